Background: an optimization exercise with open tools, aiming at small area and a short achievable clock period. Do not read the settings as production practice.
Where RTL was checked, it was by simulation tests only, not by an equivalence proof against the original.
Runs are listed by start time; runs that overlapped did not see each other's results, and the first one shown may already differ from the original design.
The series may have gaps, and a smaller design here may also do less where the tests do not look.
No functional check of the RTL was part of runs 5, 6, 8 to 14, 18, 24 and 28.
Power is estimated from default activity; no workload was simulated.

`flow/config.mk`:
```
export PLATFORM = sky130hd
export DESIGN_NAME = fp16_fma_top
export DESIGN_NICKNAME = fp16_fma_top
export VERILOG_FILES = /design/flow/design.v
export SDC_FILE = /design/flow/constraint.sdc
export NUM_CORES = 4
export LEC_CHECK = 0
export CAP_MARGIN = 20
export CORE_MARGIN = 2
export CORE_UTILIZATION = 40
export SLEW_MARGIN = 20
```
`flow/constraint.sdc`:
```
create_clock -name core_clock -period 8.0 [get_ports {clk}]
set_input_delay 1.6000 -clock core_clock [delete_from_list [all_inputs] [get_ports {clk}]]
set_output_delay 1.6000 -clock core_clock [all_outputs]
set_load 0.01 [all_outputs]
```
`flow/design.v`:
```
`default_nettype none
package fp16_pkg;
    typedef struct packed {
        logic       sign;
        logic [4:0] exp;         
        logic [9:0] frac;        
    } fp16_t;
    typedef struct packed {
        logic is_nan;
        logic is_inf;
        logic is_zero;
    } fp16_class_t;
endpackage
`default_nettype wire
`default_nettype none
package fma_pkg;
    typedef struct packed {
        logic       sign;
        logic [4:0] exp;
        logic [9:0] frac;
    } fp16_t;
    typedef struct packed {
        logic is_nan;
        logic is_inf;
        logic is_zero;
    } fp16_class_t;
    typedef enum logic [1:0] {PROD_NONE, PROD_NAN, PROD_INF, PROD_ZERO} prod_special_t;
    typedef enum logic [1:0] {SPEC_NAN, SPEC_INF, SPEC_PASS_C} special_kind_t;
    typedef struct packed {
        logic signed [6:0]     exp_sum;      
        logic                  sign;         
        logic [10:0]           sig_a;        
        logic [10:0]           sig_b;
        fp16_class_t           c_class;
        fp16_t                 c;
        prod_special_t         prod_special;
    } unpacked_t;
    typedef struct packed {
        logic signed [6:0] exp;              
        logic              sign;
        logic [47:0]       mag;              
        logic              special;
    } sum_t;
    typedef struct packed {
        logic [30:0]   pad;
        special_kind_t kind;
        logic [4:0]    exp;                  
        logic [9:0]    frac;
    } special_payload_t;
endpackage
`default_nettype wire
`timescale 1ns/1ns
`default_nettype none
module fp16_unpack (
    input  logic               clk,
    input  logic               rst_n,
    input  logic               in_valid,
    input  fp16_pkg::fp16_t    a,
    input  fp16_pkg::fp16_t    b,
    input  fp16_pkg::fp16_t    c,
    output fma_pkg::unpacked_t stage,
    output logic               stage_valid
);
    fp16_pkg::fp16_class_t cls_a;
    fp16_pkg::fp16_class_t cls_b;
    logic [6:0]            eff_exp_a;
    logic [6:0]            eff_exp_b;
    fma_pkg::unpacked_t    next_stage;
    always_comb begin
        cls_a.is_nan  = (a.exp == 5'h1f) && (a.frac != '0);
        cls_a.is_inf  = (a.exp == 5'h1f) && (a.frac == '0);
        cls_a.is_zero = (a.exp == '0) && (a.frac == '0);
        cls_b.is_nan  = (b.exp == 5'h1f) && (b.frac != '0);
        cls_b.is_inf  = (b.exp == 5'h1f) && (b.frac == '0);
        cls_b.is_zero = (b.exp == '0) && (b.frac == '0);
        eff_exp_a = (a.exp == '0) ? 7'd1 : {2'b00, a.exp};     
        eff_exp_b = (b.exp == '0) ? 7'd1 : {2'b00, b.exp};
        next_stage.exp_sum = eff_exp_a + eff_exp_b - 7'(15);
        next_stage.sign    = a.sign ^ b.sign;
        next_stage.sig_a   = {a.exp != '0, a.frac};
        next_stage.sig_b   = {b.exp != '0, b.frac};
        next_stage.c_class.is_nan  = (c.exp == 5'h1f) && (c.frac != '0);
        next_stage.c_class.is_inf  = (c.exp == 5'h1f) && (c.frac == '0);
        next_stage.c_class.is_zero = (c.exp == '0) && (c.frac == '0);
        next_stage.c       = c;
        if (cls_a.is_nan || cls_b.is_nan || (cls_a.is_inf && cls_b.is_zero) ||
            (cls_a.is_zero && cls_b.is_inf)) begin
            next_stage.prod_special = fma_pkg::PROD_NAN;
        end else if (cls_a.is_inf || cls_b.is_inf) begin
            next_stage.prod_special = fma_pkg::PROD_INF;
        end else if (cls_a.is_zero || cls_b.is_zero) begin
            next_stage.prod_special = fma_pkg::PROD_ZERO;
        end else begin
            next_stage.prod_special = fma_pkg::PROD_NONE;
        end
    end
    always_ff @(posedge clk) begin
        stage <= next_stage;
    end
    always_ff @(posedge clk or negedge rst_n) begin
        if (!rst_n) begin
            stage_valid <= 1'b0;
        end else begin
            stage_valid <= in_valid;
        end
    end
endmodule
`default_nettype wire
`timescale 1ns/1ns
`default_nettype none
module fma_multiply_align (
    input  logic               clk,
    input  logic               rst_n,
    input  fma_pkg::unpacked_t stage,
    input  logic               stage_valid,
    output fma_pkg::sum_t      sum,
    output logic               sum_valid
);
    localparam logic signed [6:0] ZERO_C_EXP = 7'h40;   
    logic [21:0]               product;
    logic [4:0]                prod_lead;
    logic [21:0]               prod_norm;
    logic signed [6:0]         prod_exp;
    logic [10:0]               c_sig;
    logic [3:0]                c_lead;
    logic [10:0]               c_norm;
    logic signed [6:0]         c_exp;
    logic                      special;
    fma_pkg::special_kind_t    kind;
    logic [21:0]               s2_prod_mant;
    logic signed [6:0]         s2_prod_exp;
    logic                      s2_prod_sign;
    logic [10:0]               s2_c_mant;
    logic signed [6:0]         s2_c_exp;
    fp16_pkg::fp16_t           s2_c;
    logic                      s2_special;
    fma_pkg::special_kind_t    s2_kind;
    logic                      s2_valid;
    logic [47:0]               prod_field;
    logic [47:0]               c_field;
    logic [47:0]               big_field;
    logic [47:0]               small_field;
    logic                      prod_bigger;
    logic [7:0]                exp_diff;
    fma_pkg::special_payload_t spec;
    fma_pkg::sum_t             next_sum;
    always_comb begin
        product   = stage.sig_a * stage.sig_b;
        prod_lead = '0;
        for (int i = 0; i < 22; i++) begin
            if (product[i]) begin
                prod_lead = 5'(i);
            end
        end
        prod_norm = product << (5'd21 - prod_lead);          
        prod_exp  = stage.exp_sum + 7'(prod_lead) - 7'd20;
        c_sig  = {stage.c.exp != '0, stage.c.frac};
        c_lead = '0;
        for (int j = 0; j < 11; j++) begin
            if (c_sig[j]) begin
                c_lead = 4'(j);
            end
        end
        c_norm = c_sig << (4'd10 - c_lead);
        if (stage.c_class.is_zero) begin
            c_exp = ZERO_C_EXP;
        end else begin
            c_exp = ((stage.c.exp == '0) ? 7'd1 : {2'b00, stage.c.exp}) + 7'(c_lead) - 7'd10;
        end
        special = 1'b1;
        kind    = fma_pkg::SPEC_PASS_C;
        if (stage.prod_special == fma_pkg::PROD_NAN || stage.c_class.is_nan) begin
            kind = fma_pkg::SPEC_NAN;
        end else if (stage.prod_special == fma_pkg::PROD_INF && stage.c_class.is_inf &&
                     stage.sign != stage.c.sign) begin
            kind = fma_pkg::SPEC_NAN;                        
        end else if (stage.prod_special == fma_pkg::PROD_INF) begin
            kind = fma_pkg::SPEC_INF;
        end else if (!stage.c_class.is_inf && stage.prod_special != fma_pkg::PROD_ZERO) begin
            special = 1'b0;
        end
    end
    always_ff @(posedge clk) begin
        s2_prod_mant <= prod_norm;
        s2_prod_exp  <= prod_exp;
        s2_prod_sign <= stage.sign;
        s2_c_mant    <= c_norm;
        s2_c_exp     <= c_exp;
        s2_c         <= stage.c;
        s2_special   <= special;
        s2_kind      <= kind;
    end
    always_comb begin
        prod_field  = {1'b0, s2_prod_mant, 25'b0};           
        c_field     = {1'b0, s2_c_mant, 36'b0};
        prod_bigger = (s2_prod_exp > s2_c_exp) ||
                      ((s2_prod_exp == s2_c_exp) && (prod_field >= c_field));
        if (prod_bigger) begin
            exp_diff      = 8'(s2_prod_exp) - 8'(s2_c_exp);
            big_field     = prod_field;
            small_field   = c_field >> exp_diff;
            next_sum.exp  = s2_prod_exp;
            next_sum.sign = s2_prod_sign;
        end else begin
            exp_diff      = 8'(s2_c_exp) - 8'(s2_prod_exp);
            big_field     = c_field;
            small_field   = prod_field >> exp_diff;
            next_sum.exp  = s2_c_exp;
            next_sum.sign = s2_c.sign;
        end
        if (s2_prod_sign == s2_c.sign) begin
            next_sum.mag = big_field + small_field;
        end else begin
            next_sum.mag = big_field - small_field;          
        end
        next_sum.special = s2_special;
        spec.pad  = '0;
        spec.kind = s2_kind;
        spec.exp  = s2_c.exp;
        spec.frac = s2_c.frac;
        if (s2_special) begin
            next_sum.sign = (s2_kind == fma_pkg::SPEC_INF) ? s2_prod_sign : s2_c.sign;
            next_sum.mag  = spec;
            next_sum.exp  = '0;
        end
    end
    always_ff @(posedge clk) begin
        sum <= next_sum;
    end
    always_ff @(posedge clk or negedge rst_n) begin
        if (!rst_n) begin
            s2_valid  <= 1'b0;
            sum_valid <= 1'b0;
        end else begin
            s2_valid  <= stage_valid;
            sum_valid <= s2_valid;
        end
    end
endmodule
`default_nettype wire
`timescale 1ns/1ns
`default_nettype none
module fma_normalize_pack (
    input  logic            clk,
    input  logic            rst_n,
    input  fma_pkg::sum_t   sum,
    input  logic            sum_valid,
    output fp16_pkg::fp16_t result,
    output logic            out_valid
);
    fma_pkg::special_payload_t spec;
    logic [5:0]                lead;
    logic [47:0]               mag;
    logic signed [8:0]         exp_n;
    logic [8:0]                sub_shift;
    fp16_pkg::fp16_t           packed_res;
    always_comb begin
        spec  = sum.mag;
        mag   = sum.mag;
        exp_n = 9'(sum.exp);                                 
        lead  = '0;
        for (int i = 0; i < 48; i++) begin
            if (mag[i]) begin
                lead = 6'(i);
            end
        end
        if (mag[47]) begin                                   
            mag   = mag >> 1;
            exp_n = exp_n + 9'sd1;
        end else begin
            mag   = mag << (6'd46 - lead);
            exp_n = exp_n - 9'(6'd46 - lead);
        end
        sub_shift       = '0;
        packed_res.sign = sum.sign;
        packed_res.exp  = exp_n[4:0];
        packed_res.frac = mag[45:36];
        if (mag == '0) begin
            packed_res = 16'h0000;                         
        end else if (exp_n >= 9'sd31) begin
            packed_res.exp  = 5'h1f;
            packed_res.frac = '0;
        end else if (exp_n <= 9'sd0) begin
            sub_shift       = 9'(9'sd1 - exp_n);
            packed_res.exp  = '0;
            packed_res.frac = 10'(mag[46:36] >> sub_shift);
        end
        if (sum.special) begin
            case (spec.kind)
                fma_pkg::SPEC_NAN: packed_res = 16'h7e00;
                fma_pkg::SPEC_INF: packed_res = {sum.sign, 5'h1f, 10'b0};
                default:           packed_res = {sum.sign, spec.exp, spec.frac};
            endcase
        end
    end
    always_ff @(posedge clk or negedge rst_n) begin
        if (!rst_n) begin
            result    <= 16'h0000;
            out_valid <= 1'b0;
        end else begin
            result    <= packed_res;
            out_valid <= sum_valid;
        end
    end
endmodule
`default_nettype wire
`timescale 1ns/1ns
`default_nettype none
module fp16_fma_top (
    input  logic            clk,
    input  logic            rst_n,
    input  logic            in_valid,
    input  fp16_pkg::fp16_t a,
    input  fp16_pkg::fp16_t b,
    input  fp16_pkg::fp16_t c,
    output fp16_pkg::fp16_t result,
    output logic            out_valid
);
    fma_pkg::unpacked_t stage;
    logic               stage_valid;
    fma_pkg::sum_t      sum;
    logic               sum_valid;
    fp16_unpack u_unpack (
        .clk         (clk),
        .rst_n       (rst_n),
        .in_valid    (in_valid),
        .a           (a),
        .b           (b),
        .c           (c),
        .stage       (stage),
        .stage_valid (stage_valid)
    );
    fma_multiply_align u_multiply_align (
        .clk         (clk),
        .rst_n       (rst_n),
        .stage       (stage),
        .stage_valid (stage_valid),
        .sum         (sum),
        .sum_valid   (sum_valid)
    );
    fma_normalize_pack u_normalize_pack (
        .clk       (clk),
        .rst_n     (rst_n),
        .sum       (sum),
        .sum_valid (sum_valid),
        .result    (result),
        .out_valid (out_valid)
    );
endmodule
`default_nettype wire
```
`flow/run.sh`:
```
#!/bin/bash
# synth_recipe.tcl (not shown) runs the flow's synth.tcl, then flattens the netlist and writes it again
# the make line also repeats each setting of config.mk as NAME=value (left out here)
make -C /OpenROAD-flow-scripts/flow DESIGN_CONFIG=/design/flow/config.mk WORK_HOME=/design/flow/orfs CLKGATE_MAP_FILE= SYNTH_SCRIPT=/design/flow/synth_recipe.tcl finish
```
==> flow_summary.yaml, run 1 <==
synthesis:
  synthArstFlopShare_pct: 10.3
  syn-num-nets: 3335
  synthCells: 3047
  synth_top_area_share_pct: 14.8
  syn_avg_cell_area_um2: 7.78
  ys_ff_latch: 195
  synth_edf_count: 0
  yosysTopAreaCell: "dfxtp_1"
  yosys_warnings: 3
  syn_area_um2: 23700
  ys_types: 104
  synth-main-ff-cell: "dfxtp_1"
  synth_seq_area_share_pct: 16.9
  synthTopCellsByArea: "dfxtp_1, ha_1, fa_1"
grt:
  grt_pass1_vias: 23000
  grt.overflow.total: 0
  antenna_found_initial: 2
  grt_max_degree: 76
  grt_pass1_wl_mm: 140
  grt_usage_pct: 29.8
sta:
  setup_viol: 0
  final_hold_viol_count: 0
  slew_viol_final: 0
  finClkSkew_ns: 0.0264
  fin_crit_ns: 7.57
  post-route-period-util_pct: 94.6
  hold_ws_ns: 0.360
  relSlewSlack_pct: 24.2
  clock.fmax_ghz: 0.132
  worst_pin_slew_ns: 1.13
worst_setup_path:
  required_ns: 8.42
  r2r_cells: 27
  cp_num_buf_inv: 6
  cp-start-kind: "flop"
  critPathMaxFanout: 10
  crit_path_max_incr_delay_ns: 0.63
  r2r_end: "u_multiply_align.s2_prod_exp[6]"
  reg2reg_from: "u_unpack.stage[36]"
  cp_common_cell: "inv_1"
  slowest_stage: "or4b_2"
  reg2reg_slack_ns: 0.43
  path_class: "flop to flop"
  setup.worst_path.end_class: "flop"
  crit_family: "adder cells"
  cp.arrival_ns: 7.99
  worstSetupStartpoint: "u_unpack.stage[36]"
hold_path:
  worstHoldStart: "u_multiply_align.sum_valid"
  min_path_type: "flop to flop"
  worstHoldEndpoint: "u_normalize_pack.out_valid"
  hold_depth: 0
routing:
  drc_errors: 0
  drt_pre_antenna_iters: 6
  wl_per_cell_um: 23.7
  viasPerCell: 6.23
  drtIter0Drc: 2743
  ant_nets: 0
  route.vias.total: 24500
  wl_mm: 93.1
place:
  hpwl_mm: 75.1
  port_buffers: 67
  gp_congestion: 1.10
floorplan:
  start_util_pct: 40.3
  fp.dieArea_um2: 61200
  core_area_um2: 58800
  die_x_um: 247
  io-pin-count: 68
  rows: 89
  die_h_um: 247
outcome:
  status: "finished clean"
clocking:
  clock_path_buffers: 2
  path_clk_slew_ns: 0.09
  cts_sinks: 195
  cts_made_buffers: 17
  ctsHtreeMaxLevel: 4
  tritoncts: "built"
  clk-insertion-delay-late_ns: 0.50
  cts_root_buf: "clkbuf_16"
final_layout:
  syn_to_final_growth_pct: 13.9
  layout-drive-gt1-share_pct: 11.9
  finalNetCount: 3428
job:
  drv_cap: 0
==> cell usage after synthesis (all sizes together) (15+ instances only) <==
library cell / instances
dfxtp: 175
and3: 34
nor2: 240
mux2: 45
nand3: 90
a21o: 26
a22oi: 15
nor4: 29
a21oi: 180
a2111oi: 18
o31ai: 25
ha: 150
o21a: 29
a211oi: 51
dfrtp: 20
and2: 158
nand4: 22
o21ai: 159
nor2b: 36
buf: 50
xnor2: 69
a211o: 17
nor3: 105
o211ai: 28
xor2: 50
nand2b: 22
a221oi: 15
or4: 24
or3: 24
o22ai: 36
a31oi: 36
o21bai: 17
fa: 87
clkbuf: 134
nand2: 212
mux2i: 159
inv: 219
==> worst max-delay path by stage <==
stage | endpoint | slack, ns | depth (start not counted)
after floorplan | u_normalize_pack.result[1] | 0.27 | 39
after global placement | u_normalize_pack.result[1] | 0.30 | 36
after detailed placement | u_normalize_pack.result[1] | 0.02 | 36
after CTS | u_normalize_pack.result[1] | 0.06 | 36
after global routing | u_normalize_pack.result[1] | -0.17 | 39
final | u_multiply_align.s2_prod_exp[6] | 0.43 | 27
==> sequential cells by signal (all words and copies together), names as in the netlist <==
signal	flops
u_unpack.stage_valid	1
u_multiply_align.s2_prod_mant	22
u_multiply_align.s2_prod_exp	7
u_multiply_align.s2_special	1
u_multiply_align.s2_valid	1
u_multiply_align.s2_c_exp	7
u_multiply_align.s2_prod_sign	1
u_multiply_align.s2_c_mant	11
u_normalize_pack.out_valid	1
u_multiply_align.sum	57
u_multiply_align.s2_kind	2
u_multiply_align.s2_c	16
u_normalize_pack.result	16
u_multiply_align.sum_valid	1
u_unpack.stage	51
==> logic make-up (layout without fill, tap and decap cells) <==
family / after synthesis / in the layout / share of synthesized area [%]
compound gates: 831 / 831 / 24.2
xor+xnor: 119 / 119 / 4.46
fa+ha+maj: 237 / 237 / 15.3
buf+inv: 405 / 511 / 6.63
flops: 195 / 195 / 16.9
mux: 218 / 218 / 10.2
other cells: 0 / 1 / 0
simple gates: 1042 / 1042 / 22.3
==> worst register-to-register path, stage by stage, from the launching register on <==
cell and delay, ns:
dfxtp_1 0.33, buf_4 0.16, and2_1 0.16, fa_1 0.55, inv_1 0.06, fa_1 0.49, inv_1 0.04, ha_1 0.29
fa_1 0.53, inv_1 0.05, fa_1 0.52, inv_1 0.04, ha_1 0.37, o2111a_1 0.19, nor4_1 0.50, o211ai_1 0.26
and3_1 0.22, o211a_1 0.25, a2111oi_2 0.33, or4b_2 0.63, nand2b_1 0.23, ha_1 0.30, inv_1 0.04, ha_1 0.32
a21oi_1 0.21, o21bai_1 0.09, a21oi_1 0.18, xnor2_1 0.13
==> layer usage <==
layer	up-vias	track usage [%]	wire, µm
met5	-	0.477	24
met3	156	7.69	9690
met1	11800	42.7	42100
met4	4	8.52	2360
li1	11300	-	-
met2	1201	43.9	38900
==> cell type report <==
cell class                 instances  area (µm²)
fill                            5920       31800
multi-input combinational       2447       18400
sequential                       195        4010
timing repair buffer             258        2130
tap                              773         967
inverter                         221         833
clock buffer                      17         425
clock inverter                    15         243
antenna                            1        2.50
==> cell usage in the layout, fill, tap and decap left out, types with 89 or more instances in the layout <==
cell and n:
nand3_1 89, inv_1 215, nor3_1 102, o21ai_0 138, nor2_1 238, a21oi_1 178
mux2i_1 159, ha_1 146, nand2_1 207, dfxtp_1 173, and2_1 157, buf_4 189
==> what timing repair did <==
item | 4_1_cts | 5_1_grt
setup buffers | 0 | 14
gates resized for setup | 2 | 53
pin swaps | 0 | 27
hold buffers | 0 | 0
endpoints found under the setup margin | 2 | 15
==> stage by stage <==
step | worst slack (ns) | util [%] | TNS [ns] | instance area [µm²] | cells
after floorplan | 0.272 | - | 0 | 23700 | 3047
after global placement | 0.301 | 44.2 | 0 | 26000 | 3880
after detailed placement | 0.0214 | 44.2 | 0 | 26000 | 3880
after CTS | 0.0644 | 45.4 | 0 | 26700 | 3912
after global routing | -0.171 | 45.9 | -0.883 | 27000 | 3926
final | 0.432 | 45.9 | 0 | 27000 | 3927
Power of run 1 is left out: the tool's default activity adds up to more than one toggle a clock period on the data nets, which glitch-free logic cannot reach.
==> inputs of run 2 (changes only) <==
==> flow/design.v (replaced) <==
`default_nettype none
package fp16_pkg;
    typedef struct packed {
        logic       sign;
        logic [4:0] exp;         
        logic [9:0] frac;        
    } fp16_t;
    typedef struct packed {
        logic is_nan;
        logic is_inf;
        logic is_zero;
    } fp16_class_t;
endpackage
`default_nettype wire
`default_nettype none
package fma_pkg;
    typedef struct packed {
        logic       sign;
        logic [4:0] exp;
        logic [9:0] frac;
    } fp16_t;
    typedef struct packed {
        logic is_nan;
        logic is_inf;
        logic is_zero;
    } fp16_class_t;
    typedef enum logic [1:0] {PROD_NONE, PROD_NAN, PROD_INF, PROD_ZERO} prod_special_t;
    typedef enum logic [1:0] {SPEC_NAN, SPEC_INF, SPEC_PASS_C} special_kind_t;
    typedef struct packed {
        logic signed [6:0]     exp_sum;      
        logic                  sign;         
        logic [10:0]           sig_a;        
        logic [10:0]           sig_b;
        fp16_class_t           c_class;
        fp16_t                 c;
        prod_special_t         prod_special;
    } unpacked_t;
    typedef struct packed {
        logic signed [6:0] exp;              
        logic              sign;
        logic [47:0]       mag;              
        logic              special;
    } sum_t;
    typedef struct packed {
        logic [30:0]   pad;
        special_kind_t kind;
        logic [4:0]    exp;                  
        logic [9:0]    frac;
    } special_payload_t;
endpackage
`default_nettype wire
`default_nettype none
module fp16_unpack (
    input  logic [10:0] sig,
    output logic [3:0]  lz,
    output logic [9:0]  frac
);
    logic [10:0] norm;
    always_comb begin
        lz = '0;
        for (int i = 0; i < 11; i++) begin
            if (sig[i]) begin
                lz = 4'(10 - i);
            end
        end
        norm = sig << lz;
        frac = norm[9:0];
    end
endmodule
`default_nettype wire
module fma_mul_tree (
    input  logic [9:0]  fa,
    input  logic [9:0]  fb,
    output logic [21:0] r0,
    output logic [21:0] r1
);
    logic t1, t2, t3, t4, t5, t6, t7, t8, t9, t10, t11, t12, t13, t14, t15, t16, t17, t18, t19, t20, t21, t22, t23, t24, t25, t26, t27, t28, t29, t30, t31, t32, t33, t34, t35, t36, t37, t38, t39, t40, t41, t42, t43, t44, t45, t46, t47, t48, t49, t50, t51, t52, t53, t54, t55, t56, t57, t58, t59, t60, t61, t62, t63, t64, t65, t66, t67, t68, t69, t70, t71, t72, t73, t74, t75, t76, t77, t78, t79, t80, t81, t82, t83, t84, t85, t86, t87, t88, t89, t90, t91, t92, t93, t94, t95, t96, t97, t98, t99, t100, t101, t102, t103, t104, t105, t106, t107, t108, t109, t110, t111, t112, t113, t114, t115, t116, t117, t118, t119, t120, t121, t122, t123, t124, t125, t126, t127, t128, t129, t130, t131, t132, t133, t134, t135, t136, t137, t138, t139, t140, t141, t142, t143, t144, t145, t146, t147, t148, t149, t150, t151, t152, t153, t154, t155, t156, t157, t158, t159, t160, t161, t162, t163, t164, t165, t166, t167, t168, t169, t170, t171, t172, t173, t174, t175, t176, t177, t178, t179, t180;
    assign {t2, t1} = (fa[0] & fb[9]) + (fa[1] & fb[8]);
    assign {t4, t3} = (fa[1] & fb[9]) + (fa[2] & fb[8]) + (fa[3] & fb[7]);
    assign {t6, t5} = (fa[4] & fb[6]) + (fa[5] & fb[5]);
    assign {t8, t7} = (fa[2] & fb[9]) + (fa[3] & fb[8]) + (fa[4] & fb[7]);
    assign {t10, t9} = (fa[5] & fb[6]) + (fa[6] & fb[5]);
    assign {t12, t11} = (fa[3] & fb[9]) + (fa[4] & fb[8]) + (fa[5] & fb[7]);
    assign {t14, t13} = (fa[0] & fb[6]) + (fa[1] & fb[5]);
    assign {t16, t15} = (fa[0] & fb[7]) + (fa[1] & fb[6]) + (fa[2] & fb[5]);
    assign {t18, t17} = (fa[3] & fb[4]) + (fa[4] & fb[3]);
    assign {t20, t19} = (fa[0] & fb[8]) + (fa[1] & fb[7]) + (fa[2] & fb[6]);
    assign {t22, t21} = (fa[3] & fb[5]) + (fa[4] & fb[4]) + (fa[5] & fb[3]);
    assign {t24, t23} = (fa[6] & fb[2]) + (fa[7] & fb[1]);
    assign {t26, t25} = (fa[2] & fb[7]) + (fa[3] & fb[6]) + (fa[4] & fb[5]);
    assign {t28, t27} = (fa[5] & fb[4]) + (fa[6] & fb[3]) + (fa[7] & fb[2]);
    assign {t30, t29} = (fa[8] & fb[1]) + (fa[9] & fb[0]) + t1;
    assign {t32, t31} = (fa[6] & fb[4]) + (fa[7] & fb[3]) + (fa[8] & fb[2]);
    assign {t34, t33} = (fa[9] & fb[1]) + fa[0] + fb[0];
    assign {t36, t35} = t3 + t5 + t2;
    assign {t38, t37} = (fa[7] & fb[4]) + (fa[8] & fb[3]) + (fa[9] & fb[2]);
    assign {t40, t39} = fa[1] + fb[1] + t7;
    assign {t42, t41} = t9 + t4 + t6;
    assign {t44, t43} = (fa[6] & fb[6]) + (fa[7] & fb[5]) + (fa[8] & fb[4]);
    assign {t46, t45} = (fa[9] & fb[3]) + fa[2] + fb[2];
    assign {t48, t47} = t11 + t8 + t10;
    assign {t50, t49} = (fa[4] & fb[9]) + (fa[5] & fb[8]) + (fa[6] & fb[7]);
    assign {t52, t51} = (fa[7] & fb[6]) + (fa[8] & fb[5]) + (fa[9] & fb[4]);
    assign {t54, t53} = fa[3] + fb[3] + t12;
    assign {t56, t55} = (fa[5] & fb[9]) + (fa[6] & fb[8]) + (fa[7] & fb[7]);
    assign {t58, t57} = (fa[8] & fb[6]) + (fa[9] & fb[5]) + fa[4];
    assign {t60, t59} = (fa[6] & fb[9]) + (fa[7] & fb[8]) + (fa[8] & fb[7]);
    assign {t62, t61} = (fa[0] & fb[4]) + (fa[1] & fb[3]);
    assign {t64, t63} = (fa[0] & fb[5]) + (fa[1] & fb[4]) + (fa[2] & fb[3]);
    assign {t66, t65} = (fa[3] & fb[2]) + (fa[4] & fb[1]);
    assign {t68, t67} = (fa[2] & fb[4]) + (fa[3] & fb[3]) + (fa[4] & fb[2]);
    assign {t70, t69} = (fa[5] & fb[1]) + (fa[6] & fb[0]) + t13;
    assign {t72, t71} = (fa[5] & fb[2]) + (fa[6] & fb[1]) + (fa[7] & fb[0]);
    assign {t74, t73} = t15 + t17 + t14;
    assign {t76, t75} = (fa[8] & fb[0]) + t19 + t21;
    assign {t78, t77} = t23 + t16 + t18;
    assign {t80, t79} = t25 + t27 + t29;
    assign {t82, t81} = t20 + t22 + t24;
    assign {t84, t83} = t31 + t33 + t35;
    assign {t86, t85} = t26 + t28 + t30;
    assign {t88, t87} = t37 + t39 + t41;
    assign {t90, t89} = t32 + t34 + t36;
    assign {t92, t91} = t43 + t45 + t47;
    assign {t94, t93} = t38 + t40 + t42;
    assign {t96, t95} = t49 + t51 + t53;
    assign {t98, t97} = t44 + t46 + t48;
    assign {t100, t99} = fb[4] + t55 + t57;
    assign {t102, t101} = t50 + t52 + t54;
    assign {t104, t103} = (fa[9] & fb[6]) + fa[5] + fb[5];
    assign {t106, t105} = t59 + t56 + t58;
    assign {t108, t107} = (fa[7] & fb[9]) + (fa[8] & fb[8]) + (fa[9] & fb[7]);
    assign {t110, t109} = fa[6] + fb[6] + t60;
    assign {t112, t111} = (fa[8] & fb[9]) + (fa[9] & fb[8]) + fa[7];
    assign {t114, t113} = (fa[0] & fb[3]) + (fa[1] & fb[2]);
    assign {t116, t115} = (fa[2] & fb[2]) + (fa[3] & fb[1]) + (fa[4] & fb[0]);
    assign {t118, t117} = (fa[5] & fb[0]) + t63 + t65;
    assign {t120, t119} = t67 + t69 + t64;
    assign {t122, t121} = t71 + t73 + t68;
    assign {t124, t123} = t75 + t77 + t72;
    assign {t126, t125} = t79 + t81 + t76;
    assign {t128, t127} = t83 + t85 + t80;
    assign {t130, t129} = t87 + t89 + t84;
    assign {t132, t131} = t91 + t93 + t88;
    assign {t134, t133} = t95 + t97 + t92;
    assign {t136, t135} = t99 + t101 + t96;
    assign {t138, t137} = t103 + t105 + t100;
    assign {t140, t139} = t107 + t109 + t104;
    assign {t142, t141} = fb[7] + t111 + t108;
    assign {t144, t143} = (fa[9] & fb[9]) + fa[8] + fb[8];
    assign {t146, t145} = (fa[0] & fb[2]) + (fa[1] & fb[1]);
    assign {t148, t147} = (fa[2] & fb[1]) + (fa[3] & fb[0]) + t113;
    assign {t150, t149} = t61 + t115 + t114;
    assign {t152, t151} = t62 + t117 + t116;
    assign {t154, t153} = t66 + t119 + t118;
    assign {t156, t155} = t70 + t121 + t120;
    assign {t158, t157} = t74 + t123 + t122;
    assign {t160, t159} = t78 + t125 + t124;
    assign {t162, t161} = t82 + t127 + t126;
    assign {t164, t163} = t86 + t129 + t128;
    assign {t166, t165} = t90 + t131 + t130;
    assign {t168, t167} = t94 + t133 + t132;
    assign {t170, t169} = t98 + t135 + t134;
    assign {t172, t171} = t102 + t137 + t136;
    assign {t174, t173} = t106 + t139 + t138;
    assign {t176, t175} = t110 + t141 + t140;
    assign {t178, t177} = t112 + t143 + t142;
    assign {t180, t179} = fa[9] + fb[9] + t144;
    assign r0[0] = (fa[0] & fb[0]);
    assign r1[0] = '0;
    assign r0[1] = (fa[0] & fb[1]);
    assign r1[1] = (fa[1] & fb[0]);
    assign r0[2] = (fa[2] & fb[0]);
    assign r1[2] = t145;
    assign r0[3] = t147;
    assign r1[3] = t146;
    assign r0[4] = t149;
    assign r1[4] = t148;
    assign r0[5] = t151;
    assign r1[5] = t150;
    assign r0[6] = t153;
    assign r1[6] = t152;
    assign r0[7] = t155;
    assign r1[7] = t154;
    assign r0[8] = t157;
    assign r1[8] = t156;
    assign r0[9] = t159;
    assign r1[9] = t158;
    assign r0[10] = t161;
    assign r1[10] = t160;
    assign r0[11] = t163;
    assign r1[11] = t162;
    assign r0[12] = t165;
    assign r1[12] = t164;
    assign r0[13] = t167;
    assign r1[13] = t166;
    assign r0[14] = t169;
    assign r1[14] = t168;
    assign r0[15] = t171;
    assign r1[15] = t170;
    assign r0[16] = t173;
    assign r1[16] = t172;
    assign r0[17] = t175;
    assign r1[17] = t174;
    assign r0[18] = t177;
    assign r1[18] = t176;
    assign r0[19] = t179;
    assign r1[19] = t178;
    assign r0[20] = 1'b1;
    assign r1[20] = t180;
    assign r0[21] = '0;
    assign r1[21] = '0;
endmodule
`default_nettype none
module fma_normalize_pack (
    input  logic [24:0] x,
    output logic [4:0]  lead
);
    always_comb begin
        lead = '0;
        for (int i = 0; i < 25; i++) begin
            if (x[i]) begin
                lead = 5'(i);
            end
        end
    end
endmodule
`default_nettype wire
`timescale 1ns/1ns
`default_nettype none
module fp16_fma_top (
    input  logic        clk,
    input  logic        rst_n,
    input  logic        in_valid,
    input  logic [15:0] a,
    input  logic [15:0] b,
    input  logic [15:0] c,
    output logic [15:0] result,
    output logic        out_valid
);
    logic        a_sub, b_sub, c_sub;
    logic        a_nan, a_inf, a_zero, b_nan, b_inf, b_zero, c_nan, c_inf, c_zero;
    logic        prod_nan, prod_inf, prod_zero;
    logic [3:0]  lz_a, lz_b, lz_c;
    logic [9:0]  fa_n, fb_n, fc_n;
    logic [6:0]  pe0, ce;
    fp16_unpack u_na (.sig({~a_sub, a[9:0]}), .lz(lz_a), .frac(fa_n));
    fp16_unpack u_nb (.sig({~b_sub, b[9:0]}), .lz(lz_b), .frac(fb_n));
    fp16_unpack u_nc (.sig({~c_sub, c[9:0]}), .lz(lz_c), .frac(fc_n));
    always_comb begin
        a_sub  = a[14:10] == '0;
        b_sub  = b[14:10] == '0;
        c_sub  = c[14:10] == '0;
        a_nan  = (&a[14:10]) & (|a[9:0]);
        a_inf  = (&a[14:10]) & ~(|a[9:0]);
        a_zero = a_sub & ~(|a[9:0]);
        b_nan  = (&b[14:10]) & (|b[9:0]);
        b_inf  = (&b[14:10]) & ~(|b[9:0]);
        b_zero = b_sub & ~(|b[9:0]);
        c_nan  = (&c[14:10]) & (|c[9:0]);
        c_inf  = (&c[14:10]) & ~(|c[9:0]);
        c_zero = c_sub & ~(|c[9:0]);
        prod_nan  = a_nan | b_nan | (a_inf & b_zero) | (a_zero & b_inf);
        prod_inf  = ~prod_nan & (a_inf | b_inf);
        prod_zero = a_zero | b_zero;
        pe0 = 7'({1'b0, a[14:10]} + {1'b0, b[14:10]}) + 7'(a_sub) + 7'(b_sub) + 7'd20
              - 7'(lz_a) - 7'(lz_b);
        ce  = 7'(c[14:10]) + 7'(c_sub) + 7'd35 - 7'(lz_c);
    end
    logic [9:0]  s2_fa, s2_fb, s2_fc;
    logic [6:0]  s2_pe0, s2_ce;
    logic        s2_cz, s2_sp, s2_sc, s2_nan, s2_inf, s2_pc;
    always_ff @(posedge clk) begin
        s2_fa  <= fa_n;
        s2_fb  <= fb_n;
        s2_fc  <= fc_n;
        s2_pe0 <= pe0;
        s2_ce  <= ce;
        s2_cz  <= c_zero;
        s2_sp  <= a[15] ^ b[15];
        s2_sc  <= c[15];
        s2_nan <= prod_nan | c_nan | (prod_inf & c_inf & (a[15] ^ b[15] ^ c[15]));
        s2_inf <= prod_inf;
        s2_pc  <= c_inf | prod_zero;
    end
    logic [21:0] t_r0, t_r1;
    fma_mul_tree u_tree (.fa(s2_fa), .fb(s2_fb), .r0(t_r0), .r1(t_r1));
    logic [21:0] s3_r0, s3_r1;
    logic [9:0]  s3_fc;
    logic [6:0]  s3_pe0, s3_ce;
    logic        s3_cz, s3_sp, s3_sc, s3_nan, s3_inf, s3_pc;
    always_ff @(posedge clk) begin
        s3_r0  <= t_r0;
        s3_r1  <= t_r1;
        s3_fc  <= s2_fc;
        s3_pe0 <= s2_pe0;
        s3_ce  <= s2_ce;
        s3_cz  <= s2_cz;
        s3_sp  <= s2_sp;
        s3_sc  <= s2_sc;
        s3_nan <= s2_nan;
        s3_inf <= s2_inf;
        s3_pc  <= s2_pc;
    end
    logic [21:0] prod;
    logic [20:0] pn;
    logic [6:0]  pe;
    always_comb begin
        prod = s3_r0 + s3_r1;
        pn   = prod[21] ? prod[20:0] : {prod[19:0], 1'b0};
        pe   = s3_pe0 + 7'(prod[21]);
    end
    logic [20:0] s4_pn;
    logic [9:0]  s4_fc;
    logic [6:0]  s4_pe, s4_ce;
    logic        s4_cz, s4_sp, s4_sc, s4_nan, s4_inf, s4_pc;
    always_ff @(posedge clk) begin
        s4_pn  <= pn;
        s4_fc  <= s3_fc;
        s4_pe  <= pe;
        s4_ce  <= s3_ce;
        s4_cz  <= s3_cz;
        s4_sp  <= s3_sp;
        s4_sc  <= s3_sc;
        s4_nan <= s3_nan;
        s4_inf <= s3_inf;
        s4_pc  <= s3_pc;
    end
    logic        prod_bigger;
    logic [6:0]  diff;
    logic [21:0] big_f, small_f, c_frame;
    logic [4:0]  shamt, sidx;
    logic        st_en;
    always_comb begin
        c_frame     = s4_cz ? 22'b0 : {1'b1, s4_fc, 11'b0};
        prod_bigger = ~s4_pc & (s4_cz || (s4_pe > s4_ce) ||
                                ((s4_pe == s4_ce) && (s4_pn[20:11] >= s4_fc)));
        diff        = prod_bigger ? (s4_pe - s4_ce) : (s4_ce - s4_pe);
        big_f       = prod_bigger ? {1'b1, s4_pn} : c_frame;
        small_f     = s4_pc ? 22'b0 : (prod_bigger ? c_frame : {1'b1, s4_pn});
        shamt       = (diff > 7'd23) ? 5'd23 : diff[4:0];
        st_en       = (diff >= 7'd2) && (diff <= 7'd46);
        sidx        = (diff > 7'd23) ? 5'd21 : 5'(diff - 7'd2);
    end
    logic [21:0] s5_big, s5_small;
    logic [4:0]  s5_shamt, s5_sidx;
    logic        s5_st_en;
    logic [6:0]  s5_e;
    logic        s5_sign, s5_sub, s5_nan, s5_inf;
    always_ff @(posedge clk) begin
        s5_big   <= big_f;
        s5_small <= small_f;
        s5_shamt <= shamt;
        s5_sidx  <= sidx;
        s5_st_en <= st_en;
        s5_e     <= prod_bigger ? s4_pe : s4_ce;
        s5_sign  <= (s4_inf | prod_bigger) ? s4_sp : s4_sc;
        s5_sub   <= ~s4_pc & (s4_sp ^ s4_sc);
        s5_nan   <= s4_nan;
        s5_inf   <= s4_inf;
    end
    logic [22:0] s_hi;
    logic [21:0] po;
    logic        sticky;
    logic [24:0] fsum;
    always_comb begin
        s_hi  = {s5_small, 1'b0} >> s5_shamt;
        po[0] = s5_small[0];
        for (int k = 1; k < 22; k++) begin
            po[k] = po[k-1] | s5_small[k];
        end
        sticky = s5_st_en & po[s5_sidx];
        if (s5_sub) begin
            fsum = {1'b0, s5_big, 2'b0} - {1'b0, s_hi, sticky};
        end else begin
            fsum = {1'b0, s5_big, 2'b0} + {1'b0, s_hi, sticky};
        end
    end
    logic [24:0] s6_f;
    logic [6:0]  s6_e;
    logic        s6_sign, s6_sub, s6_nan, s6_inf;
    always_ff @(posedge clk) begin
        s6_f    <= fsum;
        s6_e    <= s5_e;
        s6_sign <= s5_sign;
        s6_sub  <= s5_sub;
        s6_nan  <= s5_nan;
        s6_inf  <= s5_inf;
    end
    logic [4:0]  lead;
    logic [7:0]  en;
    logic        ovf, subn, fzero;
    logic [5:0]  nsh;
    logic [6:0]  sube;
    logic [4:0]  exp_r;
    fma_normalize_pack u_lead (.x(s6_f), .lead(lead));
    always_comb begin
        en    = 8'(s6_e) + 8'(lead);
        ovf   = en >= 8'd89;
        subn  = en <= 8'd58;
        fzero = s6_f == '0;
        sube  = 7'd59 - s6_e;
        nsh   = subn ? ((sube > 7'd35) ? 6'd35 : sube[5:0]) : 6'(lead);
        exp_r = (subn | fzero) ? 5'd0 : 5'(en - 8'd58);
    end
    logic [24:0] s7_f;
    logic [5:0]  s7_nsh;
    logic [4:0]  s7_exp;
    logic        s7_sign, s7_ovf, s7_nan;
    always_ff @(posedge clk) begin
        s7_f    <= s6_f;
        s7_nsh  <= nsh;
        s7_exp  <= exp_r;
        s7_sign <= s6_inf ? s6_sign : (s6_sign & ~(fzero & s6_sub));
        s7_ovf  <= s6_inf | (ovf & ~fzero);
        s7_nan  <= s6_nan;
    end
    logic [34:0] win;
    logic [15:0] packed_res;
    always_comb begin
        win = {s7_f, 10'b0} >> s7_nsh;
        if (s7_nan) begin
            packed_res = 16'h7e00;
        end else if (s7_ovf) begin
            packed_res = {s7_sign, 5'h1f, 10'b0};
        end else begin
            packed_res = {s7_sign, s7_exp, win[9:0]};
        end
    end
    always_ff @(posedge clk) begin
        result <= packed_res;
    end
    logic [6:0] vld;
    always_ff @(posedge clk or negedge rst_n) begin
        if (!rst_n) begin
            vld <= '0;
        end else begin
            vld <= {vld[5:0], in_valid};
        end
    end
    assign out_valid = vld[6];
endmodule
`default_nettype wire
==> run 2 against run 1 <==
Effect of this change:
- clock skew barely moved
- highest routed layer is now met4
- critical path depth fell by 10
- still clean on timing, DRC and antenna
- core utilization fell by 0.81 points
- largest cell class unchanged
- via count fell by 40%
- count of clock-buffer cells in the layout rose by 33
==> flow_summary.yaml, run 2 <==
outcome:
  status: "finished clean"
final_layout:
  num_antenna_cells: 0
  mostFrequentLayoutCell: "dfxtp_1"
  syn_to_final_growth_pct: 12.0
  reg_top3: "s6_f x25, s7_f x25"
  final_util_pct: 45.1
  mostFrequentLayoutCells: "dfxtp_1, inv_1, nor2_1"
  stdcell_count: 2818
  final_area_um2: 21900
  layout-drive-gt1-share_pct: 6.79
  finalNetCount: 2450
worst_setup_path:
  cp-start-kind: "input port"
  cp.arrival_ns: 6.31
  cp_num_buf_inv: 5
  critPathMaxFanout: 12
  r2r_cells: 18
  required_ns: 8.45
  slowest_stage: "nor2b_1"
  setup.worst_path.end_class: "flop"
  reg2reg_slack_ns: 2.66
  path_class: "input port to flop"
  cp_num_cells: 17
  crit_family: "adder cells"
  path_cells: "clkdlybuf4s50_1 -> or4_1 -> nor2_1 -> buf_4 -> o31a_1 -> nor2b_1 -> ha_1 -> inv_1 -> fa_1 -> fa_1 -> ha_1 -> inv_1 -> fa_1 -> inv_1 -> a21o_1 -> a21oi_1 -> xnor2_1"
  crit_path_max_incr_delay_ns: 0.81
  r2r_end: "s6_f[22]"
  reg2reg_from: "s5_shamt[0]"
synthesis:
  ys_types: 79
  synth_edf_count: 0
  synthTopCellsByArea: "dfxtp_1, fa_1, ha_1"
  synthArstFlopShare_pct: 2.10
  syn_avg_cell_area_um2: 9.18
  ys_ff_latch: 334
  yosysTopAreaCell: "dfxtp_1"
  synth_top_area_share_pct: 33.4
  synth.most_common_cell: "dfxtp_1"
  syn-num-nets: 2408
  syn_area_um2: 19600
  synthTopCellsByCount: "dfxtp_1, inv_1, nor2_1"
  synthCells: 2132
  synth-main-ff-cell: "dfxtp_1"
  yosys_warnings: 3
  synth_seq_area_share_pct: 34.3
sta:
  slew_viol_final: 0
  layout_setup_ws_ns: 2.14
  rsz0062_at_grt: "false"
  finalSetupTns_ns: 0
  post-route-period-util_pct: 73.3
  clock.fmax_ghz: 0.171
  setup_viol: 0
  fin_crit_ns: 5.86
  final_hold_viol_count: 0
  worst_pin_slew_ns: 1.07
  finClkSkew_ns: 0.0260
  relSlewSlack_pct: 28.8
  hold_ws_ns: 0.324
routing:
  viasPerCell: 5.17
  ant_nets: 0
  drc_errors: 0
  route.vias.total: 14600
  drt_pre_antenna_iters: 5
  drtIter0Drc: 757
  wl_mm: 43.3
  wl_per_cell_um: 15.4
clocking:
  path_clk_slew_ns: 0.06
  tritoncts: "built"
  clk-insertion-delay-late_ns: 0.55
  clock_path_buffers: 3
  cts_sinks: 334
  ctsHoldBuffers: 0
  postCtsSetupRepairBufs: 0
  ctsHtreeMaxLevel: 2
  cts_root_buf: "clkbuf_16"
  cts_made_buffers: 35
  cts.repair.resized: 0
hold_path:
  hold_depth: 0
  worstHoldEndpoint: "s6_nan"
  min_path_type: "flop to flop"
  worstHoldStart: "s5_nan"
pwr:
  power_mw: 8.47
  ir_worst_vdd_mv: 0.152
  power_density_nw_per_um2: 386
  power.leakage_nw: 9.95
place:
  hpwl_mm: 34.2
  place_ws_ns: 1.55
  gp_congestion: 0.888
  port_buffers: 67
  dp_cells: 2759
  placed_area_um2: 20800
floorplan:
  die_x_um: 225
  io-pin-count: 68
  start_util_pct: 40.2
  die_h_um: 225
  core_area_um2: 48600
  fp.dieArea_um2: 50700
  rows: 81
grt:
  grt.overflow.total: 0
  grt_pass1_wl_mm: 72.8
  antenna_found_initial: 0
  grt_max_degree: 61
  grt_usage_pct: 17.6
  grt_pass1_vias: 14600
job:
  drv_cap: 0
-- run 2: cell count changes after synthesis, moves of 35 or more --
cell | before | now
nand2_1 | 211 | 123
o21ai_0 | 145 | 81
clkbuf_1 | 134 | 58
mux2i_1 | 159 | 82
dfxtp_1 | 175 | 327
xor2_1 | 49 | 14
and2_1 | 158 | 100
nand3_1 | 89 | 25
nor3_1 | 104 | 49
nor2_1 | 240 | 183
-- run 2: layout make-up --
class	instances	area (µm²)
clock buffers	50	992
clock inverters	9	115
fillers	4760	26700
well taps	622	778
repair buffers	77	746
flip-flops and latches	334	6720
multi-input cells	1481	11700
inverters	245	920
-- run 2: cells by family after synthesis --
family                   share of synthesized area [%]
flip-flops                                        34.3
multiplexers                                      8.64
adder cells (fa/ha/maj)                           18.1
AO/OA/AOI/OAI                                     14.5
AND/OR/NAND/NOR                                   15.3
buffers and inverters                             6.19
XOR/XNOR                                          2.91
-- run 2: worst max-delay path by stage --
stage | startpoint | endpoint | slack [ns]
global route | b[12] | s2_pe0[5] | 1.90
global placement | b[12] | s2_pe0[5] | 1.65
detailed placement | b[12] | s2_pe0[5] | 1.55
finish | b[12] | s2_pe0[5] | 2.14
floorplan | b[12] | s2_pe0[5] | 2.58
CTS | b[12] | s2_pe0[5] | 2.14
-- run 2: per-layer routing --
metal / track usage (%) / vias up / routed length (µm)
met4: 5.53 / 0 / 1040
met1: 22.7 / 6888 / 20000
li1: - / 7340 / -
met2: 30.1 / 265 / 20700
met5: 0 / - / 0
met3: 2.96 / 74 / 1600
-- run 2: power breakdown --
group / switching [mW] / internal, mW / leakage (nW) / total [mW]
clock: 0.655 / 0.902 / 0.534 / 1.56
combinational: 2.31 / 1.90 / 6.60 / 4.20
sequential: 0.456 / 2.25 / 2.82 / 2.71
total: 3.42 / 5.05 / 9.95 / 8.47
-- run 2: worst reg2reg max path, stage by stage (launching register included) --
cell and delay [ns]:
dfxtp_1 0.84, inv_2 0.39, o21ai_0 0.31, nor2_1 0.06, a21oi_1 0.33, nand2_1 0.10
o21ai_0 0.10, o22a_1 0.21, ha_1 0.33, a21o_1 0.21, a21o_1 0.19, a2111oi_0 0.84
o41ai_1 0.28, a21o_1 0.23, a21oi_1 0.21, o211ai_1 0.16, a31oi_1 0.22, a211o_1 0.14
xnor2_1 0.12
==> inputs of run 3 (changes only) <==
--- a/flow/config.mk
+++ b/flow/config.mk
@@ -8,4 +8,5 @@
 export CAP_MARGIN = 20
 export CORE_MARGIN = 2
 export CORE_UTILIZATION = 40
+export SETUP_SLACK_MARGIN = 3.0
 export SLEW_MARGIN = 20
==> run 3 against run 2 <==
Effect of this change:
- via count up 1.2%
- clock power rose by 13%
- largest cell class unchanged
- highest routed layer unchanged
- die area is the same
- area after synthesis did not move
- critical path type unchanged
==> flow_summary.yaml, run 3 <==
outcome:
  status: "finished clean"
synthesis:
  synth.most_common_cell: "dfxtp_1"
  yosys_warnings: 3
  syn_area_um2: 19600
  synthCells: 2132
  syn-num-nets: 2408
  synth_edf_count: 0
  ys_ff_latch: 334
  ys_types: 79
  synthTopCellsByArea: "dfxtp_1, fa_1, ha_1"
  syn_avg_cell_area_um2: 9.18
  synth_top_area_share_pct: 33.4
  synth-main-ff-cell: "dfxtp_1"
  synthArstFlopShare_pct: 2.10
  synth_seq_area_share_pct: 34.3
  yosysTopAreaCell: "dfxtp_1"
  synthTopCellsByCount: "dfxtp_1, inv_1, nor2_1"
worst_setup_path:
  critPathMaxFanout: 6
  path_class: "input port to flop"
  crit_path_max_incr_delay_ns: 0.57
  worstSetupStartpoint: "b[1]"
  reg2reg_from: "s5_shamt[0]"
  cp_num_buf_inv: 4
  cp.arrival_ns: 5.30
  slowest_stage: "clkdlybuf4s50_1"
  r2r_cells: 17
  setup.worst_path.end_class: "flop"
  path_cells: "clkdlybuf4s50_1 -> nor2_1 -> a211oi_1 -> nor3_1 -> o31a_1 -> nor2b_4 -> ha_1 -> inv_1 -> fa_1 -> fa_1 -> ha_1 -> inv_1 -> fa_2 -> inv_1 -> a21o_1 -> a21oi_1 -> xnor2_1"
  r2r_end: "s6_f[22]"
  cp_num_cells: 17
  endpoint: "s2_pe0[5]"
  required_ns: 8.48
  cp_common_cell: "inv_1"
  crit_family: "adder cells"
  reg2reg_slack_ns: 3.37
  cp-start-kind: "input port"
clocking:
  cts_root_buf: "clkbuf_16"
  cts_sinks: 334
  clock_path_buffers: 3
  clk-insertion-delay-late_ns: 0.55
  ctsHtreeMaxLevel: 2
  tritoncts: "built"
  cts_made_buffers: 36
  path_clk_slew_ns: 0.06
sta:
  final_hold_viol_count: 0
  worst_pin_slew_ns: 0.879
  layout_setup_ws_ns: 3.18
  fin_crit_ns: 4.82
  slew_viol_final: 0
  post-route-period-util_pct: 60.2
  finClkSkew_ns: 0.0242
  finalSetupTns_ns: 0
  rsz0062_at_grt: "false"
  setup_viol: 0
  clock.fmax_ghz: 0.208
  relSlewSlack_pct: 41.0
hold_path:
  worstHoldStart: "s3_ce[5]"
  hold_depth: 0
  min_path_type: "flop to flop"
place:
  port_buffers: 67
  gp_congestion: 0.893
  dp_cells: 2758
  place_ws_ns: 1.96
  hpwl_mm: 34.3
routing:
  drtIter0Drc: 619
  wl_mm: 43.7
  viasPerCell: 5.21
  route.vias.total: 14700
  wl_per_cell_um: 15.5
  drt_pre_antenna_iters: 5
  drc_errors: 0
  ant_nets: 0
final_layout:
  seqCellArea_um2: 6730
  reg_top3: "s6_f x25, s7_f x25"
  mostFrequentLayoutCell: "dfxtp_1"
  nFillCells: 4685
  syn_to_final_growth_pct: 13.6
  multi_input_area_um2: 11700
  mostFrequentLayoutCells: "dfxtp_1, inv_1, nor2_1"
  stdcell_count: 2830
  finalNetCount: 2458
  num_antenna_cells: 0
  layout-drive-gt1-share_pct: 8.20
floorplan:
  io-pin-count: 68
  die_x_um: 225
  fp.dieArea_um2: 50700
  core_area_um2: 48600
  rows: 81
  die_h_um: 225
  start_util_pct: 40.2
grt:
  antenna_found_initial: 0
  grt_usage_pct: 17.5
  grt_pass1_wl_mm: 72.9
  grt.overflow.total: 0
  grt_max_degree: 62
  grt_pass1_vias: 14900
pwr:
  power_density_nw_per_um2: 390
  power.leakage_nw: 10.1
  ir_worst_vdd_mv: 0.189
job:
  drv_cap: 0
run 3: cell counts after synthesis:
Identical to the previous run, type by type.
run 3: worst min-delay path by stage:
| stage | slack (ns) | end |
|---|---|---|
| floorplan | 0.31 | s3_ce[0] |
| CTS | 0.32 | s4_ce[5] |
| global placement | 0.31 | s4_pc |
| finish | 0.32 | s4_ce[5] |
| global route | 0.33 | s3_ce[6] |
| detailed placement | 0.31 | s3_ce[2] |
run 3: kinds of logic after synthesis:
family | after synthesis | synth area share [%]
xor+xnor | 65 | 2.91
simple gates | 608 | 15.3
fa+ha+maj | 225 | 18.1
flops | 334 | 34.3
compound gates | 440 | 14.5
buf+inv | 317 | 6.19
mux | 143 | 8.64
run 3: through the flow:
| stage | area (µm²) | power [mW] | hold slack [ns] | util, % |
|---|---|---|---|---|
| 2_1_floorplan | 19600 | 5.85 | 0.310 | - |
| 3_3_place_gp | 20900 | 6.87 | 0.312 | 42.9 |
| 3_5_place_dp | 20900 | 6.93 | 0.312 | 42.9 |
| 4_1_cts | 22200 | 8.74 | 0.324 | 45.6 |
| 5_1_grt | 22200 | 9.42 | 0.328 | 45.7 |
| 6_report | 22200 | 8.68 | 0.324 | 45.7 |
run 3: what timing repair did:
item                       CTS  global route
setup buffers                3             5
resized for setup            7            15
hold buffers                 0             0
pin swaps                    2             3
setup endpoints to repair   12            14
gates cloned                 0             0
run 3: final cells by class:
class,instances,area share [%]
multi-input cells,1481,52.8
flip-flops and latches,334,30.3
clock buffers,46,4.40
inverters,245,4.13
repair buffers,84,3.64
well taps,622,3.50
clock inverters,18,1.30
run 3: report_power, final:
group          internal, mW  switching (mW)  total [mW]
clock                  1.07           0.685        1.76
sequential             2.25           0.459        2.71
combinational          1.90            2.31        4.21
total                  5.23            3.45        8.68
run 3: layer usage:
layer | GRT usage [%] | part of all wire (%)
met2 | 30.6 | 48
met4 | 5.47 | 2.5
met3 | 2.78 | 3.9
met5 | 0 | 0
met1 | 22.2 | 46
==> inputs of run 4 (changes only) <==
--- a/flow/design.v
+++ b/flow/design.v
@@ -212,12 +212,12 @@
 endmodule
 `default_nettype none
 module fma_normalize_pack (
-    input  logic [24:0] x,
+    input  logic [25:0] x,
     output logic [4:0]  lead
 );
     always_comb begin
         lead = '0;
-        for (int i = 0; i < 25; i++) begin
+        for (int i = 0; i < 26; i++) begin
             if (x[i]) begin
                 lead = 5'(i);
             end
@@ -242,7 +242,7 @@
     logic        prod_nan, prod_inf, prod_zero;
     logic [3:0]  lz_a, lz_b, lz_c;
     logic [9:0]  fa_n, fb_n, fc_n;
-    logic [6:0]  pe0, ce;
+    logic [5:0]  xa, xb, xc;
     fp16_unpack u_na (.sig({~a_sub, a[9:0]}), .lz(lz_a), .frac(fa_n));
     fp16_unpack u_nb (.sig({~b_sub, b[9:0]}), .lz(lz_b), .frac(fb_n));
     fp16_unpack u_nc (.sig({~c_sub, c[9:0]}), .lz(lz_c), .frac(fc_n));
@@ -262,19 +262,20 @@
         prod_nan  = a_nan | b_nan | (a_inf & b_zero) | (a_zero & b_inf);
         prod_inf  = ~prod_nan & (a_inf | b_inf);
         prod_zero = a_zero | b_zero;
-        pe0 = 7'({1'b0, a[14:10]} + {1'b0, b[14:10]}) + 7'(a_sub) + 7'(b_sub) + 7'd20
-              - 7'(lz_a) - 7'(lz_b);
-        ce  = 7'(c[14:10]) + 7'(c_sub) + 7'd35 - 7'(lz_c);
+        xa = a_sub ? 6'(6'd1 - 6'(lz_a)) : {1'b0, a[14:10]};
+        xb = b_sub ? 6'(6'd1 - 6'(lz_b)) : {1'b0, b[14:10]};
+        xc = c_sub ? 6'(6'd1 - 6'(lz_c)) : {1'b0, c[14:10]};
     end
     logic [9:0]  s2_fa, s2_fb, s2_fc;
-    logic [6:0]  s2_pe0, s2_ce;
+    logic [5:0]  s2_xa, s2_xb, s2_xc;
     logic        s2_cz, s2_sp, s2_sc, s2_nan, s2_inf, s2_pc;
     always_ff @(posedge clk) begin
         s2_fa  <= fa_n;
         s2_fb  <= fb_n;
         s2_fc  <= fc_n;
-        s2_pe0 <= pe0;
-        s2_ce  <= ce;
+        s2_xa  <= xa;
+        s2_xb  <= xb;
+        s2_xc  <= xc;
         s2_cz  <= c_zero;
         s2_sp  <= a[15] ^ b[15];
         s2_sc  <= c[15];
@@ -283,17 +284,22 @@
         s2_pc  <= c_inf | prod_zero;
     end
     logic [21:0] t_r0, t_r1;
+    logic [7:0]  d;
     fma_mul_tree u_tree (.fa(s2_fa), .fb(s2_fb), .r0(t_r0), .r1(t_r1));
+    always_comb begin
+        d = 8'(signed'(s2_xa)) + 8'(signed'(s2_xb)) - 8'd14 - 8'(signed'(s2_xc));
+    end
     logic [21:0] s3_r0, s3_r1;
     logic [9:0]  s3_fc;
-    logic [6:0]  s3_pe0, s3_ce;
+    logic [7:0]  s3_d;
+    logic [5:0]  s3_xc;
     logic        s3_cz, s3_sp, s3_sc, s3_nan, s3_inf, s3_pc;
     always_ff @(posedge clk) begin
         s3_r0  <= t_r0;
         s3_r1  <= t_r1;
         s3_fc  <= s2_fc;
-        s3_pe0 <= s2_pe0;
-        s3_ce  <= s2_ce;
+        s3_d   <= d;
+        s3_xc  <= s2_xc;
         s3_cz  <= s2_cz;
         s3_sp  <= s2_sp;
         s3_sc  <= s2_sc;
@@ -301,81 +307,99 @@
         s3_inf <= s2_inf;
         s3_pc  <= s2_pc;
     end
-    logic [21:0] prod;
-    logic [20:0] pn;
-    logic [6:0]  pe;
-    always_comb begin
-        prod = s3_r0 + s3_r1;
-        pn   = prod[21] ? prod[20:0] : {prod[19:0], 1'b0};
-        pe   = s3_pe0 + 7'(prod[21]);
+    logic [21:0]       prod;
+    logic signed [7:0] sd;
+    logic              p21, mant_ge, pb;
+    logic [7:0]        ad;
+    logic [4:0]        shc, sidx;
+    logic              st_en;
+    logic [6:0]        ep;
+    always_comb begin
+        prod    = s3_r0 + s3_r1;
+        p21     = prod[21];
+        sd      = signed'(s3_d);
+        mant_ge = p21 ? (prod[20:11] >= s3_fc) : (prod[19:10] >= s3_fc);
+        pb      = ~s3_pc & (s3_cz | (p21 ? ((sd > 0) | ((sd == 0) & mant_ge))
+                                         : ((sd > 1) | ((sd == 1) & mant_ge))));
+        ad      = (sd >= 1) ? 8'(sd + 8'sd1) : 8'(8'sd1 - sd);
+        shc     = (ad > 8'd25) ? 5'd25 : ad[4:0];
+        sidx    = (ad > 8'd25) ? 5'd22 : 5'(ad[4:0] - 5'd3);
+        st_en   = ((sd >= 2) & (sd <= 8'sd47 - 8'(p21))) |
+                  ((sd <= -2) & (sd >= -8'sd45 - 8'(p21)));
+        ep      = 7'(signed'(s3_xc)) + 7'(s3_d);
     end
-    logic [20:0] s4_pn;
+    logic [21:0] s4_prod;
     logic [9:0]  s4_fc;
-    logic [6:0]  s4_pe, s4_ce;
+    logic [4:0]  s4_shc, s4_sidx;
+    logic [6:0]  s4_ep;
+    logic [5:0]  s4_xc;
+    logic        s4_pb, s4_deq1, s4_st_en;
     logic        s4_cz, s4_sp, s4_sc, s4_nan, s4_inf, s4_pc;
     always_ff @(posedge clk) begin
-        s4_pn  <= pn;
-        s4_fc  <= s3_fc;
-        s4_pe  <= pe;
-        s4_ce  <= s3_ce;
-        s4_cz  <= s3_cz;
-        s4_sp  <= s3_sp;
-        s4_sc  <= s3_sc;
-        s4_nan <= s3_nan;
-        s4_inf <= s3_inf;
-        s4_pc  <= s3_pc;
-    end
-    logic        prod_bigger;
-    logic [6:0]  diff;
-    logic [21:0] big_f, small_f, c_frame;
-    logic [4:0]  shamt, sidx;
-    logic        st_en;
-    always_comb begin
-        c_frame     = s4_cz ? 22'b0 : {1'b1, s4_fc, 11'b0};
-        prod_bigger = ~s4_pc & (s4_cz || (s4_pe > s4_ce) ||
-                                ((s4_pe == s4_ce) && (s4_pn[20:11] >= s4_fc)));
-        diff        = prod_bigger ? (s4_pe - s4_ce) : (s4_ce - s4_pe);
-        big_f       = prod_bigger ? {1'b1, s4_pn} : c_frame;
-        small_f     = s4_pc ? 22'b0 : (prod_bigger ? c_frame : {1'b1, s4_pn});
-        shamt       = (diff > 7'd23) ? 5'd23 : diff[4:0];
-        st_en       = (diff >= 7'd2) && (diff <= 7'd46);
-        sidx        = (diff > 7'd23) ? 5'd21 : 5'(diff - 7'd2);
-    end
-    logic [21:0] s5_big, s5_small;
-    logic [4:0]  s5_shamt, s5_sidx;
-    logic        s5_st_en;
+        s4_prod  <= prod;
+        s4_fc    <= s3_fc;
+        s4_shc   <= shc;
+        s4_sidx  <= sidx;
+        s4_ep    <= ep;
+        s4_xc    <= s3_xc;
+        s4_pb    <= pb;
+        s4_deq1  <= sd == 1;
+        s4_st_en <= st_en;
+        s4_cz    <= s3_cz;
+        s4_sp    <= s3_sp;
+        s4_sc    <= s3_sc;
+        s4_nan   <= s3_nan;
+        s4_inf   <= s3_inf;
+        s4_pc    <= s3_pc;
+    end
+    logic [21:0] c_frame, big;
+    logic [22:0] sml;
+    logic [22:0] po;
+    logic [4:0]  shamt;
+    logic [24:0] s_win;
+    logic        sticky;
+    always_comb begin
+        c_frame = s4_cz ? 22'b0 : {1'b1, s4_fc, 11'b0};
+        big     = s4_pb ? s4_prod : c_frame;
+        if (s4_pc) begin
+            sml = '0;
+        end else if (s4_pb) begin
+            sml = {c_frame, 1'b0};
+        end else begin
+            sml = {s4_prod, 1'b0};
+        end
+        shamt   = s4_deq1 ? {2'b0, s4_pb, 1'b0} : s4_shc;
+        s_win   = {sml, 2'b0} >> shamt;
+        po[0]   = sml[0];
+        for (int k = 1; k < 23; k++) begin
+            po[k] = po[k-1] | sml[k];
+        end
+        sticky  = s4_st_en & po[s4_sidx];
+    end
+    logic [21:0] s5_big;
+    logic [24:0] s5_small;
+    logic        s5_sticky;
     logic [6:0]  s5_e;
     logic        s5_sign, s5_sub, s5_nan, s5_inf;
     always_ff @(posedge clk) begin
-        s5_big   <= big_f;
-        s5_small <= small_f;
-        s5_shamt <= shamt;
-        s5_sidx  <= sidx;
-        s5_st_en <= st_en;
-        s5_e     <= prod_bigger ? s4_pe : s4_ce;
-        s5_sign  <= (s4_inf | prod_bigger) ? s4_sp : s4_sc;
-        s5_sub   <= ~s4_pc & (s4_sp ^ s4_sc);
-        s5_nan   <= s4_nan;
-        s5_inf   <= s4_inf;
+        s5_big    <= big;
+        s5_small  <= s_win;
+        s5_sticky <= sticky;
+        s5_e      <= s4_pb ? s4_ep : 7'(signed'(s4_xc));
+        s5_sign   <= (s4_inf | s4_pb) ? s4_sp : s4_sc;
+        s5_sub    <= ~s4_pc & (s4_sp ^ s4_sc);
+        s5_nan    <= s4_nan;
+        s5_inf    <= s4_inf;
     end
-    logic [22:0] s_hi;
-    logic [21:0] po;
-    logic        sticky;
-    logic [24:0] fsum;
+    logic [25:0] fsum;
     always_comb begin
-        s_hi  = {s5_small, 1'b0} >> s5_shamt;
-        po[0] = s5_small[0];
-        for (int k = 1; k < 22; k++) begin
-            po[k] = po[k-1] | s5_small[k];
-        end
-        sticky = s5_st_en & po[s5_sidx];
         if (s5_sub) begin
-            fsum = {1'b0, s5_big, 2'b0} - {1'b0, s_hi, sticky};
+            fsum = {1'b0, s5_big, 3'b0} - {s5_small, s5_sticky};
         end else begin
-            fsum = {1'b0, s5_big, 2'b0} + {1'b0, s_hi, sticky};
+            fsum = {1'b0, s5_big, 3'b0} + {s5_small, s5_sticky};
         end
     end
-    logic [24:0] s6_f;
+    logic [25:0] s6_f;
     logic [6:0]  s6_e;
     logic        s6_sign, s6_sub, s6_nan, s6_inf;
     always_ff @(posedge clk) begin
@@ -386,23 +410,23 @@
         s6_nan  <= s5_nan;
         s6_inf  <= s5_inf;
     end
-    logic [4:0]  lead;
-    logic [7:0]  en;
-    logic        ovf, subn, fzero;
-    logic [5:0]  nsh;
-    logic [6:0]  sube;
-    logic [4:0]  exp_r;
+    logic [4:0]        lead;
+    logic signed [7:0] en;
+    logic signed [7:0] sube;
+    logic              ovf, subn, fzero;
+    logic [5:0]        nsh;
+    logic [4:0]        exp_r;
     fma_normalize_pack u_lead (.x(s6_f), .lead(lead));
     always_comb begin
-        en    = 8'(s6_e) + 8'(lead);
-        ovf   = en >= 8'd89;
-        subn  = en <= 8'd58;
+        en    = signed'(8'(signed'(s6_e)) + 8'(lead) - 8'd24);
+        ovf   = en >= 8'sd31;
+        subn  = en <= 8'sd0;
         fzero = s6_f == '0;
-        sube  = 7'd59 - s6_e;
-        nsh   = subn ? ((sube > 7'd35) ? 6'd35 : sube[5:0]) : 6'(lead);
-        exp_r = (subn | fzero) ? 5'd0 : 5'(en - 8'd58);
+        sube  = signed'(8'd25 - 8'(signed'(s6_e)));
+        nsh   = subn ? ((sube > 8'sd36) ? 6'd36 : sube[5:0]) : 6'(lead);
+        exp_r = (subn | fzero) ? 5'd0 : en[4:0];
     end
-    logic [24:0] s7_f;
+    logic [25:0] s7_f;
     logic [5:0]  s7_nsh;
     logic [4:0]  s7_exp;
     logic        s7_sign, s7_ovf, s7_nan;
@@ -414,7 +438,7 @@
         s7_ovf  <= s6_inf | (ovf & ~fzero);
         s7_nan  <= s6_nan;
     end
-    logic [34:0] win;
+    logic [35:0] win;
     logic [15:0] packed_res;
     always_comb begin
         win = {s7_f, 10'b0} >> s7_nsh;
--- a/flow/config.mk
+++ b/flow/config.mk
@@ -8,5 +8,5 @@
 export CAP_MARGIN = 20
 export CORE_MARGIN = 2
 export CORE_UTILIZATION = 40
-export SETUP_SLACK_MARGIN = 3.0
+export SETUP_SLACK_MARGIN = 5.0
 export SLEW_MARGIN = 20
==> run 4 against run 3 <==
Effect of this change:
- still clean
- final area up 8.7%
- setup slack better by 0.90 ns
- final cell count up 6.0%
- maximum frequency up 23%
- first-iteration DRC count up 35%
- register-to-register slack better by 0.71 ns
- sequential share of layout area down 1.1 points
- flip-flop and latch count up 13
==> flow_summary.yaml, run 4 <==
final_layout:
  layout-drive-gt1-share_pct: 18.7
  num_antenna_cells: 0
  mostFrequentLayoutCells: "dfxtp_1, inv_1, nor2_1"
  nFillCells: 4710
  seqCellArea_um2: 7040
  syn_to_final_growth_pct: 20.2
  multi_input_area_um2: 12900
  finalNetCount: 2582
  reg_top3: "s6_f x26, s7_f x26, s5_small x25"
  mostFrequentLayoutCell: "dfxtp_1"
  stdcell_count: 2999
clocking:
  cts_made_buffers: 39
  cts_sinks: 347
  clk-insertion-delay-late_ns: 0.55
  ctsHtreeMaxLevel: 2
  path_clk_slew_ns: 0.06
  cts_root_buf: "clkbuf_16"
  tritoncts: "built"
  clock_path_buffers: 3
sta:
  final_hold_viol_count: 0
  slew_viol_final: 0
  hold_ws_ns: 0.324
  setup_viol: 0
  clock.fmax_ghz: 0.255
  worst_pin_slew_ns: 1.02
  rsz0062_at_grt: "true"
  post-route-period-util_pct: 49.0
  finClkSkew_ns: 0.0113
  relSlewSlack_pct: 32.3
  finalSetupTns_ns: 0
  fin_crit_ns: 3.92
floorplan:
  die_x_um: 228
  rows: 82
  start_util_pct: 40.3
  io-pin-count: 68
  die_h_um: 228
  fp.dieArea_um2: 52100
  core_area_um2: 49900
worst_setup_path:
  cp-start-kind: "flop"
  crit_family: "compound AO/OA/AOI/OAI gates"
  required_ns: 8.44
  path_cells: "nor2_2 -> o31ai_2 -> a21boi_2 -> o31ai_1 -> a211oi_1 -> nor3_1 -> o31a_1 -> ha_1 -> ha_2 -> inv_2 -> fa_2 -> nor2b_2 -> o21ai_2 -> a21boi_2 -> a21oi_2 -> o31a_1 -> o41a_1 -> buf_6 -> mux2_2"
  critPathMaxFanout: 14
  cp.arrival_ns: 4.36
  slowest_stage: "o41a_1"
  crit_path_max_incr_delay_ns: 0.43
  path_class: "flop to flop"
  setup.worst_path.end_class: "flop"
  cp_num_buf_inv: 2
synthesis:
  ys_types: 80
  syn-num-nets: 2467
  yosys_warnings: 3
  synth_edf_count: 0
  synth.most_common_cell: "dfxtp_1"
  yosysTopAreaCell: "dfxtp_1"
  ys_ff_latch: 347
  synth_top_area_share_pct: 33.8
  synthCells: 2185
  syn_area_um2: 20100
  synthTopCellsByArea: "dfxtp_1, fa_1, ha_1"
  synthTopCellsByCount: "dfxtp_1, inv_1, nor2_1"
  syn_avg_cell_area_um2: 9.21
  synth-main-ff-cell: "dfxtp_1"
  synthArstFlopShare_pct: 2.02
  synth_seq_area_share_pct: 34.7
grt:
  grt_pass1_vias: 15800
  grt_max_degree: 69
  antenna_found_initial: 0
  grt_pass1_wl_mm: 79.5
  grt.overflow.total: 0
  grt_usage_pct: 18.5
pwr:
  power.leakage_nw: 10.6
  ir_worst_vdd_mv: 0.147
  p_sw_share_pct: 41.0
  p_sw_mw: 3.92
  p_seq_share_pct: 28.4
  clkPwrFrac_pct: 19.0
  p_comb_share_pct: 52.6
  p_int_mw: 5.64
  power_density_nw_per_um2: 395
routing:
  route.vias.total: 15800
  drtIter0Drc: 834
  wl_mm: 48.9
  wl_per_cell_um: 16.3
  viasPerCell: 5.26
  drc_errors: 0
  ant_nets: 0
  drt_pre_antenna_iters: 5
place:
  gp_congestion: 0.944
  dp_cells: 2855
  port_buffers: 67
  hpwl_mm: 36.9
job:
  drv_cap: 0
hold_path:
  min_path_type: "flop to flop"
outcome:
  status: "finished clean"
run 4: power groups by stage:
stage | Combinational (mW) | Clock (mW) | Sequential, mW
2_1_floorplan | 3.54 | 0 | 2.55
3_3_place_gp | 4.42 | 0 | 2.73
3_5_place_dp | 4.50 | 0 | 2.74
4_1_cts | 4.76 | 1.87 | 2.70
5_1_grt | 5.60 | 1.94 | 2.78
6_report | 5.03 | 1.81 | 2.71
run 4: worst paths after layout:
path,from,end,slack [ns],cells after the start
max reg2reg,s6_f[7],s7_nsh[1],4.08,19
max in group asynchronous,rst_n,vld[5],6.47,1
max,s6_f[7],s7_nsh[1],4.08,19
min,s2_cz,s3_cz,0.32,0
min reg2reg,s2_cz,s3_cz,0.32,0
min in group asynchronous,rst_n,vld[1],1.30,1
run 4: timing repair:
action,CTS,global route
gates cloned,2,0
setup buffers,54,20
endpoints found under the setup margin,100,68
hold buffers,0,0
resized for setup,153,129
pin swaps,43,71
run 4: final cells by class:
type	instances	area share [%]
tap	672	3.48
clock buffer	49	4.57
timing repair buffer	149	5.10
multi-input combinational	1534	53.2
clock inverter	19	0.890
inverter	229	3.64
sequential	347	29.1
run 4: cell families after synthesis:
logic type | count (synthesis) | synth area share, %
compound gates | 444 | 14.4
xor+xnor | 65 | 2.83
fa+ha+maj | 231 | 17.7
buf+inv | 306 | 5.75
flops | 347 | 34.7
mux | 123 | 7.89
simple gates | 669 | 16.7
run 4: worst register-to-register path: cells and delay by family (launching register included):
family / cells / cell delay, ns
AOI/OAI and AO/OA: 10 / 1.83
buffers and inverters: 2 / 0.20
muxes: 1 / 0.27
and+or+nand+nor: 3 / 0.35
adders and majority gates: 3 / 0.84
DFF: 1 / 0.34
run 4: per-stage QoR:
| step | utilization, % | worst slack (ns) | power [mW] | instance area [µm²] |
|---|---|---|---|---|
| after global routing | 48.5 | 3.91 | 10.3 | 24200 |
| after global placement | 43.4 | 3.67 | 7.15 | 21600 |
| after floorplan | - | 4.40 | 6.09 | 20400 |
| final | 48.5 | 4.08 | 9.56 | 24200 |
| after detailed placement | 43.4 | 3.55 | 7.24 | 21600 |
| after CTS | 47.5 | 4.06 | 9.33 | 23700 |
run 4: routing by layer:
metal | vias up | part of all wire [%] | GRT usage, %
met5 | - | 0 | 0
met4 | 0 | 4.6 | 8.68
met3 | 147 | 4.0 | 2.69
met2 | 420 | 50 | 33.0
met1 | 7458 | 41 | 21.9
li1 | 7749 | - | -
==> inputs of run 5 (changes only) <==
--- a/flow/design.v
+++ b/flow/design.v
@@ -412,15 +412,22 @@
     end
     logic [4:0]        lead;
     logic signed [7:0] en;
-    logic signed [7:0] sube;
+    logic signed [7:0] sube, lim_sub, lim_ovf;
+    logic [25:0]       above_sub, from_ovf;
     logic              ovf, subn, fzero;
     logic [5:0]        nsh;
     logic [4:0]        exp_r;
     fma_normalize_pack u_lead (.x(s6_f), .lead(lead));
     always_comb begin
+        lim_sub = signed'(8'd24 - 8'(signed'(s6_e)));
+        lim_ovf = signed'(8'd55 - 8'(signed'(s6_e)));
+        for (int i = 0; i < 26; i++) begin
+            above_sub[i] = signed'(8'(i)) > lim_sub;
+            from_ovf[i]  = signed'(8'(i)) >= lim_ovf;
+        end
+        subn  = ~|(s6_f & above_sub);
+        ovf   = |(s6_f & from_ovf);
         en    = signed'(8'(signed'(s6_e)) + 8'(lead) - 8'd24);
-        ovf   = en >= 8'sd31;
-        subn  = en <= 8'sd0;
         fzero = s6_f == '0;
         sube  = signed'(8'd25 - 8'(signed'(s6_e)));
         nsh   = subn ? ((sube > 8'sd36) ? 6'd36 : sube[5:0]) : 6'(lead);
--- a/flow/config.mk
+++ b/flow/config.mk
@@ -8,5 +8,5 @@
 export CAP_MARGIN = 20
 export CORE_MARGIN = 2
 export CORE_UTILIZATION = 40
-export SETUP_SLACK_MARGIN = 5.0
+export SETUP_SLACK_MARGIN = 4.0
 export SLEW_MARGIN = 20
==> run 5 against run 4 <==
Effect of this change:
- core utilization shrank 3.0 points
- first-iteration DRC count is 53% higher
- clock power is 2% higher
- non-clock buffer count decreased by 68
- area after synthesis grew 5.5%
- critical path type unchanged
==> flow_summary.yaml, run 5 <==
routing:
  wl_mm: 56.8
  route.vias.total: 17200
  drc_errors: 0
  viasPerCell: 5.44
  wl_per_cell_um: 17.9
  drtIter0Drc: 1279
  drt_pre_antenna_iters: 5
  ant_nets: 0
clocking:
  ctsHtreeMaxLevel: 2
  clk-insertion-delay-late_ns: 0.56
  cts_sinks: 347
  cts_root_buf: "clkbuf_16"
  tritoncts: "built"
  cts_made_buffers: 39
  path_clk_slew_ns: 0.06
  clock_path_buffers: 3
synthesis:
  synth.most_common_cell: "dfxtp_1"
  synthTopCellsByCount: "dfxtp_1, inv_1, nor2_1"
  ys_ff_latch: 347
  synth_seq_area_share_pct: 32.9
  synth_top_area_share_pct: 32.1
  synthTopCellsByArea: "dfxtp_1, ha_1, fa_1"
  syn_avg_cell_area_um2: 8.75
  synth_edf_count: 0
  synthCells: 2424
  yosys_warnings: 3
  syn-num-nets: 2714
  synthArstFlopShare_pct: 2.02
  yosysTopAreaCell: "dfxtp_1"
  ys_types: 90
  synth-main-ff-cell: "dfxtp_1"
  syn_area_um2: 21200
sta:
  relSlewSlack_pct: 27.6
  post-route-period-util_pct: 48.6
  finClkSkew_ns: 0.0245
  setup_viol: 0
  fin_crit_ns: 3.88
  finalSetupTns_ns: 0
  worst_pin_slew_ns: 1.08
  rsz0062_at_grt: "true"
  clock.fmax_ghz: 0.257
  final_hold_viol_count: 0
  slew_viol_final: 0
worst_setup_path:
  path_class: "flop to flop"
  required_ns: 8.44
  cp-start-kind: "flop"
  cp.arrival_ns: 4.32
  slowest_stage: "a221oi_1"
  cp_common_cell: "o21ai_0"
  crit_family: "compound AO/OA/AOI/OAI gates"
  critPathMaxFanout: 5
  setup.worst_path.end_class: "flop"
  cp_num_buf_inv: 0
  crit_path_max_incr_delay_ns: 0.54
  path_cells: "ha_1 -> a21o_1 -> a21oi_1 -> nor2b_1 -> o21ai_0 -> a21o_1 -> a31oi_1 -> and2_1 -> o21ai_0 -> a221oi_1 -> ha_1 -> o21a_1 -> o21ai_0 -> a31oi_1 -> o21ai_0 -> nor4bb_2 -> a311oi_1"
pwr:
  p_sw_share_pct: 43.8
  power.leakage_nw: 10.4
  p_sw_mw: 4.31
  ir_worst_vdd_mv: 0.158
  p_comb_share_pct: 51.2
  p_seq_share_pct: 30.1
  power_density_nw_per_um2: 412
  p_int_mw: 5.53
  clkPwrFrac_pct: 18.7
final_layout:
  finalNetCount: 2741
  num_antenna_cells: 0
  layout-drive-gt1-share_pct: 6.70
  mostFrequentLayoutCell: "dfxtp_1"
  final_util_pct: 45.5
  reg_top3: "s6_f x26, s7_f x26, s5_small x25"
  syn_to_final_growth_pct: 12.7
  mostFrequentLayoutCells: "dfxtp_1, inv_1, nor2_1"
grt:
  grt_max_degree: 59
  grt_pass1_vias: 16800
  grt_pass1_wl_mm: 90.3
  antenna_found_initial: 0
  grt.overflow.total: 0
  grt_usage_pct: 20.7
floorplan:
  rows: 84
  core_area_um2: 52600
  start_util_pct: 40.4
  die_h_um: 234
  io-pin-count: 68
  die_x_um: 234
  fp.dieArea_um2: 54900
place:
  hpwl_mm: 44.2
  port_buffers: 67
  gp_congestion: 0.914
job:
  drv_cap: 0
hold_path:
  min_path_type: "flop to flop"
outcome:
  status: "finished clean"
==> run 5: cell types whose count changed in the layout (fill, tap and decap cells not counted), sizes merged, moves of 28 or more <==
| cell | previous run | this run |
|---|---|---|
| clkdlybuf4s50 | 13 | 67 |
| nand2 | 138 | 177 |
| a21oi | 135 | 164 |
| nor2 | 180 | 213 |
| o21ai | 86 | 133 |
| dlygate4sd2 | 28 | 0 |
| buf | 86 | 14 |
==> run 5: stage by stage <==
step / worst slack, ns / cells / hold WS (ns) / area [µm²] / power (mW)
3_3_place_gp: 3.61 / 3096 / 0.311 / 22500 / 7.83
4_1_cts: 4.06 / 3163 / 0.323 / 23800 / 9.82
6_report: 4.12 / 3165 / 0.320 / 23900 / 9.84
2_1_floorplan: 4.30 / 2424 / 0.310 / 21200 / 6.46
3_5_place_dp: 3.56 / 3096 / 0.312 / 22500 / 7.91
5_1_grt: 3.83 / 3165 / 0.330 / 23900 / 10.6
==> run 5: final timing paths <==
path / from / end / slack, ns / depth (start not counted)
max in group asynchronous: rst_n / vld[4] / 6.47 / 1
hold reg to reg: s3_r0[0] / s4_prod[0] / 0.32 / 0
setup reg to reg: s3_r0[8] / s4_pb / 4.12 / 17
setup / recovery: s3_r0[8] / s4_pb / 4.12 / 17
hold / removal: s3_r0[0] / s4_prod[0] / 0.32 / 0
min in group asynchronous: rst_n / vld[5] / 1.31 / 1
==> run 5: timing repair <==
action / 4_1_cts / 5_1_grt
setup buffers: 0 / 2
hold buffers: 0 / 0
pin swaps: 0 / 3
gates resized for setup: 4 / 16
cloned: 0 / 0
endpoints found under the setup margin: 6 / 11
==> run 5: layer usage <==
layer / routed length [µm] / vias up / global-route usage [%]
li1: - / 8443 / -
met1: 25100 / 8200 / 26.8
met2: 27000 / 490 / 34.8
met3: 3080 / 97 / 3.70
met4: 1580 / 0 / 6.90
met5: 0 / - / 0
==> run 5: kinds of logic (layout without fill, tap and decap cells) <==
kind of cell    count (synthesis)  after routing  share of synthesized area (%)
compound gates                558            558                           17.0
xor+xnor                       70             70                           2.93
fa+ha+maj                     239            239                           17.3
buf+inv                       325            378                           5.82
flops                         347            347                           32.9
mux                           109            109                           5.96
simple gates                  776            776                           18.1
==> run 5: final cells by class <==
cell class	count	area (µm²)
clock buffer	50	1110
clock inverter	17	231
fill	5180	28600
inverter	230	863
multi-input combinational	1752	13100
sequential	347	6990
tap	688	861
timing repair buffer	81	776
==> run 5: power groups by stage <==
stage | Sequential [mW] | Clock [mW] | Combinational [mW]
finish | 2.96 | 1.85 | 5.04
detailed placement | 2.98 | 0 | 4.94
floorplan | 2.58 | 0 | 3.88
global route | 3.02 | 1.97 | 5.65
global placement | 2.96 | 0 | 4.87
CTS | 2.94 | 1.91 | 4.97
==> inputs of run 6 (changes only) <==
--- a/flow/config.mk
+++ b/flow/config.mk
@@ -8,5 +8,5 @@
 export CAP_MARGIN = 20
 export CORE_MARGIN = 2
 export CORE_UTILIZATION = 40
-export SETUP_SLACK_MARGIN = 4.0
+export SETUP_SLACK_MARGIN = 5.0
 export SLEW_MARGIN = 20
==> run 6 against run 5 <==
Effect of this change:
- still clean on timing, DRC and antenna
- via count rose by 2.9%
- flip-flop and latch count unchanged
- maximum frequency increased by 9.4%
- critical path depth is 5 higher
- final cell count is 3.0% higher
- sequential power barely moved
- area after synthesis did not move
- combinational power up 13%
- sequential share of layout area decreased by 1.8 points
- non-clock buffer count up 88
- clock skew fell by 0.0023 ns
- clock power barely moved
- critical endpoint unchanged
==> flow_summary.yaml, run 6 <==
routing:
  wl_per_cell_um: 17.8
  viasPerCell: 5.44
  drc_errors: 0
  wl_mm: 57.9
  route.vias.total: 17700
  ant_nets: 0
  drtIter0Drc: 1351
  drt_pre_antenna_iters: 5
worst_setup_path:
  required_ns: 8.45
  critPathMaxFanout: 3
  cp-start-kind: "flop"
  cp.arrival_ns: 4.00
  setup.worst_path.end_class: "flop"
  path_class: "flop to flop"
synthesis:
  synth.most_common_cell: "dfxtp_1"
  synthTopCellsByCount: "dfxtp_1, inv_1, nor2_1"
  syn-num-nets: 2714
  synth_top_area_share_pct: 32.1
  ys_ff_latch: 347
  synth_seq_area_share_pct: 32.9
  synthCells: 2424
  syn_area_um2: 21200
  synthArstFlopShare_pct: 2.02
  yosysTopAreaCell: "dfxtp_1"
  ys_types: 90
  syn_avg_cell_area_um2: 8.75
  yosys_warnings: 3
  synth_edf_count: 0
  synthTopCellsByArea: "dfxtp_1, ha_1, fa_1"
  synth-main-ff-cell: "dfxtp_1"
sta:
  fin_crit_ns: 3.55
  clock.fmax_ghz: 0.282
  worst_pin_slew_ns: 0.920
  relSlewSlack_pct: 38.5
  post-route-period-util_pct: 44.4
  rsz0062_at_grt: "true"
  setup_viol: 0
  finClkSkew_ns: 0.0222
  finalSetupTns_ns: 0
  final_hold_viol_count: 0
  slew_viol_final: 0
  hold_ws_ns: 0.316
final_layout:
  mostFrequentLayoutCell: "dfxtp_1"
  layout-drive-gt1-share_pct: 17.8
  mostFrequentLayoutCells: "dfxtp_1, inv_1, nor2_1"
  final_util_pct: 49.0
  syn_to_final_growth_pct: 21.3
  reg_top3: "s6_f x26, s7_f x26, s5_small x25"
  stdcell_count: 3259
  finalNetCount: 2830
clocking:
  cts_root_buf: "clkbuf_16"
  ctsHtreeMaxLevel: 2
  cts_sinks: 347
  cts_made_buffers: 40
  path_clk_slew_ns: 0.06
  clk-insertion-delay-late_ns: 0.57
  ctsHoldBuffers: 0
  clock_path_buffers: 3
  tritoncts: "built"
place:
  port_buffers: 67
  hpwl_mm: 43.0
  gp_congestion: 0.900
  dp_cells: 3092
pwr:
  p_seq_share_pct: 28.0
  p_int_mw: 5.95
  power_density_nw_per_um2: 410
  p_comb_share_pct: 54.2
  power_mw: 10.5
  power.leakage_nw: 11.2
  p_sw_mw: 4.60
  clkPwrFrac_pct: 17.8
  ir_worst_vdd_mv: 0.199
  p_sw_share_pct: 43.6
floorplan:
  rows: 84
  io-pin-count: 68
  start_util_pct: 40.4
  core_area_um2: 52600
  die_h_um: 234
  die_x_um: 234
  fp.dieArea_um2: 54900
grt:
  antenna_found_initial: 2
  grt_pass1_wl_mm: 90.2
  grt_max_degree: 58
  grt_pass1_vias: 17000
  grt_usage_pct: 20.6
  grt.overflow.total: 0
outcome:
  status: "finished clean"
hold_path:
  min_path_type: "flop to flop"
job:
  drv_cap: 0
[run 6: cell counts after synthesis]
No cell type changed its count.
[run 6: area by class of cell]
type                    instances  area, µm²
well taps                     688        861
clock buffers                  52       1110
clock inverters                20        269
fillers                      5002      26800
diodes                          1       2.50
repair buffers                169       1500
inverters                     230        912
flip-flops and latches        347       7070
multi-input cells            1752      14000
[run 6: worst paths after layout]
path                       startpoint         end  slack, ns  cells past startpoint
min                          s3_r0[0]  s4_prod[0]       0.32                      0
max in group asynchronous       rst_n      vld[1]       6.49                      1
max reg2reg                  s3_r0[1]       s4_pb       4.45                     22
min reg2reg                  s3_r0[0]  s4_prod[0]       0.32                      0
max                          s3_r0[1]       s4_pb       4.45                     22
min in group asynchronous       rst_n      vld[6]       1.28                      1
[run 6: critical path: stages (launching register included)]
cell and delay (ns):
dfxtp_2 0.34, ha_4 0.13, inv_2 0.03, fa_2 0.35, nor2b_4 0.14, o2111ai_2 0.13
nand3_2 0.15, o21a_1 0.17, o21ai_2 0.07, a21boi_2 0.15, o21ai_1 0.08, nand2_1 0.10
nand2_1 0.06, ha_1 0.26, nand2b_4 0.13, a21o_1 0.16, a21oi_2 0.15, nor2b_1 0.06
o211ai_1 0.22, a21oi_2 0.10, o211ai_1 0.19, a31o_2 0.18, a311oi_1 0.07
[run 6: metrics by stage]
stage               worst slack, ns  cell area [µm²]
floorplan                      4.74            21500
global placement               3.67            22700
detailed placement             3.60            22700
CTS                            4.41            24800
global route                   4.22            25700
finish                         4.45            25700
[run 6: power by group through the flow]
stage,sequential (mW),combinational [mW],clock (mW)
2_1_floorplan,2.58,3.92,0
5_1_grt,3.01,6.33,2.00
3_5_place_dp,2.99,4.91,0
3_3_place_gp,2.98,4.86,0
6_report,2.95,5.72,1.88
4_1_cts,2.93,5.23,1.93
[run 6: repair_timing]
action | 4_1_cts | 5_1_grt
gates resized for setup | 160 | 168
hold endpoints to repair | 0 | 0
pin swaps | 49 | 83
endpoints found under the setup margin | 98 | 82
setup buffers | 51 | 43
[run 6: routing by layer]
layer	GRT usage, %	vias to the layer above	routed length (µm)
met2	35.0	510	27600
li1	-	8625	-
met4	6.43	2	1730
met5	0	-	11
met1	26.5	8484	25300
met3	3.90	112	3250
[run 6: kinds of logic (layout without fill, tap and decap cells)]
kind of cell               count (synthesis)  count (layout)  share of synthesized area, %
DFF                                      347             347                          32.9
adders and majority gates                239             239                          17.3
xor gates and xnor gates                  70              70                          2.93
muxes                                    109             109                          5.96
and+or+nand+nor                          776             776                          18.1
AOI/OAI and AO/OA                        558             558                          17.0
buffers and inverters                    325             471                          5.82
other                                      0               1                             0
==> inputs of run 7 (changes only) <==
--- a/flow/design.v
+++ b/flow/design.v
@@ -412,22 +412,15 @@
     end
     logic [4:0]        lead;
     logic signed [7:0] en;
-    logic signed [7:0] sube, lim_sub, lim_ovf;
-    logic [25:0]       above_sub, from_ovf;
+    logic signed [7:0] sube;
     logic              ovf, subn, fzero;
     logic [5:0]        nsh;
     logic [4:0]        exp_r;
     fma_normalize_pack u_lead (.x(s6_f), .lead(lead));
     always_comb begin
-        lim_sub = signed'(8'd24 - 8'(signed'(s6_e)));
-        lim_ovf = signed'(8'd55 - 8'(signed'(s6_e)));
-        for (int i = 0; i < 26; i++) begin
-            above_sub[i] = signed'(8'(i)) > lim_sub;
-            from_ovf[i]  = signed'(8'(i)) >= lim_ovf;
-        end
-        subn  = ~|(s6_f & above_sub);
-        ovf   = |(s6_f & from_ovf);
         en    = signed'(8'(signed'(s6_e)) + 8'(lead) - 8'd24);
+        ovf   = en >= 8'sd31;
+        subn  = en <= 8'sd0;
         fzero = s6_f == '0;
         sube  = signed'(8'd25 - 8'(signed'(s6_e)));
         nsh   = subn ? ((sube > 8'sd36) ? 6'd36 : sube[5:0]) : 6'(lead);
--- a/flow/config.mk
+++ b/flow/config.mk
@@ -8,5 +8,5 @@
 export CAP_MARGIN = 20
 export CORE_MARGIN = 2
 export CORE_UTILIZATION = 40
-export SETUP_SLACK_MARGIN = 5.0
+export SETUP_SLACK_MARGIN = 4.0
 export SLEW_MARGIN = 20
==> run 7 against run 6 <==
Effect of this change:
- via count shrank 14%
- combinational power shrank 19%
- power shrank 14%
- register-to-register slack lost 0.37 ns
- sequential power shrank 8.1%
- sequential share of layout area grew 3.1 points
- wire length shrank 18%
==> flow_summary.yaml, run 7 <==
synthesis:
  yosys_warnings: 3
  synthTopCellsByCount: "dfxtp_1, inv_1, nor2_1"
  synth-main-ff-cell: "dfxtp_1"
  ys_ff_latch: 347
  syn_avg_cell_area_um2: 9.21
  synthCells: 2185
  syn_area_um2: 20100
  synthArstFlopShare_pct: 2.02
  yosysTopAreaCell: "dfxtp_1"
  synth_top_area_share_pct: 33.8
  synth.most_common_cell: "dfxtp_1"
  synth_seq_area_share_pct: 34.7
  synthTopCellsByArea: "dfxtp_1, fa_1, ha_1"
  syn-num-nets: 2467
  ys_types: 80
  synth_edf_count: 0
place:
  port_buffers: 67
  gp_congestion: 0.927
  hpwl_mm: 37.6
pwr:
  power.leakage_nw: 10.0
  power_density_nw_per_um2: 397
  ir_worst_vdd_mv: 0.164
  power_mw: 9.07
worst_setup_path:
  setup.worst_path.end_class: "flop"
  cp-start-kind: "flop"
  critPathMaxFanout: 7
  path_class: "flop to flop"
  required_ns: 8.44
  cp.arrival_ns: 4.36
clocking:
  clk-insertion-delay-late_ns: 0.56
  ctsHoldBuffers: 0
  tritoncts: "built"
  ctsHtreeMaxLevel: 2
  path_clk_slew_ns: 0.06
  cts_root_buf: "clkbuf_16"
  cts_made_buffers: 38
  clock_path_buffers: 3
  cts_sinks: 347
floorplan:
  core_area_um2: 49900
  die_h_um: 228
  start_util_pct: 40.3
  fp.dieArea_um2: 52100
  rows: 82
  die_x_um: 228
  io-pin-count: 68
sta:
  finalSetupTns_ns: 0
  final_hold_viol_count: 0
  relSlewSlack_pct: 28.4
  worst_pin_slew_ns: 1.06
  fin_crit_ns: 3.92
  post-route-period-util_pct: 49.0
  slew_viol_final: 0
  rsz0062_at_grt: "true"
  setup_viol: 0
  clock.fmax_ghz: 0.255
  finClkSkew_ns: 0.0239
routing:
  drc_errors: 0
  wl_mm: 47.5
  viasPerCell: 5.21
  route.vias.total: 15300
  drt_pre_antenna_iters: 4
  ant_nets: 0
  wl_per_cell_um: 16.2
  drtIter0Drc: 790
final_layout:
  reg_top3: "s6_f x26, s7_f x26, s5_small x25"
  final_util_pct: 45.8
  mostFrequentLayoutCell: "dfxtp_1"
  syn_to_final_growth_pct: 13.6
  num_antenna_cells: 0
  layout-drive-gt1-share_pct: 8.29
  mostFrequentLayoutCells: "dfxtp_1, inv_1, nor2_1"
  nFillCells: 4853
  finalNetCount: 2512
hold_path:
  min_path_type: "flop to flop"
grt:
  antenna_found_initial: 0
  grt_pass1_wl_mm: 76.6
  grt_usage_pct: 17.9
  grt.overflow.total: 0
  grt_max_degree: 69
  grt_pass1_vias: 15300
outcome:
  status: "finished clean"
job:
  drv_cap: 0
-- run 7: worst max-delay path, cell delays in order (launching register included) --
cell      delay [ns]
dfxtp_1         0.34
nor2_1          0.16
a21boi_2        0.20
o31ai_2         0.07
a211oi_2        0.25
nor3_1          0.08
o31a_1          0.26
ha_1            0.28
ha_2            0.18
inv_2           0.04
fa_2            0.35
nor2b_2         0.13
o21ai_2         0.08
a21boi_2        0.18
a21oi_2         0.07
o31a_1          0.26
o41a_1          0.45
buf_6           0.16
mux2_2          0.26
-- run 7: logic make-up after synthesis --
logic type      synth area share, %
buf+inv                        5.75
xor+xnor                       2.83
flops                          34.7
fa+ha+maj                      17.7
compound gates                 14.4
simple gates                   16.7
mux                            7.89
-- run 7: power by group --
group	internal [mW]	switching [mW]	total, mW
logic	2.04	2.56	4.61
registers	2.28	0.431	2.71
clock network	1.04	0.720	1.76
total	5.36	3.72	9.07
-- run 7: cell type report --
cell class	instances	area [µm²]	share of cell area, %
multi-input combinational	1532	12100	53.0
sequential	347	6990	30.6
clock buffer	45	997	4.37
inverter	229	860	3.76
tap	672	841	3.68
timing repair buffer	82	785	3.43
clock inverter	22	270	1.18
-- run 7: final timing paths --
check	start	endpoint	slack, ns	depth (start not counted)
setup reg to reg	s6_f[11]	s7_nsh[1]	4.08	18
setup / recovery	s6_f[11]	s7_nsh[1]	4.08	18
hold / removal	s4_nan	s5_nan	0.32	0
min in group asynchronous	rst_n	vld[6]	1.31	1
hold reg to reg	s4_nan	s5_nan	0.32	0
max in group asynchronous	rst_n	vld[2]	6.46	1
-- run 7: routing by layer --
layer / routed length (µm) / GRT usage [%] / part of all wire (%) / up-vias
met3: 1700 / 2.70 / 3.6 / 107
met4: 1810 / 7.39 / 3.8 / 0
met2: 23700 / 32.2 / 50 / 320
li1: - / - / - / 7616
met1: 20300 / 21.2 / 43 / 7210
met5: 0 / 0 / 0 / -
-- run 7: per-stage QoR --
step                      hold WS (ns)  cells  cell area, µm²  setup WS, ns
after floorplan                  0.310   2185           20100          4.13
after global placement           0.311   2855           21400          3.72
after detailed placement         0.312   2856           21400          3.65
after CTS                        0.318   2924           22700          3.99
after global routing             0.320   2929           22800          3.93
final                            0.320   2929           22800          4.08
-- run 7: timing repair --
| action | in CTS | in global routing |
|---|---|---|
| gates cloned | 0 | 1 |
| endpoints found under the setup margin | 12 | 12 |
| gates resized for setup | 5 | 33 |
| pin swaps | 2 | 9 |
| setup buffers | 1 | 4 |
==> inputs of run 8 (changes only) <==
--- a/flow/design.v
+++ b/flow/design.v
@@ -309,158 +309,181 @@
     end
     logic [21:0]       prod;
     logic signed [7:0] sd;
-    logic              p21, mant_ge, pb;
     logic [7:0]        ad;
     logic [4:0]        shc, sidx;
-    logic              st_en;
     logic [6:0]        ep;
     always_comb begin
-        prod    = s3_r0 + s3_r1;
-        p21     = prod[21];
-        sd      = signed'(s3_d);
-        mant_ge = p21 ? (prod[20:11] >= s3_fc) : (prod[19:10] >= s3_fc);
-        pb      = ~s3_pc & (s3_cz | (p21 ? ((sd > 0) | ((sd == 0) & mant_ge))
-                                         : ((sd > 1) | ((sd == 1) & mant_ge))));
-        ad      = (sd >= 1) ? 8'(sd + 8'sd1) : 8'(8'sd1 - sd);
-        shc     = (ad > 8'd25) ? 5'd25 : ad[4:0];
-        sidx    = (ad > 8'd25) ? 5'd22 : 5'(ad[4:0] - 5'd3);
-        st_en   = ((sd >= 2) & (sd <= 8'sd47 - 8'(p21))) |
-                  ((sd <= -2) & (sd >= -8'sd45 - 8'(p21)));
-        ep      = 7'(signed'(s3_xc)) + 7'(s3_d);
+        prod = s3_r0 + s3_r1;
+        sd   = signed'(s3_d);
+        ad   = (sd >= 1) ? 8'(sd + 8'sd1) : 8'(8'sd1 - sd);
+        shc  = (ad > 8'd25) ? 5'd25 : ad[4:0];
+        sidx = (ad > 8'd25) ? 5'd22 : 5'(ad[4:0] - 5'd3);
+        ep   = 7'(signed'(s3_xc)) + 7'(s3_d);
     end
     logic [21:0] s4_prod;
     logic [9:0]  s4_fc;
     logic [4:0]  s4_shc, s4_sidx;
     logic [6:0]  s4_ep;
     logic [5:0]  s4_xc;
-    logic        s4_pb, s4_deq1, s4_st_en;
+    logic        s4_dgt1, s4_deq1, s4_deq0, s4_st_en0, s4_st_en1;
     logic        s4_cz, s4_sp, s4_sc, s4_nan, s4_inf, s4_pc;
     always_ff @(posedge clk) begin
-        s4_prod  <= prod;
-        s4_fc    <= s3_fc;
-        s4_shc   <= shc;
-        s4_sidx  <= sidx;
-        s4_ep    <= ep;
-        s4_xc    <= s3_xc;
-        s4_pb    <= pb;
-        s4_deq1  <= sd == 1;
-        s4_st_en <= st_en;
-        s4_cz    <= s3_cz;
-        s4_sp    <= s3_sp;
-        s4_sc    <= s3_sc;
-        s4_nan   <= s3_nan;
-        s4_inf   <= s3_inf;
-        s4_pc    <= s3_pc;
+        s4_prod   <= prod;
+        s4_fc     <= s3_fc;
+        s4_shc    <= shc;
+        s4_sidx   <= sidx;
+        s4_ep     <= ep;
+        s4_xc     <= s3_xc;
+        s4_dgt1   <= sd > 8'sd1;
+        s4_deq1   <= sd == 8'sd1;
+        s4_deq0   <= sd == 8'sd0;
+        s4_st_en0 <= ((sd >= 8'sd2) & (sd <= 8'sd47)) | ((sd <= -8'sd2) & (sd >= -8'sd45));
+        s4_st_en1 <= ((sd >= 8'sd2) & (sd <= 8'sd46)) | ((sd <= -8'sd2) & (sd >= -8'sd46));
+        s4_cz     <= s3_cz;
+        s4_sp     <= s3_sp;
+        s4_sc     <= s3_sc;
+        s4_nan    <= s3_nan;
+        s4_inf    <= s3_inf;
+        s4_pc     <= s3_pc;
     end
+    logic        p21, mant_ge, pb, st_en;
+    logic [9:0]  pm;
     logic [21:0] c_frame, big;
     logic [22:0] sml;
-    logic [22:0] po;
     logic [4:0]  shamt;
-    logic [24:0] s_win;
-    logic        sticky;
     always_comb begin
+        p21     = s4_prod[21];
+        pm      = p21 ? s4_prod[20:11] : s4_prod[19:10];
+        mant_ge = pm >= s4_fc;
+        pb      = ~s4_pc & (s4_cz | s4_dgt1 | (s4_deq1 & (p21 | mant_ge)) |
+                            (s4_deq0 & p21 & mant_ge));
+        st_en   = p21 ? s4_st_en1 : s4_st_en0;
         c_frame = s4_cz ? 22'b0 : {1'b1, s4_fc, 11'b0};
-        big     = s4_pb ? s4_prod : c_frame;
+        big     = pb ? s4_prod : c_frame;
         if (s4_pc) begin
             sml = '0;
-        end else if (s4_pb) begin
+        end else if (pb) begin
             sml = {c_frame, 1'b0};
         end else begin
             sml = {s4_prod, 1'b0};
         end
-        shamt   = s4_deq1 ? {2'b0, s4_pb, 1'b0} : s4_shc;
-        s_win   = {sml, 2'b0} >> shamt;
-        po[0]   = sml[0];
-        for (int k = 1; k < 23; k++) begin
-            po[k] = po[k-1] | sml[k];
-        end
-        sticky  = s4_st_en & po[s4_sidx];
+        shamt   = s4_deq1 ? {2'b0, pb, 1'b0} : s4_shc;
     end
     logic [21:0] s5_big;
-    logic [24:0] s5_small;
-    logic        s5_sticky;
+    logic [22:0] s5_sml;
+    logic [4:0]  s5_shamt, s5_sidx;
+    logic        s5_st_en;
     logic [6:0]  s5_e;
     logic        s5_sign, s5_sub, s5_nan, s5_inf;
     always_ff @(posedge clk) begin
-        s5_big    <= big;
-        s5_small  <= s_win;
-        s5_sticky <= sticky;
-        s5_e      <= s4_pb ? s4_ep : 7'(signed'(s4_xc));
-        s5_sign   <= (s4_inf | s4_pb) ? s4_sp : s4_sc;
-        s5_sub    <= ~s4_pc & (s4_sp ^ s4_sc);
-        s5_nan    <= s4_nan;
-        s5_inf    <= s4_inf;
+        s5_big   <= big;
+        s5_sml   <= sml;
+        s5_shamt <= shamt;
+        s5_sidx  <= s4_sidx;
+        s5_st_en <= st_en;
+        s5_e     <= pb ? s4_ep : 7'(signed'(s4_xc));
+        s5_sign  <= (s4_inf | pb) ? s4_sp : s4_sc;
+        s5_sub   <= ~s4_pc & (s4_sp ^ s4_sc);
+        s5_nan   <= s4_nan;
+        s5_inf   <= s4_inf;
     end
-    logic [25:0] fsum;
+    logic [22:0] po;
+    logic [24:0] s_win;
+    logic        sticky;
     always_comb begin
-        if (s5_sub) begin
-            fsum = {1'b0, s5_big, 3'b0} - {s5_small, s5_sticky};
-        end else begin
-            fsum = {1'b0, s5_big, 3'b0} + {s5_small, s5_sticky};
+        s_win  = {s5_sml, 2'b0} >> s5_shamt;
+        po[0]  = s5_sml[0];
+        for (int k = 1; k < 23; k++) begin
+            po[k] = po[k-1] | s5_sml[k];
         end
+        sticky = s5_st_en & po[s5_sidx];
     end
-    logic [25:0] s6_f;
+    logic [21:0] s6_big;
+    logic [25:0] s6_small;
     logic [6:0]  s6_e;
     logic        s6_sign, s6_sub, s6_nan, s6_inf;
     always_ff @(posedge clk) begin
-        s6_f    <= fsum;
-        s6_e    <= s5_e;
-        s6_sign <= s5_sign;
-        s6_sub  <= s5_sub;
-        s6_nan  <= s5_nan;
-        s6_inf  <= s5_inf;
+        s6_big   <= s5_big;
+        s6_small <= {s_win, sticky} ^ {26{s5_sub}};
+        s6_e     <= s5_e;
+        s6_sign  <= s5_sign;
+        s6_sub   <= s5_sub;
+        s6_nan   <= s5_nan;
+        s6_inf   <= s5_inf;
+    end
+    logic [25:0] fsum;
+    always_comb begin
+        fsum = {1'b0, s6_big, 3'b0} + s6_small + 26'(s6_sub);
+    end
+    logic [25:0] s7_f;
+    logic [6:0]  s7_e;
+    logic        s7_sign, s7_sub, s7_nan, s7_inf;
+    always_ff @(posedge clk) begin
+        s7_f    <= fsum;
+        s7_e    <= s6_e;
+        s7_sign <= s6_sign;
+        s7_sub  <= s6_sub;
+        s7_nan  <= s6_nan;
+        s7_inf  <= s6_inf;
     end
     logic [4:0]        lead;
     logic signed [7:0] en;
-    logic signed [7:0] sube;
+    logic signed [7:0] sube, lim_sub, lim_ovf;
+    logic [25:0]       above_sub, from_ovf;
     logic              ovf, subn, fzero;
     logic [5:0]        nsh;
     logic [4:0]        exp_r;
-    fma_normalize_pack u_lead (.x(s6_f), .lead(lead));
+    fma_normalize_pack u_lead (.x(s7_f), .lead(lead));
     always_comb begin
-        en    = signed'(8'(signed'(s6_e)) + 8'(lead) - 8'd24);
-        ovf   = en >= 8'sd31;
-        subn  = en <= 8'sd0;
-        fzero = s6_f == '0;
-        sube  = signed'(8'd25 - 8'(signed'(s6_e)));
+        lim_sub = signed'(8'd24 - 8'(signed'(s7_e)));
+        lim_ovf = signed'(8'd55 - 8'(signed'(s7_e)));
+        for (int i = 0; i < 26; i++) begin
+            above_sub[i] = signed'(8'(i)) > lim_sub;
+            from_ovf[i]  = signed'(8'(i)) >= lim_ovf;
+        end
+        subn  = ~|(s7_f & above_sub);
+        ovf   = |(s7_f & from_ovf);
+        en    = signed'(8'(signed'(s7_e)) + 8'(lead) - 8'd24);
+        fzero = s7_f == '0;
+        sube  = signed'(8'd25 - 8'(signed'(s7_e)));
         nsh   = subn ? ((sube > 8'sd36) ? 6'd36 : sube[5:0]) : 6'(lead);
         exp_r = (subn | fzero) ? 5'd0 : en[4:0];
     end
-    logic [25:0] s7_f;
-    logic [5:0]  s7_nsh;
-    logic [4:0]  s7_exp;
-    logic        s7_sign, s7_ovf, s7_nan;
-    always_ff @(posedge clk) begin
-        s7_f    <= s6_f;
-        s7_nsh  <= nsh;
-        s7_exp  <= exp_r;
-        s7_sign <= s6_inf ? s6_sign : (s6_sign & ~(fzero & s6_sub));
-        s7_ovf  <= s6_inf | (ovf & ~fzero);
-        s7_nan  <= s6_nan;
+    logic [25:0] s8_f;
+    logic [5:0]  s8_nsh;
+    logic [4:0]  s8_exp;
+    logic        s8_sign, s8_ovf, s8_nan;
+    always_ff @(posedge clk) begin
+        s8_f    <= s7_f;
+        s8_nsh  <= nsh;
+        s8_exp  <= exp_r;
+        s8_sign <= s7_inf ? s7_sign : (s7_sign & ~(fzero & s7_sub));
+        s8_ovf  <= s7_inf | (ovf & ~fzero);
+        s8_nan  <= s7_nan;
     end
     logic [35:0] win;
     logic [15:0] packed_res;
     always_comb begin
-        win = {s7_f, 10'b0} >> s7_nsh;
-        if (s7_nan) begin
+        win = {s8_f, 10'b0} >> s8_nsh;
+        if (s8_nan) begin
             packed_res = 16'h7e00;
-        end else if (s7_ovf) begin
-            packed_res = {s7_sign, 5'h1f, 10'b0};
+        end else if (s8_ovf) begin
+            packed_res = {s8_sign, 5'h1f, 10'b0};
         end else begin
-            packed_res = {s7_sign, s7_exp, win[9:0]};
+            packed_res = {s8_sign, s8_exp, win[9:0]};
         end
     end
     always_ff @(posedge clk) begin
         result <= packed_res;
     end
-    logic [6:0] vld;
+    logic [7:0] vld;
     always_ff @(posedge clk or negedge rst_n) begin
         if (!rst_n) begin
             vld <= '0;
         end else begin
-            vld <= {vld[5:0], in_valid};
+            vld <= {vld[6:0], in_valid};
         end
     end
-    assign out_valid = vld[6];
+    assign out_valid = vld[7];
 endmodule
 `default_nettype wire
--- a/flow/config.mk
+++ b/flow/config.mk
@@ -8,5 +8,5 @@
 export CAP_MARGIN = 20
 export CORE_MARGIN = 2
 export CORE_UTILIZATION = 40
-export SETUP_SLACK_MARGIN = 4.0
+export SETUP_SLACK_MARGIN = 5.0
 export SLEW_MARGIN = 20
==> run 8 against run 7 <==
Effect of this change:
- setup slack improved by 0.76 ns
- count of clock-buffer cells in the layout rose by 13
- sequential power rose by 28%
- via count rose by 11%
- global-route usage rose by 1.6 points
- critical path type unchanged
- flip-flop and latch count rose by 69
- register-to-register slack improved by 0.76 ns
- non-clock buffer count rose by 111
- final area rose by 17%
- clock power rose by 23%
==> flow_summary.yaml, run 8 <==
outcome:
  status: "finished clean"
place:
  hpwl_mm: 40.2
  placed_area_um2: 23400
  port_buffers: 67
  dp_cells: 2958
  gp_congestion: 0.921
  place_ws_ns: 3.93
worst_setup_path:
  cp-start-kind: "flop"
  crit_family: "adder cells"
  path_cells: "inv_8 -> nor2_4 -> fa_1 -> fa_1 -> inv_2 -> fa_1 -> inv_1 -> fa_1 -> fa_1"
  reg2reg_slack_ns: 4.83
  setup.worst_path.end_class: "flop"
  r2r_cells: 9
  cp_common_cell: "fa_1"
  required_ns: 8.45
  slowest_stage: "fa_1"
  r2r_end: "s3_r0[10]"
  crit_path_max_incr_delay_ns: 0.53
  path_class: "flop to flop"
  cp.arrival_ns: 3.62
  critPathMaxFanout: 4
  cp_num_buf_inv: 3
  reg2reg_from: "s2_fa[3]"
final_layout:
  finalNetCount: 2694
  final_area_um2: 26700
  syn_to_final_growth_pct: 22.0
  reg_top3: "s6_small x26, s7_f x26, s8_f x26"
  mostFrequentLayoutCells: "dfxtp_1, inv_1, nor2_1"
  num_antenna_cells: 0
  layout-drive-gt1-share_pct: 20.2
  mostFrequentLayoutCell: "dfxtp_1"
  stdcell_count: 3171
routing:
  wl_mm: 55.8
  wl_per_cell_um: 17.6
  drc_errors: 0
  viasPerCell: 5.35
  drt_pre_antenna_iters: 5
  route.vias.total: 17000
  drtIter0Drc: 1008
  ant_nets: 0
sta:
  fin_crit_ns: 3.17
  layout_setup_ws_ns: 4.83
  post-route-period-util_pct: 39.6
  final_hold_viol_count: 0
  relSlewSlack_pct: 31.7
  slew_viol_final: 0
  setup_viol: 0
  clock.fmax_ghz: 0.316
  rsz0062_at_grt: "true"
  worst_pin_slew_ns: 1.02
  finalSetupTns_ns: 0
  finClkSkew_ns: 0.0504
floorplan:
  io-pin-count: 68
  die_x_um: 238
  start_util_pct: 40.5
  fp.dieArea_um2: 56500
  rows: 85
  core_area_um2: 53900
  die_h_um: 238
pwr:
  ir_worst_vdd_mv: 0.165
  clkPwrFrac_pct: 20.4
  power_mw: 10.6
  p_sw_share_pct: 39.8
  power.leakage_nw: 11.7
  p_sw_mw: 4.20
  p_int_mw: 6.35
  p_comb_share_pct: 46.6
  power_density_nw_per_um2: 396
  p_seq_share_pct: 33.0
synthesis:
  synthCells: 2265
  ys_ff_latch: 416
  synth_edf_count: 0
  syn_avg_cell_area_um2: 9.64
  yosys_warnings: 3
  syn_area_um2: 21800
  synthArstFlopShare_pct: 1.92
  ys_types: 97
  synthTopCellsByArea: "dfxtp_1, fa_1, ha_1"
  syn-num-nets: 2521
  synth_top_area_share_pct: 37.4
  synthTopCellsByCount: "dfxtp_1, inv_1, nor2_1"
  synth_seq_area_share_pct: 38.3
  synth-main-ff-cell: "dfxtp_1"
  synth.most_common_cell: "dfxtp_1"
  yosysTopAreaCell: "dfxtp_1"
grt:
  antenna_found_initial: 0
  grt_usage_pct: 19.5
  grt_pass1_wl_mm: 88.6
  grt_pass1_vias: 16600
  met1_usage_pct: 24.3
  grt.met3_usage_pct: 2.78
  grt_use_met2_pct: 34.4
  grt_max_degree: 36
  grt.overflow.total: 0
  busiest_layer: "met2"
clocking:
  cts_sinks: 416
  path_clk_slew_ns: 0.07
  tritoncts: "built"
  cts_root_buf: "clkbuf_16"
  cts_made_buffers: 46
  ctsHtreeMaxLevel: 2
  clk-insertion-delay-late_ns: 0.60
  ctsHoldBuffers: 0
  clock_path_buffers: 3
hold_path:
  worstHoldEndpoint: "s6_sign"
  min_path_type: "flop to flop"
  worstHoldStart: "s5_sign"
  hold_depth: 0
job:
  drv_cap: 0
## run 8: how the worst max path moves through the flow
| stage | slack [ns] | to | cells after the start | from |
|---|---|---|---|---|
| after floorplan | 4.71 | s2_xa[3] | 6 | a[14] |
| after detailed placement | 3.93 | s2_nan | 10 | b[3] |
| after CTS | 4.86 | s3_r0[12] | 8 | s2_fb[7] |
| final | 4.83 | s3_r0[10] | 9 | s2_fa[3] |
| after global placement | 3.96 | s2_nan | 10 | b[3] |
| after global routing | 4.76 | s3_r0[10] | 9 | s2_fa[3] |
## run 8: logic make-up (layout without fill, tap and decap cells)
family	Yosys count	in the layout	synth area share, %
AO/OA/AOI/OAI	470	476	14.6
XOR/XNOR	100	100	4.20
adder cells (fa/ha/maj)	205	205	14.8
buffers and inverters	280	482	4.93
flip-flops	416	416	38.3
multiplexers	157	157	8.64
AND/OR/NAND/NOR	637	639	14.5
## run 8: layout make-up
type,instances,area [µm²]
Fill cell,4922,27300
Multi-Input combinational cell,1577,13200
Sequential cell,416,8450
Timing Repair Buffer,193,1670
Clock buffer,58,1310
Tap cell,696,871
Inverter,204,820
Clock inverter,27,294
## run 8: worst reg2reg max path: cells and delay by family (launching register included)
| family | cells | cell delay, ns |
|---|---|---|
| buffers and inverters | 3 | 0.16 |
| flip-flops | 1 | 0.40 |
| adder cells (fa/ha/maj) | 5 | 2.39 |
| AND/OR/NAND/NOR | 1 | 0.10 |
## run 8: power by group through the flow
stage | clock [mW] | sequential (mW) | combinational [mW]
after global placement | 0 | 3.52 | 4.35
after global routing | 2.30 | 3.56 | 5.44
after floorplan | 0 | 3.12 | 3.58
final | 2.16 | 3.48 | 4.92
after detailed placement | 0 | 3.53 | 4.38
after CTS | 2.22 | 3.46 | 4.65
## run 8: what timing repair did
item / in CTS / in global routing
pin swaps: 32 / 57
cloned: 5 / 4
setup buffers: 64 / 55
gates resized for setup: 133 / 130
hold endpoints to repair: 0 / 0
setup endpoints to repair: 139 / 99
## run 8: through the flow
step	util (%)	hold WS [ns]
5_1_grt	49.4	0.327
4_1_cts	47.9	0.316
2_1_floorplan	-	0.309
3_3_place_gp	43.3	0.311
3_5_place_dp	43.3	0.312
6_report	49.4	0.316
## run 8: per-layer routing
layer	part of all wire, %	vias to the layer above	wire, µm
li1	-	8224	-
met1	43	8108	23900
met2	49	503	27400
met3	4.9	129	2730
met4	3.1	0	1740
met5	0	-	0
==> inputs of run 9 (changes only) <==
--- a/flow/config.mk
+++ b/flow/config.mk
@@ -8,5 +8,5 @@
 export CAP_MARGIN = 20
 export CORE_MARGIN = 2
 export CORE_UTILIZATION = 40
-export SETUP_SLACK_MARGIN = 5.0
+export SETUP_SLACK_MARGIN = 4.5
 export SLEW_MARGIN = 20
==> run 9 against run 8 <==
Effect of this change:
- power is 3.0% lower
- first-iteration DRC count shrank 6.9%
- clock power about the same
- non-clock buffer count fell by 72
- via count is 4.0% lower
- critical path depth is the same
- hold slack gained 0.0076 ns
- wire length decreased by 5.4%
- final area is 4.8% lower
- synthesized cell count stayed put
- die area unchanged
- critical path type unchanged
- critical endpoint unchanged
- largest power group unchanged
==> flow_summary.yaml, run 9 <==
pwr:
  ir_worst_vdd_mv: 0.177
  p_int_mw: 6.18
  power_mw: 10.2
  power.leakage_nw: 11.1
  p_comb_share_pct: 45.5
  p_sw_share_pct: 39.6
  p_sw_mw: 4.05
  p_seq_share_pct: 33.7
  power_density_nw_per_um2: 403
  clkPwrFrac_pct: 20.8
final_layout:
  final_area_um2: 25400
  finalNetCount: 2613
  stdcell_count: 3090
  layout-drive-gt1-share_pct: 12.0
  nFillCells: 5054
  num_antenna_cells: 0
  seqCellArea_um2: 8400
  multi_input_area_um2: 12600
  mostFrequentLayoutCell: "dfxtp_1"
  reg_top3: "s6_small x26, s7_f x26, s8_f x26"
  mostFrequentLayoutCells: "dfxtp_1, inv_1, nor2_1"
  syn_to_final_growth_pct: 16.1
routing:
  ant_nets: 0
  drtIter0Drc: 938
  wl_per_cell_um: 17.1
  drt_pre_antenna_iters: 7
  viasPerCell: 5.27
  drc_errors: 0
  route.vias.total: 16300
  wl_mm: 52.8
synthesis:
  synth_seq_area_share_pct: 38.3
  synth.most_common_cell: "dfxtp_1"
  ys_types: 97
  syn_avg_cell_area_um2: 9.64
  synth_edf_count: 0
  synthArstFlopShare_pct: 1.92
  synthTopCellsByArea: "dfxtp_1, fa_1, ha_1"
  synth-main-ff-cell: "dfxtp_1"
  syn-num-nets: 2521
  ys_ff_latch: 416
  syn_area_um2: 21800
  synth_top_area_share_pct: 37.4
  yosys_warnings: 3
  synthTopCellsByCount: "dfxtp_1, inv_1, nor2_1"
  yosysTopAreaCell: "dfxtp_1"
  synthCells: 2265
place:
  dp_cells: 2962
  place_ws_ns: 3.73
  placed_area_um2: 23200
  port_buffers: 67
  hpwl_mm: 40.5
  gp_congestion: 0.954
sta:
  finalSetupTns_ns: 0
  fin_crit_ns: 3.47
  slew_viol_final: 0
  rsz0062_at_grt: "true"
  post-route-period-util_pct: 43.4
  final_hold_viol_count: 0
  layout_setup_ws_ns: 4.53
  relSlewSlack_pct: 37.7
  finClkSkew_ns: 0.0275
  clock.fmax_ghz: 0.288
  worst_pin_slew_ns: 0.933
  setup_viol: 0
grt:
  grt_pass1_vias: 16100
  grt_usage_pct: 18.5
  grt_pass1_wl_mm: 84.5
  antenna_found_initial: 0
  grt.overflow.total: 0
  grt_max_degree: 36
clocking:
  ctsHtreeMaxLevel: 2
  clock_path_buffers: 3
  clk-insertion-delay-late_ns: 0.60
  cts_root_buf: "clkbuf_16"
  cts_sinks: 416
  cts_made_buffers: 45
  path_clk_slew_ns: 0.06
  tritoncts: "built"
floorplan:
  start_util_pct: 40.5
  io-pin-count: 68
  fp.dieArea_um2: 56500
  die_h_um: 238
  core_area_um2: 53900
  rows: 85
  die_x_um: 238
worst_setup_path:
  cp-start-kind: "flop"
  slowest_stage: "fa_2"
  required_ns: 8.47
  crit_path_max_incr_delay_ns: 0.56
  critPathMaxFanout: 6
  path_class: "flop to flop"
  cp_common_cell: "fa_1"
  cp.arrival_ns: 3.94
  setup.worst_path.end_class: "flop"
  path_cells: "clkinvlp_4 -> nor2_2 -> fa_1 -> fa_1 -> inv_1 -> fa_1 -> inv_1 -> fa_2 -> fa_1"
job:
  drv_cap: 0
hold_path:
  min_path_type: "flop to flop"
outcome:
  status: "finished clean"
[run 9: cells by family after synthesis]
family	after synthesis	share of synthesized area (%)
AND/OR/NAND/NOR	637	14.5
AO/OA/AOI/OAI	470	14.6
flip-flops	416	38.3
buffers and inverters	280	4.93
adder cells (fa/ha/maj)	205	14.8
multiplexers	157	8.64
XOR/XNOR	100	4.20
[run 9: critical path, delay by kind of cell (launching register included)]
kind	cells	cell delay (ns)
buffers and inverters	3	0.31
DFF	1	0.40
and+or+nand+nor	1	0.15
adders and majority gates	5	2.49
[run 9: path summary, 6_finish.rpt]
kind / from / endpoint / cells past startpoint / slack (ns)
max: s2_fa[3] / s3_r0[10] / 9 / 4.53
min: s6_e[2] / s7_e[2] / 0 / 0.32
max reg2reg: s2_fa[3] / s3_r0[10] / 9 / 4.53
min reg2reg: s6_e[2] / s7_e[2] / 0 / 0.32
max in group asynchronous: rst_n / vld[1] / 1 / 6.46
min in group asynchronous: rst_n / vld[0] / 1 / 1.29
[run 9: area by class of cell]
cell class,count,share of cell area (%)
repair buffers,121,4.43
flip-flops and latches,416,33.1
multi-input cells,1569,49.7
well taps,696,3.43
clock inverters,21,1.17
clock buffers,63,5.06
inverters,204,3.08
[run 9: what timing repair did]
action                                  in CTS  in global routing
endpoints found under the setup margin      36                 41
hold buffers                                 0                  0
cloned                                       0                  0
hold endpoints to repair                     0                  0
pin swaps                                    3                 12
resized for setup                           24                 40
setup buffers                               10                 34
[run 9: metal layers]
layer,share of wire (%),vias up,GRT usage [%],wire [µm]
met3,4.4,112,2.38,2310
li1,-,8024,-,-
met4,3.3,0,7.53,1740
met1,42,7687,22.4,22300
met5,0,-,0,0
met2,50,455,33.2,26400
[run 9: power by group through the flow]
| stage | sequential [mW] | combinational, mW | clock (mW) |
|---|---|---|---|
| after floorplan | 3.11 | 3.54 | 0 |
| after global placement | 3.48 | 4.36 | 0 |
| after detailed placement | 3.49 | 4.38 | 0 |
| after CTS | 3.45 | 4.48 | 2.20 |
| after global routing | 3.52 | 5.16 | 2.28 |
| final | 3.45 | 4.66 | 2.13 |
[run 9: metrics by stage]
stage	hold WS (ns)	utilization, %
after CTS	0.325	46.2
final	0.324	47.1
after global placement	0.311	43.0
after floorplan	0.310	-
after detailed placement	0.312	43.0
after global routing	0.329	47.1
==> inputs of run 10 (changes only) <==
--- a/flow/config.mk
+++ b/flow/config.mk
@@ -7,6 +7,7 @@
 export LEC_CHECK = 0
 export CAP_MARGIN = 20
 export CORE_MARGIN = 2
-export CORE_UTILIZATION = 40
-export SETUP_SLACK_MARGIN = 4.5
+export CORE_UTILIZATION = 65
+export PLACE_DENSITY = 0.75
+export SETUP_SLACK_MARGIN = 5.0
 export SLEW_MARGIN = 20
==> run 10 against run 9 <==
Effect of this change:
- still clean
- register-to-register slack gained 0.29 ns
- final area grew 1.6%
- sequential share of layout area shrank 0.28 points
- die area shrank 38%
- maximum frequency grew 9.1%
- critical path depth is the same
- power grew 1.2%
- first-iteration DRC count grew 19%
- global-route usage grew 12 points
- clock skew shrank 0.013 ns
- clock power shrank 3%
- critical endpoint unchanged
==> flow_summary.yaml, run 10 <==
outcome:
  status: "finished clean"
synthesis:
  synth_seq_area_share_pct: 38.3
  synthTopCellsByArea: "dfxtp_1, fa_1, ha_1"
  synthTopCellsByCount: "dfxtp_1, inv_1, nor2_1"
  synth.most_common_cell: "dfxtp_1"
  synth_edf_count: 0
  syn-num-nets: 2521
  synthArstFlopShare_pct: 1.92
  yosys_warnings: 3
  synthCells: 2265
  ys_ff_latch: 416
  syn_avg_cell_area_um2: 9.64
  syn_area_um2: 21800
  synth_top_area_share_pct: 37.4
  ys_types: 97
  synth-main-ff-cell: "dfxtp_1"
  yosysTopAreaCell: "dfxtp_1"
final_layout:
  syn_to_final_growth_pct: 18.0
  seqCellArea_um2: 8450
  mostFrequentLayoutCells: "dfxtp_1, inv_1, nor2_1"
  finalNetCount: 2653
  stdcell_count: 2879
  reg_top3: "s6_small x26, s7_f x26, s8_f x26"
  nFillCells: 2214
  layout-drive-gt1-share_pct: 18.2
  multi_input_area_um2: 13100
  mostFrequentLayoutCell: "dfxtp_1"
worst_setup_path:
  required_ns: 8.42
  path_cells: "inv_8 -> nor2_4 -> fa_1 -> fa_1 -> inv_2 -> fa_1 -> inv_2 -> fa_1 -> fa_1"
  cp_common_cell: "fa_1"
  cp-start-kind: "flop"
  critPathMaxFanout: 6
  r2r_cells: 9
  path_class: "flop to flop"
  slowest_stage: "fa_1"
  reg2reg_from: "s2_fa[3]"
  worstSetupStartpoint: "s2_fa[3]"
  cp.arrival_ns: 3.60
  setup.worst_path.end_class: "flop"
  reg2reg_slack_ns: 4.82
  crit_path_max_incr_delay_ns: 0.55
pwr:
  power.leakage_nw: 11.4
  p_int_mw: 6.26
  p_sw_mw: 4.10
  p_sw_share_pct: 39.6
  power_density_nw_per_um2: 402
  clkPwrFrac_pct: 19.9
  ir_worst_vdd_mv: 0.228
  p_comb_share_pct: 46.5
  p_seq_share_pct: 33.6
hold_path:
  worstHoldStart: "s2_fc[3]"
  min_path_type: "flop to flop"
  hold_depth: 0
grt:
  grt_pass1_vias: 17200
  antenna_found_initial: 2
  grt_pass1_wl_mm: 86.6
  grt_usage_pct: 30.5
  grt.overflow.total: 0
  grt_max_degree: 36
clocking:
  cts_sinks: 416
  ctsHtreeMaxLevel: 2
  clk-insertion-delay-late_ns: 0.54
  ctsHoldBuffers: 0
  tritoncts: "built"
  cts_made_buffers: 43
  clock_path_buffers: 3
  cts_root_buf: "clkbuf_16"
  path_clk_slew_ns: 0.06
routing:
  wl_per_cell_um: 19.0
  ant_nets: 0
  drt_pre_antenna_iters: 5
  route.vias.total: 17200
  viasPerCell: 5.98
  drc_errors: 0
  wl_mm: 54.6
  drtIter0Drc: 1118
sta:
  finalSetupTns_ns: 0
  fin_crit_ns: 3.18
  post-route-period-util_pct: 39.8
  worst_pin_slew_ns: 0.978
  setup_viol: 0
  clock.fmax_ghz: 0.314
  slew_viol_final: 0
  finClkSkew_ns: 0.0141
  relSlewSlack_pct: 34.7
  rsz0062_at_grt: "true"
  final_hold_viol_count: 0
place:
  hpwl_mm: 38.8
  gp_congestion: 1.03
  dp_cells: 2712
  port_buffers: 67
job:
  drv_cap: 0
floorplan:
  die_h_um: 187
  io-pin-count: 68
  die_x_um: 187
  fp.dieArea_um2: 35100
  start_util_pct: 65.6
  core_area_um2: 33300
  rows: 67
-- run 10: final timing paths --
path / endpoint
worst min-delay path: s3_fc[3]
worst max register to register: s3_r0[10]
worst max-delay path: s3_r0[10]
max in group asynchronous: vld[4]
min in group asynchronous: vld[5]
worst min register to register: s3_fc[3]
-- run 10: cells by family (layout without fill, tap and decap cells) --
family,Yosys count,in the layout,synth area share [%]
other,0,2,0
AOI/OAI and AO/OA,470,472,14.6
buffers and inverters,280,442,4.93
muxes,157,157,8.64
and+or+nand+nor,637,637,14.5
DFF,416,416,38.3
xor gates and xnor gates,100,100,4.20
adders and majority gates,205,205,14.8
-- run 10: worst max-delay path: cells and delay by family, from the launching register on --
| family | cells | cell delay [ns] |
|---|---|---|
| DFF | 1 | 0.42 |
| adders and majority gates | 5 | 2.40 |
| buffers and inverters | 3 | 0.14 |
| and+or+nand+nor | 1 | 0.10 |
-- run 10: metal layers --
layer	global-route usage (%)	up-vias	part of all wire (%)	wire, µm
met1	33.6	8130	37	20400
met2	56.1	728	51	27800
met4	16.5	0	5.8	3150
met5	0	-	0	0
li1	-	8117	-	-
met3	4.67	228	5.9	3230
-- run 10: layout make-up --
cell class,count,share of cell area (%)
timing repair buffer,161,5.29
clock buffer,66,5.15
antenna,2,0.0194
sequential,416,32.8
clock inverter,11,0.675
inverter,204,3.11
tap,448,2.18
multi-input combinational,1571,50.8
-- run 10: power groups by stage --
stage / sequential (mW) / combinational [mW] / clock [mW]
6_report: 3.48 / 4.82 / 2.06
5_1_grt: 3.54 / 5.29 / 2.18
4_1_cts: 3.44 / 4.59 / 2.10
3_5_place_dp: 3.50 / 4.36 / 0
3_3_place_gp: 3.48 / 4.27 / 0
2_1_floorplan: 3.12 / 3.58 / 0
-- run 10: through the flow --
step	hold WS [ns]	setup WS, ns	power [mW]	util [%]	area [µm²]
2_1_floorplan	0.309	4.71	6.70	-	22100
4_1_cts	0.321	4.84	10.1	75.8	25200
5_1_grt	0.320	4.76	11.0	77.4	25800
3_5_place_dp	0.312	3.94	7.86	69.3	23100
6_report	0.324	4.82	10.4	77.4	25800
3_3_place_gp	0.310	4.02	7.75	69.3	23100
-- run 10: repair_timing --
action,in CTS,in global routing
pin swaps,35,52
gates cloned,1,1
setup endpoints to repair,128,95
resized for setup,125,142
setup buffers,56,30
==> inputs of run 11 (changes only) <==
--- a/flow/config.mk
+++ b/flow/config.mk
@@ -7,7 +7,6 @@
 export LEC_CHECK = 0
 export CAP_MARGIN = 20
 export CORE_MARGIN = 2
-export CORE_UTILIZATION = 65
-export PLACE_DENSITY = 0.75
-export SETUP_SLACK_MARGIN = 5.0
+export CORE_UTILIZATION = 40
+export SETUP_SLACK_MARGIN = 4.8
 export SLEW_MARGIN = 20
==> run 11 against run 10 <==
Effect of this change:
- sequential share of layout area down 0.13 points
- via count down 3.9%
- count of clock-buffer cells in the layout down 7
- setup slack worse by 0.047 ns
- first-iteration DRC count up 5.0%
- wire length up 1.3%
- still clean
- flip-flop and latch count unchanged
- global-route usage down 11 points
- final area down 0.12%
- synthesized cell count unchanged
==> flow_summary.yaml, run 11 <==
floorplan:
  start_util_pct: 40.5
  core_area_um2: 53900
  io-pin-count: 68
  fp.dieArea_um2: 56500
  rows: 85
  die_x_um: 238
  die_h_um: 238
synthesis:
  synth_edf_count: 0
  yosysTopAreaCell: "dfxtp_1"
  ys_types: 97
  syn_area_um2: 21800
  synth_seq_area_share_pct: 38.3
  synth-main-ff-cell: "dfxtp_1"
  synth.most_common_cell: "dfxtp_1"
  yosys_warnings: 3
  syn_avg_cell_area_um2: 9.64
  synthArstFlopShare_pct: 1.92
  ys_ff_latch: 416
  synthCells: 2265
  syn-num-nets: 2521
  synth_top_area_share_pct: 37.4
  synthTopCellsByCount: "dfxtp_1, inv_1, nor2_1"
  synthTopCellsByArea: "dfxtp_1, fa_1, ha_1"
pwr:
  power_mw: 10.4
  p_seq_share_pct: 33.4
  p_int_mw: 6.27
  power_density_nw_per_um2: 405
  p_sw_mw: 4.16
  p_comb_share_pct: 46.1
  p_sw_share_pct: 39.9
  clkPwrFrac_pct: 20.5
  power.leakage_nw: 11.3
  ir_worst_vdd_mv: 0.159
final_layout:
  nFillCells: 5042
  mostFrequentLayoutCells: "dfxtp_1, inv_1, nor2_1"
  finalNetCount: 2630
  layout-drive-gt1-share_pct: 14.5
  syn_to_final_growth_pct: 17.8
  mostFrequentLayoutCell: "dfxtp_1"
  reg_top3: "s6_small x26, s7_f x26, s8_f x26"
  stdcell_count: 3103
  num_antenna_cells: 0
worst_setup_path:
  r2r_cells: 10
  cp_common_cell: "fa_1"
  cp.arrival_ns: 3.68
  cp_num_buf_inv: 4
  critPathMaxFanout: 4
  crit_path_max_incr_delay_ns: 0.53
  required_ns: 8.45
  setup.worst_path.end_class: "flop"
  slowest_stage: "fa_1"
  reg2reg_from: "s2_fb[9]"
  r2r_end: "s3_r0[10]"
  crit_family: "adder cells"
  path_class: "flop to flop"
  path_cells: "buf_6 -> inv_4 -> nor2_2 -> fa_1 -> fa_1 -> inv_1 -> fa_1 -> inv_1 -> fa_1 -> fa_1"
  cp-start-kind: "flop"
  reg2reg_slack_ns: 4.77
clocking:
  ctsHtreeMaxLevel: 2
  path_clk_slew_ns: 0.06
  tritoncts: "built"
  cts_made_buffers: 43
  clock_path_buffers: 3
  cts_root_buf: "clkbuf_16"
  clk-insertion-delay-late_ns: 0.57
  cts_sinks: 416
  ctsHoldBuffers: 0
routing:
  drc_errors: 0
  route.vias.total: 16500
  drt_pre_antenna_iters: 5
  drtIter0Drc: 1174
  viasPerCell: 5.33
  wl_per_cell_um: 17.8
  ant_nets: 0
  wl_mm: 55.3
grt:
  grt_pass1_vias: 16400
  antenna_found_initial: 1
  grt_pass1_wl_mm: 88.3
  grt_usage_pct: 19.5
  grt.overflow.total: 0
  grt_max_degree: 36
hold_path:
  min_path_type: "flop to flop"
  worstHoldEndpoint: "s4_fc[1]"
  worstHoldStart: "s3_fc[1]"
  hold_depth: 0
outcome:
  status: "finished clean"
sta:
  finClkSkew_ns: 0.0235
  clock.fmax_ghz: 0.309
  slew_viol_final: 0
  hold_ws_ns: 0.321
  final_hold_viol_count: 0
  finalSetupTns_ns: 0
  post-route-period-util_pct: 40.4
  rsz0062_at_grt: "true"
  fin_crit_ns: 3.23
  worst_pin_slew_ns: 1.03
  setup_viol: 0
  layout_setup_ws_ns: 4.77
  relSlewSlack_pct: 31.5
place:
  hpwl_mm: 42.0
  gp_congestion: 0.949
  place_ws_ns: 3.98
  port_buffers: 67
  dp_cells: 2961
job:
  drv_cap: 0
[run 11: cell counts after synthesis]
No cell type changed its count.
[run 11: through the flow]
stage / util, % / cell area (µm²)
6_report: 47.7 / 25700
5_1_grt: 47.7 / 25700
4_1_cts: 47.0 / 25300
3_5_place_dp: 43.1 / 23200
3_3_place_gp: 43.1 / 23200
2_1_floorplan: - / 21900
[run 11: area by class of cell]
type / instances / area, µm² / area share, %
repair buffers: 137 / 1250 / 4.84
well taps: 696 / 871 / 3.38
clock inverters: 19 / 328 / 1.27
clock buffers: 59 / 1220 / 4.73
flip-flops and latches: 416 / 8410 / 32.7
inverters: 204 / 797 / 3.10
multi-input cells: 1572 / 12900 / 50.0
[run 11: worst max path at each step]
stage | to | cells past startpoint | from | slack (ns)
after global routing | s3_r0[10] | 10 | s2_fb[9] | 4.68
after detailed placement | s2_xa[3] | 8 | a[2] | 3.98
final | s3_r0[10] | 10 | s2_fb[9] | 4.77
after CTS | s3_r0[11] | 8 | s2_fb[9] | 4.75
after floorplan | s2_xa[3] | 6 | a[14] | 4.71
after global placement | s2_xa[3] | 8 | a[2] | 3.99
[run 11: power groups by stage]
stage          clock network [mW]  registers, mW  logic [mW]
5_1_grt                      2.29           3.57        5.33
4_1_cts                      2.20           3.49        4.65
6_report                     2.14           3.48        4.81
2_1_floorplan                   0           3.11        3.54
3_3_place_gp                    0           3.52        4.45
3_5_place_dp                    0           3.52        4.49
[run 11: routing by layer]
layer	up-vias	routed length (µm)	track usage, %
met2	457	27300	34.6
met1	7881	23400	23.9
li1	8063	-	-
met4	0	2080	7.39
met5	-	0	0
met3	124	2420	2.91
[run 11: kinds of logic after synthesis]
logic type / count (synthesis) / synth area share (%)
adders and majority gates: 205 / 14.8
buffers and inverters: 280 / 4.93
DFF: 416 / 38.3
muxes: 157 / 8.64
xor gates and xnor gates: 100 / 4.20
AOI/OAI and AO/OA: 470 / 14.6
and+or+nand+nor: 637 / 14.5
[run 11: what timing repair did]
action,CTS,global route
setup buffers,38,23
gates cloned,2,1
gates resized for setup,85,63
pin swaps,26,35
endpoints found under the setup margin,87,73
==> inputs of run 12 (changes only) <==
--- a/flow/design.v
+++ b/flow/design.v
@@ -74,141 +74,219 @@
     output logic [21:0] r0,
     output logic [21:0] r1
 );
-    logic t1, t2, t3, t4, t5, t6, t7, t8, t9, t10, t11, t12, t13, t14, t15, t16, t17, t18, t19, t20, t21, t22, t23, t24, t25, t26, t27, t28, t29, t30, t31, t32, t33, t34, t35, t36, t37, t38, t39, t40, t41, t42, t43, t44, t45, t46, t47, t48, t49, t50, t51, t52, t53, t54, t55, t56, t57, t58, t59, t60, t61, t62, t63, t64, t65, t66, t67, t68, t69, t70, t71, t72, t73, t74, t75, t76, t77, t78, t79, t80, t81, t82, t83, t84, t85, t86, t87, t88, t89, t90, t91, t92, t93, t94, t95, t96, t97, t98, t99, t100, t101, t102, t103, t104, t105, t106, t107, t108, t109, t110, t111, t112, t113, t114, t115, t116, t117, t118, t119, t120, t121, t122, t123, t124, t125, t126, t127, t128, t129, t130, t131, t132, t133, t134, t135, t136, t137, t138, t139, t140, t141, t142, t143, t144, t145, t146, t147, t148, t149, t150, t151, t152, t153, t154, t155, t156, t157, t158, t159, t160, t161, t162, t163, t164, t165, t166, t167, t168, t169, t170, t171, t172, t173, t174, t175, t176, t177, t178, t179, t180;
-    assign {t2, t1} = (fa[0] & fb[9]) + (fa[1] & fb[8]);
-    assign {t4, t3} = (fa[1] & fb[9]) + (fa[2] & fb[8]) + (fa[3] & fb[7]);
-    assign {t6, t5} = (fa[4] & fb[6]) + (fa[5] & fb[5]);
-    assign {t8, t7} = (fa[2] & fb[9]) + (fa[3] & fb[8]) + (fa[4] & fb[7]);
-    assign {t10, t9} = (fa[5] & fb[6]) + (fa[6] & fb[5]);
-    assign {t12, t11} = (fa[3] & fb[9]) + (fa[4] & fb[8]) + (fa[5] & fb[7]);
-    assign {t14, t13} = (fa[0] & fb[6]) + (fa[1] & fb[5]);
-    assign {t16, t15} = (fa[0] & fb[7]) + (fa[1] & fb[6]) + (fa[2] & fb[5]);
-    assign {t18, t17} = (fa[3] & fb[4]) + (fa[4] & fb[3]);
-    assign {t20, t19} = (fa[0] & fb[8]) + (fa[1] & fb[7]) + (fa[2] & fb[6]);
-    assign {t22, t21} = (fa[3] & fb[5]) + (fa[4] & fb[4]) + (fa[5] & fb[3]);
-    assign {t24, t23} = (fa[6] & fb[2]) + (fa[7] & fb[1]);
-    assign {t26, t25} = (fa[2] & fb[7]) + (fa[3] & fb[6]) + (fa[4] & fb[5]);
-    assign {t28, t27} = (fa[5] & fb[4]) + (fa[6] & fb[3]) + (fa[7] & fb[2]);
-    assign {t30, t29} = (fa[8] & fb[1]) + (fa[9] & fb[0]) + t1;
-    assign {t32, t31} = (fa[6] & fb[4]) + (fa[7] & fb[3]) + (fa[8] & fb[2]);
-    assign {t34, t33} = (fa[9] & fb[1]) + fa[0] + fb[0];
-    assign {t36, t35} = t3 + t5 + t2;
-    assign {t38, t37} = (fa[7] & fb[4]) + (fa[8] & fb[3]) + (fa[9] & fb[2]);
-    assign {t40, t39} = fa[1] + fb[1] + t7;
-    assign {t42, t41} = t9 + t4 + t6;
-    assign {t44, t43} = (fa[6] & fb[6]) + (fa[7] & fb[5]) + (fa[8] & fb[4]);
-    assign {t46, t45} = (fa[9] & fb[3]) + fa[2] + fb[2];
-    assign {t48, t47} = t11 + t8 + t10;
-    assign {t50, t49} = (fa[4] & fb[9]) + (fa[5] & fb[8]) + (fa[6] & fb[7]);
-    assign {t52, t51} = (fa[7] & fb[6]) + (fa[8] & fb[5]) + (fa[9] & fb[4]);
-    assign {t54, t53} = fa[3] + fb[3] + t12;
-    assign {t56, t55} = (fa[5] & fb[9]) + (fa[6] & fb[8]) + (fa[7] & fb[7]);
-    assign {t58, t57} = (fa[8] & fb[6]) + (fa[9] & fb[5]) + fa[4];
-    assign {t60, t59} = (fa[6] & fb[9]) + (fa[7] & fb[8]) + (fa[8] & fb[7]);
-    assign {t62, t61} = (fa[0] & fb[4]) + (fa[1] & fb[3]);
-    assign {t64, t63} = (fa[0] & fb[5]) + (fa[1] & fb[4]) + (fa[2] & fb[3]);
-    assign {t66, t65} = (fa[3] & fb[2]) + (fa[4] & fb[1]);
-    assign {t68, t67} = (fa[2] & fb[4]) + (fa[3] & fb[3]) + (fa[4] & fb[2]);
-    assign {t70, t69} = (fa[5] & fb[1]) + (fa[6] & fb[0]) + t13;
-    assign {t72, t71} = (fa[5] & fb[2]) + (fa[6] & fb[1]) + (fa[7] & fb[0]);
-    assign {t74, t73} = t15 + t17 + t14;
-    assign {t76, t75} = (fa[8] & fb[0]) + t19 + t21;
-    assign {t78, t77} = t23 + t16 + t18;
-    assign {t80, t79} = t25 + t27 + t29;
-    assign {t82, t81} = t20 + t22 + t24;
-    assign {t84, t83} = t31 + t33 + t35;
-    assign {t86, t85} = t26 + t28 + t30;
-    assign {t88, t87} = t37 + t39 + t41;
-    assign {t90, t89} = t32 + t34 + t36;
-    assign {t92, t91} = t43 + t45 + t47;
-    assign {t94, t93} = t38 + t40 + t42;
-    assign {t96, t95} = t49 + t51 + t53;
-    assign {t98, t97} = t44 + t46 + t48;
-    assign {t100, t99} = fb[4] + t55 + t57;
-    assign {t102, t101} = t50 + t52 + t54;
-    assign {t104, t103} = (fa[9] & fb[6]) + fa[5] + fb[5];
-    assign {t106, t105} = t59 + t56 + t58;
-    assign {t108, t107} = (fa[7] & fb[9]) + (fa[8] & fb[8]) + (fa[9] & fb[7]);
-    assign {t110, t109} = fa[6] + fb[6] + t60;
-    assign {t112, t111} = (fa[8] & fb[9]) + (fa[9] & fb[8]) + fa[7];
-    assign {t114, t113} = (fa[0] & fb[3]) + (fa[1] & fb[2]);
-    assign {t116, t115} = (fa[2] & fb[2]) + (fa[3] & fb[1]) + (fa[4] & fb[0]);
-    assign {t118, t117} = (fa[5] & fb[0]) + t63 + t65;
-    assign {t120, t119} = t67 + t69 + t64;
-    assign {t122, t121} = t71 + t73 + t68;
-    assign {t124, t123} = t75 + t77 + t72;
-    assign {t126, t125} = t79 + t81 + t76;
-    assign {t128, t127} = t83 + t85 + t80;
-    assign {t130, t129} = t87 + t89 + t84;
-    assign {t132, t131} = t91 + t93 + t88;
-    assign {t134, t133} = t95 + t97 + t92;
-    assign {t136, t135} = t99 + t101 + t96;
-    assign {t138, t137} = t103 + t105 + t100;
-    assign {t140, t139} = t107 + t109 + t104;
-    assign {t142, t141} = fb[7] + t111 + t108;
-    assign {t144, t143} = (fa[9] & fb[9]) + fa[8] + fb[8];
-    assign {t146, t145} = (fa[0] & fb[2]) + (fa[1] & fb[1]);
-    assign {t148, t147} = (fa[2] & fb[1]) + (fa[3] & fb[0]) + t113;
-    assign {t150, t149} = t61 + t115 + t114;
-    assign {t152, t151} = t62 + t117 + t116;
-    assign {t154, t153} = t66 + t119 + t118;
-    assign {t156, t155} = t70 + t121 + t120;
-    assign {t158, t157} = t74 + t123 + t122;
-    assign {t160, t159} = t78 + t125 + t124;
-    assign {t162, t161} = t82 + t127 + t126;
-    assign {t164, t163} = t86 + t129 + t128;
-    assign {t166, t165} = t90 + t131 + t130;
-    assign {t168, t167} = t94 + t133 + t132;
-    assign {t170, t169} = t98 + t135 + t134;
-    assign {t172, t171} = t102 + t137 + t136;
-    assign {t174, t173} = t106 + t139 + t138;
-    assign {t176, t175} = t110 + t141 + t140;
-    assign {t178, t177} = t112 + t143 + t142;
-    assign {t180, t179} = fa[9] + fb[9] + t144;
-    assign r0[0] = (fa[0] & fb[0]);
-    assign r1[0] = '0;
-    assign r0[1] = (fa[0] & fb[1]);
-    assign r1[1] = (fa[1] & fb[0]);
-    assign r0[2] = (fa[2] & fb[0]);
-    assign r1[2] = t145;
-    assign r0[3] = t147;
-    assign r1[3] = t146;
-    assign r0[4] = t149;
-    assign r1[4] = t148;
-    assign r0[5] = t151;
-    assign r1[5] = t150;
-    assign r0[6] = t153;
-    assign r1[6] = t152;
-    assign r0[7] = t155;
-    assign r1[7] = t154;
-    assign r0[8] = t157;
-    assign r1[8] = t156;
-    assign r0[9] = t159;
-    assign r1[9] = t158;
-    assign r0[10] = t161;
-    assign r1[10] = t160;
-    assign r0[11] = t163;
-    assign r1[11] = t162;
-    assign r0[12] = t165;
-    assign r1[12] = t164;
-    assign r0[13] = t167;
-    assign r1[13] = t166;
-    assign r0[14] = t169;
-    assign r1[14] = t168;
-    assign r0[15] = t171;
-    assign r1[15] = t170;
-    assign r0[16] = t173;
-    assign r1[16] = t172;
-    assign r0[17] = t175;
-    assign r1[17] = t174;
-    assign r0[18] = t177;
-    assign r1[18] = t176;
-    assign r0[19] = t179;
-    assign r1[19] = t178;
-    assign r0[20] = 1'b1;
-    assign r1[20] = t180;
-    assign r0[21] = '0;
-    assign r1[21] = '0;
+    logic one0, two0, neg0, pp0_0, pp0_1, pp0_2, pp0_3, pp0_4, pp0_5, pp0_6, pp0_7, pp0_8;
+    logic pp0_9, pp0_10, pp0_11, sn0, one1, two1, neg1, pp1_0, pp1_1, pp1_2, pp1_3, pp1_4;
+    logic pp1_5, pp1_6, pp1_7, pp1_8, pp1_9, pp1_10, pp1_11, sn1, one2, two2, neg2, pp2_0;
+    logic pp2_1, pp2_2, pp2_3, pp2_4, pp2_5, pp2_6, pp2_7, pp2_8, pp2_9, pp2_10, pp2_11, sn2;
+    logic one3, two3, neg3, pp3_0, pp3_1, pp3_2, pp3_3, pp3_4, pp3_5, pp3_6, pp3_7, pp3_8;
+    logic pp3_9, pp3_10, pp3_11, sn3, one4, two4, neg4, pp4_0, pp4_1, pp4_2, pp4_3, pp4_4;
+    logic pp4_5, pp4_6, pp4_7, pp4_8, pp4_9, pp4_10, pp4_11, sn4, one5, two5, neg5, pp5_0;
+    logic pp5_1, pp5_2, pp5_3, pp5_4, pp5_5, pp5_6, pp5_7, pp5_8, pp5_9, pp5_10, pp5_11, t1;
+    logic t2, t3, t4, t5, t6, t7, t8, t9, t10, t11, t12, t13;
+    logic t14, t15, t16, t17, t18, t19, t20, t21, t22, t23, t24, t25;
+    logic t26, t27, t28, t29, t30, t31, t32, t33, t34, t35, t36, t37;
+    logic t38, t39, t40, t41, t42, t43, t44, t45, t46, t47, t48, t49;
+    logic t50, t51, t52, t53, t54, t55, t56, t57, t58, t59, t60, t61;
+    logic t62, t63, t64, t65, t66, t67, t68, t69, t70, t71, t72, t73;
+    logic t74, t75, t76, t77, t78, t79, t80, t81, t82, t83, t84, t85;
+    logic t86, t87, t88, t89, t90, t91, t92, t93, t94, t95, t96, t97;
+    logic t98, t99, t100, t101, t102, t103, t104, t105, t106, t107, t108, t109;
+    logic t110, t111, t112;
+    assign one0 = fb[0] ^ 1'b0;
+    assign two0 = (fb[1] & ~fb[0] & ~1'b0) | (~fb[1] & fb[0] & 1'b0);
+    assign neg0 = fb[1];
+    assign pp0_0 = ((one0 & fa[0]) | (two0 & 1'b0)) ^ neg0;
+    assign pp0_1 = ((one0 & fa[1]) | (two0 & fa[0])) ^ neg0;
+    assign pp0_2 = ((one0 & fa[2]) | (two0 & fa[1])) ^ neg0;
+    assign pp0_3 = ((one0 & fa[3]) | (two0 & fa[2])) ^ neg0;
+    assign pp0_4 = ((one0 & fa[4]) | (two0 & fa[3])) ^ neg0;
+    assign pp0_5 = ((one0 & fa[5]) | (two0 & fa[4])) ^ neg0;
+    assign pp0_6 = ((one0 & fa[6]) | (two0 & fa[5])) ^ neg0;
+    assign pp0_7 = ((one0 & fa[7]) | (two0 & fa[6])) ^ neg0;
+    assign pp0_8 = ((one0 & fa[8]) | (two0 & fa[7])) ^ neg0;
+    assign pp0_9 = ((one0 & fa[9]) | (two0 & fa[8])) ^ neg0;
+    assign pp0_10 = ((one0 & 1'b1) | (two0 & fa[9])) ^ neg0;
+    assign pp0_11 = ((one0 & 1'b0) | (two0 & 1'b1)) ^ neg0;
+    assign sn0 = ~neg0;
+    assign one1 = fb[2] ^ fb[1];
+    assign two1 = (fb[3] & ~fb[2] & ~fb[1]) | (~fb[3] & fb[2] & fb[1]);
+    assign neg1 = fb[3];
+    assign pp1_0 = ((one1 & fa[0]) | (two1 & 1'b0)) ^ neg1;
+    assign pp1_1 = ((one1 & fa[1]) | (two1 & fa[0])) ^ neg1;
+    assign pp1_2 = ((one1 & fa[2]) | (two1 & fa[1])) ^ neg1;
+    assign pp1_3 = ((one1 & fa[3]) | (two1 & fa[2])) ^ neg1;
+    assign pp1_4 = ((one1 & fa[4]) | (two1 & fa[3])) ^ neg1;
+    assign pp1_5 = ((one1 & fa[5]) | (two1 & fa[4])) ^ neg1;
+    assign pp1_6 = ((one1 & fa[6]) | (two1 & fa[5])) ^ neg1;
+    assign pp1_7 = ((one1 & fa[7]) | (two1 & fa[6])) ^ neg1;
+    assign pp1_8 = ((one1 & fa[8]) | (two1 & fa[7])) ^ neg1;
+    assign pp1_9 = ((one1 & fa[9]) | (two1 & fa[8])) ^ neg1;
+    assign pp1_10 = ((one1 & 1'b1) | (two1 & fa[9])) ^ neg1;
+    assign pp1_11 = ((one1 & 1'b0) | (two1 & 1'b1)) ^ neg1;
+    assign sn1 = ~neg1;
+    assign one2 = fb[4] ^ fb[3];
+    assign two2 = (fb[5] & ~fb[4] & ~fb[3]) | (~fb[5] & fb[4] & fb[3]);
+    assign neg2 = fb[5];
+    assign pp2_0 = ((one2 & fa[0]) | (two2 & 1'b0)) ^ neg2;
+    assign pp2_1 = ((one2 & fa[1]) | (two2 & fa[0])) ^ neg2;
+    assign pp2_2 = ((one2 & fa[2]) | (two2 & fa[1])) ^ neg2;
+    assign pp2_3 = ((one2 & fa[3]) | (two2 & fa[2])) ^ neg2;
+    assign pp2_4 = ((one2 & fa[4]) | (two2 & fa[3])) ^ neg2;
+    assign pp2_5 = ((one2 & fa[5]) | (two2 & fa[4])) ^ neg2;
+    assign pp2_6 = ((one2 & fa[6]) | (two2 & fa[5])) ^ neg2;
+    assign pp2_7 = ((one2 & fa[7]) | (two2 & fa[6])) ^ neg2;
+    assign pp2_8 = ((one2 & fa[8]) | (two2 & fa[7])) ^ neg2;
+    assign pp2_9 = ((one2 & fa[9]) | (two2 & fa[8])) ^ neg2;
+    assign pp2_10 = ((one2 & 1'b1) | (two2 & fa[9])) ^ neg2;
+    assign pp2_11 = ((one2 & 1'b0) | (two2 & 1'b1)) ^ neg2;
+    assign sn2 = ~neg2;
+    assign one3 = fb[6] ^ fb[5];
+    assign two3 = (fb[7] & ~fb[6] & ~fb[5]) | (~fb[7] & fb[6] & fb[5]);
+    assign neg3 = fb[7];
+    assign pp3_0 = ((one3 & fa[0]) | (two3 & 1'b0)) ^ neg3;
+    assign pp3_1 = ((one3 & fa[1]) | (two3 & fa[0])) ^ neg3;
+    assign pp3_2 = ((one3 & fa[2]) | (two3 & fa[1])) ^ neg3;
+    assign pp3_3 = ((one3 & fa[3]) | (two3 & fa[2])) ^ neg3;
+    assign pp3_4 = ((one3 & fa[4]) | (two3 & fa[3])) ^ neg3;
+    assign pp3_5 = ((one3 & fa[5]) | (two3 & fa[4])) ^ neg3;
+    assign pp3_6 = ((one3 & fa[6]) | (two3 & fa[5])) ^ neg3;
+    assign pp3_7 = ((one3 & fa[7]) | (two3 & fa[6])) ^ neg3;
+    assign pp3_8 = ((one3 & fa[8]) | (two3 & fa[7])) ^ neg3;
+    assign pp3_9 = ((one3 & fa[9]) | (two3 & fa[8])) ^ neg3;
+    assign pp3_10 = ((one3 & 1'b1) | (two3 & fa[9])) ^ neg3;
+    assign pp3_11 = ((one3 & 1'b0) | (two3 & 1'b1)) ^ neg3;
+    assign sn3 = ~neg3;
+    assign one4 = fb[8] ^ fb[7];
+    assign two4 = (fb[9] & ~fb[8] & ~fb[7]) | (~fb[9] & fb[8] & fb[7]);
+    assign neg4 = fb[9];
+    assign pp4_0 = ((one4 & fa[0]) | (two4 & 1'b0)) ^ neg4;
+    assign pp4_1 = ((one4 & fa[1]) | (two4 & fa[0])) ^ neg4;
+    assign pp4_2 = ((one4 & fa[2]) | (two4 & fa[1])) ^ neg4;
+    assign pp4_3 = ((one4 & fa[3]) | (two4 & fa[2])) ^ neg4;
+    assign pp4_4 = ((one4 & fa[4]) | (two4 & fa[3])) ^ neg4;
+    assign pp4_5 = ((one4 & fa[5]) | (two4 & fa[4])) ^ neg4;
+    assign pp4_6 = ((one4 & fa[6]) | (two4 & fa[5])) ^ neg4;
+    assign pp4_7 = ((one4 & fa[7]) | (two4 & fa[6])) ^ neg4;
+    assign pp4_8 = ((one4 & fa[8]) | (two4 & fa[7])) ^ neg4;
+    assign pp4_9 = ((one4 & fa[9]) | (two4 & fa[8])) ^ neg4;
+    assign pp4_10 = ((one4 & 1'b1) | (two4 & fa[9])) ^ neg4;
+    assign pp4_11 = ((one4 & 1'b0) | (two4 & 1'b1)) ^ neg4;
+    assign sn4 = ~neg4;
+    assign one5 = 1'b1 ^ fb[9];
+    assign two5 = (1'b0 & ~1'b1 & ~fb[9]) | (~1'b0 & 1'b1 & fb[9]);
+    assign neg5 = 1'b0;
+    assign pp5_0 = ((one5 & fa[0]) | (two5 & 1'b0)) ^ neg5;
+    assign pp5_1 = ((one5 & fa[1]) | (two5 & fa[0])) ^ neg5;
+    assign pp5_2 = ((one5 & fa[2]) | (two5 & fa[1])) ^ neg5;
+    assign pp5_3 = ((one5 & fa[3]) | (two5 & fa[2])) ^ neg5;
+    assign pp5_4 = ((one5 & fa[4]) | (two5 & fa[3])) ^ neg5;
+    assign pp5_5 = ((one5 & fa[5]) | (two5 & fa[4])) ^ neg5;
+    assign pp5_6 = ((one5 & fa[6]) | (two5 & fa[5])) ^ neg5;
+    assign pp5_7 = ((one5 & fa[7]) | (two5 & fa[6])) ^ neg5;
+    assign pp5_8 = ((one5 & fa[8]) | (two5 & fa[7])) ^ neg5;
+    assign pp5_9 = ((one5 & fa[9]) | (two5 & fa[8])) ^ neg5;
+    assign pp5_10 = ((one5 & 1'b1) | (two5 & fa[9])) ^ neg5;
+    assign pp5_11 = ((one5 & 1'b0) | (two5 & 1'b1)) ^ neg5;
+    assign {t2, t1} = pp0_6 + pp1_4;
+    assign {t4, t3} = pp0_7 + pp1_5;
+    assign {t6, t5} = pp0_8 + pp1_6 + pp2_4;
+    assign {t8, t7} = pp3_2 + pp4_0;
+    assign {t10, t9} = pp0_9 + pp1_7 + pp2_5;
+    assign {t12, t11} = pp3_3 + pp4_1;
+    assign {t14, t13} = pp0_10 + pp1_8 + pp2_6;
+    assign {t16, t15} = pp3_4 + pp4_2 + pp5_0;
+    assign {t18, t17} = pp0_11 + pp1_9 + pp2_7;
+    assign {t20, t19} = pp3_5 + pp4_3 + pp5_1;
+    assign {t22, t21} = neg0 + pp1_10 + pp2_8;
+    assign {t24, t23} = pp3_6 + pp4_4 + pp5_2;
+    assign {t26, t25} = pp1_11 + pp2_9 + pp3_7;
+    assign {t28, t27} = pp4_5 + pp5_3 + neg0;
+    assign {t30, t29} = sn1 + pp2_10 + pp3_8;
+    assign {t32, t31} = pp4_6 + pp5_4 + sn0;
+    assign {t34, t33} = pp2_11 + pp3_9 + pp4_7;
+    assign {t36, t35} = pp5_5 + 1'b1;
+    assign {t38, t37} = sn2 + pp3_10 + pp4_8;
+    assign {t40, t39} = pp3_11 + pp4_9;
+    assign {t42, t41} = pp0_4 + pp1_2;
+    assign {t44, t43} = pp0_5 + pp1_3;
+    assign {t46, t45} = pp2_2 + pp3_0 + neg3;
+    assign {t48, t47} = pp2_3 + pp3_1 + t3;
+    assign {t50, t49} = neg4 + t5 + t7;
+    assign {t52, t51} = t9 + t11 + t6;
+    assign {t54, t53} = t13 + t15 + t10;
+    assign {t56, t55} = t17 + t19 + t14;
+    assign {t58, t57} = t21 + t23 + t18;
+    assign {t60, t59} = t25 + t27 + t22;
+    assign {t62, t61} = t29 + t31 + t26;
+    assign {t64, t63} = t33 + t35 + t30;
+    assign {t66, t65} = pp5_6 + t37 + t34;
+    assign {t68, t67} = pp5_7 + 1'b1 + t39;
+    assign {t70, t69} = sn3 + pp4_10 + pp5_8;
+    assign {t72, t71} = pp4_11 + pp5_9;
+    assign {t74, t73} = pp0_2 + pp1_0;
+    assign {t76, t75} = pp0_3 + pp1_1;
+    assign {t78, t77} = pp2_0 + neg2 + t41;
+    assign {t80, t79} = pp2_1 + t43 + t42;
+    assign {t82, t81} = t1 + t45 + t44;
+    assign {t84, t83} = t2 + t47 + t46;
+    assign {t86, t85} = t4 + t49 + t48;
+    assign {t88, t87} = t8 + t51 + t50;
+    assign {t90, t89} = t12 + t53 + t52;
+    assign {t92, t91} = t16 + t55 + t54;
+    assign {t94, t93} = t20 + t57 + t56;
+    assign {t96, t95} = t24 + t59 + t58;
+    assign {t98, t97} = t28 + t61 + t60;
+    assign {t100, t99} = t32 + t63 + t62;
+    assign {t102, t101} = t36 + t65 + t64;
+    assign {t104, t103} = t38 + t67 + t66;
+    assign {t106, t105} = t40 + t69 + t68;
+    assign {t108, t107} = 1'b1 + t71 + t70;
+    assign {t110, t109} = sn4 + pp5_10 + t72;
+    assign {t112, t111} = pp5_11 + 1'b1;
+    assign r0[0] = pp0_0;
+    assign r1[0] = neg0;
+    assign r0[1] = pp0_1;
+    assign r1[1] = '0;
+    assign r0[2] = neg1;
+    assign r1[2] = t73;
+    assign r0[3] = t75;
+    assign r1[3] = t74;
+    assign r0[4] = t77;
+    assign r1[4] = t76;
+    assign r0[5] = t79;
+    assign r1[5] = t78;
+    assign r0[6] = t81;
+    assign r1[6] = t80;
+    assign r0[7] = t83;
+    assign r1[7] = t82;
+    assign r0[8] = t85;
+    assign r1[8] = t84;
+    assign r0[9] = t87;
+    assign r1[9] = t86;
+    assign r0[10] = t89;
+    assign r1[10] = t88;
+    assign r0[11] = t91;
+    assign r1[11] = t90;
+    assign r0[12] = t93;
+    assign r1[12] = t92;
+    assign r0[13] = t95;
+    assign r1[13] = t94;
+    assign r0[14] = t97;
+    assign r1[14] = t96;
+    assign r0[15] = t99;
+    assign r1[15] = t98;
+    assign r0[16] = t101;
+    assign r1[16] = t100;
+    assign r0[17] = t103;
+    assign r1[17] = t102;
+    assign r0[18] = t105;
+    assign r1[18] = t104;
+    assign r0[19] = t107;
+    assign r1[19] = t106;
+    assign r0[20] = t109;
+    assign r1[20] = t108;
+    assign r0[21] = t111;
+    assign r1[21] = t110;
 endmodule
 `default_nettype none
 module fma_normalize_pack (
==> run 12 against run 11 <==
Effect of this change:
- still clean on timing, DRC and antenna
- power shrank 0.34%
- final cell count grew 5.3%
- setup slack lost 0.0061 ns
- critical path depth grew 1
- flip-flop and latch count grew 3
- combinational power shrank 2%
- clock power is essentially flat
- via count grew 6.0%
- synthesized cell count grew 8.4%
- non-clock buffer count shrank 15
- largest power group unchanged
==> flow_summary.yaml, run 12 <==
place:
  port_buffers: 67
  hpwl_mm: 40.5
  place_ws_ns: 3.48
  gp_congestion: 0.926
clocking:
  ctsHtreeMaxLevel: 2
  cts_made_buffers: 46
  clk-insertion-delay-late_ns: 0.60
  path_clk_slew_ns: 0.06
  clock_path_buffers: 3
  cts_sinks: 419
  cts_root_buf: "clkbuf_16"
  tritoncts: "built"
  ctsHoldBuffers: 0
worst_setup_path:
  path_cells: "inv_8 -> ha_4 -> nor2b_4 -> nor3_4 -> a2111o_1 -> or4_4 -> o221a_4 -> nor4_4 -> o2111ai_2 -> buf_6 -> mux2_4"
  reg2reg_from: "s7_e[1]"
  crit_path_max_incr_delay_ns: 0.63
  worstSetupStartpoint: "s7_e[1]"
  setup.worst_path.end_class: "flop"
  slowest_stage: "or4_4"
  cp.arrival_ns: 3.72
  cp-start-kind: "flop"
  critPathMaxFanout: 7
  path_class: "flop to flop"
  required_ns: 8.48
final_layout:
  reg_top3: "s6_small x26, s7_f x26, s8_f x26"
  finalNetCount: 2706
  nFillCells: 5166
  layout-drive-gt1-share_pct: 13.1
  syn_to_final_growth_pct: 16.6
  mostFrequentLayoutCell: "dfxtp_1"
  mostFrequentLayoutCells: "dfxtp_1, nor2_1, a21oi_1"
  num_antenna_cells: 0
grt:
  grt_max_degree: 66
  grt_pass1_wl_mm: 88.5
  grt_usage_pct: 19.0
  grt.overflow.total: 0
  antenna_found_initial: 0
  grt_pass1_vias: 16900
floorplan:
  io-pin-count: 68
  core_area_um2: 55000
  fp.dieArea_um2: 57500
  die_x_um: 240
  rows: 86
  start_util_pct: 40.4
  die_h_um: 240
sta:
  fin_crit_ns: 3.24
  setup_viol: 0
  worst_pin_slew_ns: 0.908
  relSlewSlack_pct: 39.4
  post-route-period-util_pct: 40.5
  finClkSkew_ns: 0.0347
  layout_setup_ws_ns: 4.76
  slew_viol_final: 0
  rsz0062_at_grt: "true"
  clock.fmax_ghz: 0.309
  final_hold_viol_count: 0
  finalSetupTns_ns: 0
synthesis:
  ys_types: 82
  yosys.area_share.simple_pct: 14.9
  synth_top_area_share_pct: 37.0
  synth.most_common_cell: "dfxtp_1"
  synth_comb_area_leader: "compound AO/OA/AOI/OAI gates"
  syn_avg_cell_area_um2: 9.05
  synth_seq_area_share_pct: 37.9
  synthArstFlopShare_pct: 1.91
  synthTopCellsByCount: "dfxtp_1, nor2_1, a21oi_1"
  syn_area_um2: 22200
  synth_edf_count: 0
  ys_ff_latch: 419
  synthTopCellsByArea: "dfxtp_1, ha_1, fa_1"
  synthAdderAreaFrac_pct: 11.9
  synth-main-ff-cell: "dfxtp_1"
  yosysTopAreaCell: "dfxtp_1"
  synth_mux_area_share_pct: 8.85
  syn-num-nets: 2674
  synth-xor-area-share_pct: 4.89
  yosys_warnings: 3
  synthCells: 2455
  synth_compound_area_share_pct: 16.7
routing:
  viasPerCell: 5.36
  drc_errors: 0
  drtIter0Drc: 1077
  route.vias.total: 17500
  wl_per_cell_um: 16.8
  ant_nets: 0
  wl_mm: 55.1
  drt_pre_antenna_iters: 5
pwr:
  ir_worst_vdd_mv: 0.179
  power.leakage_nw: 11.1
  power_mw: 10.4
  power_density_nw_per_um2: 401
job:
  drv_cap: 0
hold_path:
  min_path_type: "flop to flop"
  worstHoldStart: "s3_fc[3]"
outcome:
  status: "finished clean"
[run 12: cell types whose count changed in the layout (fill, tap and decap cells not counted), sizes merged, moves of 18 or more]
cell,previous run,this run
and2,101,28
inv,204,147
o21ai,79,124
nand2,132,176
fa,89,47
nor2,196,230
a21oi,146,179
maj3,0,18
[run 12: worst max-delay path, delay by kind of cell (launching register included)]
| kind | cells | cell delay, ns |
|---|---|---|
| compound gates | 3 | 0.88 |
| fa+ha+maj | 1 | 0.16 |
| buf+inv | 2 | 0.25 |
| flops | 1 | 0.36 |
| mux | 1 | 0.29 |
| simple gates | 4 | 1.17 |
[run 12: layout make-up]
cell class	instances	area, µm²	share of cell area (%)
Clock inverter	23	315	1.22
Timing Repair Buffer	122	1190	4.60
Inverter	146	566	2.18
Multi-Input combinational cell	1752	13100	50.7
Sequential cell	419	8470	32.7
Tap cell	748	936	3.61
Clock buffer	59	1300	5.02
[run 12: worst paths after layout]
kind	cells past startpoint	endpoint	slack [ns]
worst max-delay path	11	s8_nsh[1]	4.76
worst min-delay path	0	s4_fc[3]	0.32
worst max register to register	11	s8_nsh[1]	4.76
worst min register to register	0	s4_fc[3]	0.32
max in group asynchronous	1	vld[7]	6.47
min in group asynchronous	1	vld[2]	1.27
[run 12: layer usage]
layer  vias to the layer above  GRT usage, %  wire length, µm
met3                       112          2.75             2620
met4                         0          6.08             1570
met2                       495          33.8            27400
li1                       8692             -                -
met5                         -             0                0
met1                      8220          23.5            23400
[run 12: metrics by stage]
| stage | util [%] | hold WS (ns) | std cells | instance area [µm²] |
|---|---|---|---|---|
| 2_1_floorplan | - | 0.310 | 2455 | 22300 |
| 3_3_place_gp | 42.7 | 0.310 | 3143 | 23500 |
| 3_5_place_dp | 42.7 | 0.312 | 3143 | 23500 |
| 4_1_cts | 46.1 | 0.324 | 3236 | 25400 |
| 5_1_grt | 47.1 | 0.328 | 3269 | 25900 |
| 6_report | 47.1 | 0.323 | 3269 | 25900 |
[run 12: cell families (layout without fill, tap and decap cells)]
| family | count (synthesis) | in the layout |
|---|---|---|
| fa+ha+maj | 186 | 186 |
| buf+inv | 286 | 350 |
| flops | 419 | 419 |
| simple gates | 693 | 693 |
| mux | 164 | 164 |
| xor+xnor | 124 | 124 |
| compound gates | 583 | 585 |
[run 12: power breakdown]
group	internal (mW)	switching, mW	leakage [nW]
registers	2.84	0.683	3.54
clock network	1.29	0.880	0.794
logic	2.20	2.50	6.72
total	6.33	4.07	11.1
[run 12: timing repair]
action	4_1_cts	5_1_grt
setup buffers	11	30
endpoints found under the setup margin	76	87
gates cloned	0	3
resized for setup	48	90
pin swaps	5	18
endpoints found under the hold margin	0	0
==> inputs of run 13 (changes only) <==
==> flow/design.v: back to that of run 8 <==
--- a/flow/config.mk
+++ b/flow/config.mk
@@ -7,6 +7,7 @@
 export LEC_CHECK = 0
 export CAP_MARGIN = 20
 export CORE_MARGIN = 2
-export CORE_UTILIZATION = 40
+export CORE_UTILIZATION = 65
+export PLACE_DENSITY = 0.75
 export SETUP_SLACK_MARGIN = 4.8
 export SLEW_MARGIN = 20
==> run 13 against run 12 <==
Effect of this change:
- clock power is 6% lower
- global-route usage is 11 points higher
- still clean
- register-to-register slack worse by 0.099 ns
- count of clock-buffer cells in the layout is 5 lower
- hold slack worse by 0.017 ns
- largest cell class unchanged
- first-iteration DRC count is 1.9% lower
- flip-flop and latch count is 3 lower
==> flow_summary.yaml, run 13 <==
sta:
  setup_viol: 0
  slew_viol_final: 0
  clock.fmax_ghz: 0.300
  fin_crit_ns: 3.34
  layout_setup_ws_ns: 4.66
  post-route-period-util_pct: 41.7
  final_hold_viol_count: 0
  rsz0062_at_grt: "true"
  relSlewSlack_pct: 32.2
  finClkSkew_ns: 0.0235
  worst_pin_slew_ns: 1.02
  finalSetupTns_ns: 0
final_layout:
  syn_to_final_growth_pct: 15.9
  layout-drive-gt1-share_pct: 14.6
  final_area_um2: 25300
  stdcell_count: 2857
  mostFrequentLayoutCells: "dfxtp_1, nor2_1, inv_1"
  mostFrequentLayoutCell: "dfxtp_1"
  finalNetCount: 2633
  final_util_pct: 76.1
  reg_top3: "s6_small x26, s7_f x26, s8_f x26"
synthesis:
  syn_avg_cell_area_um2: 9.64
  synth_seq_area_share_pct: 38.3
  ys_types: 97
  synthTopCellsByCount: "dfxtp_1, inv_1, nor2_1"
  syn-num-nets: 2521
  yosys_warnings: 3
  synth-main-ff-cell: "dfxtp_1"
  yosysTopAreaCell: "dfxtp_1"
  synthCells: 2265
  synth.most_common_cell: "dfxtp_1"
  syn_area_um2: 21800
  synth_top_area_share_pct: 37.4
  synth_edf_count: 0
  ys_ff_latch: 416
  synthArstFlopShare_pct: 1.92
  synthTopCellsByArea: "dfxtp_1, fa_1, ha_1"
clocking:
  ctsHtreeMaxLevel: 2
  path_clk_slew_ns: 0.06
  tritoncts: "built"
  cts_root_buf: "clkbuf_16"
  clk-insertion-delay-late_ns: 0.55
  cts_made_buffers: 43
  cts_sinks: 416
  clock_path_buffers: 3
pwr:
  power.leakage_nw: 11.2
  ir_worst_vdd_mv: 0.227
  power_density_nw_per_um2: 404
routing:
  drc_errors: 0
  drt_pre_antenna_iters: 5
  drtIter0Drc: 1057
  wl_per_cell_um: 18.9
  viasPerCell: 5.91
  route.vias.total: 16900
  ant_nets: 0
  wl_mm: 53.9
place:
  port_buffers: 67
  gp_congestion: 0.998
  place_ws_ns: 3.97
  hpwl_mm: 39.2
  placed_area_um2: 22900
  dp_cells: 2712
worst_setup_path:
  required_ns: 8.41
  setup.worst_path.end_class: "flop"
  cp.arrival_ns: 3.74
  path_class: "flop to flop"
  cp-start-kind: "flop"
  critPathMaxFanout: 4
grt:
  grt_pass1_vias: 16900
  grt.overflow.total: 0
  grt_usage_pct: 30.2
  grt_pass1_wl_mm: 85.4
  antenna_found_initial: 1
  grt_max_degree: 36
floorplan:
  start_util_pct: 65.6
  rows: 67
  die_x_um: 187
  die_h_um: 187
  fp.dieArea_um2: 35100
  core_area_um2: 33300
  io-pin-count: 68
outcome:
  status: "finished clean"
hold_path:
  min_path_type: "flop to flop"
job:
  drv_cap: 0
-- run 13: power by group --
part	internal (mW)	switching, mW
Sequential	2.78	0.709
Combinational	2.14	2.56
Clock	1.23	0.804
Total	6.16	4.08
-- run 13: cells by family (layout without fill, tap and decap cells) --
kind of cell | count (synthesis) | in the layout | synth area share [%]
DFF | 416 | 416 | 38.3
muxes | 157 | 157 | 8.64
buffers and inverters | 280 | 419 | 4.93
and+or+nand+nor | 637 | 637 | 14.5
AOI/OAI and AO/OA | 470 | 473 | 14.6
xor gates and xnor gates | 100 | 101 | 4.20
other | 0 | 1 | 0
adders and majority gates | 205 | 205 | 14.8
-- run 13: critical path, stage by stage (launching register included) --
cell and delay, ns:
dfxtp_4 0.38, buf_4 0.15, and2_4 0.16, fa_2 0.44, fa_1 0.49, inv_1 0.05
fa_1 0.49, inv_2 0.05, fa_2 0.55, fa_2 0.44
-- run 13: cell type report --
type / count / area, µm²
clock buffer: 54 / 1170
sequential: 416 / 8420
multi-input combinational: 1573 / 12800
timing repair buffer: 139 / 1230
clock inverter: 22 / 288
fill: 2361 / 7960
inverter: 204 / 805
antenna: 1 / 2.50
tap: 448 / 561
-- run 13: through the flow --
step                hold slack [ns]  power [mW]
global route                  0.312        10.9
global placement              0.310        7.76
detailed placement            0.312        7.87
finish                        0.306        10.2
floorplan                     0.310        6.65
CTS                           0.308        10.0
-- run 13: layer usage --
metal  global-route usage, %  share of wire [%]
met5                       0                  0
met4                    16.5                5.7
met3                    4.56                5.1
met2                    55.2                 51
met1                    33.7                 38
-- run 13: timing repair --
item / in CTS / in global routing
setup buffers: 25 / 39
resized for setup: 80 / 68
gates cloned: 1 / 3
pin swaps: 12 / 37
hold buffers: 0 / 0
endpoints found under the setup margin: 80 / 57
-- run 13: path summary, 6_finish.rpt --
path | from | end | slack (ns) | depth (start not counted)
worst max-delay path | s2_fb[8] | s3_r0[10] | 4.66 | 9
worst min-delay path | s2_sc | s3_sc | 0.31 | 0
worst max register to register | s2_fb[8] | s3_r0[10] | 4.66 | 9
worst min register to register | s2_sc | s3_sc | 0.31 | 0
max in group asynchronous | rst_n | vld[4] | 6.45 | 1
min in group asynchronous | rst_n | vld[1] | 1.31 | 1
==> inputs of run 14 (changes only) <==
--- a/flow/design.v
+++ b/flow/design.v
@@ -51,20 +51,22 @@
 `default_nettype wire
 `default_nettype none
 module fp16_unpack (
-    input  logic [10:0] sig,
+    input  logic [9:0]  f,
     output logic [3:0]  lz,
     output logic [9:0]  frac
 );
-    logic [10:0] norm;
+    logic [10:0] sig, s8, s4, s2, s1;
     always_comb begin
-        lz = '0;
-        for (int i = 0; i < 11; i++) begin
-            if (sig[i]) begin
-                lz = 4'(10 - i);
-            end
-        end
-        norm = sig << lz;
-        frac = norm[9:0];
+        sig   = {1'b0, f};
+        lz[3] = ~|sig[10:3];
+        s8    = lz[3] ? {sig[2:0], 8'b0} : sig;
+        lz[2] = ~|s8[10:7];
+        s4    = lz[2] ? {s8[6:0], 4'b0} : s8;
+        lz[1] = ~|s4[10:9];
+        s2    = lz[1] ? {s4[8:0], 2'b0} : s4;
+        lz[0] = ~s2[10];
+        s1    = lz[0] ? {s2[9:0], 1'b0} : s2;
+        frac  = s1[9:0];
     end
 endmodule
 `default_nettype wire
@@ -241,11 +243,11 @@
     logic        a_nan, a_inf, a_zero, b_nan, b_inf, b_zero, c_nan, c_inf, c_zero;
     logic        prod_nan, prod_inf, prod_zero;
     logic [3:0]  lz_a, lz_b, lz_c;
-    logic [9:0]  fa_n, fb_n, fc_n;
+    logic [9:0]  fa_s, fb_s, fc_s, fa_n, fb_n, fc_n;
     logic [5:0]  xa, xb, xc;
-    fp16_unpack u_na (.sig({~a_sub, a[9:0]}), .lz(lz_a), .frac(fa_n));
-    fp16_unpack u_nb (.sig({~b_sub, b[9:0]}), .lz(lz_b), .frac(fb_n));
-    fp16_unpack u_nc (.sig({~c_sub, c[9:0]}), .lz(lz_c), .frac(fc_n));
+    fp16_unpack u_na (.f(a[9:0]), .lz(lz_a), .frac(fa_s));
+    fp16_unpack u_nb (.f(b[9:0]), .lz(lz_b), .frac(fb_s));
+    fp16_unpack u_nc (.f(c[9:0]), .lz(lz_c), .frac(fc_s));
     always_comb begin
         a_sub  = a[14:10] == '0;
         b_sub  = b[14:10] == '0;
@@ -262,6 +264,9 @@
         prod_nan  = a_nan | b_nan | (a_inf & b_zero) | (a_zero & b_inf);
         prod_inf  = ~prod_nan & (a_inf | b_inf);
         prod_zero = a_zero | b_zero;
+        fa_n = a_sub ? fa_s : a[9:0];
+        fb_n = b_sub ? fb_s : b[9:0];
+        fc_n = c_sub ? fc_s : c[9:0];
         xa = a_sub ? 6'(6'd1 - 6'(lz_a)) : {1'b0, a[14:10]};
         xb = b_sub ? 6'(6'd1 - 6'(lz_b)) : {1'b0, b[14:10]};
         xc = c_sub ? 6'(6'd1 - 6'(lz_c)) : {1'b0, c[14:10]};
@@ -311,20 +316,20 @@
     logic signed [7:0] sd;
     logic [7:0]        ad;
     logic [4:0]        shc, sidx;
-    logic [6:0]        ep;
+    logic [6:0]        lp, lc;
     always_comb begin
         prod = s3_r0 + s3_r1;
         sd   = signed'(s3_d);
         ad   = (sd >= 1) ? 8'(sd + 8'sd1) : 8'(8'sd1 - sd);
         shc  = (ad > 8'd25) ? 5'd25 : ad[4:0];
         sidx = (ad > 8'd25) ? 5'd22 : 5'(ad[4:0] - 5'd3);
-        ep   = 7'(signed'(s3_xc)) + 7'(s3_d);
+        lc   = 7'd24 - 7'(signed'(s3_xc));
+        lp   = lc - 7'(s3_d);
     end
     logic [21:0] s4_prod;
     logic [9:0]  s4_fc;
     logic [4:0]  s4_shc, s4_sidx;
-    logic [6:0]  s4_ep;
-    logic [5:0]  s4_xc;
+    logic [6:0]  s4_lp, s4_lc;
     logic        s4_dgt1, s4_deq1, s4_deq0, s4_st_en0, s4_st_en1;
     logic        s4_cz, s4_sp, s4_sc, s4_nan, s4_inf, s4_pc;
     always_ff @(posedge clk) begin
@@ -332,8 +337,8 @@
         s4_fc     <= s3_fc;
         s4_shc    <= shc;
         s4_sidx   <= sidx;
-        s4_ep     <= ep;
-        s4_xc     <= s3_xc;
+        s4_lp     <= lp;
+        s4_lc     <= lc;
         s4_dgt1   <= sd > 8'sd1;
         s4_deq1   <= sd == 8'sd1;
         s4_deq0   <= sd == 8'sd0;
@@ -381,7 +386,7 @@
         s5_shamt <= shamt;
         s5_sidx  <= s4_sidx;
         s5_st_en <= st_en;
-        s5_e     <= pb ? s4_ep : 7'(signed'(s4_xc));
+        s5_e     <= pb ? s4_lp : s4_lc;
         s5_sign  <= (s4_inf | pb) ? s4_sp : s4_sc;
         s5_sub   <= ~s4_pc & (s4_sp ^ s4_sc);
         s5_nan   <= s4_nan;
@@ -428,24 +433,23 @@
     end
     logic [4:0]        lead;
     logic signed [7:0] en;
-    logic signed [7:0] sube, lim_sub, lim_ovf;
+    logic signed [7:0] sube, lim_sub;
     logic [25:0]       above_sub, from_ovf;
     logic              ovf, subn, fzero;
     logic [5:0]        nsh;
     logic [4:0]        exp_r;
     fma_normalize_pack u_lead (.x(s7_f), .lead(lead));
     always_comb begin
-        lim_sub = signed'(8'd24 - 8'(signed'(s7_e)));
-        lim_ovf = signed'(8'd55 - 8'(signed'(s7_e)));
+        lim_sub = signed'(s7_e) + 8'sd0;
         for (int i = 0; i < 26; i++) begin
             above_sub[i] = signed'(8'(i)) > lim_sub;
-            from_ovf[i]  = signed'(8'(i)) >= lim_ovf;
+            from_ovf[i]  = signed'(8'(i - 31)) >= lim_sub;
         end
         subn  = ~|(s7_f & above_sub);
         ovf   = |(s7_f & from_ovf);
-        en    = signed'(8'(signed'(s7_e)) + 8'(lead) - 8'd24);
+        en    = signed'(8'(lead) - 8'(signed'(s7_e)));
         fzero = s7_f == '0;
-        sube  = signed'(8'd25 - 8'(signed'(s7_e)));
+        sube  = lim_sub + 8'sd1;
         nsh   = subn ? ((sube > 8'sd36) ? 6'd36 : sube[5:0]) : 6'(lead);
         exp_r = (subn | fzero) ? 5'd0 : en[4:0];
     end
==> run 14 against run 13 <==
Effect of this change:
- via count up 1.6%
- final area down 2.3%
- sequential share of layout area up 0.83 points
- combinational power down 5.9%
- final cell count down 1.2%
- still clean on timing, DRC and antenna
- largest power group unchanged
- count of clock-buffer cells in the layout unchanged
- die area down 0.76%
- critical path depth unchanged
==> flow_summary.yaml, run 14 <==
grt:
  grt_usage_pct: 31.8
  antenna_found_initial: 1
  grt_pass1_wl_mm: 89.7
  grt_pass1_vias: 17100
  grt_max_degree: 34
  grt.overflow.total: 0
pwr:
  clkPwrFrac_pct: 20.2
  p_sw_share_pct: 40.5
  power_mw: 9.95
  ir_worst_vdd_mv: 0.221
  power.leakage_nw: 10.9
  p_comb_share_pct: 44.5
  p_int_mw: 5.92
  power_density_nw_per_um2: 402
  p_sw_mw: 4.03
  p_seq_share_pct: 35.3
routing:
  wl_per_cell_um: 20.0
  ant_nets: 0
  drc_errors: 0
  drtIter0Drc: 1506
  route.vias.total: 17100
  wl_mm: 56.3
  drt_pre_antenna_iters: 6
  viasPerCell: 6.07
final_layout:
  final_area_um2: 24700
  nFillCells: 2254
  syn_to_final_growth_pct: 14.1
  finalNetCount: 2589
  num_antenna_cells: 0
  reg_top3: "s6_small x26, s7_f x26, s8_f x26"
  layout-drive-gt1-share_pct: 12.4
  final_util_pct: 75.7
  mostFrequentLayoutCell: "dfxtp_1"
  mostFrequentLayoutCells: "dfxtp_1, inv_1, nor2_1"
synthesis:
  synthCells: 2279
  synthAdderAreaFrac_pct: 14.2
  synth_mux_area_share_pct: 8.96
  synth_compound_area_share_pct: 14.4
  ys_types: 86
  yosysTopAreaCell: "dfxtp_1"
  syn_area_um2: 21700
  yosys_warnings: 3
  syn_avg_cell_area_um2: 9.51
  synth_seq_area_share_pct: 38.7
  synthTopCellsByCount: "dfxtp_1, inv_1, nor2_1"
  synthTopCellsByArea: "dfxtp_1, fa_1, ha_1"
  ys_ff_latch: 417
  synth-xor-area-share_pct: 4.00
  synth.most_common_cell: "dfxtp_1"
  synth_comb_area_leader: "simple AND/OR/NAND/NOR gates"
  synth-main-ff-cell: "dfxtp_1"
  yosys.area_share.simple_pct: 14.9
  synth_top_area_share_pct: 37.8
  syn-num-nets: 2523
  synth_edf_count: 0
  synthArstFlopShare_pct: 1.92
clocking:
  ctsHtreeMaxLevel: 2
  cts_made_buffers: 43
  tritoncts: "built"
  cts_sinks: 417
  clk-insertion-delay-late_ns: 0.55
  path_clk_slew_ns: 0.07
  cts_root_buf: "clkbuf_16"
  clock_path_buffers: 3
sta:
  setup_viol: 0
  final_hold_viol_count: 0
  post-route-period-util_pct: 40.7
  worst_pin_slew_ns: 1.02
  finalSetupTns_ns: 0
  finClkSkew_ns: 0.0188
  slew_viol_final: 0
  hold_ws_ns: 0.313
  clock.fmax_ghz: 0.307
  rsz0062_at_grt: "true"
  fin_crit_ns: 3.25
  relSlewSlack_pct: 31.6
outcome:
  status: "finished clean"
place:
  hpwl_mm: 41.2
  placed_area_um2: 22700
  gp_congestion: 0.941
  port_buffers: 67
job:
  drv_cap: 0
floorplan:
  io-pin-count: 68
  die_x_um: 187
  rows: 66
  core_area_um2: 32700
  fp.dieArea_um2: 34800
  die_h_um: 187
  start_util_pct: 66.3
worst_setup_path:
  cp-start-kind: "flop"
  setup.worst_path.end_class: "flop"
  critPathMaxFanout: 5
  cp.arrival_ns: 3.66
  required_ns: 8.41
  path_class: "flop to flop"
hold_path:
  min_path_type: "flop to flop"
## run 14: critical path, cell delays in order, from the launching register on
cell and delay (ns):
dfxtp_4 0.37, inv_4 0.08, nor2_4 0.04, fa_1 0.49, fa_1 0.52, inv_2 0.04
fa_1 0.54, inv_1 0.05, fa_1 0.52, fa_2 0.45
## run 14: area by class of cell
class | instances | area, µm² | area share (%)
Sequential cell | 417 | 8430 | 34.1
Clock inverter | 26 | 268 | 1.08
Tap cell | 442 | 553 | 2.24
Inverter | 184 | 718 | 2.90
Clock buffer | 54 | 1180 | 4.76
Multi-Input combinational cell | 1585 | 12500 | 50.7
Timing Repair Buffer | 114 | 1050 | 4.26
## run 14: worst paths after layout
check                          from         to  slack, ns  depth (start not counted)
setup / recovery           s2_fb[9]  s3_r0[10]       4.75                          9
hold / removal               s4_nan     s5_nan       0.31                          0
setup reg to reg           s2_fb[9]  s3_r0[10]       4.75                          9
hold reg to reg              s4_nan     s5_nan       0.31                          0
max in group asynchronous     rst_n     vld[1]       6.44                          1
min in group asynchronous     rst_n     vld[3]       1.32                          1
## run 14: cell families after synthesis
logic type,after synthesis
AO/OA/AOI/OAI,488
XOR/XNOR,99
adder cells (fa/ha/maj),193
buffers and inverters,277
flip-flops,417
multiplexers,165
AND/OR/NAND/NOR,640
## run 14: per-stage QoR
stage               setup WS, ns  instances
floorplan                   4.72       2279
global placement            3.59       2706
detailed placement          3.49       2706
CTS                         4.70       2810
global route                4.67       2822
finish                      4.75       2822
## run 14: power groups by stage
stage,sequential [mW],combinational (mW),clock [mW]
6_report,3.51,4.43,2.01
2_1_floorplan,3.12,3.37,0
4_1_cts,3.47,4.34,2.03
5_1_grt,3.57,4.86,2.12
3_3_place_gp,3.49,4.12,0
3_5_place_dp,3.51,4.23,0
## run 14: what timing repair did
item,in CTS,in global routing
setup buffers,24,12
gates resized for setup,62,42
pin swaps,21,20
setup endpoints to repair,64,55
hold buffers,0,0
## run 14: routing by layer
| layer | up-vias | global-route usage [%] | part of all wire (%) |
|---|---|---|---|
| met4 | 2 | 15.1 | 5.0 |
| met3 | 196 | 4.12 | 6.2 |
| met5 | - | 0 | 0.023 |
| li1 | 8029 | - | - |
| met2 | 736 | 56.7 | 50 |
| met1 | 8175 | 37.9 | 39 |
==> inputs of run 15 (changes only) <==
--- a/flow/design.v
+++ b/flow/design.v
@@ -312,94 +312,89 @@
         s3_inf <= s2_inf;
         s3_pc  <= s2_pc;
     end
-    logic [21:0]       prod;
-    logic signed [7:0] sd;
-    logic [7:0]        ad;
-    logic [4:0]        shc, sidx;
-    logic [6:0]        lp, lc;
+    logic [21:0] prod;
     always_comb begin
         prod = s3_r0 + s3_r1;
-        sd   = signed'(s3_d);
-        ad   = (sd >= 1) ? 8'(sd + 8'sd1) : 8'(8'sd1 - sd);
-        shc  = (ad > 8'd25) ? 5'd25 : ad[4:0];
-        sidx = (ad > 8'd25) ? 5'd22 : 5'(ad[4:0] - 5'd3);
-        lc   = 7'd24 - 7'(signed'(s3_xc));
-        lp   = lc - 7'(s3_d);
     end
     logic [21:0] s4_prod;
     logic [9:0]  s4_fc;
-    logic [4:0]  s4_shc, s4_sidx;
-    logic [6:0]  s4_lp, s4_lc;
-    logic        s4_dgt1, s4_deq1, s4_deq0, s4_st_en0, s4_st_en1;
+    logic [7:0]  s4_d;
+    logic [5:0]  s4_xc;
     logic        s4_cz, s4_sp, s4_sc, s4_nan, s4_inf, s4_pc;
     always_ff @(posedge clk) begin
-        s4_prod   <= prod;
-        s4_fc     <= s3_fc;
-        s4_shc    <= shc;
-        s4_sidx   <= sidx;
-        s4_lp     <= lp;
-        s4_lc     <= lc;
-        s4_dgt1   <= sd > 8'sd1;
-        s4_deq1   <= sd == 8'sd1;
-        s4_deq0   <= sd == 8'sd0;
-        s4_st_en0 <= ((sd >= 8'sd2) & (sd <= 8'sd47)) | ((sd <= -8'sd2) & (sd >= -8'sd45));
-        s4_st_en1 <= ((sd >= 8'sd2) & (sd <= 8'sd46)) | ((sd <= -8'sd2) & (sd >= -8'sd46));
-        s4_cz     <= s3_cz;
-        s4_sp     <= s3_sp;
-        s4_sc     <= s3_sc;
-        s4_nan    <= s3_nan;
-        s4_inf    <= s3_inf;
-        s4_pc     <= s3_pc;
+        s4_prod <= prod;
+        s4_fc   <= s3_fc;
+        s4_d    <= s3_d;
+        s4_xc   <= s3_xc;
+        s4_cz   <= s3_cz;
+        s4_sp   <= s3_sp;
+        s4_sc   <= s3_sc;
+        s4_nan  <= s3_nan;
+        s4_inf  <= s3_inf;
+        s4_pc   <= s3_pc;
     end
-    logic        p21, mant_ge, pb, st_en;
-    logic [9:0]  pm;
-    logic [21:0] c_frame, big;
-    logic [22:0] sml;
-    logic [4:0]  shamt;
+    logic signed [7:0] sd;
+    logic [7:0]        ad;
+    logic [4:0]        shc, sidx, shamt;
+    logic [6:0]        lp, lc;
+    logic              p21, mant_ge, pb, st_en;
+    logic [9:0]        pm;
     always_comb begin
+        sd      = signed'(s4_d);
         p21     = s4_prod[21];
         pm      = p21 ? s4_prod[20:11] : s4_prod[19:10];
         mant_ge = pm >= s4_fc;
-        pb      = ~s4_pc & (s4_cz | s4_dgt1 | (s4_deq1 & (p21 | mant_ge)) |
-                            (s4_deq0 & p21 & mant_ge));
-        st_en   = p21 ? s4_st_en1 : s4_st_en0;
-        c_frame = s4_cz ? 22'b0 : {1'b1, s4_fc, 11'b0};
-        big     = pb ? s4_prod : c_frame;
-        if (s4_pc) begin
-            sml = '0;
-        end else if (pb) begin
-            sml = {c_frame, 1'b0};
-        end else begin
-            sml = {s4_prod, 1'b0};
-        end
-        shamt   = s4_deq1 ? {2'b0, pb, 1'b0} : s4_shc;
+        pb      = ~s4_pc & (s4_cz | (sd > 8'sd1) | ((sd == 8'sd1) & (p21 | mant_ge)) |
+                            ((sd == 8'sd0) & p21 & mant_ge));
+        ad      = (sd >= 1) ? 8'(sd + 8'sd1) : 8'(8'sd1 - sd);
+        shc     = (ad > 8'd25) ? 5'd25 : ad[4:0];
+        sidx    = (ad > 8'd25) ? 5'd22 : 5'(ad[4:0] - 5'd3);
+        shamt   = (sd == 8'sd1) ? {2'b0, pb, 1'b0} : shc;
+        st_en   = p21 ? (((sd >= 8'sd2) & (sd <= 8'sd46)) | ((sd <= -8'sd2) & (sd >= -8'sd46)))
+                      : (((sd >= 8'sd2) & (sd <= 8'sd47)) | ((sd <= -8'sd2) & (sd >= -8'sd45)));
+        lc      = 7'd24 - 7'(signed'(s4_xc));
+        lp      = lc - 7'(s4_d);
     end
-    logic [21:0] s5_big;
-    logic [22:0] s5_sml;
+    logic [21:0] s5_prod;
+    logic [9:0]  s5_fc;
     logic [4:0]  s5_shamt, s5_sidx;
-    logic        s5_st_en;
+    logic        s5_pb, s5_st_en, s5_cz, s5_pc;
     logic [6:0]  s5_e;
     logic        s5_sign, s5_sub, s5_nan, s5_inf;
     always_ff @(posedge clk) begin
-        s5_big   <= big;
-        s5_sml   <= sml;
+        s5_prod  <= s4_prod;
+        s5_fc    <= s4_fc;
         s5_shamt <= shamt;
-        s5_sidx  <= s4_sidx;
+        s5_sidx  <= sidx;
+        s5_pb    <= pb;
         s5_st_en <= st_en;
-        s5_e     <= pb ? s4_lp : s4_lc;
+        s5_cz    <= s4_cz;
+        s5_pc    <= s4_pc;
+        s5_e     <= pb ? lp : lc;
         s5_sign  <= (s4_inf | pb) ? s4_sp : s4_sc;
         s5_sub   <= ~s4_pc & (s4_sp ^ s4_sc);
         s5_nan   <= s4_nan;
         s5_inf   <= s4_inf;
     end
+    logic [21:0] c_frame, big;
+    logic [22:0] sml;
     logic [22:0] po;
     logic [24:0] s_win;
     logic        sticky;
     always_comb begin
-        s_win  = {s5_sml, 2'b0} >> s5_shamt;
-        po[0]  = s5_sml[0];
+        c_frame = s5_cz ? 22'b0 : {1'b1, s5_fc, 11'b0};
+        big     = s5_pb ? s5_prod : c_frame;
+        if (s5_pc) begin
+            sml = '0;
+        end else if (s5_pb) begin
+            sml = {c_frame, 1'b0};
+        end else begin
+            sml = {s5_prod, 1'b0};
+        end
+        s_win  = {sml, 2'b0} >> s5_shamt;
+        po[0]  = sml[0];
         for (int k = 1; k < 23; k++) begin
-            po[k] = po[k-1] | s5_sml[k];
+            po[k] = po[k-1] | sml[k];
         end
         sticky = s5_st_en & po[s5_sidx];
     end
@@ -408,7 +403,7 @@
     logic [6:0]  s6_e;
     logic        s6_sign, s6_sub, s6_nan, s6_inf;
     always_ff @(posedge clk) begin
-        s6_big   <= s5_big;
+        s6_big   <= big;
         s6_small <= {s_win, sticky} ^ {26{s5_sub}};
         s6_e     <= s5_e;
         s6_sign  <= s5_sign;
--- a/flow/config.mk
+++ b/flow/config.mk
@@ -9,5 +9,5 @@
 export CORE_MARGIN = 2
 export CORE_UTILIZATION = 65
 export PLACE_DENSITY = 0.75
-export SETUP_SLACK_MARGIN = 4.8
+export SETUP_SLACK_MARGIN = 5.0
 export SLEW_MARGIN = 20
==> run 15 against run 14 <==
Effect of this change:
- final area down 1.4%
- critical path type unchanged
- sequential share of layout area down 1.4 points
- still clean on timing, DRC and antenna
- first-iteration DRC count down 12%
- hold slack better by 0.0082 ns
- final cell count down 1.3%
- combinational power down 4%
==> flow_summary.yaml, run 15 <==
outcome:
  status: "finished clean"
synthesis:
  synthTopCellsByArea: "dfxtp_1, fa_1, ha_1"
  synthAdderAreaFrac_pct: 14.7
  synth-xor-area-share_pct: 4.24
  synthCells: 2259
  yosysTopAreaCell: "dfxtp_1"
  yosys.area_share.simple_pct: 15.4
  syn_avg_cell_area_um2: 9.33
  synth_top_area_share_pct: 36.6
  syn_area_um2: 21100
  synthTopCellsByCount: "dfxtp_1, inv_1, nand2_1"
  synth_edf_count: 0
  ys_ff_latch: 393
  synth_mux_area_share_pct: 7.73
  synth_seq_area_share_pct: 37.5
  synthArstFlopShare_pct: 2.04
  synth_compound_area_share_pct: 15.3
  synth_comb_area_leader: "simple AND/OR/NAND/NOR gates"
  synth.most_common_cell: "dfxtp_1"
  synth-main-ff-cell: "dfxtp_1"
  syn-num-nets: 2504
  yosys_warnings: 3
  ys_types: 86
routing:
  wl_per_cell_um: 19.4
  drc_errors: 0
  wl_mm: 54.1
  drtIter0Drc: 1328
  wl_met2_mm: 26.9
  routed-wl-met3_mm: 3.40
  viasPerCell: 6.10
  ant_nets: 0
  wl_met1_mm: 21.3
  drt_pre_antenna_iters: 7
  top_layer: "met4"
  route.vias.total: 17000
final_layout:
  syn_to_final_growth_pct: 15.8
  multi_input_area_um2: 12600
  num_antenna_cells: 0
  finalNetCount: 2597
  mostFrequentLayoutCells: "dfxtp_1, nand2_1, inv_1"
  reg_top3: "s6_small x26, s7_f x26, s8_f x26"
  nFillCells: 2151
  stdcell_count: 2786
  mostFrequentLayoutCell: "dfxtp_1"
  final_area_um2: 24400
  layout-drive-gt1-share_pct: 16.7
  final_util_pct: 76.9
  seqCellArea_um2: 7990
clocking:
  cts_sinks: 393
  tritoncts: "built"
  cts_root_buf: "clkbuf_16"
  ctsHtreeMaxLevel: 2
  clock_path_buffers: 3
  clk-insertion-delay-late_ns: 0.55
  cts_made_buffers: 41
  path_clk_slew_ns: 0.07
worst_setup_path:
  cp.arrival_ns: 3.68
  path_class: "flop to flop"
  cp-start-kind: "flop"
  r2r_cells: 9
  required_ns: 8.41
  critPathMaxFanout: 6
  setup.worst_path.end_class: "flop"
sta:
  finClkSkew_ns: 0.0251
  fin_crit_ns: 3.26
  final_hold_viol_count: 0
  rsz0062_at_grt: "true"
  slew_viol_final: 0
  finalSetupTns_ns: 0
  relSlewSlack_pct: 38.4
  layout_setup_ws_ns: 4.74
  worst_pin_slew_ns: 0.923
  hold_ws_ns: 0.322
  post-route-period-util_pct: 40.8
  clock.fmax_ghz: 0.307
  setup_viol: 0
grt:
  grt_pass1_vias: 16800
  grt_pass1_wl_mm: 86.5
  grt_usage_pct: 32.1
  antenna_found_initial: 0
  grt.overflow.total: 0
  grt_max_degree: 60
floorplan:
  die_x_um: 184
  core_area_um2: 31700
  fp.dieArea_um2: 33900
  rows: 65
  die_h_um: 184
  start_util_pct: 66.4
  io-pin-count: 68
hold_path:
  hold_depth: 0
  min_path_type: "flop to flop"
pwr:
  ir_worst_vdd_mv: 0.250
  power_mw: 9.46
  power.leakage_nw: 10.8
  power_density_nw_per_um2: 388
place:
  placed_area_um2: 22200
  dp_cells: 2643
  gp_congestion: 0.924
  port_buffers: 67
  place_ws_ns: 3.63
  hpwl_mm: 39.1
job:
  drv_cap: 0
[run 15: worst paths after layout]
kind                          start         to  slack, ns
max reg2reg                s2_fa[3]  s3_r0[10]       4.74
min reg2reg                s3_xc[1]   s4_xc[1]       0.32
min in group asynchronous     rst_n     vld[4]       1.33
max                        s2_fa[3]  s3_r0[10]       4.74
max in group asynchronous     rst_n     vld[1]       6.38
min                        s3_xc[1]   s4_xc[1]       0.32
[run 15: kinds of logic after synthesis]
| family | count (synthesis) |
|---|---|
| xor+xnor | 102 |
| buf+inv | 280 |
| simple gates | 655 |
| mux | 130 |
| compound gates | 505 |
| flops | 393 |
| fa+ha+maj | 194 |
[run 15: final cells by class]
class                      instances  area share, %
timing repair buffer             143           4.76
sequential                       393           32.7
inverter                         185           3.02
tap                              402           2.06
clock buffer                      48           4.44
clock inverter                    27           1.43
multi-input combinational       1588           51.6
[run 15: what timing repair did]
item / CTS / global route
hold buffers: 0 / 0
pin swaps: 32 / 41
setup buffers: 34 / 32
resized for setup: 132 / 89
setup endpoints to repair: 83 / 62
cloned: 1 / 1
[run 15: power by group]
group	internal [mW]	switching, mW
clock	1.18	0.817
combinational	1.88	2.39
sequential	2.61	0.578
[run 15: metal layers]
| metal | global-route usage [%] | up-vias |
|---|---|---|
| met5 | 0 | - |
| met4 | 14.4 | 0 |
| met3 | 3.96 | 171 |
| met2 | 57.0 | 712 |
| met1 | 39.1 | 8110 |
| li1 | - | 8003 |
[run 15: critical path, cell delays in order (launching register included)]
cell and delay [ns]:
dfxtp_4 0.44, inv_8 0.06, nor2_4 0.10, fa_1 0.43, fa_1 0.50, inv_1 0.05, fa_1 0.53, inv_1 0.06
fa_1 0.51, fa_2 0.44
==> inputs of run 16 (changes only) <==
--- a/flow/config.mk
+++ b/flow/config.mk
@@ -7,7 +7,7 @@
 export LEC_CHECK = 0
 export CAP_MARGIN = 20
 export CORE_MARGIN = 2
-export CORE_UTILIZATION = 65
-export PLACE_DENSITY = 0.75
-export SETUP_SLACK_MARGIN = 5.0
+export CORE_UTILIZATION = 40
+export CTS_BUF_LIST = sky130_fd_sc_hd__clkbuf_4 sky130_fd_sc_hd__clkbuf_8
+export SETUP_SLACK_MARGIN = 4.8
 export SLEW_MARGIN = 20
==> run 16 against run 15 <==
Effect of this change:
- register-to-register slack got worse by 0.04 ns
- non-clock buffer count fell by 33
- die area rose by 61%
- final area fell by 0.13%
- still clean on timing, DRC and antenna
- clock skew rose by 0.020 ns
- setup slack got worse by 0.037 ns
- flip-flop and latch count did not move
- core utilization fell by 30 points
==> flow_summary.yaml, run 16 <==
outcome:
  status: "finished clean"
floorplan:
  rows: 84
  start_util_pct: 40.2
  core_area_um2: 52300
  die_x_um: 233
  io-pin-count: 68
  fp.dieArea_um2: 54500
  die_h_um: 233
place:
  port_buffers: 67
  hpwl_mm: 40.1
  dp_cells: 2929
  gp_congestion: 0.899
synthesis:
  synth_compound_area_share_pct: 15.3
  yosysTopAreaCell: "dfxtp_1"
  yosys.area_share.simple_pct: 15.4
  syn_avg_cell_area_um2: 9.33
  synth-main-ff-cell: "dfxtp_1"
  ys_types: 86
  syn_area_um2: 21100
  syn-num-nets: 2504
  ys_ff_latch: 393
  synth.most_common_cell: "dfxtp_1"
  synthAdderAreaFrac_pct: 14.7
  synth_comb_area_leader: "simple AND/OR/NAND/NOR gates"
  synthTopCellsByArea: "dfxtp_1, fa_1, ha_1"
  synth_top_area_share_pct: 36.6
  synthTopCellsByCount: "dfxtp_1, inv_1, nand2_1"
  synth_seq_area_share_pct: 37.5
  synth_edf_count: 0
  synth_mux_area_share_pct: 7.73
  synthCells: 2259
  synth-xor-area-share_pct: 4.24
  synthArstFlopShare_pct: 2.04
  yosys_warnings: 3
routing:
  viasPerCell: 5.27
  ant_nets: 0
  wl_mm: 53.6
  drt_pre_antenna_iters: 7
  route.vias.total: 16200
  drtIter0Drc: 1002
  drc_errors: 0
  wl_per_cell_um: 17.4
grt:
  grt_pass1_vias: 16500
  grt_max_degree: 60
  antenna_found_initial: 0
  grt.overflow.total: 0
  grt_pass1_wl_mm: 86.7
  grt_usage_pct: 20.1
clocking:
  tritoncts: "built"
  cts_root_buf: "clkbuf_8"
  cts_made_buffers: 68
  ctsHtreeMaxLevel: 3
  clock_path_buffers: 3
  path_clk_slew_ns: 0.05
  cts_sinks: 393
  clk-insertion-delay-late_ns: 0.64
  ctsHoldBuffers: 0
worst_setup_path:
  cp_common_cell: "fa_1"
  path_cells: "buf_6 -> and2_4 -> fa_1 -> inv_2 -> fa_2 -> fa_1 -> inv_1 -> fa_1 -> fa_2"
  required_ns: 8.53
  path_class: "flop to flop"
  cp-start-kind: "flop"
  cp.arrival_ns: 3.83
  critPathMaxFanout: 5
  setup.worst_path.end_class: "flop"
  crit_path_max_incr_delay_ns: 0.57
  slowest_stage: "fa_2"
sta:
  hold_ws_ns: 0.304
  setup_viol: 0
  relSlewSlack_pct: 35.8
  final_hold_viol_count: 0
  slew_viol_final: 0
  clock.fmax_ghz: 0.303
  worst_pin_slew_ns: 0.962
  finClkSkew_ns: 0.0453
  fin_crit_ns: 3.30
  finalSetupTns_ns: 0
  rsz0062_at_grt: "true"
  post-route-period-util_pct: 41.2
final_layout:
  stdcell_count: 3085
  multi_input_area_um2: 12400
  final_util_pct: 46.6
  layout-drive-gt1-share_pct: 14.2
  seqCellArea_um2: 7960
  mostFrequentLayoutCell: "dfxtp_1"
  nFillCells: 5021
  syn_to_final_growth_pct: 15.7
  reg_top3: "s6_small x26, s7_f x26, s8_f x26"
  finalNetCount: 2589
  mostFrequentLayoutCells: "dfxtp_1, nand2_1, inv_1"
pwr:
  ir_worst_vdd_mv: 0.159
  power.leakage_nw: 10.7
  power_density_nw_per_um2: 375
hold_path:
  min_path_type: "flop to flop"
job:
  drv_cap: 0
run 16: cell counts after synthesis:
No cell type changed its count.
run 16: layer usage:
| metal | vias up | GRT usage (%) | share of wire, % | wire [µm] |
|---|---|---|---|---|
| li1 | 7978 | - | - | - |
| met1 | 7741 | 25.4 | 44 | 23500 |
| met2 | 430 | 33.6 | 48 | 25500 |
| met3 | 97 | 4.10 | 5.6 | 2980 |
| met4 | 0 | 7.69 | 3.0 | 1600 |
| met5 | - | 0 | 0 | 0 |
run 16: path summary, 6_finish.rpt:
check,start,end,slack (ns),cells past startpoint
max in group asynchronous,rst_n,vld[7],6.45,1
max reg2reg,s2_fb[8],s3_r0[11],4.70,9
min in group asynchronous,rst_n,vld[5],1.27,1
max,s2_fb[8],s3_r0[11],4.70,9
min,s4_prod[5],s5_prod[5],0.30,0
min reg2reg,s4_prod[5],s5_prod[5],0.30,0
run 16: layout make-up:
| type | count | area share [%] |
|---|---|---|
| clock buffers | 105 | 5.44 |
| inverters | 185 | 2.96 |
| flip-flops and latches | 393 | 32.6 |
| clock inverters | 17 | 0.442 |
| diodes | 1 | 0.0103 |
| well taps | 688 | 3.53 |
| repair buffers | 110 | 4.20 |
| multi-input cells | 1586 | 50.8 |
run 16: report_power, final:
part	switching [mW]	leakage (nW)	internal, mW
Combinational	2.26	6.60	1.81
Sequential	0.609	3.32	2.60
Clock	0.797	0.768	1.06
run 16: cell families after synthesis:
kind of cell	count (synthesis)
fa+ha+maj	194
compound gates	505
simple gates	655
xor+xnor	102
buf+inv	280
mux	130
flops	393
run 16: stage by stage:
stage	area [µm²]	setup slack (ns)	total power [mW]
floorplan	21200	4.62	6.07
global placement	22400	3.55	7.18
detailed placement	22400	3.54	7.24
CTS	24200	4.69	9.19
global route	24400	4.62	9.89
finish	24400	4.70	9.15
run 16: critical path, delay by kind of cell, from the launching register on:
family	cells	cell delay [ns]
fa+ha+maj	5	2.47
buf+inv	3	0.26
flops	1	0.37
simple gates	1	0.13
run 16: what timing repair did:
action / 4_1_cts / 5_1_grt
resized for setup: 64 / 52
setup endpoints to repair: 48 / 45
setup buffers: 21 / 12
pin swaps: 19 / 17
==> inputs of run 17 (changes only) <==
--- a/flow/config.mk
+++ b/flow/config.mk
@@ -8,6 +8,5 @@
 export CAP_MARGIN = 20
 export CORE_MARGIN = 2
 export CORE_UTILIZATION = 40
-export CTS_BUF_LIST = sky130_fd_sc_hd__clkbuf_4 sky130_fd_sc_hd__clkbuf_8
 export SETUP_SLACK_MARGIN = 4.8
 export SLEW_MARGIN = 20
==> run 17 against run 16 <==
Effect of this change:
- via count down 0.42%
- register-to-register slack hardly changed
- largest power group unchanged
- highest routed layer unchanged
- synthesized cell count unchanged
- still clean
- critical path type unchanged
==> flow_summary.yaml, run 17 <==
clocking:
  path_clk_slew_ns: 0.06
  cts_made_buffers: 43
  ctsHoldBuffers: 0
  cts_sinks: 393
  tritoncts: "built"
  cts_root_buf: "clkbuf_16"
  ctsHtreeMaxLevel: 2
  clock_path_buffers: 3
  clk-insertion-delay-late_ns: 0.57
place:
  gp_congestion: 0.899
  dp_cells: 2929
  placed_area_um2: 22400
  hpwl_mm: 40.1
  port_buffers: 67
synthesis:
  synth_edf_count: 0
  synth_top_area_share_pct: 36.6
  synthTopCellsByCount: "dfxtp_1, inv_1, nand2_1"
  synthTopCellsByArea: "dfxtp_1, fa_1, ha_1"
  synth.most_common_cell: "dfxtp_1"
  syn_avg_cell_area_um2: 9.33
  syn-num-nets: 2504
  syn_area_um2: 21100
  ys_ff_latch: 393
  synth_seq_area_share_pct: 37.5
  synth-main-ff-cell: "dfxtp_1"
  yosysTopAreaCell: "dfxtp_1"
  synthArstFlopShare_pct: 2.04
  ys_types: 86
  synthCells: 2259
  yosys_warnings: 3
pwr:
  power_density_nw_per_um2: 382
  power_mw: 9.34
  ir_worst_vdd_mv: 0.174
  power.leakage_nw: 10.6
routing:
  drtIter0Drc: 1010
  viasPerCell: 5.32
  drc_errors: 0
  drt_pre_antenna_iters: 5
  wl_per_cell_um: 17.6
  ant_nets: 0
  route.vias.total: 16200
  wl_mm: 53.6
sta:
  relSlewSlack_pct: 34.9
  worst_pin_slew_ns: 0.975
  fin_crit_ns: 3.29
  finClkSkew_ns: 0.0280
  slew_viol_final: 0
  finalSetupTns_ns: 0
  final_hold_viol_count: 0
  post-route-period-util_pct: 41.1
  clock.fmax_ghz: 0.304
  rsz0062_at_grt: "true"
  setup_viol: 0
worst_setup_path:
  path_class: "flop to flop"
  slowest_stage: "fa_1"
  cp_num_buf_inv: 4
  crit_family: "adder cells"
  cp_common_cell: "fa_1"
  cp-start-kind: "flop"
  cp.arrival_ns: 3.73
  path_cells: "clkinvlp_4 -> buf_6 -> nor2_4 -> fa_1 -> inv_2 -> fa_1 -> fa_1 -> inv_1 -> fa_1 -> fa_1"
  crit_path_max_incr_delay_ns: 0.52
  critPathMaxFanout: 5
  required_ns: 8.44
  setup.worst_path.end_class: "flop"
grt:
  grt.overflow.total: 0
  antenna_found_initial: 0
  grt_usage_pct: 19.9
  grt_pass1_wl_mm: 86.6
  grt_pass1_vias: 16300
  grt_max_degree: 60
final_layout:
  stdcell_count: 3041
  layout-drive-gt1-share_pct: 12.5
  reg_top3: "s6_small x26, s7_f x26, s8_f x26"
  mostFrequentLayoutCell: "dfxtp_1"
  mostFrequentLayoutCells: "dfxtp_1, nand2_1, inv_1"
  num_antenna_cells: 0
  final_area_um2: 24400
  syn_to_final_growth_pct: 16.0
  finalNetCount: 2568
floorplan:
  io-pin-count: 68
  die_x_um: 233
  start_util_pct: 40.2
  core_area_um2: 52300
  die_h_um: 233
  fp.dieArea_um2: 54500
  rows: 84
outcome:
  status: "finished clean"
job:
  drv_cap: 0
hold_path:
  min_path_type: "flop to flop"
[run 17: cell counts after synthesis]
Identical to the previous run, type by type.
[run 17: cell type report]
class	count	area, µm²
Inverter	185	723
Fill cell	4994	27900
Clock buffer	52	1130
Tap cell	688	861
Timing Repair Buffer	114	1050
Clock inverter	23	328
Sequential cell	393	7960
Multi-Input combinational cell	1586	12400
[run 17: layer usage]
layer	up-vias	track usage [%]	share of wire, %
met5	-	0	0
met4	0	5.78	2.6
met3	85	3.15	5.1
met2	413	33.9	48
met1	7758	26.0	44
li1	7922	-	-
[run 17: kinds of logic (layout without fill, tap and decap cells)]
| logic type | after synthesis | in the layout | share of synthesized area (%) |
|---|---|---|---|
| AOI/OAI and AO/OA | 505 | 505 | 15.3 |
| DFF | 393 | 393 | 37.5 |
| buffers and inverters | 280 | 374 | 5.08 |
| and+or+nand+nor | 655 | 655 | 15.4 |
| muxes | 130 | 130 | 7.73 |
| xor gates and xnor gates | 102 | 102 | 4.24 |
| adders and majority gates | 194 | 194 | 14.7 |
[run 17: final timing paths]
check | endpoint | from | slack (ns) | cells past startpoint
max | s3_r0[11] | s2_fa[4] | 4.71 | 10
min in group asynchronous | vld[7] | rst_n | 1.33 | 1
max in group asynchronous | vld[1] | rst_n | 6.39 | 1
min | s7_e[1] | s6_e[1] | 0.32 | 0
max reg2reg | s3_r0[11] | s2_fa[4] | 4.71 | 10
min reg2reg | s7_e[1] | s6_e[1] | 0.32 | 0
[run 17: stage by stage]
stage / setup WS, ns / util (%) / hold slack (ns)
2_1_floorplan: 4.62 / - / 0.310
3_3_place_gp: 3.55 / 42.8 / 0.310
3_5_place_dp: 3.54 / 42.8 / 0.312
4_1_cts: 4.76 / 46.3 / 0.323
5_1_grt: 4.64 / 46.7 / 0.329
6_report: 4.71 / 46.7 / 0.324
[run 17: power breakdown]
part / internal [mW] / switching (mW)
clock: 1.24 / 0.804
combinational: 1.82 / 2.27
sequential: 2.60 / 0.606
total: 5.66 / 3.68
[run 17: what timing repair did]
action                                 in CTS  in global routing
pin swaps                                  13                 26
gates cloned                                0                  0
setup endpoints to repair                  52                 52
endpoints found under the hold margin       0                  0
gates resized for setup                    67                 66
setup buffers                              31                  6
==> inputs of run 18 (changes only) <==
--- a/flow/design.v
+++ b/flow/design.v
@@ -76,141 +76,219 @@
     output logic [21:0] r0,
     output logic [21:0] r1
 );
-    logic t1, t2, t3, t4, t5, t6, t7, t8, t9, t10, t11, t12, t13, t14, t15, t16, t17, t18, t19, t20, t21, t22, t23, t24, t25, t26, t27, t28, t29, t30, t31, t32, t33, t34, t35, t36, t37, t38, t39, t40, t41, t42, t43, t44, t45, t46, t47, t48, t49, t50, t51, t52, t53, t54, t55, t56, t57, t58, t59, t60, t61, t62, t63, t64, t65, t66, t67, t68, t69, t70, t71, t72, t73, t74, t75, t76, t77, t78, t79, t80, t81, t82, t83, t84, t85, t86, t87, t88, t89, t90, t91, t92, t93, t94, t95, t96, t97, t98, t99, t100, t101, t102, t103, t104, t105, t106, t107, t108, t109, t110, t111, t112, t113, t114, t115, t116, t117, t118, t119, t120, t121, t122, t123, t124, t125, t126, t127, t128, t129, t130, t131, t132, t133, t134, t135, t136, t137, t138, t139, t140, t141, t142, t143, t144, t145, t146, t147, t148, t149, t150, t151, t152, t153, t154, t155, t156, t157, t158, t159, t160, t161, t162, t163, t164, t165, t166, t167, t168, t169, t170, t171, t172, t173, t174, t175, t176, t177, t178, t179, t180;
-    assign {t2, t1} = (fa[0] & fb[9]) + (fa[1] & fb[8]);
-    assign {t4, t3} = (fa[1] & fb[9]) + (fa[2] & fb[8]) + (fa[3] & fb[7]);
-    assign {t6, t5} = (fa[4] & fb[6]) + (fa[5] & fb[5]);
-    assign {t8, t7} = (fa[2] & fb[9]) + (fa[3] & fb[8]) + (fa[4] & fb[7]);
-    assign {t10, t9} = (fa[5] & fb[6]) + (fa[6] & fb[5]);
-    assign {t12, t11} = (fa[3] & fb[9]) + (fa[4] & fb[8]) + (fa[5] & fb[7]);
-    assign {t14, t13} = (fa[0] & fb[6]) + (fa[1] & fb[5]);
-    assign {t16, t15} = (fa[0] & fb[7]) + (fa[1] & fb[6]) + (fa[2] & fb[5]);
-    assign {t18, t17} = (fa[3] & fb[4]) + (fa[4] & fb[3]);
-    assign {t20, t19} = (fa[0] & fb[8]) + (fa[1] & fb[7]) + (fa[2] & fb[6]);
-    assign {t22, t21} = (fa[3] & fb[5]) + (fa[4] & fb[4]) + (fa[5] & fb[3]);
-    assign {t24, t23} = (fa[6] & fb[2]) + (fa[7] & fb[1]);
-    assign {t26, t25} = (fa[2] & fb[7]) + (fa[3] & fb[6]) + (fa[4] & fb[5]);
-    assign {t28, t27} = (fa[5] & fb[4]) + (fa[6] & fb[3]) + (fa[7] & fb[2]);
-    assign {t30, t29} = (fa[8] & fb[1]) + (fa[9] & fb[0]) + t1;
-    assign {t32, t31} = (fa[6] & fb[4]) + (fa[7] & fb[3]) + (fa[8] & fb[2]);
-    assign {t34, t33} = (fa[9] & fb[1]) + fa[0] + fb[0];
-    assign {t36, t35} = t3 + t5 + t2;
-    assign {t38, t37} = (fa[7] & fb[4]) + (fa[8] & fb[3]) + (fa[9] & fb[2]);
-    assign {t40, t39} = fa[1] + fb[1] + t7;
-    assign {t42, t41} = t9 + t4 + t6;
-    assign {t44, t43} = (fa[6] & fb[6]) + (fa[7] & fb[5]) + (fa[8] & fb[4]);
-    assign {t46, t45} = (fa[9] & fb[3]) + fa[2] + fb[2];
-    assign {t48, t47} = t11 + t8 + t10;
-    assign {t50, t49} = (fa[4] & fb[9]) + (fa[5] & fb[8]) + (fa[6] & fb[7]);
-    assign {t52, t51} = (fa[7] & fb[6]) + (fa[8] & fb[5]) + (fa[9] & fb[4]);
-    assign {t54, t53} = fa[3] + fb[3] + t12;
-    assign {t56, t55} = (fa[5] & fb[9]) + (fa[6] & fb[8]) + (fa[7] & fb[7]);
-    assign {t58, t57} = (fa[8] & fb[6]) + (fa[9] & fb[5]) + fa[4];
-    assign {t60, t59} = (fa[6] & fb[9]) + (fa[7] & fb[8]) + (fa[8] & fb[7]);
-    assign {t62, t61} = (fa[0] & fb[4]) + (fa[1] & fb[3]);
-    assign {t64, t63} = (fa[0] & fb[5]) + (fa[1] & fb[4]) + (fa[2] & fb[3]);
-    assign {t66, t65} = (fa[3] & fb[2]) + (fa[4] & fb[1]);
-    assign {t68, t67} = (fa[2] & fb[4]) + (fa[3] & fb[3]) + (fa[4] & fb[2]);
-    assign {t70, t69} = (fa[5] & fb[1]) + (fa[6] & fb[0]) + t13;
-    assign {t72, t71} = (fa[5] & fb[2]) + (fa[6] & fb[1]) + (fa[7] & fb[0]);
-    assign {t74, t73} = t15 + t17 + t14;
-    assign {t76, t75} = (fa[8] & fb[0]) + t19 + t21;
-    assign {t78, t77} = t23 + t16 + t18;
-    assign {t80, t79} = t25 + t27 + t29;
-    assign {t82, t81} = t20 + t22 + t24;
-    assign {t84, t83} = t31 + t33 + t35;
-    assign {t86, t85} = t26 + t28 + t30;
-    assign {t88, t87} = t37 + t39 + t41;
-    assign {t90, t89} = t32 + t34 + t36;
-    assign {t92, t91} = t43 + t45 + t47;
-    assign {t94, t93} = t38 + t40 + t42;
-    assign {t96, t95} = t49 + t51 + t53;
-    assign {t98, t97} = t44 + t46 + t48;
-    assign {t100, t99} = fb[4] + t55 + t57;
-    assign {t102, t101} = t50 + t52 + t54;
-    assign {t104, t103} = (fa[9] & fb[6]) + fa[5] + fb[5];
-    assign {t106, t105} = t59 + t56 + t58;
-    assign {t108, t107} = (fa[7] & fb[9]) + (fa[8] & fb[8]) + (fa[9] & fb[7]);
-    assign {t110, t109} = fa[6] + fb[6] + t60;
-    assign {t112, t111} = (fa[8] & fb[9]) + (fa[9] & fb[8]) + fa[7];
-    assign {t114, t113} = (fa[0] & fb[3]) + (fa[1] & fb[2]);
-    assign {t116, t115} = (fa[2] & fb[2]) + (fa[3] & fb[1]) + (fa[4] & fb[0]);
-    assign {t118, t117} = (fa[5] & fb[0]) + t63 + t65;
-    assign {t120, t119} = t67 + t69 + t64;
-    assign {t122, t121} = t71 + t73 + t68;
-    assign {t124, t123} = t75 + t77 + t72;
-    assign {t126, t125} = t79 + t81 + t76;
-    assign {t128, t127} = t83 + t85 + t80;
-    assign {t130, t129} = t87 + t89 + t84;
-    assign {t132, t131} = t91 + t93 + t88;
-    assign {t134, t133} = t95 + t97 + t92;
-    assign {t136, t135} = t99 + t101 + t96;
-    assign {t138, t137} = t103 + t105 + t100;
-    assign {t140, t139} = t107 + t109 + t104;
-    assign {t142, t141} = fb[7] + t111 + t108;
-    assign {t144, t143} = (fa[9] & fb[9]) + fa[8] + fb[8];
-    assign {t146, t145} = (fa[0] & fb[2]) + (fa[1] & fb[1]);
-    assign {t148, t147} = (fa[2] & fb[1]) + (fa[3] & fb[0]) + t113;
-    assign {t150, t149} = t61 + t115 + t114;
-    assign {t152, t151} = t62 + t117 + t116;
-    assign {t154, t153} = t66 + t119 + t118;
-    assign {t156, t155} = t70 + t121 + t120;
-    assign {t158, t157} = t74 + t123 + t122;
-    assign {t160, t159} = t78 + t125 + t124;
-    assign {t162, t161} = t82 + t127 + t126;
-    assign {t164, t163} = t86 + t129 + t128;
-    assign {t166, t165} = t90 + t131 + t130;
-    assign {t168, t167} = t94 + t133 + t132;
-    assign {t170, t169} = t98 + t135 + t134;
-    assign {t172, t171} = t102 + t137 + t136;
-    assign {t174, t173} = t106 + t139 + t138;
-    assign {t176, t175} = t110 + t141 + t140;
-    assign {t178, t177} = t112 + t143 + t142;
-    assign {t180, t179} = fa[9] + fb[9] + t144;
-    assign r0[0] = (fa[0] & fb[0]);
-    assign r1[0] = '0;
-    assign r0[1] = (fa[0] & fb[1]);
-    assign r1[1] = (fa[1] & fb[0]);
-    assign r0[2] = (fa[2] & fb[0]);
-    assign r1[2] = t145;
-    assign r0[3] = t147;
-    assign r1[3] = t146;
-    assign r0[4] = t149;
-    assign r1[4] = t148;
-    assign r0[5] = t151;
-    assign r1[5] = t150;
-    assign r0[6] = t153;
-    assign r1[6] = t152;
-    assign r0[7] = t155;
-    assign r1[7] = t154;
-    assign r0[8] = t157;
-    assign r1[8] = t156;
-    assign r0[9] = t159;
-    assign r1[9] = t158;
-    assign r0[10] = t161;
-    assign r1[10] = t160;
-    assign r0[11] = t163;
-    assign r1[11] = t162;
-    assign r0[12] = t165;
-    assign r1[12] = t164;
-    assign r0[13] = t167;
-    assign r1[13] = t166;
-    assign r0[14] = t169;
-    assign r1[14] = t168;
-    assign r0[15] = t171;
-    assign r1[15] = t170;
-    assign r0[16] = t173;
-    assign r1[16] = t172;
-    assign r0[17] = t175;
-    assign r1[17] = t174;
-    assign r0[18] = t177;
-    assign r1[18] = t176;
-    assign r0[19] = t179;
-    assign r1[19] = t178;
-    assign r0[20] = 1'b1;
-    assign r1[20] = t180;
-    assign r0[21] = '0;
-    assign r1[21] = '0;
+    logic one0, two0, neg0, pp0_0, pp0_1, pp0_2, pp0_3, pp0_4, pp0_5, pp0_6, pp0_7, pp0_8;
+    logic pp0_9, pp0_10, pp0_11, sn0, one1, two1, neg1, pp1_0, pp1_1, pp1_2, pp1_3, pp1_4;
+    logic pp1_5, pp1_6, pp1_7, pp1_8, pp1_9, pp1_10, pp1_11, sn1, one2, two2, neg2, pp2_0;
+    logic pp2_1, pp2_2, pp2_3, pp2_4, pp2_5, pp2_6, pp2_7, pp2_8, pp2_9, pp2_10, pp2_11, sn2;
+    logic one3, two3, neg3, pp3_0, pp3_1, pp3_2, pp3_3, pp3_4, pp3_5, pp3_6, pp3_7, pp3_8;
+    logic pp3_9, pp3_10, pp3_11, sn3, one4, two4, neg4, pp4_0, pp4_1, pp4_2, pp4_3, pp4_4;
+    logic pp4_5, pp4_6, pp4_7, pp4_8, pp4_9, pp4_10, pp4_11, sn4, one5, two5, neg5, pp5_0;
+    logic pp5_1, pp5_2, pp5_3, pp5_4, pp5_5, pp5_6, pp5_7, pp5_8, pp5_9, pp5_10, pp5_11, t1;
+    logic t2, t3, t4, t5, t6, t7, t8, t9, t10, t11, t12, t13;
+    logic t14, t15, t16, t17, t18, t19, t20, t21, t22, t23, t24, t25;
+    logic t26, t27, t28, t29, t30, t31, t32, t33, t34, t35, t36, t37;
+    logic t38, t39, t40, t41, t42, t43, t44, t45, t46, t47, t48, t49;
+    logic t50, t51, t52, t53, t54, t55, t56, t57, t58, t59, t60, t61;
+    logic t62, t63, t64, t65, t66, t67, t68, t69, t70, t71, t72, t73;
+    logic t74, t75, t76, t77, t78, t79, t80, t81, t82, t83, t84, t85;
+    logic t86, t87, t88, t89, t90, t91, t92, t93, t94, t95, t96, t97;
+    logic t98, t99, t100, t101, t102, t103, t104, t105, t106, t107, t108, t109;
+    logic t110, t111, t112;
+    assign one0 = fb[0] ^ 1'b0;
+    assign two0 = (fb[1] & ~fb[0] & ~1'b0) | (~fb[1] & fb[0] & 1'b0);
+    assign neg0 = fb[1];
+    assign pp0_0 = ((one0 & fa[0]) | (two0 & 1'b0)) ^ neg0;
+    assign pp0_1 = ((one0 & fa[1]) | (two0 & fa[0])) ^ neg0;
+    assign pp0_2 = ((one0 & fa[2]) | (two0 & fa[1])) ^ neg0;
+    assign pp0_3 = ((one0 & fa[3]) | (two0 & fa[2])) ^ neg0;
+    assign pp0_4 = ((one0 & fa[4]) | (two0 & fa[3])) ^ neg0;
+    assign pp0_5 = ((one0 & fa[5]) | (two0 & fa[4])) ^ neg0;
+    assign pp0_6 = ((one0 & fa[6]) | (two0 & fa[5])) ^ neg0;
+    assign pp0_7 = ((one0 & fa[7]) | (two0 & fa[6])) ^ neg0;
+    assign pp0_8 = ((one0 & fa[8]) | (two0 & fa[7])) ^ neg0;
+    assign pp0_9 = ((one0 & fa[9]) | (two0 & fa[8])) ^ neg0;
+    assign pp0_10 = ((one0 & 1'b1) | (two0 & fa[9])) ^ neg0;
+    assign pp0_11 = ((one0 & 1'b0) | (two0 & 1'b1)) ^ neg0;
+    assign sn0 = ~neg0;
+    assign one1 = fb[2] ^ fb[1];
+    assign two1 = (fb[3] & ~fb[2] & ~fb[1]) | (~fb[3] & fb[2] & fb[1]);
+    assign neg1 = fb[3];
+    assign pp1_0 = ((one1 & fa[0]) | (two1 & 1'b0)) ^ neg1;
+    assign pp1_1 = ((one1 & fa[1]) | (two1 & fa[0])) ^ neg1;
+    assign pp1_2 = ((one1 & fa[2]) | (two1 & fa[1])) ^ neg1;
+    assign pp1_3 = ((one1 & fa[3]) | (two1 & fa[2])) ^ neg1;
+    assign pp1_4 = ((one1 & fa[4]) | (two1 & fa[3])) ^ neg1;
+    assign pp1_5 = ((one1 & fa[5]) | (two1 & fa[4])) ^ neg1;
+    assign pp1_6 = ((one1 & fa[6]) | (two1 & fa[5])) ^ neg1;
+    assign pp1_7 = ((one1 & fa[7]) | (two1 & fa[6])) ^ neg1;
+    assign pp1_8 = ((one1 & fa[8]) | (two1 & fa[7])) ^ neg1;
+    assign pp1_9 = ((one1 & fa[9]) | (two1 & fa[8])) ^ neg1;
+    assign pp1_10 = ((one1 & 1'b1) | (two1 & fa[9])) ^ neg1;
+    assign pp1_11 = ((one1 & 1'b0) | (two1 & 1'b1)) ^ neg1;
+    assign sn1 = ~neg1;
+    assign one2 = fb[4] ^ fb[3];
+    assign two2 = (fb[5] & ~fb[4] & ~fb[3]) | (~fb[5] & fb[4] & fb[3]);
+    assign neg2 = fb[5];
+    assign pp2_0 = ((one2 & fa[0]) | (two2 & 1'b0)) ^ neg2;
+    assign pp2_1 = ((one2 & fa[1]) | (two2 & fa[0])) ^ neg2;
+    assign pp2_2 = ((one2 & fa[2]) | (two2 & fa[1])) ^ neg2;
+    assign pp2_3 = ((one2 & fa[3]) | (two2 & fa[2])) ^ neg2;
+    assign pp2_4 = ((one2 & fa[4]) | (two2 & fa[3])) ^ neg2;
+    assign pp2_5 = ((one2 & fa[5]) | (two2 & fa[4])) ^ neg2;
+    assign pp2_6 = ((one2 & fa[6]) | (two2 & fa[5])) ^ neg2;
+    assign pp2_7 = ((one2 & fa[7]) | (two2 & fa[6])) ^ neg2;
+    assign pp2_8 = ((one2 & fa[8]) | (two2 & fa[7])) ^ neg2;
+    assign pp2_9 = ((one2 & fa[9]) | (two2 & fa[8])) ^ neg2;
+    assign pp2_10 = ((one2 & 1'b1) | (two2 & fa[9])) ^ neg2;
+    assign pp2_11 = ((one2 & 1'b0) | (two2 & 1'b1)) ^ neg2;
+    assign sn2 = ~neg2;
+    assign one3 = fb[6] ^ fb[5];
+    assign two3 = (fb[7] & ~fb[6] & ~fb[5]) | (~fb[7] & fb[6] & fb[5]);
+    assign neg3 = fb[7];
+    assign pp3_0 = ((one3 & fa[0]) | (two3 & 1'b0)) ^ neg3;
+    assign pp3_1 = ((one3 & fa[1]) | (two3 & fa[0])) ^ neg3;
+    assign pp3_2 = ((one3 & fa[2]) | (two3 & fa[1])) ^ neg3;
+    assign pp3_3 = ((one3 & fa[3]) | (two3 & fa[2])) ^ neg3;
+    assign pp3_4 = ((one3 & fa[4]) | (two3 & fa[3])) ^ neg3;
+    assign pp3_5 = ((one3 & fa[5]) | (two3 & fa[4])) ^ neg3;
+    assign pp3_6 = ((one3 & fa[6]) | (two3 & fa[5])) ^ neg3;
+    assign pp3_7 = ((one3 & fa[7]) | (two3 & fa[6])) ^ neg3;
+    assign pp3_8 = ((one3 & fa[8]) | (two3 & fa[7])) ^ neg3;
+    assign pp3_9 = ((one3 & fa[9]) | (two3 & fa[8])) ^ neg3;
+    assign pp3_10 = ((one3 & 1'b1) | (two3 & fa[9])) ^ neg3;
+    assign pp3_11 = ((one3 & 1'b0) | (two3 & 1'b1)) ^ neg3;
+    assign sn3 = ~neg3;
+    assign one4 = fb[8] ^ fb[7];
+    assign two4 = (fb[9] & ~fb[8] & ~fb[7]) | (~fb[9] & fb[8] & fb[7]);
+    assign neg4 = fb[9];
+    assign pp4_0 = ((one4 & fa[0]) | (two4 & 1'b0)) ^ neg4;
+    assign pp4_1 = ((one4 & fa[1]) | (two4 & fa[0])) ^ neg4;
+    assign pp4_2 = ((one4 & fa[2]) | (two4 & fa[1])) ^ neg4;
+    assign pp4_3 = ((one4 & fa[3]) | (two4 & fa[2])) ^ neg4;
+    assign pp4_4 = ((one4 & fa[4]) | (two4 & fa[3])) ^ neg4;
+    assign pp4_5 = ((one4 & fa[5]) | (two4 & fa[4])) ^ neg4;
+    assign pp4_6 = ((one4 & fa[6]) | (two4 & fa[5])) ^ neg4;
+    assign pp4_7 = ((one4 & fa[7]) | (two4 & fa[6])) ^ neg4;
+    assign pp4_8 = ((one4 & fa[8]) | (two4 & fa[7])) ^ neg4;
+    assign pp4_9 = ((one4 & fa[9]) | (two4 & fa[8])) ^ neg4;
+    assign pp4_10 = ((one4 & 1'b1) | (two4 & fa[9])) ^ neg4;
+    assign pp4_11 = ((one4 & 1'b0) | (two4 & 1'b1)) ^ neg4;
+    assign sn4 = ~neg4;
+    assign one5 = 1'b1 ^ fb[9];
+    assign two5 = (1'b0 & ~1'b1 & ~fb[9]) | (~1'b0 & 1'b1 & fb[9]);
+    assign neg5 = 1'b0;
+    assign pp5_0 = ((one5 & fa[0]) | (two5 & 1'b0)) ^ neg5;
+    assign pp5_1 = ((one5 & fa[1]) | (two5 & fa[0])) ^ neg5;
+    assign pp5_2 = ((one5 & fa[2]) | (two5 & fa[1])) ^ neg5;
+    assign pp5_3 = ((one5 & fa[3]) | (two5 & fa[2])) ^ neg5;
+    assign pp5_4 = ((one5 & fa[4]) | (two5 & fa[3])) ^ neg5;
+    assign pp5_5 = ((one5 & fa[5]) | (two5 & fa[4])) ^ neg5;
+    assign pp5_6 = ((one5 & fa[6]) | (two5 & fa[5])) ^ neg5;
+    assign pp5_7 = ((one5 & fa[7]) | (two5 & fa[6])) ^ neg5;
+    assign pp5_8 = ((one5 & fa[8]) | (two5 & fa[7])) ^ neg5;
+    assign pp5_9 = ((one5 & fa[9]) | (two5 & fa[8])) ^ neg5;
+    assign pp5_10 = ((one5 & 1'b1) | (two5 & fa[9])) ^ neg5;
+    assign pp5_11 = ((one5 & 1'b0) | (two5 & 1'b1)) ^ neg5;
+    assign {t2, t1} = pp0_6 + pp1_4;
+    assign {t4, t3} = pp0_7 + pp1_5;
+    assign {t6, t5} = pp0_8 + pp1_6 + pp2_4;
+    assign {t8, t7} = pp3_2 + pp4_0;
+    assign {t10, t9} = pp0_9 + pp1_7 + pp2_5;
+    assign {t12, t11} = pp3_3 + pp4_1;
+    assign {t14, t13} = pp0_10 + pp1_8 + pp2_6;
+    assign {t16, t15} = pp3_4 + pp4_2 + pp5_0;
+    assign {t18, t17} = pp0_11 + pp1_9 + pp2_7;
+    assign {t20, t19} = pp3_5 + pp4_3 + pp5_1;
+    assign {t22, t21} = neg0 + pp1_10 + pp2_8;
+    assign {t24, t23} = pp3_6 + pp4_4 + pp5_2;
+    assign {t26, t25} = pp1_11 + pp2_9 + pp3_7;
+    assign {t28, t27} = pp4_5 + pp5_3 + neg0;
+    assign {t30, t29} = sn1 + pp2_10 + pp3_8;
+    assign {t32, t31} = pp4_6 + pp5_4 + sn0;
+    assign {t34, t33} = pp2_11 + pp3_9 + pp4_7;
+    assign {t36, t35} = pp5_5 + 1'b1;
+    assign {t38, t37} = sn2 + pp3_10 + pp4_8;
+    assign {t40, t39} = pp3_11 + pp4_9;
+    assign {t42, t41} = pp0_4 + pp1_2;
+    assign {t44, t43} = pp0_5 + pp1_3;
+    assign {t46, t45} = pp2_2 + pp3_0 + neg3;
+    assign {t48, t47} = pp2_3 + pp3_1 + t3;
+    assign {t50, t49} = neg4 + t5 + t7;
+    assign {t52, t51} = t9 + t11 + t6;
+    assign {t54, t53} = t13 + t15 + t10;
+    assign {t56, t55} = t17 + t19 + t14;
+    assign {t58, t57} = t21 + t23 + t18;
+    assign {t60, t59} = t25 + t27 + t22;
+    assign {t62, t61} = t29 + t31 + t26;
+    assign {t64, t63} = t33 + t35 + t30;
+    assign {t66, t65} = pp5_6 + t37 + t34;
+    assign {t68, t67} = pp5_7 + 1'b1 + t39;
+    assign {t70, t69} = sn3 + pp4_10 + pp5_8;
+    assign {t72, t71} = pp4_11 + pp5_9;
+    assign {t74, t73} = pp0_2 + pp1_0;
+    assign {t76, t75} = pp0_3 + pp1_1;
+    assign {t78, t77} = pp2_0 + neg2 + t41;
+    assign {t80, t79} = pp2_1 + t43 + t42;
+    assign {t82, t81} = t1 + t45 + t44;
+    assign {t84, t83} = t2 + t47 + t46;
+    assign {t86, t85} = t4 + t49 + t48;
+    assign {t88, t87} = t8 + t51 + t50;
+    assign {t90, t89} = t12 + t53 + t52;
+    assign {t92, t91} = t16 + t55 + t54;
+    assign {t94, t93} = t20 + t57 + t56;
+    assign {t96, t95} = t24 + t59 + t58;
+    assign {t98, t97} = t28 + t61 + t60;
+    assign {t100, t99} = t32 + t63 + t62;
+    assign {t102, t101} = t36 + t65 + t64;
+    assign {t104, t103} = t38 + t67 + t66;
+    assign {t106, t105} = t40 + t69 + t68;
+    assign {t108, t107} = 1'b1 + t71 + t70;
+    assign {t110, t109} = sn4 + pp5_10 + t72;
+    assign {t112, t111} = pp5_11 + 1'b1;
+    assign r0[0] = pp0_0;
+    assign r1[0] = neg0;
+    assign r0[1] = pp0_1;
+    assign r1[1] = '0;
+    assign r0[2] = neg1;
+    assign r1[2] = t73;
+    assign r0[3] = t75;
+    assign r1[3] = t74;
+    assign r0[4] = t77;
+    assign r1[4] = t76;
+    assign r0[5] = t79;
+    assign r1[5] = t78;
+    assign r0[6] = t81;
+    assign r1[6] = t80;
+    assign r0[7] = t83;
+    assign r1[7] = t82;
+    assign r0[8] = t85;
+    assign r1[8] = t84;
+    assign r0[9] = t87;
+    assign r1[9] = t86;
+    assign r0[10] = t89;
+    assign r1[10] = t88;
+    assign r0[11] = t91;
+    assign r1[11] = t90;
+    assign r0[12] = t93;
+    assign r1[12] = t92;
+    assign r0[13] = t95;
+    assign r1[13] = t94;
+    assign r0[14] = t97;
+    assign r1[14] = t96;
+    assign r0[15] = t99;
+    assign r1[15] = t98;
+    assign r0[16] = t101;
+    assign r1[16] = t100;
+    assign r0[17] = t103;
+    assign r1[17] = t102;
+    assign r0[18] = t105;
+    assign r1[18] = t104;
+    assign r0[19] = t107;
+    assign r1[19] = t106;
+    assign r0[20] = t109;
+    assign r1[20] = t108;
+    assign r0[21] = t111;
+    assign r1[21] = t110;
 endmodule
 `default_nettype none
 module fma_normalize_pack (
==> run 18 against run 17 <==
Effect of this change:
- still clean on timing, DRC and antenna
- sequential power rose by 3%
- register-to-register slack improved by 0.22 ns
- clock skew shrank 0.0028 ns
- final area is 5.1% higher
- clock power grew 2%
- sequential share of layout area is 1.4 points lower
- core utilization is 0.36 points lower
- critical path type is now input port to flop
- critical endpoint is now s2_fa[6]
- largest power group unchanged
==> flow_summary.yaml, run 18 <==
synthesis:
  synthTopCellsByCount: "dfxtp_1, nand2_1, a21oi_1"
  syn-num-nets: 2756
  synth-main-ff-cell: "dfxtp_1"
  ys_types: 97
  synthTopCellsByArea: "dfxtp_1, ha_1, a21oi_1"
  ys_ff_latch: 396
  synth_seq_area_share_pct: 35.4
  yosys_warnings: 3
  synthArstFlopShare_pct: 2.02
  synth_edf_count: 0
  syn_area_um2: 22500
  yosysTopAreaCell: "dfxtp_1"
  synth_top_area_share_pct: 34.5
  synth.most_common_cell: "dfxtp_1"
  synthCells: 2547
  syn_avg_cell_area_um2: 8.84
pwr:
  p_seq_share_pct: 32.7
  p_sw_share_pct: 40.4
  power.leakage_nw: 10.6
  clkPwrFrac_pct: 20.7
  p_comb_share_pct: 46.6
  power_mw: 10.1
  power_density_nw_per_um2: 394
  p_int_mw: 6.03
  ir_worst_vdd_mv: 0.166
  p_sw_mw: 4.09
routing:
  drtIter0Drc: 1083
  drt_pre_antenna_iters: 5
  viasPerCell: 5.46
  route.vias.total: 18100
  wl_mm: 57.1
  drc_errors: 0
  ant_nets: 0
  wl_per_cell_um: 17.2
floorplan:
  io-pin-count: 68
  die_h_um: 241
  rows: 86
  core_area_um2: 55400
  fp.dieArea_um2: 58200
  start_util_pct: 40.6
  die_x_um: 241
sta:
  final_hold_viol_count: 0
  setup_viol: 0
  slew_viol_final: 0
  finClkSkew_ns: 0.0252
  clock.fmax_ghz: 0.319
  rsz0062_at_grt: "true"
  relSlewSlack_pct: 30.0
  post-route-period-util_pct: 39.2
  fin_crit_ns: 3.14
  finalSetupTns_ns: 0
  layout_setup_ws_ns: 4.86
  worst_pin_slew_ns: 1.05
grt:
  grt_usage_pct: 19.5
  grt_max_degree: 65
  grt_pass1_wl_mm: 91.3
  antenna_found_initial: 0
  grt_pass1_vias: 17500
  grt.overflow.total: 0
outcome:
  status: "finished clean"
clocking:
  cts_made_buffers: 45
  clock_path_buffers: 3
  ctsHtreeMaxLevel: 2
  path_clk_slew_ns: 0.06
  tritoncts: "built"
  cts_root_buf: "clkbuf_16"
  clk-insertion-delay-late_ns: 0.59
  ctsHoldBuffers: 0
  cts_sinks: 396
worst_setup_path:
  setup.worst_path.end_class: "flop"
  reg2reg_slack_ns: 4.93
  required_ns: 8.47
  reg2reg_from: "s2_fb[9]"
  critPathMaxFanout: 9
  path_class: "input port to flop"
  cp-start-kind: "input port"
  r2r_cells: 12
  cp.arrival_ns: 3.61
  r2r_end: "s3_r0[15]"
hold_path:
  min_path_type: "flop to flop"
  worstHoldStart: "s2_fc[1]"
  worstHoldEndpoint: "s3_fc[1]"
  hold_depth: 0
job:
  drv_cap: 0
final_layout:
  mostFrequentLayoutCells: "dfxtp_1, nand2_1, a21oi_1"
  syn_to_final_growth_pct: 14.0
  nFillCells: 5304
  layout-drive-gt1-share_pct: 10.8
  mostFrequentLayoutCell: "dfxtp_1"
  finalNetCount: 2750
  num_antenna_cells: 0
  reg_top3: "s6_small x26, s7_f x26, s8_f x26"
place:
  hpwl_mm: 42.4
  port_buffers: 67
  place_ws_ns: 3.89
  gp_congestion: 0.939
run 18: cell types whose count changed after synthesis, moves of 12 or more:
cell / before / now
and2_1: 94 / 29
nand2_1: 170 / 223
o21ai_0: 120 / 173
a21oi_1: 149 / 192
fa_1: 89 / 46
inv_1: 178 / 138
clkbuf_1: 72 / 102
xnor2_1: 53 / 82
buf_2: 7 / 32
xor2_1: 49 / 27
nand3_1: 41 / 62
maj3_1: 0 / 20
mux4_2: 22 / 35
a31oi_1: 13 / 25
run 18: kinds of logic after synthesis:
family          after synthesis  share of synthesized area [%]
fa+ha+maj                   178                           11.2
simple gates                722                           15.8
compound gates              690                           19.3
buf+inv                     304                           5.34
mux                         148                           8.74
xor+xnor                    109                           4.24
flops                       396                           35.4
run 18: layout make-up:
type	instances	area [µm²]	area share, %
clock inverter	30	382	1.49
multi-input combinational	1848	13600	53.2
tap	748	936	3.65
sequential	396	8000	31.1
timing repair buffer	101	980	3.82
clock buffer	51	1170	4.55
inverter	149	563	2.19
run 18: stage by stage:
stage,area (µm²),cells,hold WS [ns],util [%]
3_5_place_dp,23700,3224,0.312,42.8
5_1_grt,25700,3323,0.327,46.3
4_1_cts,25400,3315,0.325,45.9
2_1_floorplan,22700,2547,0.310,-
3_3_place_gp,23700,3224,0.310,42.8
6_report,25700,3323,0.323,46.3
run 18: worst max-delay path by stage:
stage | slack (ns) | from | end
2_1_floorplan | 4.70 | c[9] | s2_fc[6]
3_3_place_gp | 3.92 | c[9] | s2_fc[7]
3_5_place_dp | 3.89 | c[9] | s2_fc[7]
4_1_cts | 4.73 | s2_fb[9] | s3_r0[15]
5_1_grt | 4.73 | s2_fb[9] | s3_r0[15]
6_report | 4.86 | a[8] | s2_fa[6]
run 18: what timing repair did:
action	in CTS	in global routing
cloned	0	1
endpoints found under the setup margin	62	50
resized for setup	34	51
pin swaps	4	13
setup buffers	10	7
run 18: routing by layer:
metal	track usage [%]	wire length (µm)	vias up	share of wire, %
met5	0	0	-	0
li1	-	-	9038	-
met4	7.61	1860	0	3.3
met2	35.9	29100	436	51
met1	22.9	24000	8553	42
met3	2.31	2280	113	4.0
run 18: power by group through the flow:
stage	Combinational [mW]	Sequential, mW	Clock, mW
5_1_grt	5.27	3.39	2.23
3_3_place_gp	4.60	3.33	0
3_5_place_dp	4.63	3.34	0
2_1_floorplan	3.79	2.98	0
4_1_cts	4.68	3.30	2.15
6_report	4.71	3.31	2.09
run 18: worst max-delay path, stage by stage:
cell	delay (ns)
clkdlybuf4s50_1	0.50
or3_4	0.51
nor2_4	0.23
nor2_4	0.10
mux2_4	0.32
a211oi_1	0.24
o21ai_1	0.10
==> inputs of run 19 (changes only) <==
==> flow/design.v: back to that of run 15 <==
--- a/flow/config.mk
+++ b/flow/config.mk
@@ -8,5 +8,7 @@
 export CAP_MARGIN = 20
 export CORE_MARGIN = 2
 export CORE_UTILIZATION = 40
+export CTS_CLUSTER_DIAMETER = 100
+export CTS_CLUSTER_SIZE = 20
 export SETUP_SLACK_MARGIN = 4.8
 export SLEW_MARGIN = 20
==> run 19 against run 18 <==
Effect of this change:
- count of clock-buffer cells in the layout is 22 lower
- die area is 6.4% lower
- wire length is 7.1% lower
- register-to-register slack worse by 0.24 ns
- largest power group unchanged
- critical endpoint is now s3_r0[11]
- clock power is 42% lower
- highest routed layer unchanged
- hold slack better by 0.0048 ns
- via count is 11% lower
==> flow_summary.yaml, run 19 <==
outcome:
  status: "finished clean"
hold_path:
  min_path_type: "flop to flop"
worst_setup_path:
  slowest_stage: "fa_2"
  reg2reg_from: "s2_fa[4]"
  r2r_cells: 10
  required_ns: 8.44
  cp_common_cell: "fa_1"
  path_cells: "clkinvlp_4 -> buf_6 -> nor2_4 -> fa_1 -> inv_2 -> fa_1 -> fa_1 -> inv_1 -> fa_2 -> fa_1"
  endpoint: "s3_r0[11]"
  setup.worst_path.end_class: "flop"
  worstSetupStartpoint: "s2_fa[4]"
  reg2reg_slack_ns: 4.69
  cp-start-kind: "flop"
  cp_num_cells: 10
  r2r_end: "s3_r0[11]"
  cp_num_buf_inv: 4
  critPathMaxFanout: 5
  path_class: "flop to flop"
  crit_family: "adder cells"
  cp.arrival_ns: 3.75
  crit_path_max_incr_delay_ns: 0.53
pwr:
  power.leakage_nw: 10.3
  power_density_nw_per_um2: 359
  ir_worst_vdd_mv: 0.160
final_layout:
  syn_to_final_growth_pct: 12.5
  reg_top3: "s6_small x26, s7_f x26, s8_f x26"
  finalNetCount: 2555
  num_antenna_cells: 0
  mostFrequentLayoutCells: "dfxtp_1, nand2_1, inv_1"
  nFillCells: 5045
  stdcell_count: 3004
  layout-drive-gt1-share_pct: 11.3
  mostFrequentLayoutCell: "dfxtp_1"
sta:
  rsz0062_at_grt: "true"
  final_hold_viol_count: 0
  slew_viol_final: 0
  relSlewSlack_pct: 34.1
  post-route-period-util_pct: 41.4
  finalSetupTns_ns: 0
  fin_crit_ns: 3.31
  setup_viol: 0
  finClkSkew_ns: 0.0234
  clock.fmax_ghz: 0.302
  worst_pin_slew_ns: 0.987
clocking:
  clk-insertion-delay-late_ns: 0.56
  cts_sinks: 393
  clock_path_buffers: 3
  tritoncts: "built"
  cts_made_buffers: 24
  cts_root_buf: "clkbuf_16"
  ctsHoldBuffers: 0
  ctsHtreeMaxLevel: 1
  path_clk_slew_ns: 0.09
synthesis:
  yosysTopAreaCell: "dfxtp_1"
  synthCells: 2259
  syn-num-nets: 2504
  synthTopCellsByCount: "dfxtp_1, inv_1, nand2_1"
  syn_avg_cell_area_um2: 9.33
  synth.most_common_cell: "dfxtp_1"
  synthArstFlopShare_pct: 2.04
  ys_types: 86
  synth_top_area_share_pct: 36.6
  synth_seq_area_share_pct: 37.5
  synth_edf_count: 0
  syn_area_um2: 21100
  synth-main-ff-cell: "dfxtp_1"
  ys_ff_latch: 393
  yosys_warnings: 3
  synthTopCellsByArea: "dfxtp_1, fa_1, ha_1"
routing:
  wl_per_cell_um: 17.7
  drt_pre_antenna_iters: 5
  wl_mm: 53.1
  drc_errors: 0
  viasPerCell: 5.35
  route.vias.total: 16100
  drtIter0Drc: 1005
  ant_nets: 0
grt:
  grt_pass1_wl_mm: 85.6
  grt_max_degree: 60
  grt_pass1_vias: 16000
  grt_usage_pct: 19.5
  antenna_found_initial: 0
  grt.overflow.total: 0
job:
  drv_cap: 0
floorplan:
  die_x_um: 233
  io-pin-count: 68
  core_area_um2: 52300
  fp.dieArea_um2: 54500
  die_h_um: 233
  rows: 84
  start_util_pct: 40.2
place:
  dp_cells: 2929
  gp_congestion: 0.899
  hpwl_mm: 40.1
  port_buffers: 67
==> run 19: changes by cell type after synthesis, moves of 21 or more <==
cell | previous run | this run
buf_2 | 32 | 7
fa_1 | 46 | 89
xnor2_1 | 82 | 53
and2_1 | 29 | 94
xor2_1 | 27 | 49
nand3_1 | 62 | 41
nand2_1 | 223 | 170
a21oi_1 | 192 | 149
o21ai_0 | 173 | 120
clkbuf_1 | 102 | 72
inv_1 | 138 | 178
==> run 19: routing by layer <==
metal | vias up | share of wire, % | track usage, %
li1 | 7863 | - | -
met1 | 7727 | 45 | 25.9
met2 | 416 | 48 | 33.7
met3 | 72 | 5.3 | 2.45
met4 | 0 | 2.2 | 4.71
met5 | - | 0 | 0
==> run 19: worst reg2reg max path, cell delays in order (launching register included) <==
cell,delay (ns)
dfxtp_4,0.38
clkinvlp_4,0.09
buf_6,0.11
nor2_4,0.04
fa_1,0.51
inv_2,0.05
fa_1,0.50
fa_1,0.51
inv_1,0.05
fa_2,0.53
fa_1,0.42
==> run 19: through the flow <==
stage	instance area (µm²)	worst slack [ns]	power [mW]	utilization, %	hold slack [ns]
floorplan	21200	4.62	6.07	-	0.310
global placement	22400	3.55	7.18	42.8	0.310
CTS	23500	4.69	8.52	44.9	0.330
finish	23700	4.69	8.51	45.3	0.328
global route	23700	4.60	9.21	45.3	0.338
detailed placement	22400	3.54	7.24	42.8	0.312
==> run 19: cell type report <==
class	count	area (µm²)	share of cell area, %
timing repair buffer	120	1100	4.65
multi-input combinational	1586	12400	52.2
tap	688	861	3.63
clock inverter	3	32.5	0.137
sequential	393	7960	33.6
clock buffer	29	641	2.70
inverter	185	731	3.08
==> run 19: logic make-up (layout without fill, tap and decap cells) <==
logic type / Yosys count / count (layout) / synth area share [%]
adders and majority gates: 194 / 194 / 14.7
and+or+nand+nor: 655 / 655 / 15.4
buffers and inverters: 280 / 337 / 5.08
muxes: 130 / 130 / 7.73
xor gates and xnor gates: 102 / 102 / 4.24
DFF: 393 / 393 / 37.5
AOI/OAI and AO/OA: 505 / 505 / 15.3
==> run 19: worst min path at each step <==
| stage | from | endpoint | slack (ns) | depth (start not counted) |
|---|---|---|---|---|
| 2_1_floorplan | s2_cz | s3_cz | 0.31 | 0 |
| 3_3_place_gp | s3_d[2] | s4_d[2] | 0.31 | 0 |
| 3_5_place_dp | s2_fc[6] | s3_fc[6] | 0.31 | 0 |
| 4_1_cts | s3_pc | s4_pc | 0.33 | 0 |
| 5_1_grt | s3_r0[0] | s4_prod[0] | 0.34 | 0 |
| 6_report | s3_xc[1] | s4_xc[1] | 0.33 | 0 |
==> run 19: power by group <==
part           internal [mW]  leakage (nW)  switching, mW
sequential              2.60          3.32          0.607
clock                  0.571         0.330          0.646
combinational           1.82          6.60           2.27
total                   4.99          10.3           3.52
==> run 19: timing repair <==
item | in CTS | in global routing
gates resized for setup | 68 | 65
pin swaps | 14 | 25
endpoints found under the hold margin | 0 | 0
endpoints found under the setup margin | 51 | 48
setup buffers | 35 | 8
==> inputs of run 20 (changes only) <==
--- a/flow/config.mk
+++ b/flow/config.mk
@@ -9,6 +9,6 @@
 export CORE_MARGIN = 2
 export CORE_UTILIZATION = 40
 export CTS_CLUSTER_DIAMETER = 100
-export CTS_CLUSTER_SIZE = 20
+export CTS_CLUSTER_SIZE = 28
 export SETUP_SLACK_MARGIN = 4.8
 export SLEW_MARGIN = 20
==> run 20 against run 19 <==
Effect of this change:
- synthesized cell count unchanged
- final area down 0.60%
- critical path depth down 1
- setup slack better by 0.020 ns
- clock power down 5%
- clock skew up 0.014 ns
- core utilization down 0.27 points
- power down 0.88%
- combinational power about the same
- via count down 1.1%
- non-clock buffer count down 10
- wire length down 1.0%
- critical endpoint unchanged
- highest routed layer unchanged
==> flow_summary.yaml, run 20 <==
place:
  place_ws_ns: 3.54
  hpwl_mm: 40.1
  dp_cells: 2929
  gp_congestion: 0.899
  port_buffers: 67
floorplan:
  fp.dieArea_um2: 54500
  core_area_um2: 52300
  start_util_pct: 40.2
  die_x_um: 233
  die_h_um: 233
  rows: 84
  io-pin-count: 68
final_layout:
  reg_top3: "s6_small x26, s7_f x26, s8_f x26"
  syn_to_final_growth_pct: 11.8
  num_antenna_cells: 0
  mostFrequentLayoutCells: "dfxtp_1, nand2_1, inv_1"
  layout-drive-gt1-share_pct: 11.1
  mostFrequentLayoutCell: "dfxtp_1"
  finalNetCount: 2541
  nFillCells: 5069
  stdcell_count: 2991
worst_setup_path:
  cp.arrival_ns: 3.72
  crit_family: "adder cells"
  cp_num_cells: 9
  setup.worst_path.end_class: "flop"
  crit_path_max_incr_delay_ns: 0.52
  cp_num_buf_inv: 3
  slowest_stage: "fa_1"
  cp-start-kind: "flop"
  cp_common_cell: "fa_2"
  required_ns: 8.43
  r2r_cells: 9
  critPathMaxFanout: 5
  path_cells: "clkinvlp_4 -> nor2_2 -> fa_2 -> inv_2 -> fa_2 -> fa_1 -> inv_1 -> fa_1 -> fa_2"
  path_class: "flop to flop"
sta:
  layout_setup_ws_ns: 4.71
  fin_crit_ns: 3.29
  relSlewSlack_pct: 35.3
  final_hold_viol_count: 0
  slew_viol_final: 0
  post-route-period-util_pct: 41.1
  finalSetupTns_ns: 0
  worst_pin_slew_ns: 0.969
  finClkSkew_ns: 0.0372
  rsz0062_at_grt: "true"
  hold_ws_ns: 0.330
  clock.fmax_ghz: 0.304
  setup_viol: 0
hold_path:
  hold_depth: 0
  min_path_type: "flop to flop"
synthesis:
  synthTopCellsByCount: "dfxtp_1, inv_1, nand2_1"
  synth_top_area_share_pct: 36.6
  synthCells: 2259
  syn_avg_cell_area_um2: 9.33
  synth_seq_area_share_pct: 37.5
  ys_types: 86
  syn-num-nets: 2504
  synth.most_common_cell: "dfxtp_1"
  ys_ff_latch: 393
  yosys_warnings: 3
  syn_area_um2: 21100
  synthTopCellsByArea: "dfxtp_1, fa_1, ha_1"
  synth-main-ff-cell: "dfxtp_1"
  synth_edf_count: 0
  yosysTopAreaCell: "dfxtp_1"
  synthArstFlopShare_pct: 2.04
pwr:
  power.leakage_nw: 10.2
  ir_worst_vdd_mv: 0.161
  power_density_nw_per_um2: 358
grt:
  met1_usage_pct: 25.9
  grt_usage_pct: 19.4
  antenna_found_initial: 0
  busiest_layer: "met2"
  grt_max_degree: 60
  grt_pass1_wl_mm: 85.2
  grt.overflow.total: 0
  grt.met3_usage_pct: 2.19
  grt_pass1_vias: 15900
  grt_use_met2_pct: 33.6
clocking:
  ctsHoldBuffers: 0
  path_clk_slew_ns: 0.10
  tritoncts: "built"
  cts_root_buf: "clkbuf_16"
  cts_sinks: 393
  ctsHtreeMaxLevel: 1
  cts_made_buffers: 20
  clk-insertion-delay-late_ns: 0.56
  clock_path_buffers: 3
routing:
  ant_nets: 0
  wl_mm: 52.5
  drtIter0Drc: 1045
  drc_errors: 0
  viasPerCell: 5.32
  drt_pre_antenna_iters: 5
  route.vias.total: 15900
  wl_per_cell_um: 17.6
outcome:
  status: "finished clean"
job:
  drv_cap: 0
-- run 20: cell counts after synthesis --
Identical to the previous run, type by type.
-- run 20: where the power goes --
part           switching, mW  internal (mW)
clock                  0.655          0.502
sequential             0.606           2.60
combinational           2.27           1.81
-- run 20: layer usage --
metal  share of wire (%)  routed length (µm)
met5                   0                   0
met4                 2.2                1160
met3                 4.6                2430
met2                  48               25100
met1                  45               23800
-- run 20: cells by family after synthesis --
group,count (synthesis),share of synthesized area (%)
and+or+nand+nor,655,15.4
AOI/OAI and AO/OA,505,15.3
DFF,393,37.5
buffers and inverters,280,5.08
adders and majority gates,194,14.7
muxes,130,7.73
xor gates and xnor gates,102,4.24
-- run 20: metrics by stage --
step | area (µm²) | utilization (%) | power [mW]
6_report | 23600 | 45.0 | 8.44
5_1_grt | 23600 | 45.0 | 9.14
4_1_cts | 23400 | 44.7 | 8.47
3_5_place_dp | 22400 | 42.8 | 7.24
3_3_place_gp | 22400 | 42.8 | 7.18
2_1_floorplan | 21200 | - | 6.07
-- run 20: worst paths after layout --
| check | start | slack [ns] | end |
|---|---|---|---|
| max in group asynchronous | rst_n | 6.41 | vld[7] |
| min in group asynchronous | rst_n | 1.32 | vld[3] |
| setup reg to reg | s2_fa[4] | 4.71 | s3_r0[11] |
| setup / recovery | s2_fa[4] | 4.71 | s3_r0[11] |
| hold / removal | s6_e[1] | 0.33 | s7_e[1] |
| hold reg to reg | s6_e[1] | 0.33 | s7_e[1] |
-- run 20: what timing repair did --
item,CTS,global route
setup buffers,29,4
cloned,0,0
pin swaps,21,22
endpoints found under the setup margin,51,44
resized for setup,67,64
-- run 20: cell type report --
type	count	area [µm²]	share of cell area, %
clock inverter	7	105	0.446
sequential	393	7960	33.8
multi-input combinational	1586	12400	52.5
inverter	185	728	3.09
tap	688	861	3.65
timing repair buffer	110	996	4.23
clock buffer	22	529	2.25
==> inputs of run 21 (changes only) <==
--- a/flow/config.mk
+++ b/flow/config.mk
@@ -5,10 +5,11 @@
 export SDC_FILE = /design/flow/constraint.sdc
 export NUM_CORES = 4
 export LEC_CHECK = 0
+export ABC_AREA = 1
 export CAP_MARGIN = 20
 export CORE_MARGIN = 2
 export CORE_UTILIZATION = 40
 export CTS_CLUSTER_DIAMETER = 100
 export CTS_CLUSTER_SIZE = 28
-export SETUP_SLACK_MARGIN = 4.8
+export SETUP_SLACK_MARGIN = 4.6
 export SLEW_MARGIN = 20
==> run 21 against run 20 <==
Effect of this change:
- non-clock buffer count rose by 13
- register-to-register slack about the same
- setup slack worse by 0.027 ns
- flip-flop and latch count stayed put
- clock skew is 0.015 ns lower
- area after synthesis fell by 0.45%
- highest routed layer unchanged
==> flow_summary.yaml, run 21 <==
outcome:
  status: "finished clean"
worst_setup_path:
  required_ns: 8.46
  crit_family: "buffers and inverters"
  r2r_end: "s3_r0[12]"
  path_class: "input port to flop"
  cp-start-kind: "input port"
  reg2reg_from: "s2_fb[7]"
  slowest_stage: "clkdlybuf4s50_1"
  crit_path_max_incr_delay_ns: 0.41
  critPathMaxFanout: 6
  setup.worst_path.end_class: "flop"
  reg2reg_slack_ns: 4.70
  cp_num_buf_inv: 6
  cp.arrival_ns: 3.77
  path_cells: "clkdlybuf4s50_1 -> inv_2 -> nand3_2 -> inv_4 -> nand2_4 -> o21ai_2 -> inv_1 -> nand4_1 -> inv_2 -> nand2_1 -> nand2_2 -> nor2_4 -> buf_4 -> nand3_1 -> o21ai_2 -> nand2_1 -> o211ai_1"
  r2r_cells: 9
clocking:
  clk-insertion-delay-late_ns: 0.55
  ctsHtreeMaxLevel: 1
  tritoncts: "built"
  ctsHoldBuffers: 0
  cts_made_buffers: 20
  clock_path_buffers: 3
  cts_sinks: 393
  path_clk_slew_ns: 0.10
  cts_root_buf: "clkbuf_16"
sta:
  final_hold_viol_count: 0
  rsz0062_at_grt: "true"
  setup_viol: 0
  worst_pin_slew_ns: 0.836
  fin_crit_ns: 3.32
  finClkSkew_ns: 0.0220
  slew_viol_final: 0
  post-route-period-util_pct: 41.5
  relSlewSlack_pct: 44.2
  clock.fmax_ghz: 0.301
  finalSetupTns_ns: 0
synthesis:
  synthTopCellsByCount: "nand2_1, inv_1, dfxtp_1"
  syn-num-nets: 2976
  yosys_warnings: 3
  synthArstFlopShare_pct: 2.04
  synthCells: 2731
  synth_top_area_share_pct: 36.8
  syn_area_um2: 21000
  synth-main-ff-cell: "dfxtp_1"
  ys_ff_latch: 393
  synth_seq_area_share_pct: 37.7
  synth.most_common_cell: "nand2_1"
  ys_types: 65
  synthTopCellsByArea: "dfxtp_1, nand2_1, fa_1"
  yosysTopAreaCell: "dfxtp_1"
  synth_edf_count: 0
  syn_avg_cell_area_um2: 7.68
routing:
  drc_errors: 0
  drtIter0Drc: 1124
  wl_mm: 55.9
  drt_pre_antenna_iters: 6
  route.vias.total: 17500
  wl_per_cell_um: 16.0
  viasPerCell: 5.02
  ant_nets: 0
final_layout:
  mostFrequentLayoutCell: "nand2_1"
  layout-drive-gt1-share_pct: 7.73
  syn_to_final_growth_pct: 12.3
  final_util_pct: 45.6
  mostFrequentLayoutCells: "nand2_1, inv_1, dfxtp_1"
  reg_top3: "s6_small x26, s7_f x26, s8_f x26"
  finalNetCount: 3043
  num_antenna_cells: 0
job:
  drv_cap: 0
floorplan:
  die_h_um: 233
  core_area_um2: 51600
  start_util_pct: 40.6
  die_x_um: 233
  fp.dieArea_um2: 54300
  rows: 83
  io-pin-count: 68
grt:
  grt_pass1_wl_mm: 90.1
  grt_pass1_vias: 17000
  grt.overflow.total: 0
  grt_usage_pct: 20.8
  grt_max_degree: 35
  antenna_found_initial: 0
hold_path:
  min_path_type: "flop to flop"
  hold_depth: 0
  worstHoldEndpoint: "s5_prod[0]"
  worstHoldStart: "s4_prod[0]"
place:
  gp_congestion: 0.901
  hpwl_mm: 44.1
  port_buffers: 67
pwr:
  power.leakage_nw: 11.6
  power_density_nw_per_um2: 350
  ir_worst_vdd_mv: 0.153
[run 21: logic make-up after synthesis]
| family | count (synthesis) | share of synthesized area, % |
|---|---|---|
| AND/OR/NAND/NOR | 967 | 19.0 |
| buffers and inverters | 548 | 9.88 |
| AO/OA/AOI/OAI | 529 | 14.4 |
| flip-flops | 393 | 37.7 |
| adder cells (fa/ha/maj) | 194 | 14.8 |
| XOR/XNOR | 92 | 3.84 |
| multiplexers | 8 | 0.388 |
[run 21: metrics by stage]
stage	instance area [µm²]	hold slack [ns]	cells	total power, mW	setup WS, ns
after CTS	23100	0.333	3450	8.23	4.60
after detailed placement	22200	0.312	3403	7.03	3.42
after global routing	23600	0.332	3486	9.02	4.55
after global placement	22200	0.311	3403	7.00	3.43
final	23600	0.327	3486	8.25	4.68
after floorplan	21000	0.310	2731	5.89	4.60
[run 21: how the worst max path moves through the flow]
stage	startpoint	end	slack, ns	depth (start not counted)
floorplan	a[4]	s2_xa[3]	4.60	15
global placement	b[9]	s2_xb[3]	3.43	15
detailed placement	b[9]	s2_xb[3]	3.42	15
CTS	b[5]	s2_xb[3]	4.60	15
global route	a[4]	s2_xa[3]	4.55	17
finish	a[7]	s2_fa[4]	4.68	17
[run 21: power by group]
group	total, mW	leakage [nW]	internal (mW)	switching, mW
clock	1.17	0.305	0.505	0.668
sequential	3.13	3.32	2.58	0.549
combinational	3.95	7.93	1.44	2.50
total	8.25	11.6	4.53	3.72
[run 21: worst reg2reg max path, cell delays in order, from the launching register on]
cell	delay [ns]
dfxtp_4	0.39
nand2_1	0.08
inv_1	0.06
fa_1	0.51
fa_1	0.54
inv_1	0.06
fa_1	0.53
inv_1	0.06
fa_2	0.57
fa_1	0.40
[run 21: repair_timing]
action / in CTS / in global routing
endpoints found under the setup margin: 44 / 45
gates resized for setup: 38 / 77
cloned: 2 / 0
pin swaps: 9 / 32
setup buffers: 15 / 36
[run 21: layout make-up]
| class | instances | area (µm²) |
|---|---|---|
| timing repair inverter | 1 | 7.51 |
| multi-input combinational | 1791 | 11200 |
| timing repair buffer | 123 | 1090 |
| fill | 5105 | 28100 |
| sequential | 393 | 7950 |
| clock inverter | 7 | 108 |
| clock buffer | 23 | 533 |
| inverter | 468 | 1780 |
| tap | 680 | 851 |
[run 21: layer usage]
metal  GRT usage (%)  routed length (µm)
met4            5.45                1300
met5               0                   0
met1            27.7               25100
met3            1.91                2520
met2            35.9               26900
==> inputs of run 22 (changes only) <==
--- a/flow/config.mk
+++ b/flow/config.mk
@@ -11,5 +11,5 @@
 export CORE_UTILIZATION = 40
 export CTS_CLUSTER_DIAMETER = 100
 export CTS_CLUSTER_SIZE = 28
-export SETUP_SLACK_MARGIN = 4.6
+export SETUP_SLACK_MARGIN = 5.0
 export SLEW_MARGIN = 20
==> run 22 against run 21 <==
Effect of this change:
- first-iteration DRC count shrank 0.71%
- final cell count grew 1.7%
- die area is the same
- global-route usage shrank 0.066 points
- setup slack gained 0.16 ns
- combinational power grew 3%
- power grew 0.35%
- core utilization grew 1.7 points
- register-to-register slack gained 0.14 ns
- critical endpoint is now s3_r0[11]
- clock skew grew 0.011 ns
- synthesized cell count is the same
==> flow_summary.yaml, run 22 <==
final_layout:
  layout-drive-gt1-share_pct: 13.7
  final_util_pct: 47.3
  mostFrequentLayoutCell: "nand2_1"
  multi_input_area_um2: 11600
  seqCellArea_um2: 7970
  nFillCells: 5081
  num_antenna_cells: 0
  finalNetCount: 3104
  reg_top3: "s6_small x26, s7_f x26, s8_f x26"
  mostFrequentLayoutCells: "nand2_1, inv_1, dfxtp_1"
  syn_to_final_growth_pct: 16.5
routing:
  ant_nets: 0
  wl_per_cell_um: 15.8
  drc_errors: 0
  route.vias.total: 17600
  drtIter0Drc: 1116
  viasPerCell: 4.97
  drt_pre_antenna_iters: 8
  wl_mm: 55.9
grt:
  grt_usage_pct: 20.7
  grt_max_degree: 35
  antenna_found_initial: 0
  grt_pass1_vias: 17300
  grt.overflow.total: 0
  grt_pass1_wl_mm: 90.2
floorplan:
  io-pin-count: 68
  core_area_um2: 51600
  fp.dieArea_um2: 54300
  rows: 83
  start_util_pct: 40.6
  die_x_um: 233
  die_h_um: 233
clocking:
  tritoncts: "built"
  cts_made_buffers: 19
  cts_sinks: 393
  ctsHtreeMaxLevel: 1
  cts_root_buf: "clkbuf_16"
  clk-insertion-delay-late_ns: 0.57
  path_clk_slew_ns: 0.10
  clock_path_buffers: 3
job:
  drv_cap: 0
place:
  place_ws_ns: 3.67
  hpwl_mm: 43.2
  gp_congestion: 0.896
  port_buffers: 67
worst_setup_path:
  slowest_stage: "fa_1"
  crit_path_max_incr_delay_ns: 0.55
  cp-start-kind: "flop"
  required_ns: 8.43
  setup.worst_path.end_class: "flop"
  path_class: "flop to flop"
  cp.arrival_ns: 3.59
  cp_common_cell: "fa_1"
  critPathMaxFanout: 5
  path_cells: "nand2_1 -> inv_1 -> fa_1 -> fa_1 -> inv_1 -> fa_1 -> inv_2 -> fa_2 -> fa_2"
sta:
  finalSetupTns_ns: 0
  fin_crit_ns: 3.16
  layout_setup_ws_ns: 4.84
  post-route-period-util_pct: 39.5
  setup_viol: 0
  finClkSkew_ns: 0.0326
  clock.fmax_ghz: 0.316
  slew_viol_final: 0
  relSlewSlack_pct: 43.0
  rsz0062_at_grt: "true"
  worst_pin_slew_ns: 0.854
  final_hold_viol_count: 0
synthesis:
  synthCells: 2731
  syn_area_um2: 21000
  synthTopCellsByCount: "nand2_1, inv_1, dfxtp_1"
  ys_types: 65
  synthTopCellsByArea: "dfxtp_1, nand2_1, fa_1"
  syn_avg_cell_area_um2: 7.68
  yosysTopAreaCell: "dfxtp_1"
  synth-main-ff-cell: "dfxtp_1"
  synthArstFlopShare_pct: 2.04
  synth_edf_count: 0
  ys_ff_latch: 393
  synth_top_area_share_pct: 36.8
  yosys_warnings: 3
  synth.most_common_cell: "nand2_1"
  syn-num-nets: 2976
  synth_seq_area_share_pct: 37.7
pwr:
  power_mw: 8.27
  power.leakage_nw: 11.9
  clkPwrFrac_pct: 13.3
  p_seq_share_pct: 37.7
  p_int_mw: 4.55
  p_comb_share_pct: 49.0
  p_sw_mw: 3.72
  ir_worst_vdd_mv: 0.144
  power_density_nw_per_um2: 339
  p_sw_share_pct: 45.0
outcome:
  status: "finished clean"
hold_path:
  min_path_type: "flop to flop"
[run 22: layout make-up]
cell class	count	area share, %
Multi-Input combinational cell	1790	47.4
Timing Repair Buffer	185	6.54
Sequential cell	393	32.6
Timing Repair inverter	2	0.0512
Clock buffer	21	2.02
Tap cell	680	3.48
Clock inverter	7	0.307
Inverter	468	7.56
[run 22: through the flow]
stage,instance area [µm²],std cells,hold WS (ns)
4_1_cts,23800,3508,0.319
3_5_place_dp,22400,3404,0.312
2_1_floorplan,21300,2731,0.310
6_report,24400,3546,0.316
3_3_place_gp,22400,3404,0.310
5_1_grt,24400,3546,0.324
[run 22: routing by layer]
| metal | up-vias | GRT usage, % | wire length (µm) |
|---|---|---|---|
| li1 | 8935 | - | - |
| met1 | 8203 | 27.9 | 25600 |
| met2 | 409 | 34.9 | 26100 |
| met3 | 73 | 2.70 | 2800 |
| met4 | 0 | 5.39 | 1400 |
| met5 | - | 0 | 0 |
[run 22: logic make-up (layout without fill, tap and decap cells)]
group | count (synthesis) | after routing | share of synthesized area (%)
AND/OR/NAND/NOR | 967 | 967 | 19.0
adder cells (fa/ha/maj) | 194 | 194 | 14.8
XOR/XNOR | 92 | 92 | 3.84
buffers and inverters | 548 | 683 | 9.88
multiplexers | 8 | 8 | 0.388
flip-flops | 393 | 393 | 37.7
AO/OA/AOI/OAI | 529 | 529 | 14.4
[run 22: worst paths after layout]
| kind | start | endpoint | slack [ns] | cells past startpoint |
|---|---|---|---|---|
| setup / recovery | s2_fb[9] | s3_r0[11] | 4.84 | 9 |
| setup reg to reg | s2_fb[9] | s3_r0[11] | 4.84 | 9 |
| hold / removal | s2_cz | s3_cz | 0.32 | 0 |
| min in group asynchronous | rst_n | vld[0] | 1.30 | 1 |
| max in group asynchronous | rst_n | vld[7] | 6.44 | 1 |
| hold reg to reg | s2_cz | s3_cz | 0.32 | 0 |
[run 22: repair_timing]
action / CTS / global route
setup endpoints to repair: 85 / 64
setup buffers: 75 / 37
hold endpoints to repair: 0 / 0
pin swaps: 55 / 70
gates resized for setup: 185 / 163
hold buffers: 0 / 0
cloned: 1 / 1
[run 22: worst max-delay path: cells and delay by family (launching register included)]
kind	cells	cell delay, ns
adders and majority gates	5	2.45
DFF	1	0.39
buffers and inverters	3	0.15
and+or+nand+nor	1	0.06
[run 22: power by group through the flow]
stage,Sequential (mW),Combinational [mW],Clock (mW)
finish,3.12,4.05,1.10
global route,3.19,4.66,1.22
CTS,3.11,3.97,1.15
detailed placement,3.16,3.87,0
global placement,3.16,3.84,0
floorplan,2.84,3.07,0
==> inputs of run 23 (changes only) <==
--- a/flow/config.mk
+++ b/flow/config.mk
@@ -11,5 +11,5 @@
 export CORE_UTILIZATION = 40
 export CTS_CLUSTER_DIAMETER = 100
 export CTS_CLUSTER_SIZE = 28
-export SETUP_SLACK_MARGIN = 5.0
+export SETUP_SLACK_MARGIN = 4.8
 export SLEW_MARGIN = 20
==> run 23 against run 22 <==
Effect of this change:
- register-to-register slack lost 0.04 ns
- combinational power shrank 2%
- critical path depth is the same
- wire length shrank 2.0%
- count of clock-buffer cells in the layout grew 2
- largest cell class unchanged
- still clean on timing, DRC and antenna
- sequential power is essentially flat
- synthesized cell count is the same
- power grew 0.24%
==> flow_summary.yaml, run 23 <==
outcome:
  status: "finished clean"
routing:
  route.vias.total: 17600
  viasPerCell: 5.02
  drt_pre_antenna_iters: 5
  ant_nets: 0
  drtIter0Drc: 1097
  wl_per_cell_um: 15.6
  wl_mm: 54.7
  drc_errors: 0
grt:
  grt_usage_pct: 20.4
  grt_pass1_vias: 17000
  grt.overflow.total: 0
  grt_max_degree: 35
  antenna_found_initial: 0
  grt_pass1_wl_mm: 88.7
synthesis:
  synth_top_area_share_pct: 36.8
  synthArstFlopShare_pct: 2.04
  ys_ff_latch: 393
  syn_avg_cell_area_um2: 7.68
  synth-main-ff-cell: "dfxtp_1"
  synth_seq_area_share_pct: 37.7
  syn_area_um2: 21000
  yosys_warnings: 3
  yosysTopAreaCell: "dfxtp_1"
  ys_types: 65
  synth_edf_count: 0
  syn-num-nets: 2976
  synth.most_common_cell: "nand2_1"
  synthTopCellsByCount: "nand2_1, inv_1, dfxtp_1"
  synthTopCellsByArea: "dfxtp_1, nand2_1, fa_1"
  synthCells: 2731
clocking:
  clock_path_buffers: 3
  path_clk_slew_ns: 0.10
  clk-insertion-delay-late_ns: 0.56
  ctsHtreeMaxLevel: 1
  tritoncts: "built"
  cts_root_buf: "clkbuf_16"
  ctsHoldBuffers: 0
  cts_sinks: 393
  cts_made_buffers: 20
final_layout:
  nFillCells: 5082
  num_antenna_cells: 0
  finalNetCount: 3060
  mostFrequentLayoutCell: "nand2_1"
  layout-drive-gt1-share_pct: 9.99
  mostFrequentLayoutCells: "nand2_1, inv_1, dfxtp_1"
  multi_input_area_um2: 11400
  syn_to_final_growth_pct: 14.2
  reg_top3: "s6_small x26, s7_f x26, s8_f x26"
  final_util_pct: 46.4
  seqCellArea_um2: 7960
pwr:
  p_int_mw: 4.60
  p_seq_share_pct: 37.7
  power_density_nw_per_um2: 346
  ir_worst_vdd_mv: 0.145
  p_sw_mw: 3.70
  p_comb_share_pct: 47.8
  power.leakage_nw: 11.7
  clkPwrFrac_pct: 14.5
  p_sw_share_pct: 44.6
worst_setup_path:
  path_cells: "nand2_2 -> inv_2 -> fa_1 -> inv_2 -> fa_1 -> fa_1 -> inv_1 -> fa_2 -> fa_1"
  slowest_stage: "fa_1"
  path_class: "flop to flop"
  cp_num_cells: 9
  crit_family: "adder cells"
  crit_path_max_incr_delay_ns: 0.54
  critPathMaxFanout: 5
  setup.worst_path.end_class: "flop"
  cp.arrival_ns: 3.63
  r2r_cells: 9
  cp_num_buf_inv: 3
  required_ns: 8.42
  cp_common_cell: "fa_1"
  cp-start-kind: "flop"
sta:
  rsz0062_at_grt: "true"
  finClkSkew_ns: 0.0260
  relSlewSlack_pct: 41.2
  clock.fmax_ghz: 0.312
  setup_viol: 0
  finalSetupTns_ns: 0
  slew_viol_final: 0
  post-route-period-util_pct: 40.1
  fin_crit_ns: 3.20
  worst_pin_slew_ns: 0.881
  final_hold_viol_count: 0
hold_path:
  min_path_type: "flop to flop"
  hold_depth: 0
floorplan:
  io-pin-count: 68
  die_x_um: 233
  die_h_um: 233
  fp.dieArea_um2: 54300
  rows: 83
  core_area_um2: 51600
  start_util_pct: 40.6
place:
  hpwl_mm: 42.8
  port_buffers: 67
  gp_congestion: 0.907
job:
  drv_cap: 0
[run 23: cell counts after synthesis]
Identical to the previous run, type by type.
[run 23: repair_timing]
| item | CTS | global route |
|---|---|---|
| pin swaps | 23 | 49 |
| endpoints found under the hold margin | 0 | 0 |
| gates cloned | 2 | 0 |
| endpoints found under the setup margin | 52 | 48 |
| setup buffers | 41 | 27 |
| resized for setup | 73 | 113 |
[run 23: cell type report]
cell class / instances / share of cell area [%]
Tap cell: 680 / 3.55
Clock inverter: 7 / 0.528
Multi-Input combinational cell: 1792 / 47.6
Inverter: 468 / 7.71
Timing Repair Buffer: 140 / 5.11
Sequential cell: 393 / 33.2
Clock buffer: 23 / 2.27
[run 23: logic make-up after synthesis]
group           Yosys count  synth area share (%)
simple gates            967                  19.0
mux                       8                 0.388
compound gates          529                  14.4
buf+inv                 548                  9.88
flops                   393                  37.7
fa+ha+maj               194                  14.8
xor+xnor                 92                  3.84
[run 23: path summary, 6_finish.rpt]
check | startpoint | to | slack (ns)
setup / recovery | s2_fb[7] | s3_r0[11] | 4.80
hold / removal | s3_fc[3] | s4_fc[3] | 0.33
setup reg to reg | s2_fb[7] | s3_r0[11] | 4.80
hold reg to reg | s3_fc[3] | s4_fc[3] | 0.33
max in group asynchronous | rst_n | vld[6] | 6.44
min in group asynchronous | rst_n | vld[0] | 1.31
[run 23: routing by layer]
layer  vias up  routed length [µm]  global-route usage, %
li1       8843                   -                      -
met1      8198               24900                   27.4
met2       454               25600                   34.7
met3        88                2830                   2.19
met4         0                1350                   5.35
met5         -                   0                      0
[run 23: power groups by stage]
stage	clock network, mW	registers, mW	logic [mW]
after floorplan	0	2.84	3.06
after global placement	0	3.17	3.83
after detailed placement	0	3.17	3.86
after CTS	1.25	3.12	3.90
after global routing	1.33	3.19	4.54
final	1.21	3.13	3.96
[run 23: metrics by stage]
step / total power [mW] / setup WS (ns) / hold WS, ns / instances / area (µm²)
floorplan: 5.90 / 4.69 / 0.310 / 2731 / 21200
CTS: 8.27 / 4.80 / 0.331 / 3476 / 23500
global placement: 7.00 / 3.66 / 0.310 / 3403 / 22400
finish: 8.29 / 4.80 / 0.329 / 3503 / 24000
global route: 9.06 / 4.69 / 0.335 / 3503 / 24000
detailed placement: 7.03 / 3.64 / 0.312 / 3403 / 22400
[run 23: worst reg2reg max path, cell delays in order (launching register included)]
cell	delay [ns]
dfxtp_4	0.39
nand2_2	0.07
inv_2	0.04
fa_1	0.54
inv_2	0.04
fa_1	0.50
fa_1	0.52
inv_1	0.05
fa_2	0.53
fa_1	0.42
==> inputs of run 24 (changes only) <==
--- a/flow/design.v
+++ b/flow/design.v
@@ -227,6 +227,40 @@
     end
 endmodule
 `default_nettype wire
+`default_nettype none
+module fma_add_bk #(
+    parameter int W = 8
+) (
+    input  logic [W-1:0] a,
+    input  logic [W-1:0] b,
+    input  logic         cin,
+    output logic [W-1:0] sum
+);
+    logic [W-1:0] p0, g, p;
+    always_comb begin
+        p0 = a ^ b;
+        g  = a & b;
+        p  = p0;
+        g[0] = g[0] | (p[0] & cin);
+        for (int l = 0; (1 << l) < W; l++) begin
+            for (int i = (2 << l) - 1; i < W; i += (2 << l)) begin
+                g[i] = g[i] | (p[i] & g[i - (1 << l)]);
+                p[i] = p[i] & p[i - (1 << l)];
+            end
+        end
+        for (int l = $clog2(W) - 2; l >= 0; l--) begin
+            for (int i = (3 << l) - 1; i < W; i += (2 << l)) begin
+                g[i] = g[i] | (p[i] & g[i - (1 << l)]);
+                p[i] = p[i] & p[i - (1 << l)];
+            end
+        end
+        sum[0] = p0[0] ^ cin;
+        for (int i = 1; i < W; i++) begin
+            sum[i] = p0[i] ^ g[i-1];
+        end
+    end
+endmodule
+`default_nettype wire
 `timescale 1ns/1ns
 `default_nettype none
 module fp16_fma_top (
@@ -313,9 +347,7 @@
         s3_pc  <= s2_pc;
     end
     logic [21:0] prod;
-    always_comb begin
-        prod = s3_r0 + s3_r1;
-    end
+    fma_add_bk #(.W(22)) u_cpa (.a(s3_r0), .b(s3_r1), .cin(1'b0), .sum(prod));
     logic [21:0] s4_prod;
     logic [9:0]  s4_fc;
     logic [7:0]  s4_d;
@@ -412,9 +444,7 @@
         s6_inf   <= s5_inf;
     end
     logic [25:0] fsum;
-    always_comb begin
-        fsum = {1'b0, s6_big, 3'b0} + s6_small + 26'(s6_sub);
-    end
+    fma_add_bk #(.W(26)) u_add (.a({1'b0, s6_big, 3'b0}), .b(s6_small), .cin(s6_sub), .sum(fsum));
     logic [25:0] s7_f;
     logic [6:0]  s7_e;
     logic        s7_sign, s7_sub, s7_nan, s7_inf;
==> run 24 against run 23 <==
Effect of this change:
- final cell count is 2.3% lower
- final area decreased by 1.4%
- sequential share of layout area increased by 0.52 points
- critical endpoint unchanged
- combinational power fell by 5.8%
- power is 4.0% lower
- highest routed layer unchanged
- die area is 0.85% lower
- clock power shrank 9.9%
==> flow_summary.yaml, run 24 <==
worst_setup_path:
  cp_num_buf_inv: 3
  critPathMaxFanout: 5
  r2r_end: "s3_r0[11]"
  cp.arrival_ns: 3.60
  cp_common_cell: "fa_1"
  path_class: "flop to flop"
  path_cells: "nand2_2 -> inv_2 -> fa_2 -> fa_1 -> inv_2 -> fa_1 -> inv_1 -> fa_2 -> fa_1"
  worstSetupStartpoint: "s2_fb[9]"
  cp_num_cells: 9
  slowest_stage: "fa_1"
  endpoint: "s3_r0[11]"
  reg2reg_from: "s2_fb[9]"
  required_ns: 8.42
  r2r_cells: 9
  crit_family: "adder cells"
  reg2reg_slack_ns: 4.82
  crit_path_max_incr_delay_ns: 0.59
  setup.worst_path.end_class: "flop"
  cp-start-kind: "flop"
hold_path:
  min_path_type: "flop to flop"
  worstHoldStart: "s6_e[3]"
floorplan:
  die_h_um: 232
  start_util_pct: 40.5
  rows: 83
  core_area_um2: 51300
  die_x_um: 232
  fp.dieArea_um2: 53800
  io-pin-count: 68
synthesis:
  synth_edf_count: 0
  syn_area_um2: 20800
  synth_seq_area_share_pct: 38.0
  synthTopCellsByArea: "dfxtp_1, nand2_1, fa_1"
  syn_avg_cell_area_um2: 7.84
  synth_top_area_share_pct: 37.1
  synth_comb_area_leader: "simple AND/OR/NAND/NOR gates"
  synthAdderAreaFrac_pct: 16.8
  yosysTopAreaCell: "dfxtp_1"
  synth-main-ff-cell: "dfxtp_1"
  synth_mux_area_share_pct: 0.433
  yosys.area_share.simple_pct: 18.4
  yosys_warnings: 5
  synth-xor-area-share_pct: 3.16
  synth_compound_area_share_pct: 12.9
  synthArstFlopShare_pct: 2.04
  ys_ff_latch: 393
  ys_types: 62
  syn-num-nets: 2917
  synthTopCellsByCount: "nand2_1, inv_1, dfxtp_1"
  synth.most_common_cell: "nand2_1"
  synthCells: 2652
final_layout:
  layout-drive-gt1-share_pct: 9.70
  final_util_pct: 46.0
  num_antenna_cells: 0
  reg_top3: "s6_small x26, s7_f x26, s8_f x26"
  stdcell_count: 3423
  mostFrequentLayoutCells: "nand2_1, inv_1, dfxtp_1"
  syn_to_final_growth_pct: 13.6
  mostFrequentLayoutCell: "nand2_1"
  finalNetCount: 3002
  final_area_um2: 23600
sta:
  final_hold_viol_count: 0
  relSlewSlack_pct: 45.1
  clock.fmax_ghz: 0.314
  setup_viol: 0
  layout_setup_ws_ns: 4.82
  finalSetupTns_ns: 0
  hold_ws_ns: 0.334
  rsz0062_at_grt: "true"
  post-route-period-util_pct: 39.8
  slew_viol_final: 0
  worst_pin_slew_ns: 0.816
  finClkSkew_ns: 0.0181
  fin_crit_ns: 3.18
grt:
  antenna_found_initial: 0
  grt.overflow.total: 0
  grt_pass1_vias: 16700
  grt_usage_pct: 19.6
  grt_max_degree: 35
  grt_pass1_wl_mm: 85.2
routing:
  routed-wl-met3_mm: 2.10
  drt_pre_antenna_iters: 5
  wl_met2_mm: 26.9
  ant_nets: 0
  wl_per_cell_um: 15.4
  wl_mm: 52.6
  drc_errors: 0
  viasPerCell: 4.95
  drtIter0Drc: 956
  wl_met1_mm: 21.8
  top_layer: "met4"
  route.vias.total: 16900
clocking:
  clock_path_buffers: 3
  ctsHtreeMaxLevel: 1
  cts_sinks: 393
  cts_made_buffers: 19
  clk-insertion-delay-late_ns: 0.55
  cts_root_buf: "clkbuf_16"
  path_clk_slew_ns: 0.10
  tritoncts: "built"
place:
  place_ws_ns: 3.48
  placed_area_um2: 22100
  dp_cells: 3320
  hpwl_mm: 41.1
  gp_congestion: 0.966
  port_buffers: 67
pwr:
  power_density_nw_per_um2: 337
  power.leakage_nw: 11.6
  power_mw: 7.97
  ir_worst_vdd_mv: 0.144
job:
  drv_cap: 0
outcome:
  status: "finished clean"
-- run 24: changes by cell type after synthesis, sizes merged, moves of 6 or more --
cell,change
a21oi,-18
o21ai,-22
inv,+12
nand2,-26
fa,+19
a21boi,-6
o211ai,-19
xnor2,-11
nor2,-7
xor2,-6
-- run 24: worst min-delay path by stage --
| stage | to | depth (start not counted) |
|---|---|---|
| final | s7_e[3] | 0 |
| after global routing | s4_fc[1] | 0 |
| after CTS | s5_prod[0] | 0 |
| after detailed placement | s4_d[0] | 0 |
| after global placement | s4_d[4] | 0 |
| after floorplan | s3_cz | 0 |
-- run 24: kinds of logic (layout without fill, tap and decap cells) --
logic type	after synthesis	count (layout)
simple gates	929	930
buf+inv	563	653
compound gates	469	469
flops	393	393
fa+ha+maj	214	214
xor+xnor	75	75
mux	9	9
-- run 24: timing repair --
action / CTS / global route
setup endpoints to repair: 60 / 60
pin swaps: 31 / 51
cloned: 2 / 1
resized for setup: 107 / 90
hold buffers: 0 / 0
setup buffers: 52 / 21
-- run 24: area by class of cell --
type,count,area [µm²]
fillers,5103,27700
multi-input cells,1697,11100
flip-flops and latches,393,7970
inverters,477,1850
repair buffers,147,1320
well taps,680,851
clock buffers,21,493
clock inverters,6,65.1
repair inverters,2,12.5
-- run 24: routing by layer --
metal  vias to the layer above  global-route usage (%)
met5                         -                       0
met4                         0                    7.57
met3                       102                    2.19
met2                       408                    36.6
met1                      7909                    22.8
li1                       8514                       -
-- run 24: report_power, final --
part,internal (mW),leakage [nW],switching [mW],total (mW)
sequential,2.60,3.32,0.547,3.15
clock,0.461,0.268,0.633,1.09
combinational,1.39,8.02,2.33,3.73
total,4.45,11.6,3.51,7.97
==> inputs of run 25 (changes only) <==
--- a/flow/design.v
+++ b/flow/design.v
@@ -248,7 +248,7 @@
                 p[i] = p[i] & p[i - (1 << l)];
             end
         end
-        for (int l = $clog2(W) - 2; l >= 0; l--) begin
+        for (int l = 4; l >= 0; l--) begin                   
             for (int i = (3 << l) - 1; i < W; i += (2 << l)) begin
                 g[i] = g[i] | (p[i] & g[i - (1 << l)]);
                 p[i] = p[i] & p[i - (1 << l)];
==> run 25 against run 24 <==
Effect of this change:
- still clean
- maximum frequency is the same
- largest power group unchanged
- final area is the same
- largest cell class unchanged
- count of clock-buffer cells in the layout is the same
==> flow_summary.yaml, run 25 <==
worst_setup_path:
  cp.arrival_ns: 3.60
  critPathMaxFanout: 5
  r2r_cells: 9
  reg2reg_from: "s2_fb[9]"
  worstSetupStartpoint: "s2_fb[9]"
  path_class: "flop to flop"
  required_ns: 8.42
  setup.worst_path.end_class: "flop"
  reg2reg_slack_ns: 4.82
  r2r_end: "s3_r0[11]"
  cp-start-kind: "flop"
  endpoint: "s3_r0[11]"
final_layout:
  syn_to_final_growth_pct: 13.6
  num_antenna_cells: 0
  finalNetCount: 3002
  reg_top3: "s6_small x26, s7_f x26, s8_f x26"
  layout-drive-gt1-share_pct: 9.70
  mostFrequentLayoutCell: "nand2_1"
  mostFrequentLayoutCells: "nand2_1, inv_1, dfxtp_1"
  nFillCells: 5103
  stdcell_count: 3423
  final_area_um2: 23600
synthesis:
  synthArstFlopShare_pct: 2.04
  synth-main-ff-cell: "dfxtp_1"
  yosys_warnings: 5
  synth_top_area_share_pct: 37.1
  syn-num-nets: 2917
  synth.most_common_cell: "nand2_1"
  ys_types: 62
  synthTopCellsByArea: "dfxtp_1, nand2_1, fa_1"
  syn_area_um2: 20800
  synthCells: 2652
  ys_ff_latch: 393
  synth_edf_count: 0
  yosysTopAreaCell: "dfxtp_1"
  synthTopCellsByCount: "nand2_1, inv_1, dfxtp_1"
  syn_avg_cell_area_um2: 7.84
  synth_seq_area_share_pct: 38.0
routing:
  route.vias.total: 16900
  drtIter0Drc: 956
  ant_nets: 0
  wl_mm: 52.6
  viasPerCell: 4.95
  wl_per_cell_um: 15.4
  drc_errors: 0
  drt_pre_antenna_iters: 5
place:
  port_buffers: 67
  gp_congestion: 0.966
  dp_cells: 3320
  hpwl_mm: 41.1
  placed_area_um2: 22100
clocking:
  ctsHtreeMaxLevel: 1
  ctsHoldBuffers: 0
  cts_made_buffers: 19
  cts_root_buf: "clkbuf_16"
  path_clk_slew_ns: 0.10
  tritoncts: "built"
  clk-insertion-delay-late_ns: 0.55
  cts_sinks: 393
  clock_path_buffers: 3
grt:
  grt_usage_pct: 19.6
  busiest_layer: "met2"
  met1_usage_pct: 22.8
  grt_pass1_vias: 16700
  grt.overflow.total: 0
  grt_max_degree: 35
  grt.met3_usage_pct: 2.19
  grt_pass1_wl_mm: 85.2
  antenna_found_initial: 0
  grt_use_met2_pct: 36.6
floorplan:
  start_util_pct: 40.5
  die_x_um: 232
  die_h_um: 232
  io-pin-count: 68
  rows: 83
  core_area_um2: 51300
  fp.dieArea_um2: 53800
pwr:
  ir_worst_vdd_mv: 0.144
  p_comb_share_pct: 46.8
  p_seq_share_pct: 39.5
  p_int_mw: 4.45
  clkPwrFrac_pct: 13.7
  p_sw_mw: 3.51
  power.leakage_nw: 11.6
  p_sw_share_pct: 44.1
  power_density_nw_per_um2: 337
sta:
  finalSetupTns_ns: 0
  worst_pin_slew_ns: 0.816
  relSlewSlack_pct: 45.1
  post-route-period-util_pct: 39.8
  slew_viol_final: 0
  final_hold_viol_count: 0
  clock.fmax_ghz: 0.314
  rsz0062_at_grt: "true"
  setup_viol: 0
  finClkSkew_ns: 0.0181
  fin_crit_ns: 3.18
job:
  drv_cap: 0
hold_path:
  min_path_type: "flop to flop"
outcome:
  status: "finished clean"
[run 25: cell counts after synthesis]
Identical to the previous run, type by type.
[run 25: area by class of cell]
cell class              count  area, µm²  share of cell area [%]
multi-input cells        1697      11100                    46.8
flip-flops and latches    393       7970                    33.7
repair inverters            2       12.5                  0.0530
well taps                 680        851                    3.60
clock inverters             6       65.1                   0.276
repair buffers            147       1320                    5.61
inverters                 477       1850                    7.83
clock buffers              21        493                    2.09
[run 25: what timing repair did]
action                     CTS  global route
pin swaps                   31            51
setup buffers               52            21
resized for setup          107            90
cloned                       2             1
setup endpoints to repair   60            60
[run 25: layer usage]
layer / up-vias / wire [µm]
met5: - / 0
met4: 0 / 1880
met3: 102 / 2100
met2: 408 / 26900
met1: 7909 / 21800
li1: 8514 / -
[run 25: power groups by stage]
stage,sequential (mW),clock [mW],combinational (mW)
after detailed placement,3.20,0,3.59
after floorplan,2.90,0,2.81
final,3.15,1.09,3.73
after CTS,3.14,1.15,3.65
after global placement,3.19,0,3.53
after global routing,3.22,1.21,4.31
[run 25: worst min path at each step]
stage          startpoint    endpoint  slack, ns  cells past startpoint
2_1_floorplan       s2_cz       s3_cz       0.31                      0
3_3_place_gp      s3_d[4]     s4_d[4]       0.31                      0
3_5_place_dp      s3_d[0]     s4_d[0]       0.31                      0
4_1_cts        s4_prod[0]  s5_prod[0]       0.34                      0
5_1_grt          s3_fc[1]    s4_fc[1]       0.34                      0
6_report          s6_e[3]     s7_e[3]       0.33                      0
[run 25: metrics by stage]
stage	utilization, %	setup WS (ns)	hold WS [ns]	total power, mW
after global placement	43.0	3.53	0.310	6.73
after global routing	46.0	4.58	0.342	8.74
after detailed placement	43.0	3.48	0.312	6.78
after CTS	45.4	4.76	0.335	7.94
final	46.0	4.82	0.334	7.97
after floorplan	-	4.74	0.310	5.71
[run 25: worst max-delay path, stage by stage, from the launching register on]
cell and delay (ns):
dfxtp_4 0.40, nand2_2 0.07, inv_2 0.04, fa_2 0.41, fa_1 0.59, inv_2 0.05, fa_1 0.53, inv_1 0.05
fa_2 0.53, fa_1 0.40
[run 25: cell families after synthesis]
group | after synthesis | synth area share (%)
DFF | 393 | 38.0
xor gates and xnor gates | 75 | 3.16
AOI/OAI and AO/OA | 469 | 12.9
adders and majority gates | 214 | 16.8
and+or+nand+nor | 929 | 18.4
buffers and inverters | 563 | 10.3
muxes | 9 | 0.433
==> inputs of run 26 (changes only) <==
--- a/flow/config.mk
+++ b/flow/config.mk
@@ -8,8 +8,9 @@
 export ABC_AREA = 1
 export CAP_MARGIN = 20
 export CORE_MARGIN = 2
-export CORE_UTILIZATION = 40
+export CORE_UTILIZATION = 60
 export CTS_CLUSTER_DIAMETER = 100
 export CTS_CLUSTER_SIZE = 28
+export PLACE_DENSITY = 0.7
 export SETUP_SLACK_MARGIN = 4.8
 export SLEW_MARGIN = 20
==> run 26 against run 25 <==
Effect of this change:
- clock power barely moved
- core utilization is 22 points higher
- still clean on timing, DRC and antenna
- area after synthesis did not move
- wire length up 2.2%
- power is 0.29% higher
- setup slack got worse by 0.040 ns
- highest routed layer unchanged
==> flow_summary.yaml, run 26 <==
synthesis:
  yosys_warnings: 5
  syn_avg_cell_area_um2: 7.84
  syn-num-nets: 2917
  ys_types: 62
  synth.most_common_cell: "nand2_1"
  synthTopCellsByArea: "dfxtp_1, nand2_1, fa_1"
  synthCells: 2652
  synth_top_area_share_pct: 37.1
  ys_ff_latch: 393
  synth-main-ff-cell: "dfxtp_1"
  yosysTopAreaCell: "dfxtp_1"
  synth_seq_area_share_pct: 38.0
  synthTopCellsByCount: "nand2_1, inv_1, dfxtp_1"
  synth_edf_count: 0
  syn_area_um2: 20800
  synthArstFlopShare_pct: 2.04
routing:
  wl_mm: 53.7
  ant_nets: 0
  drtIter0Drc: 1079
  route.vias.total: 17400
  viasPerCell: 5.43
  wl_per_cell_um: 16.7
  drc_errors: 0
  drt_pre_antenna_iters: 5
floorplan:
  io-pin-count: 68
  die_x_um: 190
  rows: 68
  start_util_pct: 60.5
  die_h_um: 190
  fp.dieArea_um2: 36200
  core_area_um2: 34400
grt:
  grt_max_degree: 35
  grt.overflow.total: 0
  grt_usage_pct: 29.6
  grt_pass1_vias: 17000
  antenna_found_initial: 0
  grt_pass1_wl_mm: 85.4
pwr:
  ir_worst_vdd_mv: 0.271
  power_density_nw_per_um2: 341
  power.leakage_nw: 11.7
  power_mw: 7.99
sta:
  final_hold_viol_count: 0
  rsz0062_at_grt: "true"
  post-route-period-util_pct: 40.3
  finalSetupTns_ns: 0
  setup_viol: 0
  clock.fmax_ghz: 0.310
  slew_viol_final: 0
  fin_crit_ns: 3.22
  relSlewSlack_pct: 42.4
  finClkSkew_ns: 0.0334
  worst_pin_slew_ns: 0.856
place:
  gp_congestion: 1.01
  port_buffers: 67
  hpwl_mm: 40.9
final_layout:
  reg_top3: "s6_small x26, s7_f x26, s8_f x26"
  finalNetCount: 3014
  layout-drive-gt1-share_pct: 10.2
  num_antenna_cells: 0
  mostFrequentLayoutCell: "nand2_1"
  syn_to_final_growth_pct: 12.6
  nFillCells: 2812
  mostFrequentLayoutCells: "nand2_1, inv_1, dfxtp_1"
clocking:
  ctsHtreeMaxLevel: 1
  tritoncts: "built"
  cts_root_buf: "clkbuf_16"
  clk-insertion-delay-late_ns: 0.55
  cts_sinks: 393
  ctsHoldBuffers: 0
  clock_path_buffers: 3
  path_clk_slew_ns: 0.11
  cts_made_buffers: 18
worst_setup_path:
  crit_path_max_incr_delay_ns: 0.54
  required_ns: 8.44
  cp_common_cell: "fa_1"
  cp-start-kind: "flop"
  cp.arrival_ns: 3.66
  setup.worst_path.end_class: "flop"
  path_class: "flop to flop"
  slowest_stage: "fa_1"
  crit_family: "adder cells"
  path_cells: "nand2_1 -> inv_1 -> fa_1 -> fa_1 -> inv_1 -> fa_1 -> inv_1 -> fa_2 -> fa_1"
  cp_num_buf_inv: 3
  critPathMaxFanout: 7
outcome:
  status: "finished clean"
hold_path:
  min_path_type: "flop to flop"
job:
  drv_cap: 0
[run 26: cell count changes in the layout (fill, tap and decap cells not counted), moves of 4 or more]
cell     delta
buf_4      +14
o21ai_0     -9
inv_1       +5
o21ai_1     +4
o21ai_2     +4
[run 26: through the flow]
stage	utilization, %	instances	instance area, µm²	hold WS [ns]	setup WS, ns
floorplan	-	2652	20900	0.310	4.74
finish	68.1	3208	23400	0.316	4.78
global route	68.1	3208	23400	0.333	4.50
global placement	63.4	3092	21800	0.310	3.54
CTS	66.8	3171	23000	0.321	4.80
detailed placement	63.4	3092	21800	0.312	3.53
[run 26: area by class of cell]
class	count	area, µm²	area share [%]
multi-input combinational	1698	11100	47.6
sequential	393	7970	34.0
inverter	477	1840	7.87
timing repair buffer	159	1360	5.79
tap	455	569	2.43
clock buffer	20	479	2.05
clock inverter	4	42.5	0.182
timing repair inverter	2	12.5	0.0534
[run 26: path summary, 6_finish.rpt]
path | to | cells after the start | startpoint | slack [ns]
setup / recovery | s3_r0[10] | 9 | s2_fb[7] | 4.78
hold / removal | s5_prod[8] | 0 | s4_prod[8] | 0.32
setup reg to reg | s3_r0[10] | 9 | s2_fb[7] | 4.78
hold reg to reg | s5_prod[8] | 0 | s4_prod[8] | 0.32
max in group asynchronous | vld[0] | 1 | rst_n | 6.39
min in group asynchronous | vld[1] | 1 | rst_n | 1.35
[run 26: per-layer routing]
metal / global-route usage (%) / routed length (µm) / vias to the layer above / share of wire (%)
met4: 15.3 / 3020 / 0 / 5.6
met3: 3.14 / 2590 / 181 / 4.8
li1: - / - / 8552 / -
met1: 33.1 / 20500 / 8073 / 38
met5: 0 / 0 / - / 0
met2: 55.5 / 27700 / 615 / 51
[run 26: logic make-up after synthesis]
logic type / after synthesis / share of synthesized area, %
compound gates: 469 / 12.9
xor+xnor: 75 / 3.16
fa+ha+maj: 214 / 16.8
buf+inv: 563 / 10.3
flops: 393 / 38.0
mux: 9 / 0.433
simple gates: 929 / 18.4
[run 26: power by group]
group	leakage (nW)	internal [mW]	total (mW)	switching, mW
clock	0.256	0.442	1.06	0.614
sequential	3.32	2.60	3.18	0.582
combinational	8.10	1.40	3.75	2.35
total	11.7	4.44	7.99	3.55
[run 26: timing repair]
action                     in CTS  in global routing
pin swaps                      36                 45
setup endpoints to repair      68                 72
resized for setup             126                100
setup buffers                  51                 37
gates cloned                    4                  0
[run 26: worst register-to-register path, delay by kind of cell, from the launching register on]
family	cells	cell delay, ns
DFF	1	0.41
buffers and inverters	3	0.17
and+or+nand+nor	1	0.09
adders and majority gates	5	2.47
==> inputs of run 27 (changes only) <==
--- a/flow/config.mk
+++ b/flow/config.mk
@@ -8,9 +8,8 @@
 export ABC_AREA = 1
 export CAP_MARGIN = 20
 export CORE_MARGIN = 2
-export CORE_UTILIZATION = 60
+export CORE_UTILIZATION = 40
 export CTS_CLUSTER_DIAMETER = 100
 export CTS_CLUSTER_SIZE = 28
-export PLACE_DENSITY = 0.7
-export SETUP_SLACK_MARGIN = 4.8
+export SETUP_SLACK_MARGIN = 4.9
 export SLEW_MARGIN = 20
==> run 27 against run 26 <==
Effect of this change:
- still clean
- final area up 2.6%
- sequential share of layout area fell by 0.84 points
- hold slack gained 0.0072 ns
- power rose by 1.4%
- core utilization decreased by 21 points
- maximum frequency up 0.69%
- global-route usage decreased by 9.7 points
- wire length rose by 0.41%
- flip-flop and latch count did not move
- critical endpoint unchanged
- highest routed layer unchanged
==> flow_summary.yaml, run 27 <==
final_layout:
  layout-drive-gt1-share_pct: 12.0
  mostFrequentLayoutCell: "nand2_1"
  final_area_um2: 24000
  num_antenna_cells: 0
  syn_to_final_growth_pct: 15.5
  mostFrequentLayoutCells: "nand2_1, inv_1, dfxtp_1"
  reg_top3: "s6_small x26, s7_f x26, s8_f x26"
  nFillCells: 5075
  finalNetCount: 3024
  multi_input_area_um2: 11200
  seqCellArea_um2: 7970
floorplan:
  start_util_pct: 40.5
  die_h_um: 232
  fp.dieArea_um2: 53800
  die_x_um: 232
  core_area_um2: 51300
  io-pin-count: 68
  rows: 83
synthesis:
  synthCells: 2652
  syn_area_um2: 20800
  synthArstFlopShare_pct: 2.04
  ys_types: 62
  yosysTopAreaCell: "dfxtp_1"
  syn_avg_cell_area_um2: 7.84
  synthTopCellsByCount: "nand2_1, inv_1, dfxtp_1"
  synth_top_area_share_pct: 37.1
  synth-main-ff-cell: "dfxtp_1"
  syn-num-nets: 2917
  synthTopCellsByArea: "dfxtp_1, nand2_1, fa_1"
  synth_edf_count: 0
  yosys_warnings: 5
  synth_seq_area_share_pct: 38.0
  ys_ff_latch: 393
  synth.most_common_cell: "nand2_1"
worst_setup_path:
  cp.arrival_ns: 3.63
  path_cells: "buf_6 -> nand2_2 -> inv_2 -> fa_2 -> fa_1 -> inv_2 -> fa_1 -> inv_1 -> fa_1 -> fa_2"
  critPathMaxFanout: 4
  slowest_stage: "fa_1"
  setup.worst_path.end_class: "flop"
  path_class: "flop to flop"
  required_ns: 8.43
  cp-start-kind: "flop"
  cp_common_cell: "fa_1"
  crit_path_max_incr_delay_ns: 0.51
sta:
  layout_setup_ws_ns: 4.80
  finClkSkew_ns: 0.0315
  post-route-period-util_pct: 40.0
  setup_viol: 0
  hold_ws_ns: 0.324
  relSlewSlack_pct: 45.0
  rsz0062_at_grt: "true"
  finalSetupTns_ns: 0
  final_hold_viol_count: 0
  clock.fmax_ghz: 0.312
  fin_crit_ns: 3.20
  worst_pin_slew_ns: 0.818
  slew_viol_final: 0
clocking:
  path_clk_slew_ns: 0.10
  cts_made_buffers: 20
  tritoncts: "built"
  cts_sinks: 393
  ctsHtreeMaxLevel: 1
  ctsHoldBuffers: 0
  clk-insertion-delay-late_ns: 0.56
  clock_path_buffers: 3
  cts_root_buf: "clkbuf_16"
routing:
  wl_per_cell_um: 15.7
  ant_nets: 0
  viasPerCell: 4.94
  drt_pre_antenna_iters: 5
  drc_errors: 0
  drtIter0Drc: 965
  route.vias.total: 17000
  wl_mm: 54.0
grt:
  grt_pass1_wl_mm: 86.3
  antenna_found_initial: 0
  grt_pass1_vias: 16800
  grt_usage_pct: 19.9
  grt.overflow.total: 0
  grt_max_degree: 35
place:
  hpwl_mm: 41.7
  placed_area_um2: 22100
  gp_congestion: 0.989
  place_ws_ns: 3.70
  port_buffers: 67
pwr:
  power.leakage_nw: 11.8
  power_density_nw_per_um2: 337
  ir_worst_vdd_mv: 0.163
job:
  drv_cap: 0
outcome:
  status: "finished clean"
hold_path:
  min_path_type: "flop to flop"
[run 27: cell counts after synthesis]
No cell type changed its count.
[run 27: final cells by class]
type | count | share of cell area (%)
clock buffer | 22 | 2.20
clock inverter | 8 | 0.526
inverter | 477 | 7.70
multi-input combinational | 1697 | 46.7
sequential | 393 | 33.2
tap | 680 | 3.54
timing repair buffer | 167 | 6.06
timing repair inverter | 3 | 0.0834
[run 27: power breakdown]
group | leakage [nW] | internal (mW) | total (mW) | switching [mW]
clock | 0.316 | 0.535 | 1.20 | 0.662
sequential | 3.32 | 2.60 | 3.14 | 0.543
combinational | 8.15 | 1.40 | 3.76 | 2.36
[run 27: cell families after synthesis]
| family | after synthesis | share of synthesized area, % |
|---|---|---|
| buffers and inverters | 563 | 10.3 |
| XOR/XNOR | 75 | 3.16 |
| flip-flops | 393 | 38.0 |
| adder cells (fa/ha/maj) | 214 | 16.8 |
| multiplexers | 9 | 0.433 |
| AO/OA/AOI/OAI | 469 | 12.9 |
| AND/OR/NAND/NOR | 929 | 18.4 |
[run 27: timing repair]
| action | in CTS | in global routing |
|---|---|---|
| resized for setup | 141 | 149 |
| endpoints found under the setup margin | 71 | 66 |
| setup buffers | 53 | 40 |
| pin swaps | 43 | 56 |
| cloned | 3 | 1 |
[run 27: final timing paths]
check                      startpoint    endpoint  slack, ns  depth (start not counted)
max                          s2_fa[3]   s3_r0[10]       4.80                         10
min                          s3_r0[0]  s4_prod[0]       0.32                          0
max reg2reg                  s2_fa[3]   s3_r0[10]       4.80                         10
min reg2reg                  s3_r0[0]  s4_prod[0]       0.32                          0
max in group asynchronous       rst_n      vld[4]       6.44                          1
min in group asynchronous       rst_n      vld[1]       1.32                          1
[run 27: metal layers]
layer | up-vias | share of wire [%] | track usage (%) | wire length (µm)
li1 | 8563 | - | - | -
met1 | 7966 | 41 | 23.3 | 22000
met2 | 409 | 52 | 37.7 | 28000
met3 | 104 | 3.8 | 1.62 | 2060
met4 | 0 | 3.6 | 7.13 | 1950
met5 | - | 0 | 0 | 0
[run 27: stage by stage]
stage,power [mW],std cells,util (%)
floorplan,5.71,2652,-
global placement,6.74,3320,43.1
detailed placement,6.80,3320,43.1
CTS,8.08,3406,45.7
global route,8.86,3447,46.8
finish,8.10,3447,46.8
[run 27: critical path, delay by kind of cell, from the launching register on]
family / cells / cell delay [ns]
simple gates: 1 / 0.04
fa+ha+maj: 5 / 2.37
flops: 1 / 0.40
buf+inv: 4 / 0.25
==> inputs of run 28 (changes only) <==
--- a/flow/design.v
+++ b/flow/design.v
@@ -76,141 +76,219 @@
     output logic [21:0] r0,
     output logic [21:0] r1
 );
-    logic t1, t2, t3, t4, t5, t6, t7, t8, t9, t10, t11, t12, t13, t14, t15, t16, t17, t18, t19, t20, t21, t22, t23, t24, t25, t26, t27, t28, t29, t30, t31, t32, t33, t34, t35, t36, t37, t38, t39, t40, t41, t42, t43, t44, t45, t46, t47, t48, t49, t50, t51, t52, t53, t54, t55, t56, t57, t58, t59, t60, t61, t62, t63, t64, t65, t66, t67, t68, t69, t70, t71, t72, t73, t74, t75, t76, t77, t78, t79, t80, t81, t82, t83, t84, t85, t86, t87, t88, t89, t90, t91, t92, t93, t94, t95, t96, t97, t98, t99, t100, t101, t102, t103, t104, t105, t106, t107, t108, t109, t110, t111, t112, t113, t114, t115, t116, t117, t118, t119, t120, t121, t122, t123, t124, t125, t126, t127, t128, t129, t130, t131, t132, t133, t134, t135, t136, t137, t138, t139, t140, t141, t142, t143, t144, t145, t146, t147, t148, t149, t150, t151, t152, t153, t154, t155, t156, t157, t158, t159, t160, t161, t162, t163, t164, t165, t166, t167, t168, t169, t170, t171, t172, t173, t174, t175, t176, t177, t178, t179, t180;
-    assign {t2, t1} = (fa[0] & fb[9]) + (fa[1] & fb[8]);
-    assign {t4, t3} = (fa[1] & fb[9]) + (fa[2] & fb[8]) + (fa[3] & fb[7]);
-    assign {t6, t5} = (fa[4] & fb[6]) + (fa[5] & fb[5]);
-    assign {t8, t7} = (fa[2] & fb[9]) + (fa[3] & fb[8]) + (fa[4] & fb[7]);
-    assign {t10, t9} = (fa[5] & fb[6]) + (fa[6] & fb[5]);
-    assign {t12, t11} = (fa[3] & fb[9]) + (fa[4] & fb[8]) + (fa[5] & fb[7]);
-    assign {t14, t13} = (fa[0] & fb[6]) + (fa[1] & fb[5]);
-    assign {t16, t15} = (fa[0] & fb[7]) + (fa[1] & fb[6]) + (fa[2] & fb[5]);
-    assign {t18, t17} = (fa[3] & fb[4]) + (fa[4] & fb[3]);
-    assign {t20, t19} = (fa[0] & fb[8]) + (fa[1] & fb[7]) + (fa[2] & fb[6]);
-    assign {t22, t21} = (fa[3] & fb[5]) + (fa[4] & fb[4]) + (fa[5] & fb[3]);
-    assign {t24, t23} = (fa[6] & fb[2]) + (fa[7] & fb[1]);
-    assign {t26, t25} = (fa[2] & fb[7]) + (fa[3] & fb[6]) + (fa[4] & fb[5]);
-    assign {t28, t27} = (fa[5] & fb[4]) + (fa[6] & fb[3]) + (fa[7] & fb[2]);
-    assign {t30, t29} = (fa[8] & fb[1]) + (fa[9] & fb[0]) + t1;
-    assign {t32, t31} = (fa[6] & fb[4]) + (fa[7] & fb[3]) + (fa[8] & fb[2]);
-    assign {t34, t33} = (fa[9] & fb[1]) + fa[0] + fb[0];
-    assign {t36, t35} = t3 + t5 + t2;
-    assign {t38, t37} = (fa[7] & fb[4]) + (fa[8] & fb[3]) + (fa[9] & fb[2]);
-    assign {t40, t39} = fa[1] + fb[1] + t7;
-    assign {t42, t41} = t9 + t4 + t6;
-    assign {t44, t43} = (fa[6] & fb[6]) + (fa[7] & fb[5]) + (fa[8] & fb[4]);
-    assign {t46, t45} = (fa[9] & fb[3]) + fa[2] + fb[2];
-    assign {t48, t47} = t11 + t8 + t10;
-    assign {t50, t49} = (fa[4] & fb[9]) + (fa[5] & fb[8]) + (fa[6] & fb[7]);
-    assign {t52, t51} = (fa[7] & fb[6]) + (fa[8] & fb[5]) + (fa[9] & fb[4]);
-    assign {t54, t53} = fa[3] + fb[3] + t12;
-    assign {t56, t55} = (fa[5] & fb[9]) + (fa[6] & fb[8]) + (fa[7] & fb[7]);
-    assign {t58, t57} = (fa[8] & fb[6]) + (fa[9] & fb[5]) + fa[4];
-    assign {t60, t59} = (fa[6] & fb[9]) + (fa[7] & fb[8]) + (fa[8] & fb[7]);
-    assign {t62, t61} = (fa[0] & fb[4]) + (fa[1] & fb[3]);
-    assign {t64, t63} = (fa[0] & fb[5]) + (fa[1] & fb[4]) + (fa[2] & fb[3]);
-    assign {t66, t65} = (fa[3] & fb[2]) + (fa[4] & fb[1]);
-    assign {t68, t67} = (fa[2] & fb[4]) + (fa[3] & fb[3]) + (fa[4] & fb[2]);
-    assign {t70, t69} = (fa[5] & fb[1]) + (fa[6] & fb[0]) + t13;
-    assign {t72, t71} = (fa[5] & fb[2]) + (fa[6] & fb[1]) + (fa[7] & fb[0]);
-    assign {t74, t73} = t15 + t17 + t14;
-    assign {t76, t75} = (fa[8] & fb[0]) + t19 + t21;
-    assign {t78, t77} = t23 + t16 + t18;
-    assign {t80, t79} = t25 + t27 + t29;
-    assign {t82, t81} = t20 + t22 + t24;
-    assign {t84, t83} = t31 + t33 + t35;
-    assign {t86, t85} = t26 + t28 + t30;
-    assign {t88, t87} = t37 + t39 + t41;
-    assign {t90, t89} = t32 + t34 + t36;
-    assign {t92, t91} = t43 + t45 + t47;
-    assign {t94, t93} = t38 + t40 + t42;
-    assign {t96, t95} = t49 + t51 + t53;
-    assign {t98, t97} = t44 + t46 + t48;
-    assign {t100, t99} = fb[4] + t55 + t57;
-    assign {t102, t101} = t50 + t52 + t54;
-    assign {t104, t103} = (fa[9] & fb[6]) + fa[5] + fb[5];
-    assign {t106, t105} = t59 + t56 + t58;
-    assign {t108, t107} = (fa[7] & fb[9]) + (fa[8] & fb[8]) + (fa[9] & fb[7]);
-    assign {t110, t109} = fa[6] + fb[6] + t60;
-    assign {t112, t111} = (fa[8] & fb[9]) + (fa[9] & fb[8]) + fa[7];
-    assign {t114, t113} = (fa[0] & fb[3]) + (fa[1] & fb[2]);
-    assign {t116, t115} = (fa[2] & fb[2]) + (fa[3] & fb[1]) + (fa[4] & fb[0]);
-    assign {t118, t117} = (fa[5] & fb[0]) + t63 + t65;
-    assign {t120, t119} = t67 + t69 + t64;
-    assign {t122, t121} = t71 + t73 + t68;
-    assign {t124, t123} = t75 + t77 + t72;
-    assign {t126, t125} = t79 + t81 + t76;
-    assign {t128, t127} = t83 + t85 + t80;
-    assign {t130, t129} = t87 + t89 + t84;
-    assign {t132, t131} = t91 + t93 + t88;
-    assign {t134, t133} = t95 + t97 + t92;
-    assign {t136, t135} = t99 + t101 + t96;
-    assign {t138, t137} = t103 + t105 + t100;
-    assign {t140, t139} = t107 + t109 + t104;
-    assign {t142, t141} = fb[7] + t111 + t108;
-    assign {t144, t143} = (fa[9] & fb[9]) + fa[8] + fb[8];
-    assign {t146, t145} = (fa[0] & fb[2]) + (fa[1] & fb[1]);
-    assign {t148, t147} = (fa[2] & fb[1]) + (fa[3] & fb[0]) + t113;
-    assign {t150, t149} = t61 + t115 + t114;
-    assign {t152, t151} = t62 + t117 + t116;
-    assign {t154, t153} = t66 + t119 + t118;
-    assign {t156, t155} = t70 + t121 + t120;
-    assign {t158, t157} = t74 + t123 + t122;
-    assign {t160, t159} = t78 + t125 + t124;
-    assign {t162, t161} = t82 + t127 + t126;
-    assign {t164, t163} = t86 + t129 + t128;
-    assign {t166, t165} = t90 + t131 + t130;
-    assign {t168, t167} = t94 + t133 + t132;
-    assign {t170, t169} = t98 + t135 + t134;
-    assign {t172, t171} = t102 + t137 + t136;
-    assign {t174, t173} = t106 + t139 + t138;
-    assign {t176, t175} = t110 + t141 + t140;
-    assign {t178, t177} = t112 + t143 + t142;
-    assign {t180, t179} = fa[9] + fb[9] + t144;
-    assign r0[0] = (fa[0] & fb[0]);
-    assign r1[0] = '0;
-    assign r0[1] = (fa[0] & fb[1]);
-    assign r1[1] = (fa[1] & fb[0]);
-    assign r0[2] = (fa[2] & fb[0]);
-    assign r1[2] = t145;
-    assign r0[3] = t147;
-    assign r1[3] = t146;
-    assign r0[4] = t149;
-    assign r1[4] = t148;
-    assign r0[5] = t151;
-    assign r1[5] = t150;
-    assign r0[6] = t153;
-    assign r1[6] = t152;
-    assign r0[7] = t155;
-    assign r1[7] = t154;
-    assign r0[8] = t157;
-    assign r1[8] = t156;
-    assign r0[9] = t159;
-    assign r1[9] = t158;
-    assign r0[10] = t161;
-    assign r1[10] = t160;
-    assign r0[11] = t163;
-    assign r1[11] = t162;
-    assign r0[12] = t165;
-    assign r1[12] = t164;
-    assign r0[13] = t167;
-    assign r1[13] = t166;
-    assign r0[14] = t169;
-    assign r1[14] = t168;
-    assign r0[15] = t171;
-    assign r1[15] = t170;
-    assign r0[16] = t173;
-    assign r1[16] = t172;
-    assign r0[17] = t175;
-    assign r1[17] = t174;
-    assign r0[18] = t177;
-    assign r1[18] = t176;
-    assign r0[19] = t179;
-    assign r1[19] = t178;
-    assign r0[20] = 1'b1;
-    assign r1[20] = t180;
-    assign r0[21] = '0;
-    assign r1[21] = '0;
+    logic one0, two0, neg0, pp0_0, pp0_1, pp0_2, pp0_3, pp0_4, pp0_5, pp0_6, pp0_7, pp0_8;
+    logic pp0_9, pp0_10, pp0_11, sn0, one1, two1, neg1, pp1_0, pp1_1, pp1_2, pp1_3, pp1_4;
+    logic pp1_5, pp1_6, pp1_7, pp1_8, pp1_9, pp1_10, pp1_11, sn1, one2, two2, neg2, pp2_0;
+    logic pp2_1, pp2_2, pp2_3, pp2_4, pp2_5, pp2_6, pp2_7, pp2_8, pp2_9, pp2_10, pp2_11, sn2;
+    logic one3, two3, neg3, pp3_0, pp3_1, pp3_2, pp3_3, pp3_4, pp3_5, pp3_6, pp3_7, pp3_8;
+    logic pp3_9, pp3_10, pp3_11, sn3, one4, two4, neg4, pp4_0, pp4_1, pp4_2, pp4_3, pp4_4;
+    logic pp4_5, pp4_6, pp4_7, pp4_8, pp4_9, pp4_10, pp4_11, sn4, one5, two5, neg5, pp5_0;
+    logic pp5_1, pp5_2, pp5_3, pp5_4, pp5_5, pp5_6, pp5_7, pp5_8, pp5_9, pp5_10, pp5_11, t1;
+    logic t2, t3, t4, t5, t6, t7, t8, t9, t10, t11, t12, t13;
+    logic t14, t15, t16, t17, t18, t19, t20, t21, t22, t23, t24, t25;
+    logic t26, t27, t28, t29, t30, t31, t32, t33, t34, t35, t36, t37;
+    logic t38, t39, t40, t41, t42, t43, t44, t45, t46, t47, t48, t49;
+    logic t50, t51, t52, t53, t54, t55, t56, t57, t58, t59, t60, t61;
+    logic t62, t63, t64, t65, t66, t67, t68, t69, t70, t71, t72, t73;
+    logic t74, t75, t76, t77, t78, t79, t80, t81, t82, t83, t84, t85;
+    logic t86, t87, t88, t89, t90, t91, t92, t93, t94, t95, t96, t97;
+    logic t98, t99, t100, t101, t102, t103, t104, t105, t106, t107, t108, t109;
+    logic t110, t111, t112;
+    assign one0 = fb[0] ^ 1'b0;
+    assign two0 = (fb[1] & ~fb[0] & ~1'b0) | (~fb[1] & fb[0] & 1'b0);
+    assign neg0 = fb[1];
+    assign pp0_0 = ((one0 & fa[0]) | (two0 & 1'b0)) ^ neg0;
+    assign pp0_1 = ((one0 & fa[1]) | (two0 & fa[0])) ^ neg0;
+    assign pp0_2 = ((one0 & fa[2]) | (two0 & fa[1])) ^ neg0;
+    assign pp0_3 = ((one0 & fa[3]) | (two0 & fa[2])) ^ neg0;
+    assign pp0_4 = ((one0 & fa[4]) | (two0 & fa[3])) ^ neg0;
+    assign pp0_5 = ((one0 & fa[5]) | (two0 & fa[4])) ^ neg0;
+    assign pp0_6 = ((one0 & fa[6]) | (two0 & fa[5])) ^ neg0;
+    assign pp0_7 = ((one0 & fa[7]) | (two0 & fa[6])) ^ neg0;
+    assign pp0_8 = ((one0 & fa[8]) | (two0 & fa[7])) ^ neg0;
+    assign pp0_9 = ((one0 & fa[9]) | (two0 & fa[8])) ^ neg0;
+    assign pp0_10 = ((one0 & 1'b1) | (two0 & fa[9])) ^ neg0;
+    assign pp0_11 = ((one0 & 1'b0) | (two0 & 1'b1)) ^ neg0;
+    assign sn0 = ~neg0;
+    assign one1 = fb[2] ^ fb[1];
+    assign two1 = (fb[3] & ~fb[2] & ~fb[1]) | (~fb[3] & fb[2] & fb[1]);
+    assign neg1 = fb[3];
+    assign pp1_0 = ((one1 & fa[0]) | (two1 & 1'b0)) ^ neg1;
+    assign pp1_1 = ((one1 & fa[1]) | (two1 & fa[0])) ^ neg1;
+    assign pp1_2 = ((one1 & fa[2]) | (two1 & fa[1])) ^ neg1;
+    assign pp1_3 = ((one1 & fa[3]) | (two1 & fa[2])) ^ neg1;
+    assign pp1_4 = ((one1 & fa[4]) | (two1 & fa[3])) ^ neg1;
+    assign pp1_5 = ((one1 & fa[5]) | (two1 & fa[4])) ^ neg1;
+    assign pp1_6 = ((one1 & fa[6]) | (two1 & fa[5])) ^ neg1;
+    assign pp1_7 = ((one1 & fa[7]) | (two1 & fa[6])) ^ neg1;
+    assign pp1_8 = ((one1 & fa[8]) | (two1 & fa[7])) ^ neg1;
+    assign pp1_9 = ((one1 & fa[9]) | (two1 & fa[8])) ^ neg1;
+    assign pp1_10 = ((one1 & 1'b1) | (two1 & fa[9])) ^ neg1;
+    assign pp1_11 = ((one1 & 1'b0) | (two1 & 1'b1)) ^ neg1;
+    assign sn1 = ~neg1;
+    assign one2 = fb[4] ^ fb[3];
+    assign two2 = (fb[5] & ~fb[4] & ~fb[3]) | (~fb[5] & fb[4] & fb[3]);
+    assign neg2 = fb[5];
+    assign pp2_0 = ((one2 & fa[0]) | (two2 & 1'b0)) ^ neg2;
+    assign pp2_1 = ((one2 & fa[1]) | (two2 & fa[0])) ^ neg2;
+    assign pp2_2 = ((one2 & fa[2]) | (two2 & fa[1])) ^ neg2;
+    assign pp2_3 = ((one2 & fa[3]) | (two2 & fa[2])) ^ neg2;
+    assign pp2_4 = ((one2 & fa[4]) | (two2 & fa[3])) ^ neg2;
+    assign pp2_5 = ((one2 & fa[5]) | (two2 & fa[4])) ^ neg2;
+    assign pp2_6 = ((one2 & fa[6]) | (two2 & fa[5])) ^ neg2;
+    assign pp2_7 = ((one2 & fa[7]) | (two2 & fa[6])) ^ neg2;
+    assign pp2_8 = ((one2 & fa[8]) | (two2 & fa[7])) ^ neg2;
+    assign pp2_9 = ((one2 & fa[9]) | (two2 & fa[8])) ^ neg2;
+    assign pp2_10 = ((one2 & 1'b1) | (two2 & fa[9])) ^ neg2;
+    assign pp2_11 = ((one2 & 1'b0) | (two2 & 1'b1)) ^ neg2;
+    assign sn2 = ~neg2;
+    assign one3 = fb[6] ^ fb[5];
+    assign two3 = (fb[7] & ~fb[6] & ~fb[5]) | (~fb[7] & fb[6] & fb[5]);
+    assign neg3 = fb[7];
+    assign pp3_0 = ((one3 & fa[0]) | (two3 & 1'b0)) ^ neg3;
+    assign pp3_1 = ((one3 & fa[1]) | (two3 & fa[0])) ^ neg3;
+    assign pp3_2 = ((one3 & fa[2]) | (two3 & fa[1])) ^ neg3;
+    assign pp3_3 = ((one3 & fa[3]) | (two3 & fa[2])) ^ neg3;
+    assign pp3_4 = ((one3 & fa[4]) | (two3 & fa[3])) ^ neg3;
+    assign pp3_5 = ((one3 & fa[5]) | (two3 & fa[4])) ^ neg3;
+    assign pp3_6 = ((one3 & fa[6]) | (two3 & fa[5])) ^ neg3;
+    assign pp3_7 = ((one3 & fa[7]) | (two3 & fa[6])) ^ neg3;
+    assign pp3_8 = ((one3 & fa[8]) | (two3 & fa[7])) ^ neg3;
+    assign pp3_9 = ((one3 & fa[9]) | (two3 & fa[8])) ^ neg3;
+    assign pp3_10 = ((one3 & 1'b1) | (two3 & fa[9])) ^ neg3;
+    assign pp3_11 = ((one3 & 1'b0) | (two3 & 1'b1)) ^ neg3;
+    assign sn3 = ~neg3;
+    assign one4 = fb[8] ^ fb[7];
+    assign two4 = (fb[9] & ~fb[8] & ~fb[7]) | (~fb[9] & fb[8] & fb[7]);
+    assign neg4 = fb[9];
+    assign pp4_0 = ((one4 & fa[0]) | (two4 & 1'b0)) ^ neg4;
+    assign pp4_1 = ((one4 & fa[1]) | (two4 & fa[0])) ^ neg4;
+    assign pp4_2 = ((one4 & fa[2]) | (two4 & fa[1])) ^ neg4;
+    assign pp4_3 = ((one4 & fa[3]) | (two4 & fa[2])) ^ neg4;
+    assign pp4_4 = ((one4 & fa[4]) | (two4 & fa[3])) ^ neg4;
+    assign pp4_5 = ((one4 & fa[5]) | (two4 & fa[4])) ^ neg4;
+    assign pp4_6 = ((one4 & fa[6]) | (two4 & fa[5])) ^ neg4;
+    assign pp4_7 = ((one4 & fa[7]) | (two4 & fa[6])) ^ neg4;
+    assign pp4_8 = ((one4 & fa[8]) | (two4 & fa[7])) ^ neg4;
+    assign pp4_9 = ((one4 & fa[9]) | (two4 & fa[8])) ^ neg4;
+    assign pp4_10 = ((one4 & 1'b1) | (two4 & fa[9])) ^ neg4;
+    assign pp4_11 = ((one4 & 1'b0) | (two4 & 1'b1)) ^ neg4;
+    assign sn4 = ~neg4;
+    assign one5 = 1'b1 ^ fb[9];
+    assign two5 = (1'b0 & ~1'b1 & ~fb[9]) | (~1'b0 & 1'b1 & fb[9]);
+    assign neg5 = 1'b0;
+    assign pp5_0 = ((one5 & fa[0]) | (two5 & 1'b0)) ^ neg5;
+    assign pp5_1 = ((one5 & fa[1]) | (two5 & fa[0])) ^ neg5;
+    assign pp5_2 = ((one5 & fa[2]) | (two5 & fa[1])) ^ neg5;
+    assign pp5_3 = ((one5 & fa[3]) | (two5 & fa[2])) ^ neg5;
+    assign pp5_4 = ((one5 & fa[4]) | (two5 & fa[3])) ^ neg5;
+    assign pp5_5 = ((one5 & fa[5]) | (two5 & fa[4])) ^ neg5;
+    assign pp5_6 = ((one5 & fa[6]) | (two5 & fa[5])) ^ neg5;
+    assign pp5_7 = ((one5 & fa[7]) | (two5 & fa[6])) ^ neg5;
+    assign pp5_8 = ((one5 & fa[8]) | (two5 & fa[7])) ^ neg5;
+    assign pp5_9 = ((one5 & fa[9]) | (two5 & fa[8])) ^ neg5;
+    assign pp5_10 = ((one5 & 1'b1) | (two5 & fa[9])) ^ neg5;
+    assign pp5_11 = ((one5 & 1'b0) | (two5 & 1'b1)) ^ neg5;
+    assign {t2, t1} = pp0_6 + pp1_4;
+    assign {t4, t3} = pp0_7 + pp1_5;
+    assign {t6, t5} = pp0_8 + pp1_6 + pp2_4;
+    assign {t8, t7} = pp3_2 + pp4_0;
+    assign {t10, t9} = pp0_9 + pp1_7 + pp2_5;
+    assign {t12, t11} = pp3_3 + pp4_1;
+    assign {t14, t13} = pp0_10 + pp1_8 + pp2_6;
+    assign {t16, t15} = pp3_4 + pp4_2 + pp5_0;
+    assign {t18, t17} = pp0_11 + pp1_9 + pp2_7;
+    assign {t20, t19} = pp3_5 + pp4_3 + pp5_1;
+    assign {t22, t21} = neg0 + pp1_10 + pp2_8;
+    assign {t24, t23} = pp3_6 + pp4_4 + pp5_2;
+    assign {t26, t25} = pp1_11 + pp2_9 + pp3_7;
+    assign {t28, t27} = pp4_5 + pp5_3 + neg0;
+    assign {t30, t29} = sn1 + pp2_10 + pp3_8;
+    assign {t32, t31} = pp4_6 + pp5_4 + sn0;
+    assign {t34, t33} = pp2_11 + pp3_9 + pp4_7;
+    assign {t36, t35} = pp5_5 + 1'b1;
+    assign {t38, t37} = sn2 + pp3_10 + pp4_8;
+    assign {t40, t39} = pp3_11 + pp4_9;
+    assign {t42, t41} = pp0_4 + pp1_2;
+    assign {t44, t43} = pp0_5 + pp1_3;
+    assign {t46, t45} = pp2_2 + pp3_0 + neg3;
+    assign {t48, t47} = pp2_3 + pp3_1 + t3;
+    assign {t50, t49} = neg4 + t5 + t7;
+    assign {t52, t51} = t9 + t11 + t6;
+    assign {t54, t53} = t13 + t15 + t10;
+    assign {t56, t55} = t17 + t19 + t14;
+    assign {t58, t57} = t21 + t23 + t18;
+    assign {t60, t59} = t25 + t27 + t22;
+    assign {t62, t61} = t29 + t31 + t26;
+    assign {t64, t63} = t33 + t35 + t30;
+    assign {t66, t65} = pp5_6 + t37 + t34;
+    assign {t68, t67} = pp5_7 + 1'b1 + t39;
+    assign {t70, t69} = sn3 + pp4_10 + pp5_8;
+    assign {t72, t71} = pp4_11 + pp5_9;
+    assign {t74, t73} = pp0_2 + pp1_0;
+    assign {t76, t75} = pp0_3 + pp1_1;
+    assign {t78, t77} = pp2_0 + neg2 + t41;
+    assign {t80, t79} = pp2_1 + t43 + t42;
+    assign {t82, t81} = t1 + t45 + t44;
+    assign {t84, t83} = t2 + t47 + t46;
+    assign {t86, t85} = t4 + t49 + t48;
+    assign {t88, t87} = t8 + t51 + t50;
+    assign {t90, t89} = t12 + t53 + t52;
+    assign {t92, t91} = t16 + t55 + t54;
+    assign {t94, t93} = t20 + t57 + t56;
+    assign {t96, t95} = t24 + t59 + t58;
+    assign {t98, t97} = t28 + t61 + t60;
+    assign {t100, t99} = t32 + t63 + t62;
+    assign {t102, t101} = t36 + t65 + t64;
+    assign {t104, t103} = t38 + t67 + t66;
+    assign {t106, t105} = t40 + t69 + t68;
+    assign {t108, t107} = 1'b1 + t71 + t70;
+    assign {t110, t109} = sn4 + pp5_10 + t72;
+    assign {t112, t111} = pp5_11 + 1'b1;
+    assign r0[0] = pp0_0;
+    assign r1[0] = neg0;
+    assign r0[1] = pp0_1;
+    assign r1[1] = '0;
+    assign r0[2] = neg1;
+    assign r1[2] = t73;
+    assign r0[3] = t75;
+    assign r1[3] = t74;
+    assign r0[4] = t77;
+    assign r1[4] = t76;
+    assign r0[5] = t79;
+    assign r1[5] = t78;
+    assign r0[6] = t81;
+    assign r1[6] = t80;
+    assign r0[7] = t83;
+    assign r1[7] = t82;
+    assign r0[8] = t85;
+    assign r1[8] = t84;
+    assign r0[9] = t87;
+    assign r1[9] = t86;
+    assign r0[10] = t89;
+    assign r1[10] = t88;
+    assign r0[11] = t91;
+    assign r1[11] = t90;
+    assign r0[12] = t93;
+    assign r1[12] = t92;
+    assign r0[13] = t95;
+    assign r1[13] = t94;
+    assign r0[14] = t97;
+    assign r1[14] = t96;
+    assign r0[15] = t99;
+    assign r1[15] = t98;
+    assign r0[16] = t101;
+    assign r1[16] = t100;
+    assign r0[17] = t103;
+    assign r1[17] = t102;
+    assign r0[18] = t105;
+    assign r1[18] = t104;
+    assign r0[19] = t107;
+    assign r1[19] = t106;
+    assign r0[20] = t109;
+    assign r1[20] = t108;
+    assign r0[21] = t111;
+    assign r1[21] = t110;
 endmodule
 `default_nettype none
 module fma_normalize_pack (
--- a/flow/config.mk
+++ b/flow/config.mk
@@ -11,5 +11,5 @@
 export CORE_UTILIZATION = 40
 export CTS_CLUSTER_DIAMETER = 100
 export CTS_CLUSTER_SIZE = 28
-export SETUP_SLACK_MARGIN = 4.9
+export SETUP_SLACK_MARGIN = 4.8
 export SLEW_MARGIN = 20
==> run 28 against run 27 <==
Effect of this change:
- final cell count fell by 4.7%
- hold slack got worse by 0.014 ns
- flip-flop and latch count rose by 3
- clock power decreased by 3%
- power is 2.6% higher
- critical path depth grew 5
- first-iteration DRC count rose by 35%
- sequential power increased by 2%
- die area decreased by 2.8%
- count of clock-buffer cells in the layout up 1
- clock skew shrank 0.0086 ns
- critical path type is now input port to flop
- critical endpoint is now s2_fb[6]
- highest routed layer unchanged
==> flow_summary.yaml, run 28 <==
worst_setup_path:
  slowest_stage: "o21ai_0"
  cp.arrival_ns: 3.67
  crit_path_max_incr_delay_ns: 0.37
  critPathMaxFanout: 6
  path_cells: "dlygate4sd2_1 -> inv_2 -> nand4_1 -> nor2_4 -> inv_4 -> o21ai_4 -> nor2_4 -> nand2_4 -> buf_4 -> inv_2 -> o21ai_0 -> nand2_1 -> o21ai_1 -> nand2_1 -> o211ai_1"
  cp-start-kind: "input port"
  setup.worst_path.end_class: "flop"
  path_class: "input port to flop"
  required_ns: 8.47
synthesis:
  synthCells: 2520
  synth-main-ff-cell: "dfxtp_1"
  synth_seq_area_share_pct: 39.5
  yosys_warnings: 5
  ys_ff_latch: 396
  synth.most_common_cell: "nand2_1"
  yosysTopAreaCell: "dfxtp_1"
  syn-num-nets: 2748
  synth_top_area_share_pct: 38.5
  synthArstFlopShare_pct: 2.02
  syn_area_um2: 20200
  ys_types: 63
  syn_avg_cell_area_um2: 8.01
  synthTopCellsByArea: "dfxtp_1, nand2_1, ha_1"
  synth_edf_count: 0
  synthTopCellsByCount: "nand2_1, dfxtp_1, inv_1"
pwr:
  p_seq_share_pct: 38.5
  power_density_nw_per_um2: 361
  power.leakage_nw: 10.7
  p_sw_share_pct: 44.3
  clkPwrFrac_pct: 13.9
  p_comb_share_pct: 47.5
  p_int_mw: 4.63
  p_sw_mw: 3.68
  ir_worst_vdd_mv: 0.141
routing:
  drt_pre_antenna_iters: 6
  drtIter0Drc: 1300
  ant_nets: 0
  route.vias.total: 16800
  drc_errors: 0
  wl_per_cell_um: 16.3
  top_layer: "met4"
  wl_mm: 53.4
  wl_met1_mm: 21.9
  viasPerCell: 5.13
  routed-wl-met3_mm: 2.44
  wl_met2_mm: 26.7
sta:
  rsz0062_at_grt: "true"
  setup_viol: 0
  finClkSkew_ns: 0.0229
  fin_crit_ns: 3.20
  clock.fmax_ghz: 0.313
  final_hold_viol_count: 0
  layout_setup_ws_ns: 4.80
  post-route-period-util_pct: 40.0
  hold_ws_ns: 0.310
  slew_viol_final: 0
  worst_pin_slew_ns: 0.850
  finalSetupTns_ns: 0
  relSlewSlack_pct: 43.2
job:
  drv_cap: 0
outcome:
  status: "finished clean"
clocking:
  cts_root_buf: "clkbuf_16"
  tritoncts: "built"
  path_clk_slew_ns: 0.12
  cts_sinks: 396
  clk-insertion-delay-late_ns: 0.56
  cts_made_buffers: 19
  ctsHtreeMaxLevel: 1
  clock_path_buffers: 3
grt:
  grt_pass1_vias: 16200
  grt_pass1_wl_mm: 84.1
  antenna_found_initial: 0
  grt_max_degree: 35
  grt_usage_pct: 19.7
  grt.overflow.total: 0
final_layout:
  mostFrequentLayoutCells: "nand2_1, dfxtp_1, inv_1"
  reg_top3: "s6_small x26, s7_f x26, s8_f x26"
  multi_input_area_um2: 11000
  mostFrequentLayoutCell: "nand2_1"
  finalNetCount: 2832
  layout-drive-gt1-share_pct: 10.2
  seqCellArea_um2: 7990
  nFillCells: 4940
  num_antenna_cells: 0
  syn_to_final_growth_pct: 14.2
place:
  place_ws_ns: 3.62
  port_buffers: 67
  gp_congestion: 1.00
  hpwl_mm: 41.1
floorplan:
  die_x_um: 229
  start_util_pct: 40.4
  rows: 82
  die_h_um: 229
  core_area_um2: 50000
  io-pin-count: 68
  fp.dieArea_um2: 52300
hold_path:
  min_path_type: "flop to flop"
## run 28: layer usage
metal | vias up | GRT usage, %
met5 | - | 0
met4 | 0 | 7.62
met3 | 135 | 2.31
met2 | 507 | 35.9
met1 | 7809 | 23.7
li1 | 8380 | -
## run 28: power by group through the flow
stage	clock [mW]	sequential, mW	combinational (mW)
after floorplan	0	2.95	2.98
after global placement	0	3.24	3.80
after detailed placement	0	3.25	3.85
after CTS	1.20	3.20	3.89
after global routing	1.27	3.28	4.57
final	1.16	3.20	3.95
## run 28: through the flow
step | area [µm²] | utilization, % | instances | power [mW]
final | 23000 | 46.1 | 3284 | 8.32
after global routing | 23000 | 46.1 | 3284 | 9.12
after floorplan | 20200 | - | 2520 | 5.93
after detailed placement | 21400 | 42.9 | 3191 | 7.10
after global placement | 21400 | 42.9 | 3191 | 7.04
after CTS | 22300 | 44.7 | 3235 | 8.29
## run 28: cells by family after synthesis
family / Yosys count / share of synthesized area [%]
buffers and inverters: 433 / 8.19
AOI/OAI and AO/OA: 540 / 15.7
DFF: 396 / 39.5
and+or+nand+nor: 836 / 17.1
xor gates and xnor gates: 127 / 5.51
adders and majority gates: 177 / 13.5
muxes: 11 / 0.545
## run 28: worst max-delay path: cells and delay by family
kind	cells	cell delay [ns]
buf+inv	5	0.62
simple gates	6	0.68
compound gates	4	0.78
## run 28: what timing repair did
item	in CTS	in global routing
resized for setup	51	110
setup endpoints to repair	57	58
setup buffers	15	48
hold buffers	0	0
pin swaps	13	31
gates cloned	0	1
## run 28: area by class of cell
type | instances | area share (%)
Timing Repair Buffer | 138 | 5.52
Inverter | 358 | 5.99
Sequential cell | 396 | 34.7
Multi-Input combinational cell | 1691 | 47.5
Tap cell | 672 | 3.65
Clock inverter | 6 | 0.375
Clock buffer | 23 | 2.26
## run 28: final timing paths
kind / start / endpoint / slack (ns) / cells past startpoint
max: b[4] / s2_fb[6] / 4.80 / 15
min: s3_pc / s4_pc / 0.31 / 0
max reg2reg: s2_fb[5] / s3_r0[12] / 4.93 / 9
min reg2reg: s3_pc / s4_pc / 0.31 / 0
max in group asynchronous: rst_n / vld[4] / 6.43 / 1
min in group asynchronous: rst_n / vld[1] / 1.32 / 1

==> separate check: timing with driven ports <==
In the flow no input, the clock included, has a driving cell. The finished layouts below were timed again as built, in two steps. Step 1 (the two cells are an assumption about what drives the block):
set clk [get_ports {clk}]
set_driving_cell -lib_cell sky130_fd_sc_hd__clkbuf_16 $clk
set_driving_cell -lib_cell sky130_fd_sc_hd__buf_2 [delete_from_list [all_inputs] $clk]
Step 2, shift: input delay + t, output delay - t, t = (earliest + latest rising clock arrival at the registers) / 2. This alone moves slack from input paths to output paths. Slacks: ideal ports / drivers / drivers and shift; pairs: ideal ports / drivers.
| run | shift t [ns] | setup slack, ns | worst slew at a driven data input, ns | cell pins on the clock port's net |
|---|---|---|---|---|
| run 1 | 0.552 | 0.432 / 0.432 / 0.432 | 0.06 | 1 |
| run 2 | 0.594 | 2.139 / 2.173 / 1.579 | 0.04 | 1 |
| run 3 | 0.594 | 3.183 / 3.214 / 2.620 | 0.05 | 1 |
| run 4 | 0.606 | 4.081 / 4.081 / 4.081 | 0.05 | 1 |
| run 5 | 0.599 | 4.116 / 4.116 / 3.582 | 0.05 | 1 |
| run 6 | 0.619 | 4.449 / 4.449 / 4.408 | 0.05 | 1 |
| run 7 | 0.600 | 4.078 / 4.078 / 3.675 | 0.06 | 1 |
| run 8 | 0.631 | 4.835 / 4.835 / 4.406 | 0.04 | 1 |
| run 9 | 0.644 | 4.526 / 4.526 / 3.954 | 0.05 | 1 |
| run 10 | 0.589 | 4.815 / 4.815 / 4.444 | 0.05 | 1 |
| run 11 | 0.621 | 4.768 / 4.768 / 4.238 | 0.05 | 1 |
| run 12 | 0.643 | 4.762 / 4.762 / 4.231 | 0.05 | 1 |
| run 13 | 0.588 | 4.663 / 4.663 / 4.263 | 0.06 | 1 |
| run 14 | 0.598 | 4.748 / 4.748 / 4.232 | 0.09 | 1 |
| run 15 | 0.594 | 4.738 / 4.738 / 4.444 | 0.05 | 1 |
| run 16 | 0.671 | 4.700 / 4.700 / 4.189 | 0.05 | 1 |
| run 17 | 0.617 | 4.713 / 4.713 / 4.220 | 0.05 | 1 |
| run 18 | 0.642 | 4.861 / 4.891 / 4.249 | 0.06 | 1 |
| run 19 | 0.607 | 4.690 / 4.690 / 4.237 | 0.05 | 1 |
| run 20 | 0.599 | 4.709 / 4.709 / 4.258 | 0.05 | 1 |
| run 21 | 0.603 | 4.682 / 4.689 / 4.085 | 0.06 | 1 |
| run 22 | 0.611 | 4.839 / 4.839 / 4.314 | 0.06 | 1 |
| run 23 | 0.601 | 4.796 / 4.796 / 4.294 | 0.04 | 1 |
| run 24 | 0.600 | 4.816 / 4.816 / 4.288 | 0.04 | 1 |
| run 25 | 0.600 | 4.816 / 4.816 / 4.288 | 0.04 | 1 |
| run 26 | 0.589 | 4.776 / 4.776 / 4.299 | 0.04 | 1 |
| run 27 | 0.603 | 4.798 / 4.798 / 4.354 | 0.05 | 1 |
| run 28 | 0.605 | 4.803 / 4.831 / 4.225 | 0.04 | 1 |
After both steps every run listed still meets setup and hold. The setup slack of run 18, which loses most, moves by +0.030 ns with the drivers and by -0.612 ns with both steps.
